This is an optimization exercise on Yosys and OpenROAD, whose aim is a short achievable clock period and few clock cycles, not a production implementation.
At most, simulation tests tie the RTL to the original design; equivalence was not proved.
The runs stand in the order in which they began. Some may have run side by side, so a run need not build on the results above it, and the first need not be the original design.
Some runs may be left out. An edit can pass the tests and still lose a function that they never use.
For runs 4, 5, 10 and 11, only the layout was checked, not whether the RTL still works.
No activity file was given, so power comes from the tool's default toggle rates.

`flow/config.mk`:
```
export PLATFORM = sky130hd
export DESIGN_NAME = rv_core
export DESIGN_NICKNAME = rv_core
export VERILOG_FILES = /design/flow/design.v
export SDC_FILE = /design/flow/constraint.sdc
export NUM_CORES = 4
export LEC_CHECK = 0
export CAP_MARGIN = 20
export CORE_MARGIN = 2
export CORE_UTILIZATION = 40
export PLACE_DENSITY = 0.6
export SLEW_MARGIN = 20
```
`flow/constraint.sdc`:
```
create_clock -name core_clock -period 6.5 [get_ports {clk}]
set_input_delay 1.3000 -clock core_clock [delete_from_list [all_inputs] [get_ports {clk}]]
set_output_delay 1.3000 -clock core_clock [all_outputs]
set_load 0.01 [all_outputs]
```
`flow/design.v`:
```
`default_nettype none
package rv_isa_pkg;
    localparam logic [6:0] OPC_OP     = 7'b0110011;   
    localparam logic [6:0] OPC_OP_IMM = 7'b0010011;   
    localparam logic [6:0] OPC_BRANCH = 7'b1100011;
    localparam logic [2:0] F3_ADD_SUB = 3'b000;
    localparam logic [2:0] F3_SLT     = 3'b010;
    localparam logic [2:0] F3_XOR     = 3'b100;
    localparam logic [2:0] F3_OR      = 3'b110;
    localparam logic [2:0] F3_AND     = 3'b111;
    localparam logic [2:0] F3_BEQ = 3'b000;
    localparam logic [2:0] F3_BNE = 3'b001;
    localparam logic [6:0] F7_SUB = 7'b0100000;
    localparam logic [31:0] NOP_INSN = 32'h0000_0013;   
    typedef struct packed {
        logic [6:0] funct7;
        logic [4:0] rs2;
        logic [4:0] rs1;
        logic [2:0] funct3;
        logic [4:0] rd;
        logic [6:0] opcode;
    } rv_r_fmt_t;
    typedef struct packed {
        logic [11:0] imm;
        logic [4:0]  rs1;
        logic [2:0]  funct3;
        logic [4:0]  rd;
        logic [6:0]  opcode;
    } rv_i_fmt_t;
    typedef struct packed {
        logic       imm12;
        logic [5:0] imm10_5;
        logic [4:0] rs2;
        logic [4:0] rs1;
        logic [2:0] funct3;
        logic [3:0] imm4_1;
        logic       imm11;
        logic [6:0] opcode;
    } rv_b_fmt_t;
    typedef union packed {
        rv_r_fmt_t r;
        rv_i_fmt_t i;
        rv_b_fmt_t b;
    } rv_insn_u;
endpackage
`default_nettype wire
`default_nettype none
package core_pkg;
    localparam int XLEN       = 32;
    localparam int REG_ADDR_W = 5;
    localparam logic [XLEN-1:0] RESET_PC = '0;
    typedef enum logic [3:0] {
        ALU_ADD,
        ALU_SUB,
        ALU_AND,
        ALU_OR,
        ALU_XOR,
        ALU_SLT,
        ALU_BEQ,
        ALU_BNE
    } alu_op_e;
    typedef struct packed {
        logic            valid;
        logic [XLEN-1:0] pc;
        logic [31:0]     insn;
    } if_id_t;
    typedef struct packed {
        logic                  valid;
        logic [XLEN-1:0]       pc;
        logic [31:0]           insn;
        alu_op_e               alu_op;
        logic                  use_imm;   
        logic [XLEN-1:0]       imm;       
        logic [REG_ADDR_W-1:0] rs1;
        logic [REG_ADDR_W-1:0] rs2;
        logic [XLEN-1:0]       rs1_val;
        logic [XLEN-1:0]       rs2_val;
        logic [REG_ADDR_W-1:0] rd;
        logic                  rd_we;
    } id_ex_t;
    typedef struct packed {
        logic                  valid;
        logic [XLEN-1:0]       pc;
        logic [31:0]           insn;
        logic [REG_ADDR_W-1:0] rd;
        logic                  rd_we;
        logic [XLEN-1:0]       wdata;
    } retire_t;
    typedef struct packed {
        logic            taken;
        logic [XLEN-1:0] target;
    } redirect_t;
endpackage
`default_nettype wire
`default_nettype none
import core_pkg::*;
import rv_isa_pkg::*;
module fetch_stage (
    input  wire logic                      clk,
    input  wire logic                      rst,
    input  wire core_pkg::redirect_t       redirect,
    input  wire logic [core_pkg::XLEN-1:0] imem_rdata,
    output logic [core_pkg::XLEN-1:0]      imem_addr,
    output core_pkg::if_id_t               if_id
);
    logic [XLEN-1:0] pc;
    assign imem_addr = pc;   
    always_ff @(posedge clk) begin
        if (rst) begin
            pc          <= RESET_PC;
            if_id.valid <= 1'b0;
        end else begin
            pc          <= redirect.taken ? redirect.target : pc + XLEN'(4);
            if_id.valid <= !redirect.taken;   
        end
        if_id.pc   <= pc;
        if_id.insn <= (rst || redirect.taken) ? NOP_INSN : imem_rdata;
    end
endmodule
`default_nettype wire
`default_nettype none
import core_pkg::*;
import rv_isa_pkg::*;
module decode_stage (
    input  wire logic              clk,
    input  wire logic              rst,
    input  wire core_pkg::if_id_t  if_id,
    input  wire logic              flush,
    input  wire core_pkg::retire_t wb,
    output core_pkg::id_ex_t       id_ex
);
    rv_isa_pkg::rv_insn_u insn;
    core_pkg::id_ex_t id_ex_d;
    logic            writes;   
    logic [XLEN-1:0] rf [32];
    assign insn = if_id.insn;
    function automatic logic [XLEN-1:0] rf_read(input logic [REG_ADDR_W-1:0] idx);
        if (idx == '0) begin
            rf_read = '0;
        end else if (wb.valid && wb.rd_we && wb.rd == idx) begin
            rf_read = wb.wdata;
        end else begin
            rf_read = rf[idx];
        end
    endfunction
    always_comb begin
        writes          = 1'b0;
        id_ex_d.valid   = if_id.valid && !flush;
        id_ex_d.pc      = if_id.pc;
        id_ex_d.insn    = if_id.insn;
        id_ex_d.alu_op  = ALU_ADD;
        id_ex_d.use_imm = 1'b0;
        id_ex_d.imm     = {{(XLEN-12){insn.i.imm[11]}}, insn.i.imm};
        id_ex_d.rs1     = insn.r.rs1;
        id_ex_d.rs2     = insn.r.rs2;
        id_ex_d.rd      = insn.r.rd;
        case (insn.r.opcode)
            OPC_OP: begin
                writes = (insn.r.funct7 == '0)
                      || (insn.r.funct7 == F7_SUB && insn.r.funct3 == F3_ADD_SUB);
                case (insn.r.funct3)
                    F3_ADD_SUB: id_ex_d.alu_op = (insn.r.funct7 == F7_SUB) ? ALU_SUB : ALU_ADD;
                    F3_SLT:     id_ex_d.alu_op = ALU_SLT;
                    F3_XOR:     id_ex_d.alu_op = ALU_XOR;
                    F3_OR:      id_ex_d.alu_op = ALU_OR;
                    F3_AND:     id_ex_d.alu_op = ALU_AND;
                    default:    writes = 1'b0;   
                endcase
            end
            OPC_OP_IMM: begin
                id_ex_d.use_imm = 1'b1;
                writes          = 1'b1;
                case (insn.r.funct3)
                    F3_ADD_SUB: id_ex_d.alu_op = ALU_ADD;
                    F3_SLT:     id_ex_d.alu_op = ALU_SLT;
                    F3_XOR:     id_ex_d.alu_op = ALU_XOR;
                    F3_OR:      id_ex_d.alu_op = ALU_OR;
                    F3_AND:     id_ex_d.alu_op = ALU_AND;
                    default:    writes = 1'b0;
                endcase
            end
            OPC_BRANCH: begin
                id_ex_d.imm = {{(XLEN-12){insn.b.imm12}}, insn.b.imm11,
                               insn.b.imm10_5, insn.b.imm4_1, 1'b0};
                case (insn.r.funct3)
                    F3_BEQ:  id_ex_d.alu_op = ALU_BEQ;
                    F3_BNE:  id_ex_d.alu_op = ALU_BNE;
                    default: id_ex_d.alu_op = ALU_ADD;   
                endcase
            end
            default: ;   
        endcase
        id_ex_d.rd_we   = writes && (insn.r.rd != '0);
        id_ex_d.rs1_val = rf_read(insn.r.rs1);
        id_ex_d.rs2_val = rf_read(insn.r.rs2);
    end
    always_ff @(posedge clk) begin
        if (wb.valid && wb.rd_we) begin
            rf[wb.rd] <= wb.wdata;
        end
    end
    always_ff @(posedge clk) begin
        id_ex <= id_ex_d;
        if (rst) begin
            id_ex.valid <= 1'b0;
        end
    end
endmodule
`default_nettype wire
`default_nettype none
import core_pkg::*;
module execute_stage (
    input  wire logic             clk,
    input  wire logic             rst,
    input  wire core_pkg::id_ex_t id_ex,
    output core_pkg::redirect_t   redirect,
    output core_pkg::retire_t     wb
);
    logic [XLEN-1:0] op_a;
    logic [XLEN-1:0] op_b;
    logic [XLEN-1:0] rs2_fwd;
    logic [XLEN-1:0] result;
    logic            eq;
    core_pkg::retire_t wb_d;
    function automatic logic [XLEN-1:0] fwd_operand(input logic [REG_ADDR_W-1:0] idx,
                                                    input logic [XLEN-1:0]       val);
        if (wb.valid && wb.rd_we && wb.rd != '0 && wb.rd == idx) begin
            fwd_operand = wb.wdata;
        end else begin
            fwd_operand = val;
        end
    endfunction
    always_comb begin
        op_a    = fwd_operand(id_ex.rs1, id_ex.rs1_val);
        rs2_fwd = fwd_operand(id_ex.rs2, id_ex.rs2_val);
        op_b    = id_ex.use_imm ? id_ex.imm : rs2_fwd;
        eq      = (op_a == op_b);
        case (id_ex.alu_op)
            ALU_ADD: result = op_a + op_b;
            ALU_SUB: result = op_a - op_b;
            ALU_AND: result = op_a & op_b;
            ALU_OR:  result = op_a | op_b;
            ALU_XOR: result = op_a ^ op_b;
            ALU_SLT: result = {{(XLEN-1){1'b0}}, $signed(op_a) < $signed(op_b)};
            default: result = '0;   
        endcase
    end
    assign redirect.taken = id_ex.valid
                         && ((id_ex.alu_op == ALU_BEQ && eq)
                          || (id_ex.alu_op == ALU_BNE && !eq));
    assign redirect.target = id_ex.pc + id_ex.imm;
    always_comb begin
        wb_d.valid = id_ex.valid;
        wb_d.pc    = id_ex.pc;
        wb_d.insn  = id_ex.insn;
        wb_d.rd    = id_ex.rd;
        wb_d.rd_we = id_ex.rd_we;
        wb_d.wdata = result;
    end
    always_ff @(posedge clk) begin
        wb <= wb_d;
        if (rst) begin
            wb.valid <= 1'b0;
        end
    end
endmodule
`default_nettype wire
`default_nettype none
import core_pkg::*;
module rv_core (
    input  wire logic        clk,
    input  wire logic        rst,
    input  wire logic [31:0] imem_rdata,
    output logic [31:0]      imem_addr,
    output logic             retire_valid,
    output logic [31:0]      retire_pc,
    output logic [31:0]      retire_insn,
    output logic [4:0]       retire_rd,
    output logic             retire_rd_we,
    output logic [31:0]      retire_wdata
);
    core_pkg::if_id_t    if_id;
    core_pkg::id_ex_t    id_ex;
    core_pkg::redirect_t redirect;
    core_pkg::retire_t   retire;
    fetch_stage i_fetch_stage (
        .clk        (clk),
        .rst        (rst),
        .redirect   (redirect),
        .imem_rdata (imem_rdata),
        .imem_addr  (imem_addr),
        .if_id      (if_id)
    );
    decode_stage i_decode_stage (
        .clk   (clk),
        .rst   (rst),
        .if_id (if_id),
        .flush (redirect.taken),
        .wb    (retire),   
        .id_ex (id_ex)
    );
    execute_stage i_execute_stage (
        .clk      (clk),
        .rst      (rst),
        .id_ex    (id_ex),
        .redirect (redirect),
        .wb       (retire)
    );
    assign retire_valid = retire.valid;
    assign retire_pc    = retire.pc;
    assign retire_insn  = retire.insn;
    assign retire_rd    = retire.rd;
    assign retire_rd_we = retire.rd_we;
    assign retire_wdata = retire.wdata;
endmodule
`default_nettype wire
```
`flow/run.sh`:
```
#!/bin/bash
# synth_recipe.tcl (not shown) runs the flow's synth.tcl, then flattens the netlist and writes it again
# the make line also repeats each setting of config.mk as NAME=value (left out here)
make -C /OpenROAD-flow-scripts/flow DESIGN_CONFIG=/design/flow/config.mk WORK_HOME=/design/flow/orfs CLKGATE_MAP_FILE= SYNTH_SCRIPT=/design/flow/synth_recipe.tcl finish
```
==> results of run 1 <==
[flip-flops by register name, indices dropped and copies added (netlist names)]
signal                flops
i_decode_stage.id_ex    140
i_decode_stage.rf      1024
i_execute_stage.wb       98
i_fetch_stage.if_id      65
i_fetch_stage.pc         32
[placed cells by master (no fill, tap or decap), types with 33 or more instances in the layout]
| cell type | count |
|---|---|
| sky130_fd_sc_hd__edfxtp_1 | 1024 |
| sky130_fd_sc_hd__dfxtp_1 | 324 |
| sky130_fd_sc_hd__nand3_1 | 44 |
| sky130_fd_sc_hd__clkbuf_16 | 148 |
| sky130_fd_sc_hd__mux4_2 | 550 |
| sky130_fd_sc_hd__nor3_1 | 49 |
| sky130_fd_sc_hd__nor2_4 | 34 |
| sky130_fd_sc_hd__o211ai_1 | 33 |
| sky130_fd_sc_hd__inv_1 | 105 |
| sky130_fd_sc_hd__and2_1 | 34 |
| sky130_fd_sc_hd__a21oi_1 | 160 |
| sky130_fd_sc_hd__ha_1 | 131 |
| sky130_fd_sc_hd__clkdlybuf4s50_1 | 168 |
| sky130_fd_sc_hd__nor2_1 | 200 |
| sky130_fd_sc_hd__xor2_1 | 37 |
| sky130_fd_sc_hd__buf_4 | 117 |
| sky130_fd_sc_hd__xnor2_1 | 66 |
| sky130_fd_sc_hd__mux2_2 | 67 |
| sky130_fd_sc_hd__clkbuf_1 | 42 |
| sky130_fd_sc_hd__o21ai_0 | 77 |
| sky130_fd_sc_hd__o22ai_1 | 46 |
| sky130_fd_sc_hd__nand2_1 | 106 |
| sky130_fd_sc_hd__a211oi_1 | 102 |
| sky130_fd_sc_hd__mux2i_1 | 191 |
| sky130_fd_sc_hd__a21o_1 | 33 |
[critical path: stages, from the launching register on]
cell and delay, ns:
sky130_fd_sc_hd__dfxtp_1 0.31, sky130_fd_sc_hd__or3_1 0.57, sky130_fd_sc_hd__nor3_1 0.21, sky130_fd_sc_hd__nor2_1 0.08
sky130_fd_sc_hd__nand4_1 0.10, sky130_fd_sc_hd__buf_4 0.48, sky130_fd_sc_hd__mux2_2 0.43, sky130_fd_sc_hd__ha_1 0.29
sky130_fd_sc_hd__buf_4 0.18, sky130_fd_sc_hd__nor3_1 0.47, sky130_fd_sc_hd__nand3_1 0.22, sky130_fd_sc_hd__nor4_2 0.51
sky130_fd_sc_hd__xnor2_1 0.24, sky130_fd_sc_hd__or2_1 0.60, sky130_fd_sc_hd__buf_4 0.26, sky130_fd_sc_hd__nor2_1 0.05
sky130_fd_sc_hd__a211oi_1 0.19
[power by group through the flow]
| stage | clock network [mW] | logic, mW | registers (mW) |
|---|---|---|---|
| 2_1_floorplan | 0 | 1.84 | 11.2 |
| 6_report | 7.98 | 4.00 | 10.6 |
| 3_5_place_dp | 0 | 3.95 | 10.8 |
| 5_1_grt | 8.43 | 4.30 | 10.6 |
| 3_3_place_gp | 0 | 3.93 | 10.8 |
| 4_1_cts | 8.10 | 3.97 | 10.6 |
[synthesized netlist by cell type, drive strengths merged (23+ instances only)]
master / number / share of area (%)
o211ai: 33 / 0.39
nand2b: 24 / 0.23
mux2: 67 / 1.2
xor2: 37 / 0.51
o221ai: 23 / 0.32
xnor2: 66 / 0.90
nor3: 51 / 0.41
a221oi: 25 / 0.34
o22ai: 46 / 0.45
mux2i: 191 / 3.0
ha: 131 / 2.6
edfxtp: 1024 / 48
inv: 105 / 0.62
and2: 34 / 0.33
a211oi: 104 / 1.2
clkbuf: 146 / 0.87
nand3: 44 / 0.34
nand2: 107 / 0.63
mux4: 550 / 19
o21ai: 83 / 0.65
buf: 138 / 1.1
dfxtp: 335 / 10
nor2: 236 / 1.4
a21o: 34 / 0.40
a21oi: 163 / 1.3
[area by class of cell]
| class | count | area, µm² | share of cell area, % |
|---|---|---|---|
| tap | 2072 | 2592 | 3.553 |
| inverter | 106 | 397.9 | 0.5453 |
| sequential | 1359 | 37490 | 51.39 |
| clock inverter | 62 | 634.4 | 0.8695 |
| multi-input combinational | 2274 | 25090 | 34.39 |
| timing repair buffer | 299 | 2848 | 3.903 |
| clock buffer | 193 | 3902 | 5.349 |
[metal layers]
| metal | share of wire (%) | vias to the layer above | global-route usage [%] |
|---|---|---|---|
| met5 | 0 | - | 0 |
| met4 | 2.6 | 0 | 6.507 |
| met3 | 8.8 | 302 | 4.296 |
| met2 | 48 | 1795 | 37.57 |
| met1 | 41 | 20270 | 32.75 |
| li1 | - | 16520 | - |
[per-stage QoR]
| stage | cells | util, % | setup WS, ns | hold WS, ns |
|---|---|---|---|---|
| 6_report | 6365 | 46.01 | 1.209 | 0.3019 |
| 2_1_floorplan | 4023 | - | 2.145 | 0.3096 |
| 4_1_cts | 6365 | 46.01 | 1.136 | 0.3095 |
| 3_3_place_gp | 6107 | 43.10 | 1.153 | 0.3097 |
| 3_5_place_dp | 6110 | 43.15 | 1.144 | 0.3121 |
| 5_1_grt | 6365 | 46.01 | 0.7582 | 0.3217 |
[logic make-up (layout without fill, tap and decap cells)]
kind of cell | Yosys count | in the layout
AOI/OAI and AO/OA | 636 | 636
muxes | 808 | 808
buffers and inverters | 390 | 660
xor gates and xnor gates | 103 | 103
adders and majority gates | 134 | 134
DFF | 1359 | 1359
and+or+nand+nor | 593 | 593
[final timing paths]
kind,start,endpoint,cells after the start
worst min-delay path,i_decode_stage.id_ex[122],i_execute_stage.wb[43],0
worst max register to register,i_execute_stage.wb[47],i_fetch_stage.pc[22],16
worst max-delay path,i_execute_stage.wb[47],i_fetch_stage.pc[22],16
worst min register to register,i_decode_stage.id_ex[122],i_execute_stage.wb[43],0
==> run_summary.xml, run 1 <==
<?xml version="1.0" encoding="UTF-8"?>
<metrics>
  <group name="status">
    <metric name="outcome" unit="">timing/DRC/antenna clean</metric>
  </group>
  <group name="final_layout">
    <metric name="layout.filler_cells" unit="">13650</metric>
    <metric name="num_antenna_cells" unit="">0</metric>
    <metric name="layout.cell_area.non_filler" unit="µm²">72960</metric>
    <metric name="nets" unit="">4355</metric>
    <metric name="share_of_cells_above_drive_strength_1" unit="%">23.92</metric>
    <metric name="syn_to_final_growth" unit="%">14.12</metric>
  </group>
  <group name="synth">
    <metric name="post_synth_mux_area_share" unit="%">23.55</metric>
    <metric name="synth_adder_area_share" unit="%">2.658</metric>
    <metric name="synth-seq-area-share" unit="%">58.59</metric>
    <metric name="synth_cell_types" unit="">95</metric>
    <metric name="synth_fp_nets" unit="">4191</metric>
    <metric name="synth_area_per_cell" unit="µm²">15.89</metric>
    <metric name="ys_flop_type" unit="">sky130_fd_sc_hd__edfxtp_1</metric>
    <metric name="yosysWarnings" unit="">3</metric>
    <metric name="synth_simple_gate_area_share" unit="%">4.411</metric>
    <metric name="syn-instance-count" unit="">4023</metric>
    <metric name="synth.ff_latch_count" unit="">1359</metric>
    <metric name="asyncSetResetFlopFracSynth" unit="%">0</metric>
    <metric name="synth_comb_area_leader" unit="">multiplexers</metric>
    <metric name="synth.cell_area" unit="µm²">63930</metric>
    <metric name="synth_enable_flop_cells" unit="">1024</metric>
    <metric name="synth_xor_area_share" unit="%">1.411</metric>
    <metric name="synth_compound_gate_area_share" unit="%">6.772</metric>
  </group>
  <group name="worst_hold_path">
    <metric name="min_path_type" unit="">reg2reg</metric>
  </group>
  <group name="global_routing">
    <metric name="grt_start_max_net_pins" unit="">109</metric>
    <metric name="grt_usage" unit="%">23.42</metric>
    <metric name="global_route_wire_length_before_repair" unit="mm">276.2</metric>
    <metric name="globalRouteOverflowTotal" unit="">0</metric>
    <metric name="antenna_found_initial" unit="">3</metric>
    <metric name="first_global_vias" unit="">38840</metric>
  </group>
  <group name="sta">
    <metric name="final-setup-viol-count" unit="">0</metric>
    <metric name="min_period" unit="ns">5.291</metric>
    <metric name="unrepaired_setup_endpoints_after_global_routing" unit="">false</metric>
    <metric name="worst_tran_pin_value" unit="ns">1.157</metric>
    <metric name="final.setup_skew" unit="ns">0.04141</metric>
    <metric name="clock.fmax" unit="MHz">189.0</metric>
    <metric name="number_of_max_slew_violations_in_the_final_report" unit="">0</metric>
    <metric name="min_period_over_period" unit="%">81.41</metric>
    <metric name="hold_viol_final" unit="">0</metric>
    <metric name="slew_headroom" unit="%">22.70</metric>
    <metric name="fin_setup_tns" unit="ns">0</metric>
  </group>
  <group name="route">
    <metric name="detail-route-antenna-nets" unit="">0</metric>
    <metric name="dr.pass1.iters" unit="">6</metric>
    <metric name="totalWireLength" unit="mm">191.8</metric>
    <metric name="routed_wire_length_per_instance" unit="µm">30.13</metric>
    <metric name="viasPerCell" unit="">6.110</metric>
    <metric name="drtIter0Drc" unit="">4746</metric>
    <metric name="vias" unit="">38890</metric>
    <metric name="drc_errors" unit="">0</metric>
  </group>
  <group name="critical_path">
    <metric name="crit_fanout" unit="">32</metric>
    <metric name="worst_setup_path_start_kind" unit="">flip-flop</metric>
    <metric name="cp_data_required_time" unit="ns">7.20</metric>
    <metric name="arrival" unit="ns">5.99</metric>
    <metric name="timing_worst_setup_path_type" unit="">reg2reg</metric>
    <metric name="r2r_slack" unit="ns">1.21</metric>
    <metric name="cp-end-kind" unit="">flip-flop</metric>
  </group>
  <group name="pwr">
    <metric name="power.share.combinational" unit="%">17.7</metric>
    <metric name="p_sw_share" unit="%">27.95</metric>
    <metric name="p_leak" unit="nW">24.09</metric>
    <metric name="clockPowerShare" unit="%">35.4</metric>
    <metric name="fin_total_pwr" unit="mW">22.56</metric>
    <metric name="switching_power_total" unit="mW">6.305</metric>
    <metric name="pwr_density_cell" unit="nW/µm²">309.2</metric>
    <metric name="ir_drop" unit="mV">0.2760</metric>
    <metric name="seq_power_share" unit="%">46.9</metric>
    <metric name="power.internal" unit="mW">16.25</metric>
  </group>
  <group name="placed_design">
    <metric name="place.gp.congestion" unit="">0.9338</metric>
    <metric name="place_area" unit="µm²">68420</metric>
    <metric name="dpl.hpwl" unit="mm">113.4</metric>
    <metric name="numPortBuffers" unit="">168</metric>
  </group>
  <group name="clock_network">
    <metric name="clock_sinks" unit="">1359</metric>
    <metric name="clk_latency" unit="ns">0.79</metric>
    <metric name="cts_setup_buffers" unit="">0</metric>
    <metric name="cts_repair_resize_count" unit="">0</metric>
    <metric name="postCtsHoldBufs" unit="">0</metric>
    <metric name="numCtsBuffers" unit="">147</metric>
    <metric name="clk_pin_slew_worst_paths" unit="ns">0.06</metric>
    <metric name="tritoncts" unit="">done</metric>
    <metric name="cts-htree-levels" unit="">4</metric>
    <metric name="max-clock-path-buffers" unit="">3</metric>
    <metric name="ctsRootBufferMaster" unit="">sky130_fd_sc_hd__clkbuf_16</metric>
  </group>
  <group name="floorplanning">
    <metric name="core-area" unit="µm²">158600</metric>
    <metric name="rows" unit="">146</metric>
    <metric name="effective_utilization_at_floorplan" unit="%">40.32</metric>
    <metric name="fp.dieW" unit="µm">403.8</metric>
    <metric name="die_area" unit="µm²">163000</metric>
    <metric name="floorplan.io_pins" unit="">169</metric>
    <metric name="floorplan.die.height" unit="µm">403.8</metric>
  </group>
  <group name="job">
    <metric name="drv_cap" unit="">0</metric>
  </group>
</metrics>
Testbench counts, summed over its fixed seeds: cycles 32,194.
==> run 2, diff against run 1 <==
==> flow/design.v (replaced) <==
`default_nettype none
package rv_isa_pkg;
    localparam logic [6:0] OPC_OP     = 7'b0110011;   
    localparam logic [6:0] OPC_OP_IMM = 7'b0010011;   
    localparam logic [6:0] OPC_BRANCH = 7'b1100011;
    localparam logic [2:0] F3_ADD_SUB = 3'b000;
    localparam logic [2:0] F3_SLT     = 3'b010;
    localparam logic [2:0] F3_XOR     = 3'b100;
    localparam logic [2:0] F3_OR      = 3'b110;
    localparam logic [2:0] F3_AND     = 3'b111;
    localparam logic [2:0] F3_BEQ = 3'b000;
    localparam logic [2:0] F3_BNE = 3'b001;
    localparam logic [6:0] F7_SUB = 7'b0100000;
    localparam logic [31:0] NOP_INSN = 32'h0000_0013;   
    typedef struct packed {
        logic [6:0] funct7;
        logic [4:0] rs2;
        logic [4:0] rs1;
        logic [2:0] funct3;
        logic [4:0] rd;
        logic [6:0] opcode;
    } rv_r_fmt_t;
    typedef struct packed {
        logic [11:0] imm;
        logic [4:0]  rs1;
        logic [2:0]  funct3;
        logic [4:0]  rd;
        logic [6:0]  opcode;
    } rv_i_fmt_t;
    typedef struct packed {
        logic       imm12;
        logic [5:0] imm10_5;
        logic [4:0] rs2;
        logic [4:0] rs1;
        logic [2:0] funct3;
        logic [3:0] imm4_1;
        logic       imm11;
        logic [6:0] opcode;
    } rv_b_fmt_t;
    typedef union packed {
        rv_r_fmt_t r;
        rv_i_fmt_t i;
        rv_b_fmt_t b;
    } rv_insn_u;
endpackage
`default_nettype wire
`default_nettype none
package core_pkg;
    localparam int XLEN       = 32;
    localparam int REG_ADDR_W = 5;
    localparam logic [XLEN-1:0] RESET_PC = '0;
endpackage
`default_nettype wire
`default_nettype none
import core_pkg::*;
import rv_isa_pkg::*;
module rv_core (
    input  wire logic        clk,
    input  wire logic        rst,
    input  wire logic [31:0] imem_rdata,
    output logic [31:0]      imem_addr,
    output logic             retire_valid,
    output logic [31:0]      retire_pc,
    output logic [31:0]      retire_insn,
    output logic [4:0]       retire_rd,
    output logic             retire_rd_we,
    output logic [31:0]      retire_wdata
);
    logic [31:0] pc;
    logic        x_valid;
    logic [31:0] x_pc;
    logic [31:0] x_insn;
    logic [31:0] x_a;        
    logic [31:0] x_b;        
    logic        x_fa;       
    logic        x_fb;       
    logic        x_add, x_sub, x_and, x_or, x_xor, x_slt;
    logic        x_beq, x_bne;
    logic        x_pred;     
    logic [31:0] x_alt_pc;   
    logic [4:0]  x_rd;
    logic        x_we;
    logic        r_valid;
    logic [31:0] r_pc;
    logic [31:0] r_insn;
    logic [4:0]  r_rd;
    logic        r_we;
    logic [31:0] r_wdata;
    logic [31:0] rf [1:31];
    logic [31:0] w;
    logic [6:0]  opc;
    logic [2:0]  f3;
    logic [6:0]  f7;
    logic [4:0]  rs1, rs2, rd;
    logic        is_op, is_opi, is_br, f3_alu, f7_ok, writes, pred;
    logic [31:0] imm_i, imm_b, pc4, target;
    logic [31:0] a_rd, b_rd;
    assign imem_addr = pc;
    assign w    = imem_rdata;
    assign opc  = w[6:0];
    assign f3   = w[14:12];
    assign f7   = w[31:25];
    assign rs1  = w[19:15];
    assign rs2  = w[24:20];
    assign rd   = w[11:7];
    assign is_op  = (opc == OPC_OP);
    assign is_opi = (opc == OPC_OP_IMM);
    assign is_br  = (opc == OPC_BRANCH) && (f3[2:1] == 2'b00);
    assign f3_alu = (f3 == F3_ADD_SUB) || (f3 == F3_SLT) || (f3 == F3_XOR)
                 || (f3 == F3_OR) || (f3 == F3_AND);
    assign f7_ok  = (f7 == 7'd0) || (f7 == F7_SUB && f3 == F3_ADD_SUB);
    assign writes = f3_alu && (is_opi || (is_op && f7_ok));
    assign pred = is_br && (f3[0] ^ (rs1 == rs2));
    assign imm_i  = {{20{w[31]}}, w[31:20]};
    assign imm_b  = {{20{w[31]}}, w[7], w[30:25], w[11:8], 1'b0};
    assign pc4    = pc + 32'd4;
    assign target = pc + imm_b;
    function automatic logic [31:0] rf_read(input logic [4:0] idx);
        if (idx == 5'd0) begin
            rf_read = '0;
        end else if (r_valid && r_we && r_rd == idx) begin
            rf_read = r_wdata;
        end else begin
            rf_read = rf[idx];
        end
    endfunction
    assign a_rd = rf_read(rs1);
    assign b_rd = rf_read(rs2);
    logic [31:0] op_a, op_b, sum, diff, result;
    logic        slt, eq, taken, mispredict;
    assign op_a = x_fa ? r_wdata : x_a;
    assign op_b = x_fb ? r_wdata : x_b;
    assign sum  = op_a + op_b;
    assign diff = op_a - op_b;
    assign slt  = (op_a[31] ^ op_b[31]) ? op_a[31] : diff[31];
    assign eq   = (op_a == op_b);
    assign result = ({32{x_add}} & sum)
                  | ({32{x_sub}} & diff)
                  | ({32{x_and}} & (op_a & op_b))
                  | ({32{x_or}}  & (op_a | op_b))
                  | ({32{x_xor}} & (op_a ^ op_b))
                  | {31'd0, x_slt & slt};
    assign taken      = (x_beq && eq) || (x_bne && !eq);
    assign mispredict = x_valid && (taken != x_pred);
    always_ff @(posedge clk) begin
        if (rst) begin
            pc      <= RESET_PC;
            x_valid <= 1'b0;
        end else if (mispredict) begin
            pc      <= x_alt_pc;
            x_valid <= 1'b0;
        end else begin
            pc      <= pred ? target : pc4;
            x_valid <= 1'b1;
        end
        x_pc     <= pc;
        x_insn   <= w;
        x_a      <= a_rd;
        x_b      <= is_opi ? imm_i : b_rd;
        x_fa     <= x_valid && x_we && (x_rd == rs1);
        x_fb     <= !is_opi && x_valid && x_we && (x_rd == rs2);
        x_add    <= f3 == F3_ADD_SUB && !(is_op && f7 == F7_SUB);
        x_sub    <= f3 == F3_ADD_SUB && is_op && f7 == F7_SUB;
        x_slt    <= f3 == F3_SLT;
        x_xor    <= f3 == F3_XOR;
        x_or     <= f3 == F3_OR;
        x_and    <= f3 == F3_AND;
        x_beq    <= is_br && !f3[0];
        x_bne    <= is_br && f3[0];
        x_pred   <= pred;
        x_alt_pc <= pred ? pc4 : target;
        x_rd     <= rd;
        x_we     <= writes && (rd != 5'd0);
        r_valid  <= x_valid && !rst;
        r_pc     <= x_pc;
        r_insn   <= x_insn;
        r_rd     <= x_rd;
        r_we     <= x_we;
        r_wdata  <= result;
        if (r_valid && r_we) begin
            rf[r_rd] <= r_wdata;
        end
    end
    assign retire_valid = r_valid;
    assign retire_pc    = r_pc;
    assign retire_insn  = r_insn;
    assign retire_rd    = r_rd;
    assign retire_rd_we = r_we;
    assign retire_wdata = r_wdata;
endmodule
`default_nettype wire
==> run_summary.xml, run 2 <==
<?xml version="1.0" encoding="UTF-8"?>
<metrics>
  <group name="synth">
    <metric name="post_synth_most_frequent_cells" unit="">992 x sky130_fd_sc_hd__edfxtp_1, 440 x sky130_fd_sc_hd__mux4_2, 321 x sky130_fd_sc_hd__a21oi_1</metric>
    <metric name="synth_top_area_share" unit="%">47.82</metric>
    <metric name="synth-seq-area-share" unit="%">57.53</metric>
    <metric name="synth_cell_types" unit="">85</metric>
    <metric name="synth_enable_flop_cells" unit="">992</metric>
    <metric name="synth_fp_nets" unit="">4452</metric>
    <metric name="asyncSetResetFlopFracSynth" unit="%">0</metric>
    <metric name="syn-instance-count" unit="">4279</metric>
    <metric name="synth.ff_latch_count" unit="">1294</metric>
    <metric name="netlist.top_cell.by_area" unit="">sky130_fd_sc_hd__edfxtp_1</metric>
    <metric name="synth_area_per_cell" unit="µm²">14.56</metric>
    <metric name="yosysWarnings" unit="">1</metric>
    <metric name="post_synth_main_area_contributors" unit="">sky130_fd_sc_hd__edfxtp_1 48%, sky130_fd_sc_hd__mux4_2 16%, sky130_fd_sc_hd__dfxtp_1 9.7%</metric>
    <metric name="synth.cell_area" unit="µm²">62290</metric>
    <metric name="most_numerous_cell_in_the_yosys_netlist" unit="">sky130_fd_sc_hd__edfxtp_1</metric>
    <metric name="ys_flop_type" unit="">sky130_fd_sc_hd__edfxtp_1</metric>
  </group>
  <group name="global_routing">
    <metric name="antenna_found_initial" unit="">4</metric>
    <metric name="grt_usage" unit="%">24.90</metric>
    <metric name="first_global_vias" unit="">40950</metric>
    <metric name="grt_start_max_net_pins" unit="">88</metric>
    <metric name="global_route_wire_length_before_repair" unit="mm">286.7</metric>
    <metric name="globalRouteOverflowTotal" unit="">0</metric>
  </group>
  <group name="critical_path">
    <metric name="timing.critical_path.slowest_stage_cell" unit="">sky130_fd_sc_hd__nor4_1</metric>
    <metric name="worst_setup_path_start_kind" unit="">flip-flop</metric>
    <metric name="timing.critical_path.mode_cell" unit="">sky130_fd_sc_hd__mux2i_1</metric>
    <metric name="cp_data_required_time" unit="ns">7.20</metric>
    <metric name="timing_worst_setup_path_type" unit="">reg2reg</metric>
    <metric name="r2r.worst_path.cells" unit="">10</metric>
    <metric name="critical-path-max-stage-delay" unit="ns">0.77</metric>
    <metric name="critPathTopFamily" unit="">simple AND/OR/NAND/NOR gates</metric>
    <metric name="arrival" unit="ns">6.00</metric>
    <metric name="crit_fanout" unit="">33</metric>
    <metric name="path_cells" unit="">buf_4 -&gt; mux2i_1 -&gt; ha_1 -&gt; nor4_1 -&gt; nand4_1 -&gt; nor3_1 -&gt; mux2i_1 -&gt; mux2_2 -&gt; nand3_1 -&gt; o211ai_1</metric>
    <metric name="cp-end-kind" unit="">flip-flop</metric>
    <metric name="cp_num_cells" unit="">10</metric>
    <metric name="critical_path.n_buffers_inverters" unit="">1</metric>
  </group>
  <group name="route">
    <metric name="dr.pass1.iters" unit="">5</metric>
    <metric name="routed_wire_length_per_instance" unit="µm">30.39</metric>
    <metric name="drt-met1-wl" unit="mm">81.88</metric>
    <metric name="vias" unit="">41330</metric>
    <metric name="drtIter0Drc" unit="">4802</metric>
    <metric name="totalWireLength" unit="mm">200.1</metric>
    <metric name="highest_routing_layer_actually_used" unit="">met5</metric>
    <metric name="dr_wl_met3" unit="mm">19.00</metric>
    <metric name="drc_errors" unit="">0</metric>
    <metric name="dr_wl_met2" unit="mm">91.39</metric>
    <metric name="detail-route-antenna-nets" unit="">0</metric>
    <metric name="viasPerCell" unit="">6.275</metric>
  </group>
  <group name="sta">
    <metric name="clock.fmax" unit="MHz">188.6</metric>
    <metric name="final.setup_skew" unit="ns">0.04316</metric>
    <metric name="number_of_max_slew_violations_in_the_final_report" unit="">0</metric>
    <metric name="final-setup-viol-count" unit="">0</metric>
    <metric name="worst_tran_pin_value" unit="ns">1.194</metric>
    <metric name="slew_headroom" unit="%">20.29</metric>
    <metric name="unrepaired_setup_endpoints_after_global_routing" unit="">false</metric>
    <metric name="final.setup.worst_slack" unit="ns">1.199</metric>
    <metric name="min_period" unit="ns">5.301</metric>
    <metric name="hold_viol_final" unit="">0</metric>
    <metric name="min_period_over_period" unit="%">81.56</metric>
    <metric name="fin_setup_tns" unit="ns">0</metric>
  </group>
  <group name="clock_network">
    <metric name="numCtsBuffers" unit="">142</metric>
    <metric name="clk_latency" unit="ns">0.81</metric>
    <metric name="clk_pin_slew_worst_paths" unit="ns">0.06</metric>
    <metric name="postCtsHoldBufs" unit="">0</metric>
    <metric name="clock_sinks" unit="">1294</metric>
    <metric name="cts_setup_buffers" unit="">0</metric>
    <metric name="cts-htree-levels" unit="">4</metric>
    <metric name="ctsRootBufferMaster" unit="">sky130_fd_sc_hd__clkbuf_16</metric>
    <metric name="cts_repair_resize_count" unit="">0</metric>
    <metric name="max-clock-path-buffers" unit="">3</metric>
    <metric name="tritoncts" unit="">done</metric>
  </group>
  <group name="final_layout">
    <metric name="mostFrequentLayoutCell" unit="">sky130_fd_sc_hd__edfxtp_1</metric>
    <metric name="num_antenna_cells" unit="">0</metric>
    <metric name="nets" unit="">4602</metric>
    <metric name="max_ffs_per_register" unit="">992</metric>
    <metric name="syn_to_final_growth" unit="%">14.57</metric>
    <metric name="share_of_cells_above_drive_strength_1" unit="%">20.37</metric>
    <metric name="largest_register" unit="">rf</metric>
    <metric name="layout_common_cells" unit="">992 x sky130_fd_sc_hd__edfxtp_1, 440 x sky130_fd_sc_hd__mux4_2, 321 x sky130_fd_sc_hd__a21oi_1, 299 x sky130_fd_sc_hd__dfxtp_1, 249 x sky130_fd_sc_hd__mux2i_1</metric>
  </group>
  <group name="pwr">
    <metric name="p_leak" unit="nW">24.34</metric>
    <metric name="ir_drop" unit="mV">0.2283</metric>
    <metric name="pwr_density_cell" unit="nW/µm²">289.8</metric>
    <metric name="fin_total_pwr" unit="mW">20.68</metric>
  </group>
  <group name="floorplanning">
    <metric name="floorplan.io_pins" unit="">169</metric>
    <metric name="fp.dieW" unit="µm">398.6</metric>
    <metric name="effective_utilization_at_floorplan" unit="%">40.34</metric>
    <metric name="floorplan.die.height" unit="µm">398.6</metric>
    <metric name="die_area" unit="µm²">158900</metric>
    <metric name="core-area" unit="µm²">154400</metric>
    <metric name="rows" unit="">144</metric>
  </group>
  <group name="placed_design">
    <metric name="dpl.hpwl" unit="mm">123.2</metric>
    <metric name="preCtsSetupSlack" unit="ns">1.343</metric>
    <metric name="numPortBuffers" unit="">168</metric>
    <metric name="place.gp.congestion" unit="">0.9351</metric>
  </group>
  <group name="status">
    <metric name="outcome" unit="">timing/DRC/antenna clean</metric>
  </group>
  <group name="worst_hold_path">
    <metric name="min_path_type" unit="">reg2reg</metric>
    <metric name="holdPathStages" unit="">0</metric>
  </group>
  <group name="job">
    <metric name="drv_cap" unit="">0</metric>
  </group>
</metrics>
[run 2: path summary, 6_finish.rpt]
kind / start / end / slack [ns]
worst min-delay path: x_insn[13] / r_insn[13] / 0.32
worst max register to register: x_fa / pc[26] / 1.20
worst max-delay path: x_fa / pc[26] / 1.20
worst min register to register: x_insn[13] / r_insn[13] / 0.32
[run 2: layout make-up]
cell class / instances / area (µm²)
clock buffer: 200 / 4016
tap: 2044 / 2557
clock inverter: 57 / 653.1
fill: 13310 / 83050
timing repair buffer: 304 / 2879
multi-input combinational: 2574 / 24990
inverter: 113 / 424.2
sequential: 1294 / 35840
[run 2: cell families (layout without fill, tap and decap cells)]
family | Yosys count | in the layout | share of synthesized area [%]
simple gates | 733 | 733 | 5.594
buf+inv | 411 | 674 | 2.862
fa+ha+maj | 139 | 139 | 2.840
mux | 755 | 755 | 21.10
xor+xnor | 84 | 84 | 1.181
flops | 1294 | 1294 | 57.53
compound gates | 863 | 863 | 8.891
[run 2: per-stage QoR]
stage,hold slack (ns),instances,cell area [µm²],util [%]
floorplan,0.3096,4279,62290,-
global placement,0.3096,6324,66620,43.15
detailed placement,0.3121,6327,66680,43.18
CTS,0.3206,6584,71340,46.21
global route,0.3253,6586,71360,46.22
finish,0.3209,6586,71360,46.22
[run 2: worst reg2reg max path, cell delays in order (launching register included)]
cell	delay (ns)
sky130_fd_sc_hd__dfxtp_2	0.66
sky130_fd_sc_hd__buf_4	0.53
sky130_fd_sc_hd__mux2i_1	0.33
sky130_fd_sc_hd__ha_1	0.41
sky130_fd_sc_hd__nor4_1	0.77
sky130_fd_sc_hd__nand4_1	0.18
sky130_fd_sc_hd__nor3_1	0.52
sky130_fd_sc_hd__mux2i_1	0.42
sky130_fd_sc_hd__mux2_2	0.75
sky130_fd_sc_hd__nand3_1	0.39
sky130_fd_sc_hd__o211ai_1	0.27
[run 2: where the power goes]
| group | internal [mW] | switching, mW |
|---|---|---|
| combinational | 1.02 | 1.98 |
| clock | 4.64 | 3.45 |
| sequential | 9.48 | 0.111 |
[run 2: per-layer routing]
metal / vias to the layer above / GRT usage [%]
met5: - / 0
met4: 4 / 9.636
met3: 385 / 5.306
met2: 2159 / 38.45
met1: 21460 / 34.49
li1: 17320 / -
Testbench counts for the RTL of run 2, summed over its fixed seeds: cycles 24,837.
==> run 3, diff against run 2 <==
--- a/flow/config.mk
+++ b/flow/config.mk
@@ -6,7 +6,9 @@
 export NUM_CORES = 4
 export LEC_CHECK = 0
+export ABC_CLOCK_PERIOD_IN_PS = 3000
 export CAP_MARGIN = 20
 export CORE_MARGIN = 2
 export CORE_UTILIZATION = 40
 export PLACE_DENSITY = 0.6
+export SETUP_SLACK_MARGIN = 3.0
 export SLEW_MARGIN = 20
==> run_summary.xml, run 3 <==
<?xml version="1.0" encoding="UTF-8"?>
<metrics>
  <group name="floorplanning">
    <metric name="floorplan.die.height" unit="µm">398.6</metric>
    <metric name="effective_utilization_at_floorplan" unit="%">40.34</metric>
    <metric name="fp.dieW" unit="µm">398.6</metric>
    <metric name="die_area" unit="µm²">158900</metric>
    <metric name="rows" unit="">144</metric>
    <metric name="floorplan.io_pins" unit="">169</metric>
    <metric name="core-area" unit="µm²">154400</metric>
  </group>
  <group name="sta">
    <metric name="final-setup-viol-count" unit="">0</metric>
    <metric name="hold_viol_final" unit="">0</metric>
    <metric name="clock.fmax" unit="MHz">270.4</metric>
    <metric name="slew_headroom" unit="%">22.89</metric>
    <metric name="hold-worst-slack" unit="ns">0.3252</metric>
    <metric name="unrepaired_setup_endpoints_after_global_routing" unit="">true</metric>
    <metric name="number_of_max_slew_violations_in_the_final_report" unit="">0</metric>
    <metric name="min_period" unit="ns">3.698</metric>
    <metric name="worst_tran_pin_value" unit="ns">1.155</metric>
    <metric name="min_period_over_period" unit="%">56.89</metric>
    <metric name="fin_setup_tns" unit="ns">0</metric>
    <metric name="final.setup_skew" unit="ns">0.03517</metric>
  </group>
  <group name="critical_path">
    <metric name="crit_path_start" unit="">x_fb</metric>
    <metric name="crit_path_end" unit="">pc[16]</metric>
    <metric name="r2r-end" unit="">pc[16]</metric>
    <metric name="worst_setup_path_start_kind" unit="">flip-flop</metric>
    <metric name="r2r_slack" unit="ns">2.80</metric>
    <metric name="arrival" unit="ns">4.40</metric>
    <metric name="r2r.worst_path.cells" unit="">12</metric>
    <metric name="cp_data_required_time" unit="ns">7.20</metric>
    <metric name="timing_worst_setup_path_type" unit="">reg2reg</metric>
    <metric name="worst_r2r_startpoint" unit="">x_fb</metric>
    <metric name="cp-end-kind" unit="">flip-flop</metric>
    <metric name="crit_fanout" unit="">9</metric>
  </group>
  <group name="global_routing">
    <metric name="grt_usage" unit="%">25.63</metric>
    <metric name="antenna_found_initial" unit="">5</metric>
    <metric name="grt_start_max_net_pins" unit="">70</metric>
    <metric name="first_global_vias" unit="">41850</metric>
    <metric name="global_route_wire_length_before_repair" unit="mm">293.7</metric>
    <metric name="globalRouteOverflowTotal" unit="">0</metric>
  </group>
  <group name="synth">
    <metric name="synth_area_per_cell" unit="µm²">14.56</metric>
    <metric name="most_numerous_cell_in_the_yosys_netlist" unit="">sky130_fd_sc_hd__edfxtp_1</metric>
    <metric name="synth_comb_area_leader" unit="">multiplexers</metric>
    <metric name="netlist.top_cell.by_area" unit="">sky130_fd_sc_hd__edfxtp_1</metric>
    <metric name="yosysWarnings" unit="">1</metric>
    <metric name="post_synth_mux_area_share" unit="%">21.10</metric>
    <metric name="synth_adder_area_share" unit="%">2.840</metric>
    <metric name="ys_flop_type" unit="">sky130_fd_sc_hd__edfxtp_1</metric>
    <metric name="synth_simple_gate_area_share" unit="%">5.594</metric>
    <metric name="synth_top_area_share" unit="%">47.82</metric>
    <metric name="post_synth_main_area_contributors" unit="">sky130_fd_sc_hd__edfxtp_1 48%, sky130_fd_sc_hd__mux4_2 16%, sky130_fd_sc_hd__dfxtp_1 9.7%</metric>
    <metric name="asyncSetResetFlopFracSynth" unit="%">0</metric>
    <metric name="post_synth_most_frequent_cells" unit="">992 x sky130_fd_sc_hd__edfxtp_1, 440 x sky130_fd_sc_hd__mux4_2, 321 x sky130_fd_sc_hd__a21oi_1</metric>
    <metric name="synth_enable_flop_cells" unit="">992</metric>
    <metric name="synth_fp_nets" unit="">4452</metric>
    <metric name="synth_xor_area_share" unit="%">1.181</metric>
    <metric name="synth-seq-area-share" unit="%">57.53</metric>
    <metric name="synth_compound_gate_area_share" unit="%">8.891</metric>
    <metric name="synth.ff_latch_count" unit="">1294</metric>
    <metric name="synth.cell_area" unit="µm²">62290</metric>
    <metric name="syn-instance-count" unit="">4279</metric>
    <metric name="synth_cell_types" unit="">85</metric>
  </group>
  <group name="pwr">
    <metric name="ir_drop" unit="mV">0.3224</metric>
    <metric name="power.internal" unit="mW">15.27</metric>
    <metric name="p_leak" unit="nW">25.20</metric>
    <metric name="pwr_density_cell" unit="nW/µm²">282.5</metric>
    <metric name="power.share.combinational" unit="%">15.6</metric>
    <metric name="switching_power_total" unit="mW">5.655</metric>
    <metric name="seq_power_share" unit="%">46.6</metric>
    <metric name="p_sw_share" unit="%">27.03</metric>
    <metric name="clockPowerShare" unit="%">37.8</metric>
  </group>
  <group name="final_layout">
    <metric name="num_antenna_cells" unit="">0</metric>
    <metric name="mostFrequentLayoutCell" unit="">sky130_fd_sc_hd__edfxtp_1</metric>
    <metric name="layout_common_cells" unit="">992 x sky130_fd_sc_hd__edfxtp_1, 440 x sky130_fd_sc_hd__mux4_2, 313 x sky130_fd_sc_hd__a21oi_1, 282 x sky130_fd_sc_hd__dfxtp_1, 199 x sky130_fd_sc_hd__mux2i_1</metric>
    <metric name="layout.filler_cells" unit="">13090</metric>
    <metric name="largest_register" unit="">rf</metric>
    <metric name="final_cell_count_no_fill" unit="">6681</metric>
    <metric name="max_ffs_per_register" unit="">992</metric>
    <metric name="syn_to_final_growth" unit="%">18.89</metric>
    <metric name="nets" unit="">4698</metric>
    <metric name="share_of_cells_above_drive_strength_1" unit="%">26.48</metric>
  </group>
  <group name="clock_network">
    <metric name="clk_pin_slew_worst_paths" unit="ns">0.06</metric>
    <metric name="tritoncts" unit="">done</metric>
    <metric name="numCtsBuffers" unit="">140</metric>
    <metric name="ctsRootBufferMaster" unit="">sky130_fd_sc_hd__clkbuf_16</metric>
    <metric name="max-clock-path-buffers" unit="">3</metric>
    <metric name="clock_sinks" unit="">1294</metric>
    <metric name="postCtsHoldBufs" unit="">0</metric>
    <metric name="cts-htree-levels" unit="">4</metric>
    <metric name="clk_latency" unit="ns">0.81</metric>
  </group>
  <group name="route">
    <metric name="drc_errors" unit="">0</metric>
    <metric name="drtIter0Drc" unit="">5142</metric>
    <metric name="detail-route-antenna-nets" unit="">0</metric>
    <metric name="dr.pass1.iters" unit="">6</metric>
    <metric name="routed_wire_length_per_instance" unit="µm">30.97</metric>
    <metric name="vias" unit="">42210</metric>
    <metric name="totalWireLength" unit="mm">206.9</metric>
    <metric name="viasPerCell" unit="">6.318</metric>
  </group>
  <group name="job">
    <metric name="drv_cap" unit="">0</metric>
  </group>
  <group name="placed_design">
    <metric name="place_inst" unit="">6332</metric>
    <metric name="numPortBuffers" unit="">168</metric>
    <metric name="place.gp.congestion" unit="">0.9371</metric>
    <metric name="dpl.hpwl" unit="mm">123.8</metric>
  </group>
  <group name="worst_hold_path">
    <metric name="worstHoldStart" unit="">x_pc[18]</metric>
    <metric name="min_path_type" unit="">reg2reg</metric>
    <metric name="holdPathStages" unit="">0</metric>
  </group>
  <group name="status">
    <metric name="outcome" unit="">timing/DRC/antenna clean</metric>
  </group>
</metrics>
## run 3: cell counts after synthesis
Identical to the previous run, type by type.
## run 3: kinds of logic after synthesis
kind of cell,count (synthesis)
buffers and inverters,411
muxes,755
AOI/OAI and AO/OA,863
DFF,1294
xor gates and xnor gates,84
adders and majority gates,139
and+or+nand+nor,733
## run 3: power by group through the flow
stage / logic [mW] / clock network (mW) / registers, mW
2_1_floorplan: 1.54 / 0 / 10.0
3_3_place_gp: 2.79 / 0 / 9.89
3_5_place_dp: 2.81 / 0 / 9.89
4_1_cts: 3.03 / 8.04 / 9.74
5_1_grt: 3.47 / 8.35 / 9.77
6_report: 3.25 / 7.91 / 9.76
## run 3: layout make-up
class | instances | area [µm²] | area share, %
Clock buffer | 184 | 3896 | 5.261
Clock inverter | 70 | 636.9 | 0.8600
Inverter | 113 | 435.4 | 0.5880
Multi-Input combinational cell | 2577 | 26560 | 35.87
Sequential cell | 1294 | 35880 | 48.45
Tap cell | 2044 | 2557 | 3.454
Timing Repair Buffer | 399 | 4084 | 5.515
## run 3: worst min-delay path by stage
stage	endpoint	slack (ns)
finish	r_pc[18]	0.33
global route	r_pc[26]	0.33
CTS	r_pc[26]	0.32
detailed placement	r_pc[18]	0.31
global placement	r_insn[1]	0.31
floorplan	r_insn[0]	0.31
## run 3: repair_timing
action                     in CTS  in global routing
pin swaps                      34                 59
setup buffers                  51                 35
hold endpoints to repair        0                  0
setup endpoints to repair     244                104
gates cloned                    5                  3
gates resized for setup       201                173
## run 3: through the flow
stage | total power [mW] | instance area [µm²] | setup WS [ns] | util (%)
final | 20.92 | 74050 | 2.802 | 47.96
after global routing | 21.59 | 74050 | 2.728 | 47.96
after CTS | 20.80 | 72790 | 2.859 | 47.14
after detailed placement | 12.70 | 66820 | 1.334 | 43.28
after global placement | 12.68 | 66690 | 1.413 | 43.19
after floorplan | 11.56 | 62350 | 2.974 | -
## run 3: worst max-delay path, stage by stage, from the launching register on
cell and delay [ns]:
sky130_fd_sc_hd__dfxtp_4 0.47, sky130_fd_sc_hd__buf_12 0.22, sky130_fd_sc_hd__mux2i_4 0.32, sky130_fd_sc_hd__ha_4 0.27
sky130_fd_sc_hd__nor4_4 0.38, sky130_fd_sc_hd__nand4_1 0.23, sky130_fd_sc_hd__nor3_4 0.38, sky130_fd_sc_hd__mux2i_4 0.34
sky130_fd_sc_hd__mux2i_4 0.38, sky130_fd_sc_hd__buf_6 0.19, sky130_fd_sc_hd__buf_16 0.15, sky130_fd_sc_hd__a211oi_1 0.06
sky130_fd_sc_hd__nor3_1 0.16
## run 3: routing by layer
layer  share of wire [%]  track usage (%)
met4                 4.2            10.32
met5              0.0058                0
met2                  46            39.67
met1                  41            35.38
met3                 9.7            5.278
==> run 4, diff against run 3 <==
--- a/flow/design.v
+++ b/flow/design.v
@@ -115,5 +115,48 @@
     assign imm_b  = {{20{w[31]}}, w[7], w[30:25], w[11:8], 1'b0};
     assign pc4    = pc + 32'd4;
-    assign target = pc + imm_b;
+    logic [12:0] tg, tt, tc, tgn, ttn;
+    logic [12:0] tgt_lo;
+    logic        tgt_co;
+    logic [18:0] pc_hi, pc_hi_inc, pc_hi_dec;
+    logic [18:0] all1, all0;
+    always_comb begin
+        tg = pc[12:0] & imm_b[12:0];
+        tt = pc[12:0] | imm_b[12:0];
+        for (int d = 1; d < 13; d = d * 2) begin
+            for (int i = 0; i < 13; i++) begin
+                if (i >= d) begin
+                    tgn[i] = tg[i] | (tt[i] & tg[i-d]);
+                    ttn[i] = tt[i] & tt[i-d];
+                end else begin
+                    tgn[i] = tg[i];
+                    ttn[i] = tt[i];
+                end
+            end
+            tg = tgn;
+            tt = ttn;
+        end
+        tc     = {tg[11:0], 1'b0};
+        tgt_lo = pc[12:0] ^ imm_b[12:0] ^ tc;
+        tgt_co = tg[12];
+    end
+    assign pc_hi = pc[31:13];
+    always_comb begin
+        all1[0] = 1'b1;
+        all0[0] = 1'b1;
+        for (int i = 1; i < 19; i++) begin
+            all1[i] = all1[i-1] & pc_hi[i-1];
+            all0[i] = all0[i-1] & !pc_hi[i-1];
+        end
+    end
+    assign pc_hi_inc = pc_hi ^ all1;
+    assign pc_hi_dec = pc_hi ^ all0;
+    always_comb begin
+        target[12:0] = tgt_lo;
+        case ({w[31], tgt_co})
+            2'b01:   target[31:13] = pc_hi_inc;
+            2'b10:   target[31:13] = pc_hi_dec;
+            default: target[31:13] = pc_hi;
+        endcase
+    end
     function automatic logic [31:0] rf_read(input logic [4:0] idx);
         if (idx == 5'd0) begin
@@ -127,17 +170,63 @@
     assign a_rd = rf_read(rs1);
     assign b_rd = rf_read(rs2);
-    logic [31:0] op_a, op_b, sum, diff, result;
-    logic        slt, eq, taken, mispredict;
-    assign op_a = x_fa ? r_wdata : x_a;
-    assign op_b = x_fb ? r_wdata : x_b;
-    assign sum  = op_a + op_b;
-    assign diff = op_a - op_b;
-    assign slt  = (op_a[31] ^ op_b[31]) ? op_a[31] : diff[31];
-    assign eq   = (op_a == op_b);
+    logic [31:0] ra, rb;      
+    logic [31:0] x_ab, a_ab, o_ab;     
+    logic [31:0] a_anb, o_anb;         
+    logic [31:0] sum, diff, result;
+    logic        a31, b31, slt, eq, taken, mispredict;
+    always_comb begin
+        case ({x_fa, x_fb})
+            2'b00: begin
+                x_ab  = x_a ^ x_b;      a_ab  = x_a & x_b;      o_ab  = x_a | x_b;
+                a_anb = x_a & ~x_b;     o_anb = x_a | ~x_b;
+                a31   = x_a[31];        b31   = x_b[31];
+            end
+            2'b10: begin
+                x_ab  = r_wdata ^ x_b;  a_ab  = r_wdata & x_b;  o_ab  = r_wdata | x_b;
+                a_anb = r_wdata & ~x_b; o_anb = r_wdata | ~x_b;
+                a31   = r_wdata[31];    b31   = x_b[31];
+            end
+            2'b01: begin
+                x_ab  = x_a ^ r_wdata;  a_ab  = x_a & r_wdata;  o_ab  = x_a | r_wdata;
+                a_anb = x_a & ~r_wdata; o_anb = x_a | ~r_wdata;
+                a31   = x_a[31];        b31   = r_wdata[31];
+            end
+            default: begin
+                x_ab  = '0;             a_ab  = r_wdata;        o_ab  = r_wdata;
+                a_anb = '0;             o_anb = '1;
+                a31   = r_wdata[31];    b31   = r_wdata[31];
+            end
+        endcase
+    end
+    function automatic logic [31:0] ks_carry(input logic [31:0] g_in, input logic [31:0] t_in,
+                                             input logic cin);
+        logic [31:0] g, t, gn, tn;
+        g = g_in;
+        t = t_in;
+        g[0] = g[0] | (t[0] & cin);
+        for (int d = 1; d < 32; d = d * 2) begin
+            for (int i = 0; i < 32; i++) begin
+                if (i >= d) begin
+                    gn[i] = g[i] | (t[i] & g[i-d]);
+                    tn[i] = t[i] & t[i-d];
+                end else begin
+                    gn[i] = g[i];
+                    tn[i] = t[i];
+                end
+            end
+            g = gn;
+            t = tn;
+        end
+        ks_carry = {g[30:0], cin};   
+    endfunction
+    assign sum  = x_ab ^ ks_carry(a_ab, o_ab, 1'b0);
+    assign diff = ~x_ab ^ ks_carry(a_anb, o_anb, 1'b1);
+    assign slt  = (a31 ^ b31) ? a31 : diff[31];
+    assign eq   = (x_ab == '0);
     assign result = ({32{x_add}} & sum)
                   | ({32{x_sub}} & diff)
-                  | ({32{x_and}} & (op_a & op_b))
-                  | ({32{x_or}}  & (op_a | op_b))
-                  | ({32{x_xor}} & (op_a ^ op_b))
+                  | ({32{x_and}} & a_ab)
+                  | ({32{x_or}}  & o_ab)
+                  | ({32{x_xor}} & x_ab)
                   | {31'd0, x_slt & slt};
     assign taken      = (x_beq && eq) || (x_bne && !eq);
==> flow/flow/run.sh (new file) <==
#!/bin/bash
# Standard layout, with synthesis leaving adders to ABC instead of the
# platform's full/half adder cells.
set -euo pipefail
bash standard.sh ADDER_MAP_FILE= finish > make_finish.log 2>&1
==> flow/standard.sh (new file) <==
#!/bin/bash
# synth_recipe.tcl (not shown) runs the flow's synth.tcl, then flattens the netlist and writes it again
# the make line also repeats each setting of config.mk as NAME=value (left out here)
make -C /OpenROAD-flow-scripts/flow DESIGN_CONFIG=/design/flow/config.mk WORK_HOME=/design/flow/orfs CLKGATE_MAP_FILE= SYNTH_SCRIPT=/design/flow/synth_recipe.tcl "${@:-finish}"
--- a/flow/config.mk
+++ b/flow/config.mk
@@ -6,9 +6,8 @@
 export NUM_CORES = 4
 export LEC_CHECK = 0
-export ABC_CLOCK_PERIOD_IN_PS = 3000
 export CAP_MARGIN = 20
 export CORE_MARGIN = 2
 export CORE_UTILIZATION = 40
 export PLACE_DENSITY = 0.6
-export SETUP_SLACK_MARGIN = 3.0
+export SETUP_SLACK_MARGIN = 4.0
 export SLEW_MARGIN = 20
removed: flow/run.sh
==> run_summary.xml, run 4 <==
<?xml version="1.0" encoding="UTF-8"?>
<metrics>
  <group name="clock_network">
    <metric name="cts-htree-levels" unit="">4</metric>
    <metric name="clk_latency" unit="ns">0.82</metric>
    <metric name="tritoncts" unit="">done</metric>
    <metric name="numCtsBuffers" unit="">144</metric>
    <metric name="max-clock-path-buffers" unit="">3</metric>
    <metric name="clk_pin_slew_worst_paths" unit="ns">0.06</metric>
    <metric name="clock_sinks" unit="">1294</metric>
    <metric name="ctsRootBufferMaster" unit="">sky130_fd_sc_hd__clkbuf_16</metric>
  </group>
  <group name="final_layout">
    <metric name="syn_to_final_growth" unit="%">35.44</metric>
    <metric name="layout_common_cells" unit="">992 x sky130_fd_sc_hd__edfxtp_1, 440 x sky130_fd_sc_hd__mux4_2, 390 x sky130_fd_sc_hd__buf_4, 221 x sky130_fd_sc_hd__a21oi_1, 212 x sky130_fd_sc_hd__nor2_1</metric>
    <metric name="largest_register" unit="">rf</metric>
    <metric name="layout.cell_area.non_filler" unit="µm²">85650</metric>
    <metric name="multi_input_comb_area" unit="µm²">29740</metric>
    <metric name="max_ffs_per_register" unit="">992</metric>
    <metric name="layout.filler_cells" unit="">12100</metric>
    <metric name="nets" unit="">5253</metric>
    <metric name="share_of_cells_above_drive_strength_1" unit="%">43.95</metric>
    <metric name="seqCellArea" unit="µm²">36140</metric>
    <metric name="mostFrequentLayoutCell" unit="">sky130_fd_sc_hd__edfxtp_1</metric>
  </group>
  <group name="floorplanning">
    <metric name="rows" unit="">145</metric>
    <metric name="die_area" unit="µm²">161300</metric>
    <metric name="floorplan.die.height" unit="µm">401.6</metric>
    <metric name="effective_utilization_at_floorplan" unit="%">40.39</metric>
    <metric name="fp.dieW" unit="µm">401.6</metric>
    <metric name="floorplan.io_pins" unit="">169</metric>
    <metric name="core-area" unit="µm²">156600</metric>
  </group>
  <group name="synth">
    <metric name="yosysWarnings" unit="">1</metric>
    <metric name="post_synth_most_frequent_cells" unit="">992 x sky130_fd_sc_hd__edfxtp_1, 440 x sky130_fd_sc_hd__mux4_2, 302 x sky130_fd_sc_hd__dfxtp_1</metric>
    <metric name="synth-seq-area-share" unit="%">56.66</metric>
    <metric name="netlist.top_cell.by_area" unit="">sky130_fd_sc_hd__edfxtp_1</metric>
    <metric name="syn-instance-count" unit="">4516</metric>
    <metric name="synth.ff_latch_count" unit="">1294</metric>
    <metric name="synth_comb_area_leader" unit="">multiplexers</metric>
    <metric name="synth_enable_flop_cells" unit="">992</metric>
    <metric name="post_synth_main_area_contributors" unit="">sky130_fd_sc_hd__edfxtp_1 47%, sky130_fd_sc_hd__mux4_2 16%, sky130_fd_sc_hd__dfxtp_1 9.6%</metric>
    <metric name="synth.cell_area" unit="µm²">63240</metric>
    <metric name="ys_flop_type" unit="">sky130_fd_sc_hd__edfxtp_1</metric>
    <metric name="synth_simple_gate_area_share" unit="%">6.145</metric>
    <metric name="most_numerous_cell_in_the_yosys_netlist" unit="">sky130_fd_sc_hd__edfxtp_1</metric>
    <metric name="synth_top_area_share" unit="%">47.10</metric>
    <metric name="synth_cell_types" unit="">97</metric>
    <metric name="post_synth_mux_area_share" unit="%">20.43</metric>
    <metric name="synth_area_per_cell" unit="µm²">14.00</metric>
    <metric name="synth_xor_area_share" unit="%">2.576</metric>
    <metric name="synth_adder_area_share" unit="%">0.2216</metric>
    <metric name="synth_fp_nets" unit="">4550</metric>
    <metric name="asyncSetResetFlopFracSynth" unit="%">0</metric>
    <metric name="synth_compound_gate_area_share" unit="%">11.08</metric>
  </group>
  <group name="global_routing">
    <metric name="first_global_vias" unit="">46780</metric>
    <metric name="antenna_found_initial" unit="">4</metric>
    <metric name="grt_usage" unit="%">30.71</metric>
    <metric name="grt_start_max_net_pins" unit="">56</metric>
    <metric name="global_route_wire_length_before_repair" unit="mm">352.5</metric>
    <metric name="globalRouteOverflowTotal" unit="">0</metric>
  </group>
  <group name="route">
    <metric name="totalWireLength" unit="mm">260.1</metric>
    <metric name="dr.pass1.iters" unit="">12</metric>
    <metric name="drc_errors" unit="">0</metric>
    <metric name="routed_wire_length_per_instance" unit="µm">35.15</metric>
    <metric name="vias" unit="">49710</metric>
    <metric name="drtIter0Drc" unit="">7925</metric>
    <metric name="detail-route-antenna-nets" unit="">0</metric>
    <metric name="viasPerCell" unit="">6.717</metric>
  </group>
  <group name="critical_path">
    <metric name="r2r.worst_path.cells" unit="">14</metric>
    <metric name="timing.critical_path.slowest_stage_cell" unit="">sky130_fd_sc_hd__or4_4</metric>
    <metric name="critPathTopFamily" unit="">compound AO/OA/AOI/OAI gates</metric>
    <metric name="path_cells" unit="">buf_12 -&gt; a222oi_1 -&gt; o31a_4 -&gt; o31ai_4 -&gt; a2111oi_4 -&gt; o211ai_4 -&gt; or4_4 -&gt; or3_4 -&gt; and3_4 -&gt; o21ai_2 -&gt; a21oi_2</metric>
    <metric name="cp_data_required_time" unit="ns">7.16</metric>
    <metric name="r2r_slack" unit="ns">3.22</metric>
    <metric name="cp-end-kind" unit="">flip-flop</metric>
    <metric name="arrival" unit="ns">4.01</metric>
    <metric name="timing_worst_setup_path_type" unit="">in2reg</metric>
    <metric name="r2r-end" unit="">pc[6]</metric>
    <metric name="critical_path.n_buffers_inverters" unit="">1</metric>
    <metric name="critical-path-max-stage-delay" unit="ns">0.59</metric>
    <metric name="worst_setup_path_start_kind" unit="">input pin</metric>
    <metric name="crit_fanout" unit="">3</metric>
    <metric name="worst_r2r_startpoint" unit="">x_fa</metric>
  </group>
  <group name="sta">
    <metric name="number_of_max_slew_violations_in_the_final_report" unit="">0</metric>
    <metric name="slew_headroom" unit="%">17.11</metric>
    <metric name="min_period_over_period" unit="%">51.40</metric>
    <metric name="clock.fmax" unit="MHz">299.3</metric>
    <metric name="unrepaired_setup_endpoints_after_global_routing" unit="">true</metric>
    <metric name="final-setup-viol-count" unit="">0</metric>
    <metric name="hold_viol_final" unit="">0</metric>
    <metric name="fin_setup_tns" unit="ns">0</metric>
    <metric name="final.setup_skew" unit="ns">0.04221</metric>
    <metric name="worst_tran_pin_value" unit="ns">1.242</metric>
    <metric name="min_period" unit="ns">3.341</metric>
  </group>
  <group name="placed_design">
    <metric name="place_area" unit="µm²">68350</metric>
    <metric name="place.gp.congestion" unit="">0.9145</metric>
    <metric name="numPortBuffers" unit="">168</metric>
    <metric name="dpl.hpwl" unit="mm">123.2</metric>
  </group>
  <group name="worst_hold_path">
    <metric name="min_path_type" unit="">reg2reg</metric>
    <metric name="hold_path_end" unit="">r_pc[17]</metric>
    <metric name="holdPathStages" unit="">0</metric>
    <metric name="worstHoldStart" unit="">x_pc[17]</metric>
  </group>
  <group name="status">
    <metric name="outcome" unit="">timing/DRC/antenna clean</metric>
  </group>
  <group name="pwr">
    <metric name="ir_drop" unit="mV">0.3015</metric>
    <metric name="pwr_density_cell" unit="nW/µm²">261.5</metric>
    <metric name="p_leak" unit="nW">30.16</metric>
  </group>
  <group name="job">
    <metric name="drv_cap" unit="">0</metric>
  </group>
</metrics>
-- run 4: changes by cell type after synthesis, sizes merged, moves of 50 or more --
cell	delta
clkbuf	+52
ha	-135
inv	-50
nor2	+75
o22ai	+55
xnor2	+65
-- run 4: kinds of logic (layout without fill, tap and decap cells) --
logic type	count (synthesis)	in the layout
and+or+nand+nor	808	813
other	0	3
buffers and inverters	436	1255
muxes	731	731
DFF	1294	1294
adders and majority gates	14	14
AOI/OAI and AO/OA	1047	1047
xor gates and xnor gates	186	186
-- run 4: stage by stage --
stage | power (mW) | cells | hold WS, ns | setup slack, ns | util (%)
4_1_cts | 21.96 | 7232 | 0.3216 | 3.273 | 52.50
6_report | 22.40 | 7401 | 0.3210 | 3.159 | 54.71
3_3_place_gp | 12.45 | 6497 | 0.3105 | 1.599 | 43.65
3_5_place_dp | 12.47 | 6497 | 0.3121 | 1.650 | 43.65
2_1_floorplan | 11.58 | 4516 | 0.3096 | 2.594 | -
5_1_grt | 22.91 | 7399 | 0.3256 | 3.092 | 54.70
-- run 4: final cells by class --
class / count / area share, %
clock inverter: 74 / 0.8955
timing repair buffer: 923 / 14.25
timing repair inverter: 2 / 0.02045
tap: 2058 / 3.006
clock buffer: 193 / 4.580
multi-input combinational: 2791 / 34.73
inverter: 63 / 0.3141
antenna: 3 / 0.008765
sequential: 1294 / 42.20
-- run 4: worst max-delay path by stage --
| stage | from | to | depth (start not counted) |
|---|---|---|---|
| floorplan | imem_rdata[10] | pc[24] | 11 |
| global placement | imem_rdata[29] | pc[30] | 11 |
| detailed placement | imem_rdata[29] | pc[30] | 11 |
| CTS | imem_rdata[11] | pc[24] | 11 |
| global route | imem_rdata[25] | pc[24] | 11 |
| finish | imem_rdata[25] | pc[24] | 11 |
-- run 4: layer usage --
layer / wire length, µm / global-route usage, %
met2: 116000 / 47.04
met5: 172 / 0.7136
met3: 34450 / 8.791
met1: 92830 / 39.49
met4: 16710 / 16.23
-- run 4: worst reg2reg max path, delay by kind of cell (launching register included) --
kind / cells / cell delay, ns
and+or+nand+nor: 4 / 1.00
AOI/OAI and AO/OA: 4 / 0.90
DFF: 1 / 0.40
buffers and inverters: 6 / 0.91
-- run 4: repair_timing --
item,in CTS,in global routing
hold buffers,0,0
setup buffers,368,152
cloned,100,14
endpoints found under the setup margin,1131,532
pin swaps,148,214
resized for setup,1506,439
-- run 4: report_power, final --
group / total (mW) / switching, mW / internal, mW
Sequential: 9.48 / 0.224 / 9.26
Combinational: 4.69 / 2.53 / 2.15
Clock: 8.23 / 3.62 / 4.62
==> run 5, diff against run 4 <==
--- a/flow/design.v
+++ b/flow/design.v
@@ -71,11 +71,11 @@
     logic [31:0] x_pc;
     logic [31:0] x_insn;
-    logic [31:0] x_a;        
-    logic [31:0] x_b;        
-    logic        x_fa;       
-    logic        x_fb;       
+    logic [31:0] x_am;       
+    logic [31:0] x_bm;       
+    logic [31:0] fwd_a;      
+    logic [31:0] fwd_b;      
     logic        x_add, x_sub, x_and, x_or, x_xor, x_slt;
-    logic        x_beq, x_bne;
-    logic        x_pred;     
+    logic        x_mp_eq;    
+    logic        x_mp_ne;    
     logic [31:0] x_alt_pc;   
     logic [4:0]  x_rd;
@@ -94,5 +94,6 @@
     logic [4:0]  rs1, rs2, rd;
     logic        is_op, is_opi, is_br, f3_alu, f7_ok, writes, pred;
-    logic [31:0] imm_i, imm_b, pc4, target;
+    logic        fa_next, fb_next;
+    logic [31:0] imm_i, imm_b, pc4, target, pn;
     logic [31:0] a_rd, b_rd;
     assign imem_addr = pc;
@@ -112,7 +113,9 @@
     assign writes = f3_alu && (is_opi || (is_op && f7_ok));
     assign pred = is_br && (f3[0] ^ (rs1 == rs2));
-    assign imm_i  = {{20{w[31]}}, w[31:20]};
-    assign imm_b  = {{20{w[31]}}, w[7], w[30:25], w[11:8], 1'b0};
-    assign pc4    = pc + 32'd4;
+    assign fa_next = x_valid && x_we && (x_rd == rs1);
+    assign fb_next = x_valid && x_we && (x_rd == rs2) && !is_opi;
+    assign imm_i = {{20{w[31]}}, w[31:20]};
+    assign imm_b = {{20{w[31]}}, w[7], w[30:25], w[11:8], 1'b0};
+    assign pc4   = pc + 32'd4;
     logic [12:0] tg, tt, tc, tgn, ttn;
     logic [12:0] tgt_lo;
@@ -159,4 +162,5 @@
         endcase
     end
+    assign pn = pred ? target : pc4;
     function automatic logic [31:0] rf_read(input logic [4:0] idx);
         if (idx == 5'd0) begin
@@ -170,33 +174,16 @@
     assign a_rd = rf_read(rs1);
     assign b_rd = rf_read(rs2);
-    logic [31:0] ra, rb;      
+    logic [31:0] op_a, op_b;
     logic [31:0] x_ab, a_ab, o_ab;     
     logic [31:0] a_anb, o_anb;         
-    logic [31:0] sum, diff, result;
-    logic        a31, b31, slt, eq, taken, mispredict;
-    always_comb begin
-        case ({x_fa, x_fb})
-            2'b00: begin
-                x_ab  = x_a ^ x_b;      a_ab  = x_a & x_b;      o_ab  = x_a | x_b;
-                a_anb = x_a & ~x_b;     o_anb = x_a | ~x_b;
-                a31   = x_a[31];        b31   = x_b[31];
-            end
-            2'b10: begin
-                x_ab  = r_wdata ^ x_b;  a_ab  = r_wdata & x_b;  o_ab  = r_wdata | x_b;
-                a_anb = r_wdata & ~x_b; o_anb = r_wdata | ~x_b;
-                a31   = r_wdata[31];    b31   = x_b[31];
-            end
-            2'b01: begin
-                x_ab  = x_a ^ r_wdata;  a_ab  = x_a & r_wdata;  o_ab  = x_a | r_wdata;
-                a_anb = x_a & ~r_wdata; o_anb = x_a | ~r_wdata;
-                a31   = x_a[31];        b31   = r_wdata[31];
-            end
-            default: begin
-                x_ab  = '0;             a_ab  = r_wdata;        o_ab  = r_wdata;
-                a_anb = '0;             o_anb = '1;
-                a31   = r_wdata[31];    b31   = r_wdata[31];
-            end
-        endcase
-    end
+    logic [31:0] sum, diff, logic_res, result;
+    logic        slt, eq, mispredict;
+    assign op_a  = x_am | fwd_a;
+    assign op_b  = x_bm | fwd_b;
+    assign x_ab  = op_a ^ op_b;
+    assign a_ab  = op_a & op_b;
+    assign o_ab  = op_a | op_b;
+    assign a_anb = op_a & ~op_b;
+    assign o_anb = op_a | ~op_b;
     function automatic logic [31:0] ks_carry(input logic [31:0] g_in, input logic [31:0] t_in,
                                              input logic cin);
@@ -222,31 +209,33 @@
     assign sum  = x_ab ^ ks_carry(a_ab, o_ab, 1'b0);
     assign diff = ~x_ab ^ ks_carry(a_anb, o_anb, 1'b1);
-    assign slt  = (a31 ^ b31) ? a31 : diff[31];
+    assign slt  = (op_a[31] ^ op_b[31]) ? op_a[31] : diff[31];
     assign eq   = (x_ab == '0);
+    assign logic_res = ({32{x_and}} & a_ab)
+                     | ({32{x_or}}  & o_ab)
+                     | ({32{x_xor}} & x_ab);
     assign result = ({32{x_add}} & sum)
                   | ({32{x_sub}} & diff)
-                  | ({32{x_and}} & a_ab)
-                  | ({32{x_or}}  & o_ab)
-                  | ({32{x_xor}} & x_ab)
+                  | logic_res
                   | {31'd0, x_slt & slt};
-    assign taken      = (x_beq && eq) || (x_bne && !eq);
-    assign mispredict = x_valid && (taken != x_pred);
+    assign mispredict = eq ? x_mp_eq : x_mp_ne;
+    logic go;   
+    assign go = !rst && !mispredict;
     always_ff @(posedge clk) begin
         if (rst) begin
-            pc      <= RESET_PC;
-            x_valid <= 1'b0;
+            pc <= RESET_PC;
         end else if (mispredict) begin
-            pc      <= x_alt_pc;
-            x_valid <= 1'b0;
+            pc <= x_alt_pc;
         end else begin
-            pc      <= pred ? target : pc4;
-            x_valid <= 1'b1;
-        end
+            pc <= pn;
+        end
+        x_valid  <= go;
+        x_mp_eq  <= go && is_br && (!f3[0] ^ pred);
+        x_mp_ne  <= go && is_br && (f3[0] ^ pred);
         x_pc     <= pc;
         x_insn   <= w;
-        x_a      <= a_rd;
-        x_b      <= is_opi ? imm_i : b_rd;
-        x_fa     <= x_valid && x_we && (x_rd == rs1);
-        x_fb     <= !is_opi && x_valid && x_we && (x_rd == rs2);
+        x_am     <= fa_next ? '0 : a_rd;
+        x_bm     <= is_opi ? imm_i : (fb_next ? '0 : b_rd);
+        fwd_a    <= fa_next ? result : '0;
+        fwd_b    <= fb_next ? result : '0;
         x_add    <= f3 == F3_ADD_SUB && !(is_op && f7 == F7_SUB);
         x_sub    <= f3 == F3_ADD_SUB && is_op && f7 == F7_SUB;
@@ -255,7 +244,4 @@
         x_or     <= f3 == F3_OR;
         x_and    <= f3 == F3_AND;
-        x_beq    <= is_br && !f3[0];
-        x_bne    <= is_br && f3[0];
-        x_pred   <= pred;
         x_alt_pc <= pred ? pc4 : target;
         x_rd     <= rd;
==> run_summary.xml, run 5 <==
<?xml version="1.0" encoding="UTF-8"?>
<metrics>
  <group name="sta">
    <metric name="min_period_over_period" unit="%">48.18</metric>
    <metric name="clock.fmax" unit="MHz">319.3</metric>
    <metric name="min_period" unit="ns">3.132</metric>
    <metric name="number_of_max_slew_violations_in_the_final_report" unit="">0</metric>
    <metric name="unrepaired_setup_endpoints_after_global_routing" unit="">true</metric>
    <metric name="hold_viol_final" unit="">0</metric>
    <metric name="final.setup.worst_slack" unit="ns">3.368</metric>
    <metric name="final-setup-viol-count" unit="">0</metric>
    <metric name="slew_headroom" unit="%">30.35</metric>
    <metric name="fin_setup_tns" unit="ns">0</metric>
    <metric name="final.setup_skew" unit="ns">0.03521</metric>
    <metric name="worst_tran_pin_value" unit="ns">1.034</metric>
  </group>
  <group name="worst_hold_path">
    <metric name="holdPathStages" unit="">0</metric>
    <metric name="worstHoldStart" unit="">x_pc[24]</metric>
    <metric name="min_path_type" unit="">reg2reg</metric>
    <metric name="hold_path_end" unit="">r_pc[24]</metric>
  </group>
  <group name="route">
    <metric name="drtIter0Drc" unit="">6490</metric>
    <metric name="routed_wire_length_per_instance" unit="µm">34.12</metric>
    <metric name="viasPerCell" unit="">6.407</metric>
    <metric name="totalWireLength" unit="mm">245.4</metric>
    <metric name="dr.pass1.iters" unit="">6</metric>
    <metric name="detail-route-antenna-nets" unit="">0</metric>
    <metric name="vias" unit="">46070</metric>
    <metric name="drc_errors" unit="">0</metric>
  </group>
  <group name="clock_network">
    <metric name="tritoncts" unit="">done</metric>
    <metric name="clock_sinks" unit="">1355</metric>
    <metric name="ctsRootBufferMaster" unit="">sky130_fd_sc_hd__clkbuf_16</metric>
    <metric name="max-clock-path-buffers" unit="">3</metric>
    <metric name="clk_latency" unit="ns">0.81</metric>
    <metric name="postCtsHoldBufs" unit="">0</metric>
    <metric name="numCtsBuffers" unit="">145</metric>
    <metric name="cts-htree-levels" unit="">4</metric>
    <metric name="clk_pin_slew_worst_paths" unit="ns">0.07</metric>
  </group>
  <group name="synth">
    <metric name="ys_flop_type" unit="">sky130_fd_sc_hd__edfxtp_1</metric>
    <metric name="synth-seq-area-share" unit="%">59.13</metric>
    <metric name="synth.ff_latch_count" unit="">1355</metric>
    <metric name="synth_enable_flop_cells" unit="">992</metric>
    <metric name="syn-instance-count" unit="">4236</metric>
    <metric name="most_numerous_cell_in_the_yosys_netlist" unit="">sky130_fd_sc_hd__edfxtp_1</metric>
    <metric name="asyncSetResetFlopFracSynth" unit="%">0</metric>
    <metric name="post_synth_main_area_contributors" unit="">sky130_fd_sc_hd__edfxtp_1 48%, sky130_fd_sc_hd__mux4_2 18%, sky130_fd_sc_hd__dfxtp_1 12%</metric>
    <metric name="yosysWarnings" unit="">1</metric>
    <metric name="synth_area_per_cell" unit="µm²">14.79</metric>
    <metric name="post_synth_most_frequent_cells" unit="">992 x sky130_fd_sc_hd__edfxtp_1, 494 x sky130_fd_sc_hd__mux4_2, 409 x sky130_fd_sc_hd__nor2_1</metric>
    <metric name="synth_cell_types" unit="">98</metric>
    <metric name="synth.cell_area" unit="µm²">62670</metric>
    <metric name="synth_fp_nets" unit="">4270</metric>
    <metric name="netlist.top_cell.by_area" unit="">sky130_fd_sc_hd__edfxtp_1</metric>
    <metric name="synth_top_area_share" unit="%">47.54</metric>
  </group>
  <group name="status">
    <metric name="outcome" unit="">timing/DRC/antenna clean</metric>
  </group>
  <group name="critical_path">
    <metric name="r2r_slack" unit="ns">3.37</metric>
    <metric name="worst_setup_path_start_kind" unit="">flip-flop</metric>
    <metric name="r2r-end" unit="">pc[28]</metric>
    <metric name="timing.critical_path.slowest_stage_cell" unit="">sky130_fd_sc_hd__nor4_4</metric>
    <metric name="r2r.worst_path.cells" unit="">12</metric>
    <metric name="cp_data_required_time" unit="ns">7.15</metric>
    <metric name="path_cells" unit="">or2_0 -&gt; nand2_1 -&gt; nand2_1 -&gt; nor3_2 -&gt; nand4_1 -&gt; nor4_4 -&gt; mux2i_4 -&gt; buf_12 -&gt; buf_12 -&gt; buf_16 -&gt; o211a_1 -&gt; nor3_2</metric>
    <metric name="critical-path-max-stage-delay" unit="ns">0.52</metric>
    <metric name="critPathTopFamily" unit="">simple AND/OR/NAND/NOR gates</metric>
    <metric name="arrival" unit="ns">3.78</metric>
    <metric name="cp-end-kind" unit="">flip-flop</metric>
    <metric name="crit_fanout" unit="">7</metric>
    <metric name="timing_worst_setup_path_type" unit="">reg2reg</metric>
    <metric name="critical_path.n_buffers_inverters" unit="">3</metric>
    <metric name="worst_r2r_startpoint" unit="">fwd_b[26]</metric>
  </group>
  <group name="job">
    <metric name="drv_cap" unit="">0</metric>
  </group>
  <group name="floorplanning">
    <metric name="fp.dieW" unit="µm">399.8</metric>
    <metric name="floorplan.die.height" unit="µm">399.8</metric>
    <metric name="effective_utilization_at_floorplan" unit="%">40.21</metric>
    <metric name="die_area" unit="µm²">159800</metric>
    <metric name="core-area" unit="µm²">155800</metric>
    <metric name="rows" unit="">145</metric>
    <metric name="floorplan.io_pins" unit="">169</metric>
  </group>
  <group name="final_layout">
    <metric name="layout.filler_cells" unit="">12040</metric>
    <metric name="largest_register" unit="">rf</metric>
    <metric name="max_ffs_per_register" unit="">992</metric>
    <metric name="layout.cell_area.non_filler" unit="µm²">85180</metric>
    <metric name="mostFrequentLayoutCell" unit="">sky130_fd_sc_hd__edfxtp_1</metric>
    <metric name="nets" unit="">5042</metric>
    <metric name="layout_common_cells" unit="">992 x sky130_fd_sc_hd__edfxtp_1, 494 x sky130_fd_sc_hd__mux4_2, 407 x sky130_fd_sc_hd__buf_4, 315 x sky130_fd_sc_hd__nor2_1, 217 x sky130_fd_sc_hd__dfxtp_1</metric>
    <metric name="share_of_cells_above_drive_strength_1" unit="%">46.95</metric>
    <metric name="syn_to_final_growth" unit="%">35.92</metric>
  </group>
  <group name="pwr">
    <metric name="ir_drop" unit="mV">0.2536</metric>
    <metric name="p_leak" unit="nW">30.44</metric>
    <metric name="pwr_density_cell" unit="nW/µm²">268.6</metric>
    <metric name="fin_total_pwr" unit="mW">22.88</metric>
  </group>
  <group name="placed_design">
    <metric name="numPortBuffers" unit="">168</metric>
    <metric name="dpl.hpwl" unit="mm">117.2</metric>
    <metric name="preCtsSetupSlack" unit="ns">1.823</metric>
    <metric name="place.gp.congestion" unit="">0.9550</metric>
    <metric name="place_area" unit="µm²">68200</metric>
  </group>
  <group name="global_routing">
    <metric name="antenna_found_initial" unit="">7</metric>
    <metric name="global_route_wire_length_before_repair" unit="mm">328.0</metric>
    <metric name="globalRouteOverflowTotal" unit="">0</metric>
    <metric name="grt_usage" unit="%">29.15</metric>
    <metric name="first_global_vias" unit="">43910</metric>
    <metric name="grt_start_max_net_pins" unit="">59</metric>
  </group>
</metrics>
==> run 5: cell count changes after synthesis, moves of 24 or more <==
cell                       delta
sky130_fd_sc_hd__a21oi_1     -61
sky130_fd_sc_hd__nor2_1     +117
sky130_fd_sc_hd__o22ai_1     -38
sky130_fd_sc_hd__mux2i_1     -26
sky130_fd_sc_hd__o221ai_1    -36
sky130_fd_sc_hd__dfxtp_1     +61
sky130_fd_sc_hd__a22oi_1     -38
sky130_fd_sc_hd__mux4_2      +54
sky130_fd_sc_hd__o21ai_0     -35
sky130_fd_sc_hd__xor2_1      -33
sky130_fd_sc_hd__buf_1       -24
sky130_fd_sc_hd__a211oi_1    -30
sky130_fd_sc_hd__nor2b_1     -48
==> run 5: per-stage QoR <==
| step | std cells | hold WS [ns] | util, % |
|---|---|---|---|
| after floorplan | 4236 | 0.3096 | - |
| after global placement | 6298 | 0.3097 | 43.75 |
| after detailed placement | 6299 | 0.3121 | 43.76 |
| after CTS | 7004 | 0.3195 | 52.47 |
| after global routing | 7188 | 0.3275 | 54.65 |
| final | 7190 | 0.3177 | 54.66 |
==> run 5: report_power, final <==
part,switching [mW],leakage (nW),internal (mW)
Combinational,2.39,16.0,2.21
Sequential,0.157,12.1,9.69
Clock,3.61,2.34,4.82
Total,6.16,30.4,16.7
==> run 5: kinds of logic (layout without fill, tap and decap cells) <==
family	count (synthesis)	count (layout)	share of synthesized area, %
other	0	3	0
adders and majority gates	34	34	0.5531
DFF	1355	1355	59.13
buffers and inverters	340	1231	2.150
AOI/OAI and AO/OA	728	730	7.605
xor gates and xnor gates	144	144	2.013
and+or+nand+nor	895	895	6.741
muxes	740	740	21.81
==> run 5: how the worst max path moves through the flow <==
stage	startpoint	to	slack [ns]	depth (start not counted)
floorplan	imem_rdata[9]	pc[19]	2.97	11
global placement	imem_rdata[8]	pc[19]	1.85	11
detailed placement	imem_rdata[8]	pc[19]	1.82	11
CTS	pc[7]	imem_addr[7]	3.29	1
global route	fwd_b[26]	pc[28]	3.26	12
finish	fwd_b[26]	pc[28]	3.37	12
==> run 5: worst register-to-register path, cell delays in order (launching register included) <==
cell and delay [ns]:
sky130_fd_sc_hd__dfxtp_1 0.32, sky130_fd_sc_hd__or2_0 0.34, sky130_fd_sc_hd__nand2_1 0.20, sky130_fd_sc_hd__nand2_1 0.18, sky130_fd_sc_hd__nor3_2 0.24, sky130_fd_sc_hd__nand4_1 0.19, sky130_fd_sc_hd__nor4_4 0.52, sky130_fd_sc_hd__mux2i_4 0.34
sky130_fd_sc_hd__buf_12 0.16, sky130_fd_sc_hd__buf_12 0.14, sky130_fd_sc_hd__buf_16 0.16, sky130_fd_sc_hd__o211a_1 0.17, sky130_fd_sc_hd__nor3_2 0.04
==> run 5: layout make-up <==
cell class                 count  area (µm²)  area share, %
antenna                        3       7.507       0.008813
clock inverter                77       755.7         0.8872
multi-input combinational   2543       28070          32.95
tap                         2058        2575          3.023
inverter                      42       160.2         0.1880
timing repair buffer         921       12160          14.28
sequential                  1355       37440          43.95
clock buffer                 191        4018          4.717
==> run 5: timing repair <==
action,4_1_cts,5_1_grt
gates cloned,97,27
pin swaps,176,184
resized for setup,1554,346
setup buffers,340,156
endpoints found under the setup margin,1222,520
==> run 5: layer usage <==
layer	global-route usage, %	up-vias	part of all wire [%]
met4	11.55	2	5.1
met1	39.45	23780	38
met2	45.97	3089	46
li1	-	18550	-
met3	6.184	645	12
met5	0	-	0.0049
==> run 6, diff against run 5 <==
--- a/flow/design.v
+++ b/flow/design.v
@@ -53,67 +53,29 @@
 `default_nettype wire
 `default_nettype none
-import core_pkg::*;
-import rv_isa_pkg::*;
-module rv_core (
-    input  wire logic        clk,
-    input  wire logic        rst,
-    input  wire logic [31:0] imem_rdata,
-    output logic [31:0]      imem_addr,
-    output logic             retire_valid,
-    output logic [31:0]      retire_pc,
-    output logic [31:0]      retire_insn,
-    output logic [4:0]       retire_rd,
-    output logic             retire_rd_we,
-    output logic [31:0]      retire_wdata
+module fetch_stage (
+    input  wire logic [31:0] pc,
+    input  wire logic [31:0] w,         
+    input  wire logic        x_addi,    
+    input  wire logic [4:0]  x_rd,
+    output logic             early,     
+    output logic [31:0]      pn_z1,     
+    output logic [31:0]      pn_z0,     
+    output logic             pred,      
+    output logic [31:0]      pn,        
+    output logic [31:0]      alt        
 );
-    logic [31:0] pc;
-    logic        x_valid;
-    logic [31:0] x_pc;
-    logic [31:0] x_insn;
-    logic [31:0] x_am;       
-    logic [31:0] x_bm;       
-    logic [31:0] fwd_a;      
-    logic [31:0] fwd_b;      
-    logic        x_add, x_sub, x_and, x_or, x_xor, x_slt;
-    logic        x_mp_eq;    
-    logic        x_mp_ne;    
-    logic [31:0] x_alt_pc;   
-    logic [4:0]  x_rd;
-    logic        x_we;
-    logic        r_valid;
-    logic [31:0] r_pc;
-    logic [31:0] r_insn;
-    logic [4:0]  r_rd;
-    logic        r_we;
-    logic [31:0] r_wdata;
-    logic [31:0] rf [1:31];
-    logic [31:0] w;
     logic [6:0]  opc;
     logic [2:0]  f3;
-    logic [6:0]  f7;
-    logic [4:0]  rs1, rs2, rd;
-    logic        is_op, is_opi, is_br, f3_alu, f7_ok, writes, pred;
-    logic        fa_next, fb_next;
-    logic [31:0] imm_i, imm_b, pc4, target, pn;
-    logic [31:0] a_rd, b_rd;
-    assign imem_addr = pc;
-    assign w    = imem_rdata;
-    assign opc  = w[6:0];
-    assign f3   = w[14:12];
-    assign f7   = w[31:25];
-    assign rs1  = w[19:15];
-    assign rs2  = w[24:20];
-    assign rd   = w[11:7];
-    assign is_op  = (opc == OPC_OP);
-    assign is_opi = (opc == OPC_OP_IMM);
-    assign is_br  = (opc == OPC_BRANCH) && (f3[2:1] == 2'b00);
-    assign f3_alu = (f3 == F3_ADD_SUB) || (f3 == F3_SLT) || (f3 == F3_XOR)
-                 || (f3 == F3_OR) || (f3 == F3_AND);
-    assign f7_ok  = (f7 == 7'd0) || (f7 == F7_SUB && f3 == F3_ADD_SUB);
-    assign writes = f3_alu && (is_opi || (is_op && f7_ok));
-    assign pred = is_br && (f3[0] ^ (rs1 == rs2));
-    assign fa_next = x_valid && x_we && (x_rd == rs1);
-    assign fb_next = x_valid && x_we && (x_rd == rs2) && !is_opi;
-    assign imm_i = {{20{w[31]}}, w[31:20]};
+    logic [4:0]  rs1, rs2;
+    logic        is_br;
+    logic [31:0] imm_b, pc4, target;
+    assign opc = w[6:0];
+    assign f3  = w[14:12];
+    assign rs1 = w[19:15];
+    assign rs2 = w[24:20];
+    assign is_br = (opc == 7'b1100011) && (f3[2:1] == 2'b00);
+    assign early = is_br && x_addi
+                && (((rs1 == x_rd) && (rs2 == 5'd0)) || ((rs2 == x_rd) && (rs1 == 5'd0)));
+    assign pred  = is_br && (f3[0] ^ (rs1 == rs2));
     assign imm_b = {{20{w[31]}}, w[7], w[30:25], w[11:8], 1'b0};
     assign pc4   = pc + 32'd4;
@@ -162,21 +124,36 @@
         endcase
     end
-    assign pn = pred ? target : pc4;
-    function automatic logic [31:0] rf_read(input logic [4:0] idx);
-        if (idx == 5'd0) begin
-            rf_read = '0;
-        end else if (r_valid && r_we && r_rd == idx) begin
-            rf_read = r_wdata;
-        end else begin
-            rf_read = rf[idx];
-        end
-    endfunction
-    assign a_rd = rf_read(rs1);
-    assign b_rd = rf_read(rs2);
+    assign pn    = pred ? target : pc4;
+    assign alt   = pred ? pc4 : target;
+    assign pn_z1 = f3[0] ? pc4 : target;   
+    assign pn_z0 = f3[0] ? target : pc4;
+endmodule
+`default_nettype wire
+`default_nettype none
+module execute_stage (
+    input  wire logic [31:0] x_am,
+    input  wire logic [31:0] fwd_a,
+    input  wire logic [31:0] x_bm,
+    input  wire logic [31:0] fwd_b,
+    input  wire logic        x_add,
+    input  wire logic        x_sub,
+    input  wire logic        x_and,
+    input  wire logic        x_or,
+    input  wire logic        x_xor,
+    input  wire logic        x_slt,
+    input  wire logic [31:0] x_negimm,   
+    input  wire logic        fa_next,    
+    input  wire logic        fb_next,    
+    output logic [31:0]      result,
+    output logic [31:0]      res_fa,     
+    output logic [31:0]      res_fb,     
+    output logic             eq,         
+    output logic             z           
+);
     logic [31:0] op_a, op_b;
     logic [31:0] x_ab, a_ab, o_ab;     
     logic [31:0] a_anb, o_anb;         
-    logic [31:0] sum, diff, logic_res, result;
-    logic        slt, eq, mispredict;
+    logic [31:0] sum, diff, logic_res;
+    logic        slt;
     assign op_a  = x_am | fwd_a;
     assign op_b  = x_bm | fwd_b;
@@ -211,4 +188,5 @@
     assign slt  = (op_a[31] ^ op_b[31]) ? op_a[31] : diff[31];
     assign eq   = (x_ab == '0);
+    assign z    = (op_a == x_negimm);
     assign logic_res = ({32{x_and}} & a_ab)
                      | ({32{x_or}}  & o_ab)
@@ -218,5 +196,130 @@
                   | logic_res
                   | {31'd0, x_slt & slt};
+    assign res_fa = ({32{fa_next && x_add}} & sum)
+                  | ({32{fa_next && x_sub}} & diff)
+                  | ({32{fa_next}} & logic_res)
+                  | {31'd0, fa_next && x_slt && slt};
+    assign res_fb = ({32{fb_next && x_add}} & sum)
+                  | ({32{fb_next && x_sub}} & diff)
+                  | ({32{fb_next}} & logic_res)
+                  | {31'd0, fb_next && x_slt && slt};
+endmodule
+`default_nettype wire
+`default_nettype none
+import core_pkg::*;
+import rv_isa_pkg::*;
+module rv_core (
+    input  wire logic        clk,
+    input  wire logic        rst,
+    input  wire logic [31:0] imem_rdata,
+    output logic [31:0]      imem_addr,
+    output logic             retire_valid,
+    output logic [31:0]      retire_pc,
+    output logic [31:0]      retire_insn,
+    output logic [4:0]       retire_rd,
+    output logic             retire_rd_we,
+    output logic [31:0]      retire_wdata
+);
+    logic [31:0] pc;
+    logic        x_valid;
+    logic [31:0] x_pc;
+    logic [31:0] x_insn;
+    logic [31:0] x_am;       
+    logic [31:0] x_bm;       
+    logic [31:0] fwd_a;      
+    logic [31:0] fwd_b;      
+    logic        x_add, x_sub, x_and, x_or, x_xor, x_slt;
+    logic        x_mp_eq;    
+    logic        x_mp_ne;    
+    logic [31:0] x_alt_pc;   
+    logic [4:0]  x_rd;
+    logic        x_we;
+    logic        x_addi;     
+    logic [31:0] x_negimm;   
+    logic        r_valid;
+    logic [31:0] r_pc;
+    logic [31:0] r_insn;
+    logic [4:0]  r_rd;
+    logic        r_we;
+    logic [31:0] r_wdata;
+    logic [31:0] rf [1:31];
+    logic [31:0] w;
+    logic [6:0]  opc;
+    logic [2:0]  f3;
+    logic [6:0]  f7;
+    logic [4:0]  rs1, rs2, rd;
+    logic        is_op, is_opi, is_br, f3_alu, f7_ok, writes, pred;
+    logic        fa_next, fb_next;
+    logic [31:0] imm_i, pn, alt, pn_z1, pn_z0;
+    logic        early;
+    logic [31:0] a_rd, b_rd;
+    logic        eq, z;
+    assign imem_addr = pc;
+    assign w    = imem_rdata;
+    assign opc  = w[6:0];
+    assign f3   = w[14:12];
+    assign f7   = w[31:25];
+    assign rs1  = w[19:15];
+    assign rs2  = w[24:20];
+    assign rd   = w[11:7];
+    assign is_op  = (opc == OPC_OP);
+    assign is_opi = (opc == OPC_OP_IMM);
+    assign is_br  = (opc == OPC_BRANCH) && (f3[2:1] == 2'b00);
+    assign f3_alu = (f3 == F3_ADD_SUB) || (f3 == F3_SLT) || (f3 == F3_XOR)
+                 || (f3 == F3_OR) || (f3 == F3_AND);
+    assign f7_ok  = (f7 == 7'd0) || (f7 == F7_SUB && f3 == F3_ADD_SUB);
+    assign writes = f3_alu && (is_opi || (is_op && f7_ok));
+    assign imm_i = {{20{w[31]}}, w[31:20]};
+    assign fa_next = x_valid && x_we && (x_rd == rs1);
+    assign fb_next = x_valid && x_we && (x_rd == rs2) && !is_opi;
+    fetch_stage i_fetch_stage (
+        .pc     (pc),
+        .w      (w),
+        .x_addi (x_addi),
+        .x_rd   (x_rd),
+        .early  (early),
+        .pn_z1  (pn_z1),
+        .pn_z0  (pn_z0),
+        .pred   (pred),
+        .pn     (pn),
+        .alt    (alt)
+    );
+    function automatic logic [31:0] rf_read(input logic [4:0] idx);
+        if (idx == 5'd0) begin
+            rf_read = '0;
+        end else if (r_valid && r_we && r_rd == idx) begin
+            rf_read = r_wdata;
+        end else begin
+            rf_read = rf[idx];
+        end
+    endfunction
+    assign a_rd = rf_read(rs1);
+    assign b_rd = rf_read(rs2);
+    logic [31:0] result, res_fa, res_fb;
+    execute_stage i_execute_stage (
+        .x_am     (x_am),
+        .fwd_a    (fwd_a),
+        .x_bm     (x_bm),
+        .fwd_b    (fwd_b),
+        .x_add    (x_add),
+        .x_sub    (x_sub),
+        .x_and    (x_and),
+        .x_or     (x_or),
+        .x_xor    (x_xor),
+        .x_slt    (x_slt),
+        .x_negimm (x_negimm),
+        .fa_next  (fa_next),
+        .fb_next  (fb_next),
+        .result   (result),
+        .res_fa   (res_fa),
+        .res_fb   (res_fb),
+        .eq       (eq),
+        .z        (z)
+    );
+    logic mispredict;
     assign mispredict = eq ? x_mp_eq : x_mp_ne;
+    logic [31:0] npc_eq, npc_ne;
+    assign npc_eq = x_mp_eq ? x_alt_pc : pn;
+    assign npc_ne = x_mp_ne ? x_alt_pc : pn;
     logic go;   
     assign go = !rst && !mispredict;
@@ -224,18 +327,16 @@
         if (rst) begin
             pc <= RESET_PC;
-        end else if (mispredict) begin
-            pc <= x_alt_pc;
         end else begin
-            pc <= pn;
+            pc <= early ? (z ? pn_z1 : pn_z0) : (eq ? npc_eq : npc_ne);
         end
         x_valid  <= go;
-        x_mp_eq  <= go && is_br && (!f3[0] ^ pred);
-        x_mp_ne  <= go && is_br && (f3[0] ^ pred);
+        x_mp_eq  <= go && is_br && !early && (!f3[0] ^ pred);
+        x_mp_ne  <= go && is_br && !early && (f3[0] ^ pred);
         x_pc     <= pc;
         x_insn   <= w;
         x_am     <= fa_next ? '0 : a_rd;
         x_bm     <= is_opi ? imm_i : (fb_next ? '0 : b_rd);
-        fwd_a    <= fa_next ? result : '0;
-        fwd_b    <= fb_next ? result : '0;
+        fwd_a    <= res_fa;
+        fwd_b    <= res_fb;
         x_add    <= f3 == F3_ADD_SUB && !(is_op && f7 == F7_SUB);
         x_sub    <= f3 == F3_ADD_SUB && is_op && f7 == F7_SUB;
@@ -244,7 +345,9 @@
         x_or     <= f3 == F3_OR;
         x_and    <= f3 == F3_AND;
-        x_alt_pc <= pred ? pc4 : target;
+        x_alt_pc <= alt;
         x_rd     <= rd;
         x_we     <= writes && (rd != 5'd0);
+        x_addi   <= go && is_opi && f3 == F3_ADD_SUB && (rd != 5'd0);
+        x_negimm <= -imm_i;
         r_valid  <= x_valid && !rst;
         r_pc     <= x_pc;
==> flow/flow/run.sh (replaced) <==
#!/bin/bash
# Standard layout with two changes to synthesis: adders are left to ABC
# instead of the platform's full/half adder cells, and the slow wide OR/NOR
# cells and the 5-input AOI/OAI cells are not used.
set -euo pipefail
cat >> config.mk <<'EOF'
export DONT_USE_CELLS += sky130_fd_sc_hd__or4_1 sky130_fd_sc_hd__or4_2 sky130_fd_sc_hd__or4_4 sky130_fd_sc_hd__or4b_1 sky130_fd_sc_hd__or4b_2 sky130_fd_sc_hd__or4b_4 sky130_fd_sc_hd__or4bb_1 sky130_fd_sc_hd__or4bb_2 sky130_fd_sc_hd__or4bb_4 sky130_fd_sc_hd__nor4_1 sky130_fd_sc_hd__nor4_2 sky130_fd_sc_hd__nor4_4 sky130_fd_sc_hd__nor4b_1 sky130_fd_sc_hd__nor4b_2 sky130_fd_sc_hd__nor4b_4 sky130_fd_sc_hd__nor4bb_1 sky130_fd_sc_hd__nor4bb_2 sky130_fd_sc_hd__nor4bb_4 sky130_fd_sc_hd__a2111o_1 sky130_fd_sc_hd__a2111o_2 sky130_fd_sc_hd__a2111o_4 sky130_fd_sc_hd__a2111oi_0 sky130_fd_sc_hd__a2111oi_1 sky130_fd_sc_hd__a2111oi_2 sky130_fd_sc_hd__a2111oi_4 sky130_fd_sc_hd__o2111a_1 sky130_fd_sc_hd__o2111a_2 sky130_fd_sc_hd__o2111a_4 sky130_fd_sc_hd__o2111ai_1 sky130_fd_sc_hd__o2111ai_2 sky130_fd_sc_hd__o2111ai_4
EOF
bash standard.sh ADDER_MAP_FILE= finish > make_finish.log 2>&1
--- a/flow/config.mk
+++ b/flow/config.mk
@@ -10,4 +10,7 @@
 export CORE_UTILIZATION = 40
 export PLACE_DENSITY = 0.6
-export SETUP_SLACK_MARGIN = 4.0
+export SETUP_SLACK_MARGIN = 3.5
 export SLEW_MARGIN = 20
+export SYNTH_HIERARCHICAL = 1
+export SYNTH_MINIMUM_KEEP_SIZE = 0
+export DONT_USE_CELLS += sky130_fd_sc_hd__or4_1 sky130_fd_sc_hd__or4_2 sky130_fd_sc_hd__or4_4 sky130_fd_sc_hd__or4b_1 sky130_fd_sc_hd__or4b_2 sky130_fd_sc_hd__or4b_4 sky130_fd_sc_hd__or4bb_1 sky130_fd_sc_hd__or4bb_2 sky130_fd_sc_hd__or4bb_4 sky130_fd_sc_hd__nor4_1 sky130_fd_sc_hd__nor4_2 sky130_fd_sc_hd__nor4_4 sky130_fd_sc_hd__nor4b_1 sky130_fd_sc_hd__nor4b_2 sky130_fd_sc_hd__nor4b_4 sky130_fd_sc_hd__nor4bb_1 sky130_fd_sc_hd__nor4bb_2 sky130_fd_sc_hd__nor4bb_4 sky130_fd_sc_hd__a2111o_1 sky130_fd_sc_hd__a2111o_2 sky130_fd_sc_hd__a2111o_4 sky130_fd_sc_hd__a2111oi_0 sky130_fd_sc_hd__a2111oi_1 sky130_fd_sc_hd__a2111oi_2 sky130_fd_sc_hd__a2111oi_4 sky130_fd_sc_hd__o2111a_1 sky130_fd_sc_hd__o2111a_2 sky130_fd_sc_hd__o2111a_4 sky130_fd_sc_hd__o2111ai_1 sky130_fd_sc_hd__o2111ai_2 sky130_fd_sc_hd__o2111ai_4
==> run_summary.xml, run 6 <==
<?xml version="1.0" encoding="UTF-8"?>
<metrics>
  <group name="synth">
    <metric name="most_numerous_cell_in_the_yosys_netlist" unit="">sky130_fd_sc_hd__edfxtp_1</metric>
    <metric name="asyncSetResetFlopFracSynth" unit="%">0</metric>
    <metric name="post_synth_main_area_contributors" unit="">sky130_fd_sc_hd__edfxtp_1 44%, sky130_fd_sc_hd__dfxtp_1 12%, sky130_fd_sc_hd__mux4_2 12%</metric>
    <metric name="synth_fp_nets" unit="">5082</metric>
    <metric name="synth.ff_latch_count" unit="">1386</metric>
    <metric name="synth_enable_flop_cells" unit="">992</metric>
    <metric name="synth_top_area_share" unit="%">44.25</metric>
    <metric name="ys_flop_type" unit="">sky130_fd_sc_hd__edfxtp_1</metric>
    <metric name="synth.cell_area" unit="µm²">67310</metric>
    <metric name="synth-seq-area-share" unit="%">55.97</metric>
    <metric name="yosysWarnings" unit="">9</metric>
    <metric name="netlist.top_cell.by_area" unit="">sky130_fd_sc_hd__edfxtp_1</metric>
    <metric name="synth_cell_types" unit="">113</metric>
    <metric name="synth_area_per_cell" unit="µm²">13.33</metric>
    <metric name="syn-instance-count" unit="">5048</metric>
    <metric name="post_synth_most_frequent_cells" unit="">992 x sky130_fd_sc_hd__edfxtp_1, 394 x sky130_fd_sc_hd__dfxtp_1, 394 x sky130_fd_sc_hd__nor2_1</metric>
  </group>
  <group name="global_routing">
    <metric name="first_global_vias" unit="">47090</metric>
    <metric name="global_route_wire_length_before_repair" unit="mm">347.7</metric>
    <metric name="grt_start_max_net_pins" unit="">67</metric>
    <metric name="grt_usage" unit="%">28.01</metric>
    <metric name="globalRouteOverflowTotal" unit="">0</metric>
    <metric name="antenna_found_initial" unit="">11</metric>
  </group>
  <group name="clock_network">
    <metric name="cts-htree-levels" unit="">4</metric>
    <metric name="tritoncts" unit="">done</metric>
    <metric name="max-clock-path-buffers" unit="">3</metric>
    <metric name="clk_latency" unit="ns">0.83</metric>
    <metric name="numCtsBuffers" unit="">150</metric>
    <metric name="clk_pin_slew_worst_paths" unit="ns">0.06</metric>
    <metric name="ctsRootBufferMaster" unit="">sky130_fd_sc_hd__clkbuf_16</metric>
    <metric name="clock_sinks" unit="">1386</metric>
  </group>
  <group name="placed_design">
    <metric name="place.gp.congestion" unit="">0.9792</metric>
    <metric name="dpl.hpwl" unit="mm">141.5</metric>
    <metric name="numPortBuffers" unit="">168</metric>
  </group>
  <group name="sta">
    <metric name="min_period_over_period" unit="%">47.87</metric>
    <metric name="clock.fmax" unit="MHz">321.4</metric>
    <metric name="final-setup-viol-count" unit="">0</metric>
    <metric name="final.setup_skew" unit="ns">0.04675</metric>
    <metric name="slew_headroom" unit="%">28.22</metric>
    <metric name="unrepaired_setup_endpoints_after_global_routing" unit="">true</metric>
    <metric name="min_period" unit="ns">3.112</metric>
    <metric name="worst_tran_pin_value" unit="ns">1.077</metric>
    <metric name="hold_viol_final" unit="">0</metric>
    <metric name="fin_setup_tns" unit="ns">0</metric>
    <metric name="number_of_max_slew_violations_in_the_final_report" unit="">0</metric>
  </group>
  <group name="pwr">
    <metric name="pwr_density_cell" unit="nW/µm²">274.7</metric>
    <metric name="p_leak" unit="nW">28.53</metric>
    <metric name="fin_total_pwr" unit="mW">22.20</metric>
    <metric name="ir_drop" unit="mV">0.2355</metric>
  </group>
  <group name="worst_hold_path">
    <metric name="min_path_type" unit="">reg2reg</metric>
  </group>
  <group name="floorplanning">
    <metric name="fp.dieW" unit="µm">414.2</metric>
    <metric name="core-area" unit="µm²">167200</metric>
    <metric name="rows" unit="">150</metric>
    <metric name="die_area" unit="µm²">171600</metric>
    <metric name="floorplan.die.height" unit="µm">414.2</metric>
    <metric name="effective_utilization_at_floorplan" unit="%">40.25</metric>
    <metric name="floorplan.io_pins" unit="">169</metric>
  </group>
  <group name="critical_path">
    <metric name="arrival" unit="ns">3.82</metric>
    <metric name="worst_setup_path_start_kind" unit="">input pin</metric>
    <metric name="timing_worst_setup_path_type" unit="">in2reg</metric>
    <metric name="crit_fanout" unit="">8</metric>
    <metric name="cp-end-kind" unit="">flip-flop</metric>
    <metric name="cp_data_required_time" unit="ns">7.20</metric>
  </group>
  <group name="route">
    <metric name="drc_errors" unit="">0</metric>
    <metric name="vias" unit="">48890</metric>
    <metric name="detail-route-antenna-nets" unit="">0</metric>
    <metric name="routed_wire_length_per_instance" unit="µm">32.16</metric>
    <metric name="drtIter0Drc" unit="">6588</metric>
    <metric name="dr.pass1.iters" unit="">8</metric>
    <metric name="totalWireLength" unit="mm">247.2</metric>
    <metric name="viasPerCell" unit="">6.361</metric>
  </group>
  <group name="final_layout">
    <metric name="largest_register" unit="">rf</metric>
    <metric name="mostFrequentLayoutCell" unit="">sky130_fd_sc_hd__edfxtp_1</metric>
    <metric name="syn_to_final_growth" unit="%">20.05</metric>
    <metric name="layout_common_cells" unit="">992 x sky130_fd_sc_hd__edfxtp_1, 390 x sky130_fd_sc_hd__mux2i_1, 345 x sky130_fd_sc_hd__mux4_2, 312 x sky130_fd_sc_hd__dfxtp_1, 305 x sky130_fd_sc_hd__nor2_1</metric>
    <metric name="share_of_cells_above_drive_strength_1" unit="%">26.56</metric>
    <metric name="max_ffs_per_register" unit="">992</metric>
    <metric name="finalCoreUtilization" unit="%">48.32</metric>
    <metric name="nets" unit="">5382</metric>
  </group>
  <group name="job">
    <metric name="drv_cap" unit="">0</metric>
  </group>
  <group name="status">
    <metric name="outcome" unit="">timing/DRC/antenna clean</metric>
  </group>
</metrics>
==> run 6: Yosys stat by module (local to each module, per instance) <==
module	area, µm²	copies in the design	flops+latches	cells
execute_stage	6135	1	0	1025
fetch_stage	3945	1	0	613
rv_core	57230	1	1386	3410
==> run 6: logic make-up after synthesis <==
family / Yosys count / share of synthesized area, %
DFF: 1386 / 55.97
and+or+nand+nor: 1099 / 7.933
AOI/OAI and AO/OA: 1070 / 11.25
muxes: 776 / 18.03
buffers and inverters: 447 / 3.206
xor gates and xnor gates: 233 / 3.043
adders and majority gates: 37 / 0.5651
==> run 6: final timing paths <==
path	from	end	slack [ns]	cells after the start
worst max-delay path	imem_rdata[25]	pc[14]	3.39	12
worst min register to register	x_insn[18]	r_insn[18]	0.31	0
worst max register to register	r_insn[11]	x_bm[24]	3.40	9
worst min-delay path	x_insn[18]	r_insn[18]	0.31	0
==> run 6: cell type report <==
cell class,count,area [µm²]
diodes,8,20.02
clock buffers,206,4110
clock inverters,72,728.2
fillers,14450,86410
inverters,75,295.3
multi-input cells,3222,29180
flip-flops and latches,1386,37920
well taps,2204,2758
repair buffers,513,5799
==> run 6: worst max-delay path: stages <==
cell and delay, ns:
sky130_fd_sc_hd__buf_6 0.09, sky130_fd_sc_hd__buf_6 0.12, sky130_fd_sc_hd__a222oi_1 0.34, sky130_fd_sc_hd__o21ai_2 0.18, sky130_fd_sc_hd__a211o_4 0.39, sky130_fd_sc_hd__buf_4 0.17, sky130_fd_sc_hd__and4_4 0.24, sky130_fd_sc_hd__mux2_4 0.32
sky130_fd_sc_hd__a32oi_2 0.19, sky130_fd_sc_hd__xnor2_1 0.14, sky130_fd_sc_hd__mux2i_1 0.09, sky130_fd_sc_hd__a211oi_1 0.25
==> run 6: timing repair <==
action                                  4_1_cts  5_1_grt
endpoints found under the setup margin     1066      288
cloned                                       30        8
hold buffers                                  0        0
setup buffers                               133       38
resized for setup                           643      188
pin swaps                                    79       89
==> run 6: metal layers <==
metal	vias to the layer above	GRT usage [%]	share of wire (%)
met2	2879	42.54	45
met1	24920	37.93	39
met3	606	6.118	11
met4	10	14.06	5.4
met5	-	0	0.028
li1	20470	-	-
==> run 6: where the power goes <==
part	internal [mW]	switching (mW)	leakage [nW]
logic	1.48	2.18	13.8
registers	9.87	0.211	12.3
clock network	4.79	3.67	2.36
total	16.1	6.07	28.5
==> run 6: through the flow <==
stage               instance area (µm²)  hold slack, ns  worst slack (ns)  instances
floorplan                         67510          0.3096             3.058       5048
global placement                  71480          0.3100             1.491       7190
detailed placement                71480          0.3121             1.429       7190
CTS                               79690          0.3151             3.376       7631
global route                      80790          0.3236             3.307       7678
finish                            80810          0.3126             3.388       7686
Testbench counts for the RTL of run 6, summed over its fixed seeds: cycles 24,230.
==> run 7, diff against run 6 <==
--- a/flow/config.mk
+++ b/flow/config.mk
@@ -10,5 +10,5 @@
 export CORE_UTILIZATION = 40
 export PLACE_DENSITY = 0.6
-export SETUP_SLACK_MARGIN = 3.5
+export SETUP_SLACK_MARGIN = 4.0
 export SLEW_MARGIN = 20
 export SYNTH_HIERARCHICAL = 1
==> run_summary.xml, run 7 <==
<?xml version="1.0" encoding="UTF-8"?>
<metrics>
  <group name="synth">
    <metric name="synth.ff_latch_count" unit="">1386</metric>
    <metric name="yosysWarnings" unit="">9</metric>
    <metric name="synth-seq-area-share" unit="%">55.97</metric>
    <metric name="ys_flop_type" unit="">sky130_fd_sc_hd__edfxtp_1</metric>
    <metric name="synth_cell_types" unit="">113</metric>
    <metric name="most_numerous_cell_in_the_yosys_netlist" unit="">sky130_fd_sc_hd__edfxtp_1</metric>
    <metric name="syn-instance-count" unit="">5048</metric>
    <metric name="asyncSetResetFlopFracSynth" unit="%">0</metric>
    <metric name="synth_area_per_cell" unit="µm²">13.33</metric>
    <metric name="post_synth_most_frequent_cells" unit="">992 x sky130_fd_sc_hd__edfxtp_1, 394 x sky130_fd_sc_hd__dfxtp_1, 394 x sky130_fd_sc_hd__nor2_1</metric>
    <metric name="synth.cell_area" unit="µm²">67310</metric>
    <metric name="synth_enable_flop_cells" unit="">992</metric>
    <metric name="synth_fp_nets" unit="">5082</metric>
    <metric name="netlist.top_cell.by_area" unit="">sky130_fd_sc_hd__edfxtp_1</metric>
    <metric name="post_synth_main_area_contributors" unit="">sky130_fd_sc_hd__edfxtp_1 44%, sky130_fd_sc_hd__dfxtp_1 12%, sky130_fd_sc_hd__mux4_2 12%</metric>
    <metric name="synth_top_area_share" unit="%">44.25</metric>
  </group>
  <group name="floorplanning">
    <metric name="rows" unit="">150</metric>
    <metric name="effective_utilization_at_floorplan" unit="%">40.25</metric>
    <metric name="core-area" unit="µm²">167200</metric>
    <metric name="fp.dieW" unit="µm">414.2</metric>
    <metric name="floorplan.die.height" unit="µm">414.2</metric>
    <metric name="die_area" unit="µm²">171600</metric>
    <metric name="floorplan.io_pins" unit="">169</metric>
  </group>
  <group name="final_layout">
    <metric name="mostFrequentLayoutCell" unit="">sky130_fd_sc_hd__edfxtp_1</metric>
    <metric name="syn_to_final_growth" unit="%">29.18</metric>
    <metric name="share_of_cells_above_drive_strength_1" unit="%">37.33</metric>
    <metric name="layout.cell_area.non_filler" unit="µm²">86960</metric>
    <metric name="nets" unit="">5687</metric>
    <metric name="layout_common_cells" unit="">992 x sky130_fd_sc_hd__edfxtp_1, 391 x sky130_fd_sc_hd__mux2i_1, 380 x sky130_fd_sc_hd__buf_4, 345 x sky130_fd_sc_hd__mux4_2, 280 x sky130_fd_sc_hd__nor2_1</metric>
    <metric name="largest_register" unit="">rf</metric>
    <metric name="max_ffs_per_register" unit="">992</metric>
  </group>
  <group name="critical_path">
    <metric name="worst_setup_path_start_kind" unit="">flip-flop</metric>
    <metric name="timing.critical_path.slowest_stage_cell" unit="">sky130_fd_sc_hd__nor2_1</metric>
    <metric name="critPathTopFamily" unit="">compound AO/OA/AOI/OAI gates</metric>
    <metric name="critical-path-max-stage-delay" unit="ns">0.48</metric>
    <metric name="timing_worst_setup_path_type" unit="">reg2reg</metric>
    <metric name="crit_fanout" unit="">4</metric>
    <metric name="timing.critical_path.mode_cell" unit="">sky130_fd_sc_hd__buf_4</metric>
    <metric name="path_cells" unit="">or2_4 -&gt; buf_4 -&gt; nor2_1 -&gt; o21ai_2 -&gt; buf_4 -&gt; a21oi_4 -&gt; a211oi_1 -&gt; a211o_1 -&gt; xnor2_1 -&gt; a222oi_1 -&gt; buf_4 -&gt; nor2_2</metric>
    <metric name="cp_data_required_time" unit="ns">7.19</metric>
    <metric name="arrival" unit="ns">3.75</metric>
    <metric name="cp-end-kind" unit="">flip-flop</metric>
    <metric name="critical_path.n_buffers_inverters" unit="">3</metric>
  </group>
  <group name="clock_network">
    <metric name="clk_pin_slew_worst_paths" unit="ns">0.06</metric>
    <metric name="clock_sinks" unit="">1386</metric>
    <metric name="clk_latency" unit="ns">0.81</metric>
    <metric name="cts-htree-levels" unit="">4</metric>
    <metric name="numCtsBuffers" unit="">145</metric>
    <metric name="tritoncts" unit="">done</metric>
    <metric name="postCtsHoldBufs" unit="">0</metric>
    <metric name="max-clock-path-buffers" unit="">3</metric>
    <metric name="ctsRootBufferMaster" unit="">sky130_fd_sc_hd__clkbuf_16</metric>
  </group>
  <group name="placed_design">
    <metric name="place.gp.congestion" unit="">0.9364</metric>
    <metric name="preCtsSetupSlack" unit="ns">0.9925</metric>
    <metric name="numPortBuffers" unit="">168</metric>
    <metric name="place_area" unit="µm²">72030</metric>
    <metric name="dpl.hpwl" unit="mm">142.6</metric>
  </group>
  <group name="sta">
    <metric name="worst_tran_pin_value" unit="ns">0.7929</metric>
    <metric name="final-setup-viol-count" unit="">0</metric>
    <metric name="hold_viol_final" unit="">0</metric>
    <metric name="unrepaired_setup_endpoints_after_global_routing" unit="">true</metric>
    <metric name="number_of_max_slew_violations_in_the_final_report" unit="">0</metric>
    <metric name="min_period" unit="ns">3.058</metric>
    <metric name="slew_headroom" unit="%">47.14</metric>
    <metric name="hold-worst-slack" unit="ns">0.3210</metric>
    <metric name="final.setup_skew" unit="ns">0.03069</metric>
    <metric name="clock.fmax" unit="MHz">327.1</metric>
    <metric name="min_period_over_period" unit="%">47.04</metric>
    <metric name="final.setup.worst_slack" unit="ns">3.442</metric>
    <metric name="fin_setup_tns" unit="ns">0</metric>
  </group>
  <group name="pwr">
    <metric name="pwr_density_cell" unit="nW/µm²">264.9</metric>
    <metric name="ir_drop" unit="mV">0.2889</metric>
    <metric name="p_leak" unit="nW">31.29</metric>
  </group>
  <group name="route">
    <metric name="routed_wire_length_per_instance" unit="µm">33.27</metric>
    <metric name="viasPerCell" unit="">6.462</metric>
    <metric name="totalWireLength" unit="mm">265.6</metric>
    <metric name="drtIter0Drc" unit="">7494</metric>
    <metric name="vias" unit="">51590</metric>
    <metric name="detail-route-antenna-nets" unit="">0</metric>
    <metric name="dr.pass1.iters" unit="">8</metric>
    <metric name="drc_errors" unit="">0</metric>
  </group>
  <group name="global_routing">
    <metric name="global_route_wire_length_before_repair" unit="mm">367.8</metric>
    <metric name="antenna_found_initial" unit="">9</metric>
    <metric name="first_global_vias" unit="">49270</metric>
    <metric name="grt_start_max_net_pins" unit="">64</metric>
    <metric name="grt_usage" unit="%">29.86</metric>
    <metric name="globalRouteOverflowTotal" unit="">0</metric>
  </group>
  <group name="job">
    <metric name="drv_cap" unit="">0</metric>
  </group>
  <group name="status">
    <metric name="outcome" unit="">timing/DRC/antenna clean</metric>
  </group>
  <group name="worst_hold_path">
    <metric name="min_path_type" unit="">reg2reg</metric>
  </group>
</metrics>
-- run 7: report_power, final --
group | switching (mW) | total [mW] | internal (mW)
combinational | 2.57 | 4.60 | 2.03
clock | 3.65 | 8.36 | 4.71
sequential | 0.205 | 10.1 | 9.87
-- run 7: kinds of logic after synthesis --
family                     Yosys count  share of synthesized area, %
and+or+nand+nor                   1099                         7.933
DFF                               1386                         55.97
buffers and inverters              447                         3.206
muxes                              776                         18.03
xor gates and xnor gates           233                         3.043
adders and majority gates           37                        0.5651
AOI/OAI and AO/OA                 1070                         11.25
-- run 7: area by class of cell --
type / instances / area, µm²
Inverter: 75 / 305.3
Clock inverter: 81 / 708.2
Antenna cell: 4 / 10.01
Fill cell: 13720 / 80270
Clock buffer: 188 / 4016
Sequential cell: 1386 / 38080
Timing Repair Buffer: 822 / 10390
Multi-Input combinational cell: 3223 / 30680
Tap cell: 2204 / 2758
-- run 7: worst reg2reg max path: stages, from the launching register on --
cell	delay (ns)
sky130_fd_sc_hd__dfxtp_4	0.38
sky130_fd_sc_hd__or2_4	0.27
sky130_fd_sc_hd__buf_4	0.14
sky130_fd_sc_hd__nor2_1	0.48
sky130_fd_sc_hd__o21ai_2	0.08
sky130_fd_sc_hd__buf_4	0.19
sky130_fd_sc_hd__a21oi_4	0.28
sky130_fd_sc_hd__a211oi_1	0.11
sky130_fd_sc_hd__a211o_1	0.30
sky130_fd_sc_hd__xnor2_1	0.14
sky130_fd_sc_hd__a222oi_1	0.34
sky130_fd_sc_hd__buf_4	0.19
sky130_fd_sc_hd__nor2_2	0.03
-- run 7: final timing paths --
kind / from / to / slack (ns) / depth (start not counted)
worst max-delay path: x_bm[3] / fwd_a[22] / 3.44 / 12
worst min-delay path: x_pc[3] / r_pc[3] / 0.32 / 0
worst max register to register: x_bm[3] / fwd_a[22] / 3.44 / 12
worst min register to register: x_pc[3] / r_pc[3] / 0.32 / 0
-- run 7: routing by layer --
layer | up-vias | global-route usage, % | part of all wire (%)
li1 | 21120 | - | -
met1 | 26130 | 38.42 | 37
met2 | 3552 | 45.35 | 44
met3 | 777 | 8.755 | 12
met4 | 8 | 16.33 | 6.4
met5 | - | 0 | 0.020
-- run 7: through the flow --
stage | util, % | power [mW] | std cells
5_1_grt | 51.99 | 23.59 | 7979
3_5_place_dp | 43.08 | 13.22 | 7198
2_1_floorplan | - | 12.14 | 5048
6_report | 52.00 | 23.04 | 7983
4_1_cts | 50.88 | 22.75 | 7895
3_3_place_gp | 43.00 | 13.20 | 7193
-- run 7: repair_timing --
| item | 4_1_cts | 5_1_grt |
|---|---|---|
| pin swaps | 243 | 156 |
| gates cloned | 81 | 8 |
| setup buffers | 347 | 76 |
| endpoints found under the setup margin | 1317 | 392 |
| gates resized for setup | 1658 | 256 |
-- run 7: modules after synthesis, one instance, submodules excluded --
module	copies in the design	cells
execute_stage	1	1025
fetch_stage	1	613
rv_core	1	3410
==> run 8, diff against run 7 <==
==> flow/flow/run.sh (replaced) <==
#!/bin/bash
# Standard layout with two changes to synthesis: adders are left to ABC
# instead of the platform's full/half adder cells, and the slow wide OR/NOR
# cells and the 5-input and other slow complex AOI/OAI cells are not used.
set -euo pipefail
cat >> config.mk <<'EOF'
export DONT_USE_CELLS += sky130_fd_sc_hd__or4_1 sky130_fd_sc_hd__or4_2 sky130_fd_sc_hd__or4_4 sky130_fd_sc_hd__or4b_1 sky130_fd_sc_hd__or4b_2 sky130_fd_sc_hd__or4b_4 sky130_fd_sc_hd__or4bb_1 sky130_fd_sc_hd__or4bb_2 sky130_fd_sc_hd__or4bb_4 sky130_fd_sc_hd__nor4_1 sky130_fd_sc_hd__nor4_2 sky130_fd_sc_hd__nor4_4 sky130_fd_sc_hd__nor4b_1 sky130_fd_sc_hd__nor4b_2 sky130_fd_sc_hd__nor4b_4 sky130_fd_sc_hd__nor4bb_1 sky130_fd_sc_hd__nor4bb_2 sky130_fd_sc_hd__nor4bb_4 sky130_fd_sc_hd__a2111o_1 sky130_fd_sc_hd__a2111o_2 sky130_fd_sc_hd__a2111o_4 sky130_fd_sc_hd__a2111oi_0 sky130_fd_sc_hd__a2111oi_1 sky130_fd_sc_hd__a2111oi_2 sky130_fd_sc_hd__a2111oi_4 sky130_fd_sc_hd__o2111a_1 sky130_fd_sc_hd__o2111a_2 sky130_fd_sc_hd__o2111a_4 sky130_fd_sc_hd__o2111ai_1 sky130_fd_sc_hd__o2111ai_2 sky130_fd_sc_hd__o2111ai_4 sky130_fd_sc_hd__a222oi_1 sky130_fd_sc_hd__a311o_1 sky130_fd_sc_hd__a311o_2 sky130_fd_sc_hd__a311o_4 sky130_fd_sc_hd__a311oi_1 sky130_fd_sc_hd__a311oi_2 sky130_fd_sc_hd__a311oi_4 sky130_fd_sc_hd__a41o_1 sky130_fd_sc_hd__a41o_2 sky130_fd_sc_hd__a41o_4 sky130_fd_sc_hd__a41oi_1 sky130_fd_sc_hd__a41oi_2 sky130_fd_sc_hd__a41oi_4 sky130_fd_sc_hd__o311a_1 sky130_fd_sc_hd__o311a_2 sky130_fd_sc_hd__o311a_4 sky130_fd_sc_hd__o311ai_0 sky130_fd_sc_hd__o311ai_1 sky130_fd_sc_hd__o311ai_2 sky130_fd_sc_hd__o311ai_4 sky130_fd_sc_hd__o41a_1 sky130_fd_sc_hd__o41a_2 sky130_fd_sc_hd__o41a_4 sky130_fd_sc_hd__o41ai_1 sky130_fd_sc_hd__o41ai_2 sky130_fd_sc_hd__o41ai_4 
EOF
bash standard.sh ADDER_MAP_FILE= finish > make_finish.log 2>&1
==> flow/config.mk (replaced) <==
export PLATFORM = sky130hd
export DESIGN_NAME = rv_core
export DESIGN_NICKNAME = rv_core
export VERILOG_FILES = /design/flow/design.v
export SDC_FILE = /design/flow/constraint.sdc
export NUM_CORES = 4
export LEC_CHECK = 0
export CAP_MARGIN = 20
export CORE_MARGIN = 2
export CORE_UTILIZATION = 40
export PLACE_DENSITY = 0.6
export SETUP_SLACK_MARGIN = 4.0
export SLEW_MARGIN = 20
export SYNTH_HIERARCHICAL = 1
export SYNTH_MINIMUM_KEEP_SIZE = 0
export DONT_USE_CELLS += sky130_fd_sc_hd__or4_1 sky130_fd_sc_hd__or4_2 sky130_fd_sc_hd__or4_4 sky130_fd_sc_hd__or4b_1 sky130_fd_sc_hd__or4b_2 sky130_fd_sc_hd__or4b_4 sky130_fd_sc_hd__or4bb_1 sky130_fd_sc_hd__or4bb_2 sky130_fd_sc_hd__or4bb_4 sky130_fd_sc_hd__nor4_1 sky130_fd_sc_hd__nor4_2 sky130_fd_sc_hd__nor4_4 sky130_fd_sc_hd__nor4b_1 sky130_fd_sc_hd__nor4b_2 sky130_fd_sc_hd__nor4b_4 sky130_fd_sc_hd__nor4bb_1 sky130_fd_sc_hd__nor4bb_2 sky130_fd_sc_hd__nor4bb_4 sky130_fd_sc_hd__a2111o_1 sky130_fd_sc_hd__a2111o_2 sky130_fd_sc_hd__a2111o_4 sky130_fd_sc_hd__a2111oi_0 sky130_fd_sc_hd__a2111oi_1 sky130_fd_sc_hd__a2111oi_2 sky130_fd_sc_hd__a2111oi_4 sky130_fd_sc_hd__o2111a_1 sky130_fd_sc_hd__o2111a_2 sky130_fd_sc_hd__o2111a_4 sky130_fd_sc_hd__o2111ai_1 sky130_fd_sc_hd__o2111ai_2 sky130_fd_sc_hd__o2111ai_4 sky130_fd_sc_hd__a222oi_1 sky130_fd_sc_hd__a311o_1 sky130_fd_sc_hd__a311o_2 sky130_fd_sc_hd__a311o_4 sky130_fd_sc_hd__a311oi_1 sky130_fd_sc_hd__a311oi_2 sky130_fd_sc_hd__a311oi_4 sky130_fd_sc_hd__a41o_1 sky130_fd_sc_hd__a41o_2 sky130_fd_sc_hd__a41o_4 sky130_fd_sc_hd__a41oi_1 sky130_fd_sc_hd__a41oi_2 sky130_fd_sc_hd__a41oi_4 sky130_fd_sc_hd__o311a_1 sky130_fd_sc_hd__o311a_2 sky130_fd_sc_hd__o311a_4 sky130_fd_sc_hd__o311ai_0 sky130_fd_sc_hd__o311ai_1 sky130_fd_sc_hd__o311ai_2 sky130_fd_sc_hd__o311ai_4 sky130_fd_sc_hd__o41a_1 sky130_fd_sc_hd__o41a_2 sky130_fd_sc_hd__o41a_4 sky130_fd_sc_hd__o41ai_1 sky130_fd_sc_hd__o41ai_2 sky130_fd_sc_hd__o41ai_4 
==> run_summary.xml, run 8 <==
<?xml version="1.0" encoding="UTF-8"?>
<metrics>
  <group name="final_layout">
    <metric name="syn_to_final_growth" unit="%">32.46</metric>
    <metric name="share_of_cells_above_drive_strength_1" unit="%">39.49</metric>
    <metric name="layout_common_cells" unit="">992 x sky130_fd_sc_hd__edfxtp_1, 407 x sky130_fd_sc_hd__buf_4, 376 x sky130_fd_sc_hd__mux2i_1, 352 x sky130_fd_sc_hd__mux4_2, 253 x sky130_fd_sc_hd__nor2_1</metric>
    <metric name="max_ffs_per_register" unit="">992</metric>
    <metric name="layout.filler_cells" unit="">13180</metric>
    <metric name="largest_register" unit="">rf</metric>
    <metric name="finalCoreUtilization" unit="%">53.50</metric>
    <metric name="mostFrequentLayoutCell" unit="">sky130_fd_sc_hd__edfxtp_1</metric>
    <metric name="nets" unit="">5679</metric>
  </group>
  <group name="worst_hold_path">
    <metric name="worstHoldStart" unit="">x_insn[6]</metric>
    <metric name="min_path_type" unit="">reg2reg</metric>
  </group>
  <group name="job">
    <metric name="drv_cap" unit="">0</metric>
  </group>
  <group name="floorplanning">
    <metric name="die_area" unit="µm²">170300</metric>
    <metric name="floorplan.die.height" unit="µm">412.6</metric>
    <metric name="effective_utilization_at_floorplan" unit="%">40.39</metric>
    <metric name="core-area" unit="µm²">165400</metric>
    <metric name="floorplan.io_pins" unit="">169</metric>
    <metric name="rows" unit="">149</metric>
    <metric name="fp.dieW" unit="µm">412.6</metric>
  </group>
  <group name="critical_path">
    <metric name="crit_fanout" unit="">4</metric>
    <metric name="r2r.worst_path.cells" unit="">10</metric>
    <metric name="worst_r2r_startpoint" unit="">x_am[0]</metric>
    <metric name="worst_setup_path_start_kind" unit="">flip-flop</metric>
    <metric name="crit_path_start" unit="">x_am[0]</metric>
    <metric name="crit_path_end" unit="">fwd_a[23]</metric>
    <metric name="cp-end-kind" unit="">flip-flop</metric>
    <metric name="timing_worst_setup_path_type" unit="">reg2reg</metric>
    <metric name="r2r-end" unit="">fwd_a[23]</metric>
    <metric name="r2r_slack" unit="ns">3.26</metric>
    <metric name="arrival" unit="ns">3.94</metric>
    <metric name="cp_data_required_time" unit="ns">7.20</metric>
  </group>
  <group name="sta">
    <metric name="min_period_over_period" unit="%">49.82</metric>
    <metric name="fin_setup_tns" unit="ns">0</metric>
    <metric name="clock.fmax" unit="MHz">308.8</metric>
    <metric name="min_period" unit="ns">3.238</metric>
    <metric name="slew_headroom" unit="%">32.44</metric>
    <metric name="hold_viol_final" unit="">0</metric>
    <metric name="unrepaired_setup_endpoints_after_global_routing" unit="">true</metric>
    <metric name="final.setup_skew" unit="ns">0.05094</metric>
    <metric name="number_of_max_slew_violations_in_the_final_report" unit="">0</metric>
    <metric name="final-setup-viol-count" unit="">0</metric>
    <metric name="hold-worst-slack" unit="ns">0.2883</metric>
    <metric name="worst_tran_pin_value" unit="ns">1.011</metric>
  </group>
  <group name="synth">
    <metric name="post_synth_main_area_contributors" unit="">sky130_fd_sc_hd__edfxtp_1 45%, sky130_fd_sc_hd__mux4_2 12%, sky130_fd_sc_hd__dfxtp_1 12%</metric>
    <metric name="yosysWarnings" unit="">9</metric>
    <metric name="synth-seq-area-share" unit="%">56.41</metric>
    <metric name="ys_flop_type" unit="">sky130_fd_sc_hd__edfxtp_1</metric>
    <metric name="asyncSetResetFlopFracSynth" unit="%">0</metric>
    <metric name="synth.cell_area" unit="µm²">66790</metric>
    <metric name="synth_enable_flop_cells" unit="">992</metric>
    <metric name="post_synth_most_frequent_cells" unit="">992 x sky130_fd_sc_hd__edfxtp_1, 394 x sky130_fd_sc_hd__dfxtp_1, 389 x sky130_fd_sc_hd__mux2i_1</metric>
    <metric name="synth_cell_types" unit="">93</metric>
    <metric name="netlist.top_cell.by_area" unit="">sky130_fd_sc_hd__edfxtp_1</metric>
    <metric name="most_numerous_cell_in_the_yosys_netlist" unit="">sky130_fd_sc_hd__edfxtp_1</metric>
    <metric name="synth_fp_nets" unit="">4988</metric>
    <metric name="synth.ff_latch_count" unit="">1386</metric>
    <metric name="synth_area_per_cell" unit="µm²">13.48</metric>
    <metric name="synth_top_area_share" unit="%">44.60</metric>
    <metric name="syn-instance-count" unit="">4954</metric>
  </group>
  <group name="global_routing">
    <metric name="antenna_found_initial" unit="">13</metric>
    <metric name="globalRouteOverflowTotal" unit="">0</metric>
    <metric name="global_route_wire_length_before_repair" unit="mm">365.3</metric>
    <metric name="grt_usage" unit="%">30.38</metric>
    <metric name="first_global_vias" unit="">48180</metric>
    <metric name="grt_start_max_net_pins" unit="">56</metric>
  </group>
  <group name="pwr">
    <metric name="ir_drop" unit="mV">0.3103</metric>
    <metric name="fin_total_pwr" unit="mW">23.44</metric>
    <metric name="p_leak" unit="nW">31.78</metric>
    <metric name="pwr_density_cell" unit="nW/µm²">264.9</metric>
  </group>
  <group name="route">
    <metric name="routed_wire_length_per_instance" unit="µm">34.53</metric>
    <metric name="detail-route-antenna-nets" unit="">0</metric>
    <metric name="totalWireLength" unit="mm">275.1</metric>
    <metric name="drc_errors" unit="">0</metric>
    <metric name="viasPerCell" unit="">6.543</metric>
    <metric name="dr.pass1.iters" unit="">6</metric>
    <metric name="vias" unit="">52130</metric>
    <metric name="drtIter0Drc" unit="">7345</metric>
  </group>
  <group name="clock_network">
    <metric name="max-clock-path-buffers" unit="">3</metric>
    <metric name="clk_latency" unit="ns">0.84</metric>
    <metric name="postCtsHoldBufs" unit="">0</metric>
    <metric name="tritoncts" unit="">done</metric>
    <metric name="clk_pin_slew_worst_paths" unit="ns">0.06</metric>
    <metric name="cts-htree-levels" unit="">4</metric>
    <metric name="clock_sinks" unit="">1386</metric>
    <metric name="numCtsBuffers" unit="">151</metric>
    <metric name="ctsRootBufferMaster" unit="">sky130_fd_sc_hd__clkbuf_16</metric>
  </group>
  <group name="placed_design">
    <metric name="dpl.hpwl" unit="mm">134.6</metric>
    <metric name="place.gp.congestion" unit="">0.9327</metric>
    <metric name="numPortBuffers" unit="">168</metric>
  </group>
  <group name="status">
    <metric name="outcome" unit="">timing/DRC/antenna clean</metric>
  </group>
</metrics>
==> run 8: cell types whose count changed after synthesis, moves of 21 or more <==
cell,before,now
sky130_fd_sc_hd__a21oi_1,221,245
sky130_fd_sc_hd__a221o_1,21,50
sky130_fd_sc_hd__a22o_1,18,39
sky130_fd_sc_hd__and2_1,38,64
sky130_fd_sc_hd__and4_1,21,42
sky130_fd_sc_hd__inv_1,71,33
sky130_fd_sc_hd__mux2_2,38,17
sky130_fd_sc_hd__nand3_1,101,56
sky130_fd_sc_hd__nand4_1,67,29
sky130_fd_sc_hd__o21ai_1,20,76
sky130_fd_sc_hd__xnor2_1,120,168
sky130_fd_sc_hd__xor2_1,112,72
==> run 8: through the flow <==
step                setup slack [ns]  instance area [µm²]  std cells
finish                         3.262                88470       7967
global route                   3.246                88460       7964
floorplan                      3.284                68030       4954
CTS                            3.241                83740       7756
detailed placement             1.859                71150       7076
global placement               1.887                71130       7075
==> run 8: per-module statistics from Yosys, one instance, submodules excluded <==
module / flip-flops and latches / cell area (µm²)
execute_stage: 0 / 5867
rv_core: 1386 / 57150
fetch_stage: 0 / 3769
==> run 8: worst max-delay path, cell delays in order (launching register included) <==
cell                       delay (ns)
sky130_fd_sc_hd__dfxtp_4         0.38
sky130_fd_sc_hd__o22a_1          0.24
sky130_fd_sc_hd__maj3_2          0.38
sky130_fd_sc_hd__a211oi_4        0.28
sky130_fd_sc_hd__and4bb_4        0.29
sky130_fd_sc_hd__o31ai_4         0.28
sky130_fd_sc_hd__a31oi_4         0.14
sky130_fd_sc_hd__maj3_2          0.42
sky130_fd_sc_hd__mux2_4          0.32
sky130_fd_sc_hd__a32o_2          0.26
sky130_fd_sc_hd__and2_1          0.14
==> run 8: area by class of cell <==
type / count / area (µm²) / area share [%]
multi-input cells: 3170 / 30770 / 34.78
clock buffers: 216 / 4448 / 5.028
inverters: 41 / 193.9 / 0.2192
diodes: 4 / 10.01 / 0.01131
repair inverters: 6 / 118.9 / 0.1344
clock inverters: 66 / 564.3 / 0.6378
flip-flops and latches: 1386 / 38050 / 43.01
repair buffers: 889 / 11580 / 13.09
well taps: 2189 / 2739 / 3.096
==> run 8: kinds of logic (layout without fill, tap and decap cells) <==
kind of cell	Yosys count	count (layout)	synth area share, %
xor+xnor	242	242	3.196
other cells	0	4	0
flops	1386	1386	56.41
buf+inv	408	1218	2.932
mux	761	761	18.04
compound gates	1098	1098	11.34
fa+ha+maj	37	37	0.5639
simple gates	1022	1032	7.518
==> run 8: repair_timing <==
action | in CTS | in global routing
resized for setup | 1440 | 649
setup buffers | 304 | 178
endpoints found under the setup margin | 1363 | 512
gates cloned | 94 | 29
pin swaps | 112 | 257
==> run 8: how the worst min path moves through the flow <==
stage | to | cells past startpoint
final | r_insn[6] | 0
after global routing | r_insn[6] | 0
after CTS | r_insn[6] | 0
after detailed placement | r_insn[12] | 0
after global placement | r_pc[7] | 0
after floorplan | r_insn[0] | 0
==> run 8: layer usage <==
metal  part of all wire [%]  routed length (µm)  track usage, %
met5                  0.075                 207               0
met1                     36               99960           39.98
met4                    6.7               18540           16.86
met3                     13               35890           8.156
met2                     44              120500           45.53
==> run 8: power by group <==
part | total (mW) | internal, mW | leakage (nW) | switching [mW]
Sequential | 10.1 | 9.87 | 12.4 | 0.183
Combinational | 4.68 | 2.12 | 16.9 | 2.56
Clock | 8.71 | 5.09 | 2.47 | 3.62
==> run 9, diff against run 8 <==
==> flow/flow/run.sh (replaced) <==
#!/bin/bash
# Standard layout with two changes to synthesis: adders are left to ABC
# instead of the platform's full/half adder cells, and the slow wide OR/NOR
# cells and the 5-input AOI/OAI cells are not used.
set -euo pipefail
cat >> config.mk <<'EOF'
export DONT_USE_CELLS += sky130_fd_sc_hd__or4_1 sky130_fd_sc_hd__or4_2 sky130_fd_sc_hd__or4_4 sky130_fd_sc_hd__or4b_1 sky130_fd_sc_hd__or4b_2 sky130_fd_sc_hd__or4b_4 sky130_fd_sc_hd__or4bb_1 sky130_fd_sc_hd__or4bb_2 sky130_fd_sc_hd__or4bb_4 sky130_fd_sc_hd__nor4_1 sky130_fd_sc_hd__nor4_2 sky130_fd_sc_hd__nor4_4 sky130_fd_sc_hd__nor4b_1 sky130_fd_sc_hd__nor4b_2 sky130_fd_sc_hd__nor4b_4 sky130_fd_sc_hd__nor4bb_1 sky130_fd_sc_hd__nor4bb_2 sky130_fd_sc_hd__nor4bb_4 sky130_fd_sc_hd__a2111o_1 sky130_fd_sc_hd__a2111o_2 sky130_fd_sc_hd__a2111o_4 sky130_fd_sc_hd__a2111oi_0 sky130_fd_sc_hd__a2111oi_1 sky130_fd_sc_hd__a2111oi_2 sky130_fd_sc_hd__a2111oi_4 sky130_fd_sc_hd__o2111a_1 sky130_fd_sc_hd__o2111a_2 sky130_fd_sc_hd__o2111a_4 sky130_fd_sc_hd__o2111ai_1 sky130_fd_sc_hd__o2111ai_2 sky130_fd_sc_hd__o2111ai_4
EOF
bash standard.sh ADDER_MAP_FILE= finish > make_finish.log 2>&1
==> flow/config.mk (replaced) <==
export PLATFORM = sky130hd
export DESIGN_NAME = rv_core
export DESIGN_NICKNAME = rv_core
export VERILOG_FILES = /design/flow/design.v
export SDC_FILE = /design/flow/constraint.sdc
export NUM_CORES = 4
export LEC_CHECK = 0
export CAP_MARGIN = 20
export CORE_MARGIN = 2
export CORE_UTILIZATION = 50
export PLACE_DENSITY = 0.65
export SETUP_SLACK_MARGIN = 4.0
export SLEW_MARGIN = 20
export SYNTH_HIERARCHICAL = 1
export SYNTH_MINIMUM_KEEP_SIZE = 0
export DONT_USE_CELLS += sky130_fd_sc_hd__or4_1 sky130_fd_sc_hd__or4_2 sky130_fd_sc_hd__or4_4 sky130_fd_sc_hd__or4b_1 sky130_fd_sc_hd__or4b_2 sky130_fd_sc_hd__or4b_4 sky130_fd_sc_hd__or4bb_1 sky130_fd_sc_hd__or4bb_2 sky130_fd_sc_hd__or4bb_4 sky130_fd_sc_hd__nor4_1 sky130_fd_sc_hd__nor4_2 sky130_fd_sc_hd__nor4_4 sky130_fd_sc_hd__nor4b_1 sky130_fd_sc_hd__nor4b_2 sky130_fd_sc_hd__nor4b_4 sky130_fd_sc_hd__nor4bb_1 sky130_fd_sc_hd__nor4bb_2 sky130_fd_sc_hd__nor4bb_4 sky130_fd_sc_hd__a2111o_1 sky130_fd_sc_hd__a2111o_2 sky130_fd_sc_hd__a2111o_4 sky130_fd_sc_hd__a2111oi_0 sky130_fd_sc_hd__a2111oi_1 sky130_fd_sc_hd__a2111oi_2 sky130_fd_sc_hd__a2111oi_4 sky130_fd_sc_hd__o2111a_1 sky130_fd_sc_hd__o2111a_2 sky130_fd_sc_hd__o2111a_4 sky130_fd_sc_hd__o2111ai_1 sky130_fd_sc_hd__o2111ai_2 sky130_fd_sc_hd__o2111ai_4
==> run_summary.xml, run 9 <==
<?xml version="1.0" encoding="UTF-8"?>
<metrics>
  <group name="critical_path">
    <metric name="timing.critical_path.slowest_stage_cell" unit="">sky130_fd_sc_hd__dfxtp_4</metric>
    <metric name="worst_setup_path_start_kind" unit="">flip-flop</metric>
    <metric name="timing_worst_setup_path_type" unit="">reg2reg</metric>
    <metric name="crit_fanout" unit="">4</metric>
    <metric name="critical-path-max-stage-delay" unit="ns">0.39</metric>
    <metric name="cp-end-kind" unit="">flip-flop</metric>
    <metric name="timing.critical_path.mode_cell" unit="">sky130_fd_sc_hd__buf_6</metric>
    <metric name="arrival" unit="ns">3.78</metric>
    <metric name="path_cells" unit="">or2_4 -&gt; maj3_2 -&gt; a211oi_4 -&gt; o41ai_4 -&gt; buf_6 -&gt; buf_6 -&gt; a221o_1 -&gt; a31o_4 -&gt; o31ai_4 -&gt; xor2_1 -&gt; a222oi_1 -&gt; buf_4 -&gt; nor2_1</metric>
    <metric name="cp_data_required_time" unit="ns">7.15</metric>
  </group>
  <group name="route">
    <metric name="drtIter0Drc" unit="">8228</metric>
    <metric name="viasPerCell" unit="">6.971</metric>
    <metric name="detail-route-antenna-nets" unit="">0</metric>
    <metric name="vias" unit="">52190</metric>
    <metric name="dr.pass1.iters" unit="">8</metric>
    <metric name="routed_wire_length_per_instance" unit="µm">34.98</metric>
    <metric name="drc_errors" unit="">0</metric>
    <metric name="totalWireLength" unit="mm">261.9</metric>
  </group>
  <group name="pwr">
    <metric name="ir_drop" unit="mV">0.2224</metric>
    <metric name="p_leak" unit="nW">30.85</metric>
    <metric name="pwr_density_cell" unit="nW/µm²">266.4</metric>
  </group>
  <group name="final_layout">
    <metric name="max_ffs_per_register" unit="">992</metric>
    <metric name="layout_common_cells" unit="">992 x sky130_fd_sc_hd__edfxtp_1, 389 x sky130_fd_sc_hd__mux2i_1, 352 x sky130_fd_sc_hd__buf_4, 345 x sky130_fd_sc_hd__mux4_2, 302 x sky130_fd_sc_hd__nor2_1</metric>
    <metric name="nets" unit="">5638</metric>
    <metric name="layout.filler_cells" unit="">9565</metric>
    <metric name="seqCellArea" unit="µm²">38040</metric>
    <metric name="mostFrequentLayoutCell" unit="">sky130_fd_sc_hd__edfxtp_1</metric>
    <metric name="syn_to_final_growth" unit="%">26.64</metric>
    <metric name="final_cell_count_no_fill" unit="">7487</metric>
    <metric name="share_of_cells_above_drive_strength_1" unit="%">35.37</metric>
    <metric name="multi_input_comb_area" unit="µm²">30370</metric>
    <metric name="largest_register" unit="">rf</metric>
  </group>
  <group name="global_routing">
    <metric name="grt_usage" unit="%">36.90</metric>
    <metric name="global_route_wire_length_before_repair" unit="mm">359.2</metric>
    <metric name="first_global_vias" unit="">48660</metric>
    <metric name="globalRouteOverflowTotal" unit="">0</metric>
    <metric name="antenna_found_initial" unit="">12</metric>
    <metric name="grt_start_max_net_pins" unit="">64</metric>
  </group>
  <group name="synth">
    <metric name="ys_flop_type" unit="">sky130_fd_sc_hd__edfxtp_1</metric>
    <metric name="netlist.top_cell.by_area" unit="">sky130_fd_sc_hd__edfxtp_1</metric>
    <metric name="synth_enable_flop_cells" unit="">992</metric>
    <metric name="synth.ff_latch_count" unit="">1386</metric>
    <metric name="synth.cell_area" unit="µm²">67310</metric>
    <metric name="post_synth_most_frequent_cells" unit="">992 x sky130_fd_sc_hd__edfxtp_1, 394 x sky130_fd_sc_hd__dfxtp_1, 394 x sky130_fd_sc_hd__nor2_1</metric>
    <metric name="synth_simple_gate_area_share" unit="%">7.933</metric>
    <metric name="synth_area_per_cell" unit="µm²">13.33</metric>
    <metric name="synth-seq-area-share" unit="%">55.97</metric>
    <metric name="synth_top_area_share" unit="%">44.25</metric>
    <metric name="synth_cell_types" unit="">113</metric>
    <metric name="synth_comb_area_leader" unit="">multiplexers</metric>
    <metric name="synth_fp_nets" unit="">5082</metric>
    <metric name="synth_xor_area_share" unit="%">3.043</metric>
    <metric name="syn-instance-count" unit="">5048</metric>
    <metric name="post_synth_main_area_contributors" unit="">sky130_fd_sc_hd__edfxtp_1 44%, sky130_fd_sc_hd__dfxtp_1 12%, sky130_fd_sc_hd__mux4_2 12%</metric>
    <metric name="synth_adder_area_share" unit="%">0.5651</metric>
    <metric name="yosysWarnings" unit="">9</metric>
    <metric name="synth_compound_gate_area_share" unit="%">11.25</metric>
    <metric name="asyncSetResetFlopFracSynth" unit="%">0</metric>
    <metric name="post_synth_mux_area_share" unit="%">18.03</metric>
    <metric name="most_numerous_cell_in_the_yosys_netlist" unit="">sky130_fd_sc_hd__edfxtp_1</metric>
  </group>
  <group name="worst_hold_path">
    <metric name="min_path_type" unit="">reg2reg</metric>
  </group>
  <group name="placed_design">
    <metric name="preCtsSetupSlack" unit="ns">1.260</metric>
    <metric name="numPortBuffers" unit="">168</metric>
    <metric name="place_inst" unit="">6742</metric>
    <metric name="place.gp.congestion" unit="">0.9397</metric>
    <metric name="dpl.hpwl" unit="mm">135.9</metric>
  </group>
  <group name="sta">
    <metric name="worst_tran_pin_value" unit="ns">1.034</metric>
    <metric name="unrepaired_setup_endpoints_after_global_routing" unit="">true</metric>
    <metric name="number_of_max_slew_violations_in_the_final_report" unit="">0</metric>
    <metric name="clock.fmax" unit="MHz">318.8</metric>
    <metric name="fin_setup_tns" unit="ns">0</metric>
    <metric name="min_period" unit="ns">3.136</metric>
    <metric name="slew_headroom" unit="%">30.95</metric>
    <metric name="hold_viol_final" unit="">0</metric>
    <metric name="final.setup_skew" unit="ns">0.03321</metric>
    <metric name="min_period_over_period" unit="%">48.25</metric>
    <metric name="final.setup.worst_slack" unit="ns">3.364</metric>
    <metric name="final-setup-viol-count" unit="">0</metric>
  </group>
  <group name="floorplanning">
    <metric name="floorplan.die.height" unit="µm">370.9</metric>
    <metric name="effective_utilization_at_floorplan" unit="%">50.44</metric>
    <metric name="fp.dieW" unit="µm">370.9</metric>
    <metric name="die_area" unit="µm²">137600</metric>
    <metric name="floorplan.io_pins" unit="">169</metric>
    <metric name="core-area" unit="µm²">133500</metric>
    <metric name="rows" unit="">134</metric>
  </group>
  <group name="clock_network">
    <metric name="tritoncts" unit="">done</metric>
    <metric name="clock_sinks" unit="">1386</metric>
    <metric name="numCtsBuffers" unit="">145</metric>
    <metric name="ctsRootBufferMaster" unit="">sky130_fd_sc_hd__clkbuf_16</metric>
    <metric name="postCtsHoldBufs" unit="">0</metric>
    <metric name="clk_pin_slew_worst_paths" unit="ns">0.06</metric>
    <metric name="max-clock-path-buffers" unit="">3</metric>
    <metric name="clk_latency" unit="ns">0.81</metric>
    <metric name="cts-htree-levels" unit="">4</metric>
  </group>
  <group name="status">
    <metric name="outcome" unit="">timing/DRC/antenna clean</metric>
  </group>
  <group name="job">
    <metric name="drv_cap" unit="">0</metric>
  </group>
</metrics>
-- run 9: cell types whose count changed after synthesis, moves of 24 or more --
cell,previous run,this run
sky130_fd_sc_hd__nand4_1,29,67
sky130_fd_sc_hd__a21oi_1,245,221
sky130_fd_sc_hd__xor2_1,72,112
sky130_fd_sc_hd__inv_1,33,71
sky130_fd_sc_hd__o21ai_1,76,20
sky130_fd_sc_hd__and2_1,64,38
sky130_fd_sc_hd__xnor2_1,168,120
sky130_fd_sc_hd__a221o_1,50,21
sky130_fd_sc_hd__nand3_1,56,101
-- run 9: path summary, 6_finish.rpt --
path              startpoint  cells past startpoint  slack, ns   endpoint
hold / removal      x_pc[20]                      0       0.32   r_pc[20]
hold reg to reg     x_pc[20]                      0       0.32   r_pc[20]
setup reg to reg     x_bm[3]                     13       3.36  fwd_a[22]
setup / recovery     x_bm[3]                     13       3.36  fwd_a[22]
-- run 9: critical path: cells and delay by family (launching register included) --
family                   cells  cell delay (ns)
adder cells (fa/ha/maj)      1             0.35
AND/OR/NAND/NOR              2             0.32
flip-flops                   1             0.39
buffers and inverters        3             0.46
AO/OA/AOI/OAI                6             1.35
XOR/XNOR                     1             0.11
-- run 9: layout make-up --
type                            instances  share of cell area [%]
Clock inverter                         61                  0.5930
Timing Repair Buffer                  777                   11.43
Inverter                               75                  0.3537
Antenna cell                            2                0.005871
Multi-Input combinational cell       3219                   35.63
Clock buffer                          199                   4.775
Tap cell                             1768                   2.595
Sequential cell                      1386                   44.63
-- run 9: cell families (layout without fill, tap and decap cells) --
group,Yosys count,count (layout)
xor+xnor,233,233
fa+ha+maj,37,37
other cells,0,2
compound gates,1070,1070
simple gates,1099,1102
buf+inv,447,1112
mux,776,777
flops,1386,1386
-- run 9: modules after synthesis, one instance, submodules excluded --
module | cell area (µm²) | flip-flops and latches | cells | times used
rv_core | 57230 | 1386 | 3410 | 1
execute_stage | 6135 | 0 | 1025 | 1
fetch_stage | 3945 | 0 | 613 | 1
-- run 9: metrics by stage --
stage          power [mW]  utilization, %  hold slack, ns  area [µm²]
2_1_floorplan       12.14               -          0.3096       68640
3_3_place_gp        13.16           53.39          0.3096       71250
3_5_place_dp        13.18           53.40          0.3121       71270
4_1_cts             22.29           62.13          0.3215       82920
5_1_grt             23.26           63.87          0.3264       85240
6_report            22.71           63.87          0.3166       85250
-- run 9: report_power, final --
part / total (mW) / internal (mW) / switching, mW
registers: 10.1 / 9.87 / 0.198
logic: 4.49 / 1.96 / 2.53
clock network: 8.15 / 4.65 / 3.50
-- run 9: metal layers --
metal  vias up  track usage, %  routed length [µm]
met2      4082           54.71              113600
li1      20990               -                   -
met3       854           12.72               37270
met5         -               0                 124
met1     26240           48.35               94750
met4        18           18.30               16130
-- run 9: repair_timing --
action / in CTS / in global routing
resized for setup: 1439 / 279
pin swaps: 152 / 130
setup endpoints to repair: 1286 / 452
setup buffers: 309 / 88
cloned: 74 / 12
==> run 10, diff against run 9 <==
--- a/flow/design.v
+++ b/flow/design.v
@@ -54,14 +54,18 @@
 `default_nettype none
 module fetch_stage (
-    input  wire logic [31:0] pc,
+    input  wire logic [12:0] pcl,       
     input  wire logic [31:0] w,         
     input  wire logic        x_addi,    
     input  wire logic [4:0]  x_rd,
     output logic             early,     
-    output logic [31:0]      pn_z1,     
-    output logic [31:0]      pn_z0,     
+    output logic [12:0]      z1_lo,     
+    output logic [1:0]       z1_d,
+    output logic [12:0]      z0_lo,     
+    output logic [1:0]       z0_d,
     output logic             pred,      
-    output logic [31:0]      pn,        
-    output logic [31:0]      alt        
+    output logic [12:0]      pn_lo,     
+    output logic [1:0]       pn_d,
+    output logic [12:0]      alt_lo,    
+    output logic [1:0]       alt_d
 );
     logic [6:0]  opc;
@@ -69,5 +73,5 @@
     logic [4:0]  rs1, rs2;
     logic        is_br;
-    logic [31:0] imm_b, pc4, target;
+    logic [12:0] imm_b;
     assign opc = w[6:0];
     assign f3  = w[14:12];
@@ -78,14 +82,14 @@
                 && (((rs1 == x_rd) && (rs2 == 5'd0)) || ((rs2 == x_rd) && (rs1 == 5'd0)));
     assign pred  = is_br && (f3[0] ^ (rs1 == rs2));
-    assign imm_b = {{20{w[31]}}, w[7], w[30:25], w[11:8], 1'b0};
-    assign pc4   = pc + 32'd4;
+    assign imm_b = {w[31], w[7], w[30:25], w[11:8], 1'b0};
+    logic [12:0] p4_lo;
+    logic        p4_co;
+    assign {p4_co, p4_lo} = {1'b0, pcl} + 14'd4;
     logic [12:0] tg, tt, tc, tgn, ttn;
-    logic [12:0] tgt_lo;
-    logic        tgt_co;
-    logic [18:0] pc_hi, pc_hi_inc, pc_hi_dec;
-    logic [18:0] all1, all0;
+    logic [12:0] t_lo;
+    logic        t_co;
     always_comb begin
-        tg = pc[12:0] & imm_b[12:0];
-        tt = pc[12:0] | imm_b[12:0];
+        tg = pcl & imm_b;
+        tt = pcl | imm_b;
         for (int d = 1; d < 13; d = d * 2) begin
             for (int i = 0; i < 13; i++) begin
@@ -101,31 +105,19 @@
             tt = ttn;
         end
-        tc     = {tg[11:0], 1'b0};
-        tgt_lo = pc[12:0] ^ imm_b[12:0] ^ tc;
-        tgt_co = tg[12];
+        tc   = {tg[11:0], 1'b0};
+        t_lo = pcl ^ imm_b ^ tc;
+        t_co = tg[12];
     end
-    assign pc_hi = pc[31:13];
-    always_comb begin
-        all1[0] = 1'b1;
-        all0[0] = 1'b1;
-        for (int i = 1; i < 19; i++) begin
-            all1[i] = all1[i-1] & pc_hi[i-1];
-            all0[i] = all0[i-1] & !pc_hi[i-1];
-        end
-    end
-    assign pc_hi_inc = pc_hi ^ all1;
-    assign pc_hi_dec = pc_hi ^ all0;
-    always_comb begin
-        target[12:0] = tgt_lo;
-        case ({w[31], tgt_co})
-            2'b01:   target[31:13] = pc_hi_inc;
-            2'b10:   target[31:13] = pc_hi_dec;
-            default: target[31:13] = pc_hi;
-        endcase
-    end
-    assign pn    = pred ? target : pc4;
-    assign alt   = pred ? pc4 : target;
-    assign pn_z1 = f3[0] ? pc4 : target;   
-    assign pn_z0 = f3[0] ? target : pc4;
+    logic [1:0] p4_d, t_d;
+    assign p4_d = {1'b0, p4_co};
+    assign t_d  = {!t_co && w[31], t_co && !w[31]};
+    assign pn_lo  = pred ? t_lo : p4_lo;
+    assign pn_d   = pred ? t_d : p4_d;
+    assign alt_lo = pred ? p4_lo : t_lo;
+    assign alt_d  = pred ? p4_d : t_d;
+    assign z1_lo  = f3[0] ? p4_lo : t_lo;   
+    assign z1_d   = f3[0] ? p4_d : t_d;
+    assign z0_lo  = f3[0] ? t_lo : p4_lo;
+    assign z0_d   = f3[0] ? t_d : p4_d;
 endmodule
 `default_nettype wire
@@ -221,5 +213,7 @@
     output logic [31:0]      retire_wdata
 );
-    logic [31:0] pc;
+    logic [12:0] pcl;
+    logic [18:0] pch;
+    logic [1:0]  pcd;        
     logic        x_valid;
     logic [31:0] x_pc;
@@ -232,5 +226,6 @@
     logic        x_mp_eq;    
     logic        x_mp_ne;    
-    logic [31:0] x_alt_pc;   
+    logic [12:0] x_alt_lo;   
+    logic [1:0]  x_alt_d;    
     logic [4:0]  x_rd;
     logic        x_we;
@@ -251,9 +246,15 @@
     logic        is_op, is_opi, is_br, f3_alu, f7_ok, writes, pred;
     logic        fa_next, fb_next;
-    logic [31:0] imm_i, pn, alt, pn_z1, pn_z0;
+    logic [31:0] imm_i;
+    logic [12:0] pn_lo, alt_lo, z1_lo, z0_lo;
+    logic [1:0]  pn_d, alt_d, z1_d, z0_d;
+    logic [18:0] pch_inc, pch_dec, pc_hi;
     logic        early;
     logic [31:0] a_rd, b_rd;
     logic        eq, z;
-    assign imem_addr = pc;
+    assign imem_addr = {pch, pcl};
+    assign pch_inc = pch + 19'd1;
+    assign pch_dec = pch - 19'd1;
+    assign pc_hi   = pcd[0] ? pch_inc : (pcd[1] ? pch_dec : pch);
     assign w    = imem_rdata;
     assign opc  = w[6:0];
@@ -274,14 +275,18 @@
     assign fb_next = x_valid && x_we && (x_rd == rs2) && !is_opi;
     fetch_stage i_fetch_stage (
-        .pc     (pc),
+        .pcl    (pcl),
         .w      (w),
         .x_addi (x_addi),
         .x_rd   (x_rd),
         .early  (early),
-        .pn_z1  (pn_z1),
-        .pn_z0  (pn_z0),
+        .z1_lo  (z1_lo),
+        .z1_d   (z1_d),
+        .z0_lo  (z0_lo),
+        .z0_d   (z0_d),
         .pred   (pred),
-        .pn     (pn),
-        .alt    (alt)
+        .pn_lo  (pn_lo),
+        .pn_d   (pn_d),
+        .alt_lo (alt_lo),
+        .alt_d  (alt_d)
     );
     function automatic logic [31:0] rf_read(input logic [4:0] idx);
@@ -319,19 +324,26 @@
     logic mispredict;
     assign mispredict = eq ? x_mp_eq : x_mp_ne;
-    logic [31:0] npc_eq, npc_ne;
-    assign npc_eq = x_mp_eq ? x_alt_pc : pn;
-    assign npc_ne = x_mp_ne ? x_alt_pc : pn;
+    logic [12:0] npc_eq, npc_ne;
+    logic [1:0]  npd_eq, npd_ne;
+    assign npc_eq = x_mp_eq ? x_alt_lo : pn_lo;
+    assign npc_ne = x_mp_ne ? x_alt_lo : pn_lo;
+    assign npd_eq = x_mp_eq ? x_alt_d : pn_d;
+    assign npd_ne = x_mp_ne ? x_alt_d : pn_d;
     logic go;   
     assign go = !rst && !mispredict;
     always_ff @(posedge clk) begin
         if (rst) begin
-            pc <= RESET_PC;
+            pcl <= RESET_PC[12:0];
+            pch <= RESET_PC[31:13];
+            pcd <= 2'b00;
         end else begin
-            pc <= early ? (z ? pn_z1 : pn_z0) : (eq ? npc_eq : npc_ne);
+            pcl <= early ? (z ? z1_lo : z0_lo) : (eq ? npc_eq : npc_ne);
+            pcd <= early ? (z ? z1_d : z0_d) : (eq ? npd_eq : npd_ne);
+            pch <= mispredict ? x_pc[31:13] : pc_hi;
         end
         x_valid  <= go;
         x_mp_eq  <= go && is_br && !early && (!f3[0] ^ pred);
         x_mp_ne  <= go && is_br && !early && (f3[0] ^ pred);
-        x_pc     <= pc;
+        x_pc     <= {pc_hi, pcl};
         x_insn   <= w;
         x_am     <= fa_next ? '0 : a_rd;
@@ -345,5 +357,6 @@
         x_or     <= f3 == F3_OR;
         x_and    <= f3 == F3_AND;
-        x_alt_pc <= alt;
+        x_alt_lo <= alt_lo;
+        x_alt_d  <= alt_d;
         x_rd     <= rd;
         x_we     <= writes && (rd != 5'd0);
--- a/flow/config.mk
+++ b/flow/config.mk
@@ -8,6 +8,6 @@
 export CAP_MARGIN = 20
 export CORE_MARGIN = 2
-export CORE_UTILIZATION = 50
-export PLACE_DENSITY = 0.65
+export CORE_UTILIZATION = 40
+export PLACE_DENSITY = 0.6
 export SETUP_SLACK_MARGIN = 4.0
 export SLEW_MARGIN = 20
==> run_summary.xml, run 10 <==
<?xml version="1.0" encoding="UTF-8"?>
<metrics>
  <group name="final_layout">
    <metric name="layout.filler_cells" unit="">13080</metric>
    <metric name="seqCellArea" unit="µm²">37770</metric>
    <metric name="nets" unit="">5177</metric>
    <metric name="syn_to_final_growth" unit="%">29.18</metric>
    <metric name="largest_register" unit="">rf</metric>
    <metric name="mostFrequentLayoutCell" unit="">sky130_fd_sc_hd__edfxtp_1</metric>
    <metric name="layout_common_cells" unit="">992 x sky130_fd_sc_hd__edfxtp_1, 410 x sky130_fd_sc_hd__mux4_2, 337 x sky130_fd_sc_hd__buf_4, 277 x sky130_fd_sc_hd__nor2_1, 254 x sky130_fd_sc_hd__mux2i_1</metric>
    <metric name="share_of_cells_above_drive_strength_1" unit="%">40.93</metric>
    <metric name="max_ffs_per_register" unit="">992</metric>
    <metric name="multi_input_comb_area" unit="µm²">28610</metric>
  </group>
  <group name="synth">
    <metric name="post_synth_most_frequent_cells" unit="">992 x sky130_fd_sc_hd__edfxtp_1, 410 x sky130_fd_sc_hd__mux4_2, 391 x sky130_fd_sc_hd__nor2_1</metric>
    <metric name="synth.ff_latch_count" unit="">1371</metric>
    <metric name="synth_xor_area_share" unit="%">2.461</metric>
    <metric name="synth_cell_types" unit="">111</metric>
    <metric name="synth_top_area_share" unit="%">46.06</metric>
    <metric name="synth_comb_area_leader" unit="">multiplexers</metric>
    <metric name="synth_adder_area_share" unit="%">0.5436</metric>
    <metric name="post_synth_main_area_contributors" unit="">sky130_fd_sc_hd__edfxtp_1 46%, sky130_fd_sc_hd__mux4_2 14%, sky130_fd_sc_hd__dfxtp_1 12%</metric>
    <metric name="post_synth_mux_area_share" unit="%">19.70</metric>
    <metric name="asyncSetResetFlopFracSynth" unit="%">0</metric>
    <metric name="synth_compound_gate_area_share" unit="%">9.644</metric>
    <metric name="syn-instance-count" unit="">4542</metric>
    <metric name="yosysWarnings" unit="">9</metric>
    <metric name="synth_fp_nets" unit="">4576</metric>
    <metric name="synth-seq-area-share" unit="%">57.79</metric>
    <metric name="ys_flop_type" unit="">sky130_fd_sc_hd__edfxtp_1</metric>
    <metric name="netlist.top_cell.by_area" unit="">sky130_fd_sc_hd__edfxtp_1</metric>
    <metric name="synth.cell_area" unit="µm²">64670</metric>
    <metric name="synth_area_per_cell" unit="µm²">14.24</metric>
    <metric name="most_numerous_cell_in_the_yosys_netlist" unit="">sky130_fd_sc_hd__edfxtp_1</metric>
    <metric name="synth_enable_flop_cells" unit="">992</metric>
    <metric name="synth_simple_gate_area_share" unit="%">7.149</metric>
  </group>
  <group name="floorplanning">
    <metric name="die_area" unit="µm²">164900</metric>
    <metric name="rows" unit="">147</metric>
    <metric name="effective_utilization_at_floorplan" unit="%">40.28</metric>
    <metric name="floorplan.die.height" unit="µm">406.1</metric>
    <metric name="floorplan.io_pins" unit="">169</metric>
    <metric name="fp.dieW" unit="µm">406.1</metric>
    <metric name="core-area" unit="µm²">160600</metric>
  </group>
  <group name="sta">
    <metric name="worst_tran_pin_value" unit="ns">0.9592</metric>
    <metric name="number_of_max_slew_violations_in_the_final_report" unit="">0</metric>
    <metric name="min_period_over_period" unit="%">47.88</metric>
    <metric name="final.setup.worst_slack" unit="ns">3.388</metric>
    <metric name="unrepaired_setup_endpoints_after_global_routing" unit="">true</metric>
    <metric name="final-setup-viol-count" unit="">0</metric>
    <metric name="hold_viol_final" unit="">0</metric>
    <metric name="slew_headroom" unit="%">36.05</metric>
    <metric name="fin_setup_tns" unit="ns">0</metric>
    <metric name="min_period" unit="ns">3.112</metric>
    <metric name="final.setup_skew" unit="ns">0.06462</metric>
    <metric name="clock.fmax" unit="MHz">321.3</metric>
  </group>
  <group name="critical_path">
    <metric name="worst_setup_path_start_kind" unit="">flip-flop</metric>
    <metric name="path_cells" unit="">or2_4 -&gt; o22ai_2 -&gt; or3_4 -&gt; or3_4 -&gt; a211o_4 -&gt; nand3_4 -&gt; maj3_4 -&gt; mux2i_2 -&gt; a21oi_2 -&gt; buf_6 -&gt; a21oi_2</metric>
    <metric name="critical-path-max-stage-delay" unit="ns">0.49</metric>
    <metric name="timing.critical_path.slowest_stage_cell" unit="">sky130_fd_sc_hd__dfxtp_2</metric>
    <metric name="critical_path.n_buffers_inverters" unit="">1</metric>
    <metric name="timing_worst_setup_path_type" unit="">reg2reg</metric>
    <metric name="crit_fanout" unit="">4</metric>
    <metric name="critPathTopFamily" unit="">simple AND/OR/NAND/NOR gates</metric>
    <metric name="arrival" unit="ns">3.80</metric>
    <metric name="cp_num_cells" unit="">11</metric>
    <metric name="r2r.worst_path.cells" unit="">11</metric>
    <metric name="cp-end-kind" unit="">flip-flop</metric>
    <metric name="cp_data_required_time" unit="ns">7.18</metric>
  </group>
  <group name="clock_network">
    <metric name="max-clock-path-buffers" unit="">3</metric>
    <metric name="ctsRootBufferMaster" unit="">sky130_fd_sc_hd__clkbuf_16</metric>
    <metric name="clk_latency" unit="ns">0.81</metric>
    <metric name="clock_sinks" unit="">1371</metric>
    <metric name="clk_pin_slew_worst_paths" unit="ns">0.06</metric>
    <metric name="numCtsBuffers" unit="">149</metric>
    <metric name="tritoncts" unit="">done</metric>
    <metric name="cts-htree-levels" unit="">4</metric>
  </group>
  <group name="global_routing">
    <metric name="globalRouteOverflowTotal" unit="">0</metric>
    <metric name="grt_usage" unit="%">29.03</metric>
    <metric name="grt_util_met3" unit="%">8.052</metric>
    <metric name="grt_start_max_net_pins" unit="">84</metric>
    <metric name="global_route_wire_length_before_repair" unit="mm">338.3</metric>
    <metric name="antenna_found_initial" unit="">13</metric>
    <metric name="grtUsageMet2" unit="%">44.47</metric>
    <metric name="first_global_vias" unit="">44740</metric>
    <metric name="globalRouteMet1Util" unit="%">38.48</metric>
    <metric name="busiest_layer" unit="">met2</metric>
  </group>
  <group name="route">
    <metric name="viasPerCell" unit="">6.348</metric>
    <metric name="vias" unit="">47160</metric>
    <metric name="routed_wire_length_per_instance" unit="µm">33.21</metric>
    <metric name="dr.pass1.iters" unit="">6</metric>
    <metric name="drtIter0Drc" unit="">6560</metric>
    <metric name="detail-route-antenna-nets" unit="">0</metric>
    <metric name="drc_errors" unit="">0</metric>
    <metric name="totalWireLength" unit="mm">246.7</metric>
  </group>
  <group name="placed_design">
    <metric name="preCtsSetupSlack" unit="ns">1.934</metric>
    <metric name="numPortBuffers" unit="">168</metric>
    <metric name="dpl.hpwl" unit="mm">124.2</metric>
    <metric name="place.gp.congestion" unit="">0.9170</metric>
  </group>
  <group name="pwr">
    <metric name="pwr_density_cell" unit="nW/µm²">274.4</metric>
    <metric name="ir_drop" unit="mV">0.2839</metric>
    <metric name="fin_total_pwr" unit="mW">22.92</metric>
    <metric name="p_leak" unit="nW">29.77</metric>
  </group>
  <group name="status">
    <metric name="outcome" unit="">timing/DRC/antenna clean</metric>
  </group>
  <group name="job">
    <metric name="drv_cap" unit="">0</metric>
  </group>
  <group name="worst_hold_path">
    <metric name="min_path_type" unit="">reg2reg</metric>
    <metric name="holdPathStages" unit="">0</metric>
  </group>
</metrics>
## run 10: cell count changes after synthesis, sizes merged, moves of 58 or more
| cell | change |
|---|---|
| a211oi | +81 |
| mux2i | -134 |
| mux4 | +65 |
| nand3 | -58 |
| o21ai | -60 |
| o221ai | -87 |
## run 10: layer usage
metal | wire (µm) | up-vias
met5 | 94 | -
met4 | 13220 | 16
met3 | 29680 | 633
met2 | 111800 | 2993
met1 | 91950 | 24220
li1 | - | 19300
## run 10: worst paths after layout
kind / start / endpoint / slack [ns]
worst max-delay path: x_am[22] / fwd_a[31] / 3.39
worst min-delay path: x_insn[17] / r_insn[17] / 0.32
worst max register to register: x_am[22] / fwd_a[31] / 3.39
worst min register to register: x_insn[17] / r_insn[17] / 0.32
## run 10: modules after synthesis, one instance, submodules excluded
| module | cell area [µm²] | cells inside | flip-flops and latches |
|---|---|---|---|
| rv_core | 56730 | 3262 | 1371 |
| fetch_stage | 1808 | 255 | 0 |
| execute_stage | 6135 | 1025 | 0 |
## run 10: area by class of cell
| type | instances | area share [%] |
|---|---|---|
| antenna | 2 | 0.005991 |
| clock buffer | 198 | 4.901 |
| clock inverter | 77 | 0.9511 |
| inverter | 34 | 0.1962 |
| multi-input combinational | 2838 | 34.24 |
| sequential | 1371 | 45.21 |
| tap | 2160 | 3.235 |
| timing repair buffer | 749 | 11.25 |
## run 10: power by group
part           leakage (nW)  total (mW)  switching [mW]  internal, mW
registers              12.2        9.99           0.207          9.79
clock network          2.38        8.51            3.71          4.80
logic                  15.2        4.42            2.47          1.95
## run 10: through the flow
| stage | instance area [µm²] | hold slack [ns] | utilization [%] | cells |
|---|---|---|---|---|
| floorplan | 65710 | 0.3096 | - | 4542 |
| global placement | 69080 | 0.3104 | 43.02 | 6678 |
| detailed placement | 69080 | 0.3121 | 43.02 | 6678 |
| CTS | 81280 | 0.3244 | 50.62 | 7314 |
| global route | 83540 | 0.3294 | 52.02 | 7427 |
| finish | 83540 | 0.3236 | 52.03 | 7429 |
## run 10: cells by family (layout without fill, tap and decap cells)
group,after synthesis,in the layout
DFF,1371,1371
and+or+nand+nor,977,979
AOI/OAI and AO/OA,890,891
muxes,750,754
buffers and inverters,340,1058
xor gates and xnor gates,180,180
adders and majority gates,34,34
other,0,2
## run 10: worst reg2reg max path, stage by stage, from the launching register on
cell                      delay [ns]
sky130_fd_sc_hd__dfxtp_2        0.49
sky130_fd_sc_hd__or2_4          0.24
sky130_fd_sc_hd__o22ai_2        0.13
sky130_fd_sc_hd__or3_4          0.43
sky130_fd_sc_hd__or3_4          0.42
sky130_fd_sc_hd__a211o_4        0.33
sky130_fd_sc_hd__nand3_4        0.13
sky130_fd_sc_hd__maj3_4         0.24
sky130_fd_sc_hd__mux2i_2        0.25
sky130_fd_sc_hd__a21oi_2        0.08
sky130_fd_sc_hd__buf_6          0.16
sky130_fd_sc_hd__a21oi_2        0.10
## run 10: repair_timing
action                      CTS  global route
setup endpoints to repair  1203           432
gates cloned                 77            10
setup buffers               284           103
resized for setup          1533           285
hold buffers                  0             0
pin swaps                   186           127
==> run 11, diff against run 10 <==
--- a/flow/design.v
+++ b/flow/design.v
@@ -145,5 +145,4 @@
     logic [31:0] op_a, op_b;
     logic [31:0] x_ab, a_ab, o_ab;     
-    logic [31:0] a_anb, o_anb;         
     logic [31:0] sum, diff, logic_res;
     logic        slt;
@@ -153,32 +152,10 @@
     assign a_ab  = op_a & op_b;
     assign o_ab  = op_a | op_b;
-    assign a_anb = op_a & ~op_b;
-    assign o_anb = op_a | ~op_b;
-    function automatic logic [31:0] ks_carry(input logic [31:0] g_in, input logic [31:0] t_in,
-                                             input logic cin);
-        logic [31:0] g, t, gn, tn;
-        g = g_in;
-        t = t_in;
-        g[0] = g[0] | (t[0] & cin);
-        for (int d = 1; d < 32; d = d * 2) begin
-            for (int i = 0; i < 32; i++) begin
-                if (i >= d) begin
-                    gn[i] = g[i] | (t[i] & g[i-d]);
-                    tn[i] = t[i] & t[i-d];
-                end else begin
-                    gn[i] = g[i];
-                    tn[i] = t[i];
-                end
-            end
-            g = gn;
-            t = tn;
-        end
-        ks_carry = {g[30:0], cin};   
-    endfunction
-    assign sum  = x_ab ^ ks_carry(a_ab, o_ab, 1'b0);
-    assign diff = ~x_ab ^ ks_carry(a_anb, o_anb, 1'b1);
-    assign slt  = (op_a[31] ^ op_b[31]) ? op_a[31] : diff[31];
-    assign eq   = (x_ab == '0);
-    assign z    = (op_a == x_negimm);
+    logic sub_co;
+    ks_add i_add (.a(op_a), .b(op_b), .s(sum));
+    ks_sub i_sub (.a(op_a), .b(op_b), .s(diff), .co(sub_co));
+    eq32 i_eq (.a(op_a), .b(op_b), .eq(eq));
+    eq32 i_z  (.a(op_a), .b(x_negimm), .eq(z));
+    assign slt  = (op_a[31] && !op_b[31]) || (!(op_a[31] ^ op_b[31]) && !sub_co);
     assign logic_res = ({32{x_and}} & a_ab)
                      | ({32{x_or}}  & o_ab)
@@ -199,4 +176,69 @@
 `default_nettype wire
 `default_nettype none
+module ks_add (
+    input  wire logic [31:0] a,
+    input  wire logic [31:0] b,
+    output logic [31:0]      s
+);
+    logic [31:0] bb, g, t, gn, tn;
+    assign bb = b;
+    always_comb begin
+        g = a & bb;
+        t = a | bb;
+        g[0] = g[0] | (t[0] & 1'b0);
+        for (int d = 1; d < 32; d = d * 2) begin
+            for (int i = 0; i < 32; i++) begin
+                if (i >= d) begin
+                    gn[i] = g[i] | (t[i] & g[i-d]);
+                    tn[i] = t[i] & t[i-d];
+                end else begin
+                    gn[i] = g[i];
+                    tn[i] = t[i];
+                end
+            end
+            g = gn;
+            t = tn;
+        end
+        s = a ^ bb ^ {g[30:0], 1'b0};
+    end
+endmodule
+module ks_sub (
+    input  wire logic [31:0] a,
+    input  wire logic [31:0] b,
+    output logic [31:0]      s,
+    output logic             co          
+);
+    logic [31:0] bb, g, t, gn, tn;
+    assign bb = ~b;
+    always_comb begin
+        g = a & bb;
+        t = a | bb;
+        g[0] = g[0] | (t[0] & 1'b1);
+        for (int d = 1; d < 32; d = d * 2) begin
+            for (int i = 0; i < 32; i++) begin
+                if (i >= d) begin
+                    gn[i] = g[i] | (t[i] & g[i-d]);
+                    tn[i] = t[i] & t[i-d];
+                end else begin
+                    gn[i] = g[i];
+                    tn[i] = t[i];
+                end
+            end
+            g = gn;
+            t = tn;
+        end
+        s  = a ^ bb ^ {g[30:0], 1'b1};
+        co = g[31];
+    end
+endmodule
+module eq32 (
+    input  wire logic [31:0] a,
+    input  wire logic [31:0] b,
+    output logic             eq
+);
+    assign eq = (a == b);
+endmodule
+`default_nettype wire
+`default_nettype none
 import core_pkg::*;
 import rv_isa_pkg::*;
@@ -216,4 +258,6 @@
     logic [18:0] pch;
     logic [1:0]  pcd;        
+    logic        fix;        
+    logic [18:0] fix_hi;     
     logic        x_valid;
     logic [31:0] x_pc;
@@ -249,12 +293,13 @@
     logic [12:0] pn_lo, alt_lo, z1_lo, z0_lo;
     logic [1:0]  pn_d, alt_d, z1_d, z0_d;
-    logic [18:0] pch_inc, pch_dec, pc_hi;
+    logic [18:0] hi_base, hi_inc, hi_dec, pc_hi;
     logic        early;
     logic [31:0] a_rd, b_rd;
     logic        eq, z;
     assign imem_addr = {pch, pcl};
-    assign pch_inc = pch + 19'd1;
-    assign pch_dec = pch - 19'd1;
-    assign pc_hi   = pcd[0] ? pch_inc : (pcd[1] ? pch_dec : pch);
+    assign hi_base = fix ? fix_hi : pch;
+    assign hi_inc  = hi_base + 19'd1;
+    assign hi_dec  = hi_base - 19'd1;
+    assign pc_hi   = pcd[0] ? hi_inc : (pcd[1] ? hi_dec : hi_base);
     assign w    = imem_rdata;
     assign opc  = w[6:0];
@@ -337,9 +382,12 @@
             pch <= RESET_PC[31:13];
             pcd <= 2'b00;
+            fix <= 1'b0;
         end else begin
             pcl <= early ? (z ? z1_lo : z0_lo) : (eq ? npc_eq : npc_ne);
             pcd <= early ? (z ? z1_d : z0_d) : (eq ? npd_eq : npd_ne);
-            pch <= mispredict ? x_pc[31:13] : pc_hi;
+            pch <= pc_hi;
+            fix <= mispredict;
         end
+        fix_hi   <= x_pc[31:13];   
         x_valid  <= go;
         x_mp_eq  <= go && is_br && !early && (!f3[0] ^ pred);
==> run_summary.xml, run 11 <==
<?xml version="1.0" encoding="UTF-8"?>
<metrics>
  <group name="synth">
    <metric name="asyncSetResetFlopFracSynth" unit="%">0</metric>
    <metric name="synth_top_area_share" unit="%">45.12</metric>
    <metric name="post_synth_main_area_contributors" unit="">sky130_fd_sc_hd__edfxtp_1 45%, sky130_fd_sc_hd__mux4_2 16%, sky130_fd_sc_hd__dfxtp_1 12%</metric>
    <metric name="synth-seq-area-share" unit="%">56.64</metric>
    <metric name="syn-instance-count" unit="">4558</metric>
    <metric name="synth_fp_nets" unit="">4592</metric>
    <metric name="synth.cell_area" unit="µm²">66020</metric>
    <metric name="ys_flop_type" unit="">sky130_fd_sc_hd__edfxtp_1</metric>
    <metric name="most_numerous_cell_in_the_yosys_netlist" unit="">sky130_fd_sc_hd__edfxtp_1</metric>
    <metric name="synth_area_per_cell" unit="µm²">14.49</metric>
    <metric name="netlist.top_cell.by_area" unit="">sky130_fd_sc_hd__edfxtp_1</metric>
    <metric name="synth_enable_flop_cells" unit="">992</metric>
    <metric name="synth_cell_types" unit="">105</metric>
    <metric name="synth.ff_latch_count" unit="">1372</metric>
    <metric name="yosysWarnings" unit="">10</metric>
    <metric name="post_synth_most_frequent_cells" unit="">992 x sky130_fd_sc_hd__edfxtp_1, 479 x sky130_fd_sc_hd__mux4_2, 380 x sky130_fd_sc_hd__dfxtp_1</metric>
  </group>
  <group name="sta">
    <metric name="fin_setup_tns" unit="ns">0</metric>
    <metric name="unrepaired_setup_endpoints_after_global_routing" unit="">true</metric>
    <metric name="final.setup.worst_slack" unit="ns">3.205</metric>
    <metric name="min_period" unit="ns">3.295</metric>
    <metric name="final.setup_skew" unit="ns">0.06414</metric>
    <metric name="min_period_over_period" unit="%">50.70</metric>
    <metric name="final-setup-viol-count" unit="">0</metric>
    <metric name="number_of_max_slew_violations_in_the_final_report" unit="">0</metric>
    <metric name="clock.fmax" unit="MHz">303.5</metric>
    <metric name="slew_headroom" unit="%">32.99</metric>
    <metric name="hold-worst-slack" unit="ns">0.3223</metric>
    <metric name="hold_viol_final" unit="">0</metric>
    <metric name="worst_tran_pin_value" unit="ns">1.005</metric>
  </group>
  <group name="final_layout">
    <metric name="finalCoreUtilization" unit="%">51.46</metric>
    <metric name="layout.cell_area.non_filler" unit="µm²">84620</metric>
    <metric name="max_ffs_per_register" unit="">992</metric>
    <metric name="final_cell_count_no_fill" unit="">7532</metric>
    <metric name="syn_to_final_growth" unit="%">28.17</metric>
    <metric name="nets" unit="">5248</metric>
    <metric name="multi_input_comb_area" unit="µm²">28790</metric>
    <metric name="layout.filler_cells" unit="">13520</metric>
    <metric name="seqCellArea" unit="µm²">37750</metric>
    <metric name="share_of_cells_above_drive_strength_1" unit="%">38.26</metric>
    <metric name="layout_common_cells" unit="">992 x sky130_fd_sc_hd__edfxtp_1, 479 x sky130_fd_sc_hd__mux4_2, 382 x sky130_fd_sc_hd__buf_4, 256 x sky130_fd_sc_hd__nor2_1, 248 x sky130_fd_sc_hd__dfxtp_1</metric>
    <metric name="mostFrequentLayoutCell" unit="">sky130_fd_sc_hd__edfxtp_1</metric>
    <metric name="largest_register" unit="">rf</metric>
  </group>
  <group name="clock_network">
    <metric name="max-clock-path-buffers" unit="">3</metric>
    <metric name="ctsRootBufferMaster" unit="">sky130_fd_sc_hd__clkbuf_16</metric>
    <metric name="tritoncts" unit="">done</metric>
    <metric name="clock_sinks" unit="">1372</metric>
    <metric name="clk_pin_slew_worst_paths" unit="ns">0.06</metric>
    <metric name="numCtsBuffers" unit="">147</metric>
    <metric name="clk_latency" unit="ns">0.82</metric>
    <metric name="cts-htree-levels" unit="">4</metric>
  </group>
  <group name="route">
    <metric name="dr.pass1.iters" unit="">6</metric>
    <metric name="routed_wire_length_per_instance" unit="µm">32.66</metric>
    <metric name="drc_errors" unit="">0</metric>
    <metric name="drtIter0Drc" unit="">6731</metric>
    <metric name="vias" unit="">47360</metric>
    <metric name="detail-route-antenna-nets" unit="">0</metric>
    <metric name="viasPerCell" unit="">6.288</metric>
    <metric name="totalWireLength" unit="mm">246.0</metric>
  </group>
  <group name="global_routing">
    <metric name="grt_start_max_net_pins" unit="">73</metric>
    <metric name="globalRouteOverflowTotal" unit="">0</metric>
    <metric name="first_global_vias" unit="">45340</metric>
    <metric name="antenna_found_initial" unit="">11</metric>
    <metric name="grt_usage" unit="%">28.14</metric>
    <metric name="global_route_wire_length_before_repair" unit="mm">338.1</metric>
  </group>
  <group name="status">
    <metric name="outcome" unit="">timing/DRC/antenna clean</metric>
  </group>
  <group name="floorplanning">
    <metric name="floorplan.io_pins" unit="">169</metric>
    <metric name="effective_utilization_at_floorplan" unit="%">40.15</metric>
    <metric name="core-area" unit="µm²">164400</metric>
    <metric name="fp.dieW" unit="µm">410.3</metric>
    <metric name="rows" unit="">149</metric>
    <metric name="floorplan.die.height" unit="µm">410.3</metric>
    <metric name="die_area" unit="µm²">168300</metric>
  </group>
  <group name="critical_path">
    <metric name="arrival" unit="ns">3.96</metric>
    <metric name="worst_setup_path_start_kind" unit="">flip-flop</metric>
    <metric name="cp-end-kind" unit="">flip-flop</metric>
    <metric name="crit_fanout" unit="">8</metric>
    <metric name="timing_worst_setup_path_type" unit="">reg2reg</metric>
    <metric name="cp_data_required_time" unit="ns">7.17</metric>
  </group>
  <group name="job">
    <metric name="drv_cap" unit="">0</metric>
  </group>
  <group name="placed_design">
    <metric name="place_inst" unit="">6720</metric>
    <metric name="numPortBuffers" unit="">168</metric>
    <metric name="dpl.hpwl" unit="mm">124.9</metric>
    <metric name="place.gp.congestion" unit="">0.8689</metric>
    <metric name="place_area" unit="µm²">70610</metric>
    <metric name="preCtsSetupSlack" unit="ns">1.899</metric>
  </group>
  <group name="pwr">
    <metric name="ir_drop" unit="mV">0.2853</metric>
    <metric name="pwr_density_cell" unit="nW/µm²">270.3</metric>
    <metric name="p_leak" unit="nW">29.81</metric>
    <metric name="fin_total_pwr" unit="mW">22.87</metric>
  </group>
  <group name="worst_hold_path">
    <metric name="min_path_type" unit="">reg2reg</metric>
  </group>
</metrics>
==> run 11: cell count changes in the layout (fill, tap and decap cells not counted), sizes merged, moves of 63 or more <==
cell,change
xnor2,+103
nor2,-92
a211oi,-87
mux2,-77
nor2b,+71
mux4,+69
a211o,-63
==> run 11: layer usage <==
metal	GRT usage [%]	wire [µm]	vias to the layer above
met5	0	57	-
met4	15.05	16090	8
met3	6.651	27180	634
met2	43.50	111300	3022
met1	36.75	91410	24310
li1	-	-	19380
==> run 11: worst max-delay path: stages (launching register included) <==
cell	delay [ns]
sky130_fd_sc_hd__dfxtp_4	0.37
sky130_fd_sc_hd__or2_4	0.31
sky130_fd_sc_hd__a22oi_2	0.26
sky130_fd_sc_hd__buf_4	0.17
sky130_fd_sc_hd__a31oi_4	0.11
sky130_fd_sc_hd__o211ai_1	0.27
sky130_fd_sc_hd__o211ai_1	0.19
sky130_fd_sc_hd__a21oi_2	0.23
sky130_fd_sc_hd__nand3_2	0.14
sky130_fd_sc_hd__a221oi_2	0.28
sky130_fd_sc_hd__xnor2_1	0.11
sky130_fd_sc_hd__a22oi_2	0.24
sky130_fd_sc_hd__o211ai_1	0.14
sky130_fd_sc_hd__a21oi_2	0.21
sky130_fd_sc_hd__inv_2	0.12
==> run 11: layout make-up <==
cell class,count,share of cell area (%)
Antenna cell,8,0.02366
Clock buffer,196,4.697
Clock inverter,74,1.119
Inverter,74,0.3445
Multi-Input combinational cell,2815,34.03
Sequential cell,1372,44.61
Tap cell,2189,3.237
Timing Repair Buffer,804,11.95
==> run 11: worst paths after layout <==
kind | from | endpoint | slack, ns | cells after the start
min | x_pc[9] | r_pc[9] | 0.32 | 0
min reg2reg | x_pc[9] | r_pc[9] | 0.32 | 0
max reg2reg | x_am[1] | r_wdata[31] | 3.20 | 14
max | x_am[1] | r_wdata[31] | 3.20 | 14
==> run 11: logic make-up (layout without fill, tap and decap cells) <==
logic type,count (synthesis),in the layout,share of synthesized area (%)
xor gates and xnor gates,285,285,3.792
AOI/OAI and AO/OA,808,808,8.805
and+or+nand+nor,942,952,7.228
muxes,723,724,20.06
adders and majority gates,46,46,0.7201
buffers and inverters,382,1148,2.754
other,0,8,0
DFF,1372,1372,56.64
==> run 11: timing repair <==
action / in CTS / in global routing
endpoints found under the setup margin: 1172 / 377
cloned: 75 / 23
setup buffers: 353 / 83
pin swaps: 149 / 74
hold buffers: 0 / 0
gates resized for setup: 1290 / 172
==> run 11: report_power, final <==
group	switching (mW)	internal, mW	leakage, nW	total [mW]
clock	3.67	4.89	2.39	8.56
combinational	2.38	2.04	15.2	4.42
sequential	0.169	9.72	12.3	9.89
total	6.22	16.6	29.8	22.9
==> run 11: Yosys stat by module, one instance, submodules excluded <==
module | area, µm² | cells
execute_stage | 2113 | 338
fetch_stage | 1808 | 255
rv_core | 56770 | 3160
ks_sub | 2286 | 357
eq32 | 354.1 | 45
ks_add | 2338 | 358
==> run 12, diff against run 11 <==
--- a/flow/design.v
+++ b/flow/design.v
@@ -125,19 +125,25 @@
 module execute_stage (
     input  wire logic [31:0] x_am,
-    input  wire logic [31:0] fwd_a,
     input  wire logic [31:0] x_bm,
-    input  wire logic [31:0] fwd_b,
-    input  wire logic        x_add,
-    input  wire logic        x_sub,
+    input  wire logic [31:0] s_sum,
+    input  wire logic [31:0] s_diff,
+    input  wire logic [31:0] s_lg,
+    input  wire logic        s_slt,
+    input  wire logic        fa_add,
+    input  wire logic        fa_sub,
+    input  wire logic        fa_lg,
+    input  wire logic        fa_slt,
+    input  wire logic        fb_add,
+    input  wire logic        fb_sub,
+    input  wire logic        fb_lg,
+    input  wire logic        fb_slt,
     input  wire logic        x_and,
     input  wire logic        x_or,
     input  wire logic        x_xor,
-    input  wire logic        x_slt,
     input  wire logic [31:0] x_negimm,   
-    input  wire logic        fa_next,    
-    input  wire logic        fb_next,    
-    output logic [31:0]      result,
-    output logic [31:0]      res_fa,     
-    output logic [31:0]      res_fb,     
+    output logic [31:0]      sum,
+    output logic [31:0]      diff,
+    output logic [31:0]      logic_res,  
+    output logic             slt,
     output logic             eq,         
     output logic             z           
@@ -145,12 +151,18 @@
     logic [31:0] op_a, op_b;
     logic [31:0] x_ab, a_ab, o_ab;     
-    logic [31:0] sum, diff, logic_res;
-    logic        slt;
-    assign op_a  = x_am | fwd_a;
-    assign op_b  = x_bm | fwd_b;
+    logic        sub_co;
+    assign op_a = x_am
+                | ({32{fa_add}} & s_sum)
+                | ({32{fa_sub}} & s_diff)
+                | ({32{fa_lg}}  & s_lg)
+                | {31'd0, fa_slt & s_slt};
+    assign op_b = x_bm
+                | ({32{fb_add}} & s_sum)
+                | ({32{fb_sub}} & s_diff)
+                | ({32{fb_lg}}  & s_lg)
+                | {31'd0, fb_slt & s_slt};
     assign x_ab  = op_a ^ op_b;
     assign a_ab  = op_a & op_b;
     assign o_ab  = op_a | op_b;
-    logic sub_co;
     ks_add i_add (.a(op_a), .b(op_b), .s(sum));
     ks_sub i_sub (.a(op_a), .b(op_b), .s(diff), .co(sub_co));
@@ -161,16 +173,4 @@
                      | ({32{x_or}}  & o_ab)
                      | ({32{x_xor}} & x_ab);
-    assign result = ({32{x_add}} & sum)
-                  | ({32{x_sub}} & diff)
-                  | logic_res
-                  | {31'd0, x_slt & slt};
-    assign res_fa = ({32{fa_next && x_add}} & sum)
-                  | ({32{fa_next && x_sub}} & diff)
-                  | ({32{fa_next}} & logic_res)
-                  | {31'd0, fa_next && x_slt && slt};
-    assign res_fb = ({32{fb_next && x_add}} & sum)
-                  | ({32{fb_next && x_sub}} & diff)
-                  | ({32{fb_next}} & logic_res)
-                  | {31'd0, fb_next && x_slt && slt};
 endmodule
 `default_nettype wire
@@ -265,6 +265,6 @@
     logic [31:0] x_am;       
     logic [31:0] x_bm;       
-    logic [31:0] fwd_a;      
-    logic [31:0] fwd_b;      
+    logic        fa_add, fa_sub, fa_lg, fa_slt;   
+    logic        fb_add, fb_sub, fb_lg, fb_slt;   
     logic        x_add, x_sub, x_and, x_or, x_xor, x_slt;
     logic        x_mp_eq;    
@@ -276,4 +276,13 @@
     logic        x_addi;     
     logic [31:0] x_negimm;   
+    logic [31:0] s_sum, s_diff, s_lg;
+    logic        s_slt;
+    logic        s_valid;
+    logic [31:0] s_pc;
+    logic [31:0] s_insn;
+    logic [4:0]  s_rd;
+    logic        s_we;
+    logic        s_add, s_sub, s_lgop, s_sltop;
+    logic [31:0] s_res;
     logic        r_valid;
     logic [31:0] r_pc;
@@ -338,4 +347,6 @@
         if (idx == 5'd0) begin
             rf_read = '0;
+        end else if (s_valid && s_we && s_rd == idx) begin
+            rf_read = s_res;
         end else if (r_valid && r_we && r_rd == idx) begin
             rf_read = r_wdata;
@@ -346,25 +357,36 @@
     assign a_rd = rf_read(rs1);
     assign b_rd = rf_read(rs2);
-    logic [31:0] result, res_fa, res_fb;
+    logic [31:0] sum, diff, logic_res;
+    logic        slt;
     execute_stage i_execute_stage (
-        .x_am     (x_am),
-        .fwd_a    (fwd_a),
-        .x_bm     (x_bm),
-        .fwd_b    (fwd_b),
-        .x_add    (x_add),
-        .x_sub    (x_sub),
-        .x_and    (x_and),
-        .x_or     (x_or),
-        .x_xor    (x_xor),
-        .x_slt    (x_slt),
-        .x_negimm (x_negimm),
-        .fa_next  (fa_next),
-        .fb_next  (fb_next),
-        .result   (result),
-        .res_fa   (res_fa),
-        .res_fb   (res_fb),
-        .eq       (eq),
-        .z        (z)
+        .x_am      (x_am),
+        .x_bm      (x_bm),
+        .s_sum     (s_sum),
+        .s_diff    (s_diff),
+        .s_lg      (s_lg),
+        .s_slt     (s_slt),
+        .fa_add    (fa_add),
+        .fa_sub    (fa_sub),
+        .fa_lg     (fa_lg),
+        .fa_slt    (fa_slt),
+        .fb_add    (fb_add),
+        .fb_sub    (fb_sub),
+        .fb_lg     (fb_lg),
+        .fb_slt    (fb_slt),
+        .x_and     (x_and),
+        .x_or      (x_or),
+        .x_xor     (x_xor),
+        .x_negimm  (x_negimm),
+        .sum       (sum),
+        .diff      (diff),
+        .logic_res (logic_res),
+        .slt       (slt),
+        .eq        (eq),
+        .z         (z)
     );
+    assign s_res = ({32{s_add}}  & s_sum)
+                 | ({32{s_sub}}  & s_diff)
+                 | ({32{s_lgop}} & s_lg)
+                 | {31'd0, s_sltop & s_slt};
     logic mispredict;
     assign mispredict = eq ? x_mp_eq : x_mp_ne;
@@ -397,6 +419,12 @@
         x_am     <= fa_next ? '0 : a_rd;
         x_bm     <= is_opi ? imm_i : (fb_next ? '0 : b_rd);
-        fwd_a    <= res_fa;
-        fwd_b    <= res_fb;
+        fa_add   <= fa_next && x_add;
+        fa_sub   <= fa_next && x_sub;
+        fa_lg    <= fa_next && (x_and || x_or || x_xor);
+        fa_slt   <= fa_next && x_slt;
+        fb_add   <= fb_next && x_add;
+        fb_sub   <= fb_next && x_sub;
+        fb_lg    <= fb_next && (x_and || x_or || x_xor);
+        fb_slt   <= fb_next && x_slt;
         x_add    <= f3 == F3_ADD_SUB && !(is_op && f7 == F7_SUB);
         x_sub    <= f3 == F3_ADD_SUB && is_op && f7 == F7_SUB;
@@ -411,10 +439,23 @@
         x_addi   <= go && is_opi && f3 == F3_ADD_SUB && (rd != 5'd0);
         x_negimm <= -imm_i;
-        r_valid  <= x_valid && !rst;
-        r_pc     <= x_pc;
-        r_insn   <= x_insn;
-        r_rd     <= x_rd;
-        r_we     <= x_we;
-        r_wdata  <= result;
+        s_sum    <= sum;
+        s_diff   <= diff;
+        s_lg     <= logic_res;
+        s_slt    <= slt;
+        s_valid  <= x_valid && !rst;
+        s_pc     <= x_pc;
+        s_insn   <= x_insn;
+        s_rd     <= x_rd;
+        s_we     <= x_we;
+        s_add    <= x_add;
+        s_sub    <= x_sub;
+        s_lgop   <= x_and || x_or || x_xor;
+        s_sltop  <= x_slt;
+        r_valid  <= s_valid && !rst;
+        r_pc     <= s_pc;
+        r_insn   <= s_insn;
+        r_rd     <= s_rd;
+        r_we     <= s_we;
+        r_wdata  <= s_res;
         if (r_valid && r_we) begin
             rf[r_rd] <= r_wdata;
==> flow/flow/run.sh (replaced) <==
#!/bin/bash
# Standard layout with two changes to synthesis: adders are left to ABC
# instead of the platform's full/half adder cells, and the slow wide OR/NOR
# cells and the 5-input and other slow complex AOI/OAI cells are not used.
set -euo pipefail
cat >> config.mk <<'EOF'
export DONT_USE_CELLS += sky130_fd_sc_hd__or4_1 sky130_fd_sc_hd__or4_2 sky130_fd_sc_hd__or4_4 sky130_fd_sc_hd__or4b_1 sky130_fd_sc_hd__or4b_2 sky130_fd_sc_hd__or4b_4 sky130_fd_sc_hd__or4bb_1 sky130_fd_sc_hd__or4bb_2 sky130_fd_sc_hd__or4bb_4 sky130_fd_sc_hd__nor4_1 sky130_fd_sc_hd__nor4_2 sky130_fd_sc_hd__nor4_4 sky130_fd_sc_hd__nor4b_1 sky130_fd_sc_hd__nor4b_2 sky130_fd_sc_hd__nor4b_4 sky130_fd_sc_hd__nor4bb_1 sky130_fd_sc_hd__nor4bb_2 sky130_fd_sc_hd__nor4bb_4 sky130_fd_sc_hd__a2111o_1 sky130_fd_sc_hd__a2111o_2 sky130_fd_sc_hd__a2111o_4 sky130_fd_sc_hd__a2111oi_0 sky130_fd_sc_hd__a2111oi_1 sky130_fd_sc_hd__a2111oi_2 sky130_fd_sc_hd__a2111oi_4 sky130_fd_sc_hd__o2111a_1 sky130_fd_sc_hd__o2111a_2 sky130_fd_sc_hd__o2111a_4 sky130_fd_sc_hd__o2111ai_1 sky130_fd_sc_hd__o2111ai_2 sky130_fd_sc_hd__o2111ai_4 sky130_fd_sc_hd__a222oi_1 sky130_fd_sc_hd__a311o_1 sky130_fd_sc_hd__a311o_2 sky130_fd_sc_hd__a311o_4 sky130_fd_sc_hd__a311oi_1 sky130_fd_sc_hd__a311oi_2 sky130_fd_sc_hd__a311oi_4 sky130_fd_sc_hd__a41o_1 sky130_fd_sc_hd__a41o_2 sky130_fd_sc_hd__a41o_4 sky130_fd_sc_hd__a41oi_1 sky130_fd_sc_hd__a41oi_2 sky130_fd_sc_hd__a41oi_4 sky130_fd_sc_hd__o311a_1 sky130_fd_sc_hd__o311a_2 sky130_fd_sc_hd__o311a_4 sky130_fd_sc_hd__o311ai_0 sky130_fd_sc_hd__o311ai_1 sky130_fd_sc_hd__o311ai_2 sky130_fd_sc_hd__o311ai_4 sky130_fd_sc_hd__o41a_1 sky130_fd_sc_hd__o41a_2 sky130_fd_sc_hd__o41a_4 sky130_fd_sc_hd__o41ai_1 sky130_fd_sc_hd__o41ai_2 sky130_fd_sc_hd__o41ai_4 
EOF
bash standard.sh ADDER_MAP_FILE= finish > make_finish.log 2>&1
==> flow/config.mk (replaced) <==
export PLATFORM = sky130hd
export DESIGN_NAME = rv_core
export DESIGN_NICKNAME = rv_core
export VERILOG_FILES = /design/flow/design.v
export SDC_FILE = /design/flow/constraint.sdc
export NUM_CORES = 4
export LEC_CHECK = 0
export CAP_MARGIN = 20
export CORE_MARGIN = 2
export CORE_UTILIZATION = 40
export PLACE_DENSITY = 0.6
export SETUP_SLACK_MARGIN = 4.0
export SLEW_MARGIN = 20
export SYNTH_HIERARCHICAL = 1
export SYNTH_MINIMUM_KEEP_SIZE = 0
export DONT_USE_CELLS += sky130_fd_sc_hd__or4_1 sky130_fd_sc_hd__or4_2 sky130_fd_sc_hd__or4_4 sky130_fd_sc_hd__or4b_1 sky130_fd_sc_hd__or4b_2 sky130_fd_sc_hd__or4b_4 sky130_fd_sc_hd__or4bb_1 sky130_fd_sc_hd__or4bb_2 sky130_fd_sc_hd__or4bb_4 sky130_fd_sc_hd__nor4_1 sky130_fd_sc_hd__nor4_2 sky130_fd_sc_hd__nor4_4 sky130_fd_sc_hd__nor4b_1 sky130_fd_sc_hd__nor4b_2 sky130_fd_sc_hd__nor4b_4 sky130_fd_sc_hd__nor4bb_1 sky130_fd_sc_hd__nor4bb_2 sky130_fd_sc_hd__nor4bb_4 sky130_fd_sc_hd__a2111o_1 sky130_fd_sc_hd__a2111o_2 sky130_fd_sc_hd__a2111o_4 sky130_fd_sc_hd__a2111oi_0 sky130_fd_sc_hd__a2111oi_1 sky130_fd_sc_hd__a2111oi_2 sky130_fd_sc_hd__a2111oi_4 sky130_fd_sc_hd__o2111a_1 sky130_fd_sc_hd__o2111a_2 sky130_fd_sc_hd__o2111a_4 sky130_fd_sc_hd__o2111ai_1 sky130_fd_sc_hd__o2111ai_2 sky130_fd_sc_hd__o2111ai_4 sky130_fd_sc_hd__a222oi_1 sky130_fd_sc_hd__a311o_1 sky130_fd_sc_hd__a311o_2 sky130_fd_sc_hd__a311o_4 sky130_fd_sc_hd__a311oi_1 sky130_fd_sc_hd__a311oi_2 sky130_fd_sc_hd__a311oi_4 sky130_fd_sc_hd__a41o_1 sky130_fd_sc_hd__a41o_2 sky130_fd_sc_hd__a41o_4 sky130_fd_sc_hd__a41oi_1 sky130_fd_sc_hd__a41oi_2 sky130_fd_sc_hd__a41oi_4 sky130_fd_sc_hd__o311a_1 sky130_fd_sc_hd__o311a_2 sky130_fd_sc_hd__o311a_4 sky130_fd_sc_hd__o311ai_0 sky130_fd_sc_hd__o311ai_1 sky130_fd_sc_hd__o311ai_2 sky130_fd_sc_hd__o311ai_4 sky130_fd_sc_hd__o41a_1 sky130_fd_sc_hd__o41a_2 sky130_fd_sc_hd__o41a_4 sky130_fd_sc_hd__o41ai_1 sky130_fd_sc_hd__o41ai_2 sky130_fd_sc_hd__o41ai_4 
==> run_summary.xml, run 12 <==
<?xml version="1.0" encoding="UTF-8"?>
<metrics>
  <group name="synth">
    <metric name="ys_flop_type" unit="">sky130_fd_sc_hd__edfxtp_1</metric>
    <metric name="post_synth_most_frequent_cells" unit="">992 x sky130_fd_sc_hd__edfxtp_1, 491 x sky130_fd_sc_hd__dfxtp_1, 374 x sky130_fd_sc_hd__mux2i_1</metric>
    <metric name="synth_fp_nets" unit="">5181</metric>
    <metric name="synth_top_area_share" unit="%">42.95</metric>
    <metric name="synth.ff_latch_count" unit="">1483</metric>
    <metric name="most_numerous_cell_in_the_yosys_netlist" unit="">sky130_fd_sc_hd__edfxtp_1</metric>
    <metric name="synth_area_per_cell" unit="µm²">13.48</metric>
    <metric name="synth-seq-area-share" unit="%">57.12</metric>
    <metric name="asyncSetResetFlopFracSynth" unit="%">0</metric>
    <metric name="synth_enable_flop_cells" unit="">992</metric>
    <metric name="synth.cell_area" unit="µm²">69360</metric>
    <metric name="synth_cell_types" unit="">94</metric>
    <metric name="netlist.top_cell.by_area" unit="">sky130_fd_sc_hd__edfxtp_1</metric>
    <metric name="yosysWarnings" unit="">10</metric>
    <metric name="syn-instance-count" unit="">5147</metric>
    <metric name="post_synth_main_area_contributors" unit="">sky130_fd_sc_hd__edfxtp_1 43%, sky130_fd_sc_hd__dfxtp_1 14%, sky130_fd_sc_hd__mux4_2 10%</metric>
  </group>
  <group name="critical_path">
    <metric name="worst_r2r_startpoint" unit="">fa_add</metric>
    <metric name="timing.critical_path.slowest_stage_cell" unit="">sky130_fd_sc_hd__a221o_1</metric>
    <metric name="crit_path_end" unit="">s_diff[31]</metric>
    <metric name="path_cells" unit="">buf_12 -&gt; buf_16 -&gt; a21oi_4 -&gt; nand2_4 -&gt; buf_4 -&gt; nor2b_1 -&gt; o21ai_0 -&gt; nand4b_1 -&gt; a211oi_2 -&gt; a221o_1 -&gt; a211oi_4 -&gt; xnor2_2</metric>
    <metric name="timing_worst_setup_path_type" unit="">reg2reg</metric>
    <metric name="worst_setup_path_start_kind" unit="">flip-flop</metric>
    <metric name="crit_fanout" unit="">10</metric>
    <metric name="r2r_slack" unit="ns">3.41</metric>
    <metric name="critical_path.n_buffers_inverters" unit="">3</metric>
    <metric name="critPathTopFamily" unit="">compound AO/OA/AOI/OAI gates</metric>
    <metric name="cp_data_required_time" unit="ns">7.16</metric>
    <metric name="crit_path_start" unit="">fa_add</metric>
    <metric name="cp-end-kind" unit="">flip-flop</metric>
    <metric name="r2r-end" unit="">s_diff[31]</metric>
    <metric name="critical-path-max-stage-delay" unit="ns">0.44</metric>
    <metric name="arrival" unit="ns">3.75</metric>
    <metric name="r2r.worst_path.cells" unit="">12</metric>
    <metric name="cp_num_cells" unit="">12</metric>
  </group>
  <group name="route">
    <metric name="drtIter0Drc" unit="">8128</metric>
    <metric name="viasPerCell" unit="">6.462</metric>
    <metric name="totalWireLength" unit="mm">281.1</metric>
    <metric name="drc_errors" unit="">0</metric>
    <metric name="dr.pass1.iters" unit="">8</metric>
    <metric name="detail-route-antenna-nets" unit="">0</metric>
    <metric name="routed_wire_length_per_instance" unit="µm">33.99</metric>
    <metric name="vias" unit="">53450</metric>
  </group>
  <group name="final_layout">
    <metric name="largest_register" unit="">rf</metric>
    <metric name="layout_common_cells" unit="">992 x sky130_fd_sc_hd__edfxtp_1, 450 x sky130_fd_sc_hd__buf_4, 380 x sky130_fd_sc_hd__dfxtp_1, 370 x sky130_fd_sc_hd__mux2i_1, 319 x sky130_fd_sc_hd__mux4_2</metric>
    <metric name="share_of_cells_above_drive_strength_1" unit="%">34.45</metric>
    <metric name="max_ffs_per_register" unit="">992</metric>
    <metric name="mostFrequentLayoutCell" unit="">sky130_fd_sc_hd__edfxtp_1</metric>
    <metric name="finalCoreUtilization" unit="%">51.62</metric>
    <metric name="layout.filler_cells" unit="">14220</metric>
    <metric name="nets" unit="">5862</metric>
    <metric name="syn_to_final_growth" unit="%">27.96</metric>
  </group>
  <group name="status">
    <metric name="outcome" unit="">timing/DRC/antenna clean</metric>
  </group>
  <group name="sta">
    <metric name="slew_headroom" unit="%">31.33</metric>
    <metric name="number_of_max_slew_violations_in_the_final_report" unit="">0</metric>
    <metric name="fin_setup_tns" unit="ns">0</metric>
    <metric name="hold-worst-slack" unit="ns">0.3109</metric>
    <metric name="min_period" unit="ns">3.093</metric>
    <metric name="final-setup-viol-count" unit="">0</metric>
    <metric name="hold_viol_final" unit="">0</metric>
    <metric name="final.setup_skew" unit="ns">0.08926</metric>
    <metric name="worst_tran_pin_value" unit="ns">1.030</metric>
    <metric name="final.setup.worst_slack" unit="ns">3.407</metric>
    <metric name="min_period_over_period" unit="%">47.58</metric>
    <metric name="clock.fmax" unit="MHz">323.4</metric>
    <metric name="unrepaired_setup_endpoints_after_global_routing" unit="">true</metric>
  </group>
  <group name="floorplanning">
    <metric name="rows" unit="">152</metric>
    <metric name="effective_utilization_at_floorplan" unit="%">40.34</metric>
    <metric name="die_area" unit="µm²">176700</metric>
    <metric name="core-area" unit="µm²">171900</metric>
    <metric name="floorplan.io_pins" unit="">169</metric>
    <metric name="fp.dieW" unit="µm">420.4</metric>
    <metric name="floorplan.die.height" unit="µm">420.4</metric>
  </group>
  <group name="clock_network">
    <metric name="clock_sinks" unit="">1483</metric>
    <metric name="numCtsBuffers" unit="">158</metric>
    <metric name="postCtsHoldBufs" unit="">0</metric>
    <metric name="cts-htree-levels" unit="">4</metric>
    <metric name="clk_latency" unit="ns">0.85</metric>
    <metric name="tritoncts" unit="">done</metric>
    <metric name="max-clock-path-buffers" unit="">3</metric>
    <metric name="ctsRootBufferMaster" unit="">sky130_fd_sc_hd__clkbuf_16</metric>
    <metric name="clk_pin_slew_worst_paths" unit="ns">0.06</metric>
  </group>
  <group name="pwr">
    <metric name="power.internal" unit="mW">17.63</metric>
    <metric name="clockPowerShare" unit="%">36.4</metric>
    <metric name="switching_power_total" unit="mW">6.955</metric>
    <metric name="ir_drop" unit="mV">0.3008</metric>
    <metric name="seq_power_share" unit="%">44.9</metric>
    <metric name="pwr_density_cell" unit="nW/µm²">277.0</metric>
    <metric name="p_sw_share" unit="%">28.29</metric>
    <metric name="power.share.combinational" unit="%">18.8</metric>
    <metric name="p_leak" unit="nW">31.98</metric>
  </group>
  <group name="job">
    <metric name="drv_cap" unit="">0</metric>
  </group>
  <group name="global_routing">
    <metric name="globalRouteOverflowTotal" unit="">0</metric>
    <metric name="global_route_wire_length_before_repair" unit="mm">378.9</metric>
    <metric name="grt_usage" unit="%">30.40</metric>
    <metric name="grt_start_max_net_pins" unit="">68</metric>
    <metric name="first_global_vias" unit="">50020</metric>
    <metric name="antenna_found_initial" unit="">6</metric>
  </group>
  <group name="placed_design">
    <metric name="numPortBuffers" unit="">168</metric>
    <metric name="place.gp.congestion" unit="">0.9052</metric>
    <metric name="preCtsSetupSlack" unit="ns">1.864</metric>
    <metric name="dpl.hpwl" unit="mm">142.2</metric>
  </group>
  <group name="worst_hold_path">
    <metric name="min_path_type" unit="">reg2reg</metric>
  </group>
</metrics>
[run 12: cell count changes after synthesis, sizes merged, moves of 66 or more]
cell   change
nand2    +107
mux4     -160
a22oi    +272
or2       -66
dfxtp    +111
mux2i    +139
[run 12: power by group through the flow]
stage | clock network (mW) | logic (mW) | registers, mW
CTS | 8.99 | 4.07 | 11.0
finish | 8.94 | 4.62 | 11.0
global route | 9.37 | 4.78 | 11.0
floorplan | 0 | 2.00 | 11.1
global placement | 0 | 3.01 | 11.2
detailed placement | 0 | 3.03 | 11.2
[run 12: per-stage QoR]
stage	total power, mW	std cells	area (µm²)
3_5_place_dp	14.21	7392	73910
3_3_place_gp	14.19	7390	73860
4_1_cts	24.03	8100	85980
5_1_grt	25.20	8271	88750
6_report	24.59	8271	88750
2_1_floorplan	13.11	5147	70480
[run 12: cell type report]
type | instances | area (µm²) | area share [%]
Timing Repair Buffer | 868 | 10120 | 11.40
Multi-Input combinational cell | 3249 | 30460 | 34.32
Clock buffer | 222 | 4481 | 5.048
Tap cell | 2310 | 2890 | 3.257
Sequential cell | 1483 | 39910 | 44.97
Antenna cell | 1 | 2.502 | 0.002820
Inverter | 68 | 264.0 | 0.2975
Clock inverter | 70 | 623.1 | 0.7021
[run 12: repair_timing]
| item | 4_1_cts | 5_1_grt |
|---|---|---|
| hold endpoints to repair | 0 | 0 |
| gates resized for setup | 1303 | 297 |
| cloned | 63 | 17 |
| setup buffers | 353 | 153 |
| pin swaps | 132 | 143 |
| endpoints found under the setup margin | 1038 | 418 |
[run 12: worst min path at each step]
stage,startpoint,to,slack [ns],cells after the start
final,x_pc[11],s_pc[11],0.31,0
after global routing,x_pc[11],s_pc[11],0.31,0
after CTS,x_pc[11],s_pc[11],0.30,0
after detailed placement,s_insn[3],r_insn[3],0.31,0
after global placement,x_pc[18],s_pc[18],0.31,0
after floorplan,x_pc[31],fix_hi[18],0.31,0
[run 12: Yosys stat by module, one instance, submodules excluded]
module         cells  area (µm²)
execute_stage    319        2200
ks_sub           371        2379
fetch_stage      255        1808
rv_core         3770       60080
ks_add           342        2185
eq32              45       354.1
[run 12: kinds of logic (layout without fill, tap and decap cells)]
| group | after synthesis | count (layout) | share of synthesized area (%) |
|---|---|---|---|
| compound gates | 1058 | 1058 | 11.20 |
| xor+xnor | 275 | 275 | 3.483 |
| fa+ha+maj | 59 | 59 | 0.8623 |
| buf+inv | 429 | 1228 | 3.083 |
| flops | 1483 | 1483 | 57.12 |
| mux | 716 | 717 | 16.13 |
| other cells | 0 | 1 | 0 |
| simple gates | 1127 | 1140 | 8.123 |
[run 12: metal layers]
metal,wire length (µm),vias to the layer above,track usage [%]
li1,-,21540,-
met1,100400,26800,38.10
met2,123800,4097,46.39
met3,35890,1004,9.375
met4,20910,8,17.67
met5,59,-,0
Testbench counts for the RTL of run 12, summed over its fixed seeds: cycles 24,278.
==> run 13, diff against run 12 <==
==> flow/flow/run.sh (replaced) <==
#!/bin/bash
# Standard layout with two changes to synthesis: adders are left to ABC
# instead of the platform's full/half adder cells, and the slow wide OR/NOR
# cells and the 5-input AOI/OAI cells are not used.
set -euo pipefail
cat >> config.mk <<'EOF'
export DONT_USE_CELLS += sky130_fd_sc_hd__or4_1 sky130_fd_sc_hd__or4_2 sky130_fd_sc_hd__or4_4 sky130_fd_sc_hd__or4b_1 sky130_fd_sc_hd__or4b_2 sky130_fd_sc_hd__or4b_4 sky130_fd_sc_hd__or4bb_1 sky130_fd_sc_hd__or4bb_2 sky130_fd_sc_hd__or4bb_4 sky130_fd_sc_hd__nor4_1 sky130_fd_sc_hd__nor4_2 sky130_fd_sc_hd__nor4_4 sky130_fd_sc_hd__nor4b_1 sky130_fd_sc_hd__nor4b_2 sky130_fd_sc_hd__nor4b_4 sky130_fd_sc_hd__nor4bb_1 sky130_fd_sc_hd__nor4bb_2 sky130_fd_sc_hd__nor4bb_4 sky130_fd_sc_hd__a2111o_1 sky130_fd_sc_hd__a2111o_2 sky130_fd_sc_hd__a2111o_4 sky130_fd_sc_hd__a2111oi_0 sky130_fd_sc_hd__a2111oi_1 sky130_fd_sc_hd__a2111oi_2 sky130_fd_sc_hd__a2111oi_4 sky130_fd_sc_hd__o2111a_1 sky130_fd_sc_hd__o2111a_2 sky130_fd_sc_hd__o2111a_4 sky130_fd_sc_hd__o2111ai_1 sky130_fd_sc_hd__o2111ai_2 sky130_fd_sc_hd__o2111ai_4
EOF
bash standard.sh ADDER_MAP_FILE= finish > make_finish.log 2>&1
==> flow/config.mk (replaced) <==
export PLATFORM = sky130hd
export DESIGN_NAME = rv_core
export DESIGN_NICKNAME = rv_core
export VERILOG_FILES = /design/flow/design.v
export SDC_FILE = /design/flow/constraint.sdc
export NUM_CORES = 4
export LEC_CHECK = 0
export CAP_MARGIN = 20
export CORE_MARGIN = 2
export CORE_UTILIZATION = 40
export PLACE_DENSITY = 0.6
export SETUP_SLACK_MARGIN = 4.0
export SLEW_MARGIN = 20
export SYNTH_HIERARCHICAL = 1
export SYNTH_MINIMUM_KEEP_SIZE = 0
export DONT_USE_CELLS += sky130_fd_sc_hd__or4_1 sky130_fd_sc_hd__or4_2 sky130_fd_sc_hd__or4_4 sky130_fd_sc_hd__or4b_1 sky130_fd_sc_hd__or4b_2 sky130_fd_sc_hd__or4b_4 sky130_fd_sc_hd__or4bb_1 sky130_fd_sc_hd__or4bb_2 sky130_fd_sc_hd__or4bb_4 sky130_fd_sc_hd__nor4_1 sky130_fd_sc_hd__nor4_2 sky130_fd_sc_hd__nor4_4 sky130_fd_sc_hd__nor4b_1 sky130_fd_sc_hd__nor4b_2 sky130_fd_sc_hd__nor4b_4 sky130_fd_sc_hd__nor4bb_1 sky130_fd_sc_hd__nor4bb_2 sky130_fd_sc_hd__nor4bb_4 sky130_fd_sc_hd__a2111o_1 sky130_fd_sc_hd__a2111o_2 sky130_fd_sc_hd__a2111o_4 sky130_fd_sc_hd__a2111oi_0 sky130_fd_sc_hd__a2111oi_1 sky130_fd_sc_hd__a2111oi_2 sky130_fd_sc_hd__a2111oi_4 sky130_fd_sc_hd__o2111a_1 sky130_fd_sc_hd__o2111a_2 sky130_fd_sc_hd__o2111a_4 sky130_fd_sc_hd__o2111ai_1 sky130_fd_sc_hd__o2111ai_2 sky130_fd_sc_hd__o2111ai_4
==> run_summary.xml, run 13 <==
<?xml version="1.0" encoding="UTF-8"?>
<metrics>
  <group name="floorplanning">
    <metric name="floorplan.io_pins" unit="">169</metric>
    <metric name="effective_utilization_at_floorplan" unit="%">40.20</metric>
    <metric name="floorplan.die.height" unit="µm">419.2</metric>
    <metric name="die_area" unit="µm²">175800</metric>
    <metric name="core-area" unit="µm²">171500</metric>
    <metric name="fp.dieW" unit="µm">419.2</metric>
    <metric name="rows" unit="">152</metric>
  </group>
  <group name="pwr">
    <metric name="fin_total_pwr" unit="mW">25.15</metric>
    <metric name="p_leak" unit="nW">32.43</metric>
    <metric name="ir_drop" unit="mV">0.2682</metric>
    <metric name="seq_power_share" unit="%">43.9</metric>
    <metric name="p_sw_share" unit="%">27.96</metric>
    <metric name="clockPowerShare" unit="%">37.5</metric>
    <metric name="switching_power_total" unit="mW">7.034</metric>
    <metric name="power.internal" unit="mW">18.12</metric>
    <metric name="power.share.combinational" unit="%">18.6</metric>
    <metric name="pwr_density_cell" unit="nW/µm²">278.6</metric>
  </group>
  <group name="global_routing">
    <metric name="first_global_vias" unit="">50400</metric>
    <metric name="antenna_found_initial" unit="">12</metric>
    <metric name="global_route_wire_length_before_repair" unit="mm">383.8</metric>
    <metric name="grt_start_max_net_pins" unit="">69</metric>
    <metric name="globalRouteOverflowTotal" unit="">0</metric>
    <metric name="grt_usage" unit="%">31.02</metric>
  </group>
  <group name="synth">
    <metric name="yosysWarnings" unit="">10</metric>
    <metric name="netlist.top_cell.by_area" unit="">sky130_fd_sc_hd__edfxtp_1</metric>
    <metric name="synth_enable_flop_cells" unit="">992</metric>
    <metric name="synth-seq-area-share" unit="%">57.45</metric>
    <metric name="synth_fp_nets" unit="">5189</metric>
    <metric name="ys_flop_type" unit="">sky130_fd_sc_hd__edfxtp_1</metric>
    <metric name="synth_cell_types" unit="">108</metric>
    <metric name="synth_area_per_cell" unit="µm²">13.38</metric>
    <metric name="most_numerous_cell_in_the_yosys_netlist" unit="">sky130_fd_sc_hd__edfxtp_1</metric>
    <metric name="post_synth_most_frequent_cells" unit="">992 x sky130_fd_sc_hd__edfxtp_1, 491 x sky130_fd_sc_hd__dfxtp_1, 375 x sky130_fd_sc_hd__mux2i_1</metric>
    <metric name="synth.ff_latch_count" unit="">1483</metric>
    <metric name="synth.cell_area" unit="µm²">68970</metric>
    <metric name="syn-instance-count" unit="">5155</metric>
    <metric name="synth_top_area_share" unit="%">43.19</metric>
    <metric name="post_synth_main_area_contributors" unit="">sky130_fd_sc_hd__edfxtp_1 43%, sky130_fd_sc_hd__dfxtp_1 14%, sky130_fd_sc_hd__mux4_2 10%</metric>
    <metric name="asyncSetResetFlopFracSynth" unit="%">0</metric>
  </group>
  <group name="final_layout">
    <metric name="mostFrequentLayoutCell" unit="">sky130_fd_sc_hd__edfxtp_1</metric>
    <metric name="layout_common_cells" unit="">992 x sky130_fd_sc_hd__edfxtp_1, 489 x sky130_fd_sc_hd__buf_4, 379 x sky130_fd_sc_hd__dfxtp_1, 370 x sky130_fd_sc_hd__mux2i_1, 319 x sky130_fd_sc_hd__mux4_2</metric>
    <metric name="max_ffs_per_register" unit="">992</metric>
    <metric name="syn_to_final_growth" unit="%">30.94</metric>
    <metric name="layout.filler_cells" unit="">14050</metric>
    <metric name="nets" unit="">5964</metric>
    <metric name="largest_register" unit="">rf</metric>
    <metric name="share_of_cells_above_drive_strength_1" unit="%">35.64</metric>
  </group>
  <group name="sta">
    <metric name="number_of_max_slew_violations_in_the_final_report" unit="">0</metric>
    <metric name="slew_headroom" unit="%">36.35</metric>
    <metric name="unrepaired_setup_endpoints_after_global_routing" unit="">true</metric>
    <metric name="clock.fmax" unit="MHz">316.5</metric>
    <metric name="final-setup-viol-count" unit="">0</metric>
    <metric name="fin_setup_tns" unit="ns">0</metric>
    <metric name="hold_viol_final" unit="">0</metric>
    <metric name="min_period_over_period" unit="%">48.61</metric>
    <metric name="min_period" unit="ns">3.160</metric>
    <metric name="worst_tran_pin_value" unit="ns">0.9547</metric>
    <metric name="final.setup_skew" unit="ns">0.05999</metric>
  </group>
  <group name="route">
    <metric name="totalWireLength" unit="mm">290.7</metric>
    <metric name="detail-route-antenna-nets" unit="">0</metric>
    <metric name="routed_wire_length_per_instance" unit="µm">34.68</metric>
    <metric name="drtIter0Drc" unit="">7651</metric>
    <metric name="dr.pass1.iters" unit="">7</metric>
    <metric name="viasPerCell" unit="">6.471</metric>
    <metric name="drc_errors" unit="">0</metric>
    <metric name="vias" unit="">54240</metric>
  </group>
  <group name="worst_hold_path">
    <metric name="worstHoldStart" unit="">x_pc[25]</metric>
    <metric name="holdPathStages" unit="">0</metric>
    <metric name="hold_path_end" unit="">s_pc[25]</metric>
    <metric name="min_path_type" unit="">reg2reg</metric>
  </group>
  <group name="critical_path">
    <metric name="r2r.worst_path.cells" unit="">12</metric>
    <metric name="crit_fanout" unit="">5</metric>
    <metric name="timing_worst_setup_path_type" unit="">reg2reg</metric>
    <metric name="r2r-end" unit="">s_diff[31]</metric>
    <metric name="cp-end-kind" unit="">flip-flop</metric>
    <metric name="cp_data_required_time" unit="ns">7.16</metric>
    <metric name="r2r_slack" unit="ns">3.34</metric>
    <metric name="worst_setup_path_start_kind" unit="">flip-flop</metric>
    <metric name="arrival" unit="ns">3.82</metric>
    <metric name="worst_r2r_startpoint" unit="">fb_lg</metric>
  </group>
  <group name="clock_network">
    <metric name="clock_sinks" unit="">1483</metric>
    <metric name="tritoncts" unit="">done</metric>
    <metric name="max-clock-path-buffers" unit="">3</metric>
    <metric name="cts-htree-levels" unit="">4</metric>
    <metric name="ctsRootBufferMaster" unit="">sky130_fd_sc_hd__clkbuf_16</metric>
    <metric name="clk_latency" unit="ns">0.84</metric>
    <metric name="numCtsBuffers" unit="">159</metric>
    <metric name="clk_pin_slew_worst_paths" unit="ns">0.07</metric>
  </group>
  <group name="placed_design">
    <metric name="dpl.hpwl" unit="mm">142.8</metric>
    <metric name="numPortBuffers" unit="">168</metric>
    <metric name="place.gp.congestion" unit="">0.9399</metric>
  </group>
  <group name="job">
    <metric name="drv_cap" unit="">0</metric>
  </group>
  <group name="status">
    <metric name="outcome" unit="">timing/DRC/antenna clean</metric>
  </group>
</metrics>
## run 13: cell count changes in the layout (fill, tap and decap cells not counted), sizes merged, moves of 11 or more
cell / change
o32a: -30
a31oi: +32
nor2: +43
and2: +11
clkbuf: +19
a21bo: +29
and3: -63
a21boi: -25
buf: +76
maj3: -14
nand3: +23
clkinv: -17
nand2: -21
## run 13: through the flow
stage / hold slack, ns / instances / area [µm²] / setup WS (ns) / util, %
final: 0.3238 / 8382 / 90310 / 3.340 / 52.64
after global routing: 0.3266 / 8373 / 90280 / 3.353 / 52.63
after CTS: 0.3236 / 8162 / 86940 / 3.391 / 50.68
after detailed placement: 0.3121 / 7397 / 73850 / 1.635 / 43.05
after global placement: 0.3097 / 7397 / 73840 / 1.756 / 43.05
after floorplan: 0.3096 / 5155 / 70300 / 3.386 / -
## run 13: power by group through the flow
stage | sequential (mW) | clock [mW] | combinational, mW
after floorplan | 11.1 | 0 | 2.04
after global placement | 11.2 | 0 | 3.01
after detailed placement | 11.2 | 0 | 3.04
after CTS | 11.0 | 9.47 | 4.10
after global routing | 11.1 | 9.86 | 4.84
final | 11.1 | 9.43 | 4.68
## run 13: logic make-up (layout without fill, tap and decap cells)
kind of cell               Yosys count  count (layout)  synth area share [%]
xor gates and xnor gates           279             279                 3.554
and+or+nand+nor                   1117            1138                 7.946
adders and majority gates           45              45                0.6731
other                                0               9                     0
DFF                               1483            1483                 57.45
muxes                              718             719                 16.26
buffers and inverters              433            1319                 2.778
AOI/OAI and AO/OA                 1080            1080                 11.35
## run 13: modules after synthesis (local to each module, per instance)
module	cells	copies in the design
eq32	45	2
ks_sub	357	1
fetch_stage	255	1
ks_add	358	1
rv_core	3747	1
execute_stage	348	1
## run 13: cell type report
| type | count | area [µm²] | share of cell area, % |
|---|---|---|---|
| diodes | 9 | 22.52 | 0.02494 |
| clock buffers | 233 | 4568 | 5.059 |
| clock inverters | 61 | 844.6 | 0.9352 |
| inverters | 68 | 264.0 | 0.2923 |
| multi-input cells | 3261 | 30320 | 33.58 |
| flip-flops and latches | 1483 | 39920 | 44.20 |
| well taps | 2310 | 2890 | 3.201 |
| repair buffers | 957 | 11480 | 12.71 |
## run 13: how the worst max path moves through the flow
stage | to | depth (start not counted) | from
5_1_grt | s_sum[31] | 13 | fa_lg
3_3_place_gp | x_bm[28] | 8 | imem_rdata[24]
2_1_floorplan | x_am[10] | 8 | imem_rdata[17]
6_report | s_diff[31] | 12 | fb_lg
4_1_cts | s_slt | 13 | fb_lg
3_5_place_dp | x_bm[28] | 8 | imem_rdata[24]
## run 13: what timing repair did
action | 4_1_cts | 5_1_grt
pin swaps | 147 | 152
resized for setup | 1318 | 271
setup buffers | 400 | 182
cloned | 71 | 28
hold buffers | 0 | 0
setup endpoints to repair | 941 | 319
## run 13: critical path, stage by stage, from the launching register on
cell	delay [ns]
sky130_fd_sc_hd__dfxtp_4	0.36
sky130_fd_sc_hd__buf_12	0.13
sky130_fd_sc_hd__a222oi_1	0.31
sky130_fd_sc_hd__nand2_2	0.17
sky130_fd_sc_hd__nor2b_4	0.17
sky130_fd_sc_hd__maj3_2	0.36
sky130_fd_sc_hd__a211oi_4	0.26
sky130_fd_sc_hd__buf_6	0.15
sky130_fd_sc_hd__nor2_2	0.03
sky130_fd_sc_hd__nand4_1	0.19
sky130_fd_sc_hd__a21oi_4	0.13
sky130_fd_sc_hd__o41ai_4	0.53
sky130_fd_sc_hd__xnor2_2	0.21
## run 13: layer usage
metal	vias to the layer above	track usage [%]	share of wire (%)
met3	1029	10.33	14
met2	4275	46.39	43
met1	27140	38.48	35
li1	21780	-	-
met4	12	19.91	8.3
met5	-	0	0.030
==> run 14, diff against run 13 <==
--- a/flow/design.v
+++ b/flow/design.v
@@ -126,16 +126,8 @@
     input  wire logic [31:0] x_am,
     input  wire logic [31:0] x_bm,
-    input  wire logic [31:0] s_sum,
-    input  wire logic [31:0] s_diff,
-    input  wire logic [31:0] s_lg,
-    input  wire logic        s_slt,
-    input  wire logic        fa_add,
-    input  wire logic        fa_sub,
-    input  wire logic        fa_lg,
-    input  wire logic        fa_slt,
-    input  wire logic        fb_add,
-    input  wire logic        fb_sub,
-    input  wire logic        fb_lg,
-    input  wire logic        fb_slt,
+    input  wire logic [31:0] sd_a,
+    input  wire logic [31:0] sd_b,
+    input  wire logic        slt_a,
+    input  wire logic        slt_b,
     input  wire logic        x_and,
     input  wire logic        x_or,
@@ -152,14 +144,6 @@
     logic [31:0] x_ab, a_ab, o_ab;     
     logic        sub_co;
-    assign op_a = x_am
-                | ({32{fa_add}} & s_sum)
-                | ({32{fa_sub}} & s_diff)
-                | ({32{fa_lg}}  & s_lg)
-                | {31'd0, fa_slt & s_slt};
-    assign op_b = x_bm
-                | ({32{fb_add}} & s_sum)
-                | ({32{fb_sub}} & s_diff)
-                | ({32{fb_lg}}  & s_lg)
-                | {31'd0, fb_slt & s_slt};
+    assign op_a = x_am | sd_a | {31'd0, slt_a};
+    assign op_b = x_bm | sd_b | {31'd0, slt_b};
     assign x_ab  = op_a ^ op_b;
     assign a_ab  = op_a & op_b;
@@ -265,6 +249,8 @@
     logic [31:0] x_am;       
     logic [31:0] x_bm;       
-    logic        fa_add, fa_sub, fa_lg, fa_slt;   
-    logic        fb_add, fb_sub, fb_lg, fb_slt;   
+    logic [31:0] sd_a;       
+    logic [31:0] sd_b;       
+    logic        slt_a;      
+    logic        slt_b;      
     logic        x_add, x_sub, x_and, x_or, x_xor, x_slt;
     logic        x_mp_eq;    
@@ -362,16 +348,8 @@
         .x_am      (x_am),
         .x_bm      (x_bm),
-        .s_sum     (s_sum),
-        .s_diff    (s_diff),
-        .s_lg      (s_lg),
-        .s_slt     (s_slt),
-        .fa_add    (fa_add),
-        .fa_sub    (fa_sub),
-        .fa_lg     (fa_lg),
-        .fa_slt    (fa_slt),
-        .fb_add    (fb_add),
-        .fb_sub    (fb_sub),
-        .fb_lg     (fb_lg),
-        .fb_slt    (fb_slt),
+        .sd_a      (sd_a),
+        .sd_b      (sd_b),
+        .slt_a     (slt_a),
+        .slt_b     (slt_b),
         .x_and     (x_and),
         .x_or      (x_or),
@@ -417,14 +395,10 @@
         x_pc     <= {pc_hi, pcl};
         x_insn   <= w;
-        x_am     <= fa_next ? '0 : a_rd;
-        x_bm     <= is_opi ? imm_i : (fb_next ? '0 : b_rd);
-        fa_add   <= fa_next && x_add;
-        fa_sub   <= fa_next && x_sub;
-        fa_lg    <= fa_next && (x_and || x_or || x_xor);
-        fa_slt   <= fa_next && x_slt;
-        fb_add   <= fb_next && x_add;
-        fb_sub   <= fb_next && x_sub;
-        fb_lg    <= fb_next && (x_and || x_or || x_xor);
-        fb_slt   <= fb_next && x_slt;
+        x_am     <= fa_next ? logic_res : a_rd;
+        x_bm     <= is_opi ? imm_i : (fb_next ? logic_res : b_rd);
+        sd_a     <= ({32{fa_next && x_add}} & sum) | ({32{fa_next && x_sub}} & diff);
+        sd_b     <= ({32{fb_next && x_add}} & sum) | ({32{fb_next && x_sub}} & diff);
+        slt_a    <= fa_next && x_slt && slt;
+        slt_b    <= fb_next && x_slt && slt;
         x_add    <= f3 == F3_ADD_SUB && !(is_op && f7 == F7_SUB);
         x_sub    <= f3 == F3_ADD_SUB && is_op && f7 == F7_SUB;
==> run_summary.xml, run 14 <==
<?xml version="1.0" encoding="UTF-8"?>
<metrics>
  <group name="pwr">
    <metric name="fin_total_pwr" unit="mW">25.54</metric>
    <metric name="pwr_density_cell" unit="nW/µm²">278.2</metric>
    <metric name="p_leak" unit="nW">32.71</metric>
    <metric name="ir_drop" unit="mV">0.2074</metric>
  </group>
  <group name="global_routing">
    <metric name="first_global_vias" unit="">48190</metric>
    <metric name="global_route_wire_length_before_repair" unit="mm">355.9</metric>
    <metric name="grt_start_max_net_pins" unit="">56</metric>
    <metric name="antenna_found_initial" unit="">8</metric>
    <metric name="globalRouteOverflowTotal" unit="">0</metric>
    <metric name="grt_usage" unit="%">27.45</metric>
  </group>
  <group name="synth">
    <metric name="syn-instance-count" unit="">4779</metric>
    <metric name="yosysWarnings" unit="">10</metric>
    <metric name="synth_enable_flop_cells" unit="">992</metric>
    <metric name="post_synth_main_area_contributors" unit="">sky130_fd_sc_hd__edfxtp_1 42%, sky130_fd_sc_hd__mux4_2 18%, sky130_fd_sc_hd__dfxtp_1 15%</metric>
    <metric name="synth_fp_nets" unit="">4813</metric>
    <metric name="synth_area_per_cell" unit="µm²">14.85</metric>
    <metric name="synth.ff_latch_count" unit="">1541</metric>
    <metric name="ys_flop_type" unit="">sky130_fd_sc_hd__edfxtp_1</metric>
    <metric name="netlist.top_cell.by_area" unit="">sky130_fd_sc_hd__edfxtp_1</metric>
    <metric name="asyncSetResetFlopFracSynth" unit="%">0</metric>
    <metric name="synth.cell_area" unit="µm²">70990</metric>
    <metric name="synth-seq-area-share" unit="%">57.45</metric>
    <metric name="synth_cell_types" unit="">109</metric>
    <metric name="synth_top_area_share" unit="%">41.96</metric>
    <metric name="most_numerous_cell_in_the_yosys_netlist" unit="">sky130_fd_sc_hd__edfxtp_1</metric>
    <metric name="post_synth_most_frequent_cells" unit="">992 x sky130_fd_sc_hd__edfxtp_1, 552 x sky130_fd_sc_hd__mux4_2, 549 x sky130_fd_sc_hd__dfxtp_1</metric>
  </group>
  <group name="sta">
    <metric name="min_period_over_period" unit="%">46.04</metric>
    <metric name="hold_viol_final" unit="">0</metric>
    <metric name="unrepaired_setup_endpoints_after_global_routing" unit="">true</metric>
    <metric name="clock.fmax" unit="MHz">334.1</metric>
    <metric name="worst_tran_pin_value" unit="ns">1.302</metric>
    <metric name="number_of_max_slew_violations_in_the_final_report" unit="">0</metric>
    <metric name="slew_headroom" unit="%">13.23</metric>
    <metric name="fin_setup_tns" unit="ns">0</metric>
    <metric name="final-setup-viol-count" unit="">0</metric>
    <metric name="final.setup_skew" unit="ns">0.02666</metric>
    <metric name="min_period" unit="ns">2.993</metric>
  </group>
  <group name="clock_network">
    <metric name="clk_latency" unit="ns">0.83</metric>
    <metric name="tritoncts" unit="">done</metric>
    <metric name="max-clock-path-buffers" unit="">3</metric>
    <metric name="clock_sinks" unit="">1541</metric>
    <metric name="cts-htree-levels" unit="">4</metric>
    <metric name="ctsRootBufferMaster" unit="">sky130_fd_sc_hd__clkbuf_16</metric>
    <metric name="numCtsBuffers" unit="">164</metric>
    <metric name="postCtsHoldBufs" unit="">0</metric>
    <metric name="clk_pin_slew_worst_paths" unit="ns">0.06</metric>
  </group>
  <group name="floorplanning">
    <metric name="core-area" unit="µm²">176300</metric>
    <metric name="floorplan.io_pins" unit="">169</metric>
    <metric name="fp.dieW" unit="µm">425.3</metric>
    <metric name="die_area" unit="µm²">180900</metric>
    <metric name="rows" unit="">154</metric>
    <metric name="effective_utilization_at_floorplan" unit="%">40.26</metric>
    <metric name="floorplan.die.height" unit="µm">425.3</metric>
  </group>
  <group name="worst_hold_path">
    <metric name="worstHoldStart" unit="">x_pc[12]</metric>
    <metric name="min_path_type" unit="">reg2reg</metric>
  </group>
  <group name="route">
    <metric name="dr.pass1.iters" unit="">6</metric>
    <metric name="drtIter0Drc" unit="">7054</metric>
    <metric name="routed_wire_length_per_instance" unit="µm">32.07</metric>
    <metric name="detail-route-antenna-nets" unit="">0</metric>
    <metric name="totalWireLength" unit="mm">255.4</metric>
    <metric name="viasPerCell" unit="">6.247</metric>
    <metric name="drc_errors" unit="">0</metric>
    <metric name="vias" unit="">49760</metric>
  </group>
  <group name="final_layout">
    <metric name="nets" unit="">5518</metric>
    <metric name="multi_input_comb_area" unit="µm²">31470</metric>
    <metric name="max_ffs_per_register" unit="">992</metric>
    <metric name="syn_to_final_growth" unit="%">29.31</metric>
    <metric name="layout.filler_cells" unit="">14160</metric>
    <metric name="layout_common_cells" unit="">992 x sky130_fd_sc_hd__edfxtp_1, 552 x sky130_fd_sc_hd__mux4_2, 437 x sky130_fd_sc_hd__dfxtp_1, 391 x sky130_fd_sc_hd__buf_4, 263 x sky130_fd_sc_hd__nor2_1</metric>
    <metric name="largest_register" unit="">rf</metric>
    <metric name="mostFrequentLayoutCell" unit="">sky130_fd_sc_hd__edfxtp_1</metric>
    <metric name="seqCellArea" unit="µm²">41060</metric>
    <metric name="share_of_cells_above_drive_strength_1" unit="%">41.24</metric>
  </group>
  <group name="placed_design">
    <metric name="place.gp.congestion" unit="">0.9023</metric>
    <metric name="numPortBuffers" unit="">168</metric>
    <metric name="dpl.hpwl" unit="mm">135.9</metric>
  </group>
  <group name="critical_path">
    <metric name="critPathTopFamily" unit="">compound AO/OA/AOI/OAI gates</metric>
    <metric name="r2r_slack" unit="ns">3.51</metric>
    <metric name="crit_fanout" unit="">4</metric>
    <metric name="cp-end-kind" unit="">flip-flop</metric>
    <metric name="arrival" unit="ns">3.72</metric>
    <metric name="worst_r2r_startpoint" unit="">x_bm[0]</metric>
    <metric name="timing_worst_setup_path_type" unit="">reg2reg</metric>
    <metric name="worst_setup_path_start_kind" unit="">flip-flop</metric>
    <metric name="crit_path_start" unit="">x_bm[0]</metric>
    <metric name="cp_data_required_time" unit="ns">7.23</metric>
    <metric name="critical-path-max-stage-delay" unit="ns">0.43</metric>
    <metric name="critical_path.n_buffers_inverters" unit="">0</metric>
    <metric name="timing.critical_path.slowest_stage_cell" unit="">sky130_fd_sc_hd__or3_4</metric>
    <metric name="path_cells" unit="">or3_4 -&gt; nor2b_4 -&gt; maj3_2 -&gt; o221a_4 -&gt; a221oi_4 -&gt; a32oi_2 -&gt; o221ai_2 -&gt; xnor2_2 -&gt; a22o_1</metric>
  </group>
  <group name="status">
    <metric name="outcome" unit="">timing/DRC/antenna clean</metric>
  </group>
  <group name="job">
    <metric name="drv_cap" unit="">0</metric>
  </group>
</metrics>
## run 14: metrics by stage
stage | hold WS (ns) | util [%] | setup WS [ns] | cells | cell area, µm²
6_report | 0.3226 | 52.07 | 3.507 | 7965 | 91790
3_5_place_dp | 0.3121 | 42.91 | 1.999 | 7088 | 75660
3_3_place_gp | 0.3097 | 42.91 | 1.961 | 7088 | 75650
4_1_cts | 0.3128 | 50.62 | 3.418 | 7814 | 89250
5_1_grt | 0.3255 | 52.06 | 3.435 | 7964 | 91790
2_1_floorplan | 0.3096 | - | 3.293 | 4779 | 72010
## run 14: final cells by class
| type | instances | area share (%) |
|---|---|---|
| Timing Repair inverter | 2 | 0.01772 |
| Inverter | 62 | 0.2794 |
| Clock buffer | 234 | 5.103 |
| Clock inverter | 71 | 0.6229 |
| Timing Repair Buffer | 862 | 11.77 |
| Tap cell | 2340 | 3.190 |
| Multi-Input combinational cell | 2851 | 34.28 |
| Sequential cell | 1541 | 44.73 |
| Antenna cell | 2 | 0.005452 |
## run 14: per-layer routing
metal / vias to the layer above / global-route usage (%) / routed length, µm
met5: - / 0 / 0
met4: 0 / 11.48 / 12510
met3: 615 / 6.238 / 28050
met2: 3003 / 42.60 / 116700
met1: 25660 / 37.19 / 98150
li1: 20490 / - / -
## run 14: logic make-up (layout without fill, tap and decap cells)
group,after synthesis,count (layout),share of synthesized area (%)
adder cells (fa/ha/maj),45,45,0.6539
AO/OA/AOI/OAI,818,818,8.631
AND/OR/NAND/NOR,930,936,6.534
flip-flops,1541,1541,57.45
other,0,2,0
multiplexers,771,772,20.68
XOR/XNOR,280,280,3.465
buffers and inverters,394,1231,2.593
## run 14: final timing paths
kind               to  cells after the start
max          sd_a[26]                      9
min          s_pc[12]                      0
max reg2reg  sd_a[26]                      9
min reg2reg  s_pc[12]                      0
## run 14: where the power goes
| group | switching, mW | internal [mW] | leakage (nW) |
|---|---|---|---|
| sequential | 0.183 | 10.9 | 13.7 |
| clock | 3.99 | 5.27 | 2.58 |
| combinational | 2.78 | 2.40 | 16.4 |
| total | 6.96 | 18.6 | 32.7 |
## run 14: what timing repair did
| action | 4_1_cts | 5_1_grt |
|---|---|---|
| setup endpoints to repair | 1249 | 471 |
| setup buffers | 339 | 133 |
| pin swaps | 206 | 134 |
| resized for setup | 1542 | 229 |
| cloned | 82 | 16 |
| endpoints found under the hold margin | 0 | 0 |
## run 14: modules after synthesis (local to each module, per instance)
module,area [µm²],cells inside,flops+latches
rv_core,62540,3543,1541
execute_stage,1304,176,0
ks_add,2338,358,0
fetch_stage,1808,255,0
ks_sub,2286,357,0
eq32,354.1,45,0
Testbench counts for the RTL of run 14, summed over its fixed seeds: cycles 24,278.
==> run 15, diff against run 14 <==
--- a/flow/design.v
+++ b/flow/design.v
@@ -146,10 +146,7 @@
     assign op_a = x_am | sd_a | {31'd0, slt_a};
     assign op_b = x_bm | sd_b | {31'd0, slt_b};
-    assign x_ab  = op_a ^ op_b;
-    assign a_ab  = op_a & op_b;
-    assign o_ab  = op_a | op_b;
-    ks_add i_add (.a(op_a), .b(op_b), .s(sum));
+    ks_add i_add (.a(op_a), .b(op_b), .s(sum), .x(x_ab), .g(a_ab), .t(o_ab));
     ks_sub i_sub (.a(op_a), .b(op_b), .s(diff), .co(sub_co));
-    eq32 i_eq (.a(op_a), .b(op_b), .eq(eq));
+    assign eq = (x_ab == '0);
     eq32 i_z  (.a(op_a), .b(x_negimm), .eq(z));
     assign slt  = (op_a[31] && !op_b[31]) || (!(op_a[31] ^ op_b[31]) && !sub_co);
@@ -163,27 +160,33 @@
     input  wire logic [31:0] a,
     input  wire logic [31:0] b,
-    output logic [31:0]      s
+    output logic [31:0]      s,
+    output logic [31:0]      x,           
+    output logic [31:0]      g,           
+    output logic [31:0]      t
 );
-    logic [31:0] bb, g, t, gn, tn;
+    logic [31:0] bb, gp, tp, gn, tn;
     assign bb = b;
     always_comb begin
-        g = a & bb;
-        t = a | bb;
-        g[0] = g[0] | (t[0] & 1'b0);
+        gp = a & bb;
+        tp = a | bb;
+        gp[0] = gp[0] | (tp[0] & 1'b0);
         for (int d = 1; d < 32; d = d * 2) begin
             for (int i = 0; i < 32; i++) begin
                 if (i >= d) begin
-                    gn[i] = g[i] | (t[i] & g[i-d]);
-                    tn[i] = t[i] & t[i-d];
+                    gn[i] = gp[i] | (tp[i] & gp[i-d]);
+                    tn[i] = tp[i] & tp[i-d];
                 end else begin
-                    gn[i] = g[i];
-                    tn[i] = t[i];
+                    gn[i] = gp[i];
+                    tn[i] = tp[i];
                 end
             end
-            g = gn;
-            t = tn;
+            gp = gn;
+            tp = tn;
         end
-        s = a ^ bb ^ {g[30:0], 1'b0};
+        s = a ^ bb ^ {gp[30:0], 1'b0};
     end
+    assign x = a ^ b;
+    assign g = a & b;
+    assign t = a | b;
 endmodule
 module ks_sub (
==> run_summary.xml, run 15 <==
<?xml version="1.0" encoding="UTF-8"?>
<metrics>
  <group name="synth">
    <metric name="synth_cell_types" unit="">109</metric>
    <metric name="netlist.top_cell.by_area" unit="">sky130_fd_sc_hd__edfxtp_1</metric>
    <metric name="synth.ff_latch_count" unit="">1541</metric>
    <metric name="synth_top_area_share" unit="%">42.57</metric>
    <metric name="ys_flop_type" unit="">sky130_fd_sc_hd__edfxtp_1</metric>
    <metric name="syn-instance-count" unit="">4646</metric>
    <metric name="synth_area_per_cell" unit="µm²">15.06</metric>
    <metric name="synth.cell_area" unit="µm²">69980</metric>
    <metric name="most_numerous_cell_in_the_yosys_netlist" unit="">sky130_fd_sc_hd__edfxtp_1</metric>
    <metric name="asyncSetResetFlopFracSynth" unit="%">0</metric>
    <metric name="post_synth_most_frequent_cells" unit="">992 x sky130_fd_sc_hd__edfxtp_1, 552 x sky130_fd_sc_hd__mux4_2, 549 x sky130_fd_sc_hd__dfxtp_1</metric>
    <metric name="synth_enable_flop_cells" unit="">992</metric>
    <metric name="post_synth_main_area_contributors" unit="">sky130_fd_sc_hd__edfxtp_1 43%, sky130_fd_sc_hd__mux4_2 18%, sky130_fd_sc_hd__dfxtp_1 16%</metric>
    <metric name="synth-seq-area-share" unit="%">58.27</metric>
    <metric name="yosysWarnings" unit="">10</metric>
    <metric name="synth_fp_nets" unit="">4680</metric>
  </group>
  <group name="route">
    <metric name="viasPerCell" unit="">6.240</metric>
    <metric name="drtIter0Drc" unit="">6691</metric>
    <metric name="dr.pass1.iters" unit="">8</metric>
    <metric name="totalWireLength" unit="mm">261.8</metric>
    <metric name="dr_wl_met3" unit="mm">28.47</metric>
    <metric name="drt-met1-wl" unit="mm">95.36</metric>
    <metric name="dr_wl_met2" unit="mm">121.2</metric>
    <metric name="detail-route-antenna-nets" unit="">0</metric>
    <metric name="highest_routing_layer_actually_used" unit="">met5</metric>
    <metric name="drc_errors" unit="">0</metric>
    <metric name="routed_wire_length_per_instance" unit="µm">33.40</metric>
    <metric name="vias" unit="">48920</metric>
  </group>
  <group name="global_routing">
    <metric name="grt_usage" unit="%">28.36</metric>
    <metric name="globalRouteOverflowTotal" unit="">0</metric>
    <metric name="grt_start_max_net_pins" unit="">65</metric>
    <metric name="global_route_wire_length_before_repair" unit="mm">359.9</metric>
    <metric name="first_global_vias" unit="">47250</metric>
    <metric name="antenna_found_initial" unit="">17</metric>
  </group>
  <group name="floorplanning">
    <metric name="fp.dieW" unit="µm">422.3</metric>
    <metric name="rows" unit="">153</metric>
    <metric name="effective_utilization_at_floorplan" unit="%">40.26</metric>
    <metric name="die_area" unit="µm²">178300</metric>
    <metric name="floorplan.io_pins" unit="">169</metric>
    <metric name="floorplan.die.height" unit="µm">422.3</metric>
    <metric name="core-area" unit="µm²">173800</metric>
  </group>
  <group name="sta">
    <metric name="unrepaired_setup_endpoints_after_global_routing" unit="">true</metric>
    <metric name="hold_viol_final" unit="">0</metric>
    <metric name="slew_headroom" unit="%">32.56</metric>
    <metric name="fin_setup_tns" unit="ns">0</metric>
    <metric name="final.setup.worst_slack" unit="ns">3.405</metric>
    <metric name="min_period_over_period" unit="%">47.62</metric>
    <metric name="final-setup-viol-count" unit="">0</metric>
    <metric name="number_of_max_slew_violations_in_the_final_report" unit="">0</metric>
    <metric name="clock.fmax" unit="MHz">323.1</metric>
    <metric name="worst_tran_pin_value" unit="ns">1.012</metric>
    <metric name="final.setup_skew" unit="ns">0.04020</metric>
    <metric name="min_period" unit="ns">3.095</metric>
  </group>
  <group name="clock_network">
    <metric name="clock_sinks" unit="">1541</metric>
    <metric name="clk_pin_slew_worst_paths" unit="ns">0.06</metric>
    <metric name="postCtsHoldBufs" unit="">0</metric>
    <metric name="tritoncts" unit="">done</metric>
    <metric name="cts-htree-levels" unit="">4</metric>
    <metric name="numCtsBuffers" unit="">165</metric>
    <metric name="clk_latency" unit="ns">0.85</metric>
    <metric name="max-clock-path-buffers" unit="">3</metric>
    <metric name="ctsRootBufferMaster" unit="">sky130_fd_sc_hd__clkbuf_16</metric>
  </group>
  <group name="critical_path">
    <metric name="timing.critical_path.slowest_stage_cell" unit="">sky130_fd_sc_hd__or3_4</metric>
    <metric name="critical-path-max-stage-delay" unit="ns">0.43</metric>
    <metric name="critical_path.n_buffers_inverters" unit="">1</metric>
    <metric name="arrival" unit="ns">3.82</metric>
    <metric name="timing_worst_setup_path_type" unit="">reg2reg</metric>
    <metric name="critPathTopFamily" unit="">simple AND/OR/NAND/NOR gates</metric>
    <metric name="path_cells" unit="">or2_4 -&gt; and2_4 -&gt; maj3_2 -&gt; o21a_1 -&gt; or3_4 -&gt; nand3_2 -&gt; nand2_2 -&gt; maj3_2 -&gt; buf_6 -&gt; maj3_2 -&gt; xor2_2 -&gt; a22o_1</metric>
    <metric name="crit_fanout" unit="">3</metric>
    <metric name="timing.critical_path.mode_cell" unit="">sky130_fd_sc_hd__maj3_2</metric>
    <metric name="cp_data_required_time" unit="ns">7.22</metric>
    <metric name="cp-end-kind" unit="">flip-flop</metric>
    <metric name="worst_setup_path_start_kind" unit="">flip-flop</metric>
  </group>
  <group name="pwr">
    <metric name="ir_drop" unit="mV">0.2152</metric>
    <metric name="pwr_density_cell" unit="nW/µm²">279.5</metric>
    <metric name="p_leak" unit="nW">32.97</metric>
  </group>
  <group name="placed_design">
    <metric name="dpl.hpwl" unit="mm">133.8</metric>
    <metric name="place_inst" unit="">6971</metric>
    <metric name="place_area" unit="µm²">74810</metric>
    <metric name="place.gp.congestion" unit="">0.9024</metric>
    <metric name="preCtsSetupSlack" unit="ns">1.761</metric>
    <metric name="numPortBuffers" unit="">168</metric>
  </group>
  <group name="final_layout">
    <metric name="layout.filler_cells" unit="">14050</metric>
    <metric name="nets" unit="">5406</metric>
    <metric name="syn_to_final_growth" unit="%">31.21</metric>
    <metric name="mostFrequentLayoutCell" unit="">sky130_fd_sc_hd__edfxtp_1</metric>
    <metric name="layout.cell_area.non_filler" unit="µm²">91820</metric>
    <metric name="max_ffs_per_register" unit="">992</metric>
    <metric name="largest_register" unit="">rf</metric>
    <metric name="layout_common_cells" unit="">992 x sky130_fd_sc_hd__edfxtp_1, 552 x sky130_fd_sc_hd__mux4_2, 432 x sky130_fd_sc_hd__dfxtp_1, 350 x sky130_fd_sc_hd__buf_4, 258 x sky130_fd_sc_hd__nor2_1</metric>
    <metric name="final_cell_count_no_fill" unit="">7840</metric>
    <metric name="finalCoreUtilization" unit="%">52.83</metric>
    <metric name="share_of_cells_above_drive_strength_1" unit="%">42.77</metric>
  </group>
  <group name="job">
    <metric name="drv_cap" unit="">0</metric>
  </group>
  <group name="status">
    <metric name="outcome" unit="">timing/DRC/antenna clean</metric>
  </group>
  <group name="worst_hold_path">
    <metric name="min_path_type" unit="">reg2reg</metric>
  </group>
</metrics>
## run 15: changes by cell type in the layout (fill, tap and decap cells not counted), sizes merged, moves of 13 or more
cell	previous run	this run
xor2	61	98
and2	27	53
nand2	178	163
o22a	40	5
a21oi	158	138
mux2	40	9
xnor2	219	148
o22ai	53	13
o21ai	67	54
inv	71	104
clkbuf	252	231
or2	76	96
a222oi	13	45
## run 15: cell type report
| cell class | instances | area, µm² | share of cell area (%) |
|---|---|---|---|
| flip-flops and latches | 1541 | 41060 | 44.72 |
| multi-input cells | 2708 | 30600 | 33.32 |
| repair buffers | 858 | 11370 | 12.38 |
| clock buffers | 218 | 4567 | 4.974 |
| well taps | 2325 | 2909 | 3.168 |
| clock inverters | 85 | 912.1 | 0.9934 |
| inverters | 97 | 379.1 | 0.4129 |
| diodes | 7 | 17.52 | 0.01908 |
| repair inverters | 1 | 7.507 | 0.008176 |
## run 15: cell families after synthesis
family | share of synthesized area (%)
AO/OA/AOI/OAI | 7.636
XOR/XNOR | 3.089
adder cells (fa/ha/maj) | 0.8296
buffers and inverters | 2.698
flip-flops | 58.27
multiplexers | 20.47
AND/OR/NAND/NOR | 7.001
## run 15: per-stage QoR
stage	hold WS (ns)	total power, mW
6_report	0.3220	25.66
5_1_grt	0.3278	26.36
4_1_cts	0.3232	25.32
3_5_place_dp	0.3121	14.46
3_3_place_gp	0.3097	14.44
2_1_floorplan	0.3096	13.37
## run 15: what timing repair did
item                       4_1_cts  5_1_grt
setup endpoints to repair     1041      468
hold endpoints to repair         0        0
pin swaps                      193      175
resized for setup             1538      267
setup buffers                  343      110
cloned                          90       16
## run 15: worst paths after layout
path,start,endpoint,slack (ns),cells after the start
max,sd_b[3],sd_b[20],3.41,12
min,s_pc[8],r_pc[8],0.32,0
max reg2reg,sd_b[3],sd_b[20],3.41,12
min reg2reg,s_pc[8],r_pc[8],0.32,0
## run 15: metal layers
layer / global-route usage [%] / up-vias
li1: - / 19940
met1: 36.27 / 25260
met2: 44.79 / 3000
met3: 7.243 / 710
met4: 14.21 / 14
met5: 0 / -
## run 15: modules after synthesis (local to each module, per instance)
module,cells,cell area (µm²)
fetch_stage,255,1808
ks_add,284,1971
eq32,45,354.1
ks_sub,357,2286
rv_core,3543,62540
execute_stage,162,1021
## run 15: report_power, final
part | total [mW] | switching, mW | internal (mW)
sequential | 11.1 | 0.179 | 10.9
clock | 9.55 | 4.08 | 5.47
combinational | 5.01 | 2.71 | 2.30
Testbench counts for the RTL of run 15, summed over its fixed seeds: cycles 24,278.
==> run 16, diff against run 15 <==
--- a/flow/design.v
+++ b/flow/design.v
@@ -146,7 +146,10 @@
     assign op_a = x_am | sd_a | {31'd0, slt_a};
     assign op_b = x_bm | sd_b | {31'd0, slt_b};
-    ks_add i_add (.a(op_a), .b(op_b), .s(sum), .x(x_ab), .g(a_ab), .t(o_ab));
+    assign x_ab  = op_a ^ op_b;
+    assign a_ab  = op_a & op_b;
+    assign o_ab  = op_a | op_b;
+    ks_add i_add (.a(op_a), .b(op_b), .s(sum));
     ks_sub i_sub (.a(op_a), .b(op_b), .s(diff), .co(sub_co));
-    assign eq = (x_ab == '0);
+    eq32 i_eq (.a(op_a), .b(op_b), .eq(eq));
     eq32 i_z  (.a(op_a), .b(x_negimm), .eq(z));
     assign slt  = (op_a[31] && !op_b[31]) || (!(op_a[31] ^ op_b[31]) && !sub_co);
@@ -160,33 +163,27 @@
     input  wire logic [31:0] a,
     input  wire logic [31:0] b,
-    output logic [31:0]      s,
-    output logic [31:0]      x,           
-    output logic [31:0]      g,           
-    output logic [31:0]      t
+    output logic [31:0]      s
 );
-    logic [31:0] bb, gp, tp, gn, tn;
+    logic [31:0] bb, g, t, gn, tn;
     assign bb = b;
     always_comb begin
-        gp = a & bb;
-        tp = a | bb;
-        gp[0] = gp[0] | (tp[0] & 1'b0);
+        g = a & bb;
+        t = a | bb;
+        g[0] = g[0] | (t[0] & 1'b0);
         for (int d = 1; d < 32; d = d * 2) begin
             for (int i = 0; i < 32; i++) begin
                 if (i >= d) begin
-                    gn[i] = gp[i] | (tp[i] & gp[i-d]);
-                    tn[i] = tp[i] & tp[i-d];
+                    gn[i] = g[i] | (t[i] & g[i-d]);
+                    tn[i] = t[i] & t[i-d];
                 end else begin
-                    gn[i] = gp[i];
-                    tn[i] = tp[i];
+                    gn[i] = g[i];
+                    tn[i] = t[i];
                 end
             end
-            gp = gn;
-            tp = tn;
+            g = gn;
+            t = tn;
         end
-        s = a ^ bb ^ {gp[30:0], 1'b0};
+        s = a ^ bb ^ {g[30:0], 1'b0};
     end
-    assign x = a ^ b;
-    assign g = a & b;
-    assign t = a | b;
 endmodule
 module ks_sub (
--- a/flow/config.mk
+++ b/flow/config.mk
@@ -8,6 +8,6 @@
 export CAP_MARGIN = 20
 export CORE_MARGIN = 2
-export CORE_UTILIZATION = 40
-export PLACE_DENSITY = 0.6
+export CORE_UTILIZATION = 45
+export PLACE_DENSITY = 0.65
 export SETUP_SLACK_MARGIN = 4.0
 export SLEW_MARGIN = 20
==> run_summary.xml, run 16 <==
<?xml version="1.0" encoding="UTF-8"?>
<metrics>
  <group name="status">
    <metric name="outcome" unit="">timing/DRC/antenna clean</metric>
  </group>
  <group name="floorplanning">
    <metric name="die_area" unit="µm²">160900</metric>
    <metric name="floorplan.die.height" unit="µm">401.2</metric>
    <metric name="core-area" unit="µm²">156400</metric>
    <metric name="fp.dieW" unit="µm">401.2</metric>
    <metric name="rows" unit="">145</metric>
    <metric name="floorplan.io_pins" unit="">169</metric>
    <metric name="effective_utilization_at_floorplan" unit="%">45.39</metric>
  </group>
  <group name="clock_network">
    <metric name="clk_latency" unit="ns">0.81</metric>
    <metric name="clock_sinks" unit="">1541</metric>
    <metric name="ctsRootBufferMaster" unit="">sky130_fd_sc_hd__clkbuf_16</metric>
    <metric name="numCtsBuffers" unit="">159</metric>
    <metric name="postCtsHoldBufs" unit="">0</metric>
    <metric name="cts-htree-levels" unit="">4</metric>
    <metric name="clk_pin_slew_worst_paths" unit="ns">0.06</metric>
    <metric name="tritoncts" unit="">done</metric>
    <metric name="max-clock-path-buffers" unit="">3</metric>
  </group>
  <group name="critical_path">
    <metric name="worst_r2r_startpoint" unit="">x_bm[0]</metric>
    <metric name="arrival" unit="ns">3.71</metric>
    <metric name="timing_worst_setup_path_type" unit="">in2reg</metric>
    <metric name="cp-end-kind" unit="">flip-flop</metric>
    <metric name="cp_data_required_time" unit="ns">7.18</metric>
    <metric name="crit_fanout" unit="">6</metric>
    <metric name="worst_setup_path_start_kind" unit="">input pin</metric>
    <metric name="crit_path_start" unit="">imem_rdata[15]</metric>
  </group>
  <group name="synth">
    <metric name="ys_flop_type" unit="">sky130_fd_sc_hd__edfxtp_1</metric>
    <metric name="synth_area_per_cell" unit="µm²">14.85</metric>
    <metric name="asyncSetResetFlopFracSynth" unit="%">0</metric>
    <metric name="yosysWarnings" unit="">10</metric>
    <metric name="synth_cell_types" unit="">109</metric>
    <metric name="netlist.top_cell.by_area" unit="">sky130_fd_sc_hd__edfxtp_1</metric>
    <metric name="post_synth_main_area_contributors" unit="">sky130_fd_sc_hd__edfxtp_1 42%, sky130_fd_sc_hd__mux4_2 18%, sky130_fd_sc_hd__dfxtp_1 15%</metric>
    <metric name="synth_fp_nets" unit="">4813</metric>
    <metric name="synth_enable_flop_cells" unit="">992</metric>
    <metric name="post_synth_most_frequent_cells" unit="">992 x sky130_fd_sc_hd__edfxtp_1, 552 x sky130_fd_sc_hd__mux4_2, 549 x sky130_fd_sc_hd__dfxtp_1</metric>
    <metric name="syn-instance-count" unit="">4779</metric>
    <metric name="most_numerous_cell_in_the_yosys_netlist" unit="">sky130_fd_sc_hd__edfxtp_1</metric>
    <metric name="synth.ff_latch_count" unit="">1541</metric>
    <metric name="synth_top_area_share" unit="%">41.96</metric>
    <metric name="synth.cell_area" unit="µm²">70990</metric>
    <metric name="synth-seq-area-share" unit="%">57.45</metric>
  </group>
  <group name="sta">
    <metric name="clock.fmax" unit="MHz">330.0</metric>
    <metric name="final.setup_skew" unit="ns">0.04641</metric>
    <metric name="min_period_over_period" unit="%">46.62</metric>
    <metric name="fin_setup_tns" unit="ns">0</metric>
    <metric name="slew_headroom" unit="%">29.55</metric>
    <metric name="unrepaired_setup_endpoints_after_global_routing" unit="">true</metric>
    <metric name="final-setup-viol-count" unit="">0</metric>
    <metric name="hold_viol_final" unit="">0</metric>
    <metric name="worst_tran_pin_value" unit="ns">1.057</metric>
    <metric name="min_period" unit="ns">3.030</metric>
    <metric name="number_of_max_slew_violations_in_the_final_report" unit="">0</metric>
  </group>
  <group name="global_routing">
    <metric name="globalRouteOverflowTotal" unit="">0</metric>
    <metric name="grt_start_max_net_pins" unit="">56</metric>
    <metric name="antenna_found_initial" unit="">12</metric>
    <metric name="grt_usage" unit="%">30.19</metric>
    <metric name="global_route_wire_length_before_repair" unit="mm">350.9</metric>
    <metric name="first_global_vias" unit="">48530</metric>
  </group>
  <group name="route">
    <metric name="totalWireLength" unit="mm">252.4</metric>
    <metric name="routed_wire_length_per_instance" unit="µm">32.90</metric>
    <metric name="dr.pass1.iters" unit="">8</metric>
    <metric name="vias" unit="">50350</metric>
    <metric name="detail-route-antenna-nets" unit="">0</metric>
    <metric name="viasPerCell" unit="">6.561</metric>
    <metric name="drtIter0Drc" unit="">7266</metric>
    <metric name="drc_errors" unit="">0</metric>
  </group>
  <group name="job">
    <metric name="drv_cap" unit="">0</metric>
  </group>
  <group name="final_layout">
    <metric name="final_cell_count_no_fill" unit="">7673</metric>
    <metric name="share_of_cells_above_drive_strength_1" unit="%">41.15</metric>
    <metric name="syn_to_final_growth" unit="%">29.22</metric>
    <metric name="max_ffs_per_register" unit="">992</metric>
    <metric name="layout_common_cells" unit="">992 x sky130_fd_sc_hd__edfxtp_1, 552 x sky130_fd_sc_hd__mux4_2, 431 x sky130_fd_sc_hd__dfxtp_1, 375 x sky130_fd_sc_hd__buf_4, 266 x sky130_fd_sc_hd__nor2_1</metric>
    <metric name="layout.cell_area.non_filler" unit="µm²">91730</metric>
    <metric name="nets" unit="">5513</metric>
    <metric name="largest_register" unit="">rf</metric>
    <metric name="finalCoreUtilization" unit="%">58.65</metric>
    <metric name="mostFrequentLayoutCell" unit="">sky130_fd_sc_hd__edfxtp_1</metric>
  </group>
  <group name="worst_hold_path">
    <metric name="min_path_type" unit="">reg2reg</metric>
    <metric name="worstHoldStart" unit="">s_pc[9]</metric>
  </group>
  <group name="pwr">
    <metric name="fin_total_pwr" unit="mW">25.66</metric>
    <metric name="ir_drop" unit="mV">0.2985</metric>
    <metric name="pwr_density_cell" unit="nW/µm²">279.7</metric>
    <metric name="p_leak" unit="nW">32.79</metric>
  </group>
  <group name="placed_design">
    <metric name="place_area" unit="µm²">75210</metric>
    <metric name="place.gp.congestion" unit="">0.9214</metric>
    <metric name="numPortBuffers" unit="">168</metric>
    <metric name="place_inst" unit="">6795</metric>
    <metric name="dpl.hpwl" unit="mm">132.5</metric>
  </group>
</metrics>
run 16: changes by cell type in the layout (fill, tap and decap cells not counted), sizes merged, moves of 32 or more:
cell,before,now
xnor2,148,219
o22ai,13,53
inv,104,69
xor2,98,61
o22a,5,40
a222oi,45,13
run 16: power by group:
group	internal (mW)	switching (mW)
sequential	10.9	0.201
clock	5.39	4.01
combinational	2.38	2.76
run 16: per-module statistics from Yosys (local to each module, per instance):
module,cell area [µm²],copies in the design,flops+latches
eq32,354.1,2,0
execute_stage,1304,1,0
fetch_stage,1808,1,0
ks_add,2338,1,0
ks_sub,2286,1,0
rv_core,62540,1,1541
run 16: final timing paths:
check,cells past startpoint,to,slack [ns]
max,10,x_am[6],3.47
min,0,r_pc[9],0.32
max reg2reg,12,sd_b[27],3.52
min reg2reg,0,r_pc[9],0.32
run 16: routing by layer:
metal	global-route usage [%]	wire length (µm)	share of wire (%)	vias up
met5	0	43	0.017	-
met4	13.74	14520	5.8	8
met3	8.341	30690	12	782
met2	47.38	115200	46	3481
met1	39.14	91960	36	25620
li1	-	-	-	20460
run 16: final cells by class:
type,count,area [µm²]
repair inverters,1,7.507
well taps,2058,2575
repair buffers,862,11010
clock inverters,91,1003
inverters,62,247.7
diodes,4,10.01
flip-flops and latches,1541,41050
clock buffers,202,4360
multi-input cells,2852,31460
fillers,11480,64660
run 16: cells by family (layout without fill, tap and decap cells):
logic type                 after synthesis  in the layout  synth area share, %
other                                    0              4                    0
DFF                                   1541           1541                57.45
muxes                                  771            772                20.68
xor gates and xnor gates               280            280                3.465
AOI/OAI and AO/OA                      818            818                8.631
adders and majority gates               45             45               0.6539
buffers and inverters                  394           1218                2.593
and+or+nand+nor                        930            937                6.534
run 16: stage by stage:
stage	hold slack, ns	setup slack [ns]
6_report	0.3182	3.470
2_1_floorplan	0.3096	3.293
5_1_grt	0.3181	3.448
3_5_place_dp	0.3121	1.308
4_1_cts	0.3177	3.533
3_3_place_gp	0.3099	1.298
run 16: critical path: stages:
cell and delay (ns):
sky130_fd_sc_hd__buf_16 0.14, sky130_fd_sc_hd__buf_12 0.11, sky130_fd_sc_hd__buf_16 0.14, sky130_fd_sc_hd__buf_16 0.18, sky130_fd_sc_hd__buf_16 0.16, sky130_fd_sc_hd__mux4_2 0.52, sky130_fd_sc_hd__mux4_2 0.53, sky130_fd_sc_hd__mux2i_4 0.23
sky130_fd_sc_hd__a211oi_2 0.06, sky130_fd_sc_hd__a221o_1 0.30
run 16: repair_timing:
item                       4_1_cts  5_1_grt
setup buffers                  354      119
pin swaps                      196      179
cloned                          91       17
gates resized for setup       1481      257
setup endpoints to repair     1244      430
Testbench counts for the RTL of run 16, summed over its fixed seeds: cycles 24,278.
==> run 17, diff against run 16 <==
--- a/flow/config.mk
+++ b/flow/config.mk
@@ -8,7 +8,7 @@
 export CAP_MARGIN = 20
 export CORE_MARGIN = 2
-export CORE_UTILIZATION = 45
-export PLACE_DENSITY = 0.65
-export SETUP_SLACK_MARGIN = 4.0
+export CORE_UTILIZATION = 40
+export PLACE_DENSITY = 0.6
+export SETUP_SLACK_MARGIN = 4.5
 export SLEW_MARGIN = 20
 export SYNTH_HIERARCHICAL = 1
==> run_summary.xml, run 17 <==
<?xml version="1.0" encoding="UTF-8"?>
<metrics>
  <group name="sta">
    <metric name="min_period_over_period" unit="%">45.31</metric>
    <metric name="final.setup_skew" unit="ns">0.03519</metric>
    <metric name="fin_setup_tns" unit="ns">0</metric>
    <metric name="hold_viol_final" unit="">0</metric>
    <metric name="unrepaired_setup_endpoints_after_global_routing" unit="">true</metric>
    <metric name="slew_headroom" unit="%">26.52</metric>
    <metric name="number_of_max_slew_violations_in_the_final_report" unit="">0</metric>
    <metric name="worst_tran_pin_value" unit="ns">1.102</metric>
    <metric name="final.setup.worst_slack" unit="ns">3.555</metric>
    <metric name="hold-worst-slack" unit="ns">0.3163</metric>
    <metric name="min_period" unit="ns">2.945</metric>
    <metric name="clock.fmax" unit="MHz">339.5</metric>
    <metric name="final-setup-viol-count" unit="">0</metric>
  </group>
  <group name="route">
    <metric name="drc_errors" unit="">0</metric>
    <metric name="totalWireLength" unit="mm">287.9</metric>
    <metric name="routed_wire_length_per_instance" unit="µm">35.49</metric>
    <metric name="viasPerCell" unit="">6.495</metric>
    <metric name="detail-route-antenna-nets" unit="">0</metric>
    <metric name="dr.pass1.iters" unit="">9</metric>
    <metric name="vias" unit="">52680</metric>
    <metric name="drtIter0Drc" unit="">8075</metric>
  </group>
  <group name="placed_design">
    <metric name="preCtsSetupSlack" unit="ns">1.775</metric>
    <metric name="place_area" unit="µm²">75810</metric>
    <metric name="dpl.hpwl" unit="mm">134.6</metric>
    <metric name="place.gp.congestion" unit="">0.9120</metric>
    <metric name="numPortBuffers" unit="">168</metric>
    <metric name="place_inst" unit="">7069</metric>
  </group>
  <group name="synth">
    <metric name="asyncSetResetFlopFracSynth" unit="%">0</metric>
    <metric name="synth.cell_area" unit="µm²">70990</metric>
    <metric name="post_synth_main_area_contributors" unit="">sky130_fd_sc_hd__edfxtp_1 42%, sky130_fd_sc_hd__mux4_2 18%, sky130_fd_sc_hd__dfxtp_1 15%</metric>
    <metric name="synth_top_area_share" unit="%">41.96</metric>
    <metric name="synth_cell_types" unit="">109</metric>
    <metric name="synth.ff_latch_count" unit="">1541</metric>
    <metric name="synth-seq-area-share" unit="%">57.45</metric>
    <metric name="netlist.top_cell.by_area" unit="">sky130_fd_sc_hd__edfxtp_1</metric>
    <metric name="most_numerous_cell_in_the_yosys_netlist" unit="">sky130_fd_sc_hd__edfxtp_1</metric>
    <metric name="post_synth_most_frequent_cells" unit="">992 x sky130_fd_sc_hd__edfxtp_1, 552 x sky130_fd_sc_hd__mux4_2, 549 x sky130_fd_sc_hd__dfxtp_1</metric>
    <metric name="syn-instance-count" unit="">4779</metric>
    <metric name="synth_enable_flop_cells" unit="">992</metric>
    <metric name="ys_flop_type" unit="">sky130_fd_sc_hd__edfxtp_1</metric>
    <metric name="synth_area_per_cell" unit="µm²">14.85</metric>
    <metric name="yosysWarnings" unit="">10</metric>
    <metric name="synth_fp_nets" unit="">4813</metric>
  </group>
  <group name="critical_path">
    <metric name="crit_fanout" unit="">5</metric>
    <metric name="arrival" unit="ns">3.66</metric>
    <metric name="cp_data_required_time" unit="ns">7.22</metric>
    <metric name="worst_setup_path_start_kind" unit="">flip-flop</metric>
    <metric name="timing_worst_setup_path_type" unit="">reg2reg</metric>
    <metric name="cp-end-kind" unit="">flip-flop</metric>
  </group>
  <group name="worst_hold_path">
    <metric name="min_path_type" unit="">reg2reg</metric>
  </group>
  <group name="final_layout">
    <metric name="largest_register" unit="">rf</metric>
    <metric name="share_of_cells_above_drive_strength_1" unit="%">44.99</metric>
    <metric name="layout.filler_cells" unit="">13540</metric>
    <metric name="finalCoreUtilization" unit="%">54.62</metric>
    <metric name="final_cell_count_no_fill" unit="">8112</metric>
    <metric name="layout_common_cells" unit="">992 x sky130_fd_sc_hd__edfxtp_1, 552 x sky130_fd_sc_hd__mux4_2, 434 x sky130_fd_sc_hd__dfxtp_1, 370 x sky130_fd_sc_hd__buf_4, 251 x sky130_fd_sc_hd__nor2_1</metric>
    <metric name="mostFrequentLayoutCell" unit="">sky130_fd_sc_hd__edfxtp_1</metric>
    <metric name="layout.cell_area.non_filler" unit="µm²">96290</metric>
    <metric name="max_ffs_per_register" unit="">992</metric>
    <metric name="syn_to_final_growth" unit="%">35.65</metric>
    <metric name="nets" unit="">5669</metric>
  </group>
  <group name="pwr">
    <metric name="pwr_density_cell" unit="nW/µm²">270.1</metric>
    <metric name="ir_drop" unit="mV">0.2329</metric>
    <metric name="p_leak" unit="nW">34.45</metric>
    <metric name="fin_total_pwr" unit="mW">26.01</metric>
  </group>
  <group name="clock_network">
    <metric name="clk_latency" unit="ns">0.84</metric>
    <metric name="tritoncts" unit="">done</metric>
    <metric name="max-clock-path-buffers" unit="">3</metric>
    <metric name="clk_pin_slew_worst_paths" unit="ns">0.07</metric>
    <metric name="postCtsHoldBufs" unit="">0</metric>
    <metric name="cts-htree-levels" unit="">4</metric>
    <metric name="ctsRootBufferMaster" unit="">sky130_fd_sc_hd__clkbuf_16</metric>
    <metric name="clock_sinks" unit="">1541</metric>
    <metric name="numCtsBuffers" unit="">165</metric>
  </group>
  <group name="global_routing">
    <metric name="globalRouteOverflowTotal" unit="">0</metric>
    <metric name="global_route_wire_length_before_repair" unit="mm">374.3</metric>
    <metric name="grt_start_max_net_pins" unit="">60</metric>
    <metric name="antenna_found_initial" unit="">14</metric>
    <metric name="grt_usage" unit="%">29.18</metric>
    <metric name="first_global_vias" unit="">49160</metric>
  </group>
  <group name="status">
    <metric name="outcome" unit="">timing/DRC/antenna clean</metric>
  </group>
  <group name="floorplanning">
    <metric name="fp.dieW" unit="µm">425.3</metric>
    <metric name="core-area" unit="µm²">176300</metric>
    <metric name="die_area" unit="µm²">180900</metric>
    <metric name="effective_utilization_at_floorplan" unit="%">40.26</metric>
    <metric name="rows" unit="">154</metric>
    <metric name="floorplan.io_pins" unit="">169</metric>
    <metric name="floorplan.die.height" unit="µm">425.3</metric>
  </group>
  <group name="job">
    <metric name="drv_cap" unit="">0</metric>
  </group>
</metrics>
==> run 17: cell type report <==
cell class	instances	area (µm²)	area share, %
repair buffers	1011	14190	14.74
inverters	62	256.5	0.2664
well taps	2340	2928	3.040
repair inverters	1	7.507	0.007796
clock buffers	215	4577	4.753
clock inverters	85	842.1	0.8745
diodes	4	10.01	0.01039
multi-input cells	2853	32410	33.66
flip-flops and latches	1541	41070	42.65
==> run 17: kinds of logic (layout without fill, tap and decap cells) <==
kind of cell,Yosys count,count (layout),share of synthesized area [%]
simple gates,930,938,6.534
xor+xnor,280,280,3.465
buf+inv,394,1374,2.593
other cells,0,4,0
compound gates,818,818,8.631
flops,1541,1541,57.45
mux,771,772,20.68
fa+ha+maj,45,45,0.6539
==> run 17: final timing paths <==
| check | slack (ns) | start | to | depth (start not counted) |
|---|---|---|---|---|
| worst min-delay path | 0.32 | x_pc[9] | s_pc[9] | 0 |
| worst max-delay path | 3.55 | x_am[2] | sd_a[27] | 10 |
| worst max register to register | 3.55 | x_am[2] | sd_a[27] | 10 |
| worst min register to register | 0.32 | x_pc[9] | s_pc[9] | 0 |
==> run 17: modules after synthesis (local to each module, per instance) <==
module / cells / area [µm²] / flip-flops and latches / copies in the design
rv_core: 3543 / 62540 / 1541 / 1
ks_add: 358 / 2338 / 0 / 1
ks_sub: 357 / 2286 / 0 / 1
fetch_stage: 255 / 1808 / 0 / 1
execute_stage: 176 / 1304 / 0 / 1
eq32: 45 / 354.1 / 0 / 2
==> run 17: where the power goes <==
| group | switching (mW) | leakage (nW) | internal, mW | total [mW] |
|---|---|---|---|---|
| clock network | 4.09 | 2.64 | 5.39 | 9.48 |
| logic | 2.93 | 18.1 | 2.46 | 5.39 |
| registers | 0.217 | 13.7 | 10.9 | 11.1 |
| total | 7.24 | 34.5 | 18.8 | 26.0 |
==> run 17: metal layers <==
layer / global-route usage (%) / vias to the layer above / routed length [µm]
li1: - / 20820 / -
met5: 0 / - / 69
met4: 14.50 / 10 / 21830
met1: 38.28 / 26910 / 101900
met2: 45.30 / 3981 / 128000
met3: 7.124 / 963 / 36160
==> run 17: worst max-delay path, stage by stage, from the launching register on <==
cell                       delay, ns
sky130_fd_sc_hd__dfxtp_2        0.33
sky130_fd_sc_hd__or2_4          0.26
sky130_fd_sc_hd__a22oi_2        0.34
sky130_fd_sc_hd__a211oi_4       0.15
sky130_fd_sc_hd__o311ai_2       0.31
sky130_fd_sc_hd__nand3_2        0.21
sky130_fd_sc_hd__a31oi_4        0.36
sky130_fd_sc_hd__a311oi_4       0.17
sky130_fd_sc_hd__maj3_2         0.35
sky130_fd_sc_hd__xnor2_2        0.15
sky130_fd_sc_hd__a22o_1         0.21
==> run 17: timing repair <==
item                       4_1_cts  5_1_grt
setup buffers                  418      150
resized for setup             1723      312
pin swaps                      254      209
setup endpoints to repair     1362      893
cloned                         119       52
==> run 18, diff against run 17 <==
--- a/flow/design.v
+++ b/flow/design.v
@@ -126,6 +126,8 @@
     input  wire logic [31:0] x_am,
     input  wire logic [31:0] x_bm,
-    input  wire logic [31:0] sd_a,
-    input  wire logic [31:0] sd_b,
+    input  wire logic [31:0] sum_a,
+    input  wire logic [31:0] diff_a,
+    input  wire logic [31:0] sum_b,
+    input  wire logic [31:0] diff_b,
     input  wire logic        slt_a,
     input  wire logic        slt_b,
@@ -144,6 +146,6 @@
     logic [31:0] x_ab, a_ab, o_ab;     
     logic        sub_co;
-    assign op_a = x_am | sd_a | {31'd0, slt_a};
-    assign op_b = x_bm | sd_b | {31'd0, slt_b};
+    assign op_a = x_am | sum_a | diff_a | {31'd0, slt_a};
+    assign op_b = x_bm | sum_b | diff_b | {31'd0, slt_b};
     assign x_ab  = op_a ^ op_b;
     assign a_ab  = op_a & op_b;
@@ -249,6 +251,8 @@
     logic [31:0] x_am;       
     logic [31:0] x_bm;       
-    logic [31:0] sd_a;       
-    logic [31:0] sd_b;       
+    logic [31:0] sum_a;      
+    logic [31:0] diff_a;     
+    logic [31:0] sum_b;      
+    logic [31:0] diff_b;
     logic        slt_a;      
     logic        slt_b;      
@@ -348,6 +352,8 @@
         .x_am      (x_am),
         .x_bm      (x_bm),
-        .sd_a      (sd_a),
-        .sd_b      (sd_b),
+        .sum_a     (sum_a),
+        .diff_a    (diff_a),
+        .sum_b     (sum_b),
+        .diff_b    (diff_b),
         .slt_a     (slt_a),
         .slt_b     (slt_b),
@@ -397,6 +403,8 @@
         x_am     <= fa_next ? logic_res : a_rd;
         x_bm     <= is_opi ? imm_i : (fb_next ? logic_res : b_rd);
-        sd_a     <= ({32{fa_next && x_add}} & sum) | ({32{fa_next && x_sub}} & diff);
-        sd_b     <= ({32{fb_next && x_add}} & sum) | ({32{fb_next && x_sub}} & diff);
+        sum_a    <= {32{fa_next && x_add}} & sum;
+        diff_a   <= {32{fa_next && x_sub}} & diff;
+        sum_b    <= {32{fb_next && x_add}} & sum;
+        diff_b   <= {32{fb_next && x_sub}} & diff;
         slt_a    <= fa_next && x_slt && slt;
         slt_b    <= fb_next && x_slt && slt;
==> run_summary.xml, run 18 <==
<?xml version="1.0" encoding="UTF-8"?>
<metrics>
  <group name="status">
    <metric name="outcome" unit="">timing/DRC/antenna clean</metric>
  </group>
  <group name="clock_network">
    <metric name="numCtsBuffers" unit="">166</metric>
    <metric name="clock_sinks" unit="">1605</metric>
    <metric name="cts-htree-levels" unit="">4</metric>
    <metric name="max-clock-path-buffers" unit="">3</metric>
    <metric name="tritoncts" unit="">done</metric>
    <metric name="ctsRootBufferMaster" unit="">sky130_fd_sc_hd__clkbuf_16</metric>
    <metric name="clk_pin_slew_worst_paths" unit="ns">0.06</metric>
    <metric name="clk_latency" unit="ns">0.85</metric>
  </group>
  <group name="final_layout">
    <metric name="seqCellArea" unit="µm²">42380</metric>
    <metric name="layout.filler_cells" unit="">14110</metric>
    <metric name="largest_register" unit="">rf</metric>
    <metric name="share_of_cells_above_drive_strength_1" unit="%">41.91</metric>
    <metric name="mostFrequentLayoutCell" unit="">sky130_fd_sc_hd__edfxtp_1</metric>
    <metric name="layout_common_cells" unit="">992 x sky130_fd_sc_hd__edfxtp_1, 503 x sky130_fd_sc_hd__mux4_2, 487 x sky130_fd_sc_hd__dfxtp_1, 416 x sky130_fd_sc_hd__buf_4, 274 x sky130_fd_sc_hd__buf_6</metric>
    <metric name="nets" unit="">5883</metric>
    <metric name="max_ffs_per_register" unit="">992</metric>
    <metric name="syn_to_final_growth" unit="%">33.03</metric>
    <metric name="multi_input_comb_area" unit="µm²">32690</metric>
  </group>
  <group name="floorplanning">
    <metric name="die_area" unit="µm²">184900</metric>
    <metric name="fp.dieW" unit="µm">430.0</metric>
    <metric name="floorplan.io_pins" unit="">169</metric>
    <metric name="floorplan.die.height" unit="µm">430.0</metric>
    <metric name="effective_utilization_at_floorplan" unit="%">40.20</metric>
    <metric name="rows" unit="">156</metric>
    <metric name="core-area" unit="µm²">180500</metric>
  </group>
  <group name="placed_design">
    <metric name="numPortBuffers" unit="">168</metric>
    <metric name="dpl.hpwl" unit="mm">135.4</metric>
    <metric name="place.gp.congestion" unit="">0.8761</metric>
    <metric name="preCtsSetupSlack" unit="ns">2.075</metric>
  </group>
  <group name="critical_path">
    <metric name="crit_path_end" unit="">sum_a[31]</metric>
    <metric name="timing_worst_setup_path_type" unit="">reg2reg</metric>
    <metric name="critical_path.n_buffers_inverters" unit="">2</metric>
    <metric name="crit_fanout" unit="">5</metric>
    <metric name="r2r-end" unit="">sum_a[31]</metric>
    <metric name="arrival" unit="ns">3.83</metric>
    <metric name="cp-end-kind" unit="">flip-flop</metric>
    <metric name="timing.critical_path.slowest_stage_cell" unit="">sky130_fd_sc_hd__a221oi_4</metric>
    <metric name="r2r.worst_path.cells" unit="">12</metric>
    <metric name="critPathTopFamily" unit="">compound AO/OA/AOI/OAI gates</metric>
    <metric name="r2r_slack" unit="ns">3.38</metric>
    <metric name="critical-path-max-stage-delay" unit="ns">0.42</metric>
    <metric name="worst_r2r_startpoint" unit="">x_bm[2]</metric>
    <metric name="cp_num_cells" unit="">12</metric>
    <metric name="worst_setup_path_start_kind" unit="">flip-flop</metric>
    <metric name="path_cells" unit="">or3_4 -&gt; a22oi_2 -&gt; buf_4 -&gt; a211oi_4 -&gt; o41ai_4 -&gt; a211oi_2 -&gt; nor3_2 -&gt; buf_4 -&gt; o22ai_4 -&gt; a221oi_4 -&gt; xnor2_2 -&gt; and3_1</metric>
    <metric name="cp_data_required_time" unit="ns">7.21</metric>
    <metric name="timing.critical_path.mode_cell" unit="">sky130_fd_sc_hd__buf_4</metric>
    <metric name="crit_path_start" unit="">x_bm[2]</metric>
  </group>
  <group name="sta">
    <metric name="min_period" unit="ns">3.119</metric>
    <metric name="unrepaired_setup_endpoints_after_global_routing" unit="">true</metric>
    <metric name="final-setup-viol-count" unit="">0</metric>
    <metric name="final.setup_skew" unit="ns">0.03698</metric>
    <metric name="slew_headroom" unit="%">17.61</metric>
    <metric name="final.setup.worst_slack" unit="ns">3.381</metric>
    <metric name="worst_tran_pin_value" unit="ns">1.236</metric>
    <metric name="number_of_max_slew_violations_in_the_final_report" unit="">0</metric>
    <metric name="min_period_over_period" unit="%">47.99</metric>
    <metric name="clock.fmax" unit="MHz">320.6</metric>
    <metric name="hold_viol_final" unit="">0</metric>
    <metric name="fin_setup_tns" unit="ns">0</metric>
  </group>
  <group name="synth">
    <metric name="synth.ff_latch_count" unit="">1605</metric>
    <metric name="synth_fp_nets" unit="">5053</metric>
    <metric name="synth-seq-area-share" unit="%">57.95</metric>
    <metric name="post_synth_main_area_contributors" unit="">sky130_fd_sc_hd__edfxtp_1 41%, sky130_fd_sc_hd__dfxtp_1 17%, sky130_fd_sc_hd__mux4_2 16%</metric>
    <metric name="synth_enable_flop_cells" unit="">992</metric>
    <metric name="syn-instance-count" unit="">5019</metric>
    <metric name="synth_cell_types" unit="">108</metric>
    <metric name="most_numerous_cell_in_the_yosys_netlist" unit="">sky130_fd_sc_hd__edfxtp_1</metric>
    <metric name="asyncSetResetFlopFracSynth" unit="%">0</metric>
    <metric name="netlist.top_cell.by_area" unit="">sky130_fd_sc_hd__edfxtp_1</metric>
    <metric name="synth_top_area_share" unit="%">41.04</metric>
    <metric name="synth_area_per_cell" unit="µm²">14.46</metric>
    <metric name="yosysWarnings" unit="">10</metric>
    <metric name="ys_flop_type" unit="">sky130_fd_sc_hd__edfxtp_1</metric>
    <metric name="synth.cell_area" unit="µm²">72580</metric>
    <metric name="post_synth_most_frequent_cells" unit="">992 x sky130_fd_sc_hd__edfxtp_1, 613 x sky130_fd_sc_hd__dfxtp_1, 503 x sky130_fd_sc_hd__mux4_2</metric>
  </group>
  <group name="route">
    <metric name="totalWireLength" unit="mm">284.4</metric>
    <metric name="detail-route-antenna-nets" unit="">0</metric>
    <metric name="vias" unit="">53760</metric>
    <metric name="viasPerCell" unit="">6.426</metric>
    <metric name="routed_wire_length_per_instance" unit="µm">34.00</metric>
    <metric name="dr.pass1.iters" unit="">7</metric>
    <metric name="drtIter0Drc" unit="">8301</metric>
    <metric name="drc_errors" unit="">0</metric>
  </group>
  <group name="global_routing">
    <metric name="busiest_layer" unit="">met2</metric>
    <metric name="globalRouteMet1Util" unit="%">38.91</metric>
    <metric name="grt_start_max_net_pins" unit="">54</metric>
    <metric name="first_global_vias" unit="">51170</metric>
    <metric name="grt_util_met3" unit="%">7.284</metric>
    <metric name="grt_usage" unit="%">29.65</metric>
    <metric name="globalRouteOverflowTotal" unit="">0</metric>
    <metric name="grtUsageMet2" unit="%">45.87</metric>
    <metric name="global_route_wire_length_before_repair" unit="mm">390.7</metric>
    <metric name="antenna_found_initial" unit="">14</metric>
  </group>
  <group name="pwr">
    <metric name="clockPowerShare" unit="%">36.2</metric>
    <metric name="pwr_density_cell" unit="nW/µm²">278.6</metric>
    <metric name="p_sw_share" unit="%">27.63</metric>
    <metric name="p_leak" unit="nW">34.75</metric>
    <metric name="power.internal" unit="mW">19.46</metric>
    <metric name="switching_power_total" unit="mW">7.431</metric>
    <metric name="ir_drop" unit="mV">0.2439</metric>
    <metric name="power.share.combinational" unit="%">20.7</metric>
    <metric name="seq_power_share" unit="%">43.1</metric>
  </group>
  <group name="job">
    <metric name="drv_cap" unit="">0</metric>
  </group>
  <group name="worst_hold_path">
    <metric name="min_path_type" unit="">reg2reg</metric>
  </group>
</metrics>
[run 18: worst min-delay path by stage]
stage	start	end	slack, ns	cells after the start
6_report	s_insn[0]	r_insn[0]	0.30	0
4_1_cts	s_insn[0]	r_insn[0]	0.30	0
2_1_floorplan	x_pc[31]	fix_hi[18]	0.31	0
3_5_place_dp	s_insn[3]	r_insn[3]	0.31	0
3_3_place_gp	x_pc[21]	s_pc[21]	0.31	0
5_1_grt	s_insn[0]	r_insn[0]	0.31	0
[run 18: timing repair]
item,CTS,global route
setup buffers,501,125
endpoints found under the setup margin,1472,580
hold buffers,0,0
resized for setup,1668,293
gates cloned,102,11
pin swaps,291,198
[run 18: metrics by stage]
stage	util (%)	hold WS [ns]	cells	total power [mW]	cell area, µm²
6_report	53.47	0.3039	8366	26.89	96550
5_1_grt	53.47	0.3144	8362	27.56	96540
4_1_cts	52.06	0.3033	8223	26.46	93990
3_5_place_dp	42.89	0.3121	7312	15.14	77450
3_3_place_gp	42.89	0.3099	7312	15.12	77450
2_1_floorplan	-	0.3096	5019	14.06	74370
[run 18: area by class of cell]
type	instances	area share, %
inverters	74	0.3007
clock inverters	72	0.9564
repair buffers	991	13.11
clock buffers	236	4.794
multi-input cells	3011	33.86
flip-flops and latches	1605	43.89
diodes	7	0.01814
well taps	2370	3.071
[run 18: cells by family after synthesis]
| kind of cell | Yosys count | synth area share (%) |
|---|---|---|
| flip-flops | 1605 | 57.95 |
| AND/OR/NAND/NOR | 1065 | 7.530 |
| AO/OA/AOI/OAI | 824 | 8.261 |
| multiplexers | 749 | 19.08 |
| buffers and inverters | 421 | 2.777 |
| XOR/XNOR | 310 | 3.762 |
| adder cells (fa/ha/maj) | 45 | 0.6396 |
[run 18: power groups by stage]
| stage | clock, mW | sequential [mW] | combinational, mW |
|---|---|---|---|
| final | 9.74 | 11.6 | 5.58 |
| after global routing | 10.2 | 11.6 | 5.76 |
| after CTS | 9.79 | 11.6 | 5.11 |
| after detailed placement | 0 | 11.9 | 3.22 |
| after global placement | 0 | 11.9 | 3.21 |
| after floorplan | 0 | 11.8 | 2.27 |
[run 18: per-layer routing]
metal	share of wire [%]	vias to the layer above	wire, µm
li1	-	21420	-
met2	45	4008	128100
met3	12	860	34270
met4	6.3	10	17950
met1	37	27460	104100
met5	0.019	-	55
[run 18: per-module statistics from Yosys (local to each module, per instance)]
module         cells  times used  cell area (µm²)  flops+latches
rv_core         3780           1            64340           1605
ks_sub           357           1             2286              0
eq32              45           2            354.1              0
ks_add           358           1             2338              0
fetch_stage      255           1             1808              0
execute_stage    179           1             1092              0
Testbench counts for the RTL of run 18, summed over its fixed seeds: cycles 24,278.
==> run 19, diff against run 18 <==
--- a/flow/design.v
+++ b/flow/design.v
@@ -126,8 +126,6 @@
     input  wire logic [31:0] x_am,
     input  wire logic [31:0] x_bm,
-    input  wire logic [31:0] sum_a,
-    input  wire logic [31:0] diff_a,
-    input  wire logic [31:0] sum_b,
-    input  wire logic [31:0] diff_b,
+    input  wire logic [31:0] sd_a,
+    input  wire logic [31:0] sd_b,
     input  wire logic        slt_a,
     input  wire logic        slt_b,
@@ -146,6 +144,6 @@
     logic [31:0] x_ab, a_ab, o_ab;     
     logic        sub_co;
-    assign op_a = x_am | sum_a | diff_a | {31'd0, slt_a};
-    assign op_b = x_bm | sum_b | diff_b | {31'd0, slt_b};
+    assign op_a = x_am | sd_a | {31'd0, slt_a};
+    assign op_b = x_bm | sd_b | {31'd0, slt_b};
     assign x_ab  = op_a ^ op_b;
     assign a_ab  = op_a & op_b;
@@ -251,8 +249,6 @@
     logic [31:0] x_am;       
     logic [31:0] x_bm;       
-    logic [31:0] sum_a;      
-    logic [31:0] diff_a;     
-    logic [31:0] sum_b;      
-    logic [31:0] diff_b;
+    logic [31:0] sd_a;       
+    logic [31:0] sd_b;       
     logic        slt_a;      
     logic        slt_b;      
@@ -352,8 +348,6 @@
         .x_am      (x_am),
         .x_bm      (x_bm),
-        .sum_a     (sum_a),
-        .diff_a    (diff_a),
-        .sum_b     (sum_b),
-        .diff_b    (diff_b),
+        .sd_a      (sd_a),
+        .sd_b      (sd_b),
         .slt_a     (slt_a),
         .slt_b     (slt_b),
@@ -403,8 +397,6 @@
         x_am     <= fa_next ? logic_res : a_rd;
         x_bm     <= is_opi ? imm_i : (fb_next ? logic_res : b_rd);
-        sum_a    <= {32{fa_next && x_add}} & sum;
-        diff_a   <= {32{fa_next && x_sub}} & diff;
-        sum_b    <= {32{fb_next && x_add}} & sum;
-        diff_b   <= {32{fb_next && x_sub}} & diff;
+        sd_a     <= ({32{fa_next && x_add}} & sum) | ({32{fa_next && x_sub}} & diff);
+        sd_b     <= ({32{fb_next && x_add}} & sum) | ({32{fb_next && x_sub}} & diff);
         slt_a    <= fa_next && x_slt && slt;
         slt_b    <= fb_next && x_slt && slt;
--- a/flow/config.mk
+++ b/flow/config.mk
@@ -14,3 +14,4 @@
 export SYNTH_HIERARCHICAL = 1
 export SYNTH_MINIMUM_KEEP_SIZE = 0
+export TNS_END_PERCENT = 20
 export DONT_USE_CELLS += sky130_fd_sc_hd__or4_1 sky130_fd_sc_hd__or4_2 sky130_fd_sc_hd__or4_4 sky130_fd_sc_hd__or4b_1 sky130_fd_sc_hd__or4b_2 sky130_fd_sc_hd__or4b_4 sky130_fd_sc_hd__or4bb_1 sky130_fd_sc_hd__or4bb_2 sky130_fd_sc_hd__or4bb_4 sky130_fd_sc_hd__nor4_1 sky130_fd_sc_hd__nor4_2 sky130_fd_sc_hd__nor4_4 sky130_fd_sc_hd__nor4b_1 sky130_fd_sc_hd__nor4b_2 sky130_fd_sc_hd__nor4b_4 sky130_fd_sc_hd__nor4bb_1 sky130_fd_sc_hd__nor4bb_2 sky130_fd_sc_hd__nor4bb_4 sky130_fd_sc_hd__a2111o_1 sky130_fd_sc_hd__a2111o_2 sky130_fd_sc_hd__a2111o_4 sky130_fd_sc_hd__a2111oi_0 sky130_fd_sc_hd__a2111oi_1 sky130_fd_sc_hd__a2111oi_2 sky130_fd_sc_hd__a2111oi_4 sky130_fd_sc_hd__o2111a_1 sky130_fd_sc_hd__o2111a_2 sky130_fd_sc_hd__o2111a_4 sky130_fd_sc_hd__o2111ai_1 sky130_fd_sc_hd__o2111ai_2 sky130_fd_sc_hd__o2111ai_4
==> run_summary.xml, run 19 <==
<?xml version="1.0" encoding="UTF-8"?>
<metrics>
  <group name="critical_path">
    <metric name="path_cells" unit="">or3_4 -&gt; nor2b_4 -&gt; maj3_2 -&gt; o221a_4 -&gt; a221oi_4 -&gt; a32oi_2 -&gt; o221ai_2 -&gt; xnor2_2 -&gt; a22o_1</metric>
    <metric name="r2r_slack" unit="ns">3.56</metric>
    <metric name="r2r-end" unit="">sd_a[26]</metric>
    <metric name="worst_r2r_startpoint" unit="">sd_b[0]</metric>
    <metric name="cp-end-kind" unit="">flip-flop</metric>
    <metric name="cp_num_cells" unit="">9</metric>
    <metric name="critical-path-max-stage-delay" unit="ns">0.42</metric>
    <metric name="crit_path_end" unit="">sd_a[26]</metric>
    <metric name="critical_path.n_buffers_inverters" unit="">0</metric>
    <metric name="critPathTopFamily" unit="">compound AO/OA/AOI/OAI gates</metric>
    <metric name="crit_path_start" unit="">sd_b[0]</metric>
    <metric name="r2r.worst_path.cells" unit="">9</metric>
    <metric name="timing_worst_setup_path_type" unit="">reg2reg</metric>
    <metric name="crit_fanout" unit="">4</metric>
    <metric name="cp_data_required_time" unit="ns">7.21</metric>
    <metric name="timing.critical_path.slowest_stage_cell" unit="">sky130_fd_sc_hd__or3_4</metric>
    <metric name="arrival" unit="ns">3.65</metric>
    <metric name="worst_setup_path_start_kind" unit="">flip-flop</metric>
  </group>
  <group name="status">
    <metric name="outcome" unit="">timing/DRC/antenna clean</metric>
  </group>
  <group name="synth">
    <metric name="post_synth_main_area_contributors" unit="">sky130_fd_sc_hd__edfxtp_1 42%, sky130_fd_sc_hd__mux4_2 18%, sky130_fd_sc_hd__dfxtp_1 15%</metric>
    <metric name="synth_fp_nets" unit="">4813</metric>
    <metric name="synth_cell_types" unit="">109</metric>
    <metric name="most_numerous_cell_in_the_yosys_netlist" unit="">sky130_fd_sc_hd__edfxtp_1</metric>
    <metric name="synth_area_per_cell" unit="µm²">14.85</metric>
    <metric name="ys_flop_type" unit="">sky130_fd_sc_hd__edfxtp_1</metric>
    <metric name="synth.ff_latch_count" unit="">1541</metric>
    <metric name="yosysWarnings" unit="">10</metric>
    <metric name="synth_top_area_share" unit="%">41.96</metric>
    <metric name="syn-instance-count" unit="">4779</metric>
    <metric name="synth-seq-area-share" unit="%">57.45</metric>
    <metric name="post_synth_most_frequent_cells" unit="">992 x sky130_fd_sc_hd__edfxtp_1, 552 x sky130_fd_sc_hd__mux4_2, 549 x sky130_fd_sc_hd__dfxtp_1</metric>
    <metric name="netlist.top_cell.by_area" unit="">sky130_fd_sc_hd__edfxtp_1</metric>
    <metric name="synth_enable_flop_cells" unit="">992</metric>
    <metric name="synth.cell_area" unit="µm²">70990</metric>
    <metric name="asyncSetResetFlopFracSynth" unit="%">0</metric>
  </group>
  <group name="worst_hold_path">
    <metric name="min_path_type" unit="">reg2reg</metric>
    <metric name="holdPathStages" unit="">0</metric>
  </group>
  <group name="sta">
    <metric name="hold-worst-slack" unit="ns">0.3168</metric>
    <metric name="hold_viol_final" unit="">0</metric>
    <metric name="final.setup.worst_slack" unit="ns">3.559</metric>
    <metric name="final.setup_skew" unit="ns">0.03180</metric>
    <metric name="fin_setup_tns" unit="ns">0</metric>
    <metric name="min_period" unit="ns">2.941</metric>
    <metric name="slew_headroom" unit="%">28.52</metric>
    <metric name="final-setup-viol-count" unit="">0</metric>
    <metric name="clock.fmax" unit="MHz">340.0</metric>
    <metric name="unrepaired_setup_endpoints_after_global_routing" unit="">true</metric>
    <metric name="worst_tran_pin_value" unit="ns">1.072</metric>
    <metric name="number_of_max_slew_violations_in_the_final_report" unit="">0</metric>
    <metric name="min_period_over_period" unit="%">45.25</metric>
  </group>
  <group name="global_routing">
    <metric name="globalRouteOverflowTotal" unit="">0</metric>
    <metric name="grt_start_max_net_pins" unit="">49</metric>
    <metric name="grt_usage" unit="%">28.62</metric>
    <metric name="global_route_wire_length_before_repair" unit="mm">367.7</metric>
    <metric name="antenna_found_initial" unit="">13</metric>
    <metric name="first_global_vias" unit="">48250</metric>
  </group>
  <group name="final_layout">
    <metric name="finalCoreUtilization" unit="%">52.64</metric>
    <metric name="largest_register" unit="">rf</metric>
    <metric name="layout_common_cells" unit="">992 x sky130_fd_sc_hd__edfxtp_1, 552 x sky130_fd_sc_hd__mux4_2, 442 x sky130_fd_sc_hd__dfxtp_1, 439 x sky130_fd_sc_hd__buf_4, 266 x sky130_fd_sc_hd__nor2_1</metric>
    <metric name="nets" unit="">5578</metric>
    <metric name="share_of_cells_above_drive_strength_1" unit="%">40.74</metric>
    <metric name="layout.filler_cells" unit="">13920</metric>
    <metric name="syn_to_final_growth" unit="%">30.75</metric>
    <metric name="layout.cell_area.non_filler" unit="µm²">92810</metric>
    <metric name="max_ffs_per_register" unit="">992</metric>
    <metric name="mostFrequentLayoutCell" unit="">sky130_fd_sc_hd__edfxtp_1</metric>
    <metric name="multi_input_comb_area" unit="µm²">31220</metric>
    <metric name="seqCellArea" unit="µm²">41080</metric>
    <metric name="final_cell_count_no_fill" unit="">8021</metric>
  </group>
  <group name="clock_network">
    <metric name="clk_latency" unit="ns">0.82</metric>
    <metric name="clock_sinks" unit="">1541</metric>
    <metric name="tritoncts" unit="">done</metric>
    <metric name="max-clock-path-buffers" unit="">3</metric>
    <metric name="clk_pin_slew_worst_paths" unit="ns">0.06</metric>
    <metric name="postCtsHoldBufs" unit="">0</metric>
    <metric name="cts-htree-levels" unit="">4</metric>
    <metric name="numCtsBuffers" unit="">162</metric>
    <metric name="ctsRootBufferMaster" unit="">sky130_fd_sc_hd__clkbuf_16</metric>
  </group>
  <group name="route">
    <metric name="viasPerCell" unit="">6.372</metric>
    <metric name="drtIter0Drc" unit="">7498</metric>
    <metric name="dr.pass1.iters" unit="">8</metric>
    <metric name="totalWireLength" unit="mm">269.5</metric>
    <metric name="detail-route-antenna-nets" unit="">0</metric>
    <metric name="routed_wire_length_per_instance" unit="µm">33.60</metric>
    <metric name="vias" unit="">51110</metric>
    <metric name="drc_errors" unit="">0</metric>
  </group>
  <group name="pwr">
    <metric name="fin_total_pwr" unit="mW">25.67</metric>
    <metric name="ir_drop" unit="mV">0.3042</metric>
    <metric name="pwr_density_cell" unit="nW/µm²">276.5</metric>
    <metric name="clockPowerShare" unit="%">36.8</metric>
    <metric name="p_sw_share" unit="%">27.25</metric>
    <metric name="seq_power_share" unit="%">43.3</metric>
    <metric name="power.share.combinational" unit="%">20.0</metric>
    <metric name="p_leak" unit="nW">33.27</metric>
    <metric name="power.internal" unit="mW">18.67</metric>
    <metric name="switching_power_total" unit="mW">6.995</metric>
  </group>
  <group name="floorplanning">
    <metric name="fp.dieW" unit="µm">425.3</metric>
    <metric name="die_area" unit="µm²">180900</metric>
    <metric name="effective_utilization_at_floorplan" unit="%">40.26</metric>
    <metric name="floorplan.die.height" unit="µm">425.3</metric>
    <metric name="floorplan.io_pins" unit="">169</metric>
    <metric name="rows" unit="">154</metric>
    <metric name="core-area" unit="µm²">176300</metric>
  </group>
  <group name="placed_design">
    <metric name="place_area" unit="µm²">75550</metric>
    <metric name="preCtsSetupSlack" unit="ns">1.794</metric>
    <metric name="place_inst" unit="">7085</metric>
    <metric name="place.gp.congestion" unit="">0.9147</metric>
    <metric name="numPortBuffers" unit="">168</metric>
    <metric name="dpl.hpwl" unit="mm">134.1</metric>
  </group>
  <group name="job">
    <metric name="drv_cap" unit="">0</metric>
  </group>
</metrics>
[run 19: changes by cell type after synthesis, sizes merged, moves of 36 or more]
cell and change:
dfxtp -64, mux4 +49, a22o +65, and3 -54
xnor2 -36, or3 -63, or2 +59, nand2 -45
and2 -62, mux2i -37
[run 19: worst reg2reg max path, stage by stage, from the launching register on]
cell,delay [ns]
sky130_fd_sc_hd__dfxtp_1,0.30
sky130_fd_sc_hd__or3_4,0.42
sky130_fd_sc_hd__nor2b_4,0.15
sky130_fd_sc_hd__maj3_2,0.37
sky130_fd_sc_hd__o221a_4,0.31
sky130_fd_sc_hd__a221oi_4,0.36
sky130_fd_sc_hd__a32oi_2,0.25
sky130_fd_sc_hd__o221ai_2,0.30
sky130_fd_sc_hd__xnor2_2,0.15
sky130_fd_sc_hd__a22o_1,0.23
[run 19: logic make-up (layout without fill, tap and decap cells)]
group                      after synthesis  count (layout)  share of synthesized area (%)
xor gates and xnor gates               280             280                          3.465
buffers and inverters                  394            1277                          2.593
other                                    0               8                              0
and+or+nand+nor                        930             940                          6.534
DFF                                   1541            1541                          57.45
AOI/OAI and AO/OA                      818             818                          8.631
muxes                                  771             772                          20.68
adders and majority gates               45              45                         0.6539
[run 19: power groups by stage]
| stage | combinational (mW) | sequential [mW] | clock (mW) |
|---|---|---|---|
| 2_1_floorplan | 2.15 | 11.4 | 0 |
| 3_3_place_gp | 3.26 | 11.3 | 0 |
| 3_5_place_dp | 3.29 | 11.3 | 0 |
| 4_1_cts | 4.59 | 11.1 | 9.51 |
| 5_1_grt | 5.29 | 11.1 | 9.90 |
| 6_report | 5.12 | 11.1 | 9.44 |
[run 19: repair_timing]
| action | in CTS | in global routing |
|---|---|---|
| setup buffers | 357 | 154 |
| setup endpoints to repair | 1399 | 1320 |
| pin swaps | 184 | 146 |
| gates resized for setup | 1229 | 361 |
| gates cloned | 103 | 21 |
| endpoints found under the hold margin | 0 | 0 |
[run 19: per-module statistics from Yosys (local to each module, per instance)]
module / times used / cell area (µm²)
rv_core: 1 / 62540
execute_stage: 1 / 1304
fetch_stage: 1 / 1808
eq32: 2 / 354.1
ks_sub: 1 / 2286
ks_add: 1 / 2338
[run 19: layout make-up]
cell class,instances,area share (%)
Multi-Input combinational cell,2855,33.64
Sequential cell,1541,44.26
Timing Repair inverter,1,0.008088
Clock inverter,93,1.054
Antenna cell,8,0.02157
Clock buffer,200,4.690
Timing Repair Buffer,921,12.91
Tap cell,2340,3.154
Inverter,62,0.2669
[run 19: worst min path at each step]
stage                     startpoint          to  slack (ns)
after global placement      x_pc[18]    s_pc[18]        0.31
after detailed placement  s_insn[15]  r_insn[15]        0.31
after CTS                   x_pc[12]    s_pc[12]        0.32
after floorplan             x_pc[31]  fix_hi[18]        0.31
after global routing      s_insn[26]  r_insn[26]        0.33
final                       x_pc[12]    s_pc[12]        0.32
[run 19: metal layers]
layer	part of all wire [%]	global-route usage, %
met1	37	37.57
met2	46	44.74
met3	11	6.681
met4	6.1	13.95
met5	0.010	0
Testbench counts for the RTL of run 19, summed over its fixed seeds: cycles 24,278.

[re-timing with driven ports]
In the flow no input, the clock included, has a driving cell. The finished layouts below were timed again as built, in two steps. Step 1: set_driving_cell puts a clkbuf_16 on clk and a buf_2 on each other input, an assumption about the parent block. Step 2, shift: input delay + t, output delay - t, t = (earliest + latest rising clock arrival at the registers) / 2. This alone moves slack from input paths to output paths. a / b / c = ideal / step 1 / step 2; a / b = the first two.
| run | shift t [ns] | slack for setup (ns) | latest minus earliest clock arrival (ns) |
|---|---|---|---|
| run 1 | 0.851 | 1.209 / 1.209 / 1.209 | 0.041 / 0.041 |
| run 2 | 0.865 | 1.199 / 1.199 / 1.199 | 0.050 / 0.051 |
| run 3 | 0.864 | 2.802 / 2.802 / 2.087 | 0.040 / 0.040 |
| run 4 | 0.879 | 3.159 / 3.184 / 2.305 | 0.043 / 0.042 |
| run 5 | 0.887 | 3.368 / 3.282 / 2.395 | 0.035 / 0.035 |
| run 6 | 0.897 | 3.388 / 3.404 / 2.509 | 0.047 / 0.048 |
| run 7 | 0.879 | 3.442 / 3.442 / 2.590 | 0.038 / 0.037 |
| run 8 | 0.895 | 3.262 / 3.262 / 2.466 | 0.051 / 0.051 |
| run 9 | 0.876 | 3.364 / 3.364 / 2.651 | 0.034 / 0.034 |
| run 10 | 0.864 | 3.388 / 3.388 / 2.816 | 0.067 / 0.066 |
| run 11 | 0.877 | 3.205 / 3.205 / 2.800 | 0.066 / 0.067 |
| run 12 | 0.903 | 3.407 / 3.407 / 2.818 | 0.091 / 0.090 |
| run 13 | 0.896 | 3.340 / 3.340 / 2.655 | 0.060 / 0.060 |
| run 14 | 0.915 | 3.507 / 3.194 / 2.278 | 0.037 / 0.037 |
| run 15 | 0.920 | 3.405 / 3.405 / 2.503 | 0.043 / 0.043 |
| run 16 | 0.883 | 3.470 / 3.137 / 2.254 | 0.062 / 0.061 |
| run 17 | 0.923 | 3.555 / 3.074 / 2.151 | 0.050 / 0.050 |
| run 18 | 0.918 | 3.381 / 3.381 / 2.556 | 0.046 / 0.046 |
| run 19 | 0.897 | 3.559 / 3.257 / 2.360 | 0.044 / 0.043 |
After both steps setup and hold are still met in every run listed. The setup slack of run 17, which loses most, moves by -0.481 ns with the drivers and by -1.404 ns with both steps.
